Background: an optimization exercise with open tools, aiming at small area and a short achievable clock period. Do not read the settings as production practice.
RTL that was checked went through simulation tests only; none was proved equivalent to the original.
Runs are listed by start time; runs that overlapped did not see each other's results, and the first one shown may already differ from the original design.
Some runs may be left out. An edit can pass the tests and still lose a function that they never use.
Function not checked in runs 3 to 8, 12, 15 to 17 and 19: the RTL went through the layout flow alone.
Power is estimated from default activity; no workload was simulated.

**design/flow/run.sh**
```bash
#!/bin/bash
# synth_recipe.tcl (not shown) runs the flow's synth.tcl, then flattens the netlist and writes it again
# the make line also repeats each setting of config.mk as NAME=value (left out here)
make -C /OpenROAD-flow-scripts/flow DESIGN_CONFIG=/design/flow/config.mk WORK_HOME=/design/flow/orfs CLKGATE_MAP_FILE= SYNTH_SCRIPT=/design/flow/synth_recipe.tcl finish
```
**design/flow/config.mk**
```make
export PLATFORM = sky130hd
export DESIGN_NAME = dsconv_top
export DESIGN_NICKNAME = dsconv_top
export VERILOG_FILES = /design/flow/design.v
export SDC_FILE = /design/flow/constraint.sdc
export NUM_CORES = 4
export LEC_CHECK = 0
export CAP_MARGIN = 20
export CORE_MARGIN = 2
export CORE_UTILIZATION = 40
export SLEW_MARGIN = 20
```
**design/flow/constraint.sdc**
```tcl
create_clock -name core_clock -period 11.0 [get_ports {clk}]
set_input_delay 2.2000 -clock core_clock [delete_from_list [all_inputs] [get_ports {clk}]]
set_output_delay 2.2000 -clock core_clock [all_outputs]
set_load 0.01 [all_outputs]
```
**design/flow/design.v**
```verilog
`timescale 1ns/1ns
`default_nettype none
module dsconv_ctrl #(
    parameter integer ADDR_W = $clog2(16 * 8),
    parameter integer FILT_W = $clog2(4)
) (
    input  wire              clk,
    input  wire              rst,
    input  wire              start,
    output wire              pixel_valid,
    output reg  [ADDR_W-1:0] input_pixel_addr,
    output wire [FILT_W-1:0] pw_filter,
    output wire [FILT_W-1:0] bn_filter,
    output wire [ADDR_W-1:0] output_pixel_addr,
    output wire [FILT_W-1:0] output_filter,
    output wire              ready,
    output wire              done
);
    localparam [1:0] IDLE   = 2'd0;
    localparam [1:0] RUN    = 2'd1;
    localparam [1:0] DRAIN  = 2'd2;
    localparam [1:0] FINISH = 2'd3;
    localparam [ADDR_W-1:0] LAST_ADDR   = 16 * 8 - 1;
    localparam [FILT_W-1:0] LAST_FILTER = 4 - 1;
    reg  [1:0]        state;
    reg  [1:0]        state_next;
    reg  [FILT_W-1:0] in_filter;
    wire              frame_end;
    wire              pipe_busy;
    reg  [3:0]          tag_valid;
    reg  [4*ADDR_W-1:0] tag_addr;
    reg  [4*FILT_W-1:0] tag_filter;
    assign pixel_valid = start && (state == IDLE || state == RUN);
    assign frame_end   = pixel_valid && (input_pixel_addr == LAST_ADDR);
    assign pipe_busy = tag_valid[0] || tag_valid[1] || tag_valid[2];
    always @(*) begin
        state_next = state;
        case (state)
            IDLE:    if (start) state_next = RUN;
            RUN:     if (frame_end && in_filter == LAST_FILTER) state_next = DRAIN;
            DRAIN:   if (!pipe_busy) state_next = FINISH;
            FINISH:  state_next = IDLE;
            default: state_next = IDLE;
        endcase
    end
    always @(posedge clk) begin
        if (rst) begin
            state            <= IDLE;
            input_pixel_addr <= {ADDR_W{1'b0}};
            in_filter        <= {FILT_W{1'b0}};
        end else begin
            state <= state_next;
            if (pixel_valid) begin
                input_pixel_addr <= frame_end ? {ADDR_W{1'b0}} : input_pixel_addr + 1'b1;
                if (frame_end) begin
                    in_filter <= (in_filter == LAST_FILTER) ? {FILT_W{1'b0}} : in_filter + 1'b1;
                end
            end
        end
    end
    always @(posedge clk) begin
        if (rst) begin
            tag_valid  <= 4'b0;
            tag_addr   <= {4*ADDR_W{1'b0}};
            tag_filter <= {4*FILT_W{1'b0}};
        end else begin
            tag_valid  <= {tag_valid[2:0], pixel_valid};
            tag_addr   <= {tag_addr[3*ADDR_W-1:0], input_pixel_addr};
            tag_filter <= {tag_filter[3*FILT_W-1:0], in_filter};
        end
    end
    assign pw_filter = tag_filter[1*FILT_W +: FILT_W];     
    assign bn_filter = tag_filter[2*FILT_W +: FILT_W];
    assign output_pixel_addr = tag_addr[3*ADDR_W +: ADDR_W];
    assign output_filter     = tag_filter[3*FILT_W +: FILT_W];
    assign ready = tag_valid[3]
                   && ((tag_addr[3*ADDR_W +: ADDR_W] % 16) >= 3 - 1)
                   && ((tag_addr[3*ADDR_W +: ADDR_W] / 16) >= 3 - 1);
    assign done = (state == FINISH);
endmodule
`default_nettype wire
`timescale 1ns/1ns
`default_nettype none
module dsconv_line_buffer (
    input  wire                                   clk,
    input  wire                                   rst,
    input  wire                                   pixel_valid,
    input  wire [4*12-1:0] input_pixels,
    output wire [4*3*3*12-1:0] windows
);
    localparam integer K     = 3;
    localparam integer PW    = 12;
    localparam integer COL_W = $clog2(16);
    localparam [COL_W-1:0] LAST_COL = 16 - 1;
    reg [COL_W-1:0] col;     
    always @(posedge clk) begin
        if (rst) begin
            col <= {COL_W{1'b0}};
        end else if (pixel_valid) begin
            col <= (col == LAST_COL) ? {COL_W{1'b0}} : col + 1'b1;
        end
    end
    genvar c;
    generate
        for (c = 0; c < 4; c = c + 1) begin : g_channel
            reg [PW-1:0]     row_above     [0:16-1];
            reg [PW-1:0]     row_two_above [0:16-1];
            reg [K*K*PW-1:0] win;
            integer r, x;
            always @(posedge clk) begin
                if (pixel_valid) begin
                    row_two_above[col] <= row_above[col];
                    row_above[col]     <= input_pixels[c*PW +: PW];
                    for (r = 0; r < K; r = r + 1) begin
                        for (x = 0; x < K - 1; x = x + 1) begin
                            win[(r*K + x)*PW +: PW] <= win[(r*K + x + 1)*PW +: PW];
                        end
                    end
                    win[(K-1)*PW +: PW]   <= row_two_above[col];
                    win[(2*K-1)*PW +: PW] <= row_above[col];
                    win[(3*K-1)*PW +: PW] <= input_pixels[c*PW +: PW];     
                end
            end
            assign windows[c*K*K*PW +: K*K*PW] = win;
        end
    endgenerate
endmodule
`default_nettype wire
`timescale 1ns/1ns
`default_nettype none
module dsconv_depthwise_pe (
    input  wire                                                                     clk,
    input  wire                                                                     rst,
    input  wire [4*3*3*12-1:0] windows,
    output reg  [4*12-1:0]                               dw_pixels
);
localparam integer PIX_W = 12;
localparam integer ACC_W = 28;     
localparam signed [ACC_W-1:0] PIXEL_MAX = (2 ** (12 - 1)) - 1;
localparam signed [ACC_W-1:0] PIXEL_MIN = -PIXEL_MAX - 1;
function automatic signed [8-1:0] dw_coeff(input integer c, input integer k);
    dw_coeff = ((3 * c + k) % 7) - 3;
endfunction
function automatic signed [8-1:0] pw_coeff(input integer f, input integer c);
    pw_coeff = ((5 * f + 3 * c) % 9) - 4;
endfunction
function automatic signed [12-1:0] saturate(input signed [ACC_W-1:0] value);
    if (value > PIXEL_MAX) begin
        saturate = PIXEL_MAX[12-1:0];
    end else if (value < PIXEL_MIN) begin
        saturate = PIXEL_MIN[12-1:0];
    end else begin
        saturate = value[12-1:0];
    end
endfunction
    localparam integer TAPS = 3 * 3;
    reg [4*PIX_W-1:0] dw_next;
    reg signed [ACC_W-1:0] sum;
    reg signed [ACC_W-1:0] tap;
    reg signed [ACC_W-1:0] weight;
    integer c, k;
    always @(*) begin
        for (c = 0; c < 4; c = c + 1) begin
            sum = {ACC_W{1'b0}};
            for (k = 0; k < TAPS; k = k + 1) begin
                tap    = $signed(windows[(c*TAPS + k)*PIX_W +: PIX_W]);
                weight = dw_coeff(c, k);
                sum    = sum + tap * weight;
            end
            dw_next[c*PIX_W +: PIX_W] = saturate(sum >>> 4);
        end
    end
    always @(posedge clk) begin
        if (rst) begin
            dw_pixels <= {4*PIX_W{1'b0}};
        end else begin
            dw_pixels <= dw_next;
        end
    end
endmodule
`default_nettype wire
`timescale 1ns/1ns
`default_nettype none
module dsconv_pointwise_pe #(
    parameter integer FILT_W = $clog2(4)
) (
    input  wire                                        clk,
    input  wire                                        rst,
    input  wire [4*12-1:0] dw_pixels,
    input  wire [FILT_W-1:0]                           pw_filter,
    output reg  [12-1:0]                  pw_pixel
);
localparam integer PIX_W = 12;
localparam integer ACC_W = 28;     
localparam signed [ACC_W-1:0] PIXEL_MAX = (2 ** (12 - 1)) - 1;
localparam signed [ACC_W-1:0] PIXEL_MIN = -PIXEL_MAX - 1;
function automatic signed [8-1:0] dw_coeff(input integer c, input integer k);
    dw_coeff = ((3 * c + k) % 7) - 3;
endfunction
function automatic signed [8-1:0] pw_coeff(input integer f, input integer c);
    pw_coeff = ((5 * f + 3 * c) % 9) - 4;
endfunction
function automatic signed [12-1:0] saturate(input signed [ACC_W-1:0] value);
    if (value > PIXEL_MAX) begin
        saturate = PIXEL_MAX[12-1:0];
    end else if (value < PIXEL_MIN) begin
        saturate = PIXEL_MIN[12-1:0];
    end else begin
        saturate = value[12-1:0];
    end
endfunction
    reg signed [ACC_W-1:0]             sum;
    reg signed [ACC_W-1:0]             pix;
    reg signed [ACC_W-1:0]             weight;
    reg signed [8-1:0]   coeff;
    wire signed [ACC_W-1:0]            shifted;
    reg [PIX_W-1:0]                    pw_next;
    integer c, f;
    always @(*) begin
        sum = {ACC_W{1'b0}};
        for (c = 0; c < 4; c = c + 1) begin
            coeff = {8{1'b0}};
            for (f = 0; f < 4; f = f + 1) begin
                if (pw_filter == f) coeff = pw_coeff(f, c);
            end
            pix    = $signed(dw_pixels[c*PIX_W +: PIX_W]);
            weight = coeff;
            sum    = sum + pix * weight;
        end
    end
    assign shifted = sum >>> 4;
    always @(*) begin
        if (shifted < 0) begin
            pw_next = {PIX_W{1'b0}};     
        end else begin
            pw_next = saturate(shifted);
        end
    end
    always @(posedge clk) begin
        if (rst) begin
            pw_pixel <= {PIX_W{1'b0}};
        end else begin
            pw_pixel <= pw_next;
        end
    end
endmodule
`default_nettype wire
`timescale 1ns/1ns
`default_nettype none
module dsconv_batch_norm #(
    parameter integer FILT_W = $clog2(4)
) (
    input  wire                       clk,
    input  wire                       rst,
    input  wire [12-1:0] pw_pixel,
    input  wire [FILT_W-1:0]          bn_filter,
    output reg  [12-1:0] output_pixel
);
localparam integer PIX_W = 12;
localparam integer ACC_W = 28;     
localparam signed [ACC_W-1:0] PIXEL_MAX = (2 ** (12 - 1)) - 1;
localparam signed [ACC_W-1:0] PIXEL_MIN = -PIXEL_MAX - 1;
function automatic signed [8-1:0] dw_coeff(input integer c, input integer k);
    dw_coeff = ((3 * c + k) % 7) - 3;
endfunction
function automatic signed [8-1:0] pw_coeff(input integer f, input integer c);
    pw_coeff = ((5 * f + 3 * c) % 9) - 4;
endfunction
function automatic signed [12-1:0] saturate(input signed [ACC_W-1:0] value);
    if (value > PIXEL_MAX) begin
        saturate = PIXEL_MAX[12-1:0];
    end else if (value < PIXEL_MIN) begin
        saturate = PIXEL_MIN[12-1:0];
    end else begin
        saturate = value[12-1:0];
    end
endfunction
    wire signed [ACC_W-1:0] pix;
    wire signed [ACC_W-1:0] scale;
    wire signed [ACC_W-1:0] offset;
    wire signed [ACC_W-1:0] scaled;
    assign pix    = $signed(pw_pixel);
    assign scale  = $signed({1'b0, bn_filter}) * 8 + 48;
    assign offset = $signed({1'b0, bn_filter}) * 16 - 32;
    assign scaled = pix * scale + offset;
    always @(posedge clk) begin
        if (rst) begin
            output_pixel <= {PIX_W{1'b0}};
        end else begin
            output_pixel <= saturate(scaled >>> 6);
        end
    end
endmodule
`default_nettype wire
`timescale 1ns/1ns
`default_nettype none
module dsconv_top (
    input  wire        clk,
    input  wire        rst,
    input  wire        start,
    input  wire [47:0] input_pixels,         
    output wire [6:0]  input_pixel_addr,
    output wire [11:0] output_pixel,
    output wire [6:0]  output_pixel_addr,
    output wire [1:0]  output_filter,
    output wire        ready,
    output wire        done
);
    localparam integer K = 3;
    wire                                                pixel_valid;
    wire [1:0]                                          pw_filter;
    wire [1:0]                                          bn_filter;
    wire [4*K*K*12-1:0]     windows;
    wire [4*12-1:0]         dw_pixels;
    wire [12-1:0]                          pw_pixel;
    dsconv_ctrl dsconv_ctrl_i (
        .clk               (clk),
        .rst               (rst),
        .start             (start),
        .pixel_valid       (pixel_valid),
        .input_pixel_addr  (input_pixel_addr),
        .pw_filter         (pw_filter),
        .bn_filter         (bn_filter),
        .output_pixel_addr (output_pixel_addr),
        .output_filter     (output_filter),
        .ready             (ready),
        .done              (done)
    );
    dsconv_line_buffer dsconv_line_buffer_i (
        .clk          (clk),
        .rst          (rst),
        .pixel_valid  (pixel_valid),
        .input_pixels (input_pixels),
        .windows      (windows)
    );
    dsconv_depthwise_pe dsconv_depthwise_pe_i (
        .clk       (clk),
        .rst       (rst),
        .windows   (windows),
        .dw_pixels (dw_pixels)
    );
    dsconv_pointwise_pe dsconv_pointwise_pe_i (
        .clk       (clk),
        .rst       (rst),
        .dw_pixels (dw_pixels),
        .pw_filter (pw_filter),
        .pw_pixel  (pw_pixel)
    );
    dsconv_batch_norm dsconv_batch_norm_i (
        .clk          (clk),
        .rst          (rst),
        .pw_pixel     (pw_pixel),
        .bn_filter    (bn_filter),
        .output_pixel (output_pixel)
    );
endmodule
`default_nettype wire
localparam integer PIX_W = 12;
localparam integer ACC_W = 28;     
localparam signed [ACC_W-1:0] PIXEL_MAX = (2 ** (12 - 1)) - 1;
localparam signed [ACC_W-1:0] PIXEL_MIN = -PIXEL_MAX - 1;
function automatic signed [8-1:0] dw_coeff(input integer c, input integer k);
    dw_coeff = ((3 * c + k) % 7) - 3;
endfunction
function automatic signed [8-1:0] pw_coeff(input integer f, input integer c);
    pw_coeff = ((5 * f + 3 * c) % 9) - 4;
endfunction
function automatic signed [12-1:0] saturate(input signed [ACC_W-1:0] value);
    if (value > PIXEL_MAX) begin
        saturate = PIXEL_MAX[12-1:0];
    end else if (value < PIXEL_MIN) begin
        saturate = PIXEL_MIN[12-1:0];
    end else begin
        saturate = value[12-1:0];
    end
endfunction
```
==> results.yml, run 1 <==
grt:
  met3_usage: 0.0201
  antenna_found_initial: 12
  grt_use_met2: 0.288
  top_usage_layer: "met2"
  grt.overflow.total: 0
  grt_pass1_vias: 65400
  track_usage: 0.173
  grt_first_pass_wirelength_um: 394000
  grt_start_max_net_pins: 155
  met1_usage: 0.244
detailed_routing:
  num_vias: 61200
  ant_nets: 0
  wl_per_cell_um: 21.0
  viasPerCell: 5.10
  drcViolationCount: 0
  first_pass_iters: 5
  drt_iter0_markers: 4359
  drt_wl_total_um: 252000
yosys:
  synth_warnings: 5
  seq_area_frac_synth: 0.523
  synth_area_per_cell_um2: 15.1
  synth.most_common_cell: "edfxtp_1"
  synthCells: 7731
  synthTopCellsByArea: "edfxtp_1 (50%), fa_1 (15%), mux4_2 (9.3%)"
  ys_seq_elements: 2075
  async_flop_share: 0
  ys_types: 105
  synthDominantCellAreaShare: 0.500
  yosys-top-cells-count: "edfxtp_1 (1944), inv_1 (1337), fa_1 (875), ha_1 (654), mux4_2 (480)"
  syn-cell-area_um2: 117000
  synth.largest_area_cell: "edfxtp_1"
  synth_flop_cell: "edfxtp_1"
  synth_edf_count: 1944
timing:
  fmax_mhz: 97.0
  final-hold-violation-count: 0
  tightest_slew_ns: 1.11
  finalCritPeriodShare: 0.937
  layout_min_cycle_time_ns: 10.30
  setup_violations: 0
  slew_violations: 0
  max-slew-margin-rel: 0.254
  fin_hold_ws_ns: 0.349
  setup_tns_ns: 0
  layout_setup_ws_ns: 0.695
  fin_skew_ns: 0.115
  rsz0062_at_grt: "false"
place:
  dpl_worst_slack_ns: 0.611
  gp_congestion: 0.839
  io_buffers: 80
  hpwl_um: 170000
critical_path:
  crit_top_cell: "inv_1"
  crit_slowest_cell: "fa_1"
  timing.rr.end: "dsconv_pointwise_pe_i.pw_pixel[1]"
  path_max_fanout: 27
  r2r_slack_ns: 0.70
  critPathKind: "reg2reg"
  r2r-start: "dsconv_ctrl_i.tag_filter[2]"
  crit_required_ns: 11.72
  max_stage_delay_ns: 0.55
  endpoint_kind: "flip-flop"
  critPathLaunchType: "flip-flop"
  crit_arrival_ns: 11.02
  crit_start: "dsconv_ctrl_i.tag_filter[2]"
  reg2reg_depth: 40
cells_and_area:
  fillers: 25500
  drive_gt1_frac: 0.121
  post-route-util: 0.445
  nets: 9496
  register_area_um2: 61000
  multi_input_area_um2: 50100
  syn_to_final_growth_pct: 10.9
worst_hold_path:
  hold-path-endpoint: "dsconv_line_buffer_i.g_channel[3].win[0]"
  hold_path_depth: 0
  hold_start: "dsconv_line_buffer_i.g_channel[3].win[12]"
  hold_class: "reg2reg"
floorplanning:
  die-area_um2: 296000
  fp.dieH_um: 544
  row_count: 198
  initial_core_util: 0.402
  io_pins: 81
  die_x_um: 544
  core-area_um2: 291000
job:
  max_cap_violations: 0
clocking:
  cts_made_buffers: 216
  htreeDepth: 4
  clk_pin_slew_ns: 0.06
  cts_sinks: 2075
  clockRootBuffer: "clkbuf_16"
  cts.path.max_buffers: 4
  post-cts-setup-buffers: 0
  clk_latency_ns: 0.92
  cts_tree: "built"
run_status:
  status: "complete, no violations"
## cell families after synthesis
| logic type | Yosys count | synth area share |
|---|---|---|
| XOR/XNOR | 345 | 0.0264 |
| buffers and inverters | 1543 | 0.0502 |
| flip-flops | 2075 | 0.523 |
| adder cells (fa/ha/maj) | 1529 | 0.220 |
| multiplexers | 490 | 0.0935 |
| other | 1 | 0.0000321 |
| AND/OR/NAND/NOR | 991 | 0.0424 |
| AO/OA/AOI/OAI | 757 | 0.0447 |
## sequential cells by signal, indices dropped and copies added (netlist names), 4 cells and up, named ones only
register                                      cells
dsconv_ctrl_i.input_pixel_addr                    7
dsconv_depthwise_pe_i.dw_pixels                  48
dsconv_line_buffer_i.col                          4
dsconv_ctrl_i.tag_addr                           28
dsconv_line_buffer_i.g_channel.row_two_above    768
dsconv_pointwise_pe_i.pw_pixel                   12
dsconv_ctrl_i.tag_filter                          8
dsconv_line_buffer_i.g_channel.win              408
dsconv_line_buffer_i.g_channel.row_above        768
dsconv_batch_norm_i.output_pixel                 12
dsconv_ctrl_i.tag_valid                           4
## layout make-up
cell class                 instances  share of cell area
antenna                            3           0.0000580
clock inverter                   124             0.00886
inverter                        1338              0.0389
sequential                      2075               0.472
multi-input combinational       4114               0.387
clock buffer                     271              0.0439
timing repair buffer             171              0.0119
tap                             3900              0.0377
## timing repair
| item | CTS | global route |
|---|---|---|
| hold buffers | 0 | 0 |
| gates resized for setup | 0 | 3 |
| setup endpoints to repair | 0 | 11 |
## stage by stage
step                      instances  area, um^2
after floorplan                7732      117000
after global routing          12000      129000
after CTS                     12000      129000
after detailed placement      11600      123000
after global placement        11600      123000
final                         12000      129000
## metal layers
layer | up-vias | share of wire
met1 | 31900 | 0.45
met5 | - | 0.00026
li1 | 27800 | -
met4 | 10 | 0.019
met3 | 276 | 0.045
met2 | 1198 | 0.49
## worst max path at each step
stage | cells past startpoint | slack [ns] | to
2_1_floorplan | 5 | 0.18 | dsconv_line_buffer_i.g_channel[0].row_above[15][0]
3_3_place_gp | 40 | 0.78 | dsconv_pointwise_pe_i.pw_pixel[0]
3_5_place_dp | 42 | 0.61 | dsconv_pointwise_pe_i.pw_pixel[10]
4_1_cts | 42 | 0.58 | dsconv_pointwise_pe_i.pw_pixel[10]
5_1_grt | 41 | 0.1 | dsconv_pointwise_pe_i.pw_pixel[6]
6_report | 40 | 0.70 | dsconv_pointwise_pe_i.pw_pixel[1]
## cells in the final DEF (no fill, tap or decap), drive strengths merged, types with 33 or more instances in the layout
| cell | count |
|---|---|
| and2 | 78 |
| dfxtp | 131 |
| nand3 | 49 |
| o21a | 45 |
| fa | 875 |
| nor2b | 121 |
| a21o | 100 |
| o21ai | 134 |
| mux4 | 480 |
| clkbuf | 271 |
| nor2 | 249 |
| inv | 1343 |
| clkdlybuf4s50 | 79 |
| nor3 | 94 |
| edfxtp | 1944 |
| a21oi | 191 |
| o21bai | 38 |
| xor2 | 100 |
| nand2 | 220 |
| nand2b | 48 |
| xnor2 | 241 |
| ha | 654 |
| clkinv | 98 |
| o31ai | 33 |
| buf | 92 |
## worst max-delay path, delay by kind of cell (launching register included)
family          cells  cell delay (ns)
fa+ha+maj          11             4.87
simple gates        4             0.93
compound gates     15             3.10
xor+xnor            1             0.12
flops               1             0.34
buf+inv             9             0.81
Power of run 1 is not shown: default switching activity piles up to over one toggle a cycle in this logic, so the estimate is an artifact.
==> run 2: changes to the inputs <==
==> design/flow/design.v (replaced) <==
`timescale 1ns/1ns
module dsconv_top (
    input  wire        clk,
    input  wire        rst,
    input  wire        start,
    input  wire [47:0] input_pixels,         
    output wire [6:0]  input_pixel_addr,
    output wire [11:0] output_pixel,
    output wire [6:0]  output_pixel_addr,
    output wire [1:0]  output_filter,
    output wire        ready,
    output wire        done
);
    localparam integer PW   = 12;
    localparam integer NCH  = 4;
    localparam integer DLEN = 34;     
    reg  [8:0] cnt;
    reg        hold;      
    reg        done_r;
    wire       take = start && !hold;
    always @(posedge clk) begin
        if (rst) begin
            cnt  <= 9'd0;
            hold <= 1'b0;
        end else begin
            if (take) cnt <= cnt + 9'd1;
            if (hold) begin
                if (done_r) hold <= 1'b0;
            end else if (take && cnt == 9'd511) begin
                hold <= 1'b1;
            end
        end
    end
    assign input_pixel_addr = cnt[6:0];
    reg [47:0]        x0;
    reg [DLEN*48-1:0] dl;     
    reg               v1;
    always @(posedge clk) begin
        x0 <= input_pixels;
        v1 <= take && !rst;
        if (v1) dl <= {dl[(DLEN-1)*48-1:0], x0};
    end
    wire [NCH*9*PW-1:0] win;
    genvar gc, gk;
    generate
        for (gc = 0; gc < NCH; gc = gc + 1) begin : g_ch
            for (gk = 0; gk < 9; gk = gk + 1) begin : g_tap
                localparam integer D = (2 - gk / 3) * 16 + (2 - gk % 3);
                if (D == 0) begin : g_x0
                    assign win[(gc*9 + gk)*PW +: PW] = x0[gc*PW +: PW];
                end else begin : g_dl
                    assign win[(gc*9 + gk)*PW +: PW] = dl[(D-1)*48 + gc*PW +: PW];
                end
            end
        end
    endgenerate
    function integer wd(input integer c, input integer k);
        wd = ((3 * c + k) % 7) - 3;
    endfunction
    reg signed [14:0] p_n [0:NCH-1];
    reg signed [14:0] q_n [0:NCH-1];
    reg signed [14:0] p2  [0:NCH-1];
    reg signed [14:0] q2  [0:NCH-1];
    reg               v2;
    integer c, k, w;
    always @(*) begin
        for (c = 0; c < NCH; c = c + 1) begin
            p_n[c] = 15'sd0;
            q_n[c] = 15'sd0;
            for (k = 0; k < 9; k = k + 1) begin
                w = wd(c, k);
                if (w == 3 || w == 2)   p_n[c] = p_n[c] + $signed(win[(c*9 + k)*PW +: PW]);
                if (w == -3 || w == -2) p_n[c] = p_n[c] - $signed(win[(c*9 + k)*PW +: PW]);
                if (w == 3 || w == 1)   q_n[c] = q_n[c] + $signed(win[(c*9 + k)*PW +: PW]);
                if (w == -3 || w == -1) q_n[c] = q_n[c] - $signed(win[(c*9 + k)*PW +: PW]);
            end
        end
    end
    always @(posedge clk) begin
        for (c = 0; c < NCH; c = c + 1) begin
            p2[c] <= p_n[c];
            q2[c] <= q_n[c];
        end
        v2 <= v1 && !rst;
    end
    reg signed [16:0] dsum [0:NCH-1];
    reg signed [11:0] d3   [0:NCH-1];
    reg               v3;
    always @(*) begin
        for (c = 0; c < NCH; c = c + 1) begin
            dsum[c] = ($signed({p2[c][14], p2[c]}) <<< 1) + q2[c];
        end
    end
    always @(posedge clk) begin
        for (c = 0; c < NCH; c = c + 1) begin
            if (dsum[c] > 17'sd32767)       d3[c] <= 12'sd2047;
            else if (dsum[c] < -17'sd32768) d3[c] <= -12'sd2048;
            else                            d3[c] <= dsum[c][15:4];
        end
        v3 <= v2 && !rst;
    end
    reg  [8:0] oc;
    reg        ready_r;
    reg        v4;
    wire [8:0] oc_next = oc + 9'd1;
    wire [1:0] f       = oc[8:7];
    wire signed [16:0] e  = d3[0] + d3[3];
    wire signed [16:0] d1 = d3[1];
    wire signed [16:0] d2 = d3[2];
    reg  signed [16:0] ra, rb, rc, rd, rk;
    wire signed [16:0] s = ra + rb + rc + rd + rk;
    reg         [10:0] p4;
    always @(*) begin
        case (f)
            2'd0: begin ra = ~(e <<< 2); rb = ~d1;        rc = d2 <<< 1;    rd = 17'sd0; rk = 17'sd2; end
            2'd1: begin ra = e;          rb = d1 <<< 2;   rc = ~(d2 <<< 1); rd = 17'sd0; rk = 17'sd1; end
            2'd2: begin ra = ~(e <<< 2); rb = e;          rc = d2 <<< 1;    rd = d2;     rk = 17'sd1; end
            default: begin ra = e <<< 1; rb = ~(d1 <<< 2); rc = ~d2;        rd = 17'sd0; rk = 17'sd2; end
        endcase
    end
    always @(posedge clk) begin
        p4 <= s[16] ? 11'd0 : s[14:4];
        v4 <= v3 && !rst;
    end
    wire        [15:0] pz = {5'd0, p4};
    wire signed [15:0] bn = (pz << 2) + (pz << 1) + (f[1] ? (pz << 1) : 16'd0)
                            + (f[0] ? pz : 16'd0) + {13'd0, f, 1'b0} - 16'd4;
    reg         [11:0] out_r;
    always @(posedge clk) begin
        out_r <= bn[14:3];
        if (rst) begin
            oc      <= 9'd511;
            ready_r <= 1'b0;
            done_r  <= 1'b0;
        end else begin
            if (v4) oc <= oc_next;
            ready_r <= v4 && oc_next[6:4] >= 3'd2 && oc_next[3:0] >= 4'd2;
            done_r  <= ready_r && oc == 9'd511;
        end
    end
    assign output_pixel      = out_r;
    assign output_pixel_addr = oc[6:0];
    assign output_filter     = oc[8:7];
    assign ready             = ready_r;
    assign done              = done_r;
endmodule
localparam integer PIX_W = 12;
localparam integer ACC_W = 28;     
localparam signed [ACC_W-1:0] PIXEL_MAX = (2 ** (12 - 1)) - 1;
localparam signed [ACC_W-1:0] PIXEL_MIN = -PIXEL_MAX - 1;
function automatic signed [8-1:0] dw_coeff(input integer c, input integer k);
    dw_coeff = ((3 * c + k) % 7) - 3;
endfunction
function automatic signed [8-1:0] pw_coeff(input integer f, input integer c);
    pw_coeff = ((5 * f + 3 * c) % 9) - 4;
endfunction
function automatic signed [12-1:0] saturate(input signed [ACC_W-1:0] value);
    if (value > PIXEL_MAX) begin
        saturate = PIXEL_MAX[12-1:0];
    end else if (value < PIXEL_MIN) begin
        saturate = PIXEL_MIN[12-1:0];
    end else begin
        saturate = value[12-1:0];
    end
endfunction
==> results.yml, run 2 <==
yosys:
  ys_seq_elements: 1880
  synthCells: 4280
  synth.largest_area_cell: "edfxtp_1"
  syn-cell-area_um2: 74000
  async_flop_share: 0
  seq_area_frac_synth: 0.728
  synth_warnings: 7
  ys_types: 80
  synthTopCellsByArea: "edfxtp_1 (66%), fa_1 (9.5%), dfxtp_1 (7.0%)"
  synth_area_per_cell_um2: 17.3
  synth.most_common_cell: "edfxtp_1"
  yosys-top-cells-count: "edfxtp_1 (1620), inv_1 (576), fa_1 (352), dfxtp_1 (260), ha_1 (254)"
  synth_flop_cell: "edfxtp_1"
  synth_edf_count: 1620
  synthDominantCellAreaShare: 0.658
floorplanning:
  core-area_um2: 183000
  io_pins: 81
  initial_core_util: 0.403
  fp.dieH_um: 434
  die-area_um2: 188000
  die_x_um: 434
  row_count: 157
critical_path:
  critPathLaunchType: "flip-flop"
  reg2reg_depth: 17
  crit_slowest_cell: "dfxtp_1"
  crit_arrival_ns: 6.52
  path_cells: "ha_1, buf_4, inv_1, o221a_2, a21o_1, fa_1, fa_1, inv_1, ha_1, o21a_1, o21ai_0, a211o_1, a31oi_1, a41o_1, o41ai_2, xor2_2, nor3_1"
  path_max_fanout: 50
  crit_required_ns: 11.68
  path_depth: 17
  path_buf_inv: 3
  endpoint_kind: "flip-flop"
  critPathKind: "reg2reg"
  max_stage_delay_ns: 0.72
  cpLargestDelayFamily: "compound AO/OA/AOI/OAI gates"
grt:
  track_usage: 0.124
  grt_start_max_net_pins: 198
  antenna_found_initial: 3
  grt_first_pass_wirelength_um: 184000
  grt.overflow.total: 0
  grt_pass1_vias: 33700
clocking:
  cts_tree: "built"
  cts.path.max_buffers: 3
  clk_latency_ns: 0.82
  cts_made_buffers: 192
  post-cts-setup-buffers: 0
  cts_hold_buf: 0
  clockRootBuffer: "clkbuf_16"
  clk_pin_slew_ns: 0.06
  cts.repair.resized: 0
  cts_sinks: 1880
  htreeDepth: 4
cells_and_area:
  largest_reg_flops: 1620
  final_common_cell: "edfxtp_1"
  syn_to_final_growth_pct: 14.3
  drive_gt1_frac: 0.0775
  largestRegisters: "dl (1620), p2 (60), q2 (56)"
  mostFrequentLayoutCells: "edfxtp_1 (1620), inv_1 (576), fa_1 (352)"
  regMostFlops: "dl"
  fillers: 15700
  final_area_um2: 84500
  final_cells: 7174
  nets: 5197
place:
  placed_cell_area_um2: 77900
  gp_congestion: 0.775
  dpl.cell_count: 6810
  hpwl_um: 74700
  io_buffers: 80
timing:
  layout_min_cycle_time_ns: 5.84
  tightest_slew_ns: 1.15
  finalCritPeriodShare: 0.531
  rsz0062_at_grt: "false"
  fmax_mhz: 171
  fin_skew_ns: 0.0432
  slew_violations: 0
  final-hold-violation-count: 0
  max-slew-margin-rel: 0.233
  setup_violations: 0
  fin_hold_ws_ns: 0.394
power_and_ir_drop:
  max-vdd-ir-drop_uv: 333
  leakagePower_nw: 31.4
  swShare: 0.333
  p_per_area_nw_per_um2: 288
  comb_power_share: 0.364
  clock_power_share: 0.273
  seqPwrFrac: 0.363
  switchingPower_mw: 8.11
  internal_power_mw: 16.2
detailed_routing:
  wl_per_cell_um: 16.0
  viasPerCell: 4.59
  first_pass_iters: 5
  num_vias: 32900
  drcViolationCount: 0
  ant_nets: 0
  drt_wl_total_um: 115000
  drt_iter0_markers: 2134
worst_hold_path:
  hold_class: "reg2reg"
  hold_path_depth: 0
job:
  max_cap_violations: 0
run_status:
  status: "complete, no violations"
## run 2: cell types whose count changed after synthesis, moves of 97 or more
cell | previous run | this run
fa_1 | 875 | 352
inv_1 | 1337 | 576
dfxtp_1 | 131 | 260
edfxtp_1 | 1944 | 1620
nor2b_1 | 121 | 24
mux4_2 | 480 | 0
clkbuf_1 | 149 | 21
xnor2_1 | 241 | 138
nand2_1 | 220 | 118
ha_1 | 654 | 254
nor2_1 | 248 | 121
## run 2: worst paths after layout
kind	to	start	slack, ns
max	p4[2]	oc[8]	5.16
min	dl[1142]	dl[1094]	0.39
max reg2reg	p4[2]	oc[8]	5.16
min reg2reg	dl[1142]	dl[1094]	0.39
## run 2: worst reg2reg max path, delay by kind of cell, from the launching register on
kind | cells | cell delay (ns)
AO/OA/AOI/OAI | 8 | 1.77
AND/OR/NAND/NOR | 1 | 0.13
XOR/XNOR | 1 | 0.43
flip-flops | 1 | 0.72
buffers and inverters | 3 | 1.04
adder cells (fa/ha/maj) | 4 | 1.63
## run 2: cells by family (layout without fill, tap and decap cells)
group	after synthesis	count (layout)	share of synthesized area
compound gates	507	507	0.0460
xor+xnor	200	200	0.0238
fa+ha+maj	619	619	0.140
buf+inv	611	1039	0.0314
flops	1880	1880	0.728
mux	13	13	0.00189
other cells	0	2	0
simple gates	450	450	0.0287
## run 2: cell type report
type | instances | area [um^2] | area share
multi-input cells | 1789 | 17800 | 0.210
flip-flops and latches | 1880 | 53900 | 0.637
inverters | 578 | 2170 | 0.0257
clock inverters | 108 | 1230 | 0.0146
repair buffers | 99 | 1020 | 0.0121
well taps | 2464 | 3080 | 0.0365
diodes | 2 | 5.00 | 0.0000592
clock buffers | 254 | 5350 | 0.0633
## run 2: layer usage
metal	vias up	GRT usage	share of wire
met3	195	0.0249	0.037
met5	-	0	0
met1	16500	0.183	0.50
met2	430	0.185	0.44
met4	0	0.0420	0.023
li1	15800	-	-
## run 2: through the flow
| stage | util | worst slack [ns] | power [mW] | TNS [ns] |
|---|---|---|---|---|
| final | 0.461 | 5.16 | 24.3 | 0 |
| after floorplan | - | -0.853 | 15.7 | -1382.17 |
| after detailed placement | 0.425 | 5.14 | 18.0 | 0 |
| after CTS | 0.461 | 5.07 | 24.8 | 0 |
| after global placement | 0.425 | 5.26 | 17.9 | 0 |
| after global routing | 0.461 | 4.64 | 26.2 | 0 |
## run 2: power by group through the flow
| stage | Combinational [mW] | Clock (mW) | Sequential, mW |
|---|---|---|---|
| floorplan | 6.69 | 0 | 9.05 |
| global placement | 8.94 | 0 | 8.98 |
| detailed placement | 9.03 | 0 | 9.00 |
| CTS | 9.12 | 6.88 | 8.85 |
| global route | 10.2 | 7.16 | 8.91 |
| finish | 8.87 | 6.64 | 8.83 |
--- run 3: outline of the changes from run 2 ---
design/flow/design.v: 165 -> 1262 lines; modules unchanged: 0
  dsconv_top: edited, 145 -> 1242 lines, shown in part
==> module dsconv_top, changes in run 3, first 54 of 1302 lines <==
@@ -10,9 +10,6 @@
     output wire        ready,
     output wire        done
 );
-    localparam integer PW   = 12;
-    localparam integer NCH  = 4;
-    localparam integer DLEN = 34;     
     reg  [8:0] cnt;
     reg        hold;      
     reg        done_r;
@@ -31,109 +28,1209 @@
         end
     end
     assign input_pixel_addr = cnt[6:0];
-    reg [47:0]        x0;
-    reg [DLEN*48-1:0] dl;     
-    reg               v1;
-    always @(posedge clk) begin
-        x0 <= input_pixels;
-        v1 <= take && !rst;
-        if (v1) dl <= {dl[(DLEN-1)*48-1:0], x0};
-    end
-    wire [NCH*9*PW-1:0] win;
-    genvar gc, gk;
-    generate
-        for (gc = 0; gc < NCH; gc = gc + 1) begin : g_ch
-            for (gk = 0; gk < 9; gk = gk + 1) begin : g_tap
-                localparam integer D = (2 - gk / 3) * 16 + (2 - gk % 3);
-                if (D == 0) begin : g_x0
-                    assign win[(gc*9 + gk)*PW +: PW] = x0[gc*PW +: PW];
-                end else begin : g_dl
-                    assign win[(gc*9 + gk)*PW +: PW] = dl[(D-1)*48 + gc*PW +: PW];
-                end
-            end
+    reg [47:0]          x0;
+    reg [34*48-1:0]      dl;     
+    reg                 v1;
+    reg [4-1:0]           v1e;
+    integer i;
+    always @(posedge clk) begin
+        x0  <= input_pixels;
+        v1  <= take && !rst;
+        v1e <= {4{take && !rst}};
+        for (i = 0; i < 48; i = i + 1) begin
+            if (v1e[i / (48 / 4)]) dl[i] <= x0[i];
         end
-    endgenerate
-    function integer wd(input integer c, input integer k);
-        wd = ((3 * c + k) % 7) - 3;
-    endfunction
-    reg signed [14:0] p_n [0:NCH-1];
-    reg signed [14:0] q_n [0:NCH-1];
-    reg signed [14:0] p2  [0:NCH-1];
-    reg signed [14:0] q2  [0:NCH-1];
==> results.yml, run 3 <==
yosys:
  ys_seq_elements: 1956
  synthDominantCellAreaShare: 0.661
  synth.largest_area_cell: "edfxtp_1"
  async_flop_share: 0
  seq_area_frac_synth: 0.753
  syn-cell-area_um2: 73600
  ys_types: 73
  synth.most_common_cell: "edfxtp_1"
  synth_flop_cell: "edfxtp_1"
  synthTopCellsByArea: "edfxtp_1 (66%), fa_1 (13%), dfxtp_1 (9.1%)"
  synth_warnings: 4
  yosys-top-cells-count: "edfxtp_1 (1620), inv_1 (652), fa_1 (462), dfxtp_1 (336), ha_1 (174)"
  synthCells: 3958
  synth_edf_count: 1620
  synth_area_per_cell_um2: 18.6
cells_and_area:
  nets: 4901
  post-route-util: 0.460
  final_common_cell: "edfxtp_1"
  largest_reg_flops: 1620
  largestRegisters: "dl (1620), dwc (62), dws (62)"
  final_cells: 6856
  fillers: 15400
  drive_gt1_frac: 0.0815
  regMostFlops: "dl"
  mostFrequentLayoutCells: "edfxtp_1 (1620), inv_1 (652), fa_1 (462)"
  syn_to_final_growth_pct: 14.5
clocking:
  post-cts-setup-buffers: 0
  clk_pin_slew_ns: 0.06
  clockRootBuffer: "clkbuf_16"
  cts.repair.resized: 0
  clk_latency_ns: 0.83
  cts_made_buffers: 198
  cts_tree: "built"
  cts_hold_buf: 0
  htreeDepth: 4
  cts.path.max_buffers: 3
  cts_sinks: 1956
critical_path:
  crit_arrival_ns: 4.80
  critPathKind: "reg2reg"
  path_buf_inv: 4
  critPathLaunchType: "flip-flop"
  cpLargestDelayFamily: "adder cells"
  endpoint_kind: "flip-flop"
  path_cells: "buf_4, clkinv_1, o221ai_1, fa_1, fa_1, inv_1, fa_1, inv_1, fa_1"
  crit_required_ns: 11.69
  path_max_fanout: 29
  crit_slowest_cell: "clkinv_1"
  crit_top_cell: "fa_1"
  r2r_slack_ns: 6.89
  max_stage_delay_ns: 0.74
run_status:
  status: "complete, no violations"
grt:
  grt_pass1_vias: 31900
  grt_start_max_net_pins: 207
  antenna_found_initial: 1
  top_usage_layer: "met2"
  grt.overflow.total: 0
  grt_use_met2: 0.176
  grt_first_pass_wirelength_um: 173000
  met1_usage: 0.168
  met3_usage: 0.0237
  track_usage: 0.117
timing:
  slew_violations: 0
  final-hold-violation-count: 0
  setup_violations: 0
  fin_hold_ws_ns: 0.369
  fmax_mhz: 243
  fin_skew_ns: 0.0641
  tightest_slew_ns: 1.10
  layout_min_cycle_time_ns: 4.11
  max-slew-margin-rel: 0.267
  rsz0062_at_grt: "false"
  finalCritPeriodShare: 0.374
  setup_tns_ns: 0
  layout_setup_ws_ns: 6.89
place:
  hpwl_um: 66200
  dpl.cell_count: 6478
  io_buffers: 80
  gp_congestion: 0.771
  dpl_worst_slack_ns: 6.88
detailed_routing:
  viasPerCell: 4.42
  num_vias: 30300
  drcViolationCount: 0
  wl_per_cell_um: 15.5
  drt_iter0_markers: 2370
  drt_wl_total_um: 106000
  ant_nets: 0
  first_pass_iters: 5
floorplanning:
  initial_core_util: 0.402
  row_count: 157
  io_pins: 81
  die-area_um2: 187000
  core-area_um2: 183000
  die_x_um: 433
  fp.dieH_um: 433
power_and_ir_drop:
  p_per_area_nw_per_um2: 235
  max-vdd-ir-drop_uv: 170
  leakagePower_nw: 31.6
job:
  max_cap_violations: 0
worst_hold_path:
  hold_class: "reg2reg"
run 3: changes by cell type after synthesis, moves of 50 or more:
| cell | delta |
|---|---|
| fa_1 | +110 |
| inv_1 | +76 |
| ha_1 | -80 |
| dfxtp_1 | +76 |
| a21oi_1 | -65 |
| xnor2_1 | -96 |
| nor3_1 | -50 |
run 3: final timing paths:
kind,startpoint,endpoint,depth (start not counted)
hold reg to reg,dl[1176],dl[1224],0
hold / removal,dl[1176],dl[1224],0
setup reg to reg,fsel[3],pws[7],9
setup / recovery,fsel[3],pws[7],9
run 3: cell type report:
cell class | instances | area (um^2) | share of cell area
Sequential cell | 1956 | 55400 | 0.658
Inverter | 655 | 2460 | 0.0292
Antenna cell | 2 | 5.00 | 0.0000594
Timing Repair Buffer | 98 | 1010 | 0.0120
Clock inverter | 126 | 1440 | 0.0171
Multi-Input combinational cell | 1305 | 15500 | 0.184
Clock buffer | 250 | 5310 | 0.0631
Tap cell | 2464 | 3080 | 0.0366
run 3: logic make-up (layout without fill, tap and decap cells):
| kind of cell | count (synthesis) | in the layout | share of synthesized area |
|---|---|---|---|
| fa+ha+maj | 636 | 636 | 0.155 |
| other cells | 1 | 3 | 0.0000510 |
| compound gates | 273 | 273 | 0.0249 |
| mux | 8 | 8 | 0.00111 |
| buf+inv | 697 | 1129 | 0.0363 |
| flops | 1956 | 1956 | 0.753 |
| xor+xnor | 69 | 69 | 0.00832 |
| simple gates | 318 | 318 | 0.0212 |
run 3: per-stage QoR:
stage          cell area, um^2  total power, mW
2_1_floorplan            73600             12.2
3_3_place_gp             77400             13.2
3_5_place_dp             77400             13.3
4_1_cts                  84200             20.2
5_1_grt                  84200             21.2
6_report                 84200             19.8
run 3: layer usage:
metal  up-vias  part of all wire
li1      14300                 -
met1     15400              0.48
met2       413              0.46
met3       204             0.035
met4         0             0.027
met5         -                 0
run 3: power by group:
part / switching (mW) / leakage, nW / internal, mW
Clock: 2.81 / 3.28 / 3.99
Combinational: 2.25 / 10.3 / 1.64
Sequential: 0.363 / 18.0 / 8.77
Total: 5.43 / 31.6 / 14.4
==> run 4: changes to the inputs <==
--- a/design/flow/config.mk
+++ b/design/flow/config.mk
@@ -7,5 +7,6 @@
 export LEC_CHECK = 0
 export CAP_MARGIN = 20
 export CORE_MARGIN = 2
-export CORE_UTILIZATION = 40
+export CORE_UTILIZATION = 65
+export CTS_BUF_LIST = sky130_fd_sc_hd__clkbuf_8
 export SLEW_MARGIN = 20
==> results.yml, run 4 <==
clocking:
  clockRootBuffer: "clkbuf_8"
  cts_tree: "built"
  cts_hold_buf: 0
  htreeDepth: 5
  clk_pin_slew_ns: 0.06
  cts_sinks: 1956
  cts.repair.resized: 0
  post-cts-setup-buffers: 0
  cts_made_buffers: 315
  clk_latency_ns: 0.93
  cts.path.max_buffers: 4
floorplanning:
  core-area_um2: 112000
  die-area_um2: 116000
  fp.dieH_um: 340
  row_count: 123
  io_pins: 81
  initial_core_util: 0.655
  die_x_um: 340
timing:
  final-hold-violation-count: 0
  slew_violations: 0
  max-slew-margin-rel: 0.232
  setup_violations: 0
  rsz0062_at_grt: "false"
  tightest_slew_ns: 1.15
  fmax_mhz: 238
  layout_setup_ws_ns: 6.79
  setup_tns_ns: 0
  layout_min_cycle_time_ns: 4.21
  finalCritPeriodShare: 0.383
  fin_skew_ns: 0.0644
place:
  dpl.cell_count: 5512
  placed_cell_area_um2: 76200
  hpwl_um: 62700
  io_buffers: 80
  dpl_worst_slack_ns: 6.92
  gp_congestion: 0.780
power_and_ir_drop:
  leakagePower_nw: 31.7
  p_per_area_nw_per_um2: 228
  max-vdd-ir-drop_uv: 137
yosys:
  synth_area_per_cell_um2: 18.6
  synth_warnings: 4
  seq_area_frac_synth: 0.753
  synth.largest_area_cell: "edfxtp_1"
  syn-cell-area_um2: 73600
  synthCells: 3958
  synthTopCellsByArea: "edfxtp_1 (66%), fa_1 (13%), dfxtp_1 (9.1%)"
  synthDominantCellAreaShare: 0.661
  async_flop_share: 0
  synth_edf_count: 1620
  synth_flop_cell: "edfxtp_1"
  synth.most_common_cell: "edfxtp_1"
  yosys-top-cells-count: "edfxtp_1 (1620), inv_1 (652), fa_1 (462), dfxtp_1 (336), ha_1 (174)"
  ys_types: 73
  ys_seq_elements: 1956
critical_path:
  cpLargestDelayFamily: "buffers and inverters"
  path_buf_inv: 1
  critPathLaunchType: "flip-flop"
  path_cells: "clkdlybuf4s50_1"
  crit_required_ns: 8.80
  crit_arrival_ns: 2.01
  endpoint_kind: "primary output"
  path_max_fanout: 8
  critPathKind: "reg2out"
  max_stage_delay_ns: 0.60
  crit_slowest_cell: "clkdlybuf4s50_1"
detailed_routing:
  wl_per_cell_um: 16.8
  drt_wl_total_um: 102000
  ant_nets: 0
  drt_iter0_markers: 2109
  first_pass_iters: 5
  drcViolationCount: 0
  viasPerCell: 5.08
  num_vias: 30800
run_status:
  status: "complete, no violations"
cells_and_area:
  largestRegisters: "dl (1620), dwc (62), dws (62)"
  nets: 5016
  syn_to_final_growth_pct: 11.6
  mostFrequentLayoutCells: "edfxtp_1 (1620), inv_1 (768), fa_1 (462)"
  final_area_um2: 82100
  fillers: 6830
  final_common_cell: "edfxtp_1"
  final_cells: 6070
  drive_gt1_frac: 0.0954
  post-route-util: 0.731
  largest_reg_flops: 1620
  regMostFlops: "dl"
grt:
  grt_pass1_vias: 32300
  top_usage_layer: "met1"
  grt_use_met2: 0.271
  grt_first_pass_wirelength_um: 167000
  met3_usage: 0.0370
  grt_start_max_net_pins: 209
  antenna_found_initial: 4
  grt.overflow.total: 0
  met1_usage: 0.279
  track_usage: 0.184
worst_hold_path:
  hold_class: "reg2reg"
job:
  max_cap_violations: 0
run 4: cell counts after synthesis:
Identical to the previous run, type by type.
run 4: through the flow:
step                      hold WS, ns  power [mW]
final                           0.360        18.7
after global routing            0.373        20.1
after CTS                       0.364        19.1
after detailed placement        0.389        13.2
after global placement          0.387        13.1
after floorplan                 0.386        12.2
run 4: cell families after synthesis:
family / after synthesis / synth area share
compound gates: 273 / 0.0249
xor+xnor: 69 / 0.00832
fa+ha+maj: 636 / 0.155
buf+inv: 697 / 0.0363
flops: 1956 / 0.753
mux: 8 / 0.00111
other cells: 1 / 0.0000510
simple gates: 318 / 0.0212
run 4: per-layer routing:
layer	wire length [um]	share of wire
met4	2720	0.027
met1	48300	0.47
met5	0	0
met3	4130	0.041
met2	46600	0.46
run 4: path summary, 6_finish.rpt:
kind                            slack, ns  cells past startpoint     from                   end
worst max register to register       6.91                     10  fsel[3]                pws[3]
worst min register to register       0.36                      0  dl[652]               dl[700]
worst min-delay path                 0.36                      0  dl[652]               dl[700]
worst max-delay path                 6.79                      1    oc[2]  output_pixel_addr[2]
run 4: cell type report:
type                       count  area [um^2]  share of cell area
antenna                        1         2.50           0.0000305
clock buffer                 343         4720              0.0575
clock inverter               214         1140              0.0139
inverter                     655         2460              0.0299
multi-input combinational   1305        15500               0.189
sequential                  1956        55400               0.675
tap                         1500         1880              0.0229
timing repair buffer          96         1010              0.0123
run 4: where the power goes:
part,switching (mW),internal [mW],total (mW)
sequential,0.348,8.77,9.12
clock,2.66,3.08,5.74
combinational,2.25,1.63,3.88
==> run 5: changes to the inputs <==
==> design/flow/flow/run.sh (new file) <==
#!/bin/bash
# The standard layout (standard.sh: standard synthesis and the ORFS
# steps), with two changes to how it optimises, not to what it is given:
#  - repair_timing aims for 7.4 ns of setup slack at the 11 ns clock, so that
#    paths are sped up well below the clock period;
#  - the input and output port buffers are buf_2 cells, not the delay cells
#    buffer_ports would pick.
set -euo pipefail
bash standard.sh SETUP_SLACK_MARGIN=7.4 "BUFFER_PORTS_ARGS=-buffer_cell sky130_fd_sc_hd__buf_2" finish > standard.log 2>&1
==> design/flow/standard.sh (new file) <==
#!/bin/bash
# synth_recipe.tcl (not shown) runs the flow's synth.tcl, then flattens the netlist and writes it again
# the make line also repeats each setting of config.mk as NAME=value (left out here)
make -C /OpenROAD-flow-scripts/flow DESIGN_CONFIG=/design/flow/config.mk WORK_HOME=/design/flow/orfs CLKGATE_MAP_FILE= SYNTH_SCRIPT=/design/flow/synth_recipe.tcl "${@:-finish}"
--- a/design/flow/config.mk
+++ b/design/flow/config.mk
@@ -8,5 +8,4 @@
 export CAP_MARGIN = 20
 export CORE_MARGIN = 2
 export CORE_UTILIZATION = 65
-export CTS_BUF_LIST = sky130_fd_sc_hd__clkbuf_8
 export SLEW_MARGIN = 20
removed: design/flow/run.sh
==> results.yml, run 5 <==
run_status:
  status: "complete, no violations"
power_and_ir_drop:
  p_per_area_nw_per_um2: 233
  clock_power_share: 0.318
  internal_power_mw: 13.8
  max-vdd-ir-drop_uv: 175
  swShare: 0.276
  leakagePower_nw: 31.3
  seqPwrFrac: 0.479
  comb_power_share: 0.203
  p_total_mw: 19.1
  switchingPower_mw: 5.28
floorplanning:
  row_count: 123
  initial_core_util: 0.655
  die_x_um: 340
  die-area_um2: 116000
  core-area_um2: 112000
  io_pins: 81
  fp.dieH_um: 340
cells_and_area:
  final_cells: 5863
  multi_input_area_um2: 15500
  drive_gt1_frac: 0.0974
  nets: 4893
  syn_to_final_growth_pct: 11.3
  mostFrequentLayoutCells: "edfxtp_1 (1620), inv_1 (651), fa_1 (462)"
  register_area_um2: 55400
  fillers: 6689
  largestRegisters: "dl (1620), dwc (62), dws (62)"
  largest_reg_flops: 1620
  regMostFlops: "dl"
  final_common_cell: "edfxtp_1"
yosys:
  async_flop_share: 0
  yosys-top-cells-count: "edfxtp_1 (1620), inv_1 (652), fa_1 (462), dfxtp_1 (336), ha_1 (174)"
  synthDominantCellAreaShare: 0.661
  synth_area_per_cell_um2: 18.6
  synth.largest_area_cell: "edfxtp_1"
  synth_edf_count: 1620
  synthCells: 3958
  seq_area_frac_synth: 0.753
  synthTopCellsByArea: "edfxtp_1 (66%), fa_1 (13%), dfxtp_1 (9.1%)"
  synth.most_common_cell: "edfxtp_1"
  ys_seq_elements: 1956
  ys_types: 73
  syn-cell-area_um2: 73600
  synth_warnings: 4
  synth_flop_cell: "edfxtp_1"
critical_path:
  max_stage_delay_ns: 0.41
  crit_slowest_cell: "dfxtp_1"
  crit_required_ns: 8.80
  r2r_slack_ns: 7.59
  path_cells: "buf_2"
  critPathLaunchType: "flip-flop"
  critPathKind: "reg2out"
  path_max_fanout: 5
  endpoint_kind: "primary output"
  crit_arrival_ns: 1.33
  cpLargestDelayFamily: "flip-flops"
  path_buf_inv: 1
detailed_routing:
  drt_iter0_markers: 1997
  wl_per_cell_um: 18.4
  drt_wl_total_um: 108000
  viasPerCell: 5.25
  drcViolationCount: 0
  num_vias: 30800
  first_pass_iters: 5
  ant_nets: 0
timing:
  layout_setup_ws_ns: 7.47
  setup_violations: 0
  slew_violations: 0
  fmax_mhz: 283
  final-hold-violation-count: 0
  max-slew-margin-rel: 0.287
  layout_min_cycle_time_ns: 3.53
  fin_hold_ws_ns: 0.386
  rsz0062_at_grt: "false"
  finalCritPeriodShare: 0.321
  fin_skew_ns: 0.0320
  tightest_slew_ns: 1.07
clocking:
  cts.path.max_buffers: 3
  clockRootBuffer: "clkbuf_16"
  cts_made_buffers: 181
  cts_tree: "built"
  cts_sinks: 1956
  clk_latency_ns: 0.77
  clk_pin_slew_ns: 0.06
  htreeDepth: 4
grt:
  grt.overflow.total: 0
  grt_start_max_net_pins: 198
  grt_first_pass_wirelength_um: 177000
  grt_pass1_vias: 33100
  track_usage: 0.195
  antenna_found_initial: 1
worst_hold_path:
  hold_class: "reg2reg"
place:
  gp_congestion: 0.800
  dpl.cell_count: 5519
  dpl_worst_slack_ns: 6.86
  hpwl_um: 65800
  io_buffers: 80
job:
  max_cap_violations: 0
==> run 5: through the flow <==
step / TNS (ns) / util / area [um^2]
2_1_floorplan: -1382.17 / - / 73600
3_3_place_gp: 0 / 0.675 / 75800
3_5_place_dp: 0 / 0.675 / 75800
4_1_cts: 0 / 0.728 / 81800
5_1_grt: 0 / 0.729 / 81900
6_report: 0 / 0.729 / 81900
==> run 5: layout make-up <==
type / instances / share of cell area
diodes: 1 / 0.0000306
clock buffers: 254 / 0.0622
clock inverters: 85 / 0.00969
inverters: 655 / 0.0302
multi-input cells: 1305 / 0.190
flip-flops and latches: 1956 / 0.677
well taps: 1500 / 0.0229
repair buffers: 107 / 0.00879
==> run 5: worst paths after layout <==
path / from / end / depth (start not counted)
worst max-delay path: cnt[2] / input_pixel_addr[2] / 1
worst min-delay path: dl[555] / dl[603] / 0
worst max register to register: fsel[0] / pws[8] / 10
worst min register to register: dl[555] / dl[603] / 0
==> run 5: cell families after synthesis <==
group / Yosys count / share of synthesized area
DFF: 1956 / 0.753
and+or+nand+nor: 318 / 0.0212
xor gates and xnor gates: 69 / 0.00832
AOI/OAI and AO/OA: 273 / 0.0249
adders and majority gates: 636 / 0.155
other: 1 / 0.0000510
muxes: 8 / 0.00111
buffers and inverters: 697 / 0.0363
==> run 5: timing repair <==
action                                  CTS  global route
setup buffers                             1             1
hold buffers                              0             0
endpoints found under the setup margin  436           430
resized for setup                        18             4
==> run 5: power groups by stage <==
stage | Clock [mW] | Combinational (mW) | Sequential (mW)
3_3_place_gp | 0 | 3.82 | 9.30
4_1_cts | 6.24 | 4.00 | 9.17
5_1_grt | 6.52 | 4.60 | 9.21
2_1_floorplan | 0 | 2.91 | 9.31
6_report | 6.07 | 3.89 | 9.15
3_5_place_dp | 0 | 3.94 | 9.31
==> run 5: layer usage <==
| metal | global-route usage | routed length, um | vias up |
|---|---|---|---|
| li1 | - | - | 14200 |
| met5 | 0 | 0 | - |
| met1 | 0.283 | 48700 | 15900 |
| met4 | 0.0557 | 2220 | 0 |
| met3 | 0.0306 | 3530 | 161 |
| met2 | 0.314 | 53500 | 476 |
==> run 6: changes to the inputs <==
==> design/flow/run.sh (new file) <==
#!/bin/bash
# synth_recipe.tcl (not shown) runs the flow's synth.tcl, then flattens the netlist and writes it again
# the make line also repeats each setting of config.mk as NAME=value (left out here)
make -C /OpenROAD-flow-scripts/flow DESIGN_CONFIG=/design/flow/config.mk WORK_HOME=/design/flow/orfs CLKGATE_MAP_FILE= SYNTH_SCRIPT=/design/flow/synth_recipe.tcl finish
--- a/design/flow/config.mk
+++ b/design/flow/config.mk
@@ -8,4 +8,6 @@
 export CAP_MARGIN = 20
 export CORE_MARGIN = 2
 export CORE_UTILIZATION = 65
+export CTS_CLUSTER_DIAMETER = 100
+export CTS_CLUSTER_SIZE = 30
 export SLEW_MARGIN = 20
removed: design/flow/flow/run.sh
removed: design/flow/standard.sh
==> results.yml, run 6 <==
run_status:
  status: "complete, no violations"
floorplanning:
  initial_core_util: 0.655
  fp.dieH_um: 340
  row_count: 123
  die_x_um: 340
  io_pins: 81
  core-area_um2: 112000
  die-area_um2: 116000
yosys:
  synth.largest_area_cell: "edfxtp_1"
  synthCells: 3958
  synthTopCellsByArea: "edfxtp_1 (66%), fa_1 (13%), dfxtp_1 (9.1%)"
  synth_warnings: 4
  synth_flop_cell: "edfxtp_1"
  syn-cell-area_um2: 73600
  ys_seq_elements: 1956
  synth_edf_count: 1620
  yosys-top-cells-count: "edfxtp_1 (1620), inv_1 (652), fa_1 (462), dfxtp_1 (336), ha_1 (174)"
  synth_area_per_cell_um2: 18.6
  ys_types: 73
  synth.most_common_cell: "edfxtp_1"
  synthDominantCellAreaShare: 0.661
  seq_area_frac_synth: 0.753
  async_flop_share: 0
critical_path:
  crit_start: "fsel[3]"
  endpoint_kind: "flip-flop"
  crit_required_ns: 11.56
  crit_top_cell: "fa_1"
  crit_arrival_ns: 4.63
  critPathLaunchType: "flip-flop"
  path_max_fanout: 29
  path_cells: "buf_4, clkinv_1, o22ai_1, a211o_1, fa_1, fa_1, inv_1, fa_1, inv_1, fa_1"
  critPathKind: "reg2reg"
  max_stage_delay_ns: 0.72
  r2r-start: "fsel[3]"
  crit_slowest_cell: "clkinv_1"
grt:
  grt_start_max_net_pins: 209
  antenna_found_initial: 3
  grt_pass1_vias: 29700
  track_usage: 0.174
  grt_first_pass_wirelength_um: 158000
  grt.overflow.total: 0
timing:
  tightest_slew_ns: 1.07
  slew_violations: 0
  max-slew-margin-rel: 0.284
  rsz0062_at_grt: "false"
  layout_setup_ws_ns: 6.92
  setup_violations: 0
  final-hold-violation-count: 0
  fin_hold_ws_ns: 0.407
  layout_min_cycle_time_ns: 4.08
  fmax_mhz: 245
  finalCritPeriodShare: 0.371
  fin_skew_ns: 0.0336
detailed_routing:
  wl_per_cell_um: 17.1
  first_pass_iters: 5
  drcViolationCount: 0
  drt_iter0_markers: 2244
  num_vias: 29200
  viasPerCell: 5.17
  ant_nets: 0
  drt_wl_total_um: 96700
clocking:
  cts.repair.resized: 0
  cts_tree: "built"
  cts_made_buffers: 75
  post-cts-setup-buffers: 0
  clockRootBuffer: "clkbuf_16"
  htreeDepth: 3
  cts.path.max_buffers: 3
  cts_hold_buf: 0
  clk_pin_slew_ns: 0.11
  clk_latency_ns: 0.69
  cts_sinks: 1956
cells_and_area:
  mostFrequentLayoutCells: "edfxtp_1 (1620), inv_1 (652), fa_1 (462)"
  largestRegisters: "dl (1620), dwc (62), dws (62)"
  antenna-diode-count: 0
  post-route-util: 0.698
  final_area_um2: 78400
  final_common_cell: "edfxtp_1"
  nets: 4776
  regMostFlops: "dl"
  drive_gt1_frac: 0.0311
  fillers: 7266
  syn_to_final_growth_pct: 6.63
  largest_reg_flops: 1620
job:
  max_cap_violations: 0
place:
  io_buffers: 80
  gp_congestion: 0.780
  placed_cell_area_um2: 76200
  dpl_worst_slack_ns: 6.92
  hpwl_um: 62700
worst_hold_path:
  hold_start: "dl[653]"
  hold_class: "reg2reg"
power_and_ir_drop:
  leakagePower_nw: 29.3
  max-vdd-ir-drop_uv: 136
  p_per_area_nw_per_um2: 208
  p_total_mw: 16.3
-- run 6: cell count changes in the layout (fill, tap and decap cells not counted), sizes merged --
cell / before / now
buf: 107 / 16
bufinv: 8 / 0
clkbuf: 254 / 128
clkdlybuf4s50: 0 / 80
clkinv: 70 / 8
clkinvlp: 5 / 0
diode: 1 / 0
inv: 657 / 655
-- run 6: worst max-delay path, delay by kind of cell (launching register included) --
family                     cells  cell delay [ns]
adders and majority gates      4             1.92
AOI/OAI and AO/OA              2             0.57
buffers and inverters          4             1.12
DFF                            1             0.32
-- run 6: per-stage QoR --
step	TNS, ns	instances
final	0	5648
after global routing	0	5648
after CTS	0	5648
after detailed placement	0	5512
after global placement	0	5512
after floorplan	-1382.17	3958
-- run 6: final cells by class --
class | instances | area [um^2] | area share
tap | 1500 | 1880 | 0.0239
timing repair buffer | 96 | 1010 | 0.0129
multi-input combinational | 1305 | 15500 | 0.198
inverter | 655 | 2460 | 0.0313
clock buffer | 128 | 2100 | 0.0267
clock inverter | 8 | 98.8 | 0.00126
sequential | 1956 | 55400 | 0.706
-- run 6: worst paths after layout --
kind	cells after the start	end	slack, ns
max	10	pws[3]	6.92
min	0	dl[701]	0.41
max reg2reg	10	pws[3]	6.92
min reg2reg	0	dl[701]	0.41
-- run 6: metal layers --
metal,GRT usage,up-vias,part of all wire
met2,0.267,285,0.47
li1,-,13800,-
met3,0.0253,114,0.028
met1,0.272,15000,0.49
met4,0.0379,0,0.020
met5,0,-,0
-- run 6: cells by family after synthesis --
| kind of cell | after synthesis | synth area share |
|---|---|---|
| AOI/OAI and AO/OA | 273 | 0.0249 |
| xor gates and xnor gates | 69 | 0.00832 |
| adders and majority gates | 636 | 0.155 |
| buffers and inverters | 697 | 0.0363 |
| DFF | 1956 | 0.753 |
| muxes | 8 | 0.00111 |
| other | 1 | 0.0000510 |
| and+or+nand+nor | 318 | 0.0212 |
-- run 6: power by group --
group          total (mW)  internal (mW)  switching, mW
clock network        3.37           1.34           2.03
logic                3.87           1.63           2.24
registers            9.10           8.75          0.346
==> run 7: changes to the inputs <==
==> design/flow/flow/run.sh (new file) <==
#!/bin/bash
# The standard layout (standard.sh: standard synthesis and the ORFS
# steps), with two changes to how it optimises, not to what it is given:
#  - repair_timing aims for 7.4 ns of setup slack at the 11 ns clock, so that
#    paths are sped up well below the clock period;
#  - the input and output port buffers are buf_2 cells, not the delay cells
#    buffer_ports would pick.
set -euo pipefail
bash standard.sh SETUP_SLACK_MARGIN=7.4 "BUFFER_PORTS_ARGS=-buffer_cell sky130_fd_sc_hd__buf_2" finish > standard.log 2>&1
==> design/flow/standard.sh (new file) <==
#!/bin/bash
# synth_recipe.tcl (not shown) runs the flow's synth.tcl, then flattens the netlist and writes it again
# the make line also repeats each setting of config.mk as NAME=value (left out here)
make -C /OpenROAD-flow-scripts/flow DESIGN_CONFIG=/design/flow/config.mk WORK_HOME=/design/flow/orfs CLKGATE_MAP_FILE= SYNTH_SCRIPT=/design/flow/synth_recipe.tcl "${@:-finish}"
removed: design/flow/run.sh
==> results.yml, run 7 <==
grt:
  grt_pass1_vias: 31300
  track_usage: 0.182
  grt.overflow.total: 0
  grt_start_max_net_pins: 198
  antenna_found_initial: 0
  grt_first_pass_wirelength_um: 167000
timing:
  max-slew-margin-rel: 0.288
  layout_min_cycle_time_ns: 3.54
  final-hold-violation-count: 0
  fin_skew_ns: 0.0263
  tightest_slew_ns: 1.07
  fin_hold_ws_ns: 0.411
  slew_violations: 0
  fmax_mhz: 283
  setup_violations: 0
  rsz0062_at_grt: "false"
  finalCritPeriodShare: 0.322
yosys:
  synthTopCellsByArea: "edfxtp_1 (66%), fa_1 (13%), dfxtp_1 (9.1%)"
  synth_edf_count: 1620
  ys_seq_elements: 1956
  syn-cell-area_um2: 73600
  synth_flop_cell: "edfxtp_1"
  async_flop_share: 0
  synthCells: 3958
  synthDominantCellAreaShare: 0.661
  synth.most_common_cell: "edfxtp_1"
  ys_types: 73
  synth_warnings: 4
  synth.largest_area_cell: "edfxtp_1"
  seq_area_frac_synth: 0.753
  synth_area_per_cell_um2: 18.6
  yosys-top-cells-count: "edfxtp_1 (1620), inv_1 (652), fa_1 (462), dfxtp_1 (336), ha_1 (174)"
cells_and_area:
  post-route-util: 0.696
  final_common_cell: "edfxtp_1"
  mostFrequentLayoutCells: "edfxtp_1 (1620), inv_1 (651), fa_1 (462)"
  fillers: 7171
  nets: 4786
  largestRegisters: "dl (1620), dwc (62), dws (62)"
  antenna-diode-count: 0
  largest_reg_flops: 1620
  drive_gt1_frac: 0.0531
  regMostFlops: "dl"
  syn_to_final_growth_pct: 6.24
clocking:
  clockRootBuffer: "clkbuf_16"
  clk_pin_slew_ns: 0.11
  clk_latency_ns: 0.69
  cts.path.max_buffers: 3
  cts_tree: "built"
  cts_sinks: 1956
  cts_made_buffers: 75
  htreeDepth: 3
worst_hold_path:
  hold_start: "dl[1207]"
  hold_class: "reg2reg"
critical_path:
  r2r-start: "fsel[0]"
  crit_start: "oc[3]"
  crit_slowest_cell: "dfxtp_1"
  endpoint_kind: "primary output"
  path_max_fanout: 6
  path_buf_inv: 1
  critPathLaunchType: "flip-flop"
  cpLargestDelayFamily: "flip-flops"
  critPathKind: "reg2out"
  path_cells: "buf_2"
  crit_arrival_ns: 1.34
  crit_required_ns: 8.80
  max_stage_delay_ns: 0.48
detailed_routing:
  num_vias: 29700
  ant_nets: 0
  viasPerCell: 5.25
  drt_iter0_markers: 1837
  first_pass_iters: 5
  wl_per_cell_um: 17.9
  drt_wl_total_um: 101000
  drcViolationCount: 0
power_and_ir_drop:
  leakagePower_nw: 29.4
  p_per_area_nw_per_um2: 209
  max-vdd-ir-drop_uv: 147
floorplanning:
  initial_core_util: 0.655
  core-area_um2: 112000
  row_count: 123
  io_pins: 81
  fp.dieH_um: 340
  die-area_um2: 116000
  die_x_um: 340
place:
  hpwl_um: 65800
  io_buffers: 80
  gp_congestion: 0.800
run_status:
  status: "complete, no violations"
job:
  max_cap_violations: 0
-- run 7: changes by cell type in the layout (fill, tap and decap cells not counted), sizes merged --
cell           previous run  this run
clkinv                    8         6
buf                      16       106
clkbuf                  128       133
inv                     655       652
clkdlybuf4s50            80         0
clkinvlp                  0         1
-- run 7: cells by family (layout without fill, tap and decap cells) --
group,Yosys count,after routing,synth area share
fa+ha+maj,636,636,0.155
buf+inv,697,898,0.0363
simple gates,318,318,0.0212
xor+xnor,69,69,0.00832
flops,1956,1956,0.753
compound gates,273,273,0.0249
mux,8,8,0.00111
other cells,1,1,0.0000510
-- run 7: metrics by stage --
stage	instances	power [mW]	setup TNS, ns	worst slack [ns]	area (um^2)
after floorplan	3958	12.2	-1382.17	-0.853	73600
after global placement	5519	13.1	0	6.89	75800
after detailed placement	5519	13.2	0	6.86	75800
after CTS	5657	16.7	0	7.41	78100
after global routing	5659	17.6	0	7.40	78100
final	5659	16.4	0	7.46	78100
-- run 7: repair_timing --
| action | CTS | global route |
|---|---|---|
| gates resized for setup | 11 | 1 |
| hold buffers | 0 | 0 |
| setup buffers | 1 | 1 |
| endpoints found under the setup margin | 445 | 428 |
| pin swaps | 0 | 0 |
-- run 7: metal layers --
metal / GRT usage / up-vias / share of wire
li1: - / 13900 / -
met1: 0.275 / 15400 / 0.47
met2: 0.293 / 321 / 0.49
met3: 0.0217 / 112 / 0.027
met4: 0.0406 / 0 / 0.017
met5: 0 / - / 0
-- run 7: power by group --
| group | leakage, nW | switching [mW] | total, mW | internal, mW |
|---|---|---|---|---|
| Sequential | 18.0 | 0.374 | 9.13 | 8.75 |
| Combinational | 10.4 | 2.25 | 3.86 | 1.61 |
| Clock | 1.05 | 2.02 | 3.39 | 1.37 |
-- run 7: cell type report --
type	instances	area [um^2]	share of cell area
multi-input combinational	1305	15500	0.199
timing repair buffer	106	696	0.00890
inverter	655	2470	0.0316
tap	1500	1880	0.0240
clock inverter	4	50.0	0.000640
clock buffer	133	2160	0.0276
sequential	1956	55400	0.709
-- run 7: worst paths after layout --
| path | slack (ns) | endpoint | cells past startpoint |
|---|---|---|---|
| worst max register to register | 7.57 | pws[8] | 10 |
| worst max-delay path | 7.46 | output_pixel_addr[3] | 1 |
| worst min register to register | 0.41 | dl[1255] | 0 |
| worst min-delay path | 0.41 | dl[1255] | 0 |
-- run 7: worst reg2reg max path: cells and delay by family (launching register included) --
family,cells,cell delay [ns]
AOI/OAI and AO/OA,2,0.43
adders and majority gates,4,1.92
DFF,1,0.43
buffers and inverters,4,0.52
==> run 8: changes to the inputs <==
--- a/design/flow/config.mk
+++ b/design/flow/config.mk
@@ -8,6 +8,6 @@
 export CAP_MARGIN = 20
 export CORE_MARGIN = 2
 export CORE_UTILIZATION = 65
-export CTS_CLUSTER_DIAMETER = 100
-export CTS_CLUSTER_SIZE = 30
+export CTS_CLUSTER_DIAMETER = 70
+export CTS_CLUSTER_SIZE = 24
 export SLEW_MARGIN = 20
==> results.yml, run 8 <==
run_status:
  status: "complete, no violations"
place:
  hpwl_um: 65800
  gp_congestion: 0.800
  dpl_worst_slack_ns: 6.86
  io_buffers: 80
  placed_cell_area_um2: 75800
cells_and_area:
  regMostFlops: "dl"
  largestRegisters: "dl (1620), dwc (62), dws (62)"
  drive_gt1_frac: 0.0692
  antenna-diode-count: 0
  syn_to_final_growth_pct: 7.94
  mostFrequentLayoutCells: "edfxtp_1 (1620), inv_1 (652), fa_1 (462)"
  nets: 4816
  largest_reg_flops: 1620
  final_common_cell: "edfxtp_1"
  final_area_um2: 79400
critical_path:
  r2r-start: "dl[1565]"
  endpoint_kind: "primary output"
  crit_arrival_ns: 1.31
  path_buf_inv: 1
  crit_required_ns: 8.80
  critPathLaunchType: "flip-flop"
  path_depth: 1
  critPathKind: "reg2out"
  path_cells: "buf_2"
  r2r_slack_ns: 7.57
  crit_slowest_cell: "dfxtp_1"
  timing.rr.end: "dws[2][5]"
  path_max_fanout: 5
  reg2reg_depth: 8
  max_stage_delay_ns: 0.44
  crit_path_end: "output_pixel_addr[5]"
  crit_start: "oc[5]"
  cpLargestDelayFamily: "flip-flops"
timing:
  tightest_slew_ns: 1.06
  finalCritPeriodShare: 0.319
  fin_hold_ws_ns: 0.403
  fin_skew_ns: 0.0279
  rsz0062_at_grt: "false"
  max-slew-margin-rel: 0.292
  final-hold-violation-count: 0
  layout_setup_ws_ns: 7.49
  fmax_mhz: 285
  slew_violations: 0
  layout_min_cycle_time_ns: 3.51
  setup_violations: 0
yosys:
  synthCells: 3958
  seq_area_frac_synth: 0.753
  synth.largest_area_cell: "edfxtp_1"
  syn-cell-area_um2: 73600
  synth_warnings: 4
  synth_edf_count: 1620
  ys_seq_elements: 1956
  synth_area_per_cell_um2: 18.6
  synth_flop_cell: "edfxtp_1"
  yosys-top-cells-count: "edfxtp_1 (1620), inv_1 (652), fa_1 (462), dfxtp_1 (336), ha_1 (174)"
  synth.most_common_cell: "edfxtp_1"
  synthTopCellsByArea: "edfxtp_1 (66%), fa_1 (13%), dfxtp_1 (9.1%)"
  synthDominantCellAreaShare: 0.661
  ys_types: 73
  async_flop_share: 0
grt:
  grt_first_pass_wirelength_um: 170000
  grt_start_max_net_pins: 198
  grt.overflow.total: 0
  grt_pass1_vias: 31900
  antenna_found_initial: 1
  track_usage: 0.186
detailed_routing:
  drt_iter0_markers: 1877
  first_pass_iters: 5
  drt_wl_total_um: 103000
  ant_nets: 0
  drcViolationCount: 0
  wl_per_cell_um: 18.0
  num_vias: 30000
  viasPerCell: 5.25
power_and_ir_drop:
  p_total_mw: 17.3
  leakagePower_nw: 30.0
  p_per_area_nw_per_um2: 218
  max-vdd-ir-drop_uv: 147
clocking:
  cts_tree: "built"
  clk_latency_ns: 0.71
  cts_made_buffers: 105
  clockRootBuffer: "clkbuf_16"
  cts.path.max_buffers: 3
  clk_pin_slew_ns: 0.10
  cts_sinks: 1956
  htreeDepth: 3
floorplanning:
  die-area_um2: 116000
  core-area_um2: 112000
  die_x_um: 340
  initial_core_util: 0.655
  fp.dieH_um: 340
  row_count: 123
  io_pins: 81
job:
  max_cap_violations: 0
worst_hold_path:
  hold_class: "reg2reg"
  hold_path_depth: 0
-- run 8: cell types whose count changed in the layout (fill, tap and decap cells not counted), sizes merged --
| cell | delta |
|---|---|
| bufinv | +1 |
| clkbuf | +27 |
| clkinv | +10 |
| clkinvlp | +2 |
| inv | +22 |
-- run 8: kinds of logic (layout without fill, tap and decap cells) --
group | Yosys count | count (layout) | synth area share
buf+inv | 697 | 960 | 0.0363
fa+ha+maj | 636 | 636 | 0.155
xor+xnor | 69 | 69 | 0.00832
other cells | 1 | 1 | 0.0000510
compound gates | 273 | 273 | 0.0249
flops | 1956 | 1956 | 0.753
mux | 8 | 8 | 0.00111
simple gates | 318 | 318 | 0.0212
-- run 8: layer usage --
metal	vias to the layer above	track usage	wire length [um]
met1	15500	0.278	47700
met2	356	0.298	50400
li1	14000	-	-
met5	-	0	0
met3	136	0.0254	2780
met4	0	0.0431	2240
-- run 8: cell type report --
cell class / count / area, um^2
Clock inverter: 39 / 505
Multi-Input combinational cell: 1305 / 15500
Clock buffer: 160 / 2960
Tap cell: 1500 / 1880
Fill cell: 7067 / 32900
Inverter: 655 / 2470
Sequential cell: 1956 / 55400
Timing Repair Buffer: 106 / 684
-- run 8: report_power, final --
part           internal, mW  total [mW]  switching, mW
Combinational          1.61        3.87           2.26
Clock                  1.98        4.30           2.33
Sequential             8.75        9.13          0.378
Total                  12.3        17.3           4.96
-- run 8: worst min-delay path by stage --
| stage | endpoint | from |
|---|---|---|
| detailed placement | dl[36] | x0[36] |
| finish | dl[1467] | dl[1419] |
| floorplan | dl[36] | x0[36] |
| global route | dl[1535] | dl[1487] |
| global placement | dl[37] | x0[37] |
| CTS | dl[1467] | dl[1419] |
-- run 8: through the flow --
stage / setup TNS (ns) / utilization / std cells
global placement: 0 / 0.675 / 5519
finish: 0 / 0.707 / 5721
global route: 0 / 0.707 / 5721
detailed placement: 0 / 0.675 / 5519
CTS: 0 / 0.706 / 5719
floorplan: -1382.17 / - / 3958
-- run 8: repair_timing --
item	4_1_cts	5_1_grt
hold buffers	0	0
resized for setup	10	3
setup endpoints to repair	359	429
setup buffers	1	1
==> run 9: changes to the inputs <==
--- a/design/flow/design.v
+++ b/design/flow/design.v
@@ -11,24 +11,29 @@
     output wire        ready,
     output wire        done
 );
-    reg  [8:0] cnt;
+    reg  [8:0] icnt;
+    reg  [6:0] ia;
     reg        hold;      
     reg        done_r;
     wire       take = start && !hold;
     always @(posedge clk) begin
         if (rst) begin
-            cnt  <= 9'd0;
+            icnt <= 9'd1;
+            ia   <= 7'd0;
             hold <= 1'b0;
         end else begin
-            if (take) cnt <= cnt + 9'd1;
+            if (take) begin
+                icnt <= icnt + 9'd1;
+                ia   <= icnt[6:0];
+            end
             if (hold) begin
                 if (done_r) hold <= 1'b0;
-            end else if (take && cnt == 9'd511) begin
+            end else if (take && icnt == 9'd0) begin
                 hold <= 1'b1;
             end
         end
     end
-    assign input_pixel_addr = cnt[6:0];
+    assign input_pixel_addr = ia;
     reg [47:0]          x0;
     reg [34*48-1:0]      dl;     
     reg                 v1;
@@ -983,12 +988,12 @@
         end
         v3 <= v2 && !rst;
     end
-    reg  [8:0] oc;
+    reg  [8:0] oa;
+    reg  [8:0] nx;
     reg  [3:0] fsel;
     reg  [1:0] nfb;
     reg        ready_r;
     reg        v4, v5, v6;
-    wire [8:0] oc_next = oc + 9'd1;
     wire pw_0 = ((fsel[1] & u3[1]) | (fsel[2] & ~u3[1]) | (fsel[3] & u3[0])) ^ ((fsel[2] & ~u3[0])) ^ ((fsel[0] & ~u3[13]));
     wire pw_1 = (((fsel[1] & u3[1]) | (fsel[2] & ~u3[1]) | (fsel[3] & u3[0])) & ((fsel[2] & ~u3[0]))) | (((fsel[1] & u3[1]) | (fsel[2] & ~u3[1]) | (fsel[3] & u3[0])) & ((fsel[0] & ~u3[13]))) | (((fsel[2] & ~u3[0])) & ((fsel[0] & ~u3[13])));
     wire pw_2 = ((fsel[0] & ~u3[0]) | (fsel[1] & u3[2]) | (fsel[2] & ~u3[2]) | (fsel[3] & u3[1])) ^ ((fsel[2] & ~u3[1])) ^ ((fsel[0] & ~u3[14]) | (fsel[1] & u3[12]) | (fsel[3] & ~u3[12]));
@@ -1220,24 +1225,26 @@
     always @(posedge clk) begin
         out_r <= t7[14:3];
         if (rst) begin
-            oc      <= 9'd511;
+            oa      <= 9'd511;
+            nx      <= 9'd0;
             fsel    <= 4'b1000;
             nfb     <= 2'b00;
             ready_r <= 1'b0;
             done_r  <= 1'b0;
         end else begin
             if (v6) begin
-                oc   <= oc_next;
-                fsel <= 4'b0001 << oc_next[8:7];
-                nfb  <= ~oc_next[8:7];
+                oa   <= nx;
+                nx   <= nx + 9'd1;
+                fsel <= 4'b0001 << nx[8:7];
+                nfb  <= ~nx[8:7];
             end
-            ready_r <= v6 && oc_next[6:4] >= 3'd2 && oc_next[3:0] >= 4'd2;
-            done_r  <= ready_r && oc == 9'd511;
+            ready_r <= v6 && nx[6:4] >= 3'd2 && nx[3:0] >= 4'd2;
+            done_r  <= ready_r && nx == 9'd0;
         end
     end
     assign output_pixel      = out_r;
-    assign output_pixel_addr = oc[6:0];
-    assign output_filter     = oc[8:7];
+    assign output_pixel_addr = oa[6:0];
+    assign output_filter     = oa[8:7];
     assign ready             = ready_r;
     assign done              = done_r;
 endmodule
--- a/design/flow/config.mk
+++ b/design/flow/config.mk
@@ -8,6 +8,6 @@
 export CAP_MARGIN = 20
 export CORE_MARGIN = 2
 export CORE_UTILIZATION = 65
-export CTS_CLUSTER_DIAMETER = 70
-export CTS_CLUSTER_SIZE = 24
+export CTS_CLUSTER_DIAMETER = 100
+export CTS_CLUSTER_SIZE = 30
 export SLEW_MARGIN = 20
==> results.yml, run 9 <==
run_status:
  status: "complete, no violations"
floorplanning:
  fp.dieH_um: 341
  core-area_um2: 112000
  row_count: 123
  initial_core_util: 0.656
  die-area_um2: 116000
  die_x_um: 341
  io_pins: 81
power_and_ir_drop:
  max-vdd-ir-drop_uv: 165
  seqPwrFrac: 0.558
  clock_power_share: 0.204
  comb_power_share: 0.238
  p_total_mw: 16.7
  p_per_area_nw_per_um2: 213
  internal_power_mw: 11.9
  switchingPower_mw: 4.73
  swShare: 0.284
  leakagePower_nw: 29.4
place:
  hpwl_um: 64900
  dpl.cell_count: 5497
  placed_cell_area_um2: 76100
  io_buffers: 80
  gp_congestion: 0.784
  dpl_worst_slack_ns: 7.12
cells_and_area:
  post-route-util: 0.697
  fillers: 7108
  regMostFlops: "dl"
  register_area_um2: 55700
  drive_gt1_frac: 0.0546
  largest_reg_flops: 1620
  mostFrequentLayoutCells: "edfxtp_1 (1620), inv_1 (636), fa_1 (462)"
  largestRegisters: "dl (1620), dwc (62), dws (62)"
  final_common_cell: "edfxtp_1"
  multi_input_area_um2: 15500
  nets: 4763
  final_area_um2: 78400
  final_cells: 5638
  syn_to_final_growth_pct: 6.25
yosys:
  synth_xor_xnor_area_share: 0.00784
  synth_compound_area_frac: 0.0234
  async_flop_share: 0
  yosys-top-cells-count: "edfxtp_1 (1620), inv_1 (636), fa_1 (462), dfxtp_1 (352), ha_1 (174)"
  synthTopCellsByArea: "edfxtp_1 (66%), fa_1 (13%), dfxtp_1 (9.6%)"
  synth_edf_count: 1620
  synthDominantCellAreaShare: 0.660
  ys_seq_elements: 1972
  synth_area_per_cell_um2: 18.7
  synth.largest_area_cell: "edfxtp_1"
  synth_comb_area_leader: "adder cells"
  synth_warnings: 4
  syn-cell-area_um2: 73800
  synthSimpleGateAreaFrac: 0.0228
  seq_area_frac_synth: 0.755
  synth_flop_cell: "edfxtp_1"
  ys_types: 74
  synth-adder-area-share: 0.155
  synthMuxAreaShare: 0.00131
  synth.most_common_cell: "edfxtp_1"
  synthCells: 3939
detailed_routing:
  num_vias: 29600
  first_pass_iters: 5
  wl_per_cell_um: 17.9
  ant_nets: 0
  drcViolationCount: 0
  viasPerCell: 5.25
  drt_iter0_markers: 2148
  drt_wl_total_um: 101000
clocking:
  cts_tree: "built"
  clk_pin_slew_ns: 0.11
  cts_made_buffers: 75
  htreeDepth: 3
  clk_latency_ns: 0.68
  clockRootBuffer: "clkbuf_16"
  cts.path.max_buffers: 3
  cts_sinks: 1972
  cts_hold_buf: 0
critical_path:
  cpLargestDelayFamily: "adder cells"
  crit_required_ns: 11.55
  path_max_fanout: 30
  crit_arrival_ns: 4.03
  endpoint_kind: "flip-flop"
  max_stage_delay_ns: 0.55
  crit_slowest_cell: "fa_1"
  path_buf_inv: 4
  crit_top_cell: "fa_1"
  path_cells: "buf_4, inv_6, o22ai_1, a211o_1, fa_1, fa_1, inv_1, fa_1, inv_1, fa_1"
  critPathKind: "reg2reg"
  critPathLaunchType: "flip-flop"
timing:
  layout_setup_ws_ns: 7.52
  finalCritPeriodShare: 0.316
  final-hold-violation-count: 0
  tightest_slew_ns: 1.07
  rsz0062_at_grt: "false"
  fin_skew_ns: 0.0266
  fmax_mhz: 287
  slew_violations: 0
  setup_violations: 0
  max-slew-margin-rel: 0.287
  layout_min_cycle_time_ns: 3.48
grt:
  grt_first_pass_wirelength_um: 166000
  grt_pass1_vias: 31000
  grt_start_max_net_pins: 214
  antenna_found_initial: 1
  track_usage: 0.182
  grt.overflow.total: 0
job:
  max_cap_violations: 0
worst_hold_path:
  hold_class: "reg2reg"
## run 9: worst paths after layout
kind / startpoint / end / slack, ns / cells after the start
min reg2reg: dl[596] / dl[644] / 0.40 / 0
min: dl[596] / dl[644] / 0.40 / 0
max reg2reg: fsel[3] / pws[3] / 7.52 / 10
max: fsel[3] / pws[3] / 7.52 / 10
## run 9: final cells by class
| cell class | instances | share of cell area |
|---|---|---|
| clock buffer | 135 | 0.0279 |
| timing repair buffer | 97 | 0.00821 |
| inverter | 639 | 0.0308 |
| antenna | 1 | 0.0000319 |
| clock inverter | 3 | 0.000255 |
| multi-input combinational | 1291 | 0.198 |
| sequential | 1972 | 0.711 |
| tap | 1500 | 0.0239 |
## run 9: routing by layer
metal | global-route usage | wire, um | vias up
met2 | 0.284 | 48200 | 402
met5 | 0 | 0 | -
li1 | - | - | 13800
met4 | 0.0427 | 2230 | 0
met1 | 0.280 | 47700 | 15300
met3 | 0.0243 | 3080 | 118
## run 9: timing repair
item,in CTS,in global routing
resized for setup,5,3
setup buffers,0,1
pin swaps,0,0
endpoints found under the setup margin,101,99
## run 9: metrics by stage
stage               setup TNS (ns)  hold slack [ns]
global placement                 0            0.392
finish                           0            0.404
global route                     0            0.415
CTS                              0            0.399
floorplan                 -1382.17            0.386
detailed placement               0            0.392
## run 9: cell families after synthesis
kind of cell / Yosys count
AOI/OAI and AO/OA: 244
xor gates and xnor gates: 66
adders and majority gates: 636
buffers and inverters: 676
DFF: 1972
muxes: 9
other: 1
and+or+nand+nor: 335
## run 9: power groups by stage
stage	clock network, mW	logic, mW	registers (mW)
final	3.40	3.97	9.30
after global routing	3.80	4.68	9.38
after CTS	3.56	4.08	9.33
after detailed placement	0	4.06	9.48
after global placement	0	3.90	9.48
after floorplan	0	2.93	9.52
==> run 10: changes to the inputs <==
==> design/flow/flow/run.sh (replaced) <==
#!/bin/bash
# The standard layout (standard.sh: standard synthesis and the ORFS
# steps), with two changes to how it optimises, not to what it is given:
#  - repair_timing aims for 8.0 ns of setup slack at the 11 ns clock, so that
#    paths are sped up well below the clock period;
#  - the input and output port buffers are buf_2 cells, not the delay cells
#    buffer_ports would pick.
set -euo pipefail
bash standard.sh SETUP_SLACK_MARGIN=8.0 "BUFFER_PORTS_ARGS=-buffer_cell sky130_fd_sc_hd__buf_2" finish > standard.log 2>&1
==> results.yml, run 10 <==
critical_path:
  path_buf_inv: 1
  crit_arrival_ns: 1.19
  endpoint_kind: "primary output"
  path_cells: "buf_6"
  r2r_slack_ns: 7.76
  path_max_fanout: 2
  cpLargestDelayFamily: "flip-flops"
  reg2reg_depth: 9
  timing.rr.end: "dws[0][11]"
  crit_slowest_cell: "dfxtp_4"
  max_stage_delay_ns: 0.40
  critPathLaunchType: "flip-flop"
  crit_required_ns: 8.80
  critPathKind: "reg2out"
  r2r-start: "dl[11]"
power_and_ir_drop:
  leakagePower_nw: 30.0
  p_per_area_nw_per_um2: 211
  p_total_mw: 17.0
  max-vdd-ir-drop_uv: 166
place:
  io_buffers: 80
  gp_congestion: 0.784
  hpwl_um: 64900
  dpl_worst_slack_ns: 7.12
  dpl.cell_count: 5497
worst_hold_path:
  hold_start: "dl[596]"
  hold_class: "reg2reg"
  hold-path-endpoint: "dl[644]"
  hold_path_depth: 0
clocking:
  cts_tree: "built"
  cts.path.max_buffers: 3
  cts_sinks: 1972
  clk_pin_slew_ns: 0.11
  htreeDepth: 3
  clockRootBuffer: "clkbuf_16"
  cts_hold_buf: 0
  clk_latency_ns: 0.68
  cts_made_buffers: 75
timing:
  setup_violations: 0
  layout_setup_ws_ns: 7.61
  setup_tns_ns: 0
  layout_min_cycle_time_ns: 3.39
  tightest_slew_ns: 1.05
  slew_violations: 0
  fmax_mhz: 295
  max-slew-margin-rel: 0.299
  fin_skew_ns: 0.0266
  final-hold-violation-count: 0
  rsz0062_at_grt: "true"
  finalCritPeriodShare: 0.308
yosys:
  synthDominantCellAreaShare: 0.660
  synth_warnings: 4
  synthCells: 3939
  synthTopCellsByArea: "edfxtp_1 (66%), fa_1 (13%), dfxtp_1 (9.6%)"
  syn-cell-area_um2: 73800
  synth.most_common_cell: "edfxtp_1"
  synth_area_per_cell_um2: 18.7
  seq_area_frac_synth: 0.755
  ys_types: 74
  async_flop_share: 0
  yosys-top-cells-count: "edfxtp_1 (1620), inv_1 (636), fa_1 (462), dfxtp_1 (352), ha_1 (174)"
  synth_flop_cell: "edfxtp_1"
  ys_seq_elements: 1972
  synth_edf_count: 1620
  synth.largest_area_cell: "edfxtp_1"
cells_and_area:
  largestRegisters: "dl (1620), dwc (62), dws (62)"
  syn_to_final_growth_pct: 9.12
  nets: 4883
  regMostFlops: "dl"
  drive_gt1_frac: 0.142
  final_common_cell: "edfxtp_1"
  final_cells: 5757
  largest_reg_flops: 1620
  post-route-util: 0.715
  mostFrequentLayoutCells: "edfxtp_1 (1620), inv_1 (553), fa_1 (378)"
  antenna-diode-count: 0
run_status:
  status: "complete, no violations"
detailed_routing:
  wl_per_cell_um: 18.5
  drt_wl_total_um: 106000
  ant_nets: 0
  drcViolationCount: 0
  viasPerCell: 5.26
  first_pass_iters: 8
  drt_iter0_markers: 2164
  num_vias: 30300
floorplanning:
  row_count: 123
  initial_core_util: 0.656
  die_x_um: 341
  core-area_um2: 112000
  io_pins: 81
  die-area_um2: 116000
  fp.dieH_um: 341
grt:
  grt_first_pass_wirelength_um: 172000
  grt.overflow.total: 0
  grt_start_max_net_pins: 214
  grt_pass1_vias: 31900
  track_usage: 0.188
  antenna_found_initial: 1
job:
  max_cap_violations: 0
-- run 10: cell type report --
type | instances | area, um^2
tap | 1500 | 1880
multi-input combinational | 1291 | 16100
clock buffer | 135 | 2190
timing repair buffer | 215 | 2050
inverter | 639 | 2420
sequential | 1972 | 55800
timing repair inverter | 2 | 20.0
clock inverter | 3 | 20.0
fill | 6885 | 32000
-- run 10: worst max path at each step --
stage                          to     from  depth (start not counted)  slack [ns]
after global routing         done   done_r                          1        7.55
after floorplan             dl[0]       v1                          0       -0.85
final                        done   done_r                          1        7.61
after global placement    pws[10]  fsel[0]                          8        6.74
after CTS                    done   done_r                          1        7.54
after detailed placement  dl[993]       v1                          3        7.12
-- run 10: kinds of logic (layout without fill, tap and decap cells) --
logic type               after synthesis  after routing  synth area share
AO/OA/AOI/OAI                        244            244            0.0234
XOR/XNOR                              66             66           0.00784
adder cells (fa/ha/maj)              636            636             0.155
buffers and inverters                676            994            0.0346
flip-flops                          1972           1972             0.755
multiplexers                           9              9           0.00131
other                                  1              1         0.0000508
AND/OR/NAND/NOR                      335            335            0.0228
-- run 10: report_power, final --
part	internal (mW)	leakage, nW	total (mW)	switching, mW
Clock	1.38	1.05	3.42	2.04
Combinational	1.84	10.8	4.23	2.39
Sequential	8.90	18.1	9.34	0.440
Total	12.1	30.0	17.0	4.87
-- run 10: per-stage QoR --
step	hold slack (ns)	area (um^2)
3_3_place_gp	0.392	76100
4_1_cts	0.399	79900
5_1_grt	0.415	80500
6_report	0.406	80500
3_5_place_dp	0.392	76100
2_1_floorplan	0.386	73800
-- run 10: metal layers --
| metal | part of all wire | vias up | GRT usage |
|---|---|---|---|
| li1 | - | 14000 | - |
| met1 | 0.47 | 15700 | 0.287 |
| met2 | 0.48 | 388 | 0.297 |
| met3 | 0.031 | 128 | 0.0262 |
| met4 | 0.022 | 0 | 0.0436 |
| met5 | 0 | - | 0 |
-- run 10: what timing repair did --
action                     4_1_cts  5_1_grt
setup endpoints to repair     1093      469
gates resized for setup        261       86
pin swaps                      193       91
gates cloned                     8        2
setup buffers                   81       30
==> run 11: changes to the inputs <==
==> design/flow/flow/run.sh (replaced) <==
#!/bin/bash
# The standard layout (standard.sh: standard synthesis and the ORFS
# steps), with two changes to how it optimises, not to what it is given:
#  - repair_timing aims for 7.7 ns of setup slack at the 11 ns clock, so that
#    paths are sped up well below the clock period;
#  - the input and output port buffers are buf_2 cells, not the delay cells
#    buffer_ports would pick.
set -euo pipefail
bash standard.sh SETUP_SLACK_MARGIN=7.7 "BUFFER_PORTS_ARGS=-buffer_cell sky130_fd_sc_hd__buf_2" finish > standard.log 2>&1
==> results.yml, run 11 <==
cells_and_area:
  mostFrequentLayoutCells: "edfxtp_1 (1620), inv_1 (629), fa_1 (460)"
  largest_reg_flops: 1620
  fillers: 7058
  drive_gt1_frac: 0.0738
  syn_to_final_growth_pct: 7.10
  final_common_cell: "edfxtp_1"
  regMostFlops: "dl"
  nets: 4798
  largestRegisters: "dl (1620), dwc (62), dws (62)"
critical_path:
  path_buf_inv: 1
  crit_slowest_cell: "dfxtp_4"
  crit_start: "done_r"
  max_stage_delay_ns: 0.41
  endpoint_kind: "primary output"
  path_max_fanout: 2
  critPathKind: "reg2out"
  crit_arrival_ns: 1.19
  path_cells: "buf_6"
  cpLargestDelayFamily: "flip-flops"
  crit_required_ns: 8.80
  critPathLaunchType: "flip-flop"
  r2r-start: "dl[1546]"
timing:
  final-hold-violation-count: 0
  setup_violations: 0
  slew_violations: 0
  fin_skew_ns: 0.0293
  setup_tns_ns: 0
  max-slew-margin-rel: 0.263
  layout_min_cycle_time_ns: 3.39
  finalCritPeriodShare: 0.308
  rsz0062_at_grt: "true"
  fmax_mhz: 295
  tightest_slew_ns: 1.10
detailed_routing:
  drt_iter0_markers: 2134
  viasPerCell: 5.25
  ant_nets: 0
  num_vias: 29800
  drcViolationCount: 0
  wl_per_cell_um: 18.1
  first_pass_iters: 5
  drt_wl_total_um: 103000
floorplanning:
  die-area_um2: 116000
  fp.dieH_um: 341
  row_count: 123
  initial_core_util: 0.656
  io_pins: 81
  core-area_um2: 112000
  die_x_um: 341
power_and_ir_drop:
  p_per_area_nw_per_um2: 212
  p_total_mw: 16.7
  max-vdd-ir-drop_uv: 166
  leakagePower_nw: 29.6
grt:
  met3_usage: 0.0242
  grt_start_max_net_pins: 214
  track_usage: 0.183
  top_usage_layer: "met2"
  grt.overflow.total: 0
  met1_usage: 0.281
  antenna_found_initial: 1
  grt_use_met2: 0.287
  grt_first_pass_wirelength_um: 167000
  grt_pass1_vias: 31200
place:
  hpwl_um: 64900
  io_buffers: 80
  gp_congestion: 0.784
yosys:
  synth_edf_count: 1620
  syn-cell-area_um2: 73800
  synthTopCellsByArea: "edfxtp_1 (66%), fa_1 (13%), dfxtp_1 (9.6%)"
  seq_area_frac_synth: 0.755
  synth.largest_area_cell: "edfxtp_1"
  yosys-top-cells-count: "edfxtp_1 (1620), inv_1 (636), fa_1 (462), dfxtp_1 (352), ha_1 (174)"
  ys_seq_elements: 1972
  synthCells: 3939
  ys_types: 74
  synthDominantCellAreaShare: 0.660
  async_flop_share: 0
  synth.most_common_cell: "edfxtp_1"
  synth_warnings: 4
  synth_flop_cell: "edfxtp_1"
  synth_area_per_cell_um2: 18.7
clocking:
  clk_latency_ns: 0.69
  cts.path.max_buffers: 3
  htreeDepth: 3
  clockRootBuffer: "clkbuf_16"
  cts_tree: "built"
  clk_pin_slew_ns: 0.11
  cts_made_buffers: 75
  cts_sinks: 1972
worst_hold_path:
  hold_start: "dl[596]"
  hold_class: "reg2reg"
job:
  max_cap_violations: 0
run_status:
  status: "complete, no violations"
==> run 11: cell counts after synthesis <==
Identical to the previous run, type by type.
==> run 11: cell type report <==
cell class | count | area, um^2 | area share
multi-input combinational | 1291 | 15500 | 0.197
timing repair inverter | 2 | 17.5 | 0.000222
tap | 1500 | 1880 | 0.0238
clock buffer | 135 | 2190 | 0.0277
antenna | 1 | 2.50 | 0.0000317
timing repair buffer | 130 | 1160 | 0.0147
clock inverter | 3 | 20.0 | 0.000253
inverter | 639 | 2420 | 0.0307
sequential | 1972 | 55800 | 0.706
==> run 11: layer usage <==
layer / part of all wire / vias to the layer above
met5: 0 / -
met1: 0.47 / 15400
met4: 0.021 / 0
met3: 0.033 / 118
met2: 0.48 / 415
li1: - / 13900
==> run 11: kinds of logic (layout without fill, tap and decap cells) <==
kind of cell	count (synthesis)	after routing	synth area share
DFF	1972	1972	0.755
buffers and inverters	676	909	0.0346
adders and majority gates	636	636	0.155
and+or+nand+nor	335	335	0.0228
AOI/OAI and AO/OA	244	244	0.0234
xor gates and xnor gates	66	66	0.00784
muxes	9	9	0.00131
other	1	2	0.0000508
==> run 11: per-stage QoR <==
| stage | util | instance area (um^2) | std cells | setup slack (ns) | hold WS [ns] |
|---|---|---|---|---|---|
| 6_report | 0.702 | 79000 | 5673 | 7.61 | 0.406 |
| 5_1_grt | 0.702 | 79000 | 5672 | 7.55 | 0.415 |
| 4_1_cts | 0.699 | 78700 | 5646 | 7.54 | 0.399 |
| 3_5_place_dp | 0.676 | 76100 | 5497 | 7.12 | 0.392 |
| 3_3_place_gp | 0.676 | 76100 | 5497 | 6.74 | 0.392 |
| 2_1_floorplan | - | 73800 | 3939 | -0.853 | 0.386 |
==> run 11: path summary, 6_finish.rpt <==
| check | slack (ns) | cells past startpoint | to |
|---|---|---|---|
| min | 0.41 | 0 | dl[644] |
| min reg2reg | 0.41 | 0 | dl[644] |
| max reg2reg | 7.77 | 10 | dws[0][11] |
| max | 7.61 | 1 | done |
==> run 11: timing repair <==
| action | in CTS | in global routing |
|---|---|---|
| resized for setup | 77 | 25 |
| gates cloned | 1 | 3 |
| setup endpoints to repair | 138 | 149 |
| setup buffers | 10 | 22 |
| hold buffers | 0 | 0 |
| pin swaps | 5 | 32 |
==> run 11: report_power, final <==
part / switching [mW] / leakage, nW / internal (mW)
sequential: 0.415 / 18.1 / 8.90
combinational: 2.30 / 10.4 / 1.70
clock: 2.03 / 1.05 / 1.38
total: 4.75 / 29.6 / 12.0
==> run 12: changes to the inputs <==
--- a/design/flow/design.v
+++ b/design/flow/design.v
@@ -12,19 +12,22 @@
     output wire        done
 );
     reg  [8:0] icnt;
+    reg  [1:0] ipass;     
     reg  [6:0] ia;
     reg        hold;      
     reg        done_r;
     wire       take = start && !hold;
     always @(posedge clk) begin
         if (rst) begin
-            icnt <= 9'd1;
-            ia   <= 7'd0;
+            icnt  <= 9'd1;
+            ipass <= 2'd0;
+            ia    <= 7'd0;
             hold <= 1'b0;
         end else begin
             if (take) begin
                 icnt <= icnt + 9'd1;
                 ia   <= icnt[6:0];
+                if (icnt[6:0] == 7'd0) ipass <= ipass + 2'd1;
             end
             if (hold) begin
                 if (done_r) hold <= 1'b0;
@@ -37,10 +40,12 @@
     reg [47:0]          x0;
     reg [34*48-1:0]      dl;     
     reg                 v1;
+    reg  [1:0]          f1;       
     reg [4-1:0]           v1e;
     integer i;
     always @(posedge clk) begin
         x0  <= input_pixels;
+        f1  <= ipass;
         v1  <= take && !rst;
         v1e <= {4{take && !rst}};
         for (i = 0; i < 48; i = i + 1) begin
@@ -963,6 +968,7 @@
     reg [16:0] dws [0:3];
     reg [16:0] dwc [0:3];
     reg        v2;
+    reg  [1:0] f2;      
     always @(posedge clk) begin
         dws[0] <= {1'b1, dw0_217, dw0_246, dw0_244, dw0_242, dw0_240, dw0_238, dw0_236, dw0_234, dw0_232, dw0_230, dw0_228, dw0_226, dw0_224, dw0_222, dw0_220, dw0_188};
         dwc[0] <= {1'b0, dw0_247, dw0_245, dw0_243, dw0_241, dw0_239, dw0_237, dw0_235, dw0_233, dw0_231, dw0_229, dw0_227, dw0_225, dw0_223, dw0_221, dw0_219, dw0_218};
@@ -972,10 +978,12 @@
         dwc[2] <= {1'b0, dw2_269, dw2_267, dw2_265, dw2_263, dw2_261, dw2_259, dw2_257, dw2_255, dw2_253, dw2_251, dw2_249, dw2_247, dw2_245, dw2_243, dw2_241, dw2_240};
         dws[3] <= {1'b1, 1'b1, dw3_167, dw3_194, dw3_192, dw3_190, dw3_188, dw3_186, dw3_184, dw3_182, dw3_180, dw3_178, dw3_176, dw3_174, dw3_172, dw3_170, dw3_140};
         dwc[3] <= {1'b0, 1'b0, dw3_195, dw3_193, dw3_191, dw3_189, dw3_187, dw3_185, dw3_183, dw3_181, dw3_179, dw3_177, dw3_175, dw3_173, dw3_171, dw3_169, dw3_168};
+        f2 <= f1;
         v2 <= v1 && !rst;
     end
     reg [4*12-1:0] u3;
     reg          v3;
+    reg  [3:0]   fsb;     
     reg [16:0]   dsum [0:3];
     integer c;
     always @(*) begin
@@ -986,6 +994,7 @@
             if (dsum[c][16] != dsum[c][15]) u3[c*12 +: 12] <= dsum[c][16] ? 12'h000 : 12'hfff;
             else                          u3[c*12 +: 12] <= {~dsum[c][15], dsum[c][14:4]};
         end
+        fsb <= 4'b0001 << f2;
         v3 <= v2 && !rst;
     end
     reg  [8:0] oa;
@@ -998,104 +1007,104 @@
     wire pw_1 = (((fsel[1] & u3[1]) | (fsel[2] & ~u3[1]) | (fsel[3] & u3[0])) & ((fsel[2] & ~u3[0]))) | (((fsel[1] & u3[1]) | (fsel[2] & ~u3[1]) | (fsel[3] & u3[0])) & ((fsel[0] & ~u3[13]))) | (((fsel[2] & ~u3[0])) & ((fsel[0] & ~u3[13])));
     wire pw_2 = ((fsel[0] & ~u3[0]) | (fsel[1] & u3[2]) | (fsel[2] & ~u3[2]) | (fsel[3] & u3[1])) ^ ((fsel[2] & ~u3[1])) ^ ((fsel[0] & ~u3[14]) | (fsel[1] & u3[12]) | (fsel[3] & ~u3[12]));
     wire pw_3 = (((fsel[0] & ~u3[0]) | (fsel[1] & u3[2]) | (fsel[2] & ~u3[2]) | (fsel[3] & u3[1])) & ((fsel[2] & ~u3[1]))) | (((fsel[0] & ~u3[0]) | (fsel[1] & u3[2]) | (fsel[2] & ~u3[2]) | (fsel[3] & u3[1])) & ((fsel[0] & ~u3[14]) | (fsel[1] & u3[12]) | (fsel[3] & ~u3[12]))) | (((fsel[2] & ~u3[1])) & ((fsel[0] & ~u3[14]) | (fsel[1] & u3[12]) | (fsel[3] & ~u3[12])));
-    wire pw_4 = ((fsel[0] & u3[25]) | (fsel[1] & ~u3[25]) | (fsel[2] & u3[26]) | (fsel[3] & ~u3[26])) ^ ((fsel[2] & u3[25]));
-    wire pw_5 = ((fsel[0] & u3[25]) | (fsel[1] & ~u3[25]) | (fsel[2] & u3[26]) | (fsel[3] & ~u3[26])) & ((fsel[2] & u3[25]));
+    wire pw_4 = ((fsb[0] & u3[25]) | (fsb[1] & ~u3[25]) | (fsb[2] & u3[26]) | (fsb[3] & ~u3[26])) ^ ((fsb[2] & u3[25]));
+    wire pw_5 = ((fsb[0] & u3[25]) | (fsb[1] & ~u3[25]) | (fsb[2] & u3[26]) | (fsb[3] & ~u3[26])) & ((fsb[2] & u3[25]));
     wire pw_6 = ((fsel[0] & ~u3[1]) | (fsel[1] & u3[3]) | (fsel[2] & ~u3[3]) | (fsel[3] & u3[2])) ^ ((fsel[2] & ~u3[2])) ^ ((fsel[0] & ~u3[15]) | (fsel[1] & u3[13]) | (fsel[3] & ~u3[13]));
     wire pw_7 = (((fsel[0] & ~u3[1]) | (fsel[1] & u3[3]) | (fsel[2] & ~u3[3]) | (fsel[3] & u3[2])) & ((fsel[2] & ~u3[2]))) | (((fsel[0] & ~u3[1]) | (fsel[1] & u3[3]) | (fsel[2] & ~u3[3]) | (fsel[3] & u3[2])) & ((fsel[0] & ~u3[15]) | (fsel[1] & u3[13]) | (fsel[3] & ~u3[13]))) | (((fsel[2] & ~u3[2])) & ((fsel[0] & ~u3[15]) | (fsel[1] & u3[13]) | (fsel[3] & ~u3[13])));
-    wire pw_8 = ((fsel[0] & u3[26]) | (fsel[1] & ~u3[26]) | (fsel[2] & u3[27]) | (fsel[3] & ~u3[27])) ^ ((fsel[2] & u3[26])) ^ ((fsel[0] & ~u3[37]) | (fsel[1] & u3[39]) | (fsel[2] & ~u3[39]) | (fsel[3] & u3[38]));
-    wire pw_9 = (((fsel[0] & u3[26]) | (fsel[1] & ~u3[26]) | (fsel[2] & u3[27]) | (fsel[3] & ~u3[27])) & ((fsel[2] & u3[26]))) | (((fsel[0] & u3[26]) | (fsel[1] & ~u3[26]) | (fsel[2] & u3[27]) | (fsel[3] & ~u3[27])) & ((fsel[0] & ~u3[37]) | (fsel[1] & u3[39]) | (fsel[2] & ~u3[39]) | (fsel[3] & u3[38]))) | (((fsel[2] & u3[26])) & ((fsel[0] & ~u3[37]) | (fsel[1] & u3[39]) | (fsel[2] & ~u3[39]) | (fsel[3] & u3[38])));
+    wire pw_8 = ((fsb[0] & u3[26]) | (fsb[1] & ~u3[26]) | (fsb[2] & u3[27]) | (fsb[3] & ~u3[27])) ^ ((fsb[2] & u3[26])) ^ ((fsb[0] & ~u3[37]) | (fsb[1] & u3[39]) | (fsb[2] & ~u3[39]) | (fsb[3] & u3[38]));
+    wire pw_9 = (((fsb[0] & u3[26]) | (fsb[1] & ~u3[26]) | (fsb[2] & u3[27]) | (fsb[3] & ~u3[27])) & ((fsb[2] & u3[26]))) | (((fsb[0] & u3[26]) | (fsb[1] & ~u3[26]) | (fsb[2] & u3[27]) | (fsb[3] & ~u3[27])) & ((fsb[0] & ~u3[37]) | (fsb[1] & u3[39]) | (fsb[2] & ~u3[39]) | (fsb[3] & u3[38]))) | (((fsb[2] & u3[26])) & ((fsb[0] & ~u3[37]) | (fsb[1] & u3[39]) | (fsb[2] & ~u3[39]) | (fsb[3] & u3[38])));
     wire pw_10 = ((fsel[0] & ~u3[2]) | (fsel[1] & u3[4]) | (fsel[2] & ~u3[4]) | (fsel[3] & u3[3])) ^ ((fsel[2] & ~u3[3])) ^ ((fsel[0] & ~u3[16]) | (fsel[1] & u3[14]) | (fsel[3] & ~u3[14]));
     wire pw_11 = (((fsel[0] & ~u3[2]) | (fsel[1] & u3[4]) | (fsel[2] & ~u3[4]) | (fsel[3] & u3[3])) & ((fsel[2] & ~u3[3]))) | (((fsel[0] & ~u3[2]) | (fsel[1] & u3[4]) | (fsel[2] & ~u3[4]) | (fsel[3] & u3[3])) & ((fsel[0] & ~u3[16]) | (fsel[1] & u3[14]) | (fsel[3] & ~u3[14]))) | (((fsel[2] & ~u3[3])) & ((fsel[0] & ~u3[16]) | (fsel[1] & u3[14]) | (fsel[3] & ~u3[14])));
-    wire pw_12 = ((fsel[0] & u3[27]) | (fsel[1] & ~u3[27]) | (fsel[2] & u3[28]) | (fsel[3] & ~u3[28])) ^ ((fsel[2] & u3[27]));
-    wire pw_13 = ((fsel[0] & u3[27]) | (fsel[1] & ~u3[27]) | (fsel[2] & u3[28]) | (fsel[3] & ~u3[28])) & ((fsel[2] & u3[27]));
+    wire pw_12 = ((fsb[0] & u3[27]) | (fsb[1] & ~u3[27]) | (fsb[2] & u3[28]) | (fsb[3] & ~u3[28])) ^ ((fsb[2] & u3[27]));
+    wire pw_13 = ((fsb[0] & u3[27]) | (fsb[1] & ~u3[27]) | (fsb[2] & u3[28]) | (fsb[3] & ~u3[28])) & ((fsb[2] & u3[27]));
     wire pw_14 = ((fsel[0] & ~u3[3]) | (fsel[1] & u3[5]) | (fsel[2] & ~u3[5]) | (fsel[3] & u3[4])) ^ ((fsel[2] & ~u3[4])) ^ ((fsel[0] & ~u3[17]) | (fsel[1] & u3[15]) | (fsel[3] & ~u3[15]));
     wire pw_15 = (((fsel[0] & ~u3[3]) | (fsel[1] & u3[5]) | (fsel[2] & ~u3[5]) | (fsel[3] & u3[4])) & ((fsel[2] & ~u3[4]))) | (((fsel[0] & ~u3[3]) | (fsel[1] & u3[5]) | (fsel[2] & ~u3[5]) | (fsel[3] & u3[4])) & ((fsel[0] & ~u3[17]) | (fsel[1] & u3[15]) | (fsel[3] & ~u3[15]))) | (((fsel[2] & ~u3[4])) & ((fsel[0] & ~u3[17]) | (fsel[1] & u3[15]) | (fsel[3] & ~u3[15])));
-    wire pw_16 = ((fsel[0] & u3[28]) | (fsel[1] & ~u3[28]) | (fsel[2] & u3[29]) | (fsel[3] & ~u3[29])) ^ ((fsel[2] & u3[28]));
-    wire pw_17 = ((fsel[0] & u3[28]) | (fsel[1] & ~u3[28]) | (fsel[2] & u3[29]) | (fsel[3] & ~u3[29])) & ((fsel[2] & u3[28]));
+    wire pw_16 = ((fsb[0] & u3[28]) | (fsb[1] & ~u3[28]) | (fsb[2] & u3[29]) | (fsb[3] & ~u3[29])) ^ ((fsb[2] & u3[28]));
+    wire pw_17 = ((fsb[0] & u3[28]) | (fsb[1] & ~u3[28]) | (fsb[2] & u3[29]) | (fsb[3] & ~u3[29])) & ((fsb[2] & u3[28]));
     wire pw_18 = ((fsel[0] & ~u3[4]) | (fsel[1] & u3[6]) | (fsel[2] & ~u3[6]) | (fsel[3] & u3[5])) ^ ((fsel[2] & ~u3[5])) ^ ((fsel[0] & ~u3[18]) | (fsel[1] & u3[16]) | (fsel[3] & ~u3[16]));
     wire pw_19 = (((fsel[0] & ~u3[4]) | (fsel[1] & u3[6]) | (fsel[2] & ~u3[6]) | (fsel[3] & u3[5])) & ((fsel[2] & ~u3[5]))) | (((fsel[0] & ~u3[4]) | (fsel[1] & u3[6]) | (fsel[2] & ~u3[6]) | (fsel[3] & u3[5])) & ((fsel[0] & ~u3[18]) | (fsel[1] & u3[16]) | (fsel[3] & ~u3[16]))) | (((fsel[2] & ~u3[5])) & ((fsel[0] & ~u3[18]) | (fsel[1] & u3[16]) | (fsel[3] & ~u3[16])));
-    wire pw_20 = ((fsel[0] & u3[29]) | (fsel[1] & ~u3[29]) | (fsel[2] & u3[30]) | (fsel[3] & ~u3[30])) ^ ((fsel[2] & u3[29]));
-    wire pw_21 = ((fsel[0] & u3[29]) | (fsel[1] & ~u3[29]) | (fsel[2] & u3[30]) | (fsel[3] & ~u3[30])) & ((fsel[2] & u3[29]));
+    wire pw_20 = ((fsb[0] & u3[29]) | (fsb[1] & ~u3[29]) | (fsb[2] & u3[30]) | (fsb[3] & ~u3[30])) ^ ((fsb[2] & u3[29]));
+    wire pw_21 = ((fsb[0] & u3[29]) | (fsb[1] & ~u3[29]) | (fsb[2] & u3[30]) | (fsb[3] & ~u3[30])) & ((fsb[2] & u3[29]));
     wire pw_22 = ((fsel[0] & ~u3[5]) | (fsel[1] & u3[7]) | (fsel[2] & ~u3[7]) | (fsel[3] & u3[6])) ^ ((fsel[2] & ~u3[6])) ^ ((fsel[0] & ~u3[19]) | (fsel[1] & u3[17]) | (fsel[3] & ~u3[17]));
     wire pw_23 = (((fsel[0] & ~u3[5]) | (fsel[1] & u3[7]) | (fsel[2] & ~u3[7]) | (fsel[3] & u3[6])) & ((fsel[2] & ~u3[6]))) | (((fsel[0] & ~u3[5]) | (fsel[1] & u3[7]) | (fsel[2] & ~u3[7]) | (fsel[3] & u3[6])) & ((fsel[0] & ~u3[19]) | (fsel[1] & u3[17]) | (fsel[3] & ~u3[17]))) | (((fsel[2] & ~u3[6])) & ((fsel[0] & ~u3[19]) | (fsel[1] & u3[17]) | (fsel[3] & ~u3[17])));
-    wire pw_24 = ((fsel[0] & u3[30]) | (fsel[1] & ~u3[30]) | (fsel[2] & u3[31]) | (fsel[3] & ~u3[31])) ^ ((fsel[2] & u3[30]));
-    wire pw_25 = ((fsel[0] & u3[30]) | (fsel[1] & ~u3[30]) | (fsel[2] & u3[31]) | (fsel[3] & ~u3[31])) & ((fsel[2] & u3[30]));
+    wire pw_24 = ((fsb[0] & u3[30]) | (fsb[1] & ~u3[30]) | (fsb[2] & u3[31]) | (fsb[3] & ~u3[31])) ^ ((fsb[2] & u3[30]));
+    wire pw_25 = ((fsb[0] & u3[30]) | (fsb[1] & ~u3[30]) | (fsb[2] & u3[31]) | (fsb[3] & ~u3[31])) & ((fsb[2] & u3[30]));
     wire pw_26 = ((fsel[0] & ~u3[6]) | (fsel[1] & u3[8]) | (fsel[2] & ~u3[8]) | (fsel[3] & u3[7])) ^ ((fsel[2] & ~u3[7])) ^ ((fsel[0] & ~u3[20]) | (fsel[1] & u3[18]) | (fsel[3] & ~u3[18]));
     wire pw_27 = (((fsel[0] & ~u3[6]) | (fsel[1] & u3[8]) | (fsel[2] & ~u3[8]) | (fsel[3] & u3[7])) & ((fsel[2] & ~u3[7]))) | (((fsel[0] & ~u3[6]) | (fsel[1] & u3[8]) | (fsel[2] & ~u3[8]) | (fsel[3] & u3[7])) & ((fsel[0] & ~u3[20]) | (fsel[1] & u3[18]) | (fsel[3] & ~u3[18]))) | (((fsel[2] & ~u3[7])) & ((fsel[0] & ~u3[20]) | (fsel[1] & u3[18]) | (fsel[3] & ~u3[18])));
-    wire pw_28 = ((fsel[0] & u3[31]) | (fsel[1] & ~u3[31]) | (fsel[2] & u3[32]) | (fsel[3] & ~u3[32])) ^ ((fsel[2] & u3[31]));
-    wire pw_29 = ((fsel[0] & u3[31]) | (fsel[1] & ~u3[31]) | (fsel[2] & u3[32]) | (fsel[3] & ~u3[32])) & ((fsel[2] & u3[31]));
+    wire pw_28 = ((fsb[0] & u3[31]) | (fsb[1] & ~u3[31]) | (fsb[2] & u3[32]) | (fsb[3] & ~u3[32])) ^ ((fsb[2] & u3[31]));
+    wire pw_29 = ((fsb[0] & u3[31]) | (fsb[1] & ~u3[31]) | (fsb[2] & u3[32]) | (fsb[3] & ~u3[32])) & ((fsb[2] & u3[31]));
     wire pw_30 = ((fsel[0] & ~u3[7]) | (fsel[1] & u3[9]) | (fsel[2] & ~u3[9]) | (fsel[3] & u3[8])) ^ ((fsel[2] & ~u3[8])) ^ ((fsel[0] & ~u3[21]) | (fsel[1] & u3[19]) | (fsel[3] & ~u3[19]));
     wire pw_31 = (((fsel[0] & ~u3[7]) | (fsel[1] & u3[9]) | (fsel[2] & ~u3[9]) | (fsel[3] & u3[8])) & ((fsel[2] & ~u3[8]))) | (((fsel[0] & ~u3[7]) | (fsel[1] & u3[9]) | (fsel[2] & ~u3[9]) | (fsel[3] & u3[8])) & ((fsel[0] & ~u3[21]) | (fsel[1] & u3[19]) | (fsel[3] & ~u3[19]))) | (((fsel[2] & ~u3[8])) & ((fsel[0] & ~u3[21]) | (fsel[1] & u3[19]) | (fsel[3] & ~u3[19])));
-    wire pw_32 = ((fsel[0] & u3[32]) | (fsel[1] & ~u3[32]) | (fsel[2] & u3[33]) | (fsel[3] & ~u3[33])) ^ ((fsel[2] & u3[32]));
-    wire pw_33 = ((fsel[0] & u3[32]) | (fsel[1] & ~u3[32]) | (fsel[2] & u3[33]) | (fsel[3] & ~u3[33])) & ((fsel[2] & u3[32]));
+    wire pw_32 = ((fsb[0] & u3[32]) | (fsb[1] & ~u3[32]) | (fsb[2] & u3[33]) | (fsb[3] & ~u3[33])) ^ ((fsb[2] & u3[32]));
+    wire pw_33 = ((fsb[0] & u3[32]) | (fsb[1] & ~u3[32]) | (fsb[2] & u3[33]) | (fsb[3] & ~u3[33])) & ((fsb[2] & u3[32]));
     wire pw_34 = ((fsel[0] & ~u3[8]) | (fsel[1] & u3[10]) | (fsel[2] & ~u3[10]) | (fsel[3] & u3[9])) ^ ((fsel[2] & ~u3[9])) ^ ((fsel[0] & ~u3[22]) | (fsel[1] & u3[20]) | (fsel[3] & ~u3[20]));
     wire pw_35 = (((fsel[0] & ~u3[8]) | (fsel[1] & u3[10]) | (fsel[2] & ~u3[10]) | (fsel[3] & u3[9])) & ((fsel[2] & ~u3[9]))) | (((fsel[0] & ~u3[8]) | (fsel[1] & u3[10]) | (fsel[2] & ~u3[10]) | (fsel[3] & u3[9])) & ((fsel[0] & ~u3[22]) | (fsel[1] & u3[20]) | (fsel[3] & ~u3[20]))) | (((fsel[2] & ~u3[9])) & ((fsel[0] & ~u3[22]) | (fsel[1] & u3[20]) | (fsel[3] & ~u3[20])));
-    wire pw_36 = ((fsel[0] & u3[33]) | (fsel[1] & ~u3[33]) | (fsel[2] & u3[34]) | (fsel[3] & ~u3[34])) ^ ((fsel[2] & u3[33]));
-    wire pw_37 = ((fsel[0] & u3[33]) | (fsel[1] & ~u3[33]) | (fsel[2] & u3[34]) | (fsel[3] & ~u3[34])) & ((fsel[2] & u3[33]));
+    wire pw_36 = ((fsb[0] & u3[33]) | (fsb[1] & ~u3[33]) | (fsb[2] & u3[34]) | (fsb[3] & ~u3[34])) ^ ((fsb[2] & u3[33]));
+    wire pw_37 = ((fsb[0] & u3[33]) | (fsb[1] & ~u3[33]) | (fsb[2] & u3[34]) | (fsb[3] & ~u3[34])) & ((fsb[2] & u3[33]));
     wire pw_38 = ((fsel[0] & ~u3[9]) | (fsel[1] & u3[11]) | (fsel[2] & ~u3[11]) | (fsel[3] & u3[10])) ^ ((fsel[2] & ~u3[10])) ^ ((fsel[0] & ~u3[23]) | (fsel[1] & u3[21]) | (fsel[3] & ~u3[21]));
     wire pw_39 = (((fsel[0] & ~u3[9]) | (fsel[1] & u3[11]) | (fsel[2] & ~u3[11]) | (fsel[3] & u3[10])) & ((fsel[2] & ~u3[10]))) | (((fsel[0] & ~u3[9]) | (fsel[1] & u3[11]) | (fsel[2] & ~u3[11]) | (fsel[3] & u3[10])) & ((fsel[0] & ~u3[23]) | (fsel[1] & u3[21]) | (fsel[3] & ~u3[21]))) | (((fsel[2] & ~u3[10])) & ((fsel[0] & ~u3[23]) | (fsel[1] & u3[21]) | (fsel[3] & ~u3[21])));
-    wire pw_40 = ((fsel[0] & u3[34]) | (fsel[1] & ~u3[34]) | (fsel[2] & u3[35]) | (fsel[3] & ~u3[35])) ^ ((fsel[2] & u3[34])) ^ ((fsel[0] & ~u3[45]) | (fsel[1] & u3[47]) | (fsel[2] & ~u3[47]) | (fsel[3] & u3[46]));
-    wire pw_41 = (((fsel[0] & u3[34]) | (fsel[1] & ~u3[34]) | (fsel[2] & u3[35]) | (fsel[3] & ~u3[35])) & ((fsel[2] & u3[34]))) | (((fsel[0] & u3[34]) | (fsel[1] & ~u3[34]) | (fsel[2] & u3[35]) | (fsel[3] & ~u3[35])) & ((fsel[0] & ~u3[45]) | (fsel[1] & u3[47]) | (fsel[2] & ~u3[47]) | (fsel[3] & u3[46]))) | (((fsel[2] & u3[34])) & ((fsel[0] & ~u3[45]) | (fsel[1] & u3[47]) | (fsel[2] & ~u3[47]) | (fsel[3] & u3[46])));
+    wire pw_40 = ((fsb[0] & u3[34]) | (fsb[1] & ~u3[34]) | (fsb[2] & u3[35]) | (fsb[3] & ~u3[35])) ^ ((fsb[2] & u3[34])) ^ ((fsb[0] & ~u3[45]) | (fsb[1] & u3[47]) | (fsb[2] & ~u3[47]) | (fsb[3] & u3[46]));
+    wire pw_41 = (((fsb[0] & u3[34]) | (fsb[1] & ~u3[34]) | (fsb[2] & u3[35]) | (fsb[3] & ~u3[35])) & ((fsb[2] & u3[34]))) | (((fsb[0] & u3[34]) | (fsb[1] & ~u3[34]) | (fsb[2] & u3[35]) | (fsb[3] & ~u3[35])) & ((fsb[0] & ~u3[45]) | (fsb[1] & u3[47]) | (fsb[2] & ~u3[47]) | (fsb[3] & u3[46]))) | (((fsb[2] & u3[34])) & ((fsb[0] & ~u3[45]) | (fsb[1] & u3[47]) | (fsb[2] & ~u3[47]) | (fsb[3] & u3[46])));
     wire pw_42 = ((fsel[0] & ~u3[10]) | (fsel[3] & u3[11])) ^ ((fsel[2] & ~u3[11])) ^ ((fsel[1] & u3[22]) | (fsel[3] & ~u3[22]));
     wire pw_43 = (((fsel[0] & ~u3[10]) | (fsel[3] & u3[11])) & ((fsel[2] & ~u3[11]))) | (((fsel[0] & ~u3[10]) | (fsel[3] & u3[11])) & ((fsel[1] & u3[22]) | (fsel[3] & ~u3[22]))) | (((fsel[2] & ~u3[11])) & ((fsel[1] & u3[22]) | (fsel[3] & ~u3[22])));
-    wire pw_44 = ((fsel[0] & u3[35]) | (fsel[1] & ~u3[35])) ^ ((fsel[2] & u3[35])) ^ ((fsel[0] & ~u3[46]) | (fsel[3] & u3[47]));
-    wire pw_45 = (((fsel[0] & u3[35]) | (fsel[1] & ~u3[35])) & ((fsel[2] & u3[35]))) | (((fsel[0] & u3[35]) | (fsel[1] & ~u3[35])) & ((fsel[0] & ~u3[46]) | (fsel[3] & u3[47]))) | (((fsel[2] & u3[35])) & ((fsel[0] & ~u3[46]) | (fsel[3] & u3[47])));
+    wire pw_44 = ((fsb[0] & u3[35]) | (fsb[1] & ~u3[35])) ^ ((fsb[2] & u3[35])) ^ ((fsb[0] & ~u3[46]) | (fsb[3] & u3[47]));
+    wire pw_45 = (((fsb[0] & u3[35]) | (fsb[1] & ~u3[35])) & ((fsb[2] & u3[35]))) | (((fsb[0] & u3[35]) | (fsb[1] & ~u3[35])) & ((fsb[0] & ~u3[46]) | (fsb[3] & u3[47]))) | (((fsb[2] & u3[35])) & ((fsb[0] & ~u3[46]) | (fsb[3] & u3[47])));
     wire pw_46 = ((fsel[1] & u3[0]) | (fsel[2] & ~u3[0])) ^ ((fsel[0] & ~u3[12]));
     wire pw_47 = ((fsel[1] & u3[0]) | (fsel[2] & ~u3[0])) & ((fsel[0] & ~u3[12]));
-    wire pw_48 = ((fsel[0] & u3[24]) | (fsel[1] & ~u3[24]) | (fsel[2] & u3[25]) | (fsel[3] & ~u3[25])) ^ ((fsel[2] & u3[24])) ^ ((fsel[1] & u3[37]) | (fsel[2] & ~u3[37]) | (fsel[3] & u3[36]));
-    wire pw_49 = (((fsel[0] & u3[24]) | (fsel[1] & ~u3[24]) | (fsel[2] & u3[25]) | (fsel[3] & ~u3[25])) & ((fsel[2] & u3[24]))) | (((fsel[0] & u3[24]) | (fsel[1] & ~u3[24]) | (fsel[2] & u3[25]) | (fsel[3] & ~u3[25])) & ((fsel[1] & u3[37]) | (fsel[2] & ~u3[37]) | (fsel[3] & u3[36]))) | (((fsel[2] & u3[24])) & ((fsel[1] & u3[37]) | (fsel[2] & ~u3[37]) | (fsel[3] & u3[36])));
-    wire pw_50 = ((fsel[2] & ~u3[36])) ^ (fsel[1] | fsel[2]);
-    wire pw_51 = ((fsel[2] & ~u3[36])) & (fsel[1] | fsel[2]);
-    wire pw_52 = ((fsel[0] & ~u3[36]) | (fsel[1] & u3[38]) | (fsel[2] & ~u3[38]) | (fsel[3] & u3[37])) ^ ((fsel[2] & ~u3[37])) ^ (fsel[2] | fsel[3]);
-    wire pw_53 = (((fsel[0] & ~u3[36]) | (fsel[1] & u3[38]) | (fsel[2] & ~u3[38]) | (fsel[3] & u3[37])) & ((fsel[2] & ~u3[37]))) | (((fsel[0] & ~u3[36]) | (fsel[1] & u3[38]) | (fsel[2] & ~u3[38]) | (fsel[3] & u3[37])) & (fsel[2] | fsel[3])) | (((fsel[2] & ~u3[37])) & (fsel[2] | fsel[3]));
+    wire pw_48 = ((fsb[0] & u3[24]) | (fsb[1] & ~u3[24]) | (fsb[2] & u3[25]) | (fsb[3] & ~u3[25])) ^ ((fsb[2] & u3[24])) ^ ((fsb[1] & u3[37]) | (fsb[2] & ~u3[37]) | (fsb[3] & u3[36]));
+    wire pw_49 = (((fsb[0] & u3[24]) | (fsb[1] & ~u3[24]) | (fsb[2] & u3[25]) | (fsb[3] & ~u3[25])) & ((fsb[2] & u3[24]))) | (((fsb[0] & u3[24]) | (fsb[1] & ~u3[24]) | (fsb[2] & u3[25]) | (fsb[3] & ~u3[25])) & ((fsb[1] & u3[37]) | (fsb[2] & ~u3[37]) | (fsb[3] & u3[36]))) | (((fsb[2] & u3[24])) & ((fsb[1] & u3[37]) | (fsb[2] & ~u3[37]) | (fsb[3] & u3[36])));
+    wire pw_50 = ((fsb[2] & ~u3[36])) ^ (fsel[1] | fsel[2]);
+    wire pw_51 = ((fsb[2] & ~u3[36])) & (fsel[1] | fsel[2]);
+    wire pw_52 = ((fsb[0] & ~u3[36]) | (fsb[1] & u3[38]) | (fsb[2] & ~u3[38]) | (fsb[3] & u3[37])) ^ ((fsb[2] & ~u3[37])) ^ (fsel[2] | fsel[3]);
+    wire pw_53 = (((fsb[0] & ~u3[36]) | (fsb[1] & u3[38]) | (fsb[2] & ~u3[38]) | (fsb[3] & u3[37])) & ((fsb[2] & ~u3[37]))) | (((fsb[0] & ~u3[36]) | (fsb[1] & u3[38]) | (fsb[2] & ~u3[38]) | (fsb[3] & u3[37])) & (fsel[2] | fsel[3])) | (((fsb[2] & ~u3[37])) & (fsel[2] | fsel[3]));
     wire pw_54 = pw_2 ^ pw_4 ^ pw_1;
     wire pw_55 = (pw_2 & pw_4) | (pw_2 & pw_1) | (pw_4 & pw_1);
-    wire pw_56 = ((fsel[2] & ~u3[38])) ^ (fsel[0]) ^ pw_6;
-    wire pw_57 = (((fsel[2] & ~u3[38])) & (fsel[0])) | (((fsel[2] & ~u3[38])) & pw_6) | ((fsel[0]) & pw_6);
+    wire pw_56 = ((fsb[2] & ~u3[38])) ^ (fsel[0]) ^ pw_6;
+    wire pw_57 = (((fsb[2] & ~u3[38])) & (fsel[0])) | (((fsb[2] & ~u3[38])) & pw_6) | ((fsel[0]) & pw_6);
     wire pw_58 = pw_8 ^ pw_3 ^ pw_5;
     wire pw_59 = (pw_8 & pw_3) | (pw_8 & pw_5) | (pw_3 & pw_5);
-    wire pw_60 = ((fsel[0] & ~u3[38]) | (fsel[1] & u3[40]) | (fsel[2] & ~u3[40]) | (fsel[3] & u3[39])) ^ ((fsel[2] & ~u3[39])) ^ pw_10;
-    wire pw_61 = (((fsel[0] & ~u3[38]) | (fsel[1] & u3[40]) | (fsel[2] & ~u3[40]) | (fsel[3] & u3[39])) & ((fsel[2] & ~u3[39]))) | (((fsel[0] & ~u3[38]) | (fsel[1] & u3[40]) | (fsel[2] & ~u3[40]) | (fsel[3] & u3[39])) & pw_10) | (((fsel[2] & ~u3[39])) & pw_10);
+    wire pw_60 = ((fsb[0] & ~u3[38]) | (fsb[1] & u3[40]) | (fsb[2] & ~u3[40]) | (fsb[3] & u3[39])) ^ ((fsb[2] & ~u3[39])) ^ pw_10;
+    wire pw_61 = (((fsb[0] & ~u3[38]) | (fsb[1] & u3[40]) | (fsb[2] & ~u3[40]) | (fsb[3] & u3[39])) & ((fsb[2] & ~u3[39]))) | (((fsb[0] & ~u3[38]) | (fsb[1] & u3[40]) | (fsb[2] & ~u3[40]) | (fsb[3] & u3[39])) & pw_10) | (((fsb[2] & ~u3[39])) & pw_10);
     wire pw_62 = pw_12 ^ pw_7 ^ pw_9;
     wire pw_63 = (pw_12 & pw_7) | (pw_12 & pw_9) | (pw_7 & pw_9);
-    wire pw_64 = ((fsel[0] & ~u3[39]) | (fsel[1] & u3[41]) | (fsel[2] & ~u3[41]) | (fsel[3] & u3[40])) ^ ((fsel[2] & ~u3[40])) ^ pw_14;
-    wire pw_65 = (((fsel[0] & ~u3[39]) | (fsel[1] & u3[41]) | (fsel[2] & ~u3[41]) | (fsel[3] & u3[40])) & ((fsel[2] & ~u3[40]))) | (((fsel[0] & ~u3[39]) | (fsel[1] & u3[41]) | (fsel[2] & ~u3[41]) | (fsel[3] & u3[40])) & pw_14) | (((fsel[2] & ~u3[40])) & pw_14);
+    wire pw_64 = ((fsb[0] & ~u3[39]) | (fsb[1] & u3[41]) | (fsb[2] & ~u3[41]) | (fsb[3] & u3[40])) ^ ((fsb[2] & ~u3[40])) ^ pw_14;
+    wire pw_65 = (((fsb[0] & ~u3[39]) | (fsb[1] & u3[41]) | (fsb[2] & ~u3[41]) | (fsb[3] & u3[40])) & ((fsb[2] & ~u3[40]))) | (((fsb[0] & ~u3[39]) | (fsb[1] & u3[41]) | (fsb[2] & ~u3[41]) | (fsb[3] & u3[40])) & pw_14) | (((fsb[2] & ~u3[40])) & pw_14);
     wire pw_66 = pw_16 ^ pw_11 ^ pw_13;
     wire pw_67 = (pw_16 & pw_11) | (pw_16 & pw_13) | (pw_11 & pw_13);
-    wire pw_68 = ((fsel[0] & ~u3[40]) | (fsel[1] & u3[42]) | (fsel[2] & ~u3[42]) | (fsel[3] & u3[41])) ^ ((fsel[2] & ~u3[41])) ^ pw_18;
-    wire pw_69 = (((fsel[0] & ~u3[40]) | (fsel[1] & u3[42]) | (fsel[2] & ~u3[42]) | (fsel[3] & u3[41])) & ((fsel[2] & ~u3[41]))) | (((fsel[0] & ~u3[40]) | (fsel[1] & u3[42]) | (fsel[2] & ~u3[42]) | (fsel[3] & u3[41])) & pw_18) | (((fsel[2] & ~u3[41])) & pw_18);
+    wire pw_68 = ((fsb[0] & ~u3[40]) | (fsb[1] & u3[42]) | (fsb[2] & ~u3[42]) | (fsb[3] & u3[41])) ^ ((fsb[2] & ~u3[41])) ^ pw_18;
+    wire pw_69 = (((fsb[0] & ~u3[40]) | (fsb[1] & u3[42]) | (fsb[2] & ~u3[42]) | (fsb[3] & u3[41])) & ((fsb[2] & ~u3[41]))) | (((fsb[0] & ~u3[40]) | (fsb[1] & u3[42]) | (fsb[2] & ~u3[42]) | (fsb[3] & u3[41])) & pw_18) | (((fsb[2] & ~u3[41])) & pw_18);
     wire pw_70 = pw_20 ^ pw_15 ^ pw_17;
     wire pw_71 = (pw_20 & pw_15) | (pw_20 & pw_17) | (pw_15 & pw_17);
-    wire pw_72 = ((fsel[0] & ~u3[41]) | (fsel[1] & u3[43]) | (fsel[2] & ~u3[43]) | (fsel[3] & u3[42])) ^ ((fsel[2] & ~u3[42])) ^ pw_22;
-    wire pw_73 = (((fsel[0] & ~u3[41]) | (fsel[1] & u3[43]) | (fsel[2] & ~u3[43]) | (fsel[3] & u3[42])) & ((fsel[2] & ~u3[42]))) | (((fsel[0] & ~u3[41]) | (fsel[1] & u3[43]) | (fsel[2] & ~u3[43]) | (fsel[3] & u3[42])) & pw_22) | (((fsel[2] & ~u3[42])) & pw_22);
+    wire pw_72 = ((fsb[0] & ~u3[41]) | (fsb[1] & u3[43]) | (fsb[2] & ~u3[43]) | (fsb[3] & u3[42])) ^ ((fsb[2] & ~u3[42])) ^ pw_22;
+    wire pw_73 = (((fsb[0] & ~u3[41]) | (fsb[1] & u3[43]) | (fsb[2] & ~u3[43]) | (fsb[3] & u3[42])) & ((fsb[2] & ~u3[42]))) | (((fsb[0] & ~u3[41]) | (fsb[1] & u3[43]) | (fsb[2] & ~u3[43]) | (fsb[3] & u3[42])) & pw_22) | (((fsb[2] & ~u3[42])) & pw_22);
     wire pw_74 = pw_24 ^ pw_19 ^ pw_21;
     wire pw_75 = (pw_24 & pw_19) | (pw_24 & pw_21) | (pw_19 & pw_21);
-    wire pw_76 = ((fsel[0] & ~u3[42]) | (fsel[1] & u3[44]) | (fsel[2] & ~u3[44]) | (fsel[3] & u3[43])) ^ ((fsel[2] & ~u3[43])) ^ pw_26;
-    wire pw_77 = (((fsel[0] & ~u3[42]) | (fsel[1] & u3[44]) | (fsel[2] & ~u3[44]) | (fsel[3] & u3[43])) & ((fsel[2] & ~u3[43]))) | (((fsel[0] & ~u3[42]) | (fsel[1] & u3[44]) | (fsel[2] & ~u3[44]) | (fsel[3] & u3[43])) & pw_26) | (((fsel[2] & ~u3[43])) & pw_26);
+    wire pw_76 = ((fsb[0] & ~u3[42]) | (fsb[1] & u3[44]) | (fsb[2] & ~u3[44]) | (fsb[3] & u3[43])) ^ ((fsb[2] & ~u3[43])) ^ pw_26;
+    wire pw_77 = (((fsb[0] & ~u3[42]) | (fsb[1] & u3[44]) | (fsb[2] & ~u3[44]) | (fsb[3] & u3[43])) & ((fsb[2] & ~u3[43]))) | (((fsb[0] & ~u3[42]) | (fsb[1] & u3[44]) | (fsb[2] & ~u3[44]) | (fsb[3] & u3[43])) & pw_26) | (((fsb[2] & ~u3[43])) & pw_26);
     wire pw_78 = pw_28 ^ pw_23 ^ pw_25;
     wire pw_79 = (pw_28 & pw_23) | (pw_28 & pw_25) | (pw_23 & pw_25);
-    wire pw_80 = ((fsel[0] & ~u3[43]) | (fsel[1] & u3[45]) | (fsel[2] & ~u3[45]) | (fsel[3] & u3[44])) ^ ((fsel[2] & ~u3[44])) ^ pw_30;
-    wire pw_81 = (((fsel[0] & ~u3[43]) | (fsel[1] & u3[45]) | (fsel[2] & ~u3[45]) | (fsel[3] & u3[44])) & ((fsel[2] & ~u3[44]))) | (((fsel[0] & ~u3[43]) | (fsel[1] & u3[45]) | (fsel[2] & ~u3[45]) | (fsel[3] & u3[44])) & pw_30) | (((fsel[2] & ~u3[44])) & pw_30);
+    wire pw_80 = ((fsb[0] & ~u3[43]) | (fsb[1] & u3[45]) | (fsb[2] & ~u3[45]) | (fsb[3] & u3[44])) ^ ((fsb[2] & ~u3[44])) ^ pw_30;
+    wire pw_81 = (((fsb[0] & ~u3[43]) | (fsb[1] & u3[45]) | (fsb[2] & ~u3[45]) | (fsb[3] & u3[44])) & ((fsb[2] & ~u3[44]))) | (((fsb[0] & ~u3[43]) | (fsb[1] & u3[45]) | (fsb[2] & ~u3[45]) | (fsb[3] & u3[44])) & pw_30) | (((fsb[2] & ~u3[44])) & pw_30);
     wire pw_82 = pw_32 ^ pw_27 ^ pw_29;
     wire pw_83 = (pw_32 & pw_27) | (pw_32 & pw_29) | (pw_27 & pw_29);
-    wire pw_84 = ((fsel[0] & ~u3[44]) | (fsel[1] & u3[46]) | (fsel[2] & ~u3[46]) | (fsel[3] & u3[45])) ^ ((fsel[2] & ~u3[45])) ^ pw_34;
-    wire pw_85 = (((fsel[0] & ~u3[44]) | (fsel[1] & u3[46]) | (fsel[2] & ~u3[46]) | (fsel[3] & u3[45])) & ((fsel[2] & ~u3[45]))) | (((fsel[0] & ~u3[44]) | (fsel[1] & u3[46]) | (fsel[2] & ~u3[46]) | (fsel[3] & u3[45])) & pw_34) | (((fsel[2] & ~u3[45])) & pw_34);
+    wire pw_84 = ((fsb[0] & ~u3[44]) | (fsb[1] & u3[46]) | (fsb[2] & ~u3[46]) | (fsb[3] & u3[45])) ^ ((fsb[2] & ~u3[45])) ^ pw_34;
+    wire pw_85 = (((fsb[0] & ~u3[44]) | (fsb[1] & u3[46]) | (fsb[2] & ~u3[46]) | (fsb[3] & u3[45])) & ((fsb[2] & ~u3[45]))) | (((fsb[0] & ~u3[44]) | (fsb[1] & u3[46]) | (fsb[2] & ~u3[46]) | (fsb[3] & u3[45])) & pw_34) | (((fsb[2] & ~u3[45])) & pw_34);
     wire pw_86 = pw_36 ^ pw_31 ^ pw_33;
     wire pw_87 = (pw_36 & pw_31) | (pw_36 & pw_33) | (pw_31 & pw_33);
-    wire pw_88 = ((fsel[2] & ~u3[46])) ^ (fsel[0] | fsel[2] | fsel[3]) ^ pw_38;
-    wire pw_89 = (((fsel[2] & ~u3[46])) & (fsel[0] | fsel[2] | fsel[3])) | (((fsel[2] & ~u3[46])) & pw_38) | ((fsel[0] | fsel[2] | fsel[3]) & pw_38);
+    wire pw_88 = ((fsb[2] & ~u3[46])) ^ (fsel[0] | fsel[2] | fsel[3]) ^ pw_38;
+    wire pw_89 = (((fsb[2] & ~u3[46])) & (fsel[0] | fsel[2] | fsel[3])) | (((fsb[2] & ~u3[46])) & pw_38) | ((fsel[0] | fsel[2] | fsel[3]) & pw_38);
     wire pw_90 = pw_40 ^ pw_35 ^ pw_37;
     wire pw_91 = (pw_40 & pw_35) | (pw_40 & pw_37) | (pw_35 & pw_37);
-    wire pw_92 = ((fsel[2] & ~u3[47])) ^ (fsel[2] | fsel[3]) ^ pw_42;
-    wire pw_93 = (((fsel[2] & ~u3[47])) & (fsel[2] | fsel[3])) | (((fsel[2] & ~u3[47])) & pw_42) | ((fsel[2] | fsel[3]) & pw_42);
+    wire pw_92 = ((fsb[2] & ~u3[47])) ^ (fsel[2] | fsel[3]) ^ pw_42;
+    wire pw_93 = (((fsb[2] & ~u3[47])) & (fsel[2] | fsel[3])) | (((fsb[2] & ~u3[47])) & pw_42) | ((fsel[2] | fsel[3]) & pw_42);
     wire pw_94 = pw_44 ^ pw_39 ^ pw_41;
     wire pw_95 = (pw_44 & pw_39) | (pw_44 & pw_41) | (pw_39 & pw_41);
-    wire pw_96 = ((fsel[0] & ~u3[11])) ^ ((fsel[1] & u3[23]) | (fsel[3] & ~u3[23])) ^ ((fsel[0] & ~u3[47]));
-    wire pw_97 = (((fsel[0] & ~u3[11])) & ((fsel[1] & u3[23]) | (fsel[3] & ~u3[23]))) | (((fsel[0] & ~u3[11])) & ((fsel[0] & ~u3[47]))) | (((fsel[1] & u3[23]) | (fsel[3] & ~u3[23])) & ((fsel[0] & ~u3[47])));
+    wire pw_96 = ((fsel[0] & ~u3[11])) ^ ((fsel[1] & u3[23]) | (fsel[3] & ~u3[23])) ^ ((fsb[0] & ~u3[47]));
+    wire pw_97 = (((fsel[0] & ~u3[11])) & ((fsel[1] & u3[23]) | (fsel[3] & ~u3[23]))) | (((fsel[0] & ~u3[11])) & ((fsb[0] & ~u3[47]))) | (((fsel[1] & u3[23]) | (fsel[3] & ~u3[23])) & ((fsb[0] & ~u3[47])));
     wire pw_98 = (fsel[0] | fsel[2] | fsel[3]) ^ pw_43 ^ pw_45;
     wire pw_99 = ((fsel[0] | fsel[2] | fsel[3]) & pw_43) | ((fsel[0] | fsel[2] | fsel[3]) & pw_45) | (pw_43 & pw_45);
-    wire pw_100 = ((fsel[2] & u3[24]) | (fsel[3] & ~u3[24])) ^ ((fsel[1] & u3[36]) | (fsel[2] & ~u3[36]));
-    wire pw_101 = ((fsel[2] & u3[24]) | (fsel[3] & ~u3[24])) & ((fsel[1] & u3[36]) | (fsel[2] & ~u3[36]));
+    wire pw_100 = ((fsb[2] & u3[24]) | (fsb[3] & ~u3[24])) ^ ((fsb[1] & u3[36]) | (fsb[2] & ~u3[36]));
+    wire pw_101 = ((fsb[2] & u3[24]) | (fsb[3] & ~u3[24])) & ((fsb[1] & u3[36]) | (fsb[2] & ~u3[36]));
     wire pw_102 = pw_0 ^ pw_48 ^ pw_50;
     wire pw_103 = (pw_0 & pw_48) | (pw_0 & pw_50) | (pw_48 & pw_50);
     wire pw_104 = pw_52 ^ pw_54 ^ pw_49;
@@ -1214,16 +1223,19 @@
     wire bn_43 = (((~nfb[1] & p5[9]) | (nfb[1] & p5[10])) & nfb[1]) | (((~nfb[1] & p5[9]) | (nfb[1] & p5[10])) & bn_19) | (nfb[1] & bn_19);
     wire bn_44 = ((~nfb[1] & p5[10])) ^ nfb[1];
     wire bn_45 = ((~nfb[1] & p5[10])) & nfb[1];
-    reg [14:0] bns, bnc;
+    wire bn_c3 = (bn_22 & bn_21) | ((bn_22 ^ bn_21) & ((~nfb[0] & bn_20) | ((~nfb[0] ^ bn_20) & (~nfb[0] & p5[0]) & 1'b0)));
+    reg [14:3] bns, bnc;
+    reg        bnci;
     always @(posedge clk) begin
-        bns <= {nfb[1], bn_44, bn_42, bn_40, bn_38, bn_36, bn_34, bn_32, bn_30, bn_28, bn_26, bn_24, bn_22, ~nfb[0], (~nfb[0] & p5[0])};
-        bnc <= {bn_45, bn_43, bn_41, bn_39, bn_37, bn_35, bn_33, bn_31, bn_29, bn_27, bn_25, bn_23, bn_21, bn_20, 1'b0};
+        bns  <= {nfb[1], bn_44, bn_42, bn_40, bn_38, bn_36, bn_34, bn_32, bn_30, bn_28, bn_26, bn_24};
+        bnc  <= {bn_45, bn_43, bn_41, bn_39, bn_37, bn_35, bn_33, bn_31, bn_29, bn_27, bn_25, bn_23};
+        bnci <= bn_c3;
         v6  <= v5 && !rst;
     end
-    wire [14:0] t7 = bns + bnc;
+    wire [14:3] t7 = bns + bnc + bnci;
     reg  [11:0] out_r;
     always @(posedge clk) begin
-        out_r <= t7[14:3];
+        out_r <= t7;
         if (rst) begin
             oa      <= 9'd511;
             nx      <= 9'd0;
==> design/flow/flow/run.sh (replaced) <==
#!/bin/bash
# The standard layout (standard.sh: standard synthesis and the ORFS
# steps), with two changes to how it optimises, not to what it is given:
#  - repair_timing aims for 8.0 ns of setup slack at the 11 ns clock, so that
#    paths are sped up well below the clock period;
#  - the input and output port buffers are buf_2 cells, not the delay cells
#    buffer_ports would pick.
set -euo pipefail
bash standard.sh SETUP_SLACK_MARGIN=8.0 "BUFFER_PORTS_ARGS=-buffer_cell sky130_fd_sc_hd__buf_2" finish > standard.log 2>&1
==> results.yml, run 12 <==
yosys:
  synth_flop_cell: "edfxtp_1"
  synth_edf_count: 1620
  synth_area_per_cell_um2: 18.6
  async_flop_share: 0
  synth_warnings: 4
  seq_area_frac_synth: 0.754
  yosys-top-cells-count: "edfxtp_1 (1620), inv_1 (656), fa_1 (465), dfxtp_1 (359), ha_1 (173)"
  ys_types: 64
  synthDominantCellAreaShare: 0.657
  ys_seq_elements: 1979
  synthCells: 3972
  synthTopCellsByArea: "edfxtp_1 (66%), fa_1 (13%), dfxtp_1 (9.7%)"
  synth.most_common_cell: "edfxtp_1"
  syn-cell-area_um2: 74100
  synth.largest_area_cell: "edfxtp_1"
timing:
  final-hold-violation-count: 0
  fin_skew_ns: 0.0249
  layout_min_cycle_time_ns: 3.37
  tightest_slew_ns: 1.08
  rsz0062_at_grt: "true"
  finalCritPeriodShare: 0.306
  setup_violations: 0
  fmax_mhz: 297
  slew_violations: 0
  max-slew-margin-rel: 0.277
grt:
  grt_pass1_vias: 31800
  antenna_found_initial: 2
  track_usage: 0.191
  grt.overflow.total: 0
  grt_start_max_net_pins: 217
  grt_first_pass_wirelength_um: 173000
cells_and_area:
  largestRegisters: "dl (1620), dwc (62), dws (62)"
  drive_gt1_frac: 0.133
  regMostFlops: "dl"
  final_common_cell: "edfxtp_1"
  post-route-util: 0.714
  syn_to_final_growth_pct: 8.78
  mostFrequentLayoutCells: "edfxtp_1 (1620), inv_1 (574), fa_1 (387)"
  nets: 4918
  fillers: 6896
  antenna-diode-count: 0
  largest_reg_flops: 1620
place:
  gp_congestion: 0.790
  io_buffers: 80
  hpwl_um: 68400
floorplanning:
  die-area_um2: 117000
  row_count: 123
  initial_core_util: 0.657
  die_x_um: 342
  io_pins: 81
  fp.dieH_um: 342
  core-area_um2: 113000
critical_path:
  crit_arrival_ns: 1.17
  critPathKind: "reg2out"
  crit_required_ns: 8.80
  path_max_fanout: 2
  path_buf_inv: 1
  r2r_slack_ns: 7.71
  crit_slowest_cell: "dfxtp_4"
  endpoint_kind: "primary output"
  cpLargestDelayFamily: "flip-flops"
  path_cells: "buf_6"
  critPathLaunchType: "flip-flop"
  max_stage_delay_ns: 0.37
clocking:
  cts_made_buffers: 76
  clk_pin_slew_ns: 0.11
  clockRootBuffer: "clkbuf_16"
  cts_hold_buf: 0
  cts_sinks: 1979
  cts_tree: "built"
  cts.path.max_buffers: 3
  htreeDepth: 3
  clk_latency_ns: 0.69
power_and_ir_drop:
  p_per_area_nw_per_um2: 213
  max-vdd-ir-drop_uv: 177
  leakagePower_nw: 30.2
  p_total_mw: 17.2
run_status:
  status: "complete, no violations"
detailed_routing:
  num_vias: 30600
  drt_iter0_markers: 2400
  ant_nets: 0
  viasPerCell: 5.29
  drt_wl_total_um: 108000
  drcViolationCount: 0
  first_pass_iters: 5
  wl_per_cell_um: 18.6
worst_hold_path:
  hold_class: "reg2reg"
job:
  max_cap_violations: 0
-- run 12: cell families (layout without fill, tap and decap cells) --
family / count (synthesis) / after routing / synth area share
flip-flops: 1979 / 1979 / 0.754
buffers and inverters: 692 / 1013 / 0.0351
adder cells (fa/ha/maj): 638 / 638 / 0.155
AND/OR/NAND/NOR: 309 / 309 / 0.0206
AO/OA/AOI/OAI: 260 / 260 / 0.0240
XOR/XNOR: 73 / 73 / 0.00873
multiplexers: 20 / 20 / 0.00275
other: 1 / 1 / 0.0000506
-- run 12: final cells by class --
class	instances	area (um^2)	share of cell area
well taps	1500	1880	0.0233
inverters	658	2480	0.0308
repair buffers	212	1810	0.0225
clock inverters	6	75.1	0.000932
flip-flops and latches	1979	55900	0.694
clock buffers	136	2200	0.0273
multi-input cells	1301	16200	0.201
repair inverters	1	7.51	0.0000932
-- run 12: final timing paths --
check / start / to / cells after the start
hold reg to reg: f1[0] / f2[0] / 0
setup reg to reg: dl[1594] / dws[0][11] / 10
setup / recovery: oa[0] / output_pixel_addr[0] / 1
hold / removal: f1[0] / f2[0] / 0
-- run 12: layer usage --
layer | part of all wire | up-vias | global-route usage | wire, um
met1 | 0.48 | 16000 | 0.301 | 51600
met4 | 0.017 | 2 | 0.0374 | 1820
met3 | 0.032 | 114 | 0.0263 | 3470
met5 | 0.00012 | - | 0 | 13
li1 | - | 14100 | - | -
met2 | 0.47 | 437 | 0.295 | 51000
-- run 12: power breakdown --
group          internal [mW]  switching [mW]
combinational           1.85            2.53
sequential              8.93           0.388
clock                   1.40            2.09
total                   12.2            5.01
-- run 12: stage by stage --
| stage | cell area (um^2) | worst slack, ns | instances | setup TNS, ns | hold WS, ns |
|---|---|---|---|---|---|
| 2_1_floorplan | 74100 | -0.853 | 3972 | -1382.17 | 0.310 |
| 3_3_place_gp | 76400 | 7.31 | 5533 | 0 | 0.321 |
| 3_5_place_dp | 76400 | 7.14 | 5533 | 0 | 0.318 |
| 4_1_cts | 80000 | 7.57 | 5763 | 0 | 0.350 |
| 5_1_grt | 80600 | 7.57 | 5793 | 0 | 0.352 |
| 6_report | 80600 | 7.63 | 5793 | 0 | 0.344 |
-- run 12: timing repair --
| item | CTS | global route |
|---|---|---|
| endpoints found under the setup margin | 460 | 241 |
| setup buffers | 86 | 29 |
| gates resized for setup | 209 | 136 |
| pin swaps | 199 | 126 |
| cloned | 2 | 0 |
--- run 13: outline of the changes from run 12 ---
design/flow/design.v: 1281 -> 1288 lines; modules unchanged: 0
  dsconv_top: edited, 1261 -> 1249 lines, shown in part
  dsconv_fa: new, 10 lines
  dsconv_ha: new, 9 lines
==> module dsconv_top as of run 13, first 56 of 1249 lines <==
module dsconv_top (
    input  wire        clk,
    input  wire        rst,
    input  wire        start,
    input  wire [47:0] input_pixels,         
    output wire [6:0]  input_pixel_addr,
    output wire [11:0] output_pixel,
    output wire [6:0]  output_pixel_addr,
    output wire [1:0]  output_filter,
    output wire        ready,
    output wire        done
);
    reg  [8:0] icnt;
    reg  [6:0] ia;
    reg        hold;      
    reg        done_r;
    wire       take = start && !hold;
    always @(posedge clk) begin
        if (rst) begin
            icnt <= 9'd1;
            ia   <= 7'd0;
            hold <= 1'b0;
        end else begin
            if (take) begin
                icnt <= icnt + 9'd1;
                ia   <= icnt[6:0];
            end
            if (hold) begin
                if (done_r) hold <= 1'b0;
            end else if (take && icnt == 9'd0) begin
                hold <= 1'b1;
            end
        end
    end
    assign input_pixel_addr = ia;
    reg [47:0]          x0;
    reg [34*48-1:0]      dl;     
    reg                 v1;
    reg [4-1:0]           v1e;
    integer i;
    always @(posedge clk) begin
        x0  <= input_pixels;
        v1  <= take && !rst;
        v1e <= {4{take && !rst}};
        for (i = 0; i < 48; i = i + 1) begin
            if (v1e[i / (48 / 4)]) dl[i] <= x0[i];
        end
        for (i = 48; i < 34*48; i = i + 1) begin
            if (v1e[(i % 48) / (48 / 4)]) dl[i] <= dl[i - 48];
        end
    end
    wire dw0_0, dw0_1;
    dsconv_fa u_dw0_0 (.a(~dl[1585]), .b(~dl[1584]), .c(~dl[1536]), .s(dw0_0), .co(dw0_1));
    wire dw0_2, dw0_3;
    dsconv_ha u_dw0_2 (.a(~dl[1489]), .b(dl[769]), .s(dw0_2), .co(dw0_3));
    wire dw0_4, dw0_5;
==> module dsconv_fa as of run 13 <==
module dsconv_fa (
    input  wire a,
    input  wire b,
    input  wire c,
    output wire s,
    output wire co
);
    assign s  = a ^ b ^ c;
    assign co = (a & b) | (a & c) | (b & c);
endmodule
==> module dsconv_ha as of run 13 <==
module dsconv_ha (
    input  wire a,
    input  wire b,
    output wire s,
    output wire co
);
    assign s  = a ^ b;
    assign co = a & b;
endmodule
==> design/flow/flow/run.sh (replaced) <==
#!/bin/bash
# The standard layout (standard.sh: standard synthesis and the ORFS
# steps), with two changes to how it optimises, not to what it is given:
#  - repair_timing aims for 7.4 ns of setup slack at the 11 ns clock, so that
#    paths are sped up well below the clock period;
#  - the input and output port buffers are buf_2 cells, not the delay cells
#    buffer_ports would pick.
set -euo pipefail
bash standard.sh SETUP_SLACK_MARGIN=7.4 "BUFFER_PORTS_ARGS=-buffer_cell sky130_fd_sc_hd__buf_2" finish > standard.log 2>&1
--- a/design/flow/config.mk
+++ b/design/flow/config.mk
@@ -11,3 +11,5 @@
 export CTS_CLUSTER_DIAMETER = 100
 export CTS_CLUSTER_SIZE = 30
 export SLEW_MARGIN = 20
+export SYNTH_HIERARCHICAL = 1
+export SYNTH_MINIMUM_KEEP_SIZE = 0
==> results.yml, run 13 <==
floorplanning:
  row_count: 122
  fp.dieH_um: 338
  die-area_um2: 114000
  die_x_um: 338
  initial_core_util: 0.656
  core-area_um2: 111000
  io_pins: 81
cells_and_area:
  final_common_cell: "edfxtp_1"
  regMostFlops: "dl"
  post-route-util: 0.698
  final_cells: 5253
  syn_to_final_growth_pct: 6.50
  final_area_um2: 77300
  nets: 4402
  largestRegisters: "dl (1620), dwc (62), dws (62)"
  mostFrequentLayoutCells: "edfxtp_1 (1620), fa_1 (475), dfxtp_1 (350)"
  fillers: 6867
  largest_reg_flops: 1620
  drive_gt1_frac: 0.0595
clocking:
  htreeDepth: 3
  cts_tree: "built"
  clockRootBuffer: "clkbuf_16"
  cts_made_buffers: 75
  clk_latency_ns: 0.69
  cts_sinks: 1972
  cts_hold_buf: 0
  cts.path.max_buffers: 3
  clk_pin_slew_ns: 0.11
grt:
  grt.overflow.total: 0
  track_usage: 0.177
  grt_first_pass_wirelength_um: 158000
  antenna_found_initial: 0
  grt_pass1_vias: 29200
  grt_start_max_net_pins: 203
timing:
  setup_tns_ns: 0
  layout_min_cycle_time_ns: 3.43
  slew_violations: 0
  fin_skew_ns: 0.0326
  fmax_mhz: 291
  max-slew-margin-rel: 0.243
  tightest_slew_ns: 1.14
  setup_violations: 0
  final-hold-violation-count: 0
  finalCritPeriodShare: 0.312
  rsz0062_at_grt: "false"
place:
  io_buffers: 80
  dpl.cell_count: 5109
  placed_cell_area_um2: 74900
  hpwl_um: 62900
  gp_congestion: 0.791
detailed_routing:
  viasPerCell: 5.37
  drt_wl_total_um: 97800
  ant_nets: 0
  first_pass_iters: 5
  drt_iter0_markers: 2103
  drcViolationCount: 0
  num_vias: 28200
  wl_per_cell_um: 18.6
yosys:
  synth_comb_area_leader: "adder cells"
  synth-adder-area-share: 0.161
  synth_edf_count: 1620
  synth.largest_area_cell: "edfxtp_1"
  synth.most_common_cell: "edfxtp_1"
  synthMuxAreaShare: 0.00336
  synth_flop_cell: "edfxtp_1"
  yosys-top-cells-count: "edfxtp_1 (1620), fa_1 (475), dfxtp_1 (352), inv_1 (228), ha_1 (173)"
  synthSimpleGateAreaFrac: 0.0210
  synth_warnings: 10
  syn-cell-area_um2: 72500
  ys_seq_elements: 1972
  synth_xor_xnor_area_share: 0.00821
  synthDominantCellAreaShare: 0.671
  ys_types: 72
  synthTopCellsByArea: "edfxtp_1 (67%), fa_1 (13%), dfxtp_1 (9.7%)"
  synthCells: 3541
  synth_area_per_cell_um2: 20.5
  seq_area_frac_synth: 0.768
  synth_compound_area_frac: 0.0247
  async_flop_share: 0
critical_path:
  endpoint_kind: "primary output"
  critPathLaunchType: "flip-flop"
  reg2reg_depth: 8
  critPathKind: "reg2out"
  path_max_fanout: 1
  path_depth: 1
  cpLargestDelayFamily: "flip-flops"
  crit_required_ns: 8.80
  max_stage_delay_ns: 0.41
  crit_slowest_cell: "dfxtp_1"
  path_buf_inv: 1
  r2r_slack_ns: 7.57
  path_cells: "buf_2"
  crit_arrival_ns: 1.23
power_and_ir_drop:
  p_total_mw: 16.5
  leakagePower_nw: 27.5
  p_per_area_nw_per_um2: 213
  max-vdd-ir-drop_uv: 143
job:
  max_cap_violations: 0
worst_hold_path:
  hold_class: "reg2reg"
  hold_path_depth: 0
run_status:
  status: "complete, no violations"
-- run 13: logic make-up (layout without fill, tap and decap cells) --
logic type / Yosys count / in the layout
buf+inv: 266 / 469
simple gates: 297 / 297
flops: 1972 / 1972
other cells: 1 / 22
xor+xnor: 68 / 68
fa+ha+maj: 649 / 649
compound gates: 265 / 265
mux: 23 / 23
-- run 13: layout make-up --
class                      instances  area [um^2]  area share
tap                             1488         1860      0.0241
multi-input combinational       1323        15900       0.206
timing repair inverter             1         7.51   0.0000972
timing repair buffer             102          691     0.00894
antenna                            1         2.50   0.0000324
inverter                         228          862      0.0112
sequential                      1972        55700       0.721
clock buffer                     133         2160      0.0279
clock inverter                     5         62.6    0.000810
-- run 13: metrics by stage --
step / hold WS [ns] / setup slack [ns]
2_1_floorplan: 0.365 / -0.853
3_3_place_gp: 0.396 / 6.94
3_5_place_dp: 0.389 / 7.10
4_1_cts: 0.415 / 7.41
5_1_grt: 0.422 / 7.43
6_report: 0.413 / 7.57
-- run 13: routing by layer --
layer  GRT usage  vias to the layer above  wire, um
li1            -                    13100         -
met1       0.285                    14700     47900
met2       0.265                      376     45200
met3      0.0237                      102      3360
met4      0.0378                        0      1340
met5           0                        -         0
-- run 13: path summary, 6_finish.rpt --
path	startpoint	to
worst min-delay path	x0[41]	dl[41]
worst min register to register	x0[41]	dl[41]
worst max-delay path	out_r[9]	output_pixel[9]
worst max register to register	fsel[3]	pws[3]
-- run 13: repair_timing --
item	CTS	global route
setup buffers	0	3
gates cloned	1	1
endpoints found under the setup margin	267	508
resized for setup	7	6
pin swaps	0	0
hold endpoints to repair	0	0
-- run 13: Yosys stat by module (local to each module, per instance) --
module,copies in the design,flip-flops and latches
dsconv_fa,475,0
dsconv_top,1,1972
dsconv_ha,84,0
-- run 13: power by group --
part / internal, mW / leakage (nW) / total, mW / switching [mW]
Combinational: 1.70 / 8.32 / 3.80 / 2.10
Sequential: 8.90 / 18.1 / 9.27 / 0.377
Clock: 1.37 / 1.06 / 3.41 / 2.04
==> run 14: changes to the inputs <==
==> design/flow/flow/run.sh (replaced) <==
#!/bin/bash
# The standard layout (standard.sh: standard synthesis and the ORFS
# steps), with two changes to how it optimises, not to what it is given:
#  - repair_timing aims for 8.0 ns of setup slack at the 11 ns clock, so that
#    paths are sped up well below the clock period;
#  - the input and output port buffers are buf_2 cells, not the delay cells
#    buffer_ports would pick.
set -euo pipefail
bash standard.sh SETUP_SLACK_MARGIN=8.0 "BUFFER_PORTS_ARGS=-buffer_cell sky130_fd_sc_hd__buf_2" finish > standard.log 2>&1
==> results.yml, run 14 <==
place:
  gp_congestion: 0.791
  hpwl_um: 62900
  dpl_worst_slack_ns: 7.10
  io_buffers: 80
clocking:
  cts_hold_buf: 0
  clk_latency_ns: 0.69
  clockRootBuffer: "clkbuf_16"
  cts_sinks: 1972
  clk_pin_slew_ns: 0.11
  cts.path.max_buffers: 3
  cts_tree: "built"
  cts_made_buffers: 75
  htreeDepth: 3
yosys:
  synth.most_common_cell: "edfxtp_1"
  ys_seq_elements: 1972
  synth_comb_area_leader: "adder cells"
  ys_types: 72
  synth_warnings: 10
  async_flop_share: 0
  yosys-top-cells-count: "edfxtp_1 (1620), fa_1 (475), dfxtp_1 (352), inv_1 (228), ha_1 (173)"
  synthCells: 3541
  synthDominantCellAreaShare: 0.671
  seq_area_frac_synth: 0.768
  synthMuxAreaShare: 0.00336
  synth_edf_count: 1620
  synth_xor_xnor_area_share: 0.00821
  synthTopCellsByArea: "edfxtp_1 (67%), fa_1 (13%), dfxtp_1 (9.7%)"
  syn-cell-area_um2: 72500
  synthSimpleGateAreaFrac: 0.0210
  synth_compound_area_frac: 0.0247
  synth_area_per_cell_um2: 20.5
  synth_flop_cell: "edfxtp_1"
  synth-adder-area-share: 0.161
  synth.largest_area_cell: "edfxtp_1"
worst_hold_path:
  hold_path_depth: 0
  hold_class: "reg2reg"
cells_and_area:
  post-route-util: 0.715
  mostFrequentLayoutCells: "edfxtp_1 (1620), fa_1 (377), dfxtp_1 (324)"
  nets: 4509
  final_common_cell: "edfxtp_1"
  largest_reg_flops: 1620
  regMostFlops: "dl"
  drive_gt1_frac: 0.135
  syn_to_final_growth_pct: 9.02
  largestRegisters: "dl (1620), dwc (62), dws (62)"
critical_path:
  crit_slowest_cell: "dfxtp_4"
  endpoint_kind: "primary output"
  cpLargestDelayFamily: "flip-flops"
  critPathLaunchType: "flip-flop"
  reg2reg_depth: 9
  path_cells: "buf_6"
  max_stage_delay_ns: 0.38
  path_depth: 1
  crit_required_ns: 8.80
  path_max_fanout: 1
  crit_arrival_ns: 1.16
  critPathKind: "reg2out"
  path_buf_inv: 1
detailed_routing:
  num_vias: 28800
  first_pass_iters: 5
  viasPerCell: 5.37
  drt_iter0_markers: 2143
  ant_nets: 0
  wl_per_cell_um: 18.9
  drcViolationCount: 0
  drt_wl_total_um: 101000
floorplanning:
  core-area_um2: 111000
  fp.dieH_um: 338
  io_pins: 81
  row_count: 122
  die-area_um2: 114000
  initial_core_util: 0.656
  die_x_um: 338
timing:
  fmax_mhz: 298
  max-slew-margin-rel: 0.274
  slew_violations: 0
  tightest_slew_ns: 1.09
  setup_tns_ns: 0
  rsz0062_at_grt: "true"
  fin_skew_ns: 0.0319
  setup_violations: 0
  layout_min_cycle_time_ns: 3.36
  layout_setup_ws_ns: 7.64
  final-hold-violation-count: 0
  finalCritPeriodShare: 0.305
run_status:
  status: "complete, no violations"
grt:
  grt_start_max_net_pins: 197
  grt.overflow.total: 0
  grt_pass1_vias: 29800
  track_usage: 0.183
  grt_first_pass_wirelength_um: 162000
  antenna_found_initial: 0
job:
  max_cap_violations: 0
power_and_ir_drop:
  p_per_area_nw_per_um2: 211
  max-vdd-ir-drop_uv: 143
  leakagePower_nw: 28.1
[run 14: worst register-to-register path, stage by stage (launching register included)]
cell,delay (ns)
dfxtp_4,0.40
buf_12,0.14
buf_16,0.13
nor2b_4,0.13
a21oi_2,0.11
o211ai_1,0.15
fa_2,0.60
fa_1,0.44
fa_2,0.55
fa_2,0.43
[run 14: power by group]
part | total, mW | internal, mW | switching (mW) | leakage [nW]
combinational | 3.98 | 1.84 | 2.14 | 8.90
clock | 3.41 | 1.37 | 2.04 | 1.06
sequential | 9.31 | 8.90 | 0.413 | 18.1
[run 14: what timing repair did]
item | CTS | global route
resized for setup | 216 | 75
setup buffers | 65 | 37
endpoints found under the setup margin | 605 | 417
gates cloned | 10 | 0
pin swaps | 194 | 72
[run 14: layer usage]
metal / share of wire / GRT usage / wire (um)
met3: 0.035 / 0.0244 / 3590
met4: 0.016 / 0.0401 / 1570
met5: 0 / 0 / 0
met2: 0.46 / 0.274 / 46800
met1: 0.49 / 0.294 / 49100
[run 14: cell families after synthesis]
kind of cell	after synthesis
muxes	23
DFF	1972
xor gates and xnor gates	68
adders and majority gates	649
other	1
and+or+nand+nor	297
AOI/OAI and AO/OA	265
buffers and inverters	266
[run 14: area by class of cell]
cell class	instances	area, um^2
fillers	6704	31600
inverters	228	872
diodes	1	2.50
well taps	1488	1860
multi-input cells	1323	16400
clock buffers	133	2160
clock inverters	5	62.6
repair inverters	3	21.3
repair buffers	207	1910
flip-flops and latches	1972	55700
[run 14: path summary, 6_finish.rpt]
path         startpoint               to  slack, ns
max            out_r[9]  output_pixel[9]       7.64
min              x0[41]           dl[41]       0.41
max reg2reg     fsel[2]           pws[3]       7.81
min reg2reg      x0[41]           dl[41]       0.41
[run 14: through the flow]
stage,power (mW),cells,hold WS (ns),instance area (um^2)
floorplan,12.3,3561,0.365,72600
global placement,13.2,5109,0.396,74900
detailed placement,13.3,5109,0.389,74900
CTS,16.9,5322,0.415,78600
global route,17.8,5359,0.422,79100
finish,16.7,5360,0.413,79100
[run 14: Yosys stat by module (local to each module, per instance)]
module / flops+latches / area [um^2] / copies in the design
dsconv_fa: 0 / 20.0 / 475
dsconv_top: 1972 / 62000 / 1
dsconv_ha: 0 / 12.5 / 84
==> run 15: changes to the inputs <==
--- a/design/flow/design.v
+++ b/design/flow/design.v
@@ -12,19 +12,22 @@
     output wire        done
 );
     reg  [8:0] icnt;
+    reg  [1:0] ipass;     
     reg  [6:0] ia;
     reg        hold;      
     reg        done_r;
     wire       take = start && !hold;
     always @(posedge clk) begin
         if (rst) begin
-            icnt <= 9'd1;
-            ia   <= 7'd0;
+            icnt  <= 9'd1;
+            ipass <= 2'd0;
+            ia    <= 7'd0;
             hold <= 1'b0;
         end else begin
             if (take) begin
                 icnt <= icnt + 9'd1;
                 ia   <= icnt[6:0];
+                if (icnt[6:0] == 7'd0) ipass <= ipass + 2'd1;
             end
             if (hold) begin
                 if (done_r) hold <= 1'b0;
@@ -37,10 +40,12 @@
     reg [47:0]          x0;
     reg [34*48-1:0]      dl;     
     reg                 v1;
+    reg  [1:0]          f1;       
     reg [4-1:0]           v1e;
     integer i;
     always @(posedge clk) begin
         x0  <= input_pixels;
+        f1  <= ipass;
         v1  <= take && !rst;
         v1e <= {4{take && !rst}};
         for (i = 0; i < 48; i = i + 1) begin
@@ -963,6 +968,7 @@
     reg [16:0] dws [0:3];
     reg [16:0] dwc [0:3];
     reg        v2;
+    reg  [1:0] f2;      
     always @(posedge clk) begin
         dws[0] <= {1'b1, dw0_217, dw0_246, dw0_244, dw0_242, dw0_240, dw0_238, dw0_236, dw0_234, dw0_232, dw0_230, dw0_228, dw0_226, dw0_224, dw0_222, dw0_220, dw0_188};
         dwc[0] <= {1'b0, dw0_247, dw0_245, dw0_243, dw0_241, dw0_239, dw0_237, dw0_235, dw0_233, dw0_231, dw0_229, dw0_227, dw0_225, dw0_223, dw0_221, dw0_219, dw0_218};
@@ -972,10 +978,12 @@
         dwc[2] <= {1'b0, dw2_269, dw2_267, dw2_265, dw2_263, dw2_261, dw2_259, dw2_257, dw2_255, dw2_253, dw2_251, dw2_249, dw2_247, dw2_245, dw2_243, dw2_241, dw2_240};
         dws[3] <= {1'b1, 1'b1, dw3_167, dw3_194, dw3_192, dw3_190, dw3_188, dw3_186, dw3_184, dw3_182, dw3_180, dw3_178, dw3_176, dw3_174, dw3_172, dw3_170, dw3_140};
         dwc[3] <= {1'b0, 1'b0, dw3_195, dw3_193, dw3_191, dw3_189, dw3_187, dw3_185, dw3_183, dw3_181, dw3_179, dw3_177, dw3_175, dw3_173, dw3_171, dw3_169, dw3_168};
+        f2 <= f1;
         v2 <= v1 && !rst;
     end
     reg [4*12-1:0] u3;
     reg          v3;
+    reg  [3:0]   fsb;     
     reg [16:0]   dsum [0:3];
     integer c;
     always @(*) begin
@@ -986,6 +994,7 @@
             if (dsum[c][16] != dsum[c][15]) u3[c*12 +: 12] <= dsum[c][16] ? 12'h000 : 12'hfff;
             else                          u3[c*12 +: 12] <= {~dsum[c][15], dsum[c][14:4]};
         end
+        fsb <= 4'b0001 << f2;
         v3 <= v2 && !rst;
     end
     reg  [8:0] oa;
@@ -999,103 +1008,103 @@
     wire pw_2, pw_3;
     dsconv_fa u_pw_2 (.a(((fsel[0] & ~u3[0]) | (fsel[1] & u3[2]) | (fsel[2] & ~u3[2]) | (fsel[3] & u3[1]))), .b(((fsel[2] & ~u3[1]))), .c(((fsel[0] & ~u3[14]) | (fsel[1] & u3[12]) | (fsel[3] & ~u3[12]))), .s(pw_2), .co(pw_3));
     wire pw_4, pw_5;
-    dsconv_ha u_pw_4 (.a(((fsel[0] & u3[25]) | (fsel[1] & ~u3[25]) | (fsel[2] & u3[26]) | (fsel[3] & ~u3[26]))), .b(((fsel[2] & u3[25]))), .s(pw_4), .co(pw_5));
+    dsconv_ha u_pw_4 (.a(((fsb[0] & u3[25]) | (fsb[1] & ~u3[25]) | (fsb[2] & u3[26]) | (fsb[3] & ~u3[26]))), .b(((fsb[2] & u3[25]))), .s(pw_4), .co(pw_5));
     wire pw_6, pw_7;
     dsconv_fa u_pw_6 (.a(((fsel[0] & ~u3[1]) | (fsel[1] & u3[3]) | (fsel[2] & ~u3[3]) | (fsel[3] & u3[2]))), .b(((fsel[2] & ~u3[2]))), .c(((fsel[0] & ~u3[15]) | (fsel[1] & u3[13]) | (fsel[3] & ~u3[13]))), .s(pw_6), .co(pw_7));
     wire pw_8, pw_9;
-    dsconv_fa u_pw_8 (.a(((fsel[0] & u3[26]) | (fsel[1] & ~u3[26]) | (fsel[2] & u3[27]) | (fsel[3] & ~u3[27]))), .b(((fsel[2] & u3[26]))), .c(((fsel[0] & ~u3[37]) | (fsel[1] & u3[39]) | (fsel[2] & ~u3[39]) | (fsel[3] & u3[38]))), .s(pw_8), .co(pw_9));
+    dsconv_fa u_pw_8 (.a(((fsb[0] & u3[26]) | (fsb[1] & ~u3[26]) | (fsb[2] & u3[27]) | (fsb[3] & ~u3[27]))), .b(((fsb[2] & u3[26]))), .c(((fsb[0] & ~u3[37]) | (fsb[1] & u3[39]) | (fsb[2] & ~u3[39]) | (fsb[3] & u3[38]))), .s(pw_8), .co(pw_9));
     wire pw_10, pw_11;
     dsconv_fa u_pw_10 (.a(((fsel[0] & ~u3[2]) | (fsel[1] & u3[4]) | (fsel[2] & ~u3[4]) | (fsel[3] & u3[3]))), .b(((fsel[2] & ~u3[3]))), .c(((fsel[0] & ~u3[16]) | (fsel[1] & u3[14]) | (fsel[3] & ~u3[14]))), .s(pw_10), .co(pw_11));
     wire pw_12, pw_13;
-    dsconv_ha u_pw_12 (.a(((fsel[0] & u3[27]) | (fsel[1] & ~u3[27]) | (fsel[2] & u3[28]) | (fsel[3] & ~u3[28]))), .b(((fsel[2] & u3[27]))), .s(pw_12), .co(pw_13));
+    dsconv_ha u_pw_12 (.a(((fsb[0] & u3[27]) | (fsb[1] & ~u3[27]) | (fsb[2] & u3[28]) | (fsb[3] & ~u3[28]))), .b(((fsb[2] & u3[27]))), .s(pw_12), .co(pw_13));
     wire pw_14, pw_15;
     dsconv_fa u_pw_14 (.a(((fsel[0] & ~u3[3]) | (fsel[1] & u3[5]) | (fsel[2] & ~u3[5]) | (fsel[3] & u3[4]))), .b(((fsel[2] & ~u3[4]))), .c(((fsel[0] & ~u3[17]) | (fsel[1] & u3[15]) | (fsel[3] & ~u3[15]))), .s(pw_14), .co(pw_15));
     wire pw_16, pw_17;
-    dsconv_ha u_pw_16 (.a(((fsel[0] & u3[28]) | (fsel[1] & ~u3[28]) | (fsel[2] & u3[29]) | (fsel[3] & ~u3[29]))), .b(((fsel[2] & u3[28]))), .s(pw_16), .co(pw_17));
+    dsconv_ha u_pw_16 (.a(((fsb[0] & u3[28]) | (fsb[1] & ~u3[28]) | (fsb[2] & u3[29]) | (fsb[3] & ~u3[29]))), .b(((fsb[2] & u3[28]))), .s(pw_16), .co(pw_17));
     wire pw_18, pw_19;
     dsconv_fa u_pw_18 (.a(((fsel[0] & ~u3[4]) | (fsel[1] & u3[6]) | (fsel[2] & ~u3[6]) | (fsel[3] & u3[5]))), .b(((fsel[2] & ~u3[5]))), .c(((fsel[0] & ~u3[18]) | (fsel[1] & u3[16]) | (fsel[3] & ~u3[16]))), .s(pw_18), .co(pw_19));
     wire pw_20, pw_21;
-    dsconv_ha u_pw_20 (.a(((fsel[0] & u3[29]) | (fsel[1] & ~u3[29]) | (fsel[2] & u3[30]) | (fsel[3] & ~u3[30]))), .b(((fsel[2] & u3[29]))), .s(pw_20), .co(pw_21));
+    dsconv_ha u_pw_20 (.a(((fsb[0] & u3[29]) | (fsb[1] & ~u3[29]) | (fsb[2] & u3[30]) | (fsb[3] & ~u3[30]))), .b(((fsb[2] & u3[29]))), .s(pw_20), .co(pw_21));
     wire pw_22, pw_23;
     dsconv_fa u_pw_22 (.a(((fsel[0] & ~u3[5]) | (fsel[1] & u3[7]) | (fsel[2] & ~u3[7]) | (fsel[3] & u3[6]))), .b(((fsel[2] & ~u3[6]))), .c(((fsel[0] & ~u3[19]) | (fsel[1] & u3[17]) | (fsel[3] & ~u3[17]))), .s(pw_22), .co(pw_23));
     wire pw_24, pw_25;
-    dsconv_ha u_pw_24 (.a(((fsel[0] & u3[30]) | (fsel[1] & ~u3[30]) | (fsel[2] & u3[31]) | (fsel[3] & ~u3[31]))), .b(((fsel[2] & u3[30]))), .s(pw_24), .co(pw_25));
+    dsconv_ha u_pw_24 (.a(((fsb[0] & u3[30]) | (fsb[1] & ~u3[30]) | (fsb[2] & u3[31]) | (fsb[3] & ~u3[31]))), .b(((fsb[2] & u3[30]))), .s(pw_24), .co(pw_25));
     wire pw_26, pw_27;
     dsconv_fa u_pw_26 (.a(((fsel[0] & ~u3[6]) | (fsel[1] & u3[8]) | (fsel[2] & ~u3[8]) | (fsel[3] & u3[7]))), .b(((fsel[2] & ~u3[7]))), .c(((fsel[0] & ~u3[20]) | (fsel[1] & u3[18]) | (fsel[3] & ~u3[18]))), .s(pw_26), .co(pw_27));
     wire pw_28, pw_29;
-    dsconv_ha u_pw_28 (.a(((fsel[0] & u3[31]) | (fsel[1] & ~u3[31]) | (fsel[2] & u3[32]) | (fsel[3] & ~u3[32]))), .b(((fsel[2] & u3[31]))), .s(pw_28), .co(pw_29));
+    dsconv_ha u_pw_28 (.a(((fsb[0] & u3[31]) | (fsb[1] & ~u3[31]) | (fsb[2] & u3[32]) | (fsb[3] & ~u3[32]))), .b(((fsb[2] & u3[31]))), .s(pw_28), .co(pw_29));
     wire pw_30, pw_31;
     dsconv_fa u_pw_30 (.a(((fsel[0] & ~u3[7]) | (fsel[1] & u3[9]) | (fsel[2] & ~u3[9]) | (fsel[3] & u3[8]))), .b(((fsel[2] & ~u3[8]))), .c(((fsel[0] & ~u3[21]) | (fsel[1] & u3[19]) | (fsel[3] & ~u3[19]))), .s(pw_30), .co(pw_31));
     wire pw_32, pw_33;
-    dsconv_ha u_pw_32 (.a(((fsel[0] & u3[32]) | (fsel[1] & ~u3[32]) | (fsel[2] & u3[33]) | (fsel[3] & ~u3[33]))), .b(((fsel[2] & u3[32]))), .s(pw_32), .co(pw_33));
+    dsconv_ha u_pw_32 (.a(((fsb[0] & u3[32]) | (fsb[1] & ~u3[32]) | (fsb[2] & u3[33]) | (fsb[3] & ~u3[33]))), .b(((fsb[2] & u3[32]))), .s(pw_32), .co(pw_33));
     wire pw_34, pw_35;
     dsconv_fa u_pw_34 (.a(((fsel[0] & ~u3[8]) | (fsel[1] & u3[10]) | (fsel[2] & ~u3[10]) | (fsel[3] & u3[9]))), .b(((fsel[2] & ~u3[9]))), .c(((fsel[0] & ~u3[22]) | (fsel[1] & u3[20]) | (fsel[3] & ~u3[20]))), .s(pw_34), .co(pw_35));
     wire pw_36, pw_37;
-    dsconv_ha u_pw_36 (.a(((fsel[0] & u3[33]) | (fsel[1] & ~u3[33]) | (fsel[2] & u3[34]) | (fsel[3] & ~u3[34]))), .b(((fsel[2] & u3[33]))), .s(pw_36), .co(pw_37));
+    dsconv_ha u_pw_36 (.a(((fsb[0] & u3[33]) | (fsb[1] & ~u3[33]) | (fsb[2] & u3[34]) | (fsb[3] & ~u3[34]))), .b(((fsb[2] & u3[33]))), .s(pw_36), .co(pw_37));
     wire pw_38, pw_39;
     dsconv_fa u_pw_38 (.a(((fsel[0] & ~u3[9]) | (fsel[1] & u3[11]) | (fsel[2] & ~u3[11]) | (fsel[3] & u3[10]))), .b(((fsel[2] & ~u3[10]))), .c(((fsel[0] & ~u3[23]) | (fsel[1] & u3[21]) | (fsel[3] & ~u3[21]))), .s(pw_38), .co(pw_39));
     wire pw_40, pw_41;
-    dsconv_fa u_pw_40 (.a(((fsel[0] & u3[34]) | (fsel[1] & ~u3[34]) | (fsel[2] & u3[35]) | (fsel[3] & ~u3[35]))), .b(((fsel[2] & u3[34]))), .c(((fsel[0] & ~u3[45]) | (fsel[1] & u3[47]) | (fsel[2] & ~u3[47]) | (fsel[3] & u3[46]))), .s(pw_40), .co(pw_41));
+    dsconv_fa u_pw_40 (.a(((fsb[0] & u3[34]) | (fsb[1] & ~u3[34]) | (fsb[2] & u3[35]) | (fsb[3] & ~u3[35]))), .b(((fsb[2] & u3[34]))), .c(((fsb[0] & ~u3[45]) | (fsb[1] & u3[47]) | (fsb[2] & ~u3[47]) | (fsb[3] & u3[46]))), .s(pw_40), .co(pw_41));
     wire pw_42, pw_43;
     dsconv_fa u_pw_42 (.a(((fsel[0] & ~u3[10]) | (fsel[3] & u3[11]))), .b(((fsel[2] & ~u3[11]))), .c(((fsel[1] & u3[22]) | (fsel[3] & ~u3[22]))), .s(pw_42), .co(pw_43));
     wire pw_44, pw_45;
-    dsconv_fa u_pw_44 (.a(((fsel[0] & u3[35]) | (fsel[1] & ~u3[35]))), .b(((fsel[2] & u3[35]))), .c(((fsel[0] & ~u3[46]) | (fsel[3] & u3[47]))), .s(pw_44), .co(pw_45));
+    dsconv_fa u_pw_44 (.a(((fsb[0] & u3[35]) | (fsb[1] & ~u3[35]))), .b(((fsb[2] & u3[35]))), .c(((fsb[0] & ~u3[46]) | (fsb[3] & u3[47]))), .s(pw_44), .co(pw_45));
     wire pw_46, pw_47;
     dsconv_ha u_pw_46 (.a(((fsel[1] & u3[0]) | (fsel[2] & ~u3[0]))), .b(((fsel[0] & ~u3[12]))), .s(pw_46), .co(pw_47));
     wire pw_48, pw_49;
-    dsconv_fa u_pw_48 (.a(((fsel[0] & u3[24]) | (fsel[1] & ~u3[24]) | (fsel[2] & u3[25]) | (fsel[3] & ~u3[25]))), .b(((fsel[2] & u3[24]))), .c(((fsel[1] & u3[37]) | (fsel[2] & ~u3[37]) | (fsel[3] & u3[36]))), .s(pw_48), .co(pw_49));
+    dsconv_fa u_pw_48 (.a(((fsb[0] & u3[24]) | (fsb[1] & ~u3[24]) | (fsb[2] & u3[25]) | (fsb[3] & ~u3[25]))), .b(((fsb[2] & u3[24]))), .c(((fsb[1] & u3[37]) | (fsb[2] & ~u3[37]) | (fsb[3] & u3[36]))), .s(pw_48), .co(pw_49));
     wire pw_50, pw_51;
-    dsconv_ha u_pw_50 (.a(((fsel[2] & ~u3[36]))), .b((fsel[1] | fsel[2])), .s(pw_50), .co(pw_51));
+    dsconv_ha u_pw_50 (.a(((fsb[2] & ~u3[36]))), .b((fsel[1] | fsel[2])), .s(pw_50), .co(pw_51));
     wire pw_52, pw_53;
-    dsconv_fa u_pw_52 (.a(((fsel[0] & ~u3[36]) | (fsel[1] & u3[38]) | (fsel[2] & ~u3[38]) | (fsel[3] & u3[37]))), .b(((fsel[2] & ~u3[37]))), .c((fsel[2] | fsel[3])), .s(pw_52), .co(pw_53));
+    dsconv_fa u_pw_52 (.a(((fsb[0] & ~u3[36]) | (fsb[1] & u3[38]) | (fsb[2] & ~u3[38]) | (fsb[3] & u3[37]))), .b(((fsb[2] & ~u3[37]))), .c((fsel[2] | fsel[3])), .s(pw_52), .co(pw_53));
     wire pw_54, pw_55;
     dsconv_fa u_pw_54 (.a(pw_2), .b(pw_4), .c(pw_1), .s(pw_54), .co(pw_55));
     wire pw_56, pw_57;
-    dsconv_fa u_pw_56 (.a(((fsel[2] & ~u3[38]))), .b((fsel[0])), .c(pw_6), .s(pw_56), .co(pw_57));
+    dsconv_fa u_pw_56 (.a(((fsb[2] & ~u3[38]))), .b((fsel[0])), .c(pw_6), .s(pw_56), .co(pw_57));
     wire pw_58, pw_59;
     dsconv_fa u_pw_58 (.a(pw_8), .b(pw_3), .c(pw_5), .s(pw_58), .co(pw_59));
     wire pw_60, pw_61;
-    dsconv_fa u_pw_60 (.a(((fsel[0] & ~u3[38]) | (fsel[1] & u3[40]) | (fsel[2] & ~u3[40]) | (fsel[3] & u3[39]))), .b(((fsel[2] & ~u3[39]))), .c(pw_10), .s(pw_60), .co(pw_61));
+    dsconv_fa u_pw_60 (.a(((fsb[0] & ~u3[38]) | (fsb[1] & u3[40]) | (fsb[2] & ~u3[40]) | (fsb[3] & u3[39]))), .b(((fsb[2] & ~u3[39]))), .c(pw_10), .s(pw_60), .co(pw_61));
     wire pw_62, pw_63;
     dsconv_fa u_pw_62 (.a(pw_12), .b(pw_7), .c(pw_9), .s(pw_62), .co(pw_63));
     wire pw_64, pw_65;
-    dsconv_fa u_pw_64 (.a(((fsel[0] & ~u3[39]) | (fsel[1] & u3[41]) | (fsel[2] & ~u3[41]) | (fsel[3] & u3[40]))), .b(((fsel[2] & ~u3[40]))), .c(pw_14), .s(pw_64), .co(pw_65));
+    dsconv_fa u_pw_64 (.a(((fsb[0] & ~u3[39]) | (fsb[1] & u3[41]) | (fsb[2] & ~u3[41]) | (fsb[3] & u3[40]))), .b(((fsb[2] & ~u3[40]))), .c(pw_14), .s(pw_64), .co(pw_65));
     wire pw_66, pw_67;
     dsconv_fa u_pw_66 (.a(pw_16), .b(pw_11), .c(pw_13), .s(pw_66), .co(pw_67));
     wire pw_68, pw_69;
-    dsconv_fa u_pw_68 (.a(((fsel[0] & ~u3[40]) | (fsel[1] & u3[42]) | (fsel[2] & ~u3[42]) | (fsel[3] & u3[41]))), .b(((fsel[2] & ~u3[41]))), .c(pw_18), .s(pw_68), .co(pw_69));
+    dsconv_fa u_pw_68 (.a(((fsb[0] & ~u3[40]) | (fsb[1] & u3[42]) | (fsb[2] & ~u3[42]) | (fsb[3] & u3[41]))), .b(((fsb[2] & ~u3[41]))), .c(pw_18), .s(pw_68), .co(pw_69));
     wire pw_70, pw_71;
     dsconv_fa u_pw_70 (.a(pw_20), .b(pw_15), .c(pw_17), .s(pw_70), .co(pw_71));
     wire pw_72, pw_73;
-    dsconv_fa u_pw_72 (.a(((fsel[0] & ~u3[41]) | (fsel[1] & u3[43]) | (fsel[2] & ~u3[43]) | (fsel[3] & u3[42]))), .b(((fsel[2] & ~u3[42]))), .c(pw_22), .s(pw_72), .co(pw_73));
+    dsconv_fa u_pw_72 (.a(((fsb[0] & ~u3[41]) | (fsb[1] & u3[43]) | (fsb[2] & ~u3[43]) | (fsb[3] & u3[42]))), .b(((fsb[2] & ~u3[42]))), .c(pw_22), .s(pw_72), .co(pw_73));
     wire pw_74, pw_75;
     dsconv_fa u_pw_74 (.a(pw_24), .b(pw_19), .c(pw_21), .s(pw_74), .co(pw_75));
     wire pw_76, pw_77;
-    dsconv_fa u_pw_76 (.a(((fsel[0] & ~u3[42]) | (fsel[1] & u3[44]) | (fsel[2] & ~u3[44]) | (fsel[3] & u3[43]))), .b(((fsel[2] & ~u3[43]))), .c(pw_26), .s(pw_76), .co(pw_77));
+    dsconv_fa u_pw_76 (.a(((fsb[0] & ~u3[42]) | (fsb[1] & u3[44]) | (fsb[2] & ~u3[44]) | (fsb[3] & u3[43]))), .b(((fsb[2] & ~u3[43]))), .c(pw_26), .s(pw_76), .co(pw_77));
     wire pw_78, pw_79;
     dsconv_fa u_pw_78 (.a(pw_28), .b(pw_23), .c(pw_25), .s(pw_78), .co(pw_79));
     wire pw_80, pw_81;
-    dsconv_fa u_pw_80 (.a(((fsel[0] & ~u3[43]) | (fsel[1] & u3[45]) | (fsel[2] & ~u3[45]) | (fsel[3] & u3[44]))), .b(((fsel[2] & ~u3[44]))), .c(pw_30), .s(pw_80), .co(pw_81));
+    dsconv_fa u_pw_80 (.a(((fsb[0] & ~u3[43]) | (fsb[1] & u3[45]) | (fsb[2] & ~u3[45]) | (fsb[3] & u3[44]))), .b(((fsb[2] & ~u3[44]))), .c(pw_30), .s(pw_80), .co(pw_81));
     wire pw_82, pw_83;
     dsconv_fa u_pw_82 (.a(pw_32), .b(pw_27), .c(pw_29), .s(pw_82), .co(pw_83));
     wire pw_84, pw_85;
-    dsconv_fa u_pw_84 (.a(((fsel[0] & ~u3[44]) | (fsel[1] & u3[46]) | (fsel[2] & ~u3[46]) | (fsel[3] & u3[45]))), .b(((fsel[2] & ~u3[45]))), .c(pw_34), .s(pw_84), .co(pw_85));
+    dsconv_fa u_pw_84 (.a(((fsb[0] & ~u3[44]) | (fsb[1] & u3[46]) | (fsb[2] & ~u3[46]) | (fsb[3] & u3[45]))), .b(((fsb[2] & ~u3[45]))), .c(pw_34), .s(pw_84), .co(pw_85));
     wire pw_86, pw_87;
     dsconv_fa u_pw_86 (.a(pw_36), .b(pw_31), .c(pw_33), .s(pw_86), .co(pw_87));
     wire pw_88, pw_89;
-    dsconv_fa u_pw_88 (.a(((fsel[2] & ~u3[46]))), .b((fsel[0] | fsel[2] | fsel[3])), .c(pw_38), .s(pw_88), .co(pw_89));
+    dsconv_fa u_pw_88 (.a(((fsb[2] & ~u3[46]))), .b((fsel[0] | fsel[2] | fsel[3])), .c(pw_38), .s(pw_88), .co(pw_89));
     wire pw_90, pw_91;
     dsconv_fa u_pw_90 (.a(pw_40), .b(pw_35), .c(pw_37), .s(pw_90), .co(pw_91));
     wire pw_92, pw_93;
-    dsconv_fa u_pw_92 (.a(((fsel[2] & ~u3[47]))), .b((fsel[2] | fsel[3])), .c(pw_42), .s(pw_92), .co(pw_93));
+    dsconv_fa u_pw_92 (.a(((fsb[2] & ~u3[47]))), .b((fsel[2] | fsel[3])), .c(pw_42), .s(pw_92), .co(pw_93));
     wire pw_94, pw_95;
     dsconv_fa u_pw_94 (.a(pw_44), .b(pw_39), .c(pw_41), .s(pw_94), .co(pw_95));
     wire pw_96, pw_97;
-    dsconv_fa u_pw_96 (.a(((fsel[0] & ~u3[11]))), .b(((fsel[1] & u3[23]) | (fsel[3] & ~u3[23]))), .c(((fsel[0] & ~u3[47]))), .s(pw_96), .co(pw_97));
+    dsconv_fa u_pw_96 (.a(((fsel[0] & ~u3[11]))), .b(((fsel[1] & u3[23]) | (fsel[3] & ~u3[23]))), .c(((fsb[0] & ~u3[47]))), .s(pw_96), .co(pw_97));
     wire pw_98, pw_99;
     dsconv_fa u_pw_98 (.a((fsel[0] | fsel[2] | fsel[3])), .b(pw_43), .c(pw_45), .s(pw_98), .co(pw_99));
     wire pw_100, pw_101;
-    dsconv_ha u_pw_100 (.a(((fsel[2] & u3[24]) | (fsel[3] & ~u3[24]))), .b(((fsel[1] & u3[36]) | (fsel[2] & ~u3[36]))), .s(pw_100), .co(pw_101));
+    dsconv_ha u_pw_100 (.a(((fsb[2] & u3[24]) | (fsb[3] & ~u3[24]))), .b(((fsb[1] & u3[36]) | (fsb[2] & ~u3[36]))), .s(pw_100), .co(pw_101));
     wire pw_102, pw_103;
     dsconv_fa u_pw_102 (.a(pw_0), .b(pw_48), .c(pw_50), .s(pw_102), .co(pw_103));
     wire pw_104, pw_105;
@@ -1214,16 +1223,19 @@
     dsconv_fa u_bn_42 (.a(((~nfb[1] & p5[9]) | (nfb[1] & p5[10]))), .b(nfb[1]), .c(bn_19), .s(bn_42), .co(bn_43));
     wire bn_44, bn_45;
     dsconv_ha u_bn_44 (.a(((~nfb[1] & p5[10]))), .b(nfb[1]), .s(bn_44), .co(bn_45));
-    reg [14:0] bns, bnc;
+    wire bn_c3 = (bn_22 & bn_21) | ((bn_22 ^ bn_21) & ((~nfb[0] & bn_20) | ((~nfb[0] ^ bn_20) & (~nfb[0] & p5[0]) & 1'b0)));
+    reg [14:3] bns, bnc;
+    reg        bnci;
     always @(posedge clk) begin
-        bns <= {nfb[1], bn_44, bn_42, bn_40, bn_38, bn_36, bn_34, bn_32, bn_30, bn_28, bn_26, bn_24, bn_22, ~nfb[0], (~nfb[0] & p5[0])};
-        bnc <= {bn_45, bn_43, bn_41, bn_39, bn_37, bn_35, bn_33, bn_31, bn_29, bn_27, bn_25, bn_23, bn_21, bn_20, 1'b0};
+        bns  <= {nfb[1], bn_44, bn_42, bn_40, bn_38, bn_36, bn_34, bn_32, bn_30, bn_28, bn_26, bn_24};
+        bnc  <= {bn_45, bn_43, bn_41, bn_39, bn_37, bn_35, bn_33, bn_31, bn_29, bn_27, bn_25, bn_23};
+        bnci <= bn_c3;
         v6  <= v5 && !rst;
     end
-    wire [14:0] t7 = bns + bnc;
+    wire [14:3] t7 = bns + bnc + bnci;
     reg  [11:0] out_r;
     always @(posedge clk) begin
-        out_r <= t7[14:3];
+        out_r <= t7;
         if (rst) begin
             oa      <= 9'd511;
             nx      <= 9'd0;
==> design/flow/flow/run.sh (replaced) <==
#!/bin/bash
# The standard layout (standard.sh: standard synthesis and the ORFS
# steps), with two changes to how it optimises, not to what it is given:
#  - repair_timing aims for 7.7 ns of setup slack at the 11 ns clock, so that
#    paths are sped up well below the clock period;
#  - the input and output port buffers are buf_2 cells, not the delay cells
#    buffer_ports would pick.
set -euo pipefail
bash standard.sh SETUP_SLACK_MARGIN=7.7 "BUFFER_PORTS_ARGS=-buffer_cell sky130_fd_sc_hd__buf_2" finish > standard.log 2>&1
==> results.yml, run 15 <==
grt:
  antenna_found_initial: 1
  grt_pass1_vias: 29900
  grt_first_pass_wirelength_um: 159000
  grt_start_max_net_pins: 207
  track_usage: 0.175
  grt.overflow.total: 0
cells_and_area:
  mostFrequentLayoutCells: "edfxtp_1 (1620), fa_1 (477), dfxtp_1 (329)"
  final_common_cell: "edfxtp_1"
  multi_input_area_um2: 16100
  fillers: 6908
  final_area_um2: 77800
  nets: 4456
  final_cells: 5308
  register_area_um2: 55900
  regMostFlops: "dl"
  post-route-util: 0.701
  drive_gt1_frac: 0.0623
  syn_to_final_growth_pct: 6.74
  largest_reg_flops: 1620
  largestRegisters: "dl (1620), dwc (62), dws (62)"
critical_path:
  path_buf_inv: 1
  critPathLaunchType: "flip-flop"
  crit_arrival_ns: 1.22
  crit_slowest_cell: "dfxtp_4"
  cpLargestDelayFamily: "flip-flops"
  max_stage_delay_ns: 0.41
  crit_required_ns: 8.80
  path_max_fanout: 2
  path_cells: "buf_6"
  endpoint_kind: "primary output"
  critPathKind: "reg2out"
power_and_ir_drop:
  internal_power_mw: 12.0
  switchingPower_mw: 4.55
  swShare: 0.275
  p_total_mw: 16.6
  comb_power_share: 0.231
  seqPwrFrac: 0.560
  clock_power_share: 0.209
  max-vdd-ir-drop_uv: 150
  leakagePower_nw: 27.8
  p_per_area_nw_per_um2: 213
detailed_routing:
  viasPerCell: 5.37
  drt_wl_total_um: 97800
  wl_per_cell_um: 18.4
  drcViolationCount: 0
  drt_iter0_markers: 2285
  first_pass_iters: 8
  num_vias: 28500
  ant_nets: 0
yosys:
  synth_area_per_cell_um2: 20.3
  yosys-top-cells-count: "edfxtp_1 (1620), fa_1 (477), dfxtp_1 (359), inv_1 (231), ha_1 (172)"
  ys_types: 61
  synth_warnings: 10
  synth_flop_cell: "edfxtp_1"
  seq_area_frac_synth: 0.766
  synthTopCellsByArea: "edfxtp_1 (67%), fa_1 (13%), dfxtp_1 (9.9%)"
  synth.most_common_cell: "edfxtp_1"
  async_flop_share: 0
  syn-cell-area_um2: 72900
  synthCells: 3593
  synth.largest_area_cell: "edfxtp_1"
  synthDominantCellAreaShare: 0.667
  ys_seq_elements: 1979
  synth_edf_count: 1620
floorplanning:
  core-area_um2: 111000
  io_pins: 81
  initial_core_util: 0.657
  die-area_um2: 115000
  fp.dieH_um: 339
  die_x_um: 339
  row_count: 122
timing:
  max-slew-margin-rel: 0.188
  fin_skew_ns: 0.0348
  layout_min_cycle_time_ns: 3.42
  setup_violations: 0
  tightest_slew_ns: 1.22
  rsz0062_at_grt: "true"
  fmax_mhz: 292
  final-hold-violation-count: 0
  finalCritPeriodShare: 0.311
  slew_violations: 0
  fin_hold_ws_ns: 0.357
place:
  io_buffers: 80
  gp_congestion: 0.850
  dpl.cell_count: 5162
  placed_cell_area_um2: 75300
  hpwl_um: 62800
clocking:
  cts_tree: "built"
  cts_made_buffers: 76
  clk_latency_ns: 0.70
  clk_pin_slew_ns: 0.11
  htreeDepth: 3
  clockRootBuffer: "clkbuf_16"
  cts.path.max_buffers: 3
  cts_sinks: 1979
  cts_hold_buf: 0
run_status:
  status: "complete, no violations"
job:
  max_cap_violations: 0
worst_hold_path:
  hold_class: "reg2reg"
-- run 15: cell types whose count changed after synthesis, moves of 6 or more --
cell | before | now
dfxtp_1 | 352 | 359
xnor2_1 | 39 | 33
o221ai_1 | 11 | 0
and3_1 | 5 | 12
a21o_1 | 21 | 29
nor2b_1 | 47 | 57
and2_1 | 19 | 35
mux2i_1 | 12 | 25
nand2_1 | 91 | 83
o211ai_1 | 29 | 23
a21oi_1 | 87 | 109
-- run 15: worst paths after layout --
check               start  slack [ns]     end  depth (start not counted)
setup / recovery   done_r        7.58    done                          1
hold / removal      f1[1]        0.36   f2[1]                          0
setup reg to reg  fsel[0]        7.80  pws[4]                          6
hold reg to reg     f1[1]        0.36   f2[1]                          0
-- run 15: logic make-up (layout without fill, tap and decap cells) --
kind of cell	count (synthesis)	count (layout)	synth area share
fa+ha+maj	651	651	0.161
flops	1979	1979	0.766
other cells	1	22	0.0000514
xor+xnor	59	59	0.00709
simple gates	321	321	0.0225
buf+inv	263	469	0.0135
compound gates	279	279	0.0243
mux	40	40	0.00575
-- run 15: final cells by class --
type	count	share of cell area
Sequential cell	1979	0.718
Multi-Input combinational cell	1371	0.208
Clock buffer	132	0.0274
Tap cell	1488	0.0239
Inverter	231	0.0112
Timing Repair Buffer	96	0.00973
Clock inverter	9	0.00185
Timing Repair inverter	1	0.0000965
Antenna cell	1	0.0000322
-- run 15: what timing repair did --
item,in CTS,in global routing
resized for setup,51,14
gates cloned,1,0
setup buffers,3,0
endpoints found under the setup margin,147,794
-- run 15: modules after synthesis (local to each module, per instance) --
module | copies in the design | cell area (um^2) | cells | flops+latches
dsconv_fa | 475 | 20.0 | 1 | 0
dsconv_ha | 84 | 12.5 | 1 | 0
dsconv_top | 1 | 62300 | 3034 | 1979
-- run 15: power groups by stage --
stage               clock, mW  sequential [mW]  combinational, mW
floorplan                   0             9.54               2.81
global placement            0             9.43               3.78
detailed placement          0             9.44               3.90
CTS                      3.61             9.28               3.93
global route             3.83             9.35               4.44
finish                   3.45             9.27               3.83
-- run 15: stage by stage --
| step | setup TNS, ns | setup WS [ns] |
|---|---|---|
| finish | 0 | 7.58 |
| global route | 0 | 7.52 |
| CTS | 0 | 7.52 |
| detailed placement | 0 | 7.16 |
| global placement | 0 | 7.28 |
| floorplan | -1382.17 | -0.853 |
-- run 15: layer usage --
layer  track usage  wire (um)  up-vias
li1              -          -    13200
met1         0.278      47600    14800
met5             0          0        -
met3        0.0257       2890      130
met2         0.265      45200      351
met4        0.0403       2090        0
==> run 16: too many edits to list; what changed since run 15 <==
design/flow/design.v: 1300 -> 1279 lines; modules unchanged: 2
  dsconv_top: edited, 1261 -> 1240 lines, shown in part
==> module dsconv_top, changes in run 16, first 52 of 1055 lines <==
@@ -11,22 +11,19 @@
     output wire        done
 );
     reg  [8:0] icnt;
-    reg  [1:0] ipass;     
     reg  [6:0] ia;
     reg        hold;      
     reg        done_r;
     wire       take = start && !hold;
     always @(posedge clk) begin
         if (rst) begin
-            icnt  <= 9'd1;
-            ipass <= 2'd0;
-            ia    <= 7'd0;
+            icnt <= 9'd1;
+            ia   <= 7'd0;
             hold <= 1'b0;
         end else begin
             if (take) begin
                 icnt <= icnt + 9'd1;
                 ia   <= icnt[6:0];
-                if (icnt[6:0] == 7'd0) ipass <= ipass + 2'd1;
             end
             if (hold) begin
                 if (done_r) hold <= 1'b0;
@@ -39,12 +36,10 @@
     reg [47:0]          x0;
     reg [34*48-1:0]      dl;     
     reg                 v1;
-    reg  [1:0]          f1;       
     reg [4-1:0]           v1e;
     integer i;
     always @(posedge clk) begin
         x0  <= input_pixels;
-        f1  <= ipass;
         v1  <= take && !rst;
         v1e <= {4{take && !rst}};
         for (i = 0; i < 48; i = i + 1) begin
@@ -130,8 +125,8 @@
     dsconv_ha u_dw0_72 (.a(dw0_6), .b(dw0_1), .s(dw0_72), .co(dw0_73));
     wire dw0_74, dw0_75;
     dsconv_fa u_dw0_74 (.a(~dl[3]), .b(~dl[2]), .c(~x0[2]), .s(dw0_74), .co(dw0_75));
-    wire dw0_76, dw0_77;
-    dsconv_fa u_dw0_76 (.a(1'b1), .b(dw0_8), .c(dw0_10), .s(dw0_76), .co(dw0_77));
+    wire dw0_76 = ~(dw0_8 ^ dw0_10);
+    wire dw0_77 = dw0_8 | dw0_10;
     wire dw0_78, dw0_79;
     dsconv_fa u_dw0_78 (.a(dw0_12), .b(dw0_5), .c(dw0_7), .s(dw0_78), .co(dw0_79));
     wire dw0_80, dw0_81;
@@ -176,22 +171,22 @@
     dsconv_fa u_dw0_118 (.a(dw0_50), .b(dw0_52), .c(dw0_54), .s(dw0_118), .co(dw0_119));
     wire dw0_120, dw0_121;
--- a/design/flow/config.mk
+++ b/design/flow/config.mk
@@ -7,7 +7,7 @@
 export LEC_CHECK = 0
 export CAP_MARGIN = 20
 export CORE_MARGIN = 2
-export CORE_UTILIZATION = 65
+export CORE_UTILIZATION = 72
 export CTS_CLUSTER_DIAMETER = 100
 export CTS_CLUSTER_SIZE = 30
 export SLEW_MARGIN = 20
==> results.yml, run 16 <==
run_status:
  status: "complete, no violations"
worst_hold_path:
  hold_class: "reg2reg"
  hold-path-endpoint: "dws[2][0]"
  hold_path_depth: 0
  hold_start: "x0[24]"
clocking:
  cts_made_buffers: 76
  clk_latency_ns: 0.70
  cts_tree: "built"
  cts_sinks: 1972
  clockRootBuffer: "clkbuf_16"
  htreeDepth: 3
  clk_pin_slew_ns: 0.12
  cts.path.max_buffers: 3
detailed_routing:
  num_vias: 28600
  ant_nets: 0
  wl_per_cell_um: 20.8
  drt_wl_total_um: 105000
  first_pass_iters: 5
  drcViolationCount: 0
  drt_iter0_markers: 2456
  viasPerCell: 5.64
floorplanning:
  die_x_um: 321
  row_count: 116
  fp.dieH_um: 321
  io_pins: 81
  die-area_um2: 103000
  initial_core_util: 0.724
  core-area_um2: 99900
cells_and_area:
  drive_gt1_frac: 0.0700
  regMostFlops: "dl"
  final_common_cell: "edfxtp_1"
  nets: 4399
  antenna-diode-count: 0
  syn_to_final_growth_pct: 6.56
  mostFrequentLayoutCells: "edfxtp_1 (1620), fa_1 (463), dfxtp_1 (329)"
  largest_reg_flops: 1620
  fillers: 5281
  post-route-util: 0.771
  final_area_um2: 77000
  largestRegisters: "dl (1620), dwc (62), dws (62)"
critical_path:
  timing.rr.end: "pws[5]"
  cpLargestDelayFamily: "flip-flops"
  path_cells: "buf_6"
  crit_slowest_cell: "dfxtp_4"
  endpoint_kind: "primary output"
  path_buf_inv: 1
  r2r_slack_ns: 7.80
  crit_required_ns: 8.80
  r2r-start: "fsel[0]"
  reg2reg_depth: 7
  path_max_fanout: 2
  max_stage_delay_ns: 0.39
  critPathKind: "reg2out"
  critPathLaunchType: "flip-flop"
  crit_arrival_ns: 1.20
timing:
  setup_violations: 0
  tightest_slew_ns: 1.15
  rsz0062_at_grt: "true"
  fmax_mhz: 294
  setup_tns_ns: 0
  finalCritPeriodShare: 0.309
  fin_skew_ns: 0.0249
  max-slew-margin-rel: 0.235
  slew_violations: 0
  layout_min_cycle_time_ns: 3.40
  final-hold-violation-count: 0
power_and_ir_drop:
  leakagePower_nw: 27.6
  max-vdd-ir-drop_uv: 203
  p_per_area_nw_per_um2: 214
  p_total_mw: 16.5
yosys:
  yosys-top-cells-count: "edfxtp_1 (1620), fa_1 (463), dfxtp_1 (352), inv_1 (265), ha_1 (176)"
  synth.largest_area_cell: "edfxtp_1"
  synth_edf_count: 1620
  ys_seq_elements: 1972
  syn-cell-area_um2: 72300
  synthDominantCellAreaShare: 0.673
  synthTopCellsByArea: "edfxtp_1 (67%), fa_1 (13%), dfxtp_1 (9.7%)"
  seq_area_frac_synth: 0.771
  synth_warnings: 10
  synth_flop_cell: "edfxtp_1"
  synth.most_common_cell: "edfxtp_1"
  ys_types: 63
  async_flop_share: 0
  synth_area_per_cell_um2: 20.3
  synthCells: 3554
grt:
  grt.overflow.total: 0
  grt_start_max_net_pins: 200
  antenna_found_initial: 1
  track_usage: 0.211
  grt_first_pass_wirelength_um: 166000
  grt_pass1_vias: 29900
job:
  max_cap_violations: 0
place:
  hpwl_um: 65000
  io_buffers: 80
  gp_congestion: 0.808
  placed_cell_area_um2: 74400
[run 16: cell count changes in the layout (fill, tap and decap cells not counted), moves of 10 or more]
cell / previous run / this run
inv_1: 230 / 263
a21oi_1: 109 / 81
conb_1: 21 / 0
buf_4: 5 / 21
fa_1: 477 / 463
mux2i_1: 25 / 12
a21o_1: 29 / 19
and2_1: 35 / 25
[run 16: repair_timing]
action | in CTS | in global routing
gates cloned | 1 | 2
setup endpoints to repair | 205 | 108
hold buffers | 0 | 0
pin swaps | 0 | 5
gates resized for setup | 52 | 19
setup buffers | 3 | 5
[run 16: metal layers]
| metal | up-vias | track usage | wire [um] | part of all wire |
|---|---|---|---|---|
| met5 | - | 0 | 0 | 0 |
| met4 | 0 | 0.0440 | 1990 | 0.019 |
| met3 | 126 | 0.0309 | 4010 | 0.038 |
| met2 | 511 | 0.335 | 51200 | 0.49 |
| met1 | 14900 | 0.325 | 48300 | 0.46 |
| li1 | 13100 | - | - | - |
[run 16: where the power goes]
part	internal (mW)	switching [mW]
logic	1.66	2.13
clock network	1.36	2.07
registers	8.90	0.370
[run 16: per-module statistics from Yosys (local to each module, per instance)]
| module | cell area [um^2] | flops+latches | copies in the design | cells |
|---|---|---|---|---|
| dsconv_ha | 12.5 | 0 | 75 | 1 |
| dsconv_top | 62100 | 1972 | 1 | 3016 |
| dsconv_fa | 20.0 | 0 | 463 | 1 |
[run 16: worst max-delay path by stage]
stage | start | to | slack (ns) | cells after the start
after floorplan | v1 | dl[0] | -0.85 | 0
after global placement | fsel[0] | pws[5] | 6.79 | 7
after detailed placement | v1 | dl[136] | 7.13 | 3
after CTS | oa[8] | output_filter[1] | 7.55 | 1
after global routing | oa[8] | output_filter[1] | 7.55 | 1
final | oa[8] | output_filter[1] | 7.60 | 1
[run 16: layout make-up]
type | count | area, um^2 | share of cell area
Clock buffer | 131 | 2130 | 0.0277
Multi-Input combinational cell | 1278 | 15500 | 0.201
Timing Repair Buffer | 114 | 937 | 0.0122
Inverter | 266 | 1010 | 0.0131
Sequential cell | 1972 | 55700 | 0.724
Clock inverter | 8 | 100 | 0.00130
Timing Repair inverter | 1 | 7.51 | 0.0000975
Tap cell | 1298 | 1620 | 0.0211
[run 16: cell families after synthesis]
| family | count (synthesis) | synth area share |
|---|---|---|
| simple gates | 318 | 0.0220 |
| mux | 24 | 0.00353 |
| compound gates | 234 | 0.0217 |
| buf+inv | 304 | 0.0158 |
| fa+ha+maj | 639 | 0.159 |
| xor+xnor | 63 | 0.00763 |
| flops | 1972 | 0.771 |
[run 16: stage by stage]
step / hold WS (ns) / worst slack [ns] / instances
floorplan: 0.347 / -0.853 / 3554
global placement: 0.383 / 6.79 / 4918
detailed placement: 0.385 / 7.13 / 4918
CTS: 0.407 / 7.55 / 5061
global route: 0.416 / 7.55 / 5068
finish: 0.406 / 7.60 / 5068
==> run 17: changes to the inputs <==
--- a/design/flow/config.mk
+++ b/design/flow/config.mk
@@ -7,7 +7,7 @@
 export LEC_CHECK = 0
 export CAP_MARGIN = 20
 export CORE_MARGIN = 2
-export CORE_UTILIZATION = 72
+export CORE_UTILIZATION = 65
 export CTS_CLUSTER_DIAMETER = 100
 export CTS_CLUSTER_SIZE = 30
 export SLEW_MARGIN = 20
==> results.yml, run 17 <==
run_status:
  status: "complete, no violations"
detailed_routing:
  first_pass_iters: 5
  viasPerCell: 5.32
  drcViolationCount: 0
  ant_nets: 0
  drt_iter0_markers: 2066
  num_vias: 28000
  drt_wl_total_um: 97600
  wl_per_cell_um: 18.6
power_and_ir_drop:
  leakagePower_nw: 27.6
  p_per_area_nw_per_um2: 212
  max-vdd-ir-drop_uv: 201
yosys:
  syn-cell-area_um2: 72300
  synth.most_common_cell: "edfxtp_1"
  synth_warnings: 10
  synthCells: 3554
  async_flop_share: 0
  seq_area_frac_synth: 0.771
  ys_seq_elements: 1972
  yosys-top-cells-count: "edfxtp_1 (1620), fa_1 (463), dfxtp_1 (352), inv_1 (265), ha_1 (176)"
  synthDominantCellAreaShare: 0.673
  synth_flop_cell: "edfxtp_1"
  synth.largest_area_cell: "edfxtp_1"
  synth_area_per_cell_um2: 20.3
  synth_edf_count: 1620
  ys_types: 63
  synthTopCellsByArea: "edfxtp_1 (67%), fa_1 (13%), dfxtp_1 (9.7%)"
clocking:
  htreeDepth: 3
  cts_made_buffers: 76
  clockRootBuffer: "clkbuf_16"
  cts_hold_buf: 0
  cts.path.max_buffers: 3
  clk_pin_slew_ns: 0.11
  cts_tree: "built"
  clk_latency_ns: 0.69
  cts_sinks: 1972
critical_path:
  crit_arrival_ns: 1.19
  endpoint_kind: "primary output"
  path_buf_inv: 1
  path_max_fanout: 2
  crit_slowest_cell: "dfxtp_4"
  reg2reg_depth: 9
  max_stage_delay_ns: 0.38
  critPathLaunchType: "flip-flop"
  cpLargestDelayFamily: "flip-flops"
  critPathKind: "reg2out"
  path_cells: "buf_6"
  path_depth: 1
  crit_required_ns: 8.80
cells_and_area:
  largest_reg_flops: 1620
  antenna-diode-count: 0
  syn_to_final_growth_pct: 7.02
  drive_gt1_frac: 0.0706
  regMostFlops: "dl"
  post-route-util: 0.700
  largestRegisters: "dl (1620), dwc (62), dws (62)"
  fillers: 6873
  nets: 4398
  final_common_cell: "edfxtp_1"
  mostFrequentLayoutCells: "edfxtp_1 (1620), fa_1 (463), dfxtp_1 (323)"
place:
  io_buffers: 80
  hpwl_um: 62400
  gp_congestion: 0.774
floorplanning:
  die-area_um2: 114000
  core-area_um2: 111000
  initial_core_util: 0.654
  io_pins: 81
  row_count: 122
  fp.dieH_um: 337
  die_x_um: 337
timing:
  layout_min_cycle_time_ns: 3.39
  setup_violations: 0
  rsz0062_at_grt: "true"
  finalCritPeriodShare: 0.308
  tightest_slew_ns: 1.11
  fmax_mhz: 295
  max-slew-margin-rel: 0.261
  fin_skew_ns: 0.0215
  slew_violations: 0
  final-hold-violation-count: 0
  setup_tns_ns: 0
grt:
  grt.overflow.total: 0
  grt_first_pass_wirelength_um: 156000
  grt_start_max_net_pins: 204
  track_usage: 0.176
  grt_pass1_vias: 28900
  antenna_found_initial: 2
worst_hold_path:
  hold_path_depth: 0
  hold_class: "reg2reg"
job:
  max_cap_violations: 0
[run 17: cell counts after synthesis]
No cell type changed its count.
[run 17: final timing paths]
check                           startpoint          endpoint  slack (ns)
worst max-delay path                 oa[8]  output_filter[1]        7.61
worst min-delay path                x0[40]            dl[40]        0.41
worst max register to register     fsel[3]            pws[3]        7.78
worst min register to register      x0[40]            dl[40]        0.41
[run 17: where the power goes]
group          total [mW]  internal (mW)  switching (mW)
registers            9.27           8.90           0.378
clock network        3.41           1.37            2.05
logic                3.68           1.64            2.04
total                16.4           11.9            4.46
[run 17: routing by layer]
layer / global-route usage / share of wire / vias to the layer above
met3: 0.0250 / 0.027 / 111
li1: - / - / 13000
met1: 0.276 / 0.49 / 14500
met5: 0 / 0 / -
met2: 0.271 / 0.47 / 340
met4: 0.0348 / 0.017 / 0
[run 17: logic make-up (layout without fill, tap and decap cells)]
| group | after synthesis | after routing | synth area share |
|---|---|---|---|
| flops | 1972 | 1972 | 0.771 |
| fa+ha+maj | 639 | 639 | 0.159 |
| simple gates | 318 | 318 | 0.0220 |
| buf+inv | 304 | 520 | 0.0158 |
| compound gates | 234 | 234 | 0.0217 |
| xor+xnor | 63 | 63 | 0.00763 |
| mux | 24 | 24 | 0.00353 |
[run 17: per-stage QoR]
step	cells	total power [mW]	hold WS [ns]	setup WS, ns	cell area, um^2
5_1_grt	5258	17.4	0.411	7.54	77300
6_report	5258	16.4	0.409	7.61	77300
3_3_place_gp	5100	13.1	0.392	7.16	74600
3_5_place_dp	5100	13.2	0.389	7.09	74600
2_1_floorplan	3554	12.2	0.347	-0.853	72300
4_1_cts	5249	16.7	0.416	7.55	77200
[run 17: cell type report]
class / instances / area, um^2 / area share
Inverter: 266 / 1010 / 0.0130
Sequential cell: 1972 / 55700 / 0.721
Tap cell: 1488 / 1860 / 0.0241
Clock inverter: 10 / 158 / 0.00204
Clock buffer: 130 / 2130 / 0.0275
Timing Repair inverter: 1 / 7.51 / 0.0000971
Multi-Input combinational cell: 1278 / 15500 / 0.200
Timing Repair Buffer: 113 / 972 / 0.0126
[run 17: repair_timing]
item                       4_1_cts  5_1_grt
cloned                           1        1
gates resized for setup         59       17
setup endpoints to repair      340       85
pin swaps                        0        3
setup buffers                    8        7
[run 17: modules after synthesis, one instance, submodules excluded]
module / flip-flops and latches / cells inside / copies in the design / area, um^2
dsconv_top: 1972 / 3016 / 1 / 62100
dsconv_fa: 0 / 1 / 463 / 20.0
dsconv_ha: 0 / 1 / 75 / 12.5
==> run 18: changes to the inputs <==
==> design/flow/design.v: back to that of run 13 <==
==> results.yml, run 18 <==
grt:
  grt_first_pass_wirelength_um: 159000
  track_usage: 0.178
  grt_pass1_vias: 29300
  antenna_found_initial: 0
  grt_start_max_net_pins: 197
  grt.overflow.total: 0
clocking:
  clk_pin_slew_ns: 0.11
  cts.path.max_buffers: 3
  htreeDepth: 3
  clk_latency_ns: 0.69
  clockRootBuffer: "clkbuf_16"
  cts_hold_buf: 0
  cts_tree: "built"
  cts_made_buffers: 75
  cts_sinks: 1972
cells_and_area:
  final_cells: 5265
  largestRegisters: "dl (1620), dwc (62), dws (62)"
  mostFrequentLayoutCells: "edfxtp_1 (1620), fa_1 (475), dfxtp_1 (325)"
  final_common_cell: "edfxtp_1"
  drive_gt1_frac: 0.0710
  largest_reg_flops: 1620
  regMostFlops: "dl"
  syn_to_final_growth_pct: 7.08
  fillers: 6817
  nets: 4414
critical_path:
  crit_start: "out_r[9]"
  crit_arrival_ns: 1.16
  critPathLaunchType: "flip-flop"
  endpoint_kind: "primary output"
  r2r-start: "dl[1494]"
  cpLargestDelayFamily: "flip-flops"
  reg2reg_depth: 6
  r2r_slack_ns: 7.77
  path_cells: "buf_6"
  path_buf_inv: 1
  critPathKind: "reg2out"
  max_stage_delay_ns: 0.38
  path_max_fanout: 1
  crit_slowest_cell: "dfxtp_4"
  crit_required_ns: 8.80
  timing.rr.end: "dws[0][6]"
timing:
  slew_violations: 0
  tightest_slew_ns: 1.11
  finalCritPeriodShare: 0.305
  setup_violations: 0
  fmax_mhz: 298
  layout_min_cycle_time_ns: 3.36
  setup_tns_ns: 0
  fin_skew_ns: 0.0314
  final-hold-violation-count: 0
  max-slew-margin-rel: 0.259
  layout_setup_ws_ns: 7.64
  rsz0062_at_grt: "true"
worst_hold_path:
  hold_class: "reg2reg"
  hold_path_depth: 0
  hold-path-endpoint: "dl[41]"
  hold_start: "x0[41]"
detailed_routing:
  first_pass_iters: 5
  ant_nets: 0
  drt_iter0_markers: 2160
  drt_wl_total_um: 98700
  num_vias: 28300
  viasPerCell: 5.38
  drcViolationCount: 0
  wl_per_cell_um: 18.7
floorplanning:
  die_x_um: 338
  initial_core_util: 0.656
  core-area_um2: 111000
  fp.dieH_um: 338
  io_pins: 81
  row_count: 122
  die-area_um2: 114000
run_status:
  status: "complete, no violations"
power_and_ir_drop:
  max-vdd-ir-drop_uv: 143
  p_per_area_nw_per_um2: 212
  leakagePower_nw: 27.6
  p_total_mw: 16.5
yosys:
  synth_warnings: 10
  synth.most_common_cell: "edfxtp_1"
  ys_types: 72
  async_flop_share: 0
  seq_area_frac_synth: 0.768
  synthCells: 3541
  yosys-top-cells-count: "edfxtp_1 (1620), fa_1 (475), dfxtp_1 (352), inv_1 (228), ha_1 (173)"
  ys_seq_elements: 1972
  syn-cell-area_um2: 72500
  synth_edf_count: 1620
  synth_flop_cell: "edfxtp_1"
  synthDominantCellAreaShare: 0.671
  synthTopCellsByArea: "edfxtp_1 (67%), fa_1 (13%), dfxtp_1 (9.7%)"
  synth.largest_area_cell: "edfxtp_1"
  synth_area_per_cell_um2: 20.5
place:
  dpl.cell_count: 5109
  dpl_worst_slack_ns: 7.10
  hpwl_um: 62900
  io_buffers: 80
  gp_congestion: 0.791
job:
  max_cap_violations: 0
-- run 18: worst max-delay path by stage --
stage / slack [ns] / end / cells past startpoint
global placement: 6.94 / pws[2] / 7
CTS: 7.58 / output_pixel[10] / 1
floorplan: -0.85 / dl[0] / 0
finish: 7.64 / output_pixel[9] / 1
detailed placement: 7.10 / dl[1483] / 3
global route: 7.58 / output_pixel[9] / 1
-- run 18: what timing repair did --
item	4_1_cts	5_1_grt
gates cloned	2	3
resized for setup	65	27
pin swaps	0	6
setup buffers	8	4
setup endpoints to repair	550	544
-- run 18: area by class of cell --
cell class	count	area (um^2)	share of cell area
multi-input combinational	1323	15900	0.205
inverter	228	872	0.0112
timing repair buffer	114	1030	0.0133
clock inverter	5	62.6	0.000805
antenna	1	2.50	0.0000322
sequential	1972	55700	0.718
clock buffer	133	2160	0.0278
timing repair inverter	1	7.51	0.0000966
tap	1488	1860	0.0240
-- run 18: routing by layer --
metal | part of all wire | GRT usage | wire (um)
met5 | 0 | 0 | 0
met4 | 0.014 | 0.0394 | 1430
met3 | 0.033 | 0.0239 | 3300
met2 | 0.46 | 0.267 | 45700
met1 | 0.49 | 0.287 | 48200
-- run 18: kinds of logic after synthesis --
logic type	share of synthesized area
AOI/OAI and AO/OA	0.0247
other	0.0000517
buffers and inverters	0.0139
muxes	0.00336
xor gates and xnor gates	0.00821
adders and majority gates	0.161
and+or+nand+nor	0.0210
DFF	0.768
-- run 18: worst reg2reg max path: stages (launching register included) --
cell and delay [ns]:
edfxtp_1 0.48, inv_1 0.11, fa_1 0.57, fa_1 0.44, fa_1 0.50, fa_1 0.59, fa_1 0.42
-- run 18: report_power, final --
part / internal (mW) / switching [mW]
combinational: 1.72 / 2.10
sequential: 8.90 / 0.383
clock: 1.37 / 2.04
total: 12.0 / 4.52
-- run 18: through the flow --
stage	instance area, um^2	hold slack (ns)	util
finish	77700	0.413	0.702
global route	77700	0.422	0.702
CTS	77500	0.415	0.700
detailed placement	74900	0.389	0.677
global placement	74900	0.396	0.677
floorplan	72600	0.365	-
-- run 18: per-module statistics from Yosys (local to each module, per instance) --
module / cells / copies in the design
dsconv_fa: 1 / 475
dsconv_ha: 1 / 84
dsconv_top: 2982 / 1
==> run 19: changes to the inputs <==
==> design/flow/design.v: back to that of run 16 <==
--- a/design/flow/flow/run.sh
+++ b/design/flow/flow/run.sh
@@ -6,4 +6,4 @@
 #  - the input and output port buffers are buf_2 cells, not the delay cells
 #    buffer_ports would pick.
 set -euo pipefail
-bash standard.sh SETUP_SLACK_MARGIN=7.7 "BUFFER_PORTS_ARGS=-buffer_cell sky130_fd_sc_hd__buf_2" finish > standard.log 2>&1
+bash standard.sh SETUP_SLACK_MARGIN=7.7 "BUFFER_PORTS_ARGS=-buffer_cell sky130_fd_sc_hd__buf_2" "CTS_ARGS=-sink_clustering_enable -repair_clock_nets -sink_clustering_size 30 -sink_clustering_max_diameter 100 -apply_ndr half" finish > standard.log 2>&1
==> results.yml, run 19 <==
yosys:
  ys_seq_elements: 1972
  synth_area_per_cell_um2: 20.3
  synth.most_common_cell: "edfxtp_1"
  yosys-top-cells-count: "edfxtp_1 (1620), fa_1 (463), dfxtp_1 (352), inv_1 (265), ha_1 (176)"
  synth.largest_area_cell: "edfxtp_1"
  synth_flop_cell: "edfxtp_1"
  synth_edf_count: 1620
  seq_area_frac_synth: 0.771
  ys_types: 63
  synthTopCellsByArea: "edfxtp_1 (67%), fa_1 (13%), dfxtp_1 (9.7%)"
  syn-cell-area_um2: 72300
  synthCells: 3554
  async_flop_share: 0
  synth_warnings: 10
  synthDominantCellAreaShare: 0.673
cells_and_area:
  antenna-diode-count: 0
  final_common_cell: "edfxtp_1"
  syn_to_final_growth_pct: 7.02
  largestRegisters: "dl (1620), dwc (62), dws (62)"
  nets: 4398
  mostFrequentLayoutCells: "edfxtp_1 (1620), fa_1 (463), dfxtp_1 (323)"
  register_area_um2: 55700
  regMostFlops: "dl"
  multi_input_area_um2: 15500
  final_cells: 5258
  drive_gt1_frac: 0.0706
  fillers: 6873
  largest_reg_flops: 1620
critical_path:
  critPathLaunchType: "flip-flop"
  crit_arrival_ns: 1.19
  path_max_fanout: 2
  timing.rr.end: "pws[3]"
  crit_required_ns: 8.80
  max_stage_delay_ns: 0.38
  crit_slowest_cell: "dfxtp_4"
  endpoint_kind: "primary output"
  r2r_slack_ns: 7.78
  path_buf_inv: 1
  path_cells: "buf_6"
  reg2reg_depth: 9
  critPathKind: "reg2out"
  cpLargestDelayFamily: "flip-flops"
  r2r-start: "fsel[3]"
detailed_routing:
  top_layer: "met4"
  wl_met3_um: 2660
  num_vias: 28000
  viasPerCell: 5.32
  drcViolationCount: 0
  wl_per_cell_um: 18.6
  drt_wl_total_um: 97600
  ant_nets: 0
  met2WireLength_um: 45500
  drt_iter0_markers: 2066
  first_pass_iters: 5
  drt-met1-wl_um: 47700
timing:
  slew_violations: 0
  fmax_mhz: 295
  rsz0062_at_grt: "true"
  final-hold-violation-count: 0
  fin_skew_ns: 0.0215
  layout_min_cycle_time_ns: 3.39
  tightest_slew_ns: 1.11
  max-slew-margin-rel: 0.261
  fin_hold_ws_ns: 0.409
  setup_violations: 0
  finalCritPeriodShare: 0.308
  layout_setup_ws_ns: 7.61
place:
  dpl.cell_count: 5100
  io_buffers: 80
  gp_congestion: 0.774
  dpl_worst_slack_ns: 7.09
  hpwl_um: 62400
clocking:
  clockRootBuffer: "clkbuf_16"
  cts_tree: "built"
  cts_hold_buf: 0
  clk_pin_slew_ns: 0.11
  cts_made_buffers: 76
  clk_latency_ns: 0.69
  cts_sinks: 1972
  htreeDepth: 3
  cts.path.max_buffers: 3
grt:
  grt_first_pass_wirelength_um: 156000
  track_usage: 0.176
  grt.overflow.total: 0
  grt_pass1_vias: 28900
  grt_start_max_net_pins: 204
  antenna_found_initial: 2
power_and_ir_drop:
  leakagePower_nw: 27.6
  max-vdd-ir-drop_uv: 201
  p_per_area_nw_per_um2: 212
floorplanning:
  die-area_um2: 114000
  core-area_um2: 111000
  die_x_um: 337
  initial_core_util: 0.654
  fp.dieH_um: 337
  row_count: 122
  io_pins: 81
job:
  max_cap_violations: 0
worst_hold_path:
  hold-path-endpoint: "dl[40]"
  hold_path_depth: 0
  hold_class: "reg2reg"
  hold_start: "x0[40]"
run_status:
  status: "complete, no violations"
-- run 19: modules after synthesis (local to each module, per instance) --
module | flops+latches | cells | copies in the design | cell area, um^2
dsconv_ha | 0 | 1 | 75 | 12.5
dsconv_fa | 0 | 1 | 463 | 20.0
dsconv_top | 1972 | 3016 | 1 | 62100
-- run 19: cells by family (layout without fill, tap and decap cells) --
kind of cell | after synthesis | after routing | share of synthesized area
buf+inv | 304 | 520 | 0.0158
fa+ha+maj | 639 | 639 | 0.159
simple gates | 318 | 318 | 0.0220
mux | 24 | 24 | 0.00353
compound gates | 234 | 234 | 0.0217
xor+xnor | 63 | 63 | 0.00763
flops | 1972 | 1972 | 0.771
-- run 19: worst max-delay path by stage --
stage          startpoint               end  cells after the start  slack (ns)
6_report            oa[8]  output_filter[1]                      1        7.61
5_1_grt             oa[8]  output_filter[1]                      1        7.54
4_1_cts             oa[8]  output_filter[1]                      1        7.55
3_5_place_dp      fsel[0]            pws[3]                      8        7.09
3_3_place_gp      fsel[0]            pws[3]                      8        7.16
2_1_floorplan          v1             dl[0]                      0       -0.85
-- run 19: where the power goes --
part / leakage (nW) / switching [mW] / total [mW] / internal, mW
sequential: 18.1 / 0.378 / 9.27 / 8.90
combinational: 8.41 / 2.04 / 3.68 / 1.64
clock: 1.08 / 2.05 / 3.41 / 1.37
-- run 19: timing repair --
item,CTS,global route
endpoints found under the setup margin,340,85
pin swaps,0,3
resized for setup,59,17
setup buffers,8,7
gates cloned,1,1
-- run 19: per-stage QoR --
step	power (mW)	cell area [um^2]	TNS, ns	util
2_1_floorplan	12.2	72300	-1382.17	-
3_3_place_gp	13.1	74600	0	0.675
3_5_place_dp	13.2	74600	0	0.675
4_1_cts	16.7	77200	0	0.698
5_1_grt	17.4	77300	0	0.700
6_report	16.4	77300	0	0.700
-- run 19: layout make-up --
type | count | share of cell area
clock buffers | 130 | 0.0275
clock inverters | 10 | 0.00204
inverters | 266 | 0.0130
multi-input cells | 1278 | 0.200
flip-flops and latches | 1972 | 0.721
well taps | 1488 | 0.0241
repair buffers | 113 | 0.0126
repair inverters | 1 | 0.0000971
-- run 19: per-layer routing --
metal / vias up / GRT usage
met1: 14500 / 0.276
met2: 340 / 0.271
li1: 13000 / -
met3: 111 / 0.0250
met5: - / 0
met4: 0 / 0.0348
==> run 20: changes to the inputs <==
--- a/design/flow/design.v
+++ b/design/flow/design.v
@@ -22,10 +22,8 @@
             ia   <= 7'd0;
             hold <= 1'b0;
         end else begin
-            if (take) begin
-                icnt <= icnt + 9'd1;
-                ia   <= icnt[6:0];
-            end
+            if (take) icnt <= icnt + 9'd1;
+            ia <= take ? icnt[6:0] : icnt[6:0] - 7'd1;
             if (hold) begin
                 if (done_r) hold <= 1'b0;
             end else if (take && icnt == 9'd0) begin
@@ -37,18 +35,10 @@
     reg [47:0]          x0;
     reg [34*48-1:0]      dl;     
     reg                 v1;
-    reg [4-1:0]           v1e;
-    integer i;
     always @(posedge clk) begin
         x0  <= input_pixels;
         v1  <= take && !rst;
-        v1e <= {4{take && !rst}};
-        for (i = 0; i < 48; i = i + 1) begin
-            if (v1e[i / (48 / 4)]) dl[i] <= x0[i];
-        end
-        for (i = 48; i < 34*48; i = i + 1) begin
-            if (v1e[(i % 48) / (48 / 4)]) dl[i] <= dl[i - 48];
-        end
+        if (v1) dl <= {dl[(34-1)*48-1:0], x0};
     end
     wire dw0_0, dw0_1;
     dsconv_fa u_dw0_0 (.a(~dl[1585]), .b(~dl[1584]), .c(~dl[1536]), .s(dw0_0), .co(dw0_1));
@@ -1223,8 +1213,8 @@
             ready_r <= 1'b0;
             done_r  <= 1'b0;
         end else begin
+            oa <= v6 ? nx : nx - 9'd1;
             if (v6) begin
-                oa   <= nx;
                 nx   <= nx + 9'd1;
                 fsel <= 4'b0001 << nx[8:7];
                 nfb  <= ~nx[8:7];
==> design/flow/flow/run.sh (replaced) <==
#!/bin/bash
# The standard layout (standard.sh: standard synthesis and the ORFS
# steps), with two changes to how it optimises, not to what it is given:
#  - repair_timing aims for 7.7 ns of setup slack at the 11 ns clock, so that
#    paths are sped up well below the clock period;
#  - the input and output port buffers are buf_2 cells, not the delay cells
#    buffer_ports would pick.
set -euo pipefail
bash standard.sh SETUP_SLACK_MARGIN=7.7 "BUFFER_PORTS_ARGS=-buffer_cell sky130_fd_sc_hd__buf_2" finish > standard.log 2>&1
==> results.yml, run 20 <==
run_status:
  status: "complete, no violations"
grt:
  grt_pass1_vias: 30200
  track_usage: 0.180
  grt_start_max_net_pins: 214
  top_usage_layer: "met1"
  antenna_found_initial: 1
  met1_usage: 0.293
  grt_first_pass_wirelength_um: 164000
  met3_usage: 0.0230
  grt_use_met2: 0.269
  grt.overflow.total: 0
critical_path:
  endpoint_kind: "primary output"
  r2r_slack_ns: 7.82
  critPathKind: "reg2out"
  path_cells: "buf_6"
  path_max_fanout: 2
  path_buf_inv: 1
  timing.rr.end: "pws[3]"
  crit_arrival_ns: 1.13
  crit_required_ns: 8.80
  crit_slowest_cell: "dfxtp_2"
  r2r-start: "fsel[3]"
  reg2reg_depth: 8
  max_stage_delay_ns: 0.34
  critPathLaunchType: "flip-flop"
  cpLargestDelayFamily: "flip-flops"
cells_and_area:
  mostFrequentLayoutCells: "edfxtp_1 (1620), fa_1 (463), dfxtp_1 (337)"
  fillers: 7054
  largest_reg_flops: 1620
  final_area_um2: 78100
  drive_gt1_frac: 0.0671
  final_common_cell: "edfxtp_1"
  final_cells: 5375
  nets: 4506
  antenna-diode-count: 0
  syn_to_final_growth_pct: 6.82
  regMostFlops: "dl"
  largestRegisters: "dl (1620), dwc (62), dws (62)"
yosys:
  async_flop_share: 0
  ys_types: 65
  synth_edf_count: 1620
  synth.largest_area_cell: "edfxtp_1"
  synth_warnings: 10
  yosys-top-cells-count: "edfxtp_1 (1620), fa_1 (463), dfxtp_1 (352), inv_1 (282), ha_1 (178)"
  synth_area_per_cell_um2: 19.9
  synth.most_common_cell: "edfxtp_1"
  seq_area_frac_synth: 0.762
  ys_seq_elements: 1972
  synthDominantCellAreaShare: 0.666
  synth_flop_cell: "edfxtp_1"
  synthTopCellsByArea: "edfxtp_1 (67%), fa_1 (13%), dfxtp_1 (9.6%)"
  synthCells: 3669
  syn-cell-area_um2: 73100
timing:
  rsz0062_at_grt: "true"
  final-hold-violation-count: 0
  max-slew-margin-rel: 0.332
  fin_skew_ns: 0.0250
  layout_min_cycle_time_ns: 3.33
  setup_violations: 0
  setup_tns_ns: 0
  fmax_mhz: 301
  tightest_slew_ns: 0.991
  finalCritPeriodShare: 0.302
  slew_violations: 0
clocking:
  cts_made_buffers: 76
  clockRootBuffer: "clkbuf_16"
  cts.path.max_buffers: 3
  cts_sinks: 1972
  clk_latency_ns: 0.69
  cts_hold_buf: 0
  htreeDepth: 3
  clk_pin_slew_ns: 0.11
  cts_tree: "built"
place:
  hpwl_um: 64600
  dpl.cell_count: 5225
  gp_congestion: 0.801
  io_buffers: 80
  placed_cell_area_um2: 75400
detailed_routing:
  drcViolationCount: 0
  ant_nets: 0
  num_vias: 29200
  wl_per_cell_um: 18.8
  drt_wl_total_um: 101000
  first_pass_iters: 6
  viasPerCell: 5.42
  drt_iter0_markers: 2191
power_and_ir_drop:
  max-vdd-ir-drop_uv: 186
  leakagePower_nw: 28.0
  p_per_area_nw_per_um2: 219
job:
  max_cap_violations: 0
floorplanning:
  fp.dieH_um: 339
  row_count: 123
  die-area_um2: 115000
  io_pins: 81
  initial_core_util: 0.652
  core-area_um2: 112000
  die_x_um: 339
worst_hold_path:
  hold_class: "reg2reg"
  hold_path_depth: 0
  hold-path-endpoint: "dl[42]"
  hold_start: "x0[42]"
## run 20: changes by cell type in the layout (fill, tap and decap cells not counted), sizes merged, moves of 7 or more
cell	delta
maj3	+22
inv	+20
xnor2	+16
nor2	+15
a21o	+11
nand2	-11
o21bai	+11
nand4	+8
a31oi	+7
## run 20: what timing repair did
action                                  in CTS  in global routing
setup buffers                                4                  2
endpoints found under the setup margin     541                443
gates cloned                                 2                  3
gates resized for setup                     23                 30
## run 20: report_power, final
group | leakage (nW) | switching [mW] | internal [mW]
combinational | 8.81 | 2.38 | 1.90
clock | 1.09 | 2.05 | 1.40
sequential | 18.1 | 0.391 | 8.93
## run 20: how the worst max path moves through the flow
| stage | startpoint | end | depth (start not counted) |
|---|---|---|---|
| 2_1_floorplan | v1 | dl[0] | 0 |
| 3_3_place_gp | fsel[0] | pws[7] | 8 |
| 3_5_place_dp | v1 | dl[1582] | 3 |
| 4_1_cts | ready_r | ready | 1 |
| 5_1_grt | ready_r | ready | 1 |
| 6_report | done_r | done | 1 |
## run 20: final cells by class
type | instances | area (um^2) | area share
Clock buffer | 131 | 2160 | 0.0277
Clock inverter | 8 | 118 | 0.00151
Timing Repair inverter | 1 | 7.51 | 0.0000962
Tap cell | 1500 | 1880 | 0.0240
Multi-Input combinational cell | 1368 | 16200 | 0.207
Sequential cell | 1972 | 55700 | 0.714
Timing Repair Buffer | 113 | 937 | 0.0120
Inverter | 282 | 1070 | 0.0137
## run 20: cell families (layout without fill, tap and decap cells)
kind of cell,Yosys count,after routing,synth area share
multiplexers,24,24,0.00348
adder cells (fa/ha/maj),663,663,0.160
buffers and inverters,329,535,0.0171
AND/OR/NAND/NOR,328,328,0.0225
XOR/XNOR,80,80,0.00959
flip-flops,1972,1972,0.762
AO/OA/AOI/OAI,273,273,0.0249
## run 20: Yosys stat by module (local to each module, per instance)
module	flip-flops and latches	cells	area (um^2)
dsconv_top	1972	3131	62900
dsconv_fa	0	1	20.0
dsconv_ha	0	1	12.5
## run 20: through the flow
step,setup WS (ns),hold WS (ns),power [mW],utilization
after floorplan,-0.853,0.347,12.7,-
after detailed placement,7.23,0.390,13.8,0.673
after CTS,7.61,0.416,17.3,0.695
final,7.67,0.415,17.1,0.697
after global placement,7.24,0.391,13.7,0.673
after global routing,7.60,0.421,18.2,0.697
## run 20: layer usage
metal	vias to the layer above	part of all wire
li1	13500	-
met1	15100	0.49
met2	498	0.45
met3	126	0.034
met4	0	0.020
met5	-	0
==> run 21: changes to the inputs <==
--- a/design/flow/config.mk
+++ b/design/flow/config.mk
@@ -8,8 +8,9 @@
 export CAP_MARGIN = 20
 export CORE_MARGIN = 2
 export CORE_UTILIZATION = 65
-export CTS_CLUSTER_DIAMETER = 100
-export CTS_CLUSTER_SIZE = 30
+export CTS_BUF_LIST = sky130_fd_sc_hd__clkbuf_8
+export CTS_CLUSTER_DIAMETER = 60
+export CTS_CLUSTER_SIZE = 20
 export SLEW_MARGIN = 20
 export SYNTH_HIERARCHICAL = 1
 export SYNTH_MINIMUM_KEEP_SIZE = 0
==> results.yml, run 21 <==
run_status:
  status: "complete, no violations"
power_and_ir_drop:
  leakagePower_nw: 28.5
  max-vdd-ir-drop_uv: 144
  p_per_area_nw_per_um2: 221
clocking:
  clk_pin_slew_ns: 0.12
  cts.path.max_buffers: 3
  clk_latency_ns: 0.83
  cts_made_buffers: 137
  cts_tree: "built"
  cts_sinks: 1972
  htreeDepth: 4
  cts_hold_buf: 0
  clockRootBuffer: "clkbuf_8"
cells_and_area:
  syn_to_final_growth_pct: 7.69
  drive_gt1_frac: 0.0942
  post-route-util: 0.702
  largestRegisters: "dl (1620), dwc (62), dws (62)"
  final_cells: 5491
  largest_reg_flops: 1620
  regMostFlops: "dl"
  mostFrequentLayoutCells: "edfxtp_1 (1620), fa_1 (463), dfxtp_1 (338)"
  nets: 4568
  final_common_cell: "edfxtp_1"
critical_path:
  endpoint_kind: "primary output"
  crit_required_ns: 8.80
  timing.rr.end: "pws[11]"
  path_buf_inv: 1
  critPathLaunchType: "flip-flop"
  reg2reg_depth: 8
  cpLargestDelayFamily: "flip-flops"
  path_max_fanout: 2
  path_cells: "buf_6"
  crit_start: "done_r"
  max_stage_delay_ns: 0.34
  r2r-start: "fsel[2]"
  r2r_slack_ns: 7.80
  critPathKind: "reg2out"
  crit_slowest_cell: "dfxtp_2"
  crit_arrival_ns: 1.27
yosys:
  synth_area_per_cell_um2: 19.9
  synthMuxAreaShare: 0.00348
  synthTopCellsByArea: "edfxtp_1 (67%), fa_1 (13%), dfxtp_1 (9.6%)"
  synthSimpleGateAreaFrac: 0.0225
  seq_area_frac_synth: 0.762
  ys_types: 65
  synthCells: 3669
  synthDominantCellAreaShare: 0.666
  synth.most_common_cell: "edfxtp_1"
  synth_warnings: 10
  ys_seq_elements: 1972
  yosys-top-cells-count: "edfxtp_1 (1620), fa_1 (463), dfxtp_1 (352), inv_1 (282), ha_1 (178)"
  async_flop_share: 0
  synth-adder-area-share: 0.160
  synth_comb_area_leader: "adder cells"
  synth_compound_area_frac: 0.0249
  syn-cell-area_um2: 73100
  synth_edf_count: 1620
  synth.largest_area_cell: "edfxtp_1"
  synth_xor_xnor_area_share: 0.00959
  synth_flop_cell: "edfxtp_1"
detailed_routing:
  drcViolationCount: 0
  drt_iter0_markers: 2223
  ant_nets: 0
  first_pass_iters: 7
  viasPerCell: 5.36
  wl_per_cell_um: 18.5
  drt_wl_total_um: 102000
  num_vias: 29400
floorplanning:
  core-area_um2: 112000
  fp.dieH_um: 339
  die_x_um: 339
  io_pins: 81
  initial_core_util: 0.652
  die-area_um2: 115000
  row_count: 123
job:
  max_cap_violations: 0
timing:
  fin_skew_ns: 0.0371
  max-slew-margin-rel: 0.338
  setup_violations: 0
  finalCritPeriodShare: 0.316
  fmax_mhz: 288
  rsz0062_at_grt: "true"
  tightest_slew_ns: 0.965
  layout_min_cycle_time_ns: 3.47
  slew_violations: 0
  final-hold-violation-count: 0
worst_hold_path:
  hold_class: "reg2reg"
  hold-path-endpoint: "dl[245]"
  hold_start: "dl[197]"
  hold_path_depth: 0
grt:
  grt.overflow.total: 0
  track_usage: 0.183
  grt_first_pass_wirelength_um: 166000
  grt_start_max_net_pins: 214
  antenna_found_initial: 1
  grt_pass1_vias: 30700
place:
  io_buffers: 80
  hpwl_um: 64600
  dpl.cell_count: 5225
  gp_congestion: 0.801
## run 21: how the worst max path moves through the flow
| stage | cells past startpoint | slack (ns) | end |
|---|---|---|---|
| 6_report | 1 | 7.53 | done |
| 4_1_cts | 1 | 7.42 | ready |
| 3_5_place_dp | 3 | 7.23 | dl[1582] |
| 2_1_floorplan | 0 | -0.85 | dl[0] |
| 5_1_grt | 1 | 7.43 | ready |
| 3_3_place_gp | 8 | 7.24 | pws[7] |
## run 21: through the flow
| stage | total power [mW] | setup TNS, ns | hold slack (ns) | setup slack (ns) | area, um^2 |
|---|---|---|---|---|---|
| finish | 17.4 | 0 | 0.404 | 7.53 | 78700 |
| global route | 18.6 | 0 | 0.410 | 7.43 | 78700 |
| CTS | 17.6 | 0 | 0.407 | 7.42 | 78500 |
| detailed placement | 13.8 | 0 | 0.390 | 7.23 | 75400 |
| global placement | 13.7 | 0 | 0.391 | 7.24 | 75400 |
| floorplan | 12.7 | -1382.17 | 0.347 | -0.853 | 73100 |
## run 21: modules after synthesis, one instance, submodules excluded
module / cell area (um^2) / times used / flip-flops and latches / cells inside
dsconv_fa: 20.0 / 463 / 0 / 1
dsconv_ha: 12.5 / 75 / 0 / 1
dsconv_top: 62900 / 1 / 1972 / 3131
## run 21: timing repair
item	in CTS	in global routing
resized for setup	25	29
pin swaps	0	4
endpoints found under the hold margin	0	0
cloned	2	3
setup buffers	4	3
endpoints found under the setup margin	541	439
## run 21: area by class of cell
type	count	area (um^2)
fill	6929	33300
timing repair inverter	1	7.51
timing repair buffer	114	947
multi-input combinational	1368	16200
inverter	282	1070
sequential	1972	55700
clock inverter	106	887
tap	1500	1880
clock buffer	147	2020
antenna	1	2.50
## run 21: kinds of logic after synthesis
family | count (synthesis)
AND/OR/NAND/NOR | 328
flip-flops | 1972
XOR/XNOR | 80
AO/OA/AOI/OAI | 273
buffers and inverters | 329
multiplexers | 24
adder cells (fa/ha/maj) | 663
## run 21: worst reg2reg max path: stages, from the launching register on
cell and delay, ns:
dfxtp_1 0.38, buf_12 0.21, nor2b_1 0.34, a21oi_1 0.07, o211ai_1 0.14, fa_1 0.47
fa_1 0.47, fa_1 0.58, fa_1 0.42
## run 21: layer usage
metal / wire [um] / up-vias / track usage
met5: 0 / - / 0
met4: 2110 / 0 / 0.0485
met3: 3730 / 159 / 0.0284
met2: 45600 / 519 / 0.266
met1: 50200 / 15100 / 0.295
li1: - / 13600 / -
## run 21: power breakdown
group / switching [mW] / internal, mW / total (mW)
Sequential: 0.389 / 8.93 / 9.32
Clock: 2.29 / 1.47 / 3.76
Combinational: 2.38 / 1.90 / 4.28
Total: 5.05 / 12.3 / 17.4
==> run 22: changes to the inputs <==
==> design/flow/config.mk (replaced) <==
export PLATFORM = sky130hd
export DESIGN_NAME = dsconv_top
export DESIGN_NICKNAME = dsconv_top
export VERILOG_FILES = /design/flow/design.v
export SDC_FILE = /design/flow/constraint.sdc
export NUM_CORES = 4
export LEC_CHECK = 0
export CAP_MARGIN = 20
export CORE_MARGIN = 2
export CORE_UTILIZATION = 58
export CTS_CLUSTER_DIAMETER = 100
export CTS_CLUSTER_SIZE = 30
export SLEW_MARGIN = 20
export SYNTH_HIERARCHICAL = 1
export SYNTH_MINIMUM_KEEP_SIZE = 0
==> results.yml, run 22 <==
floorplanning:
  die-area_um2: 129000
  core-area_um2: 125000
  die_x_um: 359
  io_pins: 81
  fp.dieH_um: 359
  row_count: 130
  initial_core_util: 0.583
yosys:
  synthDominantCellAreaShare: 0.666
  synthCells: 3669
  ys_types: 65
  synth_area_per_cell_um2: 19.9
  seq_area_frac_synth: 0.762
  synth_edf_count: 1620
  async_flop_share: 0
  synth.most_common_cell: "edfxtp_1"
  synthTopCellsByArea: "edfxtp_1 (67%), fa_1 (13%), dfxtp_1 (9.6%)"
  yosys-top-cells-count: "edfxtp_1 (1620), fa_1 (463), dfxtp_1 (352), inv_1 (282), ha_1 (178)"
  ys_seq_elements: 1972
  synth.largest_area_cell: "edfxtp_1"
  synth_flop_cell: "edfxtp_1"
  syn-cell-area_um2: 73100
  synth_warnings: 10
clocking:
  cts_made_buffers: 77
  clk_latency_ns: 0.70
  cts_tree: "built"
  clockRootBuffer: "clkbuf_16"
  cts_hold_buf: 0
  cts.path.max_buffers: 3
  clk_pin_slew_ns: 0.11
  cts_sinks: 1972
  htreeDepth: 3
critical_path:
  critPathKind: "reg2out"
  crit_required_ns: 8.80
  path_cells: "buf_6"
  max_stage_delay_ns: 0.40
  endpoint_kind: "primary output"
  crit_slowest_cell: "dfxtp_4"
  crit_arrival_ns: 1.20
  path_max_fanout: 1
  path_buf_inv: 1
  critPathLaunchType: "flip-flop"
  cpLargestDelayFamily: "flip-flops"
cells_and_area:
  multi_input_area_um2: 16200
  final_area_um2: 78300
  post-route-util: 0.624
  register_area_um2: 55700
  syn_to_final_growth_pct: 7.08
  drive_gt1_frac: 0.0676
  final_common_cell: "edfxtp_1"
  antenna-diode-count: 0
  nets: 4503
  fillers: 8753
  mostFrequentLayoutCells: "edfxtp_1 (1620), fa_1 (463), dfxtp_1 (335)"
  largest_reg_flops: 1620
  largestRegisters: "dl (1620), dwc (62), dws (62)"
  regMostFlops: "dl"
power_and_ir_drop:
  p_per_area_nw_per_um2: 219
  leakagePower_nw: 28.0
  max-vdd-ir-drop_uv: 175
timing:
  layout_min_cycle_time_ns: 3.40
  tightest_slew_ns: 1.13
  layout_setup_ws_ns: 7.60
  fmax_mhz: 294
  setup_violations: 0
  fin_skew_ns: 0.0272
  rsz0062_at_grt: "true"
  slew_violations: 0
  final-hold-violation-count: 0
  finalCritPeriodShare: 0.309
  max-slew-margin-rel: 0.246
detailed_routing:
  drt_iter0_markers: 2452
  viasPerCell: 5.21
  first_pass_iters: 6
  ant_nets: 0
  wl_per_cell_um: 18.4
  drcViolationCount: 0
  num_vias: 28800
  drt_wl_total_um: 101000
place:
  io_buffers: 80
  dpl_worst_slack_ns: 7.16
  placed_cell_area_um2: 75600
  hpwl_um: 64900
  gp_congestion: 0.768
grt:
  grt_first_pass_wirelength_um: 164000
  track_usage: 0.160
  grt_pass1_vias: 30000
  antenna_found_initial: 1
  grt_start_max_net_pins: 209
  grt.overflow.total: 0
job:
  max_cap_violations: 0
worst_hold_path:
  hold_class: "reg2reg"
run_status:
  status: "complete, no violations"
## run 22: stage by stage
stage	total power [mW]	hold slack, ns	instances	setup TNS [ns]
6_report	17.1	0.407	5524	0
5_1_grt	18.3	0.401	5524	0
4_1_cts	17.4	0.406	5522	0
3_5_place_dp	13.8	0.389	5371	0
3_3_place_gp	13.7	0.386	5371	0
2_1_floorplan	12.7	0.347	3669	-1382.17
## run 22: modules after synthesis (local to each module, per instance)
module      flip-flops and latches  cells inside  copies in the design  cell area, um^2
dsconv_ha                        0             1                    75             12.5
dsconv_fa                        0             1                   463             20.0
dsconv_top                    1972          3131                     1            62900
## run 22: layer usage
metal  up-vias  routed length [um]  track usage
met2       360               45800        0.239
met3        87                3530       0.0241
li1      13500                   -            -
met5         -                   0            0
met1     14900               50500        0.253
met4         0                1610       0.0385
## run 22: area by class of cell
cell class,instances,area share
repair buffers,109,0.0111
clock buffers,132,0.0282
multi-input cells,1368,0.207
well taps,1650,0.0264
flip-flops and latches,1972,0.712
clock inverters,10,0.00201
inverters,282,0.0136
repair inverters,1,0.0000959
## run 22: path summary, 6_finish.rpt
check,start,slack [ns],to,cells past startpoint
setup / recovery,oa[5],7.60,output_pixel_addr[5],1
hold / removal,dl[415],0.41,dl[463],0
setup reg to reg,fsel[1],7.76,pws[11],7
hold reg to reg,dl[415],0.41,dl[463],0
## run 22: timing repair
action / CTS / global route
setup endpoints to repair: 271 / 236
endpoints found under the hold margin: 0 / 0
cloned: 1 / 1
setup buffers: 8 / 1
gates resized for setup: 24 / 29
pin swaps: 0 / 1
## run 22: cell families (layout without fill, tap and decap cells)
logic type,Yosys count,count (layout),synth area share
flops,1972,1972,0.762
fa+ha+maj,663,663,0.160
buf+inv,329,534,0.0171
simple gates,328,328,0.0225
compound gates,273,273,0.0249
xor+xnor,80,80,0.00959
mux,24,24,0.00348
## run 22: report_power, final
group / internal, mW / switching, mW
Sequential: 8.93 / 0.399
Combinational: 1.89 / 2.34
Clock: 1.44 / 2.11
Total: 12.3 / 4.85
==> run 23: changes to the inputs <==
--- a/design/flow/config.mk
+++ b/design/flow/config.mk
@@ -7,9 +7,10 @@
 export LEC_CHECK = 0
 export CAP_MARGIN = 20
 export CORE_MARGIN = 2
-export CORE_UTILIZATION = 58
+export CORE_UTILIZATION = 65
 export CTS_CLUSTER_DIAMETER = 100
 export CTS_CLUSTER_SIZE = 30
+export GPL_TIMING_DRIVEN = 0
 export SLEW_MARGIN = 20
 export SYNTH_HIERARCHICAL = 1
 export SYNTH_MINIMUM_KEEP_SIZE = 0
==> results.yml, run 23 <==
yosys:
  synthDominantCellAreaShare: 0.666
  ys_types: 65
  synthCells: 3669
  yosys-top-cells-count: "edfxtp_1 (1620), fa_1 (463), dfxtp_1 (352), inv_1 (282), ha_1 (178)"
  synth_flop_cell: "edfxtp_1"
  synth_warnings: 10
  async_flop_share: 0
  synth_area_per_cell_um2: 19.9
  synthTopCellsByArea: "edfxtp_1 (67%), fa_1 (13%), dfxtp_1 (9.6%)"
  syn-cell-area_um2: 73100
  ys_seq_elements: 1972
  seq_area_frac_synth: 0.762
  synth.most_common_cell: "edfxtp_1"
  synth_edf_count: 1620
  synth.largest_area_cell: "edfxtp_1"
grt:
  grt_start_max_net_pins: 69
  grt_pass1_vias: 30700
  track_usage: 0.182
  grt.overflow.total: 0
  grt_first_pass_wirelength_um: 165000
  antenna_found_initial: 1
critical_path:
  critPathLaunchType: "flip-flop"
  path_cells: "buf_6"
  crit_slowest_cell: "dfxtp_2"
  crit_required_ns: 8.80
  r2r_slack_ns: 7.72
  endpoint_kind: "primary output"
  crit_arrival_ns: 1.12
  path_max_fanout: 2
  cpLargestDelayFamily: "flip-flops"
  max_stage_delay_ns: 0.34
  critPathKind: "reg2out"
  path_buf_inv: 1
  timing.rr.end: "pws[11]"
  reg2reg_depth: 8
  r2r-start: "fsel[2]"
clocking:
  clk_pin_slew_ns: 0.11
  clockRootBuffer: "clkbuf_16"
  cts_made_buffers: 76
  cts_tree: "built"
  cts_sinks: 1972
  htreeDepth: 3
  cts.path.max_buffers: 3
  clk_latency_ns: 0.67
worst_hold_path:
  hold_start: "x0[24]"
  hold_class: "reg2reg"
  hold_path_depth: 0
  hold-path-endpoint: "dws[2][0]"
job:
  max_cap_violations: 0
timing:
  fmax_mhz: 301
  finalCritPeriodShare: 0.302
  tightest_slew_ns: 1.11
  setup_violations: 0
  layout_min_cycle_time_ns: 3.32
  layout_setup_ws_ns: 7.68
  slew_violations: 0
  fin_skew_ns: 0.0197
  final-hold-violation-count: 0
  rsz0062_at_grt: "true"
  fin_hold_ws_ns: 0.408
  max-slew-margin-rel: 0.254
power_and_ir_drop:
  p_per_area_nw_per_um2: 218
  p_total_mw: 17.2
  max-vdd-ir-drop_uv: 169
  leakagePower_nw: 28.3
place:
  gp_congestion: 0.813
  hpwl_um: 69000
  dpl_worst_slack_ns: 6.94
  io_buffers: 79
cells_and_area:
  final_common_cell: "edfxtp_1"
  nets: 4558
  mostFrequentLayoutCells: "edfxtp_1 (1620), fa_1 (463), dfxtp_1 (336)"
  largest_reg_flops: 1620
  antenna-diode-count: 0
  regMostFlops: "dl"
  syn_to_final_growth_pct: 7.67
  largestRegisters: "dl (1620), dwc (62), dws (62)"
  drive_gt1_frac: 0.0726
floorplanning:
  io_pins: 81
  initial_core_util: 0.652
  die_x_um: 339
  fp.dieH_um: 339
  row_count: 123
  core-area_um2: 112000
  die-area_um2: 115000
detailed_routing:
  drt_wl_total_um: 102000
  ant_nets: 0
  viasPerCell: 5.41
  drt_iter0_markers: 2298
  num_vias: 29300
  wl_per_cell_um: 18.9
  first_pass_iters: 6
  drcViolationCount: 0
run_status:
  status: "complete, no violations"
run 23: worst max-delay path by stage:
| stage | start | endpoint | depth (start not counted) |
|---|---|---|---|
| final | done_r | done | 1 |
| after CTS | done_r | done | 1 |
| after global routing | done_r | done | 1 |
| after detailed placement | fsel[2] | pws[11] | 8 |
| after floorplan | v1 | dl[0] | 0 |
| after global placement | v1 | dl[885] | 0 |
run 23: logic make-up (layout without fill, tap and decap cells):
group,count (synthesis),after routing,share of synthesized area
DFF,1972,1972,0.762
adders and majority gates,663,663,0.160
buffers and inverters,329,585,0.0171
and+or+nand+nor,328,328,0.0225
AOI/OAI and AO/OA,273,273,0.0249
xor gates and xnor gates,80,80,0.00959
muxes,24,24,0.00348
run 23: cell type report:
cell class | count | area (um^2)
inverter | 282 | 1060
timing repair buffer | 119 | 1370
multi-input combinational | 1368 | 16200
tap | 1500 | 1880
fill | 6987 | 33300
buffer | 47 | 278
clock buffer | 131 | 2150
sequential | 1972 | 55700
clock inverter | 6 | 66.3
run 23: per-layer routing:
| metal | global-route usage | wire length [um] | vias to the layer above | share of wire |
|---|---|---|---|---|
| li1 | - | - | 13600 | - |
| met1 | 0.288 | 49600 | 15200 | 0.48 |
| met2 | 0.281 | 47500 | 449 | 0.46 |
| met3 | 0.0231 | 3630 | 117 | 0.035 |
| met4 | 0.0392 | 1650 | 2 | 0.016 |
| met5 | 0 | 7 | - | 0.000068 |
run 23: report_power, final:
part | internal, mW | switching [mW]
clock | 1.37 | 2.01
sequential | 8.92 | 0.361
combinational | 2.02 | 2.49
total | 12.3 | 4.87
run 23: per-module statistics from Yosys, one instance, submodules excluded:
module	cells	cell area, um^2
dsconv_ha	1	12.5
dsconv_fa	1	20.0
dsconv_top	3131	62900
run 23: what timing repair did:
action / 4_1_cts / 5_1_grt
pin swaps: 1 / 10
setup buffers: 1 / 6
gates cloned: 2 / 2
hold buffers: 0 / 0
setup endpoints to repair: 106 / 103
resized for setup: 45 / 37
run 23: worst register-to-register path, delay by kind of cell, from the launching register on:
family / cells / cell delay (ns)
AOI/OAI and AO/OA: 2 / 0.16
adders and majority gates: 4 / 2.15
DFF: 1 / 0.38
and+or+nand+nor: 1 / 0.23
buffers and inverters: 1 / 0.24
run 23: stage by stage:
stage	std cells	setup TNS [ns]	cell area, um^2	utilization
after global placement	5248	-6362.74	75400	0.673
after floorplan	3669	-1382.17	73100	-
after CTS	5417	0	78500	0.701
final	5425	0	78700	0.702
after detailed placement	5277	0	76100	0.679
after global routing	5425	0	78700	0.702
==> run 24: changes to the inputs <==
--- a/design/flow/design.v
+++ b/design/flow/design.v
@@ -958,14 +958,14 @@
     reg [4*12-1:0] u3;
     reg          v3;
     reg [16:0]   dsum [0:3];
-    integer c;
+    integer ca, cb;
     always @(*) begin
-        for (c = 0; c < 4; c = c + 1) dsum[c] = dws[c] + dwc[c];
+        for (ca = 0; ca < 4; ca = ca + 1) dsum[ca] = dws[ca] + dwc[ca];
     end
     always @(posedge clk) begin
-        for (c = 0; c < 4; c = c + 1) begin
-            if (dsum[c][16] != dsum[c][15]) u3[c*12 +: 12] <= dsum[c][16] ? 12'h000 : 12'hfff;
-            else                          u3[c*12 +: 12] <= {~dsum[c][15], dsum[c][14:4]};
+        for (cb = 0; cb < 4; cb = cb + 1) begin
+            if (dsum[cb][16] != dsum[cb][15]) u3[cb*12 +: 12] <= dsum[cb][16] ? 12'h000 : 12'hfff;
+            else                            u3[cb*12 +: 12] <= {~dsum[cb][15], dsum[cb][14:4]};
         end
         v3 <= v2 && !rst;
     end
--- a/design/flow/config.mk
+++ b/design/flow/config.mk
@@ -10,7 +10,6 @@
 export CORE_UTILIZATION = 65
 export CTS_CLUSTER_DIAMETER = 100
 export CTS_CLUSTER_SIZE = 30
-export GPL_TIMING_DRIVEN = 0
 export SLEW_MARGIN = 20
 export SYNTH_HIERARCHICAL = 1
 export SYNTH_MINIMUM_KEEP_SIZE = 0
==> results.yml, run 24 <==
timing:
  tightest_slew_ns: 0.991
  fin_skew_ns: 0.0250
  rsz0062_at_grt: "true"
  finalCritPeriodShare: 0.302
  max-slew-margin-rel: 0.332
  slew_violations: 0
  final-hold-violation-count: 0
  layout_min_cycle_time_ns: 3.33
  fmax_mhz: 301
  setup_violations: 0
  fin_hold_ws_ns: 0.415
power_and_ir_drop:
  max-vdd-ir-drop_uv: 186
  p_per_area_nw_per_um2: 219
  leakagePower_nw: 28.0
  p_total_mw: 17.1
cells_and_area:
  mostFrequentLayoutCells: "edfxtp_1 (1620), fa_1 (463), dfxtp_1 (337)"
  drive_gt1_frac: 0.0671
  largest_reg_flops: 1620
  fillers: 7054
  antenna-diode-count: 0
  regMostFlops: "dl"
  syn_to_final_growth_pct: 6.82
  nets: 4506
  register_area_um2: 55700
  final_common_cell: "edfxtp_1"
  multi_input_area_um2: 16200
  largestRegisters: "dl (1620), dwc (62), dws (62)"
job:
  max_cap_violations: 0
grt:
  grt.overflow.total: 0
  top_usage_layer: "met1"
  antenna_found_initial: 1
  grt_pass1_vias: 30200
  grt_start_max_net_pins: 214
  met1_usage: 0.293
  met3_usage: 0.0230
  track_usage: 0.180
  grt_first_pass_wirelength_um: 164000
  grt_use_met2: 0.269
critical_path:
  crit_required_ns: 8.80
  path_max_fanout: 2
  r2r-start: "fsel[3]"
  path_buf_inv: 1
  max_stage_delay_ns: 0.34
  critPathLaunchType: "flip-flop"
  critPathKind: "reg2out"
  crit_start: "done_r"
  crit_slowest_cell: "dfxtp_2"
  path_cells: "buf_6"
  crit_arrival_ns: 1.13
  cpLargestDelayFamily: "flip-flops"
  endpoint_kind: "primary output"
clocking:
  cts_sinks: 1972
  cts_tree: "built"
  clk_pin_slew_ns: 0.11
  cts.path.max_buffers: 3
  htreeDepth: 3
  clk_latency_ns: 0.69
  cts_hold_buf: 0
  clockRootBuffer: "clkbuf_16"
  cts_made_buffers: 76
run_status:
  status: "complete, no violations"
yosys:
  async_flop_share: 0
  seq_area_frac_synth: 0.762
  synth_area_per_cell_um2: 19.9
  yosys-top-cells-count: "edfxtp_1 (1620), fa_1 (463), dfxtp_1 (352), inv_1 (282), ha_1 (178)"
  synthCells: 3669
  synth_warnings: 10
  synth_edf_count: 1620
  ys_seq_elements: 1972
  ys_types: 65
  synth.largest_area_cell: "edfxtp_1"
  synthTopCellsByArea: "edfxtp_1 (67%), fa_1 (13%), dfxtp_1 (9.6%)"
  syn-cell-area_um2: 73100
  synthDominantCellAreaShare: 0.666
  synth.most_common_cell: "edfxtp_1"
  synth_flop_cell: "edfxtp_1"
detailed_routing:
  num_vias: 29200
  ant_nets: 0
  drcViolationCount: 0
  drt_wl_total_um: 101000
  wl_per_cell_um: 18.8
  viasPerCell: 5.42
  drt_iter0_markers: 2191
  first_pass_iters: 6
place:
  hpwl_um: 64600
  io_buffers: 80
  gp_congestion: 0.801
floorplanning:
  core-area_um2: 112000
  io_pins: 81
  die_x_um: 339
  fp.dieH_um: 339
  row_count: 123
  die-area_um2: 115000
  initial_core_util: 0.652
worst_hold_path:
  hold_start: "x0[42]"
  hold_class: "reg2reg"
-- run 24: path summary, 6_finish.rpt --
| kind | end | slack [ns] | cells after the start |
|---|---|---|---|
| min | dl[42] | 0.42 | 0 |
| min reg2reg | dl[42] | 0.42 | 0 |
| max reg2reg | pws[3] | 7.82 | 8 |
| max | done | 7.67 | 1 |
-- run 24: stage by stage --
stage	cells	cell area [um^2]	TNS [ns]	setup WS (ns)	util
finish	5375	78100	0	7.67	0.697
detailed placement	5225	75400	0	7.23	0.673
CTS	5370	77800	0	7.61	0.695
global route	5375	78100	0	7.60	0.697
floorplan	3669	73100	-1382.17	-0.853	-
global placement	5225	75400	0	7.24	0.673
-- run 24: cell type report --
cell class / count / area share
Inverter: 282 / 0.0137
Tap cell: 1500 / 0.0240
Clock inverter: 8 / 0.00151
Timing Repair Buffer: 113 / 0.0120
Sequential cell: 1972 / 0.714
Clock buffer: 131 / 0.0277
Multi-Input combinational cell: 1368 / 0.207
Timing Repair inverter: 1 / 0.0000962
-- run 24: repair_timing --
| action | in CTS | in global routing |
|---|---|---|
| hold endpoints to repair | 0 | 0 |
| endpoints found under the setup margin | 541 | 443 |
| gates resized for setup | 23 | 30 |
| cloned | 2 | 3 |
| setup buffers | 4 | 2 |
-- run 24: cells by family after synthesis --
kind of cell / synth area share
AOI/OAI and AO/OA: 0.0249
xor gates and xnor gates: 0.00959
adders and majority gates: 0.160
buffers and inverters: 0.0171
DFF: 0.762
muxes: 0.00348
and+or+nand+nor: 0.0225
-- run 24: power by group --
part	switching [mW]	internal (mW)	leakage (nW)	total [mW]
Sequential	0.391	8.93	18.1	9.32
Combinational	2.38	1.90	8.81	4.28
Clock	2.05	1.40	1.09	3.46
Total	4.82	12.2	28.0	17.1
-- run 24: per-layer routing --
layer	vias to the layer above	wire length (um)
li1	13500	-
met1	15100	49700
met2	498	45800
met3	126	3460
met4	0	2010
met5	-	0
-- run 24: modules after synthesis (local to each module, per instance) --
module	times used	cells	flip-flops and latches	area, um^2
dsconv_fa	463	1	0	20.0
dsconv_ha	75	1	0	12.5
dsconv_top	1	3131	1972	62900
==> run 25: changes to the inputs <==
==> design/flow/flow/run.sh (replaced) <==
#!/bin/bash
# The standard layout (standard.sh: standard synthesis and the ORFS
# steps), with two changes to how it optimises, not to what it is given:
#  - repair_timing aims for 7.8 ns of setup slack at the 11 ns clock, so that
#    paths are sped up well below the clock period;
#  - the input and output port buffers are buf_2 cells, not the delay cells
#    buffer_ports would pick.
set -euo pipefail
bash standard.sh SETUP_SLACK_MARGIN=7.8 "BUFFER_PORTS_ARGS=-buffer_cell sky130_fd_sc_hd__buf_2" finish > standard.log 2>&1
==> results.yml, run 25 <==
run_status:
  status: "complete, no violations"
cells_and_area:
  largestRegisters: "dl (1620), dwc (62), dws (62)"
  nets: 4525
  regMostFlops: "dl"
  drive_gt1_frac: 0.0799
  final_area_um2: 78300
  final_common_cell: "edfxtp_1"
  mostFrequentLayoutCells: "edfxtp_1 (1620), fa_1 (459), dfxtp_1 (337)"
  post-route-util: 0.699
  fillers: 7042
  largest_reg_flops: 1620
  syn_to_final_growth_pct: 7.17
floorplanning:
  core-area_um2: 112000
  die_x_um: 339
  die-area_um2: 115000
  io_pins: 81
  initial_core_util: 0.652
  row_count: 123
  fp.dieH_um: 339
critical_path:
  r2r_slack_ns: 7.87
  reg2reg_depth: 8
  cpLargestDelayFamily: "flip-flops"
  timing.rr.end: "pws[11]"
  path_cells: "buf_6"
  crit_slowest_cell: "dfxtp_2"
  crit_arrival_ns: 1.12
  endpoint_kind: "primary output"
  crit_required_ns: 8.80
  critPathLaunchType: "flip-flop"
  path_buf_inv: 1
  max_stage_delay_ns: 0.34
  r2r-start: "fsel[3]"
  critPathKind: "reg2out"
  path_max_fanout: 2
yosys:
  synthDominantCellAreaShare: 0.666
  synth.most_common_cell: "edfxtp_1"
  synthTopCellsByArea: "edfxtp_1 (67%), fa_1 (13%), dfxtp_1 (9.6%)"
  synthCells: 3669
  ys_seq_elements: 1972
  synth_edf_count: 1620
  yosys-top-cells-count: "edfxtp_1 (1620), fa_1 (463), dfxtp_1 (352), inv_1 (282), ha_1 (178)"
  synth_area_per_cell_um2: 19.9
  ys_types: 65
  synth_flop_cell: "edfxtp_1"
  synth.largest_area_cell: "edfxtp_1"
  async_flop_share: 0
  synth_warnings: 10
  syn-cell-area_um2: 73100
  seq_area_frac_synth: 0.762
power_and_ir_drop:
  p_total_mw: 17.1
  swShare: 0.283
  leakagePower_nw: 28.1
  clock_power_share: 0.202
  max-vdd-ir-drop_uv: 185
  internal_power_mw: 12.3
  seqPwrFrac: 0.546
  p_per_area_nw_per_um2: 218
  switchingPower_mw: 4.84
  comb_power_share: 0.252
detailed_routing:
  drt_wl_total_um: 101000
  ant_nets: 0
  viasPerCell: 5.41
  num_vias: 29200
  first_pass_iters: 7
  wl_per_cell_um: 18.8
  drt_iter0_markers: 2198
  drcViolationCount: 0
place:
  dpl_worst_slack_ns: 7.23
  hpwl_um: 64600
  io_buffers: 80
  placed_cell_area_um2: 75400
  gp_congestion: 0.801
worst_hold_path:
  hold_path_depth: 0
  hold_class: "reg2reg"
  hold-path-endpoint: "dl[42]"
  hold_start: "x0[42]"
clocking:
  clk_pin_slew_ns: 0.11
  cts.path.max_buffers: 3
  clockRootBuffer: "clkbuf_16"
  htreeDepth: 3
  cts_hold_buf: 0
  cts_made_buffers: 76
  cts_tree: "built"
  clk_latency_ns: 0.69
  cts_sinks: 1972
timing:
  layout_setup_ws_ns: 7.68
  fin_skew_ns: 0.0242
  finalCritPeriodShare: 0.302
  setup_violations: 0
  max-slew-margin-rel: 0.335
  final-hold-violation-count: 0
  fmax_mhz: 301
  rsz0062_at_grt: "true"
  slew_violations: 0
  tightest_slew_ns: 0.987
  layout_min_cycle_time_ns: 3.32
grt:
  track_usage: 0.181
  grt_pass1_vias: 30200
  grt_first_pass_wirelength_um: 164000
  grt_start_max_net_pins: 169
  met3_usage: 0.0230
  met1_usage: 0.294
  antenna_found_initial: 1
  top_usage_layer: "met1"
  grt.overflow.total: 0
  grt_use_met2: 0.270
job:
  max_cap_violations: 0
[run 25: cell counts after synthesis]
Identical to the previous run, type by type.
[run 25: cell families after synthesis]
kind of cell | share of synthesized area
flops | 0.762
fa+ha+maj | 0.160
buf+inv | 0.0171
simple gates | 0.0225
compound gates | 0.0249
xor+xnor | 0.00959
mux | 0.00348
[run 25: routing by layer]
layer,up-vias,wire (um),part of all wire
met5,-,0,0
met3,128,3360,0.033
met1,15100,49800,0.49
met2,455,46100,0.46
met4,0,1970,0.019
li1,13500,-,-
[run 25: power groups by stage]
| stage | clock network (mW) | registers, mW | logic [mW] |
|---|---|---|---|
| 6_report | 3.46 | 9.33 | 4.30 |
| 5_1_grt | 3.84 | 9.41 | 4.97 |
| 4_1_cts | 3.60 | 9.34 | 4.37 |
| 3_5_place_dp | 0 | 9.50 | 4.34 |
| 3_3_place_gp | 0 | 9.49 | 4.18 |
| 2_1_floorplan | 0 | 9.57 | 3.15 |
[run 25: worst max path at each step]
| stage | cells after the start | to | slack (ns) | from |
|---|---|---|---|---|
| after floorplan | 0 | dl[0] | -0.85 | v1 |
| after global placement | 8 | pws[7] | 7.24 | fsel[0] |
| after detailed placement | 3 | dl[1582] | 7.23 | v1 |
| after CTS | 1 | ready | 7.61 | ready_r |
| after global routing | 1 | ready | 7.60 | ready_r |
| final | 1 | done | 7.68 | done_r |
[run 25: metrics by stage]
stage | setup TNS, ns | instances | hold slack (ns)
floorplan | -1382.17 | 3669 | 0.347
global placement | 0 | 5225 | 0.391
detailed placement | 0 | 5225 | 0.390
CTS | 0 | 5372 | 0.416
global route | 0 | 5394 | 0.421
finish | 0 | 5395 | 0.415
[run 25: area by class of cell]
cell class,instances,area (um^2),area share
tap,1500,1880,0.0240
multi-input combinational,1368,16300,0.208
sequential,1972,55700,0.711
timing repair inverter,1,7.51,0.0000958
clock buffer,131,2160,0.0276
clock inverter,8,118,0.00150
antenna,1,2.50,0.0000319
inverter,282,1070,0.0137
timing repair buffer,132,1100,0.0141
[run 25: timing repair]
action | 4_1_cts | 5_1_grt
gates resized for setup | 30 | 61
setup endpoints to repair | 710 | 613
pin swaps | 0 | 47
cloned | 4 | 1
setup buffers | 4 | 21
[run 25: per-module statistics from Yosys (local to each module, per instance)]
module | flops+latches | cells inside
dsconv_fa | 0 | 1
dsconv_ha | 0 | 1
dsconv_top | 1972 | 3131
==> run 26: changes to the inputs <==
==> design/flow/flow/run.sh (replaced) <==
#!/bin/bash
# The standard layout (standard.sh: standard synthesis and the ORFS
# steps), with two changes to how it optimises, not to what it is given:
#  - repair_timing aims for 7.6 ns of setup slack at the 11 ns clock, so that
#    paths are sped up well below the clock period;
#  - the input and output port buffers are buf_2 cells, not the delay cells
#    buffer_ports would pick.
set -euo pipefail
bash standard.sh SETUP_SLACK_MARGIN=7.6 "BUFFER_PORTS_ARGS=-buffer_cell sky130_fd_sc_hd__buf_2" finish > standard.log 2>&1
==> results.yml, run 26 <==
critical_path:
  path_cells: "buf_6"
  critPathKind: "reg2out"
  critPathLaunchType: "flip-flop"
  crit_start: "done_r"
  max_stage_delay_ns: 0.34
  reg2reg_depth: 8
  path_buf_inv: 1
  cpLargestDelayFamily: "flip-flops"
  r2r-start: "fsel[0]"
  path_max_fanout: 2
  crit_slowest_cell: "dfxtp_2"
  endpoint_kind: "primary output"
  path_depth: 1
  crit_arrival_ns: 1.12
  crit_required_ns: 8.80
yosys:
  synth_warnings: 10
  synth_area_per_cell_um2: 19.9
  synthTopCellsByArea: "edfxtp_1 (67%), fa_1 (13%), dfxtp_1 (9.6%)"
  synth_compound_area_frac: 0.0249
  seq_area_frac_synth: 0.762
  async_flop_share: 0
  synthMuxAreaShare: 0.00348
  synth.largest_area_cell: "edfxtp_1"
  synthDominantCellAreaShare: 0.666
  synth-adder-area-share: 0.160
  yosys-top-cells-count: "edfxtp_1 (1620), fa_1 (463), dfxtp_1 (352), inv_1 (282), ha_1 (178)"
  synthSimpleGateAreaFrac: 0.0225
  synth_flop_cell: "edfxtp_1"
  syn-cell-area_um2: 73100
  synth_edf_count: 1620
  synthCells: 3669
  synth_xor_xnor_area_share: 0.00959
  ys_seq_elements: 1972
  synth_comb_area_leader: "adder cells"
  ys_types: 65
  synth.most_common_cell: "edfxtp_1"
grt:
  grt.overflow.total: 0
  antenna_found_initial: 1
  track_usage: 0.180
  grt_pass1_vias: 30100
  grt_first_pass_wirelength_um: 164000
  grt_start_max_net_pins: 217
clocking:
  clk_pin_slew_ns: 0.11
  cts.path.max_buffers: 3
  htreeDepth: 3
  clk_latency_ns: 0.69
  clockRootBuffer: "clkbuf_16"
  cts_tree: "built"
  cts_sinks: 1972
  cts_made_buffers: 76
timing:
  max-slew-margin-rel: 0.347
  slew_violations: 0
  fin_skew_ns: 0.0227
  tightest_slew_ns: 0.969
  setup_tns_ns: 0
  finalCritPeriodShare: 0.302
  rsz0062_at_grt: "true"
  final-hold-violation-count: 0
  layout_setup_ws_ns: 7.68
  fmax_mhz: 301
  fin_hold_ws_ns: 0.415
  layout_min_cycle_time_ns: 3.32
  setup_violations: 0
detailed_routing:
  drt_iter0_markers: 2183
  drcViolationCount: 0
  first_pass_iters: 6
  viasPerCell: 5.41
  ant_nets: 0
  drt_wl_total_um: 101000
  wl_per_cell_um: 18.7
  num_vias: 29100
cells_and_area:
  final_cells: 5372
  mostFrequentLayoutCells: "edfxtp_1 (1620), fa_1 (463), dfxtp_1 (342)"
  drive_gt1_frac: 0.0638
  syn_to_final_growth_pct: 6.63
  largestRegisters: "dl (1620), dwc (62), dws (62)"
  fillers: 7071
  largest_reg_flops: 1620
  nets: 4503
  final_common_cell: "edfxtp_1"
  antenna-diode-count: 0
  regMostFlops: "dl"
floorplanning:
  core-area_um2: 112000
  row_count: 123
  io_pins: 81
  initial_core_util: 0.652
  die-area_um2: 115000
  fp.dieH_um: 339
  die_x_um: 339
power_and_ir_drop:
  p_total_mw: 17.0
  leakagePower_nw: 27.9
  max-vdd-ir-drop_uv: 186
  p_per_area_nw_per_um2: 219
place:
  io_buffers: 80
  gp_congestion: 0.801
  dpl.cell_count: 5225
  dpl_worst_slack_ns: 7.23
  hpwl_um: 64600
worst_hold_path:
  hold_path_depth: 0
  hold_start: "x0[42]"
  hold_class: "reg2reg"
run_status:
  status: "complete, no violations"
job:
  max_cap_violations: 0
==> run 26: cell counts after synthesis <==
Identical to the previous run, type by type.
==> run 26: Yosys stat by module (local to each module, per instance) <==
module,flops+latches,cells,cell area (um^2),times used
dsconv_ha,0,1,12.5,75
dsconv_fa,0,1,20.0,463
dsconv_top,1972,3131,62900,1
==> run 26: report_power, final <==
group          internal (mW)  switching [mW]  leakage [nW]
logic                   1.90            2.37          8.76
clock network           1.40            2.05          1.09
registers               8.93           0.386          18.1
==> run 26: stage by stage <==
step,cell area [um^2],utilization
2_1_floorplan,73100,-
3_3_place_gp,75400,0.673
3_5_place_dp,75400,0.673
4_1_cts,77800,0.694
5_1_grt,77900,0.696
6_report,77900,0.696
==> run 26: worst reg2reg max path, delay by kind of cell, from the launching register on <==
family                     cells  cell delay, ns
adders and majority gates      4            1.99
DFF                            1            0.43
AOI/OAI and AO/OA              2            0.37
buffers and inverters          2            0.35
==> run 26: metal layers <==
layer | vias to the layer above | GRT usage | routed length, um
li1 | 13500 | - | -
met1 | 15000 | 0.292 | 49500
met2 | 472 | 0.268 | 45700
met3 | 124 | 0.0230 | 3310
met4 | 0 | 0.0394 | 2000
met5 | - | 0 | 0
==> run 26: cell type report <==
type                    instances  area, um^2  share of cell area
clock buffers                 131        2160              0.0277
clock inverters                 8         118             0.00151
inverters                     282        1060              0.0137
multi-input cells            1368       16200               0.207
flip-flops and latches       1972       55700               0.715
well taps                    1500        1880              0.0241
repair buffers                110         832              0.0107
repair inverters                1        7.51           0.0000963
==> run 26: path summary, 6_finish.rpt <==
path                  to  slack, ns
hold reg to reg   dl[42]       0.42
setup / recovery    done       7.68
hold / removal    dl[42]       0.42
setup reg to reg  pws[7]       7.75
==> run 26: cell families (layout without fill, tap and decap cells) <==
family / after synthesis / after routing
buffers and inverters: 329 / 532
muxes: 24 / 24
adders and majority gates: 663 / 663
xor gates and xnor gates: 80 / 80
DFF: 1972 / 1972
AOI/OAI and AO/OA: 273 / 273
and+or+nand+nor: 328 / 328
==> run 26: repair_timing <==
item | CTS | global route
setup buffers | 4 | 1
gates resized for setup | 14 | 23
gates cloned | 1 | 2
setup endpoints to repair | 512 | 660
hold buffers | 0 | 0
==> run 27: changes to the inputs <==
==> design/flow/flow/run.sh (replaced) <==
#!/bin/bash
# The standard layout (standard.sh: standard synthesis and the ORFS
# steps), with two changes to how it optimises, not to what it is given:
#  - repair_timing aims for 7.5 ns of setup slack at the 11 ns clock, so that
#    paths are sped up well below the clock period;
#  - the input and output port buffers are buf_2 cells, not the delay cells
#    buffer_ports would pick.
set -euo pipefail
bash standard.sh SETUP_SLACK_MARGIN=7.5 "BUFFER_PORTS_ARGS=-buffer_cell sky130_fd_sc_hd__buf_2" finish > standard.log 2>&1
==> results.yml, run 27 <==
run_status:
  status: "complete, no violations"
critical_path:
  r2r-start: "fsel[3]"
  max_stage_delay_ns: 0.57
  crit_slowest_cell: "fa_1"
  endpoint_kind: "flip-flop"
  crit_top_cell: "fa_1"
  critPathKind: "reg2reg"
  crit_path_end: "pws[10]"
  crit_required_ns: 11.56
  timing.rr.end: "pws[10]"
  path_max_fanout: 30
  path_cells: "buf_6, clkinvlp_4, o221ai_1, fa_1, fa_1, fa_1, fa_1"
  crit_arrival_ns: 3.91
  r2r_slack_ns: 7.65
  crit_start: "fsel[3]"
  critPathLaunchType: "flip-flop"
  reg2reg_depth: 7
cells_and_area:
  fillers: 7088
  post-route-util: 0.695
  largestRegisters: "dl (1620), dwc (62), dws (62)"
  regMostFlops: "dl"
  drive_gt1_frac: 0.0610
  mostFrequentLayoutCells: "edfxtp_1 (1620), fa_1 (463), dfxtp_1 (350)"
  syn_to_final_growth_pct: 6.47
  final_common_cell: "edfxtp_1"
  antenna-diode-count: 0
  largest_reg_flops: 1620
  nets: 4500
detailed_routing:
  drcViolationCount: 0
  num_vias: 29000
  first_pass_iters: 6
  drt_iter0_markers: 2100
  wl_per_cell_um: 18.6
  ant_nets: 0
  viasPerCell: 5.40
  drt_wl_total_um: 100000
clocking:
  clockRootBuffer: "clkbuf_16"
  cts.path.max_buffers: 3
  cts_hold_buf: 0
  cts_made_buffers: 76
  clk_pin_slew_ns: 0.11
  htreeDepth: 3
  clk_latency_ns: 0.69
  cts_tree: "built"
  cts_sinks: 1972
yosys:
  ys_types: 65
  async_flop_share: 0
  synth_warnings: 10
  seq_area_frac_synth: 0.762
  synth.most_common_cell: "edfxtp_1"
  ys_seq_elements: 1972
  synthDominantCellAreaShare: 0.666
  synth_area_per_cell_um2: 19.9
  synth_flop_cell: "edfxtp_1"
  synth.largest_area_cell: "edfxtp_1"
  synthCells: 3669
  yosys-top-cells-count: "edfxtp_1 (1620), fa_1 (463), dfxtp_1 (352), inv_1 (282), ha_1 (178)"
  syn-cell-area_um2: 73100
  synthTopCellsByArea: "edfxtp_1 (67%), fa_1 (13%), dfxtp_1 (9.6%)"
  synth_edf_count: 1620
power_and_ir_drop:
  leakagePower_nw: 27.9
  p_per_area_nw_per_um2: 219
  max-vdd-ir-drop_uv: 186
timing:
  tightest_slew_ns: 1.12
  max-slew-margin-rel: 0.252
  setup_tns_ns: 0
  fmax_mhz: 298
  rsz0062_at_grt: "false"
  fin_hold_ws_ns: 0.415
  final-hold-violation-count: 0
  finalCritPeriodShare: 0.305
  layout_min_cycle_time_ns: 3.35
  setup_violations: 0
  fin_skew_ns: 0.0231
  slew_violations: 0
place:
  hpwl_um: 64600
  gp_congestion: 0.801
  io_buffers: 80
grt:
  grt_start_max_net_pins: 217
  grt_first_pass_wirelength_um: 164000
  antenna_found_initial: 1
  grt_pass1_vias: 30100
  track_usage: 0.180
  grt.overflow.total: 0
floorplanning:
  io_pins: 81
  initial_core_util: 0.652
  die_x_um: 339
  fp.dieH_um: 339
  row_count: 123
  die-area_um2: 115000
  core-area_um2: 112000
job:
  max_cap_violations: 0
worst_hold_path:
  hold_class: "reg2reg"
-- run 27: cell counts after synthesis --
No cell type changed its count.
-- run 27: logic make-up (layout without fill, tap and decap cells) --
logic type                 count (synthesis)  in the layout  synth area share
DFF                                     1972           1972             0.762
adders and majority gates                663            663             0.160
buffers and inverters                    329            529            0.0171
and+or+nand+nor                          328            328            0.0225
AOI/OAI and AO/OA                        273            273            0.0249
xor gates and xnor gates                  80             80           0.00959
muxes                                     24             24           0.00348
-- run 27: power breakdown --
group          switching [mW]  leakage (nW)  internal (mW)
Clock                    2.05          1.09           1.40
Sequential              0.385          18.1           8.93
Combinational            2.37          8.71           1.89
Total                    4.81          27.9           12.2
-- run 27: per-layer routing --
| layer | vias up | share of wire | global-route usage |
|---|---|---|---|
| met1 | 14900 | 0.50 | 0.293 |
| met5 | - | 0 | 0 |
| li1 | 13500 | - | - |
| met2 | 461 | 0.45 | 0.267 |
| met4 | 0 | 0.020 | 0.0394 |
| met3 | 124 | 0.032 | 0.0225 |
-- run 27: repair_timing --
| action | CTS | global route |
|---|---|---|
| hold endpoints to repair | 0 | 0 |
| gates resized for setup | 8 | 8 |
| endpoints found under the setup margin | 458 | 400 |
| pin swaps | 0 | 0 |
| setup buffers | 2 | 1 |
| cloned | 1 | 0 |
-- run 27: area by class of cell --
cell class,instances,area [um^2],area share
timing repair buffer,107,729,0.00937
sequential,1972,55700,0.716
multi-input combinational,1368,16200,0.208
clock inverter,8,118,0.00151
timing repair inverter,1,7.51,0.0000965
tap,1500,1880,0.0241
inverter,282,1060,0.0137
clock buffer,131,2160,0.0278
-- run 27: worst min path at each step --
stage                     startpoint        end  slack, ns  cells past startpoint
after floorplan               x0[24]  dws[2][0]       0.35                      0
after global placement        x0[46]     dl[46]       0.39                      0
after detailed placement      x0[46]     dl[46]       0.39                      0
after CTS                   dl[1371]   dl[1419]       0.42                      0
after global routing        dl[1371]   dl[1419]       0.42                      0
final                         x0[42]     dl[42]       0.42                      0
-- run 27: worst max-delay path, delay by kind of cell, from the launching register on --
kind | cells | cell delay [ns]
AO/OA/AOI/OAI | 1 | 0.31
adder cells (fa/ha/maj) | 4 | 1.92
buffers and inverters | 2 | 0.64
flip-flops | 1 | 0.34
-- run 27: through the flow --
step	worst slack, ns	power (mW)	std cells	cell area (um^2)
floorplan	-0.853	12.7	3669	73100
global placement	7.24	13.7	5225	75400
detailed placement	7.23	13.8	5225	75400
CTS	7.48	17.3	5367	77700
global route	7.51	18.2	5369	77800
finish	7.65	17.0	5369	77800
-- run 27: per-module statistics from Yosys (local to each module, per instance) --
module / flip-flops and latches / copies in the design / cells inside / cell area (um^2)
dsconv_top: 1972 / 1 / 3131 / 62900
dsconv_fa: 0 / 463 / 1 / 20.0
dsconv_ha: 0 / 75 / 1 / 12.5

-- what the ideal ports hide --
Ports are ideal in the flow. The routed layouts listed here were re-timed in OpenROAD. Step 1 (the two cells are an assumption about what drives the block):
set clk [get_ports {clk}]
set_driving_cell -lib_cell sky130_fd_sc_hd__clkbuf_16 $clk
set_driving_cell -lib_cell sky130_fd_sc_hd__buf_2 [delete_from_list [all_inputs] $clk]
Step 2 adds t to the input delays and takes it off the output delays; t is the mean of the earliest and latest rising clock arrival at the registers after step 1. Input paths then give back, and output paths get back, about the clock's delay inside the block. Slacks: ideal / step 1 / step 2; pairs: ideal / step 1.
run	shift t [ns]	slack for setup (ns)	latest minus earliest clock arrival (ns)	slew at the worst register clock pin (ns)
run 1	0.954	0.695 / 0.695 / 0.695	0.118 / 0.118	0.07 / 0.07
run 2	0.885	5.160 / 5.160 / 5.160	0.047 / 0.047	0.07 / 0.07
run 3	0.876	6.886 / 6.849 / 6.886	0.067 / 0.068	0.06 / 0.06
run 4	0.970	6.791 / 6.725 / 6.908	0.081 / 0.081	0.07 / 0.07
run 5	0.833	7.467 / 7.391 / 7.335	0.041 / 0.041	0.07 / 0.07
run 6	0.745	6.923 / 6.923 / 6.923	0.034 / 0.034	0.12 / 0.12
run 7	0.746	7.462 / 7.386 / 7.338	0.030 / 0.030	0.11 / 0.11
run 8	0.768	7.488 / 7.416 / 7.358	0.033 / 0.034	0.10 / 0.10
run 9	0.734	7.521 / 7.472 / 7.164	0.030 / 0.031	0.11 / 0.11
run 10	0.734	7.610 / 7.543 / 7.394	0.033 / 0.033	0.12 / 0.12
run 11	0.738	7.607 / 7.540 / 7.180	0.031 / 0.031	0.11 / 0.11
run 12	0.751	7.634 / 7.561 / 7.521	0.027 / 0.026	0.12 / 0.12
run 13	0.747	7.567 / 7.493 / 7.191	0.036 / 0.036	0.12 / 0.12
run 14	0.746	7.641 / 7.567 / 7.486	0.034 / 0.034	0.12 / 0.12
run 15	0.759	7.579 / 7.507 / 7.120	0.038 / 0.038	0.11 / 0.11
run 16	0.753	7.602 / 7.533 / 7.218	0.028 / 0.028	0.12 / 0.12
run 17	0.748	7.613 / 7.542 / 7.199	0.027 / 0.027	0.11 / 0.11
run 18	0.746	7.643 / 7.568 / 7.201	0.035 / 0.036	0.12 / 0.12
run 19	0.748	7.613 / 7.542 / 7.199	0.027 / 0.027	0.11 / 0.11
run 20	0.744	7.675 / 7.606 / 7.407	0.035 / 0.035	0.12 / 0.12
run 21	0.883	7.526 / 7.458 / 7.394	0.045 / 0.045	0.12 / 0.12
run 22	0.752	7.596 / 7.529 / 7.429	0.030 / 0.031	0.12 / 0.12
run 23	0.736	7.680 / 7.605 / 7.403	0.027 / 0.027	0.12 / 0.12
run 24	0.744	7.675 / 7.606 / 7.407	0.035 / 0.035	0.12 / 0.12
run 25	0.744	7.676 / 7.608 / 7.406	0.034 / 0.034	0.11 / 0.11
run 26	0.743	7.676 / 7.607 / 7.430	0.032 / 0.032	0.12 / 0.12
run 27	0.742	7.647 / 7.584 / 7.379	0.032 / 0.033	0.12 / 0.12
After both steps setup and hold are still met in every run listed. For run 15, which loses most, drivers alone change the setup slack by -0.072 ns; drivers and shift together by -0.459 ns.
